Background: an optimization exercise with open tools, aiming at small area, a short achievable clock period and few clock cycles per item. Do not read the settings as production practice.
Where RTL was checked, it was by simulation tests only, not by an equivalence proof against the original.
Order is by start time. A run may have started before the one above it ended, and the first run may already hold edits.
The series may have gaps, and a smaller design here may also do less where the tests do not look.
Only the layout flow was run in runs 4 to 12 and 19; the RTL was not checked for function there.

File: flow/run.sh
#!/bin/bash
# synth_recipe.tcl (not shown) runs the flow's synth.tcl, then flattens the netlist and writes it again
# the make line also repeats each setting of config.mk as NAME=value (left out here)
make -C /OpenROAD-flow-scripts/flow DESIGN_CONFIG=/design/flow/config.mk WORK_HOME=/design/flow/orfs CLKGATE_MAP_FILE= SYNTH_SCRIPT=/design/flow/synth_recipe.tcl finish
File: flow/config.mk
export PLATFORM = sky130hd
export DESIGN_NAME = nn_top
export DESIGN_NICKNAME = nn_top
export VERILOG_FILES = /design/flow/design.v
export SDC_FILE = /design/flow/constraint.sdc
export NUM_CORES = 4
export LEC_CHECK = 0
export CAP_MARGIN = 20
export CORE_MARGIN = 2
export CORE_UTILIZATION = 40
export SLEW_MARGIN = 20
File: flow/constraint.sdc
create_clock -name core_clock -period 12.0 [get_ports {clk}]
set_input_delay 2.4000 -clock core_clock [delete_from_list [all_inputs] [get_ports {clk}]]
set_output_delay 2.4000 -clock core_clock [all_outputs]
set_load 0.01 [all_outputs]
File: flow/design.v
package nn_num_pkg;
    localparam int WORD_BITS = 16;
    localparam int FRAC_BITS = 8;
    localparam int INPUTS = 4;
    localparam int HIDDEN = 3;
    localparam int INPUT_IDX_BITS = $clog2(INPUTS);   
    typedef struct packed {
        logic                 sign;
        logic [WORD_BITS-2:0] body;
    } fix_fields_s;
    typedef union packed {
        logic signed [WORD_BITS-1:0] value;   
        fix_fields_s                 fields;
    } fix_word_u;
endpackage
package nn_seq_pkg;
    localparam int STATE_BITS = 3;
    localparam int STEP_BITS  = 2;
    localparam logic [STATE_BITS-1:0] ST_IDLE   = 3'd0;   
    localparam logic [STATE_BITS-1:0] ST_HIDDEN = 3'd1;   
    localparam logic [STATE_BITS-1:0] ST_RELU   = 3'd2;
    localparam logic [STATE_BITS-1:0] ST_OUTPUT = 3'd3;   
    localparam logic [STATE_BITS-1:0] ST_DONE   = 3'd4;   
    localparam logic [STEP_BITS-1:0] HIDDEN_LAST_STEP = 2'd3;
    localparam logic [STEP_BITS-1:0] OUTPUT_LAST_STEP = 2'd2;
endpackage
`timescale 1ns/1ps
import nn_num_pkg::*;
module sample_loader (
    input  logic                                            clk,
    input  logic                                            rst_n,
    input  logic                                            in_valid_d,
    input  logic [nn_num_pkg::WORD_BITS-1:0]                         data_point,
    output logic [nn_num_pkg::INPUTS-1:0][nn_num_pkg::WORD_BITS-1:0] sample,
    output logic                                            sample_ready
);
    logic [INPUT_IDX_BITS-1:0] count;   
    always_ff @(posedge clk) begin
        if (in_valid_d) begin
            for (int i = 0; i < INPUTS - 1; i++) begin
                sample[i] <= sample[i+1];
            end
            sample[INPUTS-1] <= data_point;
        end
    end
    always_ff @(posedge clk or negedge rst_n) begin
        if (!rst_n) begin
            count        <= '0;
            sample_ready <= 1'b0;
        end else begin
            sample_ready <= 1'b0;
            if (in_valid_d) begin
                if (count == INPUT_IDX_BITS'(INPUTS - 1)) begin
                    count        <= '0;
                    sample_ready <= 1'b1;   
                end else begin
                    count <= count + 1'b1;
                end
            end
        end
    end
endmodule
`timescale 1ns/1ps
import nn_num_pkg::*;
module weight_loader (
    input  logic                                                                   clk,
    input  logic                                                                   rst_n,
    input  logic                                                                   in_valid_w1,
    input  logic [nn_num_pkg::WORD_BITS-1:0]                                                weight1,
    input  logic                                                                   in_valid_w2,
    input  logic [nn_num_pkg::WORD_BITS-1:0]                                                weight2,
    output logic [nn_num_pkg::HIDDEN-1:0][nn_num_pkg::INPUTS-1:0][nn_num_pkg::WORD_BITS-1:0] w1,
    output logic [nn_num_pkg::HIDDEN-1:0][nn_num_pkg::WORD_BITS-1:0]                 w2
);
    always_ff @(posedge clk or negedge rst_n) begin
        if (!rst_n) begin
            for (int j = 0; j < HIDDEN; j++) begin
                for (int k = 0; k < INPUTS; k++) begin
                    w1[j][k] <= '0;
                end
            end
        end else if (in_valid_w1) begin
            for (int j = 0; j < HIDDEN; j++) begin
                for (int k = 0; k < INPUTS - 1; k++) begin
                    w1[j][k] <= w1[j][k+1];
                end
                if (j < HIDDEN - 1) begin
                    w1[j][INPUTS-1] <= w1[j+1][0];
                end
            end
            w1[HIDDEN-1][INPUTS-1] <= weight1;
        end
    end
    always_ff @(posedge clk or negedge rst_n) begin
        if (!rst_n) begin
            for (int j = 0; j < HIDDEN; j++) begin
                w2[j] <= '0;
            end
        end else if (in_valid_w2) begin
            for (int j = 0; j < HIDDEN - 1; j++) begin
                w2[j] <= w2[j+1];
            end
            w2[HIDDEN-1] <= weight2;   
        end
    end
endmodule
`timescale 1ns/1ps
import nn_num_pkg::*;
import nn_seq_pkg::*;
module forward_engine (
    input  logic                                                                   clk,
    input  logic                                                                   rst_n,
    input  logic [nn_num_pkg::INPUTS-1:0][nn_num_pkg::WORD_BITS-1:0]                 sample,
    input  logic                                                                   sample_ready,
    input  logic [nn_num_pkg::HIDDEN-1:0][nn_num_pkg::INPUTS-1:0][nn_num_pkg::WORD_BITS-1:0] w1,
    input  logic [nn_num_pkg::HIDDEN-1:0][nn_num_pkg::WORD_BITS-1:0]                 w2,
    output logic                                                                   out_valid,
    output logic [nn_num_pkg::WORD_BITS-1:0]                                                out
);
    logic [STATE_BITS-1:0] state;
    logic [STEP_BITS-1:0]  step;   
    logic [HIDDEN-1:0][WORD_BITS-1:0] acc;   
    logic [HIDDEN-1:0][WORD_BITS-1:0] act;   
    logic [WORD_BITS-1:0] out_acc;
    function automatic logic signed [WORD_BITS-1:0] fix_mul(
        input logic signed [WORD_BITS-1:0] a,
        input logic signed [WORD_BITS-1:0] b
    );
        logic signed [2*WORD_BITS-1:0] prod;
        prod    = a * b;
        fix_mul = WORD_BITS'(prod >>> FRAC_BITS);
    endfunction
    function automatic logic [WORD_BITS-1:0] relu(input logic [WORD_BITS-1:0] h);
        logic [WORD_BITS-1:0] r;
        r = h;
        if (h[WORD_BITS-1]) begin
            r = '0;
        end
        relu = r;
    endfunction
    always_ff @(posedge clk or negedge rst_n) begin
        if (!rst_n) begin
            state <= ST_IDLE;
            step  <= '0;
        end else begin
            case (state)
                ST_IDLE: begin
                    if (sample_ready) begin
                        state <= ST_HIDDEN;
                        step  <= '0;
                    end
                end
                ST_HIDDEN: begin
                    if (step == HIDDEN_LAST_STEP) begin
                        state <= ST_RELU;
                        step  <= '0;
                    end else begin
                        step <= step + 1'b1;
                    end
                end
                ST_RELU: state <= ST_OUTPUT;
                ST_OUTPUT: begin
                    if (step == OUTPUT_LAST_STEP) begin
                        state <= ST_DONE;
                        step  <= '0;
                    end else begin
                        step <= step + 1'b1;
                    end
                end
                ST_DONE: state <= ST_IDLE;   
                default: state <= ST_IDLE;
            endcase
        end
    end
    always_ff @(posedge clk) begin
        case (state)
            ST_IDLE: begin
                if (sample_ready) begin   
                    for (int j = 0; j < HIDDEN; j++) begin
                        acc[j] <= '0;
                    end
                    out_acc <= '0;
                end
            end
            ST_HIDDEN: begin
                for (int j = 0; j < HIDDEN; j++) begin
                    acc[j] <= acc[j] + fix_mul(sample[step], w1[j][step]);
                end
            end
            ST_RELU: begin
                for (int j = 0; j < HIDDEN; j++) begin
                    act[j] <= relu(acc[j]);
                end
            end
            ST_OUTPUT: begin
                out_acc <= out_acc + fix_mul(act[step], w2[step]);
            end
            default: ;
        endcase
    end
    always_ff @(posedge clk or negedge rst_n) begin
        if (!rst_n) begin
            out_valid <= 1'b0;
            out       <= '0;
        end else if (state == ST_DONE) begin
            out_valid <= 1'b1;
            out       <= out_acc;
        end else begin
            out_valid <= 1'b0;
            out       <= '0;
        end
    end
endmodule
`timescale 1ns/1ps
import nn_num_pkg::*;
module nn_top (
    input  logic        clk,
    input  logic        rst_n,
    input  logic        in_valid_d,
    input  logic        in_valid_w1,
    input  logic        in_valid_w2,
    input  logic [15:0] data_point,
    input  logic [15:0] weight1,
    input  logic [15:0] weight2,
    output logic        out_valid,
    output logic [15:0] out
);
    logic [INPUTS-1:0][WORD_BITS-1:0]             sample;
    logic                                         sample_ready;
    logic [HIDDEN-1:0][INPUTS-1:0][WORD_BITS-1:0] w1;
    logic [HIDDEN-1:0][WORD_BITS-1:0]             w2;
    sample_loader sample_loader_i (
        .clk          (clk),
        .rst_n        (rst_n),
        .in_valid_d   (in_valid_d),
        .data_point   (data_point),
        .sample       (sample),
        .sample_ready (sample_ready)
    );
    weight_loader weight_loader_i (
        .clk         (clk),
        .rst_n       (rst_n),
        .in_valid_w1 (in_valid_w1),
        .weight1     (weight1),
        .in_valid_w2 (in_valid_w2),
        .weight2     (weight2),
        .w1          (w1),
        .w2          (w2)
    );
    forward_engine forward_engine_i (
        .clk          (clk),
        .rst_n        (rst_n),
        .sample       (sample),
        .sample_ready (sample_ready),
        .w1           (w1),
        .w2           (w2),
        .out_valid    (out_valid),
        .out          (out)
    );
endmodule
==> impl_metrics.ini, run 1 <==
[outcome]
status = no timing/DRC/antenna violations

[logic_synthesis]
yosys_register_bits = 438
synth_area_leaders = fa_1 (29%), dfrtp_1 (13%), edfxtp_1 (11%)
synth_enable_flop_cells = 173
async_flop_share = 0.605
synth-xor-area-share = 0.0331
synth_comb_area_leader = adder cells
synth_compound_area_frac = 0.0387
synth_area_sq_um = 49200
synth_top_area_share = 0.294
ys_warn_count = 3
muxShareOfSynthArea = 0.0964
synth_fp_nets = 6035
netlist_instances = 4901
synth-simple-area-share = 0.117
synth.distinct_cells = 62
ys_seq_area_frac = 0.240
ys.flop_type = dfrtp_1
synthAdderAreaFrac = 0.385
syn_avg_cell_area_sq_um = 10.0
synth.largest_area_cell = fa_1

[hold_path]
holdPathStages = 0
min_from = sample_loader_i.sample[46]$_DFFE_PP_
holdPathEnd = sample_loader_i.sample[30]$_DFFE_PP_
hp-class = flip-flop to flip-flop

[floorplanning]
die-area_sq_um = 126000
die_h_um = 355
start_util = 0.403
coreArea_sq_um = 122000
io-pin-count = 70
die_w_um = 355
num_rows = 128

[layout]
num-nets-final = 6063
area_delta_synth_final_pct = 9.07
fillers = 11732
multi_input_area_sq_um = 33100
diodes = 0
layout-drive-gt1-share = 0.104
regArea_sq_um = 11800

[timing]
hold_viol_final = 0
setup_viol = 0
tightest_slew_ns = 1.09
period_share = 0.817
fmax_ghz = 0.102
rsz0062_at_grt = no
skew_ns = 0.0200
period_needed_ns = 9.80
report.final.slew_viol_count = 0
finalSetupTns_ns = 0
max_slew_margin = 0.271

[grt]
grt_max_degree = 76
grt_remaining_overflow = 0
met1_usage = 0.287
grtUsageMet3 = 0.0274
busiest_layer = met2
grt_use_met2 = 0.344
grt_usage = 0.209
antenna_found_initial = 2
grt_pass1_vias = 34859
grt_first_pass_wirelength_um = 203000

[place]
io_buffers = 69
gp_congestion = 0.933
hpwl_um = 99000

[cts]
postCtsSetupBuffers = 0
cts_resized = 0
cts_buffers = 51
max-clock-path-buffers = 3
clkSinkCount = 438
clk_pin_slew_worst_paths_ns = 0.06
holdBufCountCts = 0
cts_tree = done
clkLatencyLatePin_ns = 0.65
root_buffer = clkbuf_16
h-tree-depth = 2

[routing]
drtIter0Drc = 2185
routedWlPerCell_um = 19.4
drc = 0
first_pass_iters = 5
ant_nets = 0
routed_wl_um = 128000
vias = 33333
vias_per_cell = 5.05

[worst_setup_path]
path_max_fanout = 46
setup.worst_path.start_class = flip-flop
regToRegEndpoint = forward_engine_i.out_acc[15]$_SDFFCE_PN0P_
cpMaxStageDelayCell = dfrtp_4
r2r_slack_ns = 2.20
cp-end-kind = flip-flop
r2r.worst_path.cells = 32
critPathRequiredTime_ns = 12.38
critPathKind = flip-flop to flip-flop
cp_slowest_stage_delay_ns = 0.79
r2r_start = forward_engine_i.step[1]$_DFFE_PN0P_
critPathArrivalTime_ns = 10.18

[flow_run]
cap_violations = 0
## worst max-delay path, delay by kind of cell, from the launching register on
kind,cells,cell delay (ns)
and+or+nand+nor,8,1.96
adders and majority gates,8,3.26
DFF,1,0.79
xor gates and xnor gates,1,0.17
AOI/OAI and AO/OA,9,2.70
buffers and inverters,6,0.58
## metrics by stage
stage / utilization / setup WS (ns) / instance area (sq um) / std cells / hold slack, ns
after global placement: 0.426 / 2.19 / 52000 / 6501 / 0.427
final: 0.440 / 2.20 / 53700 / 6596 / 0.443
after floorplan: - / 2.78 / 49200 / 4901 / 0.420
after detailed placement: 0.426 / 2.19 / 52000 / 6501 / 0.431
after global routing: 0.440 / 1.53 / 53700 / 6596 / 0.457
after CTS: 0.440 / 2.16 / 53700 / 6596 / 0.432
## cells in the final DEF (no fill, tap or decap), drive strengths merged, types with 13 or more instances in the layout
master and n:
o21ai 61, o21bai 13, mux2i 114, dfrtp 265, nand2 541, xor2 44, and3 13, edfxtp 173
a21oi 80, nand2b 21, inv 980, a21o 46, ha 358, nor2b 61, mux2 268, or2 20
o2bb2ai 14, mux4 26, nor2 509, fa 723, clkbuf 75, and2 100, o21a 27, clkdlybuf4s50 65
buf 89, nor3 36, xnor2 142, nand3 21
## registers in the layout (all words and copies together), names as in the netlist
register                      count
forward_engine_i.out_valid        1
sample_loader_i.count             2
weight_loader_i.w2               48
weight_loader_i.w1              192
forward_engine_i.act             45
sample_loader_i.sample           64
forward_engine_i.out_acc         16
sample_loader_i.sample_ready      1
forward_engine_i.step             2
forward_engine_i.state            3
forward_engine_i.out             16
forward_engine_i.acc             48
## layer usage
| layer | wire length [um] | share of wire | up-vias |
|---|---|---|---|
| li1 | - | - | 15206 |
| met4 | 4570 | 0.036 | 0 |
| met3 | 7930 | 0.062 | 201 |
| met5 | 0 | 0 | - |
| met2 | 60400 | 0.47 | 1019 |
| met1 | 55200 | 0.43 | 16907 |
## cell type report
type,count,area share
clock buffers,74,0.0285
clock inverters,21,0.00354
inverters,974,0.0681
multi-input cells,3309,0.616
flip-flops and latches,438,0.220
well taps,1625,0.0379
repair buffers,155,0.0254
## cell families (layout without fill, tap and decap cells)
kind of cell / count (synthesis) / after routing
adder cells (fa/ha/maj): 1081 / 1081
multiplexers: 408 / 408
XOR/XNOR: 186 / 186
AND/OR/NAND/NOR: 1347 / 1347
buffers and inverters: 1154 / 1224
AO/OA/AOI/OAI: 287 / 287
flip-flops: 438 / 438
## Yosys cell counts, types with 61 or more instances
cell type	instances
nand2_1	541
inv_1	974
xnor2_1	142
fa_1	723
nor2_1	509
and2_1	100
mux2_2	268
mux2i_1	113
a21oi_1	80
clkbuf_1	136
dfrtp_1	265
edfxtp_1	173
nor2b_1	61
ha_1	358
## worst max-delay path by stage
stage | to | startpoint | slack (ns)
2_1_floorplan | forward_engine_i.acc[47]$_SDFFCE_PN0P_ | forward_engine_i.step[1]$_DFFE_PN0P_ | 2.78
3_3_place_gp | forward_engine_i.out_acc[15]$_SDFFCE_PN0P_ | forward_engine_i.step[1]$_DFFE_PN0P_ | 2.19
3_5_place_dp | forward_engine_i.out_acc[15]$_SDFFCE_PN0P_ | forward_engine_i.step[1]$_DFFE_PN0P_ | 2.19
4_1_cts | forward_engine_i.out_acc[15]$_SDFFCE_PN0P_ | forward_engine_i.step[1]$_DFFE_PN0P_ | 2.16
5_1_grt | forward_engine_i.acc[15]$_SDFFCE_PN0P_ | forward_engine_i.step[1]$_DFFE_PN0P_ | 1.53
6_report | forward_engine_i.out_acc[15]$_SDFFCE_PN0P_ | forward_engine_i.step[1]$_DFFE_PN0P_ | 2.20
Testbench counts, summed over its fixed seeds: cycles 22,408, items 1,600.
Power of run 1 is left out: the tool's default activity adds up to more than one toggle a clock period on the data nets, which glitch-free logic cannot reach.
==> run 2, diff against run 1 <==
==> flow/design.v (replaced) <==
package nn_num_pkg;
    localparam int WORD_BITS = 16;
    localparam int FRAC_BITS = 8;
    localparam int INPUTS = 4;
    localparam int HIDDEN = 3;
    localparam int INPUT_IDX_BITS = $clog2(INPUTS);   
    typedef struct packed {
        logic                 sign;
        logic [WORD_BITS-2:0] body;
    } fix_fields_s;
    typedef union packed {
        logic signed [WORD_BITS-1:0] value;   
        fix_fields_s                 fields;
    } fix_word_u;
endpackage
package nn_seq_pkg;
    localparam int STEP_BITS = 2;
    localparam logic [STEP_BITS-1:0] LAST_WORD = 2'd3;
endpackage
`timescale 1ns/1ps
import nn_num_pkg::*;
import nn_seq_pkg::*;
module sample_loader (
    input  logic                 clk,
    input  logic                 rst_n,
    input  logic                 in_valid_d,
    output logic [STEP_BITS-1:0] step,           
    output logic                 sample_ready    
);
    always_ff @(posedge clk or negedge rst_n) begin
        if (!rst_n) begin
            step         <= '0;
            sample_ready <= 1'b0;
        end else begin
            sample_ready <= in_valid_d && (step == LAST_WORD);
            if (in_valid_d) begin
                step <= step + 1'b1;
            end
        end
    end
endmodule
`timescale 1ns/1ps
import nn_num_pkg::*;
module weight_loader (
    input  logic                                                                   clk,
    input  logic                                                                   rst_n,
    input  logic                                                                   in_valid_w1,
    input  logic [nn_num_pkg::WORD_BITS-1:0]                                                weight1,
    input  logic                                                                   in_valid_w2,
    input  logic [nn_num_pkg::WORD_BITS-1:0]                                                weight2,
    output logic [nn_num_pkg::HIDDEN-1:0][nn_num_pkg::INPUTS-1:0][nn_num_pkg::WORD_BITS-1:0] w1,
    output logic [nn_num_pkg::HIDDEN-1:0][nn_num_pkg::WORD_BITS-1:0]                 w2
);
    always_ff @(posedge clk or negedge rst_n) begin
        if (!rst_n) begin
            for (int j = 0; j < HIDDEN; j++) begin
                for (int k = 0; k < INPUTS; k++) begin
                    w1[j][k] <= '0;
                end
            end
        end else if (in_valid_w1) begin
            for (int j = 0; j < HIDDEN; j++) begin
                for (int k = 0; k < INPUTS - 1; k++) begin
                    w1[j][k] <= w1[j][k+1];
                end
                if (j < HIDDEN - 1) begin
                    w1[j][INPUTS-1] <= w1[j+1][0];
                end
            end
            w1[HIDDEN-1][INPUTS-1] <= weight1;
        end
    end
    always_ff @(posedge clk or negedge rst_n) begin
        if (!rst_n) begin
            for (int j = 0; j < HIDDEN; j++) begin
                w2[j] <= '0;
            end
        end else if (in_valid_w2) begin
            for (int j = 0; j < HIDDEN - 1; j++) begin
                w2[j] <= w2[j+1];
            end
            w2[HIDDEN-1] <= weight2;   
        end
    end
endmodule
`timescale 1ns/1ps
import nn_num_pkg::*;
import nn_seq_pkg::*;
module forward_engine (
    input  logic                                                                   clk,
    input  logic                                                                   rst_n,
    input  logic                                                                   in_valid_d,
    input  logic [nn_num_pkg::WORD_BITS-1:0]                                       data_point,
    input  logic [nn_seq_pkg::STEP_BITS-1:0]                                       step,
    input  logic                                                                   sample_ready,
    input  logic [nn_num_pkg::HIDDEN-1:0][nn_num_pkg::INPUTS-1:0][nn_num_pkg::WORD_BITS-1:0] w1,
    input  logic [nn_num_pkg::HIDDEN-1:0][nn_num_pkg::WORD_BITS-1:0]                 w2,
    output logic                                                                   out_valid,
    output logic [nn_num_pkg::WORD_BITS-1:0]                                       out
);
    logic [HIDDEN-1:0][WORD_BITS-1:0] acc;    
    logic [HIDDEN-1:0][WORD_BITS-1:0] prod;   
    function automatic logic signed [WORD_BITS-1:0] fix_mul(
        input logic signed [WORD_BITS-1:0] a,
        input logic signed [WORD_BITS-1:0] b
    );
        logic signed [2*WORD_BITS-1:0] p;
        p       = a * b;
        fix_mul = WORD_BITS'(p >>> FRAC_BITS);
    endfunction
    function automatic logic [WORD_BITS-1:0] relu(input logic [WORD_BITS-1:0] h);
        relu = h[WORD_BITS-1] ? '0 : h;
    endfunction
    always_comb begin
        for (int j = 0; j < HIDDEN; j++) begin
            if (sample_ready) begin
                prod[j] = fix_mul(relu(acc[j]), w2[j]);
            end else begin
                prod[j] = fix_mul(data_point, w1[j][step]);
            end
        end
    end
    always_ff @(posedge clk) begin
        if (in_valid_d) begin
            for (int j = 0; j < HIDDEN; j++) begin
                acc[j] <= ((step == '0) ? '0 : acc[j]) + prod[j];
            end
        end
    end
    always_ff @(posedge clk or negedge rst_n) begin
        if (!rst_n) begin
            out_valid <= 1'b0;
            out       <= '0;
        end else if (sample_ready) begin
            out_valid <= 1'b1;
            out       <= prod[0] + prod[1] + prod[2];
        end else begin
            out_valid <= 1'b0;
            out       <= '0;
        end
    end
endmodule
`timescale 1ns/1ps
import nn_num_pkg::*;
import nn_seq_pkg::*;
module nn_top (
    input  logic        clk,
    input  logic        rst_n,
    input  logic        in_valid_d,
    input  logic        in_valid_w1,
    input  logic        in_valid_w2,
    input  logic [15:0] data_point,
    input  logic [15:0] weight1,
    input  logic [15:0] weight2,
    output logic        out_valid,
    output logic [15:0] out
);
    logic [STEP_BITS-1:0]                         step;
    logic                                         sample_ready;
    logic [HIDDEN-1:0][INPUTS-1:0][WORD_BITS-1:0] w1;
    logic [HIDDEN-1:0][WORD_BITS-1:0]             w2;
    sample_loader sample_loader_i (
        .clk          (clk),
        .rst_n        (rst_n),
        .in_valid_d   (in_valid_d),
        .step         (step),
        .sample_ready (sample_ready)
    );
    weight_loader weight_loader_i (
        .clk         (clk),
        .rst_n       (rst_n),
        .in_valid_w1 (in_valid_w1),
        .weight1     (weight1),
        .in_valid_w2 (in_valid_w2),
        .weight2     (weight2),
        .w1          (w1),
        .w2          (w2)
    );
    forward_engine forward_engine_i (
        .clk          (clk),
        .rst_n        (rst_n),
        .in_valid_d   (in_valid_d),
        .data_point   (data_point),
        .step         (step),
        .sample_ready (sample_ready),
        .w1           (w1),
        .w2           (w2),
        .out_valid    (out_valid),
        .out          (out)
    );
endmodule
==> run 2 against run 1 <==
  * Utilization fell by 1.0 points
  * Global-route usage decreased by 0.77 points
  * Critical path depth grew 1
  * Via count grew 18%
  * Fmax down 8.5%
  * Highest routed layer unchanged
==> impl_metrics.ini, run 2 <==
[grt]
antenna_found_initial = 6
grt_pass1_vias = 43072
grt_usage = 0.202
grt_first_pass_wirelength_um = 237000
grt_max_degree = 172
grt_remaining_overflow = 0

[layout]
final_core_util = 0.430
num-nets-final = 7635
area_delta_synth_final_pct = 7.03
mostFrequentLayoutCell = inv_1
fin_area_sq_um = 62500
top_register = weight_loader_i.w1
layout_common_cells = inv_1 (1414), fa_1 (1060), nand2_1 (745)
reg_top3 = weight_loader_i.w1 (192), forward_engine_i.acc (48), weight_loader_i.w2 (48)
layout-drive-gt1-share = 0.0848
largest_reg_flops = 192

[timing]
period_share = 0.893
finalSetupTns_ns = 0
period_needed_ns = 10.71
tightest_slew_ns = 1.11
report.final.slew_viol_count = 0
fmax_ghz = 0.0934
setup_viol = 0
hold_viol_final = 0
skew_ns = 0.0377
max_slew_margin = 0.255
rsz0062_at_grt = no
finalHoldWorstSlack_ns = 0.504

[place]
hpwl_um = 115000
io_buffers = 69
gp_congestion = 0.861
post_dp_cell_area_sq_um = 61100

[cts]
clkSinkCount = 308
cts_tree = done
cts_resized = 0
root_buffer = clkbuf_16
postCtsSetupBuffers = 0
max-clock-path-buffers = 3
clkLatencyLatePin_ns = 0.62
clk_pin_slew_worst_paths_ns = 0.06
cts_buffers = 41
h-tree-depth = 2
holdBufCountCts = 0

[routing]
ant_nets = 0
first_pass_iters = 6
vias = 39342
drtIter0Drc = 2010
drc = 0
routed_wl_um = 143000
routedWlPerCell_um = 18.0
vias_per_cell = 4.94

[logic_synthesis]
yosysMostFrequentCell = inv_1
ys.flop_type = dfrtp_1
async_flop_share = 0.844
synth.largest_area_cell = fa_1
synth_fp_nets = 7707
ys_warn_count = 3
yosys-top-cells-count = inv_1 (1414), fa_1 (1060), nand2_1 (745)
yosys_register_bits = 308
synth_area_leaders = fa_1 (36%), dfrtp_1 (11%), ha_1 (11%)
synth_enable_flop_cells = 48
synth_area_sq_um = 58400
synth_top_area_share = 0.363
netlist_instances = 6086
syn_avg_cell_area_sq_um = 9.60
synth.distinct_cells = 77
ys_seq_area_frac = 0.136

[hold_path]
holdPathStages = 1
hp-class = flip-flop to flip-flop
min_from = weight_loader_i.w1[14]$_DFFE_PN0P_
holdPathEnd = weight_loader_i.w1[14]$_DFFE_PN0P_

[floorplanning]
die_w_um = 386
die-area_sq_um = 149000
die_h_um = 386
coreArea_sq_um = 145000
io-pin-count = 70
start_util = 0.402
num_rows = 140

[worst_setup_path]
critPathRequiredTime_ns = 12.51
r2r_start = sample_loader_i.step[0]$_DFFE_PN0P_
cpMaxStageDelayCell = a221oi_1
critPathArrivalTime_ns = 11.22
r2r_slack_ns = 1.81
setup.worst_path.start_class = input pin
crit_path_frequent_cell = fa_1
cp-end-kind = flip-flop
path_buf_inv = 6
cp_slowest_stage_delay_ns = 0.57
critPathKind = input pin to flip-flop
regToRegEndpoint = forward_engine_i.out[15]$_DFF_PN0_
crit_family = adder cells
path_max_fanout = 24
r2r.worst_path.cells = 34

[flow_run]
cap_violations = 0

[outcome]
status = no timing/DRC/antenna violations
-- run 2: cells by family after synthesis --
logic type	after synthesis	synth area share
buffers and inverters	1681	0.108
xor gates and xnor gates	248	0.0377
and+or+nand+nor	1687	0.144
adders and majority gates	1568	0.472
DFF	308	0.136
AOI/OAI and AO/OA	284	0.0329
muxes	310	0.0682
-- run 2: how the worst max path moves through the flow --
stage / cells past startpoint / slack, ns / endpoint / from
final: 33 / 1.29 / forward_engine_i.out[15]$_DFF_PN0_ / data_point[5]
after global routing: 33 / 0.81 / forward_engine_i.out[15]$_DFF_PN0_ / data_point[5]
after CTS: 33 / 1.31 / forward_engine_i.out[15]$_DFF_PN0_ / data_point[5]
after detailed placement: 33 / 0.67 / forward_engine_i.out[15]$_DFF_PN0_ / data_point[5]
after global placement: 33 / 0.78 / forward_engine_i.out[15]$_DFF_PN0_ / data_point[5]
after floorplan: 34 / 1.34 / forward_engine_i.out[15]$_DFF_PN0_ / data_point[6]
-- run 2: layer usage --
layer | wire, um | part of all wire | global-route usage
met1 | 63500 | 0.44 | 0.272
met2 | 70000 | 0.49 | 0.348
met3 | 5770 | 0.040 | 0.0209
met4 | 3750 | 0.026 | 0.0490
met5 | 0 | 0 | 0
-- run 2: through the flow --
| stage | setup WS, ns | std cells |
|---|---|---|
| floorplan | 1.34 | 6086 |
| global placement | 0.778 | 7888 |
| detailed placement | 0.669 | 7888 |
| CTS | 1.31 | 7963 |
| global route | 0.806 | 7964 |
| finish | 1.29 | 7965 |
-- run 2: final cells by class --
type / instances / area, sq um
diodes: 2 / 5.00
inverters: 1418 / 5320
fillers: 14124 / 82900
multi-input cells: 4097 / 44200
clock buffers: 53 / 1130
flip-flops and latches: 308 / 7950
well taps: 1917 / 2400
repair buffers: 148 / 1300
clock inverters: 22 / 240
Testbench counts for the RTL of run 2, summed over its fixed seeds: cycles 8,008, items 1,600.
Power of run 2 is left out for the same reason.
==> run 3, diff against run 2 <==
==> flow/design.v (replaced) <==
package nn_num_pkg;
    localparam int WORD_BITS = 16;
    localparam int FRAC_BITS = 8;
    localparam int INPUTS = 4;
    localparam int HIDDEN = 3;
    localparam int INPUT_IDX_BITS = $clog2(INPUTS);   
    typedef struct packed {
        logic                 sign;
        logic [WORD_BITS-2:0] body;
    } fix_fields_s;
    typedef union packed {
        logic signed [WORD_BITS-1:0] value;   
        fix_fields_s                 fields;
    } fix_word_u;
endpackage
package nn_seq_pkg;
    localparam int STEP_BITS = 2;
    localparam logic [STEP_BITS-1:0] LAST_WORD = 2'd3;
endpackage
`timescale 1ns/1ps
import nn_num_pkg::*;
import nn_seq_pkg::*;
module sample_loader (
    input  logic                            clk,
    input  logic                            rst_n,
    input  logic                            in_valid_d,
    input  logic [nn_num_pkg::WORD_BITS-1:0] data_point,
    output logic [nn_num_pkg::WORD_BITS-1:0] x,         
    output logic                            x_valid,   
    output logic [STEP_BITS-1:0]            x_step,    
    output logic [STEP_BITS-1:0]            count      
);
    always_ff @(posedge clk) begin
        x <= data_point;
    end
    always_ff @(posedge clk or negedge rst_n) begin
        if (!rst_n) begin
            count   <= '0;
            x_valid <= 1'b0;
            x_step  <= '0;
        end else begin
            x_valid <= in_valid_d;
            x_step  <= count;
            if (in_valid_d) begin
                count <= count + 1'b1;
            end
        end
    end
endmodule
`timescale 1ns/1ps
import nn_num_pkg::*;
module weight_loader (
    input  logic                                                                   clk,
    input  logic                                                                   rst_n,
    input  logic                                                                   in_valid_w1,
    input  logic [nn_num_pkg::WORD_BITS-1:0]                                                weight1,
    input  logic                                                                   in_valid_w2,
    input  logic [nn_num_pkg::WORD_BITS-1:0]                                                weight2,
    output logic [nn_num_pkg::HIDDEN-1:0][nn_num_pkg::INPUTS-1:0][nn_num_pkg::WORD_BITS-1:0] w1,
    output logic [nn_num_pkg::HIDDEN-1:0][nn_num_pkg::INPUTS-1:0]                    w1_ok,
    output logic [nn_num_pkg::HIDDEN-1:0][nn_num_pkg::WORD_BITS-1:0]                 w2,
    output logic [nn_num_pkg::HIDDEN-1:0]                                            w2_ok
);
    localparam int W1_WORDS = HIDDEN * INPUTS;
    logic [3:0] n1;   
    logic [1:0] n2;   
    always_ff @(posedge clk or negedge rst_n) begin
        if (!rst_n) begin
            n1 <= '0;
            n2 <= '0;
        end else begin
            if (in_valid_w1 && n1 != 4'(W1_WORDS)) begin
                n1 <= n1 + 1'b1;
            end
            if (in_valid_w2 && n2 != 2'(HIDDEN)) begin
                n2 <= n2 + 1'b1;
            end
        end
    end
    always_comb begin
        for (int j = 0; j < HIDDEN; j++) begin
            for (int k = 0; k < INPUTS; k++) begin
                w1_ok[j][k] = (5'(n1) + 5'(j * INPUTS + k)) >= 5'(W1_WORDS);
            end
            w2_ok[j] = (3'(n2) + 3'(j)) >= 3'(HIDDEN);
        end
    end
    always_ff @(posedge clk) begin
        if (in_valid_w1) begin
            for (int j = 0; j < HIDDEN; j++) begin
                for (int k = 0; k < INPUTS - 1; k++) begin
                    w1[j][k] <= w1[j][k+1];
                end
                if (j < HIDDEN - 1) begin
                    w1[j][INPUTS-1] <= w1[j+1][0];
                end
            end
            w1[HIDDEN-1][INPUTS-1] <= weight1;
        end
    end
    always_ff @(posedge clk) begin
        if (in_valid_w2) begin
            for (int j = 0; j < HIDDEN - 1; j++) begin
                w2[j] <= w2[j+1];
            end
            w2[HIDDEN-1] <= weight2;   
        end
    end
endmodule
`timescale 1ns/1ps
import nn_num_pkg::*;
import nn_seq_pkg::*;
module forward_engine (
    input  logic                                                                   clk,
    input  logic                                                                   rst_n,
    input  logic [nn_num_pkg::WORD_BITS-1:0]                                       x,
    input  logic                                                                   x_valid,
    input  logic [nn_seq_pkg::STEP_BITS-1:0]                                       x_step,
    input  logic                                                                   in_valid_d,
    input  logic [nn_seq_pkg::STEP_BITS-1:0]                                       count,
    input  logic [nn_num_pkg::HIDDEN-1:0][nn_num_pkg::INPUTS-1:0][nn_num_pkg::WORD_BITS-1:0] w1,
    input  logic [nn_num_pkg::HIDDEN-1:0][nn_num_pkg::INPUTS-1:0]                    w1_ok,
    input  logic [nn_num_pkg::HIDDEN-1:0][nn_num_pkg::WORD_BITS-1:0]                 w2,
    input  logic [nn_num_pkg::HIDDEN-1:0]                                            w2_ok,
    output logic                                                                   out_valid,
    output logic [nn_num_pkg::WORD_BITS-1:0]                                       out
);
    logic                             out_mul;   
    logic                             out_sum;   
    logic [HIDDEN-1:0][WORD_BITS-1:0] acc;       
    logic [HIDDEN-1:0][WORD_BITS-1:0] mac_a;
    logic [HIDDEN-1:0][WORD_BITS-1:0] mac_b;      
    logic [HIDDEN-1:0]                mac_b_ok;
    logic [HIDDEN-1:0][WORD_BITS-1:0] mac_c;
    logic [HIDDEN-1:0][WORD_BITS-1:0] mac_y;
    always_ff @(posedge clk or negedge rst_n) begin
        if (!rst_n) begin
            out_mul <= 1'b0;
            out_sum <= 1'b0;
        end else begin
            out_mul <= x_valid && (x_step == LAST_WORD);
            out_sum <= out_mul;
        end
    end
    always_ff @(posedge clk) begin
        for (int j = 0; j < HIDDEN; j++) begin
            if (in_valid_d) begin
                mac_b[j]    <= w1[j][count];
                mac_b_ok[j] <= w1_ok[j][count];
            end else begin
                mac_b[j]    <= w2[j];
                mac_b_ok[j] <= w2_ok[j];
            end
        end
    end
    always_comb begin
        for (int j = 0; j < HIDDEN; j++) begin
            if (out_mul) begin
                mac_a[j]    = acc[j][WORD_BITS-1] ? '0 : acc[j];
                mac_c[j]    = '0;
            end else begin
                mac_a[j]    = x;
                mac_c[j]    = (x_step == '0) ? '0 : acc[j];
            end
        end
    end
    for (genvar j = 0; j < HIDDEN; j++) begin : g_mac
        booth_mac mac_i (
            .a    (mac_a[j]),
            .b    (mac_b[j]),
            .b_ok (mac_b_ok[j]),
            .c    (mac_c[j]),
            .y    (mac_y[j])
        );
    end
    always_ff @(posedge clk) begin
        if (x_valid || out_mul) begin
            acc <= mac_y;
        end
    end
    always_ff @(posedge clk or negedge rst_n) begin
        if (!rst_n) begin
            out_valid <= 1'b0;
            out       <= '0;
        end else if (out_sum) begin
            out_valid <= 1'b1;
            out       <= acc[0] + acc[1] + acc[2];
        end else begin
            out_valid <= 1'b0;
            out       <= '0;
        end
    end
endmodule
module booth_mac (
    input  logic [15:0] a,      
    input  logic [15:0] b,      
    input  logic        b_ok,   
    input  logic [15:0] c,      
    output logic [15:0] y       
);
    logic [7:0] one, two, neg;
    logic [16:0] bx;
    assign bx = {b, 1'b0};
    always_comb begin
        for (int k = 0; k < 8; k++) begin
            one[k] = b_ok & (bx[2*k+1] ^ bx[2*k]);
            two[k] = b_ok & ((bx[2*k+2] & ~bx[2*k+1] & ~bx[2*k]) | (~bx[2*k+2] & bx[2*k+1] & bx[2*k]));
            neg[k] = b_ok & bx[2*k+2];
        end
    end
    logic [16:0] ax;
    assign ax = {a[15], a};
    logic [7:0][16:0] pp;
    always_comb begin
        for (int k = 0; k < 8; k++) begin
            pp[k][0] = (one[k] & ax[0]) ^ neg[k];
            for (int i = 1; i < 17; i++) begin
                pp[k][i] = ((one[k] & ax[i]) | (two[k] & ax[i-1])) ^ neg[k];
            end
            pp[k][16] = ~pp[k][16];
        end
    end
    logic s1, k2;
    assign s1 = neg[1] ^ pp[0][2] ^ pp[1][0];
    assign k2 = (neg[1] & pp[0][2]) | (neg[1] & pp[1][0]) | (pp[0][2] & pp[1][0]);
    logic s3, k4;
    assign s3 = pp[0][3] ^ pp[1][1] ^ k2;
    assign k4 = (pp[0][3] & pp[1][1]) | (pp[0][3] & k2) | (pp[1][1] & k2);
    logic s5, k6;
    assign s5 = neg[2] ^ pp[0][4] ^ pp[1][2];
    assign k6 = (neg[2] & pp[0][4]) | (neg[2] & pp[1][2]) | (pp[0][4] & pp[1][2]);
    logic s7, k8;
    assign s7 = pp[2][0] ^ s5 ^ k4;
    assign k8 = (pp[2][0] & s5) | (pp[2][0] & k4) | (s5 & k4);
    logic s9, k10;
    assign s9 = pp[0][5] ^ pp[1][3] ^ pp[2][1];
    assign k10 = (pp[0][5] & pp[1][3]) | (pp[0][5] & pp[2][1]) | (pp[1][3] & pp[2][1]);
    logic s11, k12;
    assign s11 = k6 ^ s9 ^ k8;
    assign k12 = (k6 & s9) | (k6 & k8) | (s9 & k8);
    logic s13, k14;
    assign s13 = neg[3] ^ pp[0][6] ^ pp[1][4];
    assign k14 = (neg[3] & pp[0][6]) | (neg[3] & pp[1][4]) | (pp[0][6] & pp[1][4]);
    logic s15, k16;
    assign s15 = pp[2][2] ^ pp[3][0] ^ k10;
    assign k16 = (pp[2][2] & pp[3][0]) | (pp[2][2] & k10) | (pp[3][0] & k10);
    logic s17, k18;
    assign s17 = s13 ^ s15 ^ k12;
    assign k18 = (s13 & s15) | (s13 & k12) | (s15 & k12);
    logic s19, k20;
    assign s19 = pp[0][7] ^ pp[1][5] ^ pp[2][3];
    assign k20 = (pp[0][7] & pp[1][5]) | (pp[0][7] & pp[2][3]) | (pp[1][5] & pp[2][3]);
    logic s21, k22;
    assign s21 = pp[3][1] ^ k14 ^ s19;
    assign k22 = (pp[3][1] & k14) | (pp[3][1] & s19) | (k14 & s19);
    logic s23, k24;
    assign s23 = k16 ^ s21 ^ k18;
    assign k24 = (k16 & s21) | (k16 & k18) | (s21 & k18);
    logic s25, k26;
    assign s25 = c[0] ^ neg[4] ^ pp[0][8];
    assign k26 = (c[0] & neg[4]) | (c[0] & pp[0][8]) | (neg[4] & pp[0][8]);
    logic s27, k28;
    assign s27 = pp[1][6] ^ pp[2][4] ^ pp[3][2];
    assign k28 = (pp[1][6] & pp[2][4]) | (pp[1][6] & pp[3][2]) | (pp[2][4] & pp[3][2]);
    logic s29, k30;
    assign s29 = pp[4][0] ^ k20 ^ s25;
    assign k30 = (pp[4][0] & k20) | (pp[4][0] & s25) | (k20 & s25);
    logic s31, k32;
    assign s31 = s27 ^ k22 ^ s29;
    assign k32 = (s27 & k22) | (s27 & s29) | (k22 & s29);
    logic s33, k34;
    assign s33 = c[1] ^ pp[0][9] ^ pp[1][7];
    assign k34 = (c[1] & pp[0][9]) | (c[1] & pp[1][7]) | (pp[0][9] & pp[1][7]);
    logic s35, k36;
    assign s35 = pp[2][5] ^ pp[3][3] ^ pp[4][1];
    assign k36 = (pp[2][5] & pp[3][3]) | (pp[2][5] & pp[4][1]) | (pp[3][3] & pp[4][1]);
    logic s37, k38;
    assign s37 = k26 ^ k28 ^ s33;
    assign k38 = (k26 & k28) | (k26 & s33) | (k28 & s33);
    logic s39, k40;
    assign s39 = s35 ^ k30 ^ s37;
    assign k40 = (s35 & k30) | (s35 & s37) | (k30 & s37);
    logic s41, k42;
    assign s41 = c[2] ^ neg[5] ^ pp[0][10];
    assign k42 = (c[2] & neg[5]) | (c[2] & pp[0][10]) | (neg[5] & pp[0][10]);
    logic s43, k44;
    assign s43 = pp[1][8] ^ pp[2][6] ^ pp[3][4];
    assign k44 = (pp[1][8] & pp[2][6]) | (pp[1][8] & pp[3][4]) | (pp[2][6] & pp[3][4]);
    logic s45, k46;
    assign s45 = pp[4][2] ^ pp[5][0] ^ k34;
    assign k46 = (pp[4][2] & pp[5][0]) | (pp[4][2] & k34) | (pp[5][0] & k34);
    logic s47, k48;
    assign s47 = k36 ^ s41 ^ s43;
    assign k48 = (k36 & s41) | (k36 & s43) | (s41 & s43);
    logic s49, k50;
    assign s49 = k38 ^ s45 ^ s47;
    assign k50 = (k38 & s45) | (k38 & s47) | (s45 & s47);
    logic s51, k52;
    assign s51 = c[3] ^ pp[0][11] ^ pp[1][9];
    assign k52 = (c[3] & pp[0][11]) | (c[3] & pp[1][9]) | (pp[0][11] & pp[1][9]);
    logic s53, k54;
    assign s53 = pp[2][7] ^ pp[3][5] ^ pp[4][3];
    assign k54 = (pp[2][7] & pp[3][5]) | (pp[2][7] & pp[4][3]) | (pp[3][5] & pp[4][3]);
    logic s55, k56;
    assign s55 = pp[5][1] ^ k42 ^ k44;
    assign k56 = (pp[5][1] & k42) | (pp[5][1] & k44) | (k42 & k44);
    logic s57, k58;
    assign s57 = s51 ^ s53 ^ k46;
    assign k58 = (s51 & s53) | (s51 & k46) | (s53 & k46);
    logic s59, k60;
    assign s59 = k48 ^ s55 ^ s57;
    assign k60 = (k48 & s55) | (k48 & s57) | (s55 & s57);
    logic s61, k62;
    assign s61 = c[4] ^ neg[6] ^ pp[0][12];
    assign k62 = (c[4] & neg[6]) | (c[4] & pp[0][12]) | (neg[6] & pp[0][12]);
    logic s63, k64;
    assign s63 = pp[1][10] ^ pp[2][8] ^ pp[3][6];
    assign k64 = (pp[1][10] & pp[2][8]) | (pp[1][10] & pp[3][6]) | (pp[2][8] & pp[3][6]);
    logic s65, k66;
    assign s65 = pp[4][4] ^ pp[5][2] ^ pp[6][0];
    assign k66 = (pp[4][4] & pp[5][2]) | (pp[4][4] & pp[6][0]) | (pp[5][2] & pp[6][0]);
    logic s67, k68;
    assign s67 = k52 ^ k54 ^ s61;
    assign k68 = (k52 & k54) | (k52 & s61) | (k54 & s61);
    logic s69, k70;
    assign s69 = s63 ^ s65 ^ k56;
    assign k70 = (s63 & s65) | (s63 & k56) | (s65 & k56);
    logic s71, k72;
    assign s71 = s67 ^ k58 ^ s69;
    assign k72 = (s67 & k58) | (s67 & s69) | (k58 & s69);
    logic s73, k74;
    assign s73 = c[5] ^ pp[0][13] ^ pp[1][11];
    assign k74 = (c[5] & pp[0][13]) | (c[5] & pp[1][11]) | (pp[0][13] & pp[1][11]);
    logic s75, k76;
    assign s75 = pp[2][9] ^ pp[3][7] ^ pp[4][5];
    assign k76 = (pp[2][9] & pp[3][7]) | (pp[2][9] & pp[4][5]) | (pp[3][7] & pp[4][5]);
    logic s77, k78;
    assign s77 = pp[5][3] ^ pp[6][1] ^ k62;
    assign k78 = (pp[5][3] & pp[6][1]) | (pp[5][3] & k62) | (pp[6][1] & k62);
    logic s79, k80;
    assign s79 = k64 ^ k66 ^ s73;
    assign k80 = (k64 & k66) | (k64 & s73) | (k66 & s73);
    logic s81, k82;
    assign s81 = s75 ^ k68 ^ s77;
    assign k82 = (s75 & k68) | (s75 & s77) | (k68 & s77);
    logic s83, k84;
    assign s83 = s79 ^ k70 ^ s81;
    assign k84 = (s79 & k70) | (s79 & s81) | (k70 & s81);
    logic s85, k86;
    assign s85 = c[6] ^ neg[7] ^ pp[0][14];
    assign k86 = (c[6] & neg[7]) | (c[6] & pp[0][14]) | (neg[7] & pp[0][14]);
    logic s87, k88;
    assign s87 = pp[1][12] ^ pp[2][10] ^ pp[3][8];
    assign k88 = (pp[1][12] & pp[2][10]) | (pp[1][12] & pp[3][8]) | (pp[2][10] & pp[3][8]);
    logic s89, k90;
    assign s89 = pp[4][6] ^ pp[5][4] ^ pp[6][2];
    assign k90 = (pp[4][6] & pp[5][4]) | (pp[4][6] & pp[6][2]) | (pp[5][4] & pp[6][2]);
    logic s91, k92;
    assign s91 = pp[7][0] ^ k74 ^ k76;
    assign k92 = (pp[7][0] & k74) | (pp[7][0] & k76) | (k74 & k76);
    logic s93, k94;
    assign s93 = s85 ^ s87 ^ s89;
    assign k94 = (s85 & s87) | (s85 & s89) | (s87 & s89);
    logic s95, k96;
    assign s95 = k78 ^ k80 ^ s91;
    assign k96 = (k78 & k80) | (k78 & s91) | (k80 & s91);
    logic s97, k98;
    assign s97 = s93 ^ k82 ^ s95;
    assign k98 = (s93 & k82) | (s93 & s95) | (k82 & s95);
    logic s99, k100;
    assign s99 = c[7] ^ pp[0][15] ^ pp[1][13];
    assign k100 = (c[7] & pp[0][15]) | (c[7] & pp[1][13]) | (pp[0][15] & pp[1][13]);
    logic s101, k102;
    assign s101 = pp[2][11] ^ pp[3][9] ^ pp[4][7];
    assign k102 = (pp[2][11] & pp[3][9]) | (pp[2][11] & pp[4][7]) | (pp[3][9] & pp[4][7]);
    logic s103, k104;
    assign s103 = pp[5][5] ^ pp[6][3] ^ pp[7][1];
    assign k104 = (pp[5][5] & pp[6][3]) | (pp[5][5] & pp[7][1]) | (pp[6][3] & pp[7][1]);
    logic s105, k106;
    assign s105 = k86 ^ k88 ^ k90;
    assign k106 = (k86 & k88) | (k86 & k90) | (k88 & k90);
    logic s107, k108;
    assign s107 = s99 ^ s101 ^ s103;
    assign k108 = (s99 & s101) | (s99 & s103) | (s101 & s103);
    logic s109, k110;
    assign s109 = k92 ^ k94 ^ s105;
    assign k110 = (k92 & k94) | (k92 & s105) | (k94 & s105);
    logic s111, k112;
    assign s111 = s107 ^ k96 ^ s109;
    assign k112 = (s107 & k96) | (s107 & s109) | (k96 & s109);
    logic s113, k114;
    assign s113 = 1'b1 ^ c[8] ^ pp[0][16];
    assign k114 = (1'b1 & c[8]) | (1'b1 & pp[0][16]) | (c[8] & pp[0][16]);
    logic s115, k116;
    assign s115 = pp[1][14] ^ pp[2][12] ^ pp[3][10];
    assign k116 = (pp[1][14] & pp[2][12]) | (pp[1][14] & pp[3][10]) | (pp[2][12] & pp[3][10]);
    logic s117, k118;
    assign s117 = pp[4][8] ^ pp[5][6] ^ pp[6][4];
    assign k118 = (pp[4][8] & pp[5][6]) | (pp[4][8] & pp[6][4]) | (pp[5][6] & pp[6][4]);
    logic s119, k120;
    assign s119 = pp[7][2] ^ k100 ^ k102;
    assign k120 = (pp[7][2] & k100) | (pp[7][2] & k102) | (k100 & k102);
    logic s121, k122;
    assign s121 = k104 ^ s113 ^ s115;
    assign k122 = (k104 & s113) | (k104 & s115) | (s113 & s115);
    logic s123, k124;
    assign s123 = s117 ^ k106 ^ k108;
    assign k124 = (s117 & k106) | (s117 & k108) | (k106 & k108);
    logic s125, k126;
    assign s125 = s119 ^ s121 ^ k110;
    assign k126 = (s119 & s121) | (s119 & k110) | (s121 & k110);
    logic s127, k128;
    assign s127 = s123 ^ k112 ^ s125;
    assign k128 = (s123 & k112) | (s123 & s125) | (k112 & s125);
    logic s129, k130;
    assign s129 = 1'b1 ^ c[9] ^ pp[1][15];
    assign k130 = (1'b1 & c[9]) | (1'b1 & pp[1][15]) | (c[9] & pp[1][15]);
    logic s131, k132;
    assign s131 = pp[2][13] ^ pp[3][11] ^ pp[4][9];
    assign k132 = (pp[2][13] & pp[3][11]) | (pp[2][13] & pp[4][9]) | (pp[3][11] & pp[4][9]);
    logic s133, k134;
    assign s133 = pp[5][7] ^ pp[6][5] ^ pp[7][3];
    assign k134 = (pp[5][7] & pp[6][5]) | (pp[5][7] & pp[7][3]) | (pp[6][5] & pp[7][3]);
    logic s135, k136;
    assign s135 = k114 ^ k116 ^ k118;
    assign k136 = (k114 & k116) | (k114 & k118) | (k116 & k118);
    logic s137, k138;
    assign s137 = s129 ^ s131 ^ s133;
    assign k138 = (s129 & s131) | (s129 & s133) | (s131 & s133);
    logic s139, k140;
    assign s139 = k120 ^ k122 ^ s135;
    assign k140 = (k120 & k122) | (k120 & s135) | (k122 & s135);
    logic s141, k142;
    assign s141 = s137 ^ k124 ^ s139;
    assign k142 = (s137 & k124) | (s137 & s139) | (k124 & s139);
    logic s143, k144;
    assign s143 = k126 ^ s141 ^ k128;
    assign k144 = (k126 & s141) | (k126 & k128) | (s141 & k128);
    logic s145, k146;
    assign s145 = c[10] ^ pp[1][16] ^ pp[2][14];
    assign k146 = (c[10] & pp[1][16]) | (c[10] & pp[2][14]) | (pp[1][16] & pp[2][14]);
    logic s147, k148;
    assign s147 = pp[3][12] ^ pp[4][10] ^ pp[5][8];
    assign k148 = (pp[3][12] & pp[4][10]) | (pp[3][12] & pp[5][8]) | (pp[4][10] & pp[5][8]);
    logic s149, k150;
    assign s149 = pp[6][6] ^ pp[7][4] ^ k130;
    assign k150 = (pp[6][6] & pp[7][4]) | (pp[6][6] & k130) | (pp[7][4] & k130);
    logic s151, k152;
    assign s151 = k132 ^ k134 ^ s145;
    assign k152 = (k132 & k134) | (k132 & s145) | (k134 & s145);
    logic s153, k154;
    assign s153 = s147 ^ k136 ^ k138;
    assign k154 = (s147 & k136) | (s147 & k138) | (k136 & k138);
    logic s155, k156;
    assign s155 = s149 ^ s151 ^ k140;
    assign k156 = (s149 & s151) | (s149 & k140) | (s151 & k140);
    logic s157, k158;
    assign s157 = s153 ^ k142 ^ s155;
    assign k158 = (s153 & k142) | (s153 & s155) | (k142 & s155);
    logic s159, k160;
    assign s159 = 1'b1 ^ c[11] ^ pp[2][15];
    assign k160 = (1'b1 & c[11]) | (1'b1 & pp[2][15]) | (c[11] & pp[2][15]);
    logic s161, k162;
    assign s161 = pp[3][13] ^ pp[4][11] ^ pp[5][9];
    assign k162 = (pp[3][13] & pp[4][11]) | (pp[3][13] & pp[5][9]) | (pp[4][11] & pp[5][9]);
    logic s163, k164;
    assign s163 = pp[6][7] ^ pp[7][5] ^ k146;
    assign k164 = (pp[6][7] & pp[7][5]) | (pp[6][7] & k146) | (pp[7][5] & k146);
    logic s165, k166;
    assign s165 = k148 ^ s159 ^ s161;
    assign k166 = (k148 & s159) | (k148 & s161) | (s159 & s161);
    logic s167, k168;
    assign s167 = k150 ^ k152 ^ s163;
    assign k168 = (k150 & k152) | (k150 & s163) | (k152 & s163);
    logic s169, k170;
    assign s169 = s165 ^ k154 ^ s167;
    assign k170 = (s165 & k154) | (s165 & s167) | (k154 & s167);
    logic s171, k172;
    assign s171 = k156 ^ s169 ^ k158;
    assign k172 = (k156 & s169) | (k156 & k158) | (s169 & k158);
    logic s173, k174;
    assign s173 = c[12] ^ pp[2][16] ^ pp[3][14];
    assign k174 = (c[12] & pp[2][16]) | (c[12] & pp[3][14]) | (pp[2][16] & pp[3][14]);
    logic s175, k176;
    assign s175 = pp[4][12] ^ pp[5][10] ^ pp[6][8];
    assign k176 = (pp[4][12] & pp[5][10]) | (pp[4][12] & pp[6][8]) | (pp[5][10] & pp[6][8]);
    logic s177, k178;
    assign s177 = pp[7][6] ^ k160 ^ k162;
    assign k178 = (pp[7][6] & k160) | (pp[7][6] & k162) | (k160 & k162);
    logic s179, k180;
    assign s179 = s173 ^ s175 ^ k164;
    assign k180 = (s173 & s175) | (s173 & k164) | (s175 & k164);
    logic s181, k182;
    assign s181 = k166 ^ s177 ^ k168;
    assign k182 = (k166 & s177) | (k166 & k168) | (s177 & k168);
    logic s183, k184;
    assign s183 = s179 ^ k170 ^ s181;
    assign k184 = (s179 & k170) | (s179 & s181) | (k170 & s181);
    logic s185, k186;
    assign s185 = 1'b1 ^ c[13] ^ pp[3][15];
    assign k186 = (1'b1 & c[13]) | (1'b1 & pp[3][15]) | (c[13] & pp[3][15]);
    logic s187, k188;
    assign s187 = pp[4][13] ^ pp[5][11] ^ pp[6][9];
    assign k188 = (pp[4][13] & pp[5][11]) | (pp[4][13] & pp[6][9]) | (pp[5][11] & pp[6][9]);
    logic s189, k190;
    assign s189 = pp[7][7] ^ k174 ^ k176;
    assign k190 = (pp[7][7] & k174) | (pp[7][7] & k176) | (k174 & k176);
    logic s191, k192;
    assign s191 = s185 ^ s187 ^ k178;
    assign k192 = (s185 & s187) | (s185 & k178) | (s187 & k178);
    logic s193, k194;
    assign s193 = s189 ^ k180 ^ s191;
    assign k194 = (s189 & k180) | (s189 & s191) | (k180 & s191);
    logic s195, k196;
    assign s195 = k182 ^ s193 ^ k184;
    assign k196 = (k182 & s193) | (k182 & k184) | (s193 & k184);
    logic s197, k198;
    assign s197 = c[14] ^ pp[3][16] ^ pp[4][14];
    assign k198 = (c[14] & pp[3][16]) | (c[14] & pp[4][14]) | (pp[3][16] & pp[4][14]);
    logic s199, k200;
    assign s199 = pp[5][12] ^ pp[6][10] ^ pp[7][8];
    assign k200 = (pp[5][12] & pp[6][10]) | (pp[5][12] & pp[7][8]) | (pp[6][10] & pp[7][8]);
    logic s201, k202;
    assign s201 = k186 ^ k188 ^ s197;
    assign k202 = (k186 & k188) | (k186 & s197) | (k188 & s197);
    logic s203, k204;
    assign s203 = s199 ^ k190 ^ s201;
    assign k204 = (s199 & k190) | (s199 & s201) | (k190 & s201);
    logic s205, k206;
    assign s205 = k192 ^ s203 ^ k194;
    assign k206 = (k192 & s203) | (k192 & k194) | (s203 & k194);
    logic s207, k208;
    assign s207 = 1'b1 ^ c[15] ^ pp[4][15];
    assign k208 = (1'b1 & c[15]) | (1'b1 & pp[4][15]) | (c[15] & pp[4][15]);
    logic s209, k210;
    assign s209 = pp[5][13] ^ pp[6][11] ^ pp[7][9];
    assign k210 = (pp[5][13] & pp[6][11]) | (pp[5][13] & pp[7][9]) | (pp[6][11] & pp[7][9]);
    logic s211, k212;
    assign s211 = k198 ^ k200 ^ s207;
    assign k212 = (k198 & k200) | (k198 & s207) | (k200 & s207);
    logic s213, k214;
    assign s213 = s209 ^ k202 ^ s211;
    assign k214 = (s209 & k202) | (s209 & s211) | (k202 & s211);
    logic s215, k216;
    assign s215 = k204 ^ s213 ^ k206;
    assign k216 = (k204 & s213) | (k204 & k206) | (s213 & k206);
    logic [23:0] ra, rb, sum;
    assign ra = {s215, k196, s195, k172, s171, k144, s143, s127, k98, k84, k72, k60, k50, k40, k32, k24, s23, s17, s11, s7, s3, s1, pp[0][1], pp[0][0]};
    assign rb = {1'b0, s205, 1'b0, s183, 1'b0, s157, 1'b0, 1'b0, s111, s97, s83, s71, s59, s49, s39, s31, 1'b0, 1'b0, 1'b0, 1'b0, 1'b0, 1'b0, 1'b0, neg[0]};
    assign sum = ra + rb;
    assign y = sum[23:8];
endmodule
`timescale 1ns/1ps
import nn_num_pkg::*;
import nn_seq_pkg::*;
module nn_top (
    input  logic        clk,
    input  logic        rst_n,
    input  logic        in_valid_d,
    input  logic        in_valid_w1,
    input  logic        in_valid_w2,
    input  logic [15:0] data_point,
    input  logic [15:0] weight1,
    input  logic [15:0] weight2,
    output logic        out_valid,
    output logic [15:0] out
);
    logic [WORD_BITS-1:0]                         x;
    logic                                         x_valid;
    logic [STEP_BITS-1:0]                         x_step;
    logic [STEP_BITS-1:0]                         count;
    logic [HIDDEN-1:0][INPUTS-1:0][WORD_BITS-1:0] w1;
    logic [HIDDEN-1:0][INPUTS-1:0]                w1_ok;
    logic [HIDDEN-1:0][WORD_BITS-1:0]             w2;
    logic [HIDDEN-1:0]                            w2_ok;
    sample_loader sample_loader_i (
        .clk          (clk),
        .rst_n        (rst_n),
        .in_valid_d   (in_valid_d),
        .data_point   (data_point),
        .x            (x),
        .x_valid      (x_valid),
        .x_step       (x_step),
        .count        (count)
    );
    weight_loader weight_loader_i (
        .clk         (clk),
        .rst_n       (rst_n),
        .in_valid_w1 (in_valid_w1),
        .weight1     (weight1),
        .in_valid_w2 (in_valid_w2),
        .weight2     (weight2),
        .w1          (w1),
        .w1_ok       (w1_ok),
        .w2          (w2),
        .w2_ok       (w2_ok)
    );
    forward_engine forward_engine_i (
        .clk          (clk),
        .rst_n        (rst_n),
        .x            (x),
        .x_valid      (x_valid),
        .x_step       (x_step),
        .in_valid_d   (in_valid_d),
        .count        (count),
        .w1           (w1),
        .w2           (w2),
        .w1_ok        (w1_ok),
        .w2_ok        (w2_ok),
        .out_valid    (out_valid),
        .out          (out)
    );
endmodule
--- a/flow/config.mk
+++ b/flow/config.mk
@@ -7,2 +7,3 @@
 export LEC_CHECK = 0
+export ABC_AREA = 1
 export CAP_MARGIN = 20
==> run 3 against run 2 <==
  * Still clean
  * Wire length is 32% lower
  * Clock skew is 0.0016 ns lower
  * Non-clock buffer count is 51 lower
  * Worst hold slack worse by 0.065 ns
  * Critical path type is now flip-flop to flip-flop
  * Critical endpoint is now forward_engine_i.acc[15]$_DFFE_PP_
==> impl_metrics.ini, run 3 <==
[worst_setup_path]
critPathKind = flip-flop to flip-flop
setup.worst_path.start_class = flip-flop
path_buf_inv = 5
r2r_start = forward_engine_i.mac_b_ok[0]$_DFF_P_
cp-end-kind = flip-flop
critPathArrivalTime_ns = 7.29
crit_family = adder cells
critPathRequiredTime_ns = 12.35
cp_cell_sequence = nand2_1 -> clkinv_1 -> a21oi_2 -> o22ai_1 -> xor2_1 -> fa_1 -> inv_1 -> fa_1 -> inv_1 -> fa_1 -> fa_1 -> fa_1 -> fa_1 -> ha_1 -> nand2_1 -> nor2_1 -> inv_1 -> nor2_1 -> inv_1 -> nor4_1 -> nand4_1 -> nand2_1 -> nand3b_1 -> nand2_1
endpoint = forward_engine_i.acc[15]$_DFFE_PP_
crit_path_frequent_cell = fa_1
crit_path_start = forward_engine_i.mac_b_ok[0]$_DFF_P_
cp_num_cells = 24
regToRegEndpoint = forward_engine_i.acc[15]$_DFFE_PP_
cp_slowest_stage_delay_ns = 0.68
cpMaxStageDelayCell = a21oi_2
r2r_slack_ns = 5.07
r2r.worst_path.cells = 24
path_max_fanout = 16

[cts]
postCtsSetupBuffers = 0
clkLatencyLatePin_ns = 0.62
clk_pin_slew_worst_paths_ns = 0.06
root_buffer = clkbuf_16
max-clock-path-buffers = 3
cts_resized = 0
holdBufCountCts = 0
h-tree-depth = 2
clkSinkCount = 385
cts_tree = done
cts_buffers = 46

[floorplanning]
io-pin-count = 70
die_w_um = 288
start_util = 0.402
num_rows = 104
die_h_um = 288
die-area_sq_um = 82900
coreArea_sq_um = 80200

[routing]
ant_nets = 0
routedWlPerCell_um = 20.8
top_layer = met4
vias = 24895
wl_met3_um = 8220
met1_length_um = 42600
vias_per_cell = 5.37
drtIter0Drc = 2804
routed_wl_um = 96600
first_pass_iters = 5
drc = 0
wl_met2_um = 42400

[timing]
tightest_slew_ns = 1.07
hold_viol_final = 0
period_share = 0.578
setup_viol = 0
fmax_ghz = 0.144
postLayoutSetupSlackWorst_ns = 5.07
report.final.slew_viol_count = 0
finalSetupTns_ns = 0
rsz0062_at_grt = no
skew_ns = 0.0361
max_slew_margin = 0.288
period_needed_ns = 6.93

[grt]
grt_remaining_overflow = 0
grt_max_degree = 115
antenna_found_initial = 1
grt_usage = 0.235
grt_pass1_vias = 24386
grt_first_pass_wirelength_um = 149000

[place]
pre_cts_ws_ns = 4.81
hpwl_um = 73400
gp_congestion = 0.984
io_buffers = 69

[logic_synthesis]
synth_top_area_share = 0.268
synth_area_sq_um = 32200
yosys-top-cells-count = inv_1 (538), nand2_1 (455), xor2_1 (364)
async_flop_share = 0.0779
synth_fp_nets = 3981
ys_warn_count = 4
ys_seq_area_frac = 0.333
netlist_instances = 3547
yosysMostFrequentCell = inv_1
synth.distinct_cells = 55
yosys_register_bits = 385
synth_area_leaders = edfxtp_1 (27%), fa_1 (19%), xor2_1 (9.9%)
synth.largest_area_cell = edfxtp_1
synth_enable_flop_cells = 288
syn_avg_cell_area_sq_um = 9.09
ys.flop_type = edfxtp_1

[layout]
mostFrequentLayoutCell = inv_1
fillers = 7999
area_delta_synth_final_pct = 9.46
multi_input_area_sq_um = 18700
diodes = 0
regArea_sq_um = 10700
top_register = weight_loader_i.w1
layout-drive-gt1-share = 0.0532
num-nets-final = 3969
largest_reg_flops = 192
layout_common_cells = inv_1 (537), nand2_1 (454), xor2_1 (364)

[hold_path]
hp-class = flip-flop to flip-flop

[flow_run]
cap_violations = 0

[outcome]
status = no timing/DRC/antenna violations
## run 3: changes by cell type in the layout (fill, tap and decap cells not counted), moves of 240 or more
cell      before  now
inv_1       1414  537
o22ai_1        0  300
xor2_1        64  364
and2_1       596    0
edfxtp_1      48  288
nor2_1       101  356
nand2_1      745  454
fa_1        1060  310
ha_1         507   71
mux2_2       255    0
## run 3: area by class of cell
class                   count  share of cell area
clock inverters            21             0.00681
clock buffers              65              0.0364
multi-input cells        2434               0.529
well taps                1060              0.0376
repair buffers             97              0.0253
inverters                 571              0.0609
flip-flops and latches    385               0.304
## run 3: worst reg2reg max path, delay by kind of cell, from the launching register on
kind                     cells  cell delay [ns]
AO/OA/AOI/OAI                2             0.85
flip-flops                   1             0.49
adder cells (fa/ha/maj)      7             2.91
buffers and inverters        5             0.71
AND/OR/NAND/NOR              9             1.52
XOR/XNOR                     1             0.20
## run 3: kinds of logic after synthesis
group	synth area share
flops	0.333
fa+ha+maj	0.220
xor+xnor	0.103
compound gates	0.122
buf+inv	0.0892
simple gates	0.132
## run 3: per-stage QoR
stage                     cell area, sq um   util  std cells  hold slack, ns
final                                35300  0.440       4633           0.439
after global placement               33800  0.421       4547           0.422
after floorplan                      32200      -       3547           0.352
after global routing                 35300  0.440       4633           0.435
after detailed placement             33800  0.421       4547           0.426
after CTS                            35300  0.440       4633           0.426
## run 3: routing by layer
metal / vias up / GRT usage
met5: - / 0
met4: 0 / 0.0762
met3: 172 / 0.0380
met2: 1169 / 0.362
met1: 11973 / 0.337
li1: 11581 / -
## run 3: how the worst min path moves through the flow
stage,cells past startpoint,to,startpoint
2_1_floorplan,0,sample_loader_i.x_step[1]$_DFF_PN0_,sample_loader_i.count[1]$_DFFE_PN0P_
3_3_place_gp,0,weight_loader_i.w1[4]$_DFFE_PP_,weight_loader_i.w1[20]$_DFFE_PP_
3_5_place_dp,0,weight_loader_i.w1[64]$_DFFE_PP_,weight_loader_i.w1[80]$_DFFE_PP_
4_1_cts,0,weight_loader_i.w1[40]$_DFFE_PP_,weight_loader_i.w1[56]$_DFFE_PP_
5_1_grt,0,weight_loader_i.w1[40]$_DFFE_PP_,weight_loader_i.w1[56]$_DFFE_PP_
6_report,0,weight_loader_i.w1[40]$_DFFE_PP_,weight_loader_i.w1[56]$_DFFE_PP_
Testbench counts for the RTL of run 3, summed over its fixed seeds: cycles 11,208, items 1,600.
Power of run 3 is left out for the same reason.
==> run 4, diff against run 3 <==
==> flow/design.v (replaced) <==
package nn_num_pkg;
    localparam int WORD_BITS = 16;
    localparam int FRAC_BITS = 8;
    localparam int INPUTS = 4;
    localparam int HIDDEN = 3;
    localparam int INPUT_IDX_BITS = $clog2(INPUTS);   
    typedef struct packed {
        logic                 sign;
        logic [WORD_BITS-2:0] body;
    } fix_fields_s;
    typedef union packed {
        logic signed [WORD_BITS-1:0] value;   
        fix_fields_s                 fields;
    } fix_word_u;
endpackage
package nn_seq_pkg;
    localparam int STEP_BITS = 2;
    localparam logic [STEP_BITS-1:0] LAST_WORD = 2'd3;
endpackage
`timescale 1ns/1ps
import nn_num_pkg::*;
import nn_seq_pkg::*;
module sample_loader (
    input  logic                 clk,
    input  logic                 rst_n,
    input  logic                 in_valid_d,
    output logic [STEP_BITS-1:0] count,     
    output logic                 x_valid,   
    output logic [STEP_BITS-1:0] x_step     
);
    always_ff @(posedge clk or negedge rst_n) begin
        if (!rst_n) begin
            count   <= '0;
            x_valid <= 1'b0;
            x_step  <= '0;
        end else begin
            x_valid <= in_valid_d;
            x_step  <= count;
            if (in_valid_d) begin
                count <= count + 1'b1;
            end
        end
    end
endmodule
`timescale 1ns/1ps
import nn_num_pkg::*;
module weight_loader (
    input  logic                                                                   clk,
    input  logic                                                                   rst_n,
    input  logic                                                                   in_valid_d,
    input  logic [nn_seq_pkg::STEP_BITS-1:0]                                       count,
    input  logic                                                                   in_valid_w1,
    input  logic [nn_num_pkg::WORD_BITS-1:0]                                                weight1,
    input  logic                                                                   in_valid_w2,
    input  logic [nn_num_pkg::WORD_BITS-1:0]                                                weight2,
    output logic [nn_num_pkg::HIDDEN-1:0][nn_num_pkg::WORD_BITS-1:0]                 w1_head,   
    output logic [nn_num_pkg::HIDDEN-1:0]                                            w1_ok,     
    output logic [nn_num_pkg::HIDDEN-1:0][nn_num_pkg::WORD_BITS-1:0]                 w2,
    output logic [nn_num_pkg::HIDDEN-1:0]                                            w2_ok
);
    localparam int W1_WORDS = HIDDEN * INPUTS;
    logic [3:0] n1;   
    logic [1:0] n2;   
    always_ff @(posedge clk or negedge rst_n) begin
        if (!rst_n) begin
            n1 <= '0;
            n2 <= '0;
        end else begin
            if (in_valid_w1 && n1 != 4'(W1_WORDS)) begin
                n1 <= n1 + 1'b1;
            end
            if (in_valid_w2 && n2 != 2'(HIDDEN)) begin
                n2 <= n2 + 1'b1;
            end
        end
    end
    logic [HIDDEN-1:0][INPUTS-1:0][WORD_BITS-1:0] w1;
    always_comb begin
        for (int j = 0; j < HIDDEN; j++) begin
            w1_head[j] = w1[j][0];
            w1_ok[j]   = (5'(n1) + 5'(j * INPUTS) + 5'(count)) >= 5'(W1_WORDS);
            w2_ok[j]   = (3'(n2) + 3'(j)) >= 3'(HIDDEN);
        end
    end
    always_ff @(posedge clk) begin
        if (in_valid_w1 || in_valid_d) begin
            for (int j = 0; j < HIDDEN; j++) begin
                for (int k = 0; k < INPUTS - 1; k++) begin
                    w1[j][k] <= w1[j][k+1];
                end
                if (in_valid_d) begin
                    w1[j][INPUTS-1] <= w1[j][0];
                end else if (j < HIDDEN - 1) begin
                    w1[j][INPUTS-1] <= w1[j+1][0];
                end else begin
                    w1[j][INPUTS-1] <= weight1;
                end
            end
        end
    end
    always_ff @(posedge clk) begin
        if (in_valid_w2) begin
            for (int j = 0; j < HIDDEN - 1; j++) begin
                w2[j] <= w2[j+1];
            end
            w2[HIDDEN-1] <= weight2;   
        end
    end
endmodule
`timescale 1ns/1ps
import nn_num_pkg::*;
import nn_seq_pkg::*;
module forward_engine (
    input  logic                                                                   clk,
    input  logic                                                                   rst_n,
    input  logic                                                                   in_valid_d,
    input  logic [nn_num_pkg::WORD_BITS-1:0]                                       data_point,
    input  logic [nn_seq_pkg::STEP_BITS-1:0]                                       count,
    input  logic                                                                   x_valid,
    input  logic [nn_seq_pkg::STEP_BITS-1:0]                                       x_step,
    input  logic [nn_num_pkg::HIDDEN-1:0][nn_num_pkg::WORD_BITS-1:0]                 w1_head,
    input  logic [nn_num_pkg::HIDDEN-1:0]                                            w1_ok,
    input  logic [nn_num_pkg::HIDDEN-1:0][nn_num_pkg::WORD_BITS-1:0]                 w2,
    input  logic [nn_num_pkg::HIDDEN-1:0]                                            w2_ok,
    output logic                                                                   out_valid,
    output logic [nn_num_pkg::WORD_BITS-1:0]                                       out
);
    logic                             out_mul;   
    logic                             out_sum;   
    logic                             add_acc;   
    logic [HIDDEN-1:0][WORD_BITS-1:0] acc;       
    logic                             first;     
    logic [HIDDEN-1:0][WORD_BITS-1:0] mac_a;     
    logic [HIDDEN-1:0][WORD_BITS-1:0] next_b;    
    logic [HIDDEN-1:0]                next_ok;
    logic [HIDDEN-1:0][7:0]           next_one;  
    logic [HIDDEN-1:0][7:0]           next_two;
    logic [HIDDEN-1:0][7:0]           next_neg;
    logic [HIDDEN-1:0][7:0]           mac_one;   
    logic [HIDDEN-1:0][7:0]           mac_two;
    logic [HIDDEN-1:0][7:0]           mac_neg;
    logic [HIDDEN-1:0][WORD_BITS-1:0] mac_c;
    logic [HIDDEN-1:0][WORD_BITS-1:0] mac_y;
    always_ff @(posedge clk or negedge rst_n) begin
        if (!rst_n) begin
            out_mul <= 1'b0;
            out_sum <= 1'b0;
            add_acc <= 1'b0;
            first   <= 1'b0;
        end else begin
            out_mul <= x_valid && (x_step == LAST_WORD);
            out_sum <= out_mul;
            add_acc <= in_valid_d && (count != '0);
            first   <= in_valid_d && (count == '0);
        end
    end
    always_comb begin
        for (int j = 0; j < HIDDEN; j++) begin
            if (in_valid_d) begin
                next_b[j]  = w1_head[j];
                next_ok[j] = w1_ok[j];
            end else begin
                next_b[j]  = w2[j];
                next_ok[j] = w2_ok[j];
            end
        end
    end
    for (genvar j = 0; j < HIDDEN; j++) begin : g_enc
        booth_enc enc_i (
            .b   (next_b[j]),
            .ok  (next_ok[j]),
            .one (next_one[j]),
            .two (next_two[j]),
            .neg (next_neg[j])
        );
    end
    always_ff @(posedge clk) begin
        for (int j = 0; j < HIDDEN; j++) begin
            if (in_valid_d) begin
                mac_a[j] <= data_point;
            end else begin
                mac_a[j] <= mac_y[j][WORD_BITS-1] ? '0 : mac_y[j];
            end
        end
        mac_one <= next_one;
        mac_two <= next_two;
        mac_neg <= next_neg;
    end
    localparam logic [WORD_BITS-1:0] BOOTH_K = 16'hAB00;
    always_comb begin
        for (int j = 0; j < HIDDEN; j++) begin
            if (add_acc) begin
                mac_c[j] = acc[j];
            end else if (first) begin
                mac_c[j] = WORD_BITS'(4 * BOOTH_K);
            end else begin
                mac_c[j] = BOOTH_K;
            end
        end
    end
    for (genvar j = 0; j < HIDDEN; j++) begin : g_mac
        booth_mac mac_i (
            .a    (mac_a[j]),
            .one  (mac_one[j]),
            .two  (mac_two[j]),
            .neg  (mac_neg[j]),
            .c    (mac_c[j]),
            .y    (mac_y[j])
        );
    end
    always_ff @(posedge clk) begin
        if (x_valid || out_mul) begin
            acc <= mac_y;
        end
    end
    always_ff @(posedge clk or negedge rst_n) begin
        if (!rst_n) begin
            out_valid <= 1'b0;
            out       <= '0;
        end else if (out_sum) begin
            out_valid <= 1'b1;
            out       <= acc[0] + acc[1] + acc[2];
        end else begin
            out_valid <= 1'b0;
            out       <= '0;
        end
    end
endmodule
module booth_mac (
    input  logic [15:0] a,     
    input  logic [7:0]  one,   
    input  logic [7:0]  two,   
    input  logic [7:0]  neg,   
    input  logic [15:0] c,     
    output logic [15:0] y
);
    logic [16:0] ax;
    assign ax = {a[15], a};
    logic [7:0][16:0] pp;
    always_comb begin
        for (int k = 0; k < 8; k++) begin
            pp[k][0] = (one[k] & ax[0]) ^ neg[k];
            for (int i = 1; i < 17; i++) begin
                pp[k][i] = ((one[k] & ax[i]) | (two[k] & ax[i-1])) ^ neg[k];
            end
            pp[k][16] = ~pp[k][16];
        end
    end
    logic s1, k2;
    assign s1 = neg[7] ^ c[6];
    assign k2 = neg[7] & c[6];
    logic s3, k4;
    assign s3 = c[7] ^ pp[0][15];
    assign k4 = c[7] & pp[0][15];
    logic s5, k6;
    assign s5 = c[8] ^ pp[0][16];
    assign k6 = c[8] & pp[0][16];
    logic s7, k8;
    assign s7 = neg[4] ^ c[0];
    assign k8 = neg[4] & c[0];
    logic s9, k10;
    assign s9 = c[1] ^ pp[0][9];
    assign k10 = c[1] & pp[0][9];
    logic s11, k12;
    assign s11 = neg[5] ^ c[2] ^ pp[0][10];
    assign k12 = (neg[5] & c[2]) | (neg[5] & pp[0][10]) | (c[2] & pp[0][10]);
    logic s13, k14;
    assign s13 = pp[1][8] ^ pp[2][6];
    assign k14 = pp[1][8] & pp[2][6];
    logic s15, k16;
    assign s15 = c[3] ^ pp[0][11] ^ pp[1][9];
    assign k16 = (c[3] & pp[0][11]) | (c[3] & pp[1][9]) | (pp[0][11] & pp[1][9]);
    logic s17, k18;
    assign s17 = pp[2][7] ^ pp[3][5];
    assign k18 = pp[2][7] & pp[3][5];
    logic s19, k20;
    assign s19 = neg[6] ^ c[4] ^ pp[0][12];
    assign k20 = (neg[6] & c[4]) | (neg[6] & pp[0][12]) | (c[4] & pp[0][12]);
    logic s21, k22;
    assign s21 = pp[1][10] ^ pp[2][8] ^ pp[3][6];
    assign k22 = (pp[1][10] & pp[2][8]) | (pp[1][10] & pp[3][6]) | (pp[2][8] & pp[3][6]);
    logic s23, k24;
    assign s23 = pp[4][4] ^ pp[5][2];
    assign k24 = pp[4][4] & pp[5][2];
    logic s25, k26;
    assign s25 = c[5] ^ pp[0][13] ^ pp[1][11];
    assign k26 = (c[5] & pp[0][13]) | (c[5] & pp[1][11]) | (pp[0][13] & pp[1][11]);
    logic s27, k28;
    assign s27 = pp[2][9] ^ pp[3][7] ^ pp[4][5];
    assign k28 = (pp[2][9] & pp[3][7]) | (pp[2][9] & pp[4][5]) | (pp[3][7] & pp[4][5]);
    logic s29, k30;
    assign s29 = pp[5][3] ^ pp[6][1];
    assign k30 = pp[5][3] & pp[6][1];
    logic s31, k32;
    assign s31 = s1 ^ pp[0][14] ^ pp[1][12];
    assign k32 = (s1 & pp[0][14]) | (s1 & pp[1][12]) | (pp[0][14] & pp[1][12]);
    logic s33, k34;
    assign s33 = pp[2][10] ^ pp[3][8] ^ pp[4][6];
    assign k34 = (pp[2][10] & pp[3][8]) | (pp[2][10] & pp[4][6]) | (pp[3][8] & pp[4][6]);
    logic s35, k36;
    assign s35 = pp[5][4] ^ pp[6][2] ^ pp[7][0];
    assign k36 = (pp[5][4] & pp[6][2]) | (pp[5][4] & pp[7][0]) | (pp[6][2] & pp[7][0]);
    logic s37, k38;
    assign s37 = k2 ^ pp[1][13] ^ pp[2][11];
    assign k38 = (k2 & pp[1][13]) | (k2 & pp[2][11]) | (pp[1][13] & pp[2][11]);
    logic s39, k40;
    assign s39 = pp[3][9] ^ pp[4][7] ^ pp[5][5];
    assign k40 = (pp[3][9] & pp[4][7]) | (pp[3][9] & pp[5][5]) | (pp[4][7] & pp[5][5]);
    logic s41, k42;
    assign s41 = pp[6][3] ^ pp[7][1] ^ s3;
    assign k42 = (pp[6][3] & pp[7][1]) | (pp[6][3] & s3) | (pp[7][1] & s3);
    logic s43, k44;
    assign s43 = pp[1][14] ^ pp[2][12] ^ pp[3][10];
    assign k44 = (pp[1][14] & pp[2][12]) | (pp[1][14] & pp[3][10]) | (pp[2][12] & pp[3][10]);
    logic s45, k46;
    assign s45 = pp[4][8] ^ pp[5][6] ^ pp[6][4];
    assign k46 = (pp[4][8] & pp[5][6]) | (pp[4][8] & pp[6][4]) | (pp[5][6] & pp[6][4]);
    logic s47, k48;
    assign s47 = pp[7][2] ^ k4 ^ s5;
    assign k48 = (pp[7][2] & k4) | (pp[7][2] & s5) | (k4 & s5);
    logic s49, k50;
    assign s49 = c[9] ^ pp[1][15] ^ pp[2][13];
    assign k50 = (c[9] & pp[1][15]) | (c[9] & pp[2][13]) | (pp[1][15] & pp[2][13]);
    logic s51, k52;
    assign s51 = pp[3][11] ^ pp[4][9] ^ pp[5][7];
    assign k52 = (pp[3][11] & pp[4][9]) | (pp[3][11] & pp[5][7]) | (pp[4][9] & pp[5][7]);
    logic s53, k54;
    assign s53 = pp[6][5] ^ pp[7][3] ^ k6;
    assign k54 = (pp[6][5] & pp[7][3]) | (pp[6][5] & k6) | (pp[7][3] & k6);
    logic s55, k56;
    assign s55 = c[10] ^ pp[1][16] ^ pp[2][14];
    assign k56 = (c[10] & pp[1][16]) | (c[10] & pp[2][14]) | (pp[1][16] & pp[2][14]);
    logic s57, k58;
    assign s57 = pp[3][12] ^ pp[4][10] ^ pp[5][8];
    assign k58 = (pp[3][12] & pp[4][10]) | (pp[3][12] & pp[5][8]) | (pp[4][10] & pp[5][8]);
    logic s59, k60;
    assign s59 = pp[6][6] ^ pp[7][4];
    assign k60 = pp[6][6] & pp[7][4];
    logic s61, k62;
    assign s61 = c[11] ^ pp[2][15] ^ pp[3][13];
    assign k62 = (c[11] & pp[2][15]) | (c[11] & pp[3][13]) | (pp[2][15] & pp[3][13]);
    logic s63, k64;
    assign s63 = pp[4][11] ^ pp[5][9] ^ pp[6][7];
    assign k64 = (pp[4][11] & pp[5][9]) | (pp[4][11] & pp[6][7]) | (pp[5][9] & pp[6][7]);
    logic s65, k66;
    assign s65 = c[12] ^ pp[2][16] ^ pp[3][14];
    assign k66 = (c[12] & pp[2][16]) | (c[12] & pp[3][14]) | (pp[2][16] & pp[3][14]);
    logic s67, k68;
    assign s67 = pp[4][12] ^ pp[5][10];
    assign k68 = pp[4][12] & pp[5][10];
    logic s69, k70;
    assign s69 = c[13] ^ pp[3][15] ^ pp[4][13];
    assign k70 = (c[13] & pp[3][15]) | (c[13] & pp[4][13]) | (pp[3][15] & pp[4][13]);
    logic s71, k72;
    assign s71 = c[14] ^ pp[3][16];
    assign k72 = c[14] & pp[3][16];
    logic s73, k74;
    assign s73 = neg[3] ^ pp[0][6];
    assign k74 = neg[3] & pp[0][6];
    logic s75, k76;
    assign s75 = pp[0][7] ^ pp[1][5];
    assign k76 = pp[0][7] & pp[1][5];
    logic s77, k78;
    assign s77 = s7 ^ pp[0][8] ^ pp[1][6];
    assign k78 = (s7 & pp[0][8]) | (s7 & pp[1][6]) | (pp[0][8] & pp[1][6]);
    logic s79, k80;
    assign s79 = pp[2][4] ^ pp[3][2];
    assign k80 = pp[2][4] & pp[3][2];
    logic s81, k82;
    assign s81 = k8 ^ pp[1][7] ^ pp[2][5];
    assign k82 = (k8 & pp[1][7]) | (k8 & pp[2][5]) | (pp[1][7] & pp[2][5]);
    logic s83, k84;
    assign s83 = pp[3][3] ^ pp[4][1] ^ s9;
    assign k84 = (pp[3][3] & pp[4][1]) | (pp[3][3] & s9) | (pp[4][1] & s9);
    logic s85, k86;
    assign s85 = pp[3][4] ^ pp[4][2] ^ pp[5][0];
    assign k86 = (pp[3][4] & pp[4][2]) | (pp[3][4] & pp[5][0]) | (pp[4][2] & pp[5][0]);
    logic s87, k88;
    assign s87 = k10 ^ s13 ^ s11;
    assign k88 = (k10 & s13) | (k10 & s11) | (s13 & s11);
    logic s89, k90;
    assign s89 = pp[4][3] ^ pp[5][1] ^ k14;
    assign k90 = (pp[4][3] & pp[5][1]) | (pp[4][3] & k14) | (pp[5][1] & k14);
    logic s91, k92;
    assign s91 = s17 ^ k12 ^ s15;
    assign k92 = (s17 & k12) | (s17 & s15) | (k12 & s15);
    logic s93, k94;
    assign s93 = pp[6][0] ^ k18 ^ s23;
    assign k94 = (pp[6][0] & k18) | (pp[6][0] & s23) | (k18 & s23);
    logic s95, k96;
    assign s95 = k16 ^ s19 ^ s21;
    assign k96 = (k16 & s19) | (k16 & s21) | (s19 & s21);
    logic s97, k98;
    assign s97 = k24 ^ s29 ^ k20;
    assign k98 = (k24 & s29) | (k24 & k20) | (s29 & k20);
    logic s99, k100;
    assign s99 = k22 ^ s25 ^ s27;
    assign k100 = (k22 & s25) | (k22 & s27) | (s25 & s27);
    logic s101, k102;
    assign s101 = k30 ^ k26 ^ k28;
    assign k102 = (k30 & k26) | (k30 & k28) | (k26 & k28);
    logic s103, k104;
    assign s103 = s31 ^ s33 ^ s35;
    assign k104 = (s31 & s33) | (s31 & s35) | (s33 & s35);
    logic s105, k106;
    assign s105 = k32 ^ k34 ^ k36;
    assign k106 = (k32 & k34) | (k32 & k36) | (k34 & k36);
    logic s107, k108;
    assign s107 = s37 ^ s39 ^ s41;
    assign k108 = (s37 & s39) | (s37 & s41) | (s39 & s41);
    logic s109, k110;
    assign s109 = k38 ^ k40 ^ s43;
    assign k110 = (k38 & k40) | (k38 & s43) | (k40 & s43);
    logic s111, k112;
    assign s111 = s45 ^ k42 ^ s47;
    assign k112 = (s45 & k42) | (s45 & s47) | (k42 & s47);
    logic s113, k114;
    assign s113 = k44 ^ k46 ^ s49;
    assign k114 = (k44 & k46) | (k44 & s49) | (k46 & s49);
    logic s115, k116;
    assign s115 = s51 ^ k48 ^ s53;
    assign k116 = (s51 & k48) | (s51 & s53) | (k48 & s53);
    logic s117, k118;
    assign s117 = s59 ^ k50 ^ k52;
    assign k118 = (s59 & k50) | (s59 & k52) | (k50 & k52);
    logic s119, k120;
    assign s119 = s55 ^ s57 ^ k54;
    assign k120 = (s55 & s57) | (s55 & k54) | (s57 & k54);
    logic s121, k122;
    assign s121 = pp[7][5] ^ k60 ^ k56;
    assign k122 = (pp[7][5] & k60) | (pp[7][5] & k56) | (k60 & k56);
    logic s123, k124;
    assign s123 = k58 ^ s61 ^ s63;
    assign k124 = (k58 & s61) | (k58 & s63) | (s61 & s63);
    logic s125, k126;
    assign s125 = pp[6][8] ^ pp[7][6] ^ s67;
    assign k126 = (pp[6][8] & pp[7][6]) | (pp[6][8] & s67) | (pp[7][6] & s67);
    logic s127, k128;
    assign s127 = k62 ^ k64 ^ s65;
    assign k128 = (k62 & k64) | (k62 & s65) | (k64 & s65);
    logic s129, k130;
    assign s129 = pp[5][11] ^ pp[6][9] ^ pp[7][7];
    assign k130 = (pp[5][11] & pp[6][9]) | (pp[5][11] & pp[7][7]) | (pp[6][9] & pp[7][7]);
    logic s131, k132;
    assign s131 = k68 ^ k66 ^ s69;
    assign k132 = (k68 & k66) | (k68 & s69) | (k66 & s69);
    logic s133, k134;
    assign s133 = pp[4][14] ^ pp[5][12] ^ pp[6][10];
    assign k134 = (pp[4][14] & pp[5][12]) | (pp[4][14] & pp[6][10]) | (pp[5][12] & pp[6][10]);
    logic s135, k136;
    assign s135 = pp[7][8] ^ s71 ^ k70;
    assign k136 = (pp[7][8] & s71) | (pp[7][8] & k70) | (s71 & k70);
    logic s137, k138;
    assign s137 = c[15] ^ pp[4][15] ^ pp[5][13];
    assign k138 = (c[15] & pp[4][15]) | (c[15] & pp[5][13]) | (pp[4][15] & pp[5][13]);
    logic s139, k140;
    assign s139 = pp[6][11] ^ pp[7][9] ^ k72;
    assign k140 = (pp[6][11] & pp[7][9]) | (pp[6][11] & k72) | (pp[7][9] & k72);
    logic s141, k142;
    assign s141 = neg[2] ^ pp[0][4];
    assign k142 = neg[2] & pp[0][4];
    logic s143, k144;
    assign s143 = pp[0][5] ^ pp[1][3];
    assign k144 = pp[0][5] & pp[1][3];
    logic s145, k146;
    assign s145 = pp[1][4] ^ pp[2][2] ^ pp[3][0];
    assign k146 = (pp[1][4] & pp[2][2]) | (pp[1][4] & pp[3][0]) | (pp[2][2] & pp[3][0]);
    logic s147, k148;
    assign s147 = pp[2][3] ^ pp[3][1] ^ k74;
    assign k148 = (pp[2][3] & pp[3][1]) | (pp[2][3] & k74) | (pp[3][1] & k74);
    logic s149, k150;
    assign s149 = pp[4][0] ^ k76 ^ s79;
    assign k150 = (pp[4][0] & k76) | (pp[4][0] & s79) | (k76 & s79);
    logic s151, k152;
    assign s151 = k80 ^ k78 ^ s81;
    assign k152 = (k80 & k78) | (k80 & s81) | (k78 & s81);
    logic s153, k154;
    assign s153 = k82 ^ s85 ^ k84;
    assign k154 = (k82 & s85) | (k82 & k84) | (s85 & k84);
    logic s155, k156;
    assign s155 = k86 ^ s89 ^ k88;
    assign k156 = (k86 & s89) | (k86 & k88) | (s89 & k88);
    logic s157, k158;
    assign s157 = k90 ^ s93 ^ k92;
    assign k158 = (k90 & s93) | (k90 & k92) | (s93 & k92);
    logic s159, k160;
    assign s159 = k94 ^ k96 ^ s97;
    assign k160 = (k94 & k96) | (k94 & s97) | (k96 & s97);
    logic s161, k162;
    assign s161 = k98 ^ k100 ^ s101;
    assign k162 = (k98 & k100) | (k98 & s101) | (k100 & s101);
    logic s163, k164;
    assign s163 = k102 ^ k104 ^ s105;
    assign k164 = (k102 & k104) | (k102 & s105) | (k104 & s105);
    logic s165, k166;
    assign s165 = k106 ^ s109 ^ k108;
    assign k166 = (k106 & s109) | (k106 & k108) | (s109 & k108);
    logic s167, k168;
    assign s167 = k110 ^ s113 ^ k112;
    assign k168 = (k110 & s113) | (k110 & k112) | (s113 & k112);
    logic s169, k170;
    assign s169 = k114 ^ s117 ^ k116;
    assign k170 = (k114 & s117) | (k114 & k116) | (s117 & k116);
    logic s171, k172;
    assign s171 = k118 ^ s121 ^ s123;
    assign k172 = (k118 & s121) | (k118 & s123) | (s121 & s123);
    logic s173, k174;
    assign s173 = k122 ^ s125 ^ k124;
    assign k174 = (k122 & s125) | (k122 & k124) | (s125 & k124);
    logic s175, k176;
    assign s175 = s129 ^ k126 ^ k128;
    assign k176 = (s129 & k126) | (s129 & k128) | (k126 & k128);
    logic s177, k178;
    assign s177 = k130 ^ s133 ^ k132;
    assign k178 = (k130 & s133) | (k130 & k132) | (s133 & k132);
    logic s179, k180;
    assign s179 = k134 ^ s137 ^ s139;
    assign k180 = (k134 & s137) | (k134 & s139) | (s137 & s139);
    logic s181, k182;
    assign s181 = neg[1] ^ pp[0][2];
    assign k182 = neg[1] & pp[0][2];
    logic s183, k184;
    assign s183 = pp[0][3] ^ pp[1][1];
    assign k184 = pp[0][3] & pp[1][1];
    logic s185, k186;
    assign s185 = pp[1][2] ^ pp[2][0] ^ s141;
    assign k186 = (pp[1][2] & pp[2][0]) | (pp[1][2] & s141) | (pp[2][0] & s141);
    logic s187, k188;
    assign s187 = pp[2][1] ^ k142 ^ s143;
    assign k188 = (pp[2][1] & k142) | (pp[2][1] & s143) | (k142 & s143);
    logic s189, k190;
    assign s189 = k144 ^ s73 ^ s145;
    assign k190 = (k144 & s73) | (k144 & s145) | (s73 & s145);
    logic s191, k192;
    assign s191 = s75 ^ k146 ^ s147;
    assign k192 = (s75 & k146) | (s75 & s147) | (k146 & s147);
    logic s193, k194;
    assign s193 = s77 ^ k148 ^ s149;
    assign k194 = (s77 & k148) | (s77 & s149) | (k148 & s149);
    logic s195, k196;
    assign s195 = k150 ^ s83 ^ s151;
    assign k196 = (k150 & s83) | (k150 & s151) | (s83 & s151);
    logic s197, k198;
    assign s197 = k152 ^ s87 ^ s153;
    assign k198 = (k152 & s87) | (k152 & s153) | (s87 & s153);
    logic s199, k200;
    assign s199 = s91 ^ k154 ^ s155;
    assign k200 = (s91 & k154) | (s91 & s155) | (k154 & s155);
    logic s201, k202;
    assign s201 = s95 ^ k156 ^ s157;
    assign k202 = (s95 & k156) | (s95 & s157) | (k156 & s157);
    logic s203, k204;
    assign s203 = s99 ^ k158 ^ s159;
    assign k204 = (s99 & k158) | (s99 & s159) | (k158 & s159);
    logic s205, k206;
    assign s205 = s103 ^ k160 ^ s161;
    assign k206 = (s103 & k160) | (s103 & s161) | (k160 & s161);
    logic s207, k208;
    assign s207 = k162 ^ s107 ^ s163;
    assign k208 = (k162 & s107) | (k162 & s163) | (s107 & s163);
    logic s209, k210;
    assign s209 = k164 ^ s111 ^ s165;
    assign k210 = (k164 & s111) | (k164 & s165) | (s111 & s165);
    logic s211, k212;
    assign s211 = s115 ^ k166 ^ s167;
    assign k212 = (s115 & k166) | (s115 & s167) | (k166 & s167);
    logic s213, k214;
    assign s213 = s119 ^ k168 ^ s169;
    assign k214 = (s119 & k168) | (s119 & s169) | (k168 & s169);
    logic s215, k216;
    assign s215 = k120 ^ s171 ^ k170;
    assign k216 = (k120 & s171) | (k120 & k170) | (s171 & k170);
    logic s217, k218;
    assign s217 = s127 ^ k172 ^ s173;
    assign k218 = (s127 & k172) | (s127 & s173) | (k172 & s173);
    logic s219, k220;
    assign s219 = s131 ^ k174 ^ s175;
    assign k220 = (s131 & k174) | (s131 & s175) | (k174 & s175);
    logic s221, k222;
    assign s221 = s135 ^ k176 ^ s177;
    assign k222 = (s135 & k176) | (s135 & s177) | (k176 & s177);
    logic s223, k224;
    assign s223 = k136 ^ s179 ^ k178;
    assign k224 = (k136 & s179) | (k136 & k178) | (s179 & k178);
    logic [23:0] ra, rb, sum;
    assign ra = {k222, k220, k218, k216, k214, k212, k210, k208, k206, k204, k202, k200, k198, k196, k194, k192, k190, k188, k186, k184, k182, s181, pp[0][1], neg[0]};
    assign rb = {s223, s221, s219, s217, s215, s213, s211, s209, s207, s205, s203, s201, s199, s197, s195, s193, s191, s189, s187, s185, s183, pp[1][0], 1'b0, pp[0][0]};
    assign sum = ra + rb;
    assign y = sum[23:8];
endmodule
module booth_enc (
    input  logic [15:0] b,
    input  logic        ok,
    output logic [7:0]  one,
    output logic [7:0]  two,
    output logic [7:0]  neg
);
    logic [16:0] bx;
    assign bx = {b, 1'b0};
    always_comb begin
        for (int k = 0; k < 8; k++) begin
            one[k] = ok & (bx[2*k+1] ^ bx[2*k]);
            two[k] = ok & ((bx[2*k+2] & ~bx[2*k+1] & ~bx[2*k]) | (~bx[2*k+2] & bx[2*k+1] & bx[2*k]));
            neg[k] = ok & bx[2*k+2];
        end
    end
endmodule
`timescale 1ns/1ps
import nn_num_pkg::*;
import nn_seq_pkg::*;
module nn_top (
    input  logic        clk,
    input  logic        rst_n,
    input  logic        in_valid_d,
    input  logic        in_valid_w1,
    input  logic        in_valid_w2,
    input  logic [15:0] data_point,
    input  logic [15:0] weight1,
    input  logic [15:0] weight2,
    output logic        out_valid,
    output logic [15:0] out
);
    logic                                         x_valid;
    logic [STEP_BITS-1:0]                         x_step;
    logic [STEP_BITS-1:0]                         count;
    logic [HIDDEN-1:0][WORD_BITS-1:0]             w1_head;
    logic [HIDDEN-1:0]                            w1_ok;
    logic [HIDDEN-1:0][WORD_BITS-1:0]             w2;
    logic [HIDDEN-1:0]                            w2_ok;
    sample_loader sample_loader_i (
        .clk          (clk),
        .rst_n        (rst_n),
        .in_valid_d   (in_valid_d),
        .count        (count),
        .x_valid      (x_valid),
        .x_step       (x_step)
    );
    weight_loader weight_loader_i (
        .clk         (clk),
        .rst_n       (rst_n),
        .in_valid_d  (in_valid_d),
        .count       (count),
        .in_valid_w1 (in_valid_w1),
        .weight1     (weight1),
        .in_valid_w2 (in_valid_w2),
        .weight2     (weight2),
        .w1_head     (w1_head),
        .w1_ok       (w1_ok),
        .w2          (w2),
        .w2_ok       (w2_ok)
    );
    forward_engine forward_engine_i (
        .clk          (clk),
        .rst_n        (rst_n),
        .in_valid_d   (in_valid_d),
        .data_point   (data_point),
        .count        (count),
        .x_valid      (x_valid),
        .x_step       (x_step),
        .w1_head      (w1_head),
        .w2           (w2),
        .w1_ok        (w1_ok),
        .w2_ok        (w2_ok),
        .out_valid    (out_valid),
        .out          (out)
    );
endmodule
--- a/flow/config.mk
+++ b/flow/config.mk
@@ -11,2 +11,3 @@
 export CORE_UTILIZATION = 40
+export SETUP_SLACK_MARGIN = 5
 export SLEW_MARGIN = 20
==> run 4 against run 3 <==
  * First-iteration DRC count down 7.9%
  * Via count is 6.2% higher
  * Count of clock-buffer cells in the layout up 4
  * Clock skew is 0.0013 ns higher
  * Cell count is 8.1% higher
  * Critical endpoint is now forward_engine_i.mac_a[20]$_DFF_P_
==> impl_metrics.ini, run 4 <==
[cts]
max-clock-path-buffers = 3
root_buffer = clkbuf_16
clk_pin_slew_worst_paths_ns = 0.06
cts_resized = 0
clkSinkCount = 438
holdBufCountCts = 0
h-tree-depth = 2
postCtsSetupBuffers = 0
cts_buffers = 46
clkLatencyLatePin_ns = 0.60
cts_tree = done

[routing]
drc = 0
wl_met2_um = 45600
routedWlPerCell_um = 20.5
wl_met3_um = 8220
met1_length_um = 45500
vias = 26438
drtIter0Drc = 2583
routed_wl_um = 102000
vias_per_cell = 5.28
ant_nets = 0
first_pass_iters = 5
top_layer = met4

[logic_synthesis]
syn_avg_cell_area_sq_um = 8.92
synth_top_area_share = 0.253
ys.flop_type = edfxtp_1
yosys-top-cells-count = nand2_1 (841), inv_1 (627), xor2_1 (368)
ys_warn_count = 5
muxShareOfSynthArea = 0
synth.distinct_cells = 52
synth-simple-area-share = 0.153
netlist_instances = 3836
async_flop_share = 0.0731
synth_compound_area_frac = 0.0916
synth_fp_nets = 4315
yosysMostFrequentCell = nand2_1
synth_area_sq_um = 34200
synthAdderAreaFrac = 0.218
synth_comb_area_leader = adder cells
yosys_register_bits = 438
ys_seq_area_frac = 0.345
synth_enable_flop_cells = 288
synth_area_leaders = edfxtp_1 (25%), fa_1 (17%), xor2_1 (9.4%)
synth-xor-area-share = 0.0993
synth.largest_area_cell = edfxtp_1

[layout]
mostFrequentLayoutCell = nand2_1
reg_top3 = weight_loader_i.w1 (192), forward_engine_i.acc (48), weight_loader_i.w2 (48)
layout-drive-gt1-share = 0.0404
top_register = weight_loader_i.w1
diodes = 0
area_delta_synth_final_pct = 9.13
layout_common_cells = nand2_1 (841), inv_1 (627), xor2_1 (368)
largest_reg_flops = 192
num-nets-final = 4306

[timing]
skew_ns = 0.0374
period_needed_ns = 6.07
fmax_ghz = 0.165
rsz0062_at_grt = no
period_share = 0.506
max_slew_margin = 0.342
setup_viol = 0
tightest_slew_ns = 0.986
report.final.slew_viol_count = 0
hold_viol_final = 0
finalSetupTns_ns = 0

[outcome]
status = no timing/DRC/antenna violations

[hold_path]
holdPathStages = 0
hp-class = flip-flop to flip-flop

[floorplanning]
io-pin-count = 70
die_w_um = 296
die-area_sq_um = 87900
num_rows = 107
start_util = 0.402
coreArea_sq_um = 85000
die_h_um = 296

[worst_setup_path]
crit_family = adder cells
cp_slowest_stage_delay_ns = 0.86
endpoint = forward_engine_i.mac_a[20]$_DFF_P_
regToRegEndpoint = forward_engine_i.mac_a[20]$_DFF_P_
r2r_slack_ns = 5.93
crit_path_start = forward_engine_i.mac_a[31]$_SDFF_PN0_
critPathKind = flip-flop to flip-flop
cp_num_cells = 20
path_buf_inv = 3
cpMaxStageDelayCell = dfxtp_1
cp-end-kind = flip-flop
r2r.worst_path.cells = 20
critPathRequiredTime_ns = 12.50
setup.worst_path.start_class = flip-flop
r2r_start = forward_engine_i.mac_a[31]$_SDFF_PN0_
crit_path_frequent_cell = fa_1
path_max_fanout = 16
critPathArrivalTime_ns = 6.57
cp_cell_sequence = inv_1 -> o22ai_1 -> xor2_1 -> ha_1 -> inv_1 -> fa_1 -> fa_1 -> inv_1 -> fa_1 -> fa_1 -> ha_1 -> a21oi_1 -> o21ai_0 -> a21oi_1 -> nand2_1 -> a21oi_2 -> nand3_2 -> nand2_4 -> nand3_1 -> nand2_1

[grt]
grt_max_degree = 75
grt_pass1_vias = 25706
antenna_found_initial = 0
grt_first_pass_wirelength_um = 157000
grt_remaining_overflow = 0
grt_usage = 0.236

[flow_run]
cap_violations = 0

[place]
hpwl_um = 78400
gp_congestion = 0.971
io_buffers = 69
==> run 4: how the worst min path moves through the flow <==
stage | from | to
finish | weight_loader_i.w1[28]$_DFFE_PP_ | weight_loader_i.w1[12]$_DFFE_PP_
global route | weight_loader_i.w1[28]$_DFFE_PP_ | weight_loader_i.w1[12]$_DFFE_PP_
CTS | weight_loader_i.w1[28]$_DFFE_PP_ | weight_loader_i.w1[12]$_DFFE_PP_
detailed placement | weight_loader_i.w1[27]$_DFFE_PP_ | weight_loader_i.w1[11]$_DFFE_PP_
global placement | weight_loader_i.w1[93]$_DFFE_PP_ | weight_loader_i.w1[77]$_DFFE_PP_
floorplan | forward_engine_i.out_mul$_DFF_PN0_ | forward_engine_i.out_sum$_DFF_PN0_
==> run 4: final cells by class <==
type / count / area, sq um
clock buffer: 69 / 1320
clock inverter: 17 / 225
fill: 8409 / 47700
inverter: 668 / 2520
multi-input combinational: 2588 / 19200
sequential: 438 / 11800
tap: 1144 / 1430
timing repair buffer: 85 / 798
==> run 4: metal layers <==
layer,track usage,vias up
met5,0,-
met4,0.0721,0
met3,0.0354,173
met2,0.368,1148
met1,0.340,12803
li1,-,12314
==> run 4: stage by stage <==
step | worst slack, ns | hold slack, ns | area, sq um | cells | util
2_1_floorplan | 6.32 | 0.346 | 34200 | 3836 | -
3_3_place_gp | 6.12 | 0.400 | 35800 | 4923 | 0.421
3_5_place_dp | 6.06 | 0.405 | 35800 | 4923 | 0.421
4_1_cts | 6.04 | 0.394 | 37300 | 5009 | 0.439
5_1_grt | 5.72 | 0.407 | 37300 | 5009 | 0.439
6_report | 5.93 | 0.408 | 37300 | 5009 | 0.439
==> run 4: worst reg2reg max path: cells and delay by family, from the launching register on <==
family / cells / cell delay [ns]
xor gates and xnor gates: 1 / 0.17
buffers and inverters: 3 / 0.85
DFF: 1 / 0.86
and+or+nand+nor: 5 / 0.62
AOI/OAI and AO/OA: 5 / 1.21
adders and majority gates: 6 / 2.30
==> run 4: cells by family after synthesis <==
logic type | after synthesis
DFF | 438
and+or+nand+nor | 1250
adders and majority gates | 426
buffers and inverters | 810
xor gates and xnor gates | 387
AOI/OAI and AO/OA | 525
Power of run 4 is left out for the same reason.
==> run 5, diff against run 4 <==
--- a/flow/config.mk
+++ b/flow/config.mk
@@ -7,3 +7,4 @@
 export LEC_CHECK = 0
-export ABC_AREA = 1
+export ABC_AREA = 0
+export ABC_CLOCK_PERIOD_IN_PS = 4000
 export CAP_MARGIN = 20
==> run 5 against run 4 <==
  * Die area fell by 4.7%
  * Synthesized cell count fell by 21%
  * Flip-flop and latch count did not move
  * Wire length fell by 14%
==> impl_metrics.ini, run 5 <==
[worst_setup_path]
critPathRequiredTime_ns = 12.53
regToRegEndpoint = forward_engine_i.mac_a[19]$_DFF_P_
r2r_slack_ns = 6.16
cp_cell_sequence = buf_4 -> inv_1 -> nand2_1 -> o21a_1 -> ha_1 -> fa_1 -> fa_1 -> fa_1 -> fa_1 -> ha_1 -> and4_1 -> a221o_1 -> a21o_1 -> o21ai_1 -> a21oi_2 -> xor2_2 -> nor2_2 -> a22o_1
r2r.worst_path.cells = 18
cpMaxStageDelayCell = fa_1
critPathKind = flip-flop to flip-flop
crit_path_frequent_cell = fa_1
cp_slowest_stage_delay_ns = 0.51
critPathArrivalTime_ns = 6.37
r2r_start = forward_engine_i.add_acc$_DFF_PN0_
crit_path_start = forward_engine_i.add_acc$_DFF_PN0_
cp-end-kind = flip-flop
setup.worst_path.start_class = flip-flop
path_max_fanout = 39

[grt]
grt_first_pass_wirelength_um = 136000
grt_remaining_overflow = 0
grt_usage = 0.214
grt_max_degree = 82
grt_pass1_vias = 21714
antenna_found_initial = 0

[logic_synthesis]
synth.largest_area_cell = edfxtp_1
synth_area_sq_um = 32600
syn_avg_cell_area_sq_um = 10.8
synth_area_leaders = edfxtp_1 (27%), fa_1 (17%), xnor2_1 (8.5%)
async_flop_share = 0.0731
yosysMostFrequentCell = inv_1
ys_seq_area_frac = 0.363
ys.flop_type = edfxtp_1
synth_top_area_share = 0.265
ys_warn_count = 5
synth.distinct_cells = 73
yosys_register_bits = 438
synth_fp_nets = 3498
yosys-top-cells-count = inv_1 (347), a22oi_1 (322), xnor2_1 (315)
netlist_instances = 3019
synth_enable_flop_cells = 288

[layout]
layout_common_cells = inv_1 (346), a22oi_1 (322), xnor2_1 (315)
top_register = weight_loader_i.w1
largest_reg_flops = 192
num-nets-final = 3413
area_delta_synth_final_pct = 8.83
layout-drive-gt1-share = 0.0518
final_cells = 4032
reg_top3 = weight_loader_i.w1 (192), forward_engine_i.acc (48), weight_loader_i.w2 (48)
diodes = 0
fin_area_sq_um = 35500
mostFrequentLayoutCell = inv_1

[place]
io_buffers = 69
place_inst = 3946
hpwl_um = 65900
post_dp_cell_area_sq_um = 33800
gp_congestion = 0.939

[timing]
tightest_slew_ns = 1.18
setup_viol = 0
fmax_ghz = 0.171
period_needed_ns = 5.84
rsz0062_at_grt = no
finalSetupTns_ns = 0
report.final.slew_viol_count = 0
period_share = 0.487
hold_viol_final = 0
skew_ns = 0.0397
finalHoldWorstSlack_ns = 0.416
max_slew_margin = 0.210

[cts]
cts_buffers = 46
root_buffer = clkbuf_16
max-clock-path-buffers = 3
h-tree-depth = 2
clk_pin_slew_worst_paths_ns = 0.07
postCtsSetupBuffers = 0
cts_tree = done
clkSinkCount = 438
cts_resized = 0
clkLatencyLatePin_ns = 0.60
holdBufCountCts = 0

[routing]
vias = 21998
drtIter0Drc = 2110
routed_wl_um = 88400
vias_per_cell = 5.46
first_pass_iters = 6
drc = 0
routedWlPerCell_um = 21.9
ant_nets = 0

[floorplanning]
die-area_sq_um = 83700
num_rows = 104
coreArea_sq_um = 80500
start_util = 0.404
die_h_um = 289
io-pin-count = 70
die_w_um = 289

[hold_path]
min_from = weight_loader_i.w1[174]$_DFFE_PP_
hp-class = flip-flop to flip-flop
holdPathEnd = weight_loader_i.w1[158]$_DFFE_PP_
holdPathStages = 0

[flow_run]
cap_violations = 0

[outcome]
status = no timing/DRC/antenna violations
==> run 5: changes by cell type after synthesis, moves of 36 or more <==
cell,before,now
clkbuf_1,78,176
nor2_1,180,126
and2_1,1,37
inv_1,627,347
xor2_1,368,162
a211oi_1,15,56
xnor2_1,18,315
nand3_1,113,17
o22ai_1,310,0
a22oi_1,0,322
nand2_1,841,159
==> run 5: layout make-up <==
class / instances / area [sq um]
Clock inverter: 31 / 344
Sequential cell: 438 / 11800
Inverter: 354 / 1330
Clock buffer: 55 / 1280
Fill cell: 7521 / 45100
Tap cell: 1060 / 1330
Timing Repair Buffer: 84 / 795
Multi-Input combinational cell: 2010 / 18600
==> run 5: how the worst max path moves through the flow <==
stage | endpoint | slack [ns] | depth (start not counted)
5_1_grt | forward_engine_i.mac_a[36]$_DFF_P_ | 5.89 | 19
3_5_place_dp | weight_loader_i.w1[73]$_DFFE_PP_ | 6.19 | 4
6_report | forward_engine_i.mac_a[19]$_DFF_P_ | 6.16 | 18
4_1_cts | forward_engine_i.mac_a[19]$_DFF_P_ | 6.20 | 17
3_3_place_gp | weight_loader_i.w1[69]$_DFFE_PP_ | 6.25 | 4
2_1_floorplan | weight_loader_i.w1[0]$_DFFE_PP_ | 5.96 | 4
==> run 5: kinds of logic after synthesis <==
kind of cell	count (synthesis)	synth area share
AND/OR/NAND/NOR	418	0.0580
flip-flops	438	0.363
XOR/XNOR	479	0.129
multiplexers	25	0.00856
buffers and inverters	571	0.0679
AO/OA/AOI/OAI	662	0.145
adder cells (fa/ha/maj)	426	0.229
==> run 5: per-layer routing <==
metal,vias to the layer above,GRT usage,share of wire
met4,0,0.0468,0.019
met5,-,0,0
li1,10092,-,-
met1,10989,0.312,0.45
met3,92,0.0287,0.073
met2,825,0.338,0.46
==> run 5: metrics by stage <==
stage | setup WS, ns | utilization
final | 6.16 | 0.440
after detailed placement | 6.19 | 0.420
after floorplan | 5.96 | -
after CTS | 6.20 | 0.440
after global placement | 6.25 | 0.420
after global routing | 5.89 | 0.440
==> run 5: critical path: cells and delay by family (launching register included) <==
| family | cells | cell delay, ns |
|---|---|---|
| buf+inv | 2 | 0.64 |
| flops | 1 | 0.36 |
| compound gates | 6 | 1.28 |
| fa+ha+maj | 6 | 2.47 |
| simple gates | 3 | 0.87 |
| xor+xnor | 1 | 0.17 |
Power of run 5 is left out for the same reason.
==> run 6, diff against run 5 <==
--- a/flow/config.mk
+++ b/flow/config.mk
@@ -8,3 +8,3 @@
 export ABC_AREA = 0
-export ABC_CLOCK_PERIOD_IN_PS = 4000
+export ABC_CLOCK_PERIOD_IN_PS = 3000
 export CAP_MARGIN = 20
==> run 6 against run 5 <==
  * Synthesized cell count stayed put
  * Count of clock-buffer cells in the layout unchanged
  * Still clean
  * Non-clock buffer count unchanged
  * Worst setup slack did not move
  * Critical endpoint unchanged
  * Critical path type unchanged
==> impl_metrics.ini, run 6 <==
[worst_setup_path]
critPathKind = flip-flop to flip-flop
r2r.worst_path.cells = 18
endpoint = forward_engine_i.mac_a[19]$_DFF_P_
crit_path_start = forward_engine_i.add_acc$_DFF_PN0_
r2r_start = forward_engine_i.add_acc$_DFF_PN0_
cp-end-kind = flip-flop
critPathArrivalTime_ns = 6.37
path_max_fanout = 39
setup.worst_path.start_class = flip-flop
critPathRequiredTime_ns = 12.53
r2r_slack_ns = 6.16
regToRegEndpoint = forward_engine_i.mac_a[19]$_DFF_P_

[routing]
routedWlPerCell_um = 21.9
vias = 21998
vias_per_cell = 5.46
routed_wl_um = 88400
drtIter0Drc = 2110
ant_nets = 0
first_pass_iters = 6
drc = 0

[logic_synthesis]
synth-xor-area-share = 0.129
ys.flop_type = edfxtp_1
netlist_instances = 3019
ys_warn_count = 5
synth_top_area_share = 0.265
synth_area_leaders = edfxtp_1 (27%), fa_1 (17%), xnor2_1 (8.5%)
ys_seq_area_frac = 0.363
async_flop_share = 0.0731
syn_avg_cell_area_sq_um = 10.8
synth_comb_area_leader = adder cells
synth_compound_area_frac = 0.145
synth_fp_nets = 3498
synth_enable_flop_cells = 288
synth.largest_area_cell = edfxtp_1
synth_area_sq_um = 32600
yosysMostFrequentCell = inv_1
synth.distinct_cells = 73
yosys_register_bits = 438
yosys-top-cells-count = inv_1 (347), a22oi_1 (322), xnor2_1 (315)
synthAdderAreaFrac = 0.229
synth-simple-area-share = 0.0580
muxShareOfSynthArea = 0.00856

[timing]
period_share = 0.487
tightest_slew_ns = 1.18
setup_viol = 0
report.final.slew_viol_count = 0
skew_ns = 0.0397
max_slew_margin = 0.210
finalSetupTns_ns = 0
rsz0062_at_grt = no
hold_viol_final = 0
fmax_ghz = 0.171
period_needed_ns = 5.84

[grt]
grt_usage = 0.214
antenna_found_initial = 0
grt_first_pass_wirelength_um = 136000
grt_pass1_vias = 21714
grt_remaining_overflow = 0
grt_max_degree = 82

[floorplanning]
die_w_um = 289
io-pin-count = 70
coreArea_sq_um = 80500
num_rows = 104
die-area_sq_um = 83700
die_h_um = 289
start_util = 0.404

[outcome]
status = no timing/DRC/antenna violations

[place]
gp_congestion = 0.939
io_buffers = 69
post_dp_cell_area_sq_um = 33800
hpwl_um = 65900

[layout]
num-nets-final = 3413
fin_area_sq_um = 35500
top_register = weight_loader_i.w1
reg_top3 = weight_loader_i.w1 (192), forward_engine_i.acc (48), weight_loader_i.w2 (48)
layout_common_cells = inv_1 (346), a22oi_1 (322), xnor2_1 (315)
layout-drive-gt1-share = 0.0518
largest_reg_flops = 192
area_delta_synth_final_pct = 8.83
diodes = 0
mostFrequentLayoutCell = inv_1

[cts]
clk_pin_slew_worst_paths_ns = 0.07
h-tree-depth = 2
max-clock-path-buffers = 3
cts_buffers = 46
clkLatencyLatePin_ns = 0.60
clkSinkCount = 438
root_buffer = clkbuf_16
cts_tree = done
cts_resized = 0
holdBufCountCts = 0
postCtsSetupBuffers = 0

[hold_path]
hp-class = flip-flop to flip-flop

[flow_run]
cap_violations = 0
==> run 6: how the worst min path moves through the flow <==
stage | cells after the start | from | to | slack (ns)
global route | 0 | weight_loader_i.w1[171]$_DFFE_PP_ | weight_loader_i.w1[155]$_DFFE_PP_ | 0.42
finish | 0 | weight_loader_i.w1[174]$_DFFE_PP_ | weight_loader_i.w1[158]$_DFFE_PP_ | 0.42
global placement | 0 | weight_loader_i.w1[56]$_DFFE_PP_ | weight_loader_i.w1[40]$_DFFE_PP_ | 0.40
detailed placement | 0 | weight_loader_i.w1[116]$_DFFE_PP_ | weight_loader_i.w1[100]$_DFFE_PP_ | 0.40
floorplan | 0 | forward_engine_i.out_mul$_DFF_PN0_ | forward_engine_i.out_sum$_DFF_PN0_ | 0.35
CTS | 0 | weight_loader_i.w1[174]$_DFFE_PP_ | weight_loader_i.w1[158]$_DFFE_PP_ | 0.42
==> run 6: per-layer routing <==
layer  up-vias  routed length [um]  GRT usage
li1      10092                   -          -
met1     10989               39800      0.312
met2       825               40500      0.338
met3        92                6440     0.0287
met4         0                1700     0.0468
met5         -                   0          0
==> run 6: stage by stage <==
step	hold WS (ns)	setup WS, ns	utilization	cells
after detailed placement	0.405	6.19	0.420	3946
after global routing	0.417	5.89	0.440	4032
after floorplan	0.346	5.96	-	3019
after global placement	0.400	6.25	0.420	3946
after CTS	0.417	6.20	0.440	4032
final	0.416	6.16	0.440	4032
==> run 6: kinds of logic after synthesis <==
| kind of cell | Yosys count |
|---|---|
| flip-flops | 438 |
| AO/OA/AOI/OAI | 662 |
| multiplexers | 25 |
| AND/OR/NAND/NOR | 418 |
| adder cells (fa/ha/maj) | 426 |
| XOR/XNOR | 479 |
| buffers and inverters | 571 |
==> run 6: cell type report <==
| cell class | count | area, sq um |
|---|---|---|
| Fill cell | 7521 | 45100 |
| Clock buffer | 55 | 1280 |
| Multi-Input combinational cell | 2010 | 18600 |
| Inverter | 354 | 1330 |
| Clock inverter | 31 | 344 |
| Timing Repair Buffer | 84 | 795 |
| Tap cell | 1060 | 1330 |
| Sequential cell | 438 | 11800 |
==> run 6: worst max-delay path, stage by stage (launching register included) <==
cell	delay, ns
dfrtp_1	0.36
buf_4	0.26
inv_1	0.38
nand2_1	0.20
o21a_1	0.17
ha_1	0.30
fa_1	0.47
fa_1	0.40
fa_1	0.51
fa_1	0.42
ha_1	0.37
and4_1	0.22
a221o_1	0.37
a21o_1	0.21
o21ai_1	0.19
a21oi_2	0.10
xor2_2	0.17
nor2_2	0.45
a22o_1	0.24
Power of run 6 is left out for the same reason.
==> run 7, diff against run 6 <==
--- a/flow/design.v
+++ b/flow/design.v
@@ -129,6 +129,6 @@
     logic                             out_sum;   
-    logic                             add_acc;   
     logic [HIDDEN-1:0][WORD_BITS-1:0] acc;       
-    logic                             first;     
     logic [HIDDEN-1:0][WORD_BITS-1:0] mac_a;     
+    logic [HIDDEN-1:0]                mac_a_neg;  
+    logic [HIDDEN-1:0][WORD_BITS-1:0] mac_a_relu;
     logic [HIDDEN-1:0][WORD_BITS-1:0] next_b;    
@@ -147,4 +147,2 @@
             out_sum <= 1'b0;
-            add_acc <= 1'b0;
-            first   <= 1'b0;
         end else begin
@@ -152,4 +150,2 @@
             out_sum <= out_mul;
-            add_acc <= in_valid_d && (count != '0);
-            first   <= in_valid_d && (count == '0);
         end
@@ -179,5 +175,7 @@
             if (in_valid_d) begin
-                mac_a[j] <= data_point;
+                mac_a[j]     <= data_point;
+                mac_a_neg[j] <= 1'b0;
             end else begin
-                mac_a[j] <= mac_y[j][WORD_BITS-1] ? '0 : mac_y[j];
+                mac_a[j]     <= mac_y[j];
+                mac_a_neg[j] <= mac_y[j][WORD_BITS-1];
             end
@@ -188,12 +186,6 @@
     end
-    localparam logic [WORD_BITS-1:0] BOOTH_K = 16'hAB00;
     always_comb begin
         for (int j = 0; j < HIDDEN; j++) begin
-            if (add_acc) begin
-                mac_c[j] = acc[j];
-            end else if (first) begin
-                mac_c[j] = WORD_BITS'(4 * BOOTH_K);
-            end else begin
-                mac_c[j] = BOOTH_K;
-            end
+            mac_a_relu[j] = mac_a_neg[j] ? '0 : mac_a[j];
+            mac_c[j]      = acc[j];
         end
@@ -202,3 +194,3 @@
         booth_mac mac_i (
-            .a    (mac_a[j]),
+            .a    (mac_a_relu[j]),
             .one  (mac_one[j]),
@@ -210,5 +202,12 @@
     end
+    localparam logic [WORD_BITS-1:0] BOOTH_K = 16'hAB00;
     always_ff @(posedge clk) begin
-        if (x_valid || out_mul) begin
-            acc <= mac_y;
+        for (int j = 0; j < HIDDEN; j++) begin
+            if (in_valid_d && count == '0) begin
+                acc[j] <= WORD_BITS'(4 * BOOTH_K);
+            end else if (x_valid && x_step == LAST_WORD) begin
+                acc[j] <= BOOTH_K;
+            end else if (x_valid || out_mul) begin
+                acc[j] <= mac_y[j];
+            end
         end
--- a/flow/config.mk
+++ b/flow/config.mk
@@ -8,6 +8,6 @@
 export ABC_AREA = 0
-export ABC_CLOCK_PERIOD_IN_PS = 3000
+export ABC_CLOCK_PERIOD_IN_PS = 4000
 export CAP_MARGIN = 20
 export CORE_MARGIN = 2
-export CORE_UTILIZATION = 40
+export CORE_UTILIZATION = 65
 export SETUP_SLACK_MARGIN = 5
==> run 7 against run 6 <==
  * Register-to-register slack got worse by 0.44 ns
  * Worst setup slack worse by 0.44 ns
  * Final area grew 2.2%
  * Still clean
  * Highest routed layer is now met5
==> impl_metrics.ini, run 7 <==
[timing]
rsz0062_at_grt = no
report.final.slew_viol_count = 0
finalSetupTns_ns = 0
skew_ns = 0.0362
tightest_slew_ns = 1.06
period_needed_ns = 6.29
setup_viol = 0
period_share = 0.524
hold_viol_final = 0
fmax_ghz = 0.159
max_slew_margin = 0.294

[routing]
vias = 25212
ant_nets = 0
routedWlPerCell_um = 23.6
drc = 0
drtIter0Drc = 2656
vias_per_cell = 6.22
first_pass_iters = 8
routed_wl_um = 95500

[layout]
fillers = 3932
top_register = weight_loader_i.w1
fin_area_sq_um = 36200
area_delta_synth_final_pct = 7.45
largest_reg_flops = 192
num-nets-final = 3810
mostFrequentLayoutCell = nor2_1
layout-drive-gt1-share = 0.0513
layout_common_cells = nor2_1 (464), inv_1 (358), a22oi_1 (322)

[cts]
clk_pin_slew_worst_paths_ns = 0.06
postCtsSetupBuffers = 0
cts_tree = done
cts_buffers = 47
root_buffer = clkbuf_16
max-clock-path-buffers = 3
clkSinkCount = 441
h-tree-depth = 2
clkLatencyLatePin_ns = 0.62
holdBufCountCts = 0
cts_resized = 0

[worst_setup_path]
crit_path_start = forward_engine_i.mac_a_neg[1]$_SDFF_PP0_
cp-end-kind = flip-flop
regToRegEndpoint = forward_engine_i.mac_a[31]$_DFF_P_
cp_cell_sequence = buf_4 -> nor2b_1 -> nand2_1 -> xor2_1 -> fa_1 -> fa_1 -> fa_1 -> inv_1 -> fa_1 -> ha_1 -> a21o_1 -> a21o_1 -> a21oi_1 -> o21ai_0 -> o2111ai_1 -> nand2_1 -> o41ai_2 -> xor2_1 -> o21ai_1
critPathArrivalTime_ns = 6.73
crit_family = adder cells
cp_slowest_stage_delay_ns = 0.73
cpMaxStageDelayCell = buf_4
crit_path_frequent_cell = fa_1
path_buf_inv = 2
r2r.worst_path.cells = 19
critPathKind = flip-flop to flip-flop
r2r_start = forward_engine_i.mac_a_neg[1]$_SDFF_PP0_
critPathRequiredTime_ns = 12.45
setup.worst_path.start_class = flip-flop
path_max_fanout = 88
r2r_slack_ns = 5.71

[logic_synthesis]
synth_top_area_share = 0.214
ys.flop_type = edfxtp_1
synth_fp_nets = 3917
synth_area_sq_um = 33700
yosys_register_bits = 441
async_flop_share = 0.0680
ys_warn_count = 5
syn_avg_cell_area_sq_um = 9.80
synth_enable_flop_cells = 240
synth.largest_area_cell = edfxtp_1
yosysMostFrequentCell = nor2_1
synth_area_leaders = edfxtp_1 (21%), fa_1 (17%), dfxtp_1 (10%)
synth.distinct_cells = 68
ys_seq_area_frac = 0.338
yosys-top-cells-count = nor2_1 (465), inv_1 (358), a22oi_1 (322)
netlist_instances = 3438

[place]
gp_congestion = 0.941
post_dp_cell_area_sq_um = 34500
hpwl_um = 67500
io_buffers = 69

[grt]
grt_usage = 0.360
grt_max_degree = 94
grt_pass1_vias = 25334
antenna_found_initial = 6
grt_first_pass_wirelength_um = 147000
grt_remaining_overflow = 0

[floorplanning]
num_rows = 83
coreArea_sq_um = 51300
die-area_sq_um = 53700
io-pin-count = 70
die_h_um = 232
start_util = 0.657
die_w_um = 232

[flow_run]
cap_violations = 0

[hold_path]
holdPathStages = 0
min_from = weight_loader_i.w1[175]$_DFFE_PP_
holdPathEnd = weight_loader_i.w1[159]$_DFFE_PP_
hp-class = flip-flop to flip-flop

[outcome]
status = no timing/DRC/antenna violations
-- run 7: cell count changes in the layout (fill, tap and decap cells not counted), moves of 28 or more --
cell / delta
dfxtp_1: +52
nor2_1: +338
o21ai_0: +28
nand2b_1: +29
a22o_1: -29
nand2_1: -29
xor2_1: +35
edfxtp_1: -48
-- run 7: layout make-up --
cell class / count / area, sq um / share of cell area
sequential: 441 / 11400 / 0.314
inverter: 364 / 1370 / 0.0377
antenna: 4 / 10.0 / 0.000276
clock buffer: 68 / 1340 / 0.0369
multi-input combinational: 2368 / 19900 / 0.551
timing repair buffer: 109 / 990 / 0.0273
clock inverter: 20 / 338 / 0.00933
tap: 680 / 851 / 0.0235
-- run 7: worst max path at each step --
stage                                               endpoint  slack (ns)  depth (start not counted)
after floorplan              weight_loader_i.w1[0]$_DFFE_PP_        5.96                          4
after global placement    forward_engine_i.mac_a[31]$_DFF_P_        5.94                         19
after detailed placement  forward_engine_i.mac_a[31]$_DFF_P_        5.87                         19
after CTS                 forward_engine_i.mac_a[31]$_DFF_P_        5.83                         19
after global routing      forward_engine_i.mac_a[31]$_DFF_P_        5.37                         19
final                     forward_engine_i.mac_a[31]$_DFF_P_        5.71                         19
-- run 7: per-stage QoR --
stage	setup slack [ns]	std cells	hold WS (ns)	util
after floorplan	5.96	3438	0.368	-
after global placement	5.94	3962	0.400	0.673
after detailed placement	5.87	3962	0.405	0.673
after CTS	5.83	4050	0.378	0.706
after global routing	5.37	4053	0.387	0.706
final	5.71	4054	0.393	0.706
-- run 7: layer usage --
metal / share of wire / up-vias / track usage
met3: 0.098 / 332 / 0.0708
li1: - / 11190 / -
met2: 0.45 / 1400 / 0.553
met1: 0.40 / 12284 / 0.488
met5: 0.00047 / - / 0
met4: 0.057 / 6 / 0.188
-- run 7: logic make-up (layout without fill, tap and decap cells) --
logic type | count (synthesis) | in the layout | share of synthesized area
flip-flops | 441 | 441 | 0.338
other | 0 | 4 | 0
XOR/XNOR | 488 | 488 | 0.127
AO/OA/AOI/OAI | 691 | 691 | 0.142
AND/OR/NAND/NOR | 736 | 736 | 0.0925
adder cells (fa/ha/maj) | 426 | 426 | 0.221
buffers and inverters | 629 | 561 | 0.0712
multiplexers | 27 | 27 | 0.00891
Power of run 7 is left out for the same reason.
==> run 8, diff against run 7 <==
--- a/flow/config.mk
+++ b/flow/config.mk
@@ -11,3 +11,3 @@
 export CORE_MARGIN = 2
-export CORE_UTILIZATION = 65
+export CORE_UTILIZATION = 40
 export SETUP_SLACK_MARGIN = 5
==> run 8 against run 7 <==
  * Utilization down 27 points
  * Clock skew up 0.032 ns
  * Flip-flop and latch count unchanged
  * Highest routed layer unchanged
  * Final area up 0.94%
  * Sequential share of layout area down 0.29 points
  * Fmax up 2.1%
  * Critical endpoint unchanged
  * Largest cell class unchanged
  * Die area up 61%
  * First-iteration DRC count down 2.6%
  * Non-clock buffer count down 4
  * Critical path depth down 1
  * Register-to-register slack better by 0.13 ns
==> impl_metrics.ini, run 8 <==
[logic_synthesis]
async_flop_share = 0.0680
netlist_instances = 3438
ys_warn_count = 5
syn_avg_cell_area_sq_um = 9.80
synth_area_sq_um = 33700
synth_enable_flop_cells = 240
ys_seq_area_frac = 0.338
yosys_register_bits = 441
synth_top_area_share = 0.214
ys.flop_type = edfxtp_1
synth_fp_nets = 3917
yosysMostFrequentCell = nor2_1
synth.largest_area_cell = edfxtp_1
synth_area_leaders = edfxtp_1 (21%), fa_1 (17%), dfxtp_1 (10%)
yosys-top-cells-count = nor2_1 (465), inv_1 (358), a22oi_1 (322)
synth.distinct_cells = 68

[routing]
vias = 24247
routed_wl_um = 94900
routedWlPerCell_um = 21.3
drtIter0Drc = 2587
ant_nets = 0
drc = 0
vias_per_cell = 5.45
first_pass_iters = 6

[floorplanning]
num_rows = 106
die-area_sq_um = 86600
coreArea_sq_um = 83600
start_util = 0.403
die_h_um = 294
die_w_um = 294
io-pin-count = 70

[worst_setup_path]
crit_path_frequent_cell = fa_1
crit_family = adder cells
cp_cell_sequence = buf_4 -> nor2_1 -> xnor2_1 -> fa_1 -> fa_1 -> fa_1 -> inv_1 -> fa_1 -> ha_1 -> a21o_1 -> a21o_1 -> a21oi_1 -> o21ai_0 -> o2111ai_1 -> nand2_1 -> o41ai_2 -> xor2_1 -> o21ai_1
critPathArrivalTime_ns = 6.64
r2r.worst_path.cells = 18
critPathKind = flip-flop to flip-flop
critPathRequiredTime_ns = 12.48
cp_num_cells = 18
cp_slowest_stage_delay_ns = 1.02
cpMaxStageDelayCell = dfxtp_2
path_max_fanout = 56
path_buf_inv = 2
setup.worst_path.start_class = flip-flop
cp-end-kind = flip-flop

[place]
io_buffers = 69
gp_congestion = 0.893
pre_cts_ws_ns = 5.94
hpwl_um = 68700

[layout]
final_core_util = 0.438
top_register = weight_loader_i.w1
largest_reg_flops = 192
area_delta_synth_final_pct = 8.46
layout_common_cells = nor2_1 (464), inv_1 (358), a22oi_1 (322)
fillers = 8098
layout-drive-gt1-share = 0.0496
num-nets-final = 3807
mostFrequentLayoutCell = nor2_1

[cts]
holdBufCountCts = 0
cts_tree = done
postCtsSetupBuffers = 0
cts_resized = 0
max-clock-path-buffers = 3
clkSinkCount = 441
clkLatencyLatePin_ns = 0.62
root_buffer = clkbuf_16
clk_pin_slew_worst_paths_ns = 0.06
h-tree-depth = 2
cts_buffers = 48

[timing]
report.final.slew_viol_count = 0
setup_viol = 0
skew_ns = 0.0682
finalSetupTns_ns = 0
fmax_ghz = 0.162
period_share = 0.513
postLayoutSetupSlackWorst_ns = 5.84
tightest_slew_ns = 1.07
hold_viol_final = 0
period_needed_ns = 6.16
rsz0062_at_grt = no
max_slew_margin = 0.288

[hold_path]
holdPathStages = 0
hp-class = flip-flop to flip-flop

[grt]
antenna_found_initial = 1
grt_pass1_vias = 24074
grt_remaining_overflow = 0
grt_max_degree = 81
grt_first_pass_wirelength_um = 147000
grt_usage = 0.222

[flow_run]
cap_violations = 0

[outcome]
status = no timing/DRC/antenna violations
[run 8: cell families after synthesis]
kind of cell,synth area share
muxes,0.00891
xor gates and xnor gates,0.127
adders and majority gates,0.221
and+or+nand+nor,0.0925
DFF,0.338
AOI/OAI and AO/OA,0.142
buffers and inverters,0.0712
[run 8: cell type report]
cell class	count	area (sq um)	share of cell area
inverter	364	1370	0.0374
multi-input combinational	2368	19900	0.546
sequential	441	11400	0.311
antenna	5	12.5	0.000342
clock inverter	27	264	0.00722
clock buffer	63	1280	0.0350
timing repair buffer	105	955	0.0261
tap	1080	1350	0.0370
[run 8: path summary, 6_finish.rpt]
check	to	start	slack, ns
setup / recovery	forward_engine_i.mac_a[31]$_DFF_P_	forward_engine_i.mac_a_neg[1]$_SDFF_PP0_	5.84
hold / removal	weight_loader_i.w1[89]$_DFFE_PP_	weight_loader_i.w1[105]$_DFFE_PP_	0.41
setup reg to reg	forward_engine_i.mac_a[31]$_DFF_P_	forward_engine_i.mac_a_neg[1]$_SDFF_PP0_	5.84
hold reg to reg	weight_loader_i.w1[89]$_DFFE_PP_	weight_loader_i.w1[105]$_DFFE_PP_	0.41
max in group asynchronous	forward_engine_i.out[13]$_DFF_PN0_	rst_n	9.58
min in group asynchronous	weight_loader_i.n2[1]$_DFFE_PN0P_	rst_n	1.88
[run 8: metal layers]
| metal | GRT usage | up-vias | part of all wire |
|---|---|---|---|
| met2 | 0.351 | 887 | 0.46 |
| met1 | 0.313 | 11986 | 0.44 |
| li1 | - | 11197 | - |
| met4 | 0.0647 | 2 | 0.029 |
| met3 | 0.0378 | 175 | 0.072 |
| met5 | 0 | - | 0.00011 |
[run 8: through the flow]
step	instances	cell area [sq um]	hold slack [ns]
2_1_floorplan	3438	33700	0.368
3_3_place_gp	4358	35000	0.400
3_5_place_dp	4358	35000	0.405
4_1_cts	4448	36500	0.416
5_1_grt	4448	36500	0.421
6_report	4453	36600	0.413
Power of run 8 is left out for the same reason.
==> run 9, diff against run 8 <==
==> flow/flow/run.sh (new file) <==
#!/bin/bash
set -euo pipefail
MARGIN=${MARGIN:-7}
TNS=${TNS:-100}
# The standard synthesis, unchanged
bash standard.sh synth > synth.log 2>&1
# The rest of the standard flow with the wider repair margin
sed -e "s/SETUP_SLACK_MARGIN=[-0-9.]*/SETUP_SLACK_MARGIN=$MARGIN TNS_END_PERCENT=$TNS/" standard.sh > layout.sh
grep -q "SETUP_SLACK_MARGIN=$MARGIN" layout.sh
bash layout.sh finish > layout.log 2>&1
==> flow/standard.sh (new file) <==
#!/bin/bash
# synth_recipe.tcl (not shown) runs the flow's synth.tcl, then flattens the netlist and writes it again
# the make line also repeats each setting of config.mk as NAME=value (left out here)
make -C /OpenROAD-flow-scripts/flow DESIGN_CONFIG=/design/flow/config.mk WORK_HOME=/design/flow/orfs CLKGATE_MAP_FILE= SYNTH_SCRIPT=/design/flow/synth_recipe.tcl "${@:-finish}"
removed: flow/run.sh
==> run 9 against run 8 <==
  * Sequential share of layout area fell by 1.1 points
  * Cell count rose by 3.3%
  * Die area did not move
  * Final area up 6.7%
  * Fmax grew 23%
  * First-iteration DRC count increased by 2.6%
  * Worst setup slack better by 1.2 ns
  * Still clean on timing, DRC and antenna
  * Highest routed layer is now met4
  * Area after synthesis unchanged
  * Via count grew 4.1%
  * Critical path type unchanged
  * Clock skew decreased by 0.012 ns
  * Count of clock-buffer cells in the layout shrank 4
  * Synthesized cell count did not move
==> impl_metrics.ini, run 9 <==
[timing]
period_needed_ns = 4.99
hold_viol_final = 0
skew_ns = 0.0565
tightest_slew_ns = 1.02
fmax_ghz = 0.200
setup_viol = 0
finalSetupTns_ns = 0
rsz0062_at_grt = yes
report.final.slew_viol_count = 0
period_share = 0.416
max_slew_margin = 0.317

[logic_synthesis]
ys_seq_area_frac = 0.338
synth_area_leaders = edfxtp_1 (21%), fa_1 (17%), dfxtp_1 (10%)
yosys_register_bits = 441
muxShareOfSynthArea = 0.00891
synth_comb_area_leader = adder cells
synth_enable_flop_cells = 240
synth-xor-area-share = 0.127
synth.distinct_cells = 68
async_flop_share = 0.0680
ys_warn_count = 5
synth.largest_area_cell = edfxtp_1
ys.flop_type = edfxtp_1
yosys-top-cells-count = nor2_1 (465), inv_1 (358), a22oi_1 (322)
synth_top_area_share = 0.214
yosysMostFrequentCell = nor2_1
synthAdderAreaFrac = 0.221
synth_fp_nets = 3917
synth_area_sq_um = 33700
netlist_instances = 3438
synth-simple-area-share = 0.0925
syn_avg_cell_area_sq_um = 9.80
synth_compound_area_frac = 0.142

[grt]
grt_usage = 0.228
grt_remaining_overflow = 0
grt_first_pass_wirelength_um = 151000
grt_pass1_vias = 24394
antenna_found_initial = 7
grt_max_degree = 87

[cts]
clkSinkCount = 441
cts_buffers = 48
cts_tree = done
h-tree-depth = 2
root_buffer = clkbuf_16
clkLatencyLatePin_ns = 0.62
max-clock-path-buffers = 3
clk_pin_slew_worst_paths_ns = 0.07

[routing]
first_pass_iters = 5
drc = 0
ant_nets = 0
vias = 25247
routed_wl_um = 99900
vias_per_cell = 5.49
drtIter0Drc = 2653
routedWlPerCell_um = 21.7

[floorplanning]
num_rows = 106
start_util = 0.403
die-area_sq_um = 86600
coreArea_sq_um = 83600
io-pin-count = 70
die_h_um = 294
die_w_um = 294

[worst_setup_path]
cp-end-kind = flip-flop
critPathKind = flip-flop to flip-flop
path_max_fanout = 8
critPathArrivalTime_ns = 5.45
critPathRequiredTime_ns = 12.47
r2r_start = forward_engine_i.mac_two[8]$_DFF_P_
r2r.worst_path.cells = 18
setup.worst_path.start_class = flip-flop
regToRegEndpoint = forward_engine_i.acc[31]$_SDFFE_PP1N_
r2r_slack_ns = 7.01

[hold_path]
min_from = weight_loader_i.w1[159]$_DFFE_PP_
hp-class = flip-flop to flip-flop
holdPathEnd = weight_loader_i.w1[143]$_DFFE_PP_
holdPathStages = 0

[layout]
top_register = weight_loader_i.w1
layout_common_cells = nor2_1 (457), inv_1 (353), a22oi_1 (306)
mostFrequentLayoutCell = nor2_1
layout-drive-gt1-share = 0.147
area_delta_synth_final_pct = 15.7
largest_reg_flops = 192
num-nets-final = 3960

[place]
io_buffers = 69
gp_congestion = 0.927
hpwl_um = 68500

[outcome]
status = no timing/DRC/antenna violations

[flow_run]
cap_violations = 0
## run 9: layout make-up
cell class                      count  area, sq um
Clock buffer                       59         1260
Inverter                          364         1370
Fill cell                        7773        44600
Tap cell                         1080         1350
Clock inverter                     31          315
Multi-Input combinational cell   2368        20500
Timing Repair Buffer              258         2490
Antenna cell                        1         2.50
Sequential cell                   441        11700
## run 9: repair_timing
action / in CTS / in global routing
pin swaps: 7 / 51
setup buffers: 26 / 123
resized for setup: 172 / 147
hold buffers: 0 / 0
gates cloned: 4 / 3
endpoints found under the setup margin: 68 / 45
## run 9: kinds of logic after synthesis
| family | count (synthesis) |
|---|---|
| XOR/XNOR | 488 |
| AND/OR/NAND/NOR | 736 |
| flip-flops | 441 |
| multiplexers | 27 |
| adder cells (fa/ha/maj) | 426 |
| buffers and inverters | 629 |
| AO/OA/AOI/OAI | 691 |
## run 9: metrics by stage
stage / hold slack, ns / cells / setup slack, ns / util / cell area [sq um]
final: 0.411 / 4602 / 7.01 / 0.467 / 39000
after global routing: 0.421 / 4601 / 6.87 / 0.467 / 39000
after CTS: 0.413 / 4475 / 7.00 / 0.447 / 37300
after detailed placement: 0.405 / 4355 / 5.71 / 0.419 / 35000
after global placement: 0.400 / 4355 / 5.75 / 0.419 / 35000
after floorplan: 0.368 / 3438 / 7.00 / - / 33800
## run 9: critical path, cell delays in order, from the launching register on
cell       delay, ns
dfxtp_4         0.40
buf_4           0.15
or2_1           0.25
nand2_1         0.09
xor2_1          0.17
ha_1            0.26
fa_1            0.46
fa_2            0.36
fa_1            0.47
fa_1            0.60
ha_4            0.22
nand4_1         0.20
o21ai_2         0.10
o2111ai_2       0.25
nand2_2         0.11
o41ai_4         0.34
buf_4           0.17
mux2i_1         0.18
nand2_1         0.07
## run 9: metal layers
metal	GRT usage	up-vias	wire, um
met2	0.348	1204	43900
li1	-	11516	-
met5	0	-	0
met1	0.326	12291	43200
met3	0.0377	236	8680
met4	0.0759	0	4090
## run 9: how the worst max path moves through the flow
stage                                                 end                                     start
finish              forward_engine_i.acc[31]$_SDFFE_PP1N_       forward_engine_i.mac_two[8]$_DFF_P_
detailed placement     forward_engine_i.mac_a[31]$_DFF_P_  forward_engine_i.mac_a_neg[1]$_SDFF_PP0_
global route        forward_engine_i.acc[31]$_SDFFE_PP1N_      forward_engine_i.mac_one[10]$_DFF_P_
global placement       forward_engine_i.mac_a[31]$_DFF_P_  forward_engine_i.mac_a_neg[1]$_SDFF_PP0_
CTS                    forward_engine_i.mac_a[31]$_DFF_P_  forward_engine_i.mac_a_neg[1]$_SDFF_PP0_
floorplan              forward_engine_i.mac_a[31]$_DFF_P_        forward_engine_i.mac_a[23]$_DFF_P_
Power of run 9 is left out for the same reason.
==> run 10, diff against run 9 <==
--- a/flow/flow/run.sh
+++ b/flow/flow/run.sh
@@ -2,3 +2,3 @@
 set -euo pipefail
-MARGIN=${MARGIN:-7}
+MARGIN=${MARGIN:-8}
 TNS=${TNS:-100}
==> run 10 against run 9 <==
  * Worst hold slack got worse by 0.0033 ns
  * Sequential share of layout area decreased by 2.5 points
  * Register-to-register slack improved by 0.12 ns
  * Final area increased by 8.9%
  * Count of clock-buffer cells in the layout decreased by 3
  * Non-clock buffer count increased by 125
  * Largest cell class unchanged
==> impl_metrics.ini, run 10 <==
[outcome]
status = no timing/DRC/antenna violations

[timing]
report.final.slew_viol_count = 0
skew_ns = 0.0249
rsz0062_at_grt = yes
period_share = 0.406
setup_viol = 0
max_slew_margin = 0.424
period_needed_ns = 4.87
finalSetupTns_ns = 0
tightest_slew_ns = 0.864
hold_viol_final = 0
fmax_ghz = 0.205

[routing]
drc = 0
ant_nets = 0
routed_wl_um = 105000
routedWlPerCell_um = 22.1
vias = 26133
drtIter0Drc = 2651
vias_per_cell = 5.52
first_pass_iters = 6

[floorplanning]
num_rows = 106
coreArea_sq_um = 83600
io-pin-count = 70
die-area_sq_um = 86600
die_h_um = 294
die_w_um = 294
start_util = 0.403

[logic_synthesis]
synth.largest_area_cell = edfxtp_1
netlist_instances = 3438
synth.distinct_cells = 68
yosysMostFrequentCell = nor2_1
ys_warn_count = 5
synth_enable_flop_cells = 240
synth_area_leaders = edfxtp_1 (21%), fa_1 (17%), dfxtp_1 (10%)
syn_avg_cell_area_sq_um = 9.80
synth_area_sq_um = 33700
ys_seq_area_frac = 0.338
async_flop_share = 0.0680
yosys_register_bits = 441
synth_top_area_share = 0.214
synth_fp_nets = 3917
ys.flop_type = edfxtp_1
yosys-top-cells-count = nor2_1 (465), inv_1 (358), a22oi_1 (322)

[cts]
max-clock-path-buffers = 3
clk_pin_slew_worst_paths_ns = 0.07
cts_buffers = 49
root_buffer = clkbuf_16
holdBufCountCts = 0
clkSinkCount = 441
cts_tree = done
clkLatencyLatePin_ns = 0.62
h-tree-depth = 2

[worst_setup_path]
critPathRequiredTime_ns = 12.46
setup.worst_path.start_class = flip-flop
crit_family = adder cells
r2r_start = forward_engine_i.mac_a_neg[2]$_SDFF_PP0_
cpMaxStageDelayCell = fa_1
cp_cell_sequence = buf_6 -> buf_16 -> nor2_4 -> xnor2_2 -> fa_2 -> fa_2 -> fa_1 -> fa_1 -> inv_2 -> ha_4 -> a21oi_4 -> o211ai_1 -> a211oi_2 -> a21oi_4 -> a31o_4 -> a21oi_4 -> o21bai_4 -> xnor2_2 -> o21ai_1
cp_num_cells = 19
critPathKind = flip-flop to flip-flop
crit_path_frequent_cell = a21oi_4
path_buf_inv = 3
crit_path_start = forward_engine_i.mac_a_neg[2]$_SDFF_PP0_
cp-end-kind = flip-flop
path_max_fanout = 6
r2r_slack_ns = 7.13
critPathArrivalTime_ns = 5.33
cp_slowest_stage_delay_ns = 0.51
r2r.worst_path.cells = 19

[grt]
grt_pass1_vias = 25682
busiest_layer = met2
met1_usage = 0.330
grt_use_met2 = 0.376
grt_first_pass_wirelength_um = 157000
grt_usage = 0.237
grt_remaining_overflow = 0
grt_max_degree = 76
grtUsageMet3 = 0.0314
antenna_found_initial = 4

[place]
gp_congestion = 0.862
io_buffers = 69
hpwl_um = 69400

[layout]
layout-drive-gt1-share = 0.256
top_register = weight_loader_i.w1
layout_common_cells = nor2_1 (409), inv_1 (328), a22oi_1 (274)
area_delta_synth_final_pct = 26.0
mostFrequentLayoutCell = nor2_1
num-nets-final = 4088
fillers = 7345
largest_reg_flops = 192

[hold_path]
holdPathStages = 0
hp-class = flip-flop to flip-flop
min_from = weight_loader_i.w1[108]$_DFFE_PP_

[flow_run]
cap_violations = 0
-- run 10: cell count changes in the layout (fill, tap and decap cells not counted), moves of 26 or more --
cell,before,now
a22oi_1,306,274
a22oi_2,16,48
buf_4,151,198
buf_6,13,70
fa_1,268,240
fa_2,16,44
nor2_1,457,409
nor2_4,1,27
o21ai_0,89,56
xnor2_1,283,246
-- run 10: per-layer routing --
| layer | part of all wire | vias to the layer above |
|---|---|---|
| li1 | - | 11773 |
| met1 | 0.42 | 12906 |
| met2 | 0.46 | 1214 |
| met3 | 0.080 | 238 |
| met4 | 0.040 | 2 |
| met5 | 0.00011 | - |
-- run 10: final cells by class --
class | count | area (sq um) | area share
Antenna cell | 1 | 2.50 | 0.0000589
Clock buffer | 56 | 1270 | 0.0300
Clock inverter | 36 | 488 | 0.0115
Inverter | 364 | 1370 | 0.0323
Multi-Input combinational cell | 2370 | 22300 | 0.524
Sequential cell | 441 | 11700 | 0.276
Tap cell | 1080 | 1350 | 0.0318
Timing Repair Buffer | 383 | 4000 | 0.0943
-- run 10: repair_timing --
action	CTS	global route
cloned	16	5
setup endpoints to repair	273	169
pin swaps	151	136
setup buffers	206	60
resized for setup	508	188
-- run 10: final timing paths --
check | end
min in group asynchronous | forward_engine_i.out[13]$_DFF_PN0_
worst max-delay path | forward_engine_i.acc[47]$_SDFFE_PP1N_
worst max register to register | forward_engine_i.acc[47]$_SDFFE_PP1N_
worst min-delay path | weight_loader_i.w1[92]$_DFFE_PP_
worst min register to register | weight_loader_i.w1[92]$_DFFE_PP_
max in group asynchronous | sample_loader_i.x_valid$_DFF_PN0_
-- run 10: cells by family (layout without fill, tap and decap cells) --
kind of cell	after synthesis	count (layout)	synth area share
xor+xnor	488	488	0.127
compound gates	691	691	0.142
fa+ha+maj	426	426	0.221
mux	27	27	0.00891
other cells	0	1	0
buf+inv	629	839	0.0712
flops	441	441	0.338
simple gates	736	738	0.0925
-- run 10: through the flow --
stage	cell area (sq um)	hold WS, ns	utilization	instances	setup WS (ns)
2_1_floorplan	34900	0.368	-	3438	7.22
3_3_place_gp	35400	0.400	0.424	4351	5.94
3_5_place_dp	35400	0.405	0.424	4351	5.91
4_1_cts	41000	0.413	0.491	4665	7.21
5_1_grt	42500	0.420	0.508	4730	6.95
6_report	42500	0.408	0.508	4731	7.13
-- run 10: worst register-to-register path, cell delays in order, from the launching register on --
cell and delay (ns):
dfxtp_4 0.47, buf_6 0.18, buf_16 0.13, nor2_4 0.04, xnor2_2 0.19, fa_2 0.48
fa_2 0.36, fa_1 0.50, fa_1 0.51, inv_2 0.04, ha_4 0.23, a21oi_4 0.14
o211ai_1 0.16, a211oi_2 0.32, a21oi_4 0.13, a31o_4 0.28, a21oi_4 0.21, o21bai_4 0.08
xnor2_2 0.22, o21ai_1 0.08
Power of run 10 is left out for the same reason.
==> run 11, diff against run 10 <==
--- a/flow/flow/run.sh
+++ b/flow/flow/run.sh
@@ -2,4 +2,4 @@
 set -euo pipefail
-MARGIN=${MARGIN:-8}
-TNS=${TNS:-100}
+MARGIN=${MARGIN:-7}
+TNS=${TNS:-10}
 # The standard synthesis, unchanged
==> run 11 against run 10 <==
  * Count of clock-buffer cells in the layout is 8 higher
  * Largest cell class unchanged
  * Utilization is 4.6 points lower
  * Fmax is 1.5% lower
  * Synthesized cell count stayed put
  * Wire length is 5.4% lower
  * Cell count is 3.7% lower
  * First-iteration DRC count is 4.6% higher
  * Via count is 4.5% lower
  * Global-route usage is 1.1 points lower
  * Clock skew is 0.035 ns higher
==> impl_metrics.ini, run 11 <==
[timing]
max_slew_margin = 0.376
tightest_slew_ns = 0.936
rsz0062_at_grt = yes
period_needed_ns = 4.94
report.final.slew_viol_count = 0
hold_viol_final = 0
fmax_ghz = 0.202
skew_ns = 0.0596
finalSetupTns_ns = 0
setup_viol = 0
period_share = 0.412

[cts]
h-tree-depth = 2
cts_buffers = 49
clkLatencyLatePin_ns = 0.63
clk_pin_slew_worst_paths_ns = 0.07
root_buffer = clkbuf_16
max-clock-path-buffers = 3
clkSinkCount = 441
cts_tree = done
holdBufCountCts = 0

[worst_setup_path]
r2r_slack_ns = 7.06
crit_path_start = forward_engine_i.mac_one[8]$_DFF_P_
r2r_start = forward_engine_i.mac_one[8]$_DFF_P_
critPathArrivalTime_ns = 5.44
critPathKind = flip-flop to flip-flop
cp-end-kind = flip-flop
critPathRequiredTime_ns = 12.49
setup.worst_path.start_class = flip-flop
r2r.worst_path.cells = 18
regToRegEndpoint = forward_engine_i.mac_a[29]$_DFF_P_
path_max_fanout = 6

[layout]
layout_common_cells = nor2_1 (458), inv_1 (352), a22oi_1 (305)
num-nets-final = 3910
final_core_util = 0.462
fillers = 7850
top_register = weight_loader_i.w1
layout-drive-gt1-share = 0.132
regArea_sq_um = 11700
area_delta_synth_final_pct = 14.5
multi_input_area_sq_um = 20400
mostFrequentLayoutCell = nor2_1
largest_reg_flops = 192

[grt]
antenna_found_initial = 9
grt_first_pass_wirelength_um = 149000
grt_pass1_vias = 24228
grt_remaining_overflow = 0
grt_usage = 0.226
grt_max_degree = 218

[routing]
ant_nets = 0
first_pass_iters = 6
drc = 0
routed_wl_um = 99000
vias_per_cell = 5.48
drtIter0Drc = 2773
vias = 24966
routedWlPerCell_um = 21.7

[floorplanning]
io-pin-count = 70
coreArea_sq_um = 83600
die_h_um = 294
die-area_sq_um = 86600
die_w_um = 294
num_rows = 106
start_util = 0.403

[logic_synthesis]
synth_enable_flop_cells = 240
synth.distinct_cells = 68
netlist_instances = 3438
synth_area_sq_um = 33700
synth_area_leaders = edfxtp_1 (21%), fa_1 (17%), dfxtp_1 (10%)
yosysMostFrequentCell = nor2_1
synth.largest_area_cell = edfxtp_1
yosys-top-cells-count = nor2_1 (465), inv_1 (358), a22oi_1 (322)
ys_seq_area_frac = 0.338
async_flop_share = 0.0680
ys.flop_type = edfxtp_1
ys_warn_count = 5
synth_top_area_share = 0.214
syn_avg_cell_area_sq_um = 9.80
yosys_register_bits = 441
synth_fp_nets = 3917

[place]
hpwl_um = 68100
gp_congestion = 0.912
io_buffers = 69

[hold_path]
holdPathStages = 0
hp-class = flip-flop to flip-flop
holdPathEnd = weight_loader_i.w1[34]$_DFFE_PP_
min_from = weight_loader_i.w1[50]$_DFFE_PP_

[flow_run]
cap_violations = 0

[outcome]
status = no timing/DRC/antenna violations
==> run 11: cell types whose count changed in the layout (fill, tap and decap cells not counted), sizes merged, moves of 4 or more <==
| cell | before | now |
|---|---|---|
| clkinv | 19 | 12 |
| clkbuf | 61 | 71 |
| bufinv | 8 | 3 |
| diode | 1 | 5 |
| clkdlybuf4s50 | 62 | 66 |
| buf | 312 | 134 |
| dlygate4sd2 | 4 | 0 |
==> run 11: critical path: stages, from the launching register on <==
cell and delay [ns]:
dfxtp_4 0.40, buf_4 0.17, or2_1 0.28, nand2_1 0.10
xor2_1 0.17, ha_1 0.27, fa_1 0.45, fa_1 0.42
fa_1 0.52, fa_1 0.46, ha_4 0.31, nand4_1 0.17
a211oi_2 0.28, o2111ai_2 0.18, nand2_2 0.13, buf_4 0.13
nor3_1 0.03, or2_1 0.23, o21ai_1 0.12
==> run 11: layer usage <==
layer	track usage	share of wire	vias up
li1	-	-	11421
met1	0.324	0.43	12128
met2	0.350	0.44	1184
met3	0.0388	0.087	231
met4	0.0671	0.034	2
met5	0	0.00012	-
==> run 11: cell families (layout without fill, tap and decap cells) <==
kind of cell | after synthesis | after routing | share of synthesized area
buffers and inverters | 629 | 660 | 0.0712
DFF | 441 | 441 | 0.338
xor gates and xnor gates | 488 | 488 | 0.127
AOI/OAI and AO/OA | 691 | 691 | 0.142
adders and majority gates | 426 | 426 | 0.221
other | 0 | 5 | 0
and+or+nand+nor | 736 | 736 | 0.0925
muxes | 27 | 27 | 0.00891
==> run 11: timing repair <==
item                                    CTS  global route
pin swaps                                 6            66
gates resized for setup                 169           136
endpoints found under the setup margin  156            38
cloned                                    3             4
setup buffers                            34            63
==> run 11: worst max path at each step <==
stage | to | cells past startpoint
finish | forward_engine_i.mac_a[29]$_DFF_P_ | 18
CTS | forward_engine_i.acc[15]$_SDFFE_PP1N_ | 17
global route | forward_engine_i.acc[14]$_SDFFE_PP0N_ | 20
floorplan | forward_engine_i.acc[14]$_SDFFE_PP0N_ | 21
detailed placement | forward_engine_i.mac_a[31]$_DFF_P_ | 19
global placement | forward_engine_i.mac_a[31]$_DFF_P_ | 19
==> run 11: final cells by class <==
class	instances	share of cell area
multi-input cells	2368	0.529
clock inverters	25	0.00762
inverters	364	0.0356
diodes	5	0.000324
repair buffers	207	0.0548
flip-flops and latches	441	0.303
well taps	1080	0.0350
clock buffers	64	0.0348
==> run 11: per-stage QoR <==
stage / instance area [sq um] / setup WS, ns / instances / hold WS [ns]
global placement: 35000 / 5.79 / 4356 / 0.400
finish: 38600 / 7.06 / 4554 / 0.394
CTS: 37500 / 6.94 / 4482 / 0.405
floorplan: 33700 / 6.93 / 3438 / 0.368
detailed placement: 35000 / 5.74 / 4356 / 0.405
global route: 38600 / 6.87 / 4551 / 0.405
Power of run 11 is left out for the same reason.
==> run 12, diff against run 11 <==
--- a/flow/design.v
+++ b/flow/design.v
@@ -129,6 +129,6 @@
     logic                             out_sum;   
+    logic                             add_acc;   
     logic [HIDDEN-1:0][WORD_BITS-1:0] acc;       
+    logic                             first;     
     logic [HIDDEN-1:0][WORD_BITS-1:0] mac_a;     
-    logic [HIDDEN-1:0]                mac_a_neg;  
-    logic [HIDDEN-1:0][WORD_BITS-1:0] mac_a_relu;
     logic [HIDDEN-1:0][WORD_BITS-1:0] next_b;    
@@ -147,2 +147,4 @@
             out_sum <= 1'b0;
+            add_acc <= 1'b0;
+            first   <= 1'b0;
         end else begin
@@ -150,2 +152,4 @@
             out_sum <= out_mul;
+            add_acc <= in_valid_d && (count != '0);
+            first   <= in_valid_d && (count == '0);
         end
@@ -175,7 +179,5 @@
             if (in_valid_d) begin
-                mac_a[j]     <= data_point;
-                mac_a_neg[j] <= 1'b0;
+                mac_a[j] <= data_point;
             end else begin
-                mac_a[j]     <= mac_y[j];
-                mac_a_neg[j] <= mac_y[j][WORD_BITS-1];
+                mac_a[j] <= mac_y[j][WORD_BITS-1] ? '0 : mac_y[j];
             end
@@ -186,6 +188,12 @@
     end
+    localparam logic [WORD_BITS-1:0] BOOTH_K = 16'hAB00;
     always_comb begin
         for (int j = 0; j < HIDDEN; j++) begin
-            mac_a_relu[j] = mac_a_neg[j] ? '0 : mac_a[j];
-            mac_c[j]      = acc[j];
+            if (add_acc) begin
+                mac_c[j] = acc[j];
+            end else if (first) begin
+                mac_c[j] = WORD_BITS'(4 * BOOTH_K);
+            end else begin
+                mac_c[j] = BOOTH_K;
+            end
         end
@@ -194,3 +202,3 @@
         booth_mac mac_i (
-            .a    (mac_a_relu[j]),
+            .a    (mac_a[j]),
             .one  (mac_one[j]),
@@ -202,12 +210,5 @@
     end
-    localparam logic [WORD_BITS-1:0] BOOTH_K = 16'hAB00;
     always_ff @(posedge clk) begin
-        for (int j = 0; j < HIDDEN; j++) begin
-            if (in_valid_d && count == '0) begin
-                acc[j] <= WORD_BITS'(4 * BOOTH_K);
-            end else if (x_valid && x_step == LAST_WORD) begin
-                acc[j] <= BOOTH_K;
-            end else if (x_valid || out_mul) begin
-                acc[j] <= mac_y[j];
-            end
+        if (x_valid || out_mul) begin
+            acc <= mac_y;
         end
--- a/flow/flow/run.sh
+++ b/flow/flow/run.sh
@@ -3,3 +3,3 @@
 MARGIN=${MARGIN:-7}
-TNS=${TNS:-10}
+TNS=${TNS:-100}
 # The standard synthesis, unchanged
==> run 12 against run 11 <==
  * Still clean on timing, DRC and antenna
  * Via count down 10%
  * Utilization down 0.18 points
  * Sequential share of layout area up 2.4 points
  * Count of clock-buffer cells in the layout up 7
  * Fmax down 4.2%
  * Cell count down 10%
  * Critical path depth up 2
  * Clock skew down 0.012 ns
  * Register-to-register slack worse by 0.22 ns
  * Flip-flop and latch count down 3
  * Global-route usage down 0.81 points
  * Highest routed layer is now met4
==> impl_metrics.ini, run 12 <==
[layout]
mostFrequentLayoutCell = inv_1
area_delta_synth_final_pct = 13.8
largest_reg_flops = 192
final_cells = 4086
diodes = 0
fillers = 7422
num-nets-final = 3466
reg_top3 = weight_loader_i.w1 (192), forward_engine_i.acc (48), weight_loader_i.w2 (48)
layout-drive-gt1-share = 0.145
fin_area_sq_um = 37100
layout_common_cells = inv_1 (324), a22oi_1 (313), xnor2_1 (312)
top_register = weight_loader_i.w1

[routing]
drc = 0
first_pass_iters = 6
drtIter0Drc = 2119
vias_per_cell = 5.48
ant_nets = 0
vias = 22382
routed_wl_um = 91500
routedWlPerCell_um = 22.4

[hold_path]
min_from = weight_loader_i.w1[49]$_DFFE_PP_
holdPathEnd = weight_loader_i.w1[33]$_DFFE_PP_
holdPathStages = 0
hp-class = flip-flop to flip-flop

[timing]
max_slew_margin = 0.288
finalSetupTns_ns = 0
report.final.slew_viol_count = 0
finalHoldWorstSlack_ns = 0.405
tightest_slew_ns = 1.07
fmax_ghz = 0.194
hold_viol_final = 0
skew_ns = 0.0478
setup_viol = 0
period_needed_ns = 5.16
rsz0062_at_grt = yes
period_share = 0.430

[worst_setup_path]
path_buf_inv = 6
crit_path_frequent_cell = fa_2
cp-end-kind = flip-flop
critPathArrivalTime_ns = 5.63
cp_cell_sequence = buf_12 -> buf_4 -> buf_12 -> buf_12 -> and2_4 -> ha_4 -> fa_2 -> inv_2 -> fa_2 -> fa_2 -> inv_2 -> fa_2 -> ha_4 -> a21o_1 -> a21o_1 -> a22o_1 -> a211o_1 -> and3_4 -> o21a_4 -> a22o_1
cp_slowest_stage_delay_ns = 0.57
crit_family = adder cells
r2r_start = forward_engine_i.add_acc$_DFF_PN0_
regToRegEndpoint = forward_engine_i.mac_a[36]$_DFF_P_
critPathKind = flip-flop to flip-flop
cpMaxStageDelayCell = fa_2
path_max_fanout = 8
r2r.worst_path.cells = 20
r2r_slack_ns = 6.84
setup.worst_path.start_class = flip-flop
critPathRequiredTime_ns = 12.47

[logic_synthesis]
synth_area_sq_um = 32600
synth_top_area_share = 0.265
ys.flop_type = edfxtp_1
ys_seq_area_frac = 0.363
netlist_instances = 3019
syn_avg_cell_area_sq_um = 10.8
async_flop_share = 0.0731
synth_enable_flop_cells = 288
yosys-top-cells-count = inv_1 (347), a22oi_1 (322), xnor2_1 (315)
synth_area_leaders = edfxtp_1 (27%), fa_1 (17%), xnor2_1 (8.5%)
yosysMostFrequentCell = inv_1
synth.distinct_cells = 73
yosys_register_bits = 438
synth_fp_nets = 3498
ys_warn_count = 5
synth.largest_area_cell = edfxtp_1

[place]
post_dp_cell_area_sq_um = 33900
io_buffers = 69
hpwl_um = 66500
place_inst = 3949
gp_congestion = 0.921

[floorplanning]
die_w_um = 289
start_util = 0.404
die-area_sq_um = 83700
coreArea_sq_um = 80500
num_rows = 104
io-pin-count = 70
die_h_um = 289

[outcome]
status = no timing/DRC/antenna violations

[cts]
cts_tree = done
root_buffer = clkbuf_16
clk_pin_slew_worst_paths_ns = 0.06
max-clock-path-buffers = 3
clkSinkCount = 438
h-tree-depth = 2
clkLatencyLatePin_ns = 0.62
cts_buffers = 47

[flow_run]
cap_violations = 0

[grt]
grt_pass1_vias = 21864
grt_max_degree = 88
antenna_found_initial = 0
grt_first_pass_wirelength_um = 138000
grt_remaining_overflow = 0
grt_usage = 0.218
## run 12: cell types whose count changed in the layout (fill, tap and decap cells not counted), moves of 29 or more
cell | before | now
xor2_1 | 196 | 160
a22o_1 | 0 | 29
buf_4 | 98 | 45
nand2b_1 | 31 | 2
nor2_1 | 458 | 121
dfxtp_1 | 74 | 11
edfxtp_1 | 240 | 288
o21ai_0 | 90 | 54
## run 12: stage by stage
step	worst slack (ns)	util
detailed placement	6.35	0.421
CTS	6.87	0.449
global placement	6.38	0.421
global route	6.73	0.460
finish	6.84	0.460
floorplan	7.01	-
## run 12: final cells by class
class,count,area (sq um),area share
Multi-Input combinational cell,2012,19300,0.520
Inverter,354,1330,0.0360
Tap cell,1060,1330,0.0358
Clock inverter,17,288,0.00776
Timing Repair Buffer,134,1380,0.0372
Clock buffer,71,1340,0.0361
Sequential cell,438,12100,0.327
## run 12: cells by family (layout without fill, tap and decap cells)
| family | Yosys count | count (layout) | share of synthesized area |
|---|---|---|---|
| AOI/OAI and AO/OA | 662 | 663 | 0.145 |
| buffers and inverters | 571 | 576 | 0.0679 |
| xor gates and xnor gates | 479 | 479 | 0.129 |
| DFF | 438 | 438 | 0.363 |
| adders and majority gates | 426 | 426 | 0.229 |
| and+or+nand+nor | 418 | 419 | 0.0580 |
| muxes | 25 | 25 | 0.00856 |
## run 12: how the worst max path moves through the flow
stage                                                startpoint                                  to  slack, ns  depth (start not counted)
after CTS                 forward_engine_i.mac_a[31]$_SDFF_PN0_  forward_engine_i.mac_a[21]$_DFF_P_       6.87                         21
final                        forward_engine_i.add_acc$_DFF_PN0_  forward_engine_i.mac_a[36]$_DFF_P_       6.84                         20
after floorplan            forward_engine_i.mac_one[16]$_DFF_P_  forward_engine_i.mac_a[37]$_DFF_P_       7.01                         20
after detailed placement     forward_engine_i.add_acc$_DFF_PN0_  forward_engine_i.mac_a[23]$_DFF_P_       6.35                         18
after global placement      forward_engine_i.mac_neg[9]$_DFF_P_  forward_engine_i.mac_a[18]$_DFF_P_       6.38                         16
after global routing      forward_engine_i.mac_a[31]$_SDFF_PN0_  forward_engine_i.mac_a[21]$_DFF_P_       6.73                         19
## run 12: routing by layer
layer,part of all wire,vias to the layer above,GRT usage
met1,0.44,11050,0.314
li1,-,10211,-
met3,0.078,171,0.0398
met5,0,-,0
met2,0.45,950,0.336
met4,0.030,0,0.0602
## run 12: what timing repair did
item	4_1_cts	5_1_grt
setup endpoints to repair	68	63
gates resized for setup	175	190
pin swaps	48	88
setup buffers	18	25
gates cloned	6	0
hold buffers	0	0
Power of run 12 is left out for the same reason.
==> run 13, diff against run 12 <==
==> flow/design.v (replaced) <==
package nn_num_pkg;
    localparam int WORD_BITS = 16;
    localparam int FRAC_BITS = 8;
    localparam int INPUTS = 4;
    localparam int HIDDEN = 3;
    localparam int INPUT_IDX_BITS = $clog2(INPUTS);   
    typedef struct packed {
        logic                 sign;
        logic [WORD_BITS-2:0] body;
    } fix_fields_s;
    typedef union packed {
        logic signed [WORD_BITS-1:0] value;   
        fix_fields_s                 fields;
    } fix_word_u;
endpackage
package nn_seq_pkg;
    localparam int STEP_BITS = 2;
    localparam logic [STEP_BITS-1:0] LAST_WORD = 2'd3;
endpackage
`timescale 1ns/1ps
import nn_num_pkg::*;
import nn_seq_pkg::*;
module sample_loader (
    input  logic                 clk,
    input  logic                 rst_n,
    input  logic                 in_valid_d,
    output logic [STEP_BITS-1:0] count,     
    output logic                 x_valid,   
    output logic [STEP_BITS-1:0] x_step     
);
    always_ff @(posedge clk or negedge rst_n) begin
        if (!rst_n) begin
            count   <= '0;
            x_valid <= 1'b0;
            x_step  <= '0;
        end else begin
            x_valid <= in_valid_d;
            x_step  <= count;
            if (in_valid_d) begin
                count <= count + 1'b1;
            end
        end
    end
endmodule
`timescale 1ns/1ps
import nn_num_pkg::*;
module weight_loader (
    input  logic                                                                   clk,
    input  logic                                                                   rst_n,
    input  logic                                                                   in_valid_d,
    input  logic [nn_seq_pkg::STEP_BITS-1:0]                                       count,
    input  logic                                                                   in_valid_w1,
    input  logic [nn_num_pkg::WORD_BITS-1:0]                                                weight1,
    input  logic                                                                   in_valid_w2,
    input  logic [nn_num_pkg::WORD_BITS-1:0]                                                weight2,
    output logic [nn_num_pkg::HIDDEN-1:0][nn_num_pkg::WORD_BITS-1:0]                 w1_head,   
    output logic [nn_num_pkg::HIDDEN-1:0]                                            w1_ok,     
    output logic [nn_num_pkg::HIDDEN-1:0][nn_num_pkg::WORD_BITS-1:0]                 w2,
    output logic [nn_num_pkg::HIDDEN-1:0]                                            w2_ok
);
    localparam int W1_WORDS = HIDDEN * INPUTS;
    logic [3:0] n1;   
    logic [1:0] n2;   
    always_ff @(posedge clk or negedge rst_n) begin
        if (!rst_n) begin
            n1 <= '0;
            n2 <= '0;
        end else begin
            if (in_valid_w1 && n1 != 4'(W1_WORDS)) begin
                n1 <= n1 + 1'b1;
            end
            if (in_valid_w2 && n2 != 2'(HIDDEN)) begin
                n2 <= n2 + 1'b1;
            end
        end
    end
    logic [HIDDEN-1:0][INPUTS-1:0][WORD_BITS-1:0] w1;
    always_comb begin
        for (int j = 0; j < HIDDEN; j++) begin
            w1_head[j] = w1[j][0];
            w1_ok[j]   = (5'(n1) + 5'(j * INPUTS) + 5'(count)) >= 5'(W1_WORDS);
            w2_ok[j]   = (3'(n2) + 3'(j)) >= 3'(HIDDEN);
        end
    end
    always_ff @(posedge clk) begin
        if (in_valid_w1 || in_valid_d) begin
            for (int j = 0; j < HIDDEN; j++) begin
                for (int k = 0; k < INPUTS - 1; k++) begin
                    w1[j][k] <= w1[j][k+1];
                end
                if (in_valid_d) begin
                    w1[j][INPUTS-1] <= w1[j][0];
                end else if (j < HIDDEN - 1) begin
                    w1[j][INPUTS-1] <= w1[j+1][0];
                end else begin
                    w1[j][INPUTS-1] <= weight1;
                end
            end
        end
    end
    always_ff @(posedge clk) begin
        if (in_valid_w2) begin
            for (int j = 0; j < HIDDEN - 1; j++) begin
                w2[j] <= w2[j+1];
            end
            w2[HIDDEN-1] <= weight2;   
        end
    end
endmodule
`timescale 1ns/1ps
import nn_num_pkg::*;
import nn_seq_pkg::*;
module forward_engine (
    input  logic                                                                   clk,
    input  logic                                                                   rst_n,
    input  logic                                                                   in_valid_d,
    input  logic [nn_num_pkg::WORD_BITS-1:0]                                       data_point,
    input  logic [nn_seq_pkg::STEP_BITS-1:0]                                       count,
    input  logic                                                                   x_valid,
    input  logic [nn_seq_pkg::STEP_BITS-1:0]                                       x_step,
    input  logic [nn_num_pkg::HIDDEN-1:0][nn_num_pkg::WORD_BITS-1:0]                 w1_head,
    input  logic [nn_num_pkg::HIDDEN-1:0]                                            w1_ok,
    input  logic [nn_num_pkg::HIDDEN-1:0][nn_num_pkg::WORD_BITS-1:0]                 w2,
    input  logic [nn_num_pkg::HIDDEN-1:0]                                            w2_ok,
    output logic                                                                   out_valid,
    output logic [nn_num_pkg::WORD_BITS-1:0]                                       out
);
    logic                             s2_valid;
    logic                             s2_first;
    logic                             s2_last;
    logic                             out_mul;    
    logic                             out_sum;    
    logic [HIDDEN-1:0][WORD_BITS-1:0] mac_a;      
    logic [HIDDEN-1:0][7:0]           mac_one;    
    logic [HIDDEN-1:0][7:0]           mac_two;
    logic [HIDDEN-1:0][7:0]           mac_neg;
    logic [HIDDEN-1:0][7:0]           w1_one, w1_two, w1_neg;   
    logic [HIDDEN-1:0][7:0]           w2_one, w2_two, w2_neg;   
    logic [HIDDEN-1:0][WORD_BITS-1:0] pp_s;       
    logic [HIDDEN-1:0][WORD_BITS-1:0] pp_c;
    logic [HIDDEN-1:0]                pp_ci;
    logic [HIDDEN-1:0][WORD_BITS-1:0] row_s;      
    logic [HIDDEN-1:0][WORD_BITS-1:0] row_c;
    logic [HIDDEN-1:0]                row_ci;
    logic [HIDDEN-1:0][WORD_BITS-1:0] acc;        
    logic [HIDDEN-1:0][WORD_BITS-1:0] acc_base;
    logic [HIDDEN-1:0][WORD_BITS-1:0] acc_sum;    
    logic [HIDDEN-1:0][WORD_BITS-1:0] acc_cs_s;
    logic [HIDDEN-1:0][WORD_BITS-1:0] acc_cs_c;
    always_ff @(posedge clk or negedge rst_n) begin
        if (!rst_n) begin
            s2_valid <= 1'b0;
            s2_first <= 1'b0;
            s2_last  <= 1'b0;
            out_mul  <= 1'b0;
            out_sum  <= 1'b0;
        end else begin
            s2_valid <= x_valid;
            s2_first <= x_valid && (x_step == '0);
            s2_last  <= x_valid && (x_step == LAST_WORD);
            out_mul  <= s2_last;
            out_sum  <= out_mul;
        end
    end
    for (genvar j = 0; j < HIDDEN; j++) begin : g_enc
        booth_enc enc1_i (
            .b   (w1_head[j]),
            .ok  (w1_ok[j]),
            .one (w1_one[j]),
            .two (w1_two[j]),
            .neg (w1_neg[j])
        );
        booth_enc enc2_i (
            .b   (w2[j]),
            .ok  (w2_ok[j]),
            .one (w2_one[j]),
            .two (w2_two[j]),
            .neg (w2_neg[j])
        );
    end
    always_ff @(posedge clk) begin
        for (int j = 0; j < HIDDEN; j++) begin
            if (in_valid_d) begin
                mac_a[j]   <= data_point;
                mac_one[j] <= w1_one[j];
                mac_two[j] <= w1_two[j];
                mac_neg[j] <= w1_neg[j];
            end else begin
                mac_a[j]   <= acc_sum[j][WORD_BITS-1] ? '0 : acc_sum[j];
                mac_one[j] <= w2_one[j];
                mac_two[j] <= w2_two[j];
                mac_neg[j] <= w2_neg[j];
            end
        end
    end
    for (genvar j = 0; j < HIDDEN; j++) begin : g_pp
        booth_pp pp_i (
            .a   (mac_a[j]),
            .one (mac_one[j]),
            .two (mac_two[j]),
            .neg (mac_neg[j]),
            .s   (pp_s[j]),
            .c   (pp_c[j]),
            .ci  (pp_ci[j])
        );
    end
    always_ff @(posedge clk) begin
        row_s  <= pp_s;
        row_c  <= pp_c;
        row_ci <= pp_ci;
    end
    always_comb begin
        for (int j = 0; j < HIDDEN; j++) begin
            acc_base[j] = s2_first ? '0 : acc[j];
            acc_cs_s[j] = acc_base[j] ^ row_s[j] ^ row_c[j];
            acc_cs_c[j] = WORD_BITS'({(acc_base[j] & row_s[j]) | (acc_base[j] & row_c[j]) | (row_s[j] & row_c[j]), 1'b0});
            acc_sum[j]  = acc_cs_s[j] + acc_cs_c[j] + WORD_BITS'(row_ci[j]);
        end
    end
    always_ff @(posedge clk) begin
        if (s2_valid) begin
            acc <= acc_sum;
        end
    end
    logic [WORD_BITS-1:0] out_total;
    out_sum out_sum_i (
        .s  (row_s),
        .c  (row_c),
        .ci (row_ci),
        .y  (out_total)
    );
    always_ff @(posedge clk or negedge rst_n) begin
        if (!rst_n) begin
            out_valid <= 1'b0;
            out       <= '0;
        end else if (out_sum) begin
            out_valid <= 1'b1;
            out       <= out_total;
        end else begin
            out_valid <= 1'b0;
            out       <= '0;
        end
    end
endmodule
module booth_pp (
    input  logic [15:0] a,     
    input  logic [7:0]  one,   
    input  logic [7:0]  two,   
    input  logic [7:0]  neg,   
    output logic [15:0] s,     
    output logic [15:0] c,
    output logic        ci     
);
    logic [16:0] ax;
    assign ax = {a[15], a};
    logic [7:0][16:0] pp;
    always_comb begin
        for (int k = 0; k < 8; k++) begin
            pp[k][0] = (one[k] & ax[0]) ^ neg[k];
            for (int i = 1; i < 17; i++) begin
                pp[k][i] = ((one[k] & ax[i]) | (two[k] & ax[i-1])) ^ neg[k];
            end
            pp[k][16] = ~pp[k][16];
        end
    end
    logic s1, k2;
    assign s1 = neg[5] ^ pp[0][10];
    assign k2 = neg[5] & pp[0][10];
    logic s3, k4;
    assign s3 = pp[0][11] ^ pp[1][9];
    assign k4 = pp[0][11] & pp[1][9];
    logic s5, k6;
    assign s5 = neg[6] ^ pp[0][12] ^ pp[1][10];
    assign k6 = (neg[6] & pp[0][12]) | (neg[6] & pp[1][10]) | (pp[0][12] & pp[1][10]);
    logic s7, k8;
    assign s7 = pp[2][8] ^ pp[3][6];
    assign k8 = pp[2][8] & pp[3][6];
    logic s9, k10;
    assign s9 = pp[0][13] ^ pp[1][11] ^ pp[2][9];
    assign k10 = (pp[0][13] & pp[1][11]) | (pp[0][13] & pp[2][9]) | (pp[1][11] & pp[2][9]);
    logic s11, k12;
    assign s11 = pp[3][7] ^ pp[4][5];
    assign k12 = pp[3][7] & pp[4][5];
    logic s13, k14;
    assign s13 = neg[7] ^ pp[0][14] ^ pp[1][12];
    assign k14 = (neg[7] & pp[0][14]) | (neg[7] & pp[1][12]) | (pp[0][14] & pp[1][12]);
    logic s15, k16;
    assign s15 = pp[2][10] ^ pp[3][8] ^ pp[4][6];
    assign k16 = (pp[2][10] & pp[3][8]) | (pp[2][10] & pp[4][6]) | (pp[3][8] & pp[4][6]);
    logic s17, k18;
    assign s17 = pp[5][4] ^ pp[6][2];
    assign k18 = pp[5][4] & pp[6][2];
    logic s19, k20;
    assign s19 = pp[0][15] ^ pp[1][13] ^ pp[2][11];
    assign k20 = (pp[0][15] & pp[1][13]) | (pp[0][15] & pp[2][11]) | (pp[1][13] & pp[2][11]);
    logic s21, k22;
    assign s21 = pp[3][9] ^ pp[4][7] ^ pp[5][5];
    assign k22 = (pp[3][9] & pp[4][7]) | (pp[3][9] & pp[5][5]) | (pp[4][7] & pp[5][5]);
    logic s23, k24;
    assign s23 = pp[6][3] ^ pp[7][1];
    assign k24 = pp[6][3] & pp[7][1];
    logic s25, k26;
    assign s25 = 1'b1 ^ pp[0][16] ^ pp[1][14];
    assign k26 = (1'b1 & pp[0][16]) | (1'b1 & pp[1][14]) | (pp[0][16] & pp[1][14]);
    logic s27, k28;
    assign s27 = pp[2][12] ^ pp[3][10] ^ pp[4][8];
    assign k28 = (pp[2][12] & pp[3][10]) | (pp[2][12] & pp[4][8]) | (pp[3][10] & pp[4][8]);
    logic s29, k30;
    assign s29 = pp[5][6] ^ pp[6][4] ^ pp[7][2];
    assign k30 = (pp[5][6] & pp[6][4]) | (pp[5][6] & pp[7][2]) | (pp[6][4] & pp[7][2]);
    logic s31, k32;
    assign s31 = 1'b1 ^ pp[1][15] ^ pp[2][13];
    assign k32 = (1'b1 & pp[1][15]) | (1'b1 & pp[2][13]) | (pp[1][15] & pp[2][13]);
    logic s33, k34;
    assign s33 = pp[3][11] ^ pp[4][9] ^ pp[5][7];
    assign k34 = (pp[3][11] & pp[4][9]) | (pp[3][11] & pp[5][7]) | (pp[4][9] & pp[5][7]);
    logic s35, k36;
    assign s35 = pp[6][5] ^ pp[7][3];
    assign k36 = pp[6][5] & pp[7][3];
    logic s37, k38;
    assign s37 = pp[1][16] ^ pp[2][14] ^ pp[3][12];
    assign k38 = (pp[1][16] & pp[2][14]) | (pp[1][16] & pp[3][12]) | (pp[2][14] & pp[3][12]);
    logic s39, k40;
    assign s39 = pp[4][10] ^ pp[5][8] ^ pp[6][6];
    assign k40 = (pp[4][10] & pp[5][8]) | (pp[4][10] & pp[6][6]) | (pp[5][8] & pp[6][6]);
    logic s41, k42;
    assign s41 = 1'b1 ^ pp[2][15] ^ pp[3][13];
    assign k42 = (1'b1 & pp[2][15]) | (1'b1 & pp[3][13]) | (pp[2][15] & pp[3][13]);
    logic s43, k44;
    assign s43 = pp[4][11] ^ pp[5][9];
    assign k44 = pp[4][11] & pp[5][9];
    logic s45, k46;
    assign s45 = pp[2][16] ^ pp[3][14] ^ pp[4][12];
    assign k46 = (pp[2][16] & pp[3][14]) | (pp[2][16] & pp[4][12]) | (pp[3][14] & pp[4][12]);
    logic s47, k48;
    assign s47 = 1'b1 ^ pp[3][15];
    assign k48 = 1'b1 & pp[3][15];
    logic s49, k50;
    assign s49 = neg[3] ^ pp[0][6];
    assign k50 = neg[3] & pp[0][6];
    logic s51, k52;
    assign s51 = pp[0][7] ^ pp[1][5];
    assign k52 = pp[0][7] & pp[1][5];
    logic s53, k54;
    assign s53 = neg[4] ^ pp[0][8] ^ pp[1][6];
    assign k54 = (neg[4] & pp[0][8]) | (neg[4] & pp[1][6]) | (pp[0][8] & pp[1][6]);
    logic s55, k56;
    assign s55 = pp[2][4] ^ pp[3][2];
    assign k56 = pp[2][4] & pp[3][2];
    logic s57, k58;
    assign s57 = pp[0][9] ^ pp[1][7] ^ pp[2][5];
    assign k58 = (pp[0][9] & pp[1][7]) | (pp[0][9] & pp[2][5]) | (pp[1][7] & pp[2][5]);
    logic s59, k60;
    assign s59 = pp[3][3] ^ pp[4][1];
    assign k60 = pp[3][3] & pp[4][1];
    logic s61, k62;
    assign s61 = pp[1][8] ^ pp[2][6] ^ pp[3][4];
    assign k62 = (pp[1][8] & pp[2][6]) | (pp[1][8] & pp[3][4]) | (pp[2][6] & pp[3][4]);
    logic s63, k64;
    assign s63 = pp[4][2] ^ pp[5][0] ^ s1;
    assign k64 = (pp[4][2] & pp[5][0]) | (pp[4][2] & s1) | (pp[5][0] & s1);
    logic s65, k66;
    assign s65 = pp[2][7] ^ pp[3][5] ^ pp[4][3];
    assign k66 = (pp[2][7] & pp[3][5]) | (pp[2][7] & pp[4][3]) | (pp[3][5] & pp[4][3]);
    logic s67, k68;
    assign s67 = pp[5][1] ^ k2 ^ s3;
    assign k68 = (pp[5][1] & k2) | (pp[5][1] & s3) | (k2 & s3);
    logic s69, k70;
    assign s69 = pp[4][4] ^ pp[5][2] ^ pp[6][0];
    assign k70 = (pp[4][4] & pp[5][2]) | (pp[4][4] & pp[6][0]) | (pp[5][2] & pp[6][0]);
    logic s71, k72;
    assign s71 = k4 ^ s7 ^ s5;
    assign k72 = (k4 & s7) | (k4 & s5) | (s7 & s5);
    logic s73, k74;
    assign s73 = pp[5][3] ^ pp[6][1] ^ k8;
    assign k74 = (pp[5][3] & pp[6][1]) | (pp[5][3] & k8) | (pp[6][1] & k8);
    logic s75, k76;
    assign s75 = s11 ^ k6 ^ s9;
    assign k76 = (s11 & k6) | (s11 & s9) | (k6 & s9);
    logic s77, k78;
    assign s77 = pp[7][0] ^ k12 ^ s17;
    assign k78 = (pp[7][0] & k12) | (pp[7][0] & s17) | (k12 & s17);
    logic s79, k80;
    assign s79 = k10 ^ s13 ^ s15;
    assign k80 = (k10 & s13) | (k10 & s15) | (s13 & s15);
    logic s81, k82;
    assign s81 = k18 ^ s23 ^ k14;
    assign k82 = (k18 & s23) | (k18 & k14) | (s23 & k14);
    logic s83, k84;
    assign s83 = k16 ^ s19 ^ s21;
    assign k84 = (k16 & s19) | (k16 & s21) | (s19 & s21);
    logic s85, k86;
    assign s85 = k24 ^ k20 ^ k22;
    assign k86 = (k24 & k20) | (k24 & k22) | (k20 & k22);
    logic s87, k88;
    assign s87 = s25 ^ s27 ^ s29;
    assign k88 = (s25 & s27) | (s25 & s29) | (s27 & s29);
    logic s89, k90;
    assign s89 = s35 ^ k26 ^ k28;
    assign k90 = (s35 & k26) | (s35 & k28) | (k26 & k28);
    logic s91, k92;
    assign s91 = k30 ^ s31 ^ s33;
    assign k92 = (k30 & s31) | (k30 & s33) | (s31 & s33);
    logic s93, k94;
    assign s93 = pp[7][4] ^ k36 ^ k32;
    assign k94 = (pp[7][4] & k36) | (pp[7][4] & k32) | (k36 & k32);
    logic s95, k96;
    assign s95 = k34 ^ s37 ^ s39;
    assign k96 = (k34 & s37) | (k34 & s39) | (s37 & s39);
    logic s97, k98;
    assign s97 = pp[6][7] ^ pp[7][5] ^ s43;
    assign k98 = (pp[6][7] & pp[7][5]) | (pp[6][7] & s43) | (pp[7][5] & s43);
    logic s99, k100;
    assign s99 = k38 ^ k40 ^ s41;
    assign k100 = (k38 & k40) | (k38 & s41) | (k40 & s41);
    logic s101, k102;
    assign s101 = pp[5][10] ^ pp[6][8] ^ pp[7][6];
    assign k102 = (pp[5][10] & pp[6][8]) | (pp[5][10] & pp[7][6]) | (pp[6][8] & pp[7][6]);
    logic s103, k104;
    assign s103 = k44 ^ k42 ^ s45;
    assign k104 = (k44 & k42) | (k44 & s45) | (k42 & s45);
    logic s105, k106;
    assign s105 = pp[4][13] ^ pp[5][11] ^ pp[6][9];
    assign k106 = (pp[4][13] & pp[5][11]) | (pp[4][13] & pp[6][9]) | (pp[5][11] & pp[6][9]);
    logic s107, k108;
    assign s107 = pp[7][7] ^ s47 ^ k46;
    assign k108 = (pp[7][7] & s47) | (pp[7][7] & k46) | (s47 & k46);
    logic s109, k110;
    assign s109 = pp[3][16] ^ pp[4][14] ^ pp[5][12];
    assign k110 = (pp[3][16] & pp[4][14]) | (pp[3][16] & pp[5][12]) | (pp[4][14] & pp[5][12]);
    logic s111, k112;
    assign s111 = pp[6][10] ^ pp[7][8] ^ k48;
    assign k112 = (pp[6][10] & pp[7][8]) | (pp[6][10] & k48) | (pp[7][8] & k48);
    logic s113, k114;
    assign s113 = 1'b1 ^ pp[4][15] ^ pp[5][13];
    assign k114 = (1'b1 & pp[4][15]) | (1'b1 & pp[5][13]) | (pp[4][15] & pp[5][13]);
    logic s115, k116;
    assign s115 = pp[6][11] ^ pp[7][9];
    assign k116 = pp[6][11] & pp[7][9];
    logic s117, k118;
    assign s117 = neg[2] ^ pp[0][4];
    assign k118 = neg[2] & pp[0][4];
    logic s119, k120;
    assign s119 = pp[0][5] ^ pp[1][3];
    assign k120 = pp[0][5] & pp[1][3];
    logic s121, k122;
    assign s121 = pp[1][4] ^ pp[2][2] ^ pp[3][0];
    assign k122 = (pp[1][4] & pp[2][2]) | (pp[1][4] & pp[3][0]) | (pp[2][2] & pp[3][0]);
    logic s123, k124;
    assign s123 = pp[2][3] ^ pp[3][1] ^ k50;
    assign k124 = (pp[2][3] & pp[3][1]) | (pp[2][3] & k50) | (pp[3][1] & k50);
    logic s125, k126;
    assign s125 = pp[4][0] ^ k52 ^ s55;
    assign k126 = (pp[4][0] & k52) | (pp[4][0] & s55) | (k52 & s55);
    logic s127, k128;
    assign s127 = k56 ^ s59 ^ k54;
    assign k128 = (k56 & s59) | (k56 & k54) | (s59 & k54);
    logic s129, k130;
    assign s129 = k60 ^ k58 ^ s61;
    assign k130 = (k60 & k58) | (k60 & s61) | (k58 & s61);
    logic s131, k132;
    assign s131 = k62 ^ s65 ^ k64;
    assign k132 = (k62 & s65) | (k62 & k64) | (s65 & k64);
    logic s133, k134;
    assign s133 = k66 ^ s69 ^ k68;
    assign k134 = (k66 & s69) | (k66 & k68) | (s69 & k68);
    logic s135, k136;
    assign s135 = k70 ^ s73 ^ k72;
    assign k136 = (k70 & s73) | (k70 & k72) | (s73 & k72);
    logic s137, k138;
    assign s137 = k74 ^ s77 ^ k76;
    assign k138 = (k74 & s77) | (k74 & k76) | (s77 & k76);
    logic s139, k140;
    assign s139 = k78 ^ k80 ^ s81;
    assign k140 = (k78 & k80) | (k78 & s81) | (k80 & s81);
    logic s141, k142;
    assign s141 = k82 ^ k84 ^ s85;
    assign k142 = (k82 & k84) | (k82 & s85) | (k84 & s85);
    logic s143, k144;
    assign s143 = k86 ^ k88 ^ s89;
    assign k144 = (k86 & k88) | (k86 & s89) | (k88 & s89);
    logic s145, k146;
    assign s145 = k90 ^ k92 ^ s93;
    assign k146 = (k90 & k92) | (k90 & s93) | (k92 & s93);
    logic s147, k148;
    assign s147 = k94 ^ s97 ^ k96;
    assign k148 = (k94 & s97) | (k94 & k96) | (s97 & k96);
    logic s149, k150;
    assign s149 = s101 ^ k98 ^ k100;
    assign k150 = (s101 & k98) | (s101 & k100) | (k98 & k100);
    logic s151, k152;
    assign s151 = k102 ^ s105 ^ k104;
    assign k152 = (k102 & s105) | (k102 & k104) | (s105 & k104);
    logic s153, k154;
    assign s153 = k106 ^ s109 ^ s111;
    assign k154 = (k106 & s109) | (k106 & s111) | (s109 & s111);
    logic s155, k156;
    assign s155 = s115 ^ k110 ^ s113;
    assign k156 = (s115 & k110) | (s115 & s113) | (k110 & s113);
    logic s157, k158;
    assign s157 = neg[1] ^ pp[0][2];
    assign k158 = neg[1] & pp[0][2];
    logic s159, k160;
    assign s159 = pp[0][3] ^ pp[1][1];
    assign k160 = pp[0][3] & pp[1][1];
    logic s161, k162;
    assign s161 = pp[1][2] ^ pp[2][0] ^ s117;
    assign k162 = (pp[1][2] & pp[2][0]) | (pp[1][2] & s117) | (pp[2][0] & s117);
    logic s163, k164;
    assign s163 = pp[2][1] ^ k118 ^ s119;
    assign k164 = (pp[2][1] & k118) | (pp[2][1] & s119) | (k118 & s119);
    logic s165, k166;
    assign s165 = k120 ^ s49 ^ s121;
    assign k166 = (k120 & s49) | (k120 & s121) | (s49 & s121);
    logic s167, k168;
    assign s167 = s51 ^ k122 ^ s123;
    assign k168 = (s51 & k122) | (s51 & s123) | (k122 & s123);
    logic s169, k170;
    assign s169 = s53 ^ k124 ^ s125;
    assign k170 = (s53 & k124) | (s53 & s125) | (k124 & s125);
    logic s171, k172;
    assign s171 = s57 ^ k126 ^ s127;
    assign k172 = (s57 & k126) | (s57 & s127) | (k126 & s127);
    logic s173, k174;
    assign s173 = k128 ^ s63 ^ s129;
    assign k174 = (k128 & s63) | (k128 & s129) | (s63 & s129);
    logic s175, k176;
    assign s175 = s67 ^ k130 ^ s131;
    assign k176 = (s67 & k130) | (s67 & s131) | (k130 & s131);
    logic s177, k178;
    assign s177 = s71 ^ k132 ^ s133;
    assign k178 = (s71 & k132) | (s71 & s133) | (k132 & s133);
    logic s179, k180;
    assign s179 = s75 ^ k134 ^ s135;
    assign k180 = (s75 & k134) | (s75 & s135) | (k134 & s135);
    logic s181, k182;
    assign s181 = s79 ^ k136 ^ s137;
    assign k182 = (s79 & k136) | (s79 & s137) | (k136 & s137);
    logic s183, k184;
    assign s183 = s83 ^ k138 ^ s139;
    assign k184 = (s83 & k138) | (s83 & s139) | (k138 & s139);
    logic s185, k186;
    assign s185 = s87 ^ k140 ^ s141;
    assign k186 = (s87 & k140) | (s87 & s141) | (k140 & s141);
    logic s187, k188;
    assign s187 = s91 ^ k142 ^ s143;
    assign k188 = (s91 & k142) | (s91 & s143) | (k142 & s143);
    logic s189, k190;
    assign s189 = s95 ^ k144 ^ s145;
    assign k190 = (s95 & k144) | (s95 & s145) | (k144 & s145);
    logic s191, k192;
    assign s191 = s99 ^ k146 ^ s147;
    assign k192 = (s99 & k146) | (s99 & s147) | (k146 & s147);
    logic s193, k194;
    assign s193 = s103 ^ k148 ^ s149;
    assign k194 = (s103 & k148) | (s103 & s149) | (k148 & s149);
    logic s195, k196;
    assign s195 = s107 ^ k150 ^ s151;
    assign k196 = (s107 & k150) | (s107 & s151) | (k150 & s151);
    logic s197, k198;
    assign s197 = k108 ^ s153 ^ k152;
    assign k198 = (k108 & s153) | (k108 & k152) | (s153 & k152);
    logic s199, k200;
    assign s199 = k112 ^ s155 ^ k154;
    assign k200 = (k112 & s155) | (k112 & k154) | (s155 & k154);
    logic [23:0] ra, rb;
    logic [8:0]  lo;
    assign ra = {k198, k196, k194, k192, k190, k188, k186, k184, k182, k180, k178, k176, k174, k172, k170, k168, k166, k164, k162, k160, k158, s157, pp[0][1], neg[0]};
    assign rb = {s199, s197, s195, s193, s191, s189, s187, s185, s183, s181, s179, s177, s175, s173, s171, s169, s167, s165, s163, s161, s159, pp[1][0], 1'b0, pp[0][0]};
    assign lo = {1'b0, ra[7:0]} + {1'b0, rb[7:0]};
    assign s  = ra[23:8];
    assign c  = rb[23:8];
    assign ci = lo[8];
endmodule
module booth_enc (
    input  logic [15:0] b,
    input  logic        ok,
    output logic [7:0]  one,
    output logic [7:0]  two,
    output logic [7:0]  neg
);
    logic [16:0] bx;
    assign bx = {b, 1'b0};
    always_comb begin
        for (int k = 0; k < 8; k++) begin
            one[k] = ok & (bx[2*k+1] ^ bx[2*k]);
            two[k] = ok & ((bx[2*k+2] & ~bx[2*k+1] & ~bx[2*k]) | (~bx[2*k+2] & bx[2*k+1] & bx[2*k]));
            neg[k] = ok & bx[2*k+2];
        end
    end
endmodule
module out_sum (
    input  logic [2:0][15:0] s,
    input  logic [2:0][15:0] c,
    input  logic [2:0]       ci,
    output logic [15:0]      y
);
    function automatic logic [15:0] csa_s(input logic [15:0] x, input logic [15:0] y, input logic [15:0] z);
        csa_s = x ^ y ^ z;
    endfunction
    function automatic logic [15:0] csa_c(input logic [15:0] x, input logic [15:0] y, input logic [15:0] z);
        csa_c = (x & y) | (x & z) | (y & z);
    endfunction
    logic [15:0] a, b, c2, d, e, f, g, h;
    logic [15:0] ab, cd, ef, gh;
    assign a  = csa_s(s[0], c[0], s[1]);
    assign ab = csa_c(s[0], c[0], s[1]);
    assign b  = {ab[14:0], ci[1]};
    assign c2 = csa_s(c[1], s[2], c[2]);
    assign cd = csa_c(c[1], s[2], c[2]);
    assign d  = {cd[14:0], ci[2]};
    assign e  = csa_s(a, b, c2);
    assign ef = csa_c(a, b, c2);
    assign f  = {ef[14:0], 1'b0};
    assign g  = csa_s(e, f, d);
    assign gh = csa_c(e, f, d);
    assign h  = {gh[14:0], 1'b0};
    assign y  = g + h + {15'b0, ci[0]};
endmodule
`timescale 1ns/1ps
import nn_num_pkg::*;
import nn_seq_pkg::*;
module nn_top (
    input  logic        clk,
    input  logic        rst_n,
    input  logic        in_valid_d,
    input  logic        in_valid_w1,
    input  logic        in_valid_w2,
    input  logic [15:0] data_point,
    input  logic [15:0] weight1,
    input  logic [15:0] weight2,
    output logic        out_valid,
    output logic [15:0] out
);
    logic                                         x_valid;
    logic [STEP_BITS-1:0]                         x_step;
    logic [STEP_BITS-1:0]                         count;
    logic [HIDDEN-1:0][WORD_BITS-1:0]             w1_head;
    logic [HIDDEN-1:0]                            w1_ok;
    logic [HIDDEN-1:0][WORD_BITS-1:0]             w2;
    logic [HIDDEN-1:0]                            w2_ok;
    sample_loader sample_loader_i (
        .clk          (clk),
        .rst_n        (rst_n),
        .in_valid_d   (in_valid_d),
        .count        (count),
        .x_valid      (x_valid),
        .x_step       (x_step)
    );
    weight_loader weight_loader_i (
        .clk         (clk),
        .rst_n       (rst_n),
        .in_valid_d  (in_valid_d),
        .count       (count),
        .in_valid_w1 (in_valid_w1),
        .weight1     (weight1),
        .in_valid_w2 (in_valid_w2),
        .weight2     (weight2),
        .w1_head     (w1_head),
        .w1_ok       (w1_ok),
        .w2          (w2),
        .w2_ok       (w2_ok)
    );
    forward_engine forward_engine_i (
        .clk          (clk),
        .rst_n        (rst_n),
        .in_valid_d   (in_valid_d),
        .data_point   (data_point),
        .count        (count),
        .x_valid      (x_valid),
        .x_step       (x_step),
        .w1_head      (w1_head),
        .w2           (w2),
        .w1_ok        (w1_ok),
        .w2_ok        (w2_ok),
        .out_valid    (out_valid),
        .out          (out)
    );
endmodule
==> flow/run.sh (new file) <==
#!/bin/bash
# synth_recipe.tcl (not shown) runs the flow's synth.tcl, then flattens the netlist and writes it again
# the make line also repeats each setting of config.mk as NAME=value (left out here)
make -C /OpenROAD-flow-scripts/flow DESIGN_CONFIG=/design/flow/config.mk WORK_HOME=/design/flow/orfs CLKGATE_MAP_FILE= SYNTH_SCRIPT=/design/flow/synth_recipe.tcl finish
removed: flow/flow/run.sh
removed: flow/standard.sh
==> run 13 against run 12 <==
  * Wire length grew 3.2%
  * First-iteration DRC count grew 11%
  * Count of clock-buffer cells in the layout grew 8
  * Via count grew 5.1%
  * Synthesized cell count grew 8.9%
  * Flip-flop and latch count grew 100
  * Worst setup slack gained 0.91 ns
  * Register-to-register slack gained 0.91 ns
  * Worst hold slack lost 0.055 ns
  * Non-clock buffer count shrank 45
  * Largest cell class unchanged
  * Still clean
  * Fmax grew 22%
==> impl_metrics.ini, run 13 <==
[grt]
grt_max_degree = 90
grt_pass1_vias = 23565
grt_remaining_overflow = 0
grt_first_pass_wirelength_um = 146000
antenna_found_initial = 3
grt_usage = 0.205

[timing]
fmax_ghz = 0.235
finalSetupTns_ns = 0
rsz0062_at_grt = no
tightest_slew_ns = 1.10
max_slew_margin = 0.266
skew_ns = 0.0543
report.final.slew_viol_count = 0
setup_viol = 0
period_share = 0.354
hold_viol_final = 0
period_needed_ns = 4.25

[logic_synthesis]
ys.flop_type = edfxtp_1
synth_area_sq_um = 36300
synth.largest_area_cell = edfxtp_1
netlist_instances = 3289
syn_avg_cell_area_sq_um = 11.0
ys_seq_area_frac = 0.380
async_flop_share = 0.0613
yosys_register_bits = 538
ys_warn_count = 6
yosys-top-cells-count = inv_1 (469), fa_1 (337), a22oi_1 (322)
synth.distinct_cells = 75
yosysMostFrequentCell = inv_1
synth_top_area_share = 0.238
synth_enable_flop_cells = 288
synth_fp_nets = 3822
synth_area_leaders = edfxtp_1 (24%), fa_1 (19%), dfxtp_1 (12%)

[worst_setup_path]
path_max_fanout = 48
r2r_slack_ns = 7.75
r2r_start = forward_engine_i.s2_first$_DFF_PN0_
cp-end-kind = flip-flop
critPathRequiredTime_ns = 12.45
regToRegEndpoint = forward_engine_i.mac_a[21]$_DFF_P_
r2r.worst_path.cells = 11
setup.worst_path.start_class = flip-flop
critPathArrivalTime_ns = 4.70
critPathKind = flip-flop to flip-flop

[cts]
clkLatencyLatePin_ns = 0.65
h-tree-depth = 2
clkSinkCount = 538
clk_pin_slew_worst_paths_ns = 0.06
postCtsSetupBuffers = 0
cts_tree = done
root_buffer = clkbuf_16
holdBufCountCts = 0
max-clock-path-buffers = 3
cts_resized = 0
cts_buffers = 57

[place]
io_buffers = 69
gp_congestion = 0.870
hpwl_um = 69800

[outcome]
status = no timing/DRC/antenna violations

[floorplanning]
die_h_um = 305
die-area_sq_um = 93200
num_rows = 110
io-pin-count = 70
coreArea_sq_um = 90000
die_w_um = 305
start_util = 0.404

[routing]
drtIter0Drc = 2355
vias = 23517
vias_per_cell = 5.30
routedWlPerCell_um = 21.3
drc = 0
routed_wl_um = 94500
ant_nets = 0
first_pass_iters = 6

[hold_path]
holdPathEnd = forward_engine_i.out_sum$_DFF_PN0_
min_from = forward_engine_i.out_mul$_DFF_PN0_
holdPathStages = 0
hp-class = flip-flop to flip-flop

[layout]
mostFrequentLayoutCell = inv_1
num-nets-final = 3744
largest_reg_flops = 192
layout_common_cells = inv_1 (469), fa_1 (337), a22oi_1 (322)
layout-drive-gt1-share = 0.0620
top_register = weight_loader_i.w1
area_delta_synth_final_pct = 9.31

[flow_run]
cap_violations = 0
## run 13: cell count changes in the layout (fill, tap and decap cells not counted), sizes merged, moves of 13 or more
cell | previous run | this run
nor2b | 8 | 30
and2 | 37 | 8
nand2b | 2 | 36
fa | 284 | 337
inv | 357 | 475
o22ai | 0 | 47
nand2 | 159 | 110
o41ai | 1 | 16
buf | 67 | 23
mux2 | 23 | 51
dfxtp | 118 | 217
a211oi | 57 | 11
a21oi | 81 | 94
## run 13: metal layers
metal | wire [um] | GRT usage
met1 | 43200 | 0.297
met2 | 42200 | 0.318
met3 | 6980 | 0.0366
met4 | 2080 | 0.0475
met5 | 0 | 0
## run 13: logic make-up (layout without fill, tap and decap cells)
kind of cell / after synthesis / count (layout) / synth area share
buf+inv: 699 / 668 / 0.0730
compound gates: 687 / 687 / 0.134
flops: 538 / 538 / 0.380
fa+ha+maj: 480 / 480 / 0.235
xor+xnor: 472 / 472 / 0.114
simple gates: 358 / 358 / 0.0463
mux: 55 / 55 / 0.0169
other cells: 0 / 1 / 0
## run 13: stage by stage
stage                     hold slack (ns)  instances  cell area, sq um  worst slack [ns]  utilization
after global routing                0.368       4434             39700              7.47        0.441
after floorplan                     0.331       3289             36300              5.87            -
final                               0.350       4435             39700              7.75        0.441
after detailed placement            0.337       4327             37700              7.23        0.419
after global placement              0.336       4327             37700              7.24        0.419
after CTS                           0.351       4433             39700              7.75        0.441
## run 13: final cells by class
cell class                 instances  area, sq um
antenna                            1         2.50
clock buffer                      79         1580
clock inverter                    27          347
fill                            8432        50300
inverter                         473         1780
multi-input combinational       2052        19900
sequential                       538        13800
tap                             1176         1470
timing repair buffer              89          848
## run 13: how the worst max path moves through the flow
stage / start / end / slack [ns] / depth (start not counted)
after floorplan: in_valid_d / weight_loader_i.w1[0]$_DFFE_PP_ / 5.87 / 4
after global placement: in_valid_d / weight_loader_i.w1[185]$_DFFE_PP_ / 7.24 / 3
after detailed placement: in_valid_d / weight_loader_i.w1[169]$_DFFE_PP_ / 7.23 / 3
after CTS: forward_engine_i.s2_first$_DFF_PN0_ / forward_engine_i.mac_a[21]$_DFF_P_ / 7.75 / 11
after global routing: forward_engine_i.s2_first$_DFF_PN0_ / forward_engine_i.mac_a[21]$_DFF_P_ / 7.47 / 11
final: forward_engine_i.s2_first$_DFF_PN0_ / forward_engine_i.mac_a[21]$_DFF_P_ / 7.75 / 11
## run 13: critical path, cell delays in order, from the launching register on
cell	delay [ns]
dfrtp_1	0.36
buf_4	0.30
nand2b_1	0.26
fa_1	0.53
inv_1	0.04
ha_1	0.38
a21oi_1	0.14
a21boi_0	0.43
nand3_1	0.16
a31oi_1	0.33
mux2i_1	0.86
o21ai_0	0.26
Testbench counts for the RTL of run 13, summed over its fixed seeds: cycles 12,808, items 1,600.
Power of run 13 is left out for the same reason.
==> run 14, diff against run 13 <==
==> flow/flow/run.sh (new file) <==
#!/bin/bash
set -euo pipefail
MARGIN=${MARGIN:-8.5}
TNS=${TNS:-100}
# The standard synthesis, unchanged
bash standard.sh synth > synth.log 2>&1
# The rest of the standard flow with the wider repair margin
sed -e "s/SETUP_SLACK_MARGIN=[-0-9.]*/SETUP_SLACK_MARGIN=$MARGIN TNS_END_PERCENT=$TNS/" standard.sh > layout.sh
grep -q "SETUP_SLACK_MARGIN=$MARGIN" layout.sh
bash layout.sh finish > layout.log 2>&1
==> flow/standard.sh (new file) <==
#!/bin/bash
# synth_recipe.tcl (not shown) runs the flow's synth.tcl, then flattens the netlist and writes it again
# the make line also repeats each setting of config.mk as NAME=value (left out here)
make -C /OpenROAD-flow-scripts/flow DESIGN_CONFIG=/design/flow/config.mk WORK_HOME=/design/flow/orfs CLKGATE_MAP_FILE= SYNTH_SCRIPT=/design/flow/synth_recipe.tcl "${@:-finish}"
removed: flow/run.sh
==> run 14 against run 13 <==
  * Critical endpoint is now forward_engine_i.mac_a[26]$_DFF_P_
  * Worst hold slack worse by 0.0018 ns
  * Still clean
  * Fmax is 19% higher
  * Highest routed layer is now met5
  * Cell count is 1.3% higher
  * Via count is 3.2% higher
  * Critical path type unchanged
  * Worst setup slack better by 0.68 ns
  * Register-to-register slack better by 0.68 ns
==> impl_metrics.ini, run 14 <==
[cts]
cts_tree = done
h-tree-depth = 2
clk_pin_slew_worst_paths_ns = 0.06
max-clock-path-buffers = 3
clkLatencyLatePin_ns = 0.67
root_buffer = clkbuf_16
cts_buffers = 60
clkSinkCount = 538

[logic_synthesis]
ys.flop_type = edfxtp_1
synth_top_area_share = 0.238
synth-xor-area-share = 0.114
synth_area_sq_um = 36300
synth_area_leaders = edfxtp_1 (24%), fa_1 (19%), dfxtp_1 (12%)
ys_warn_count = 6
yosys-top-cells-count = inv_1 (469), fa_1 (337), a22oi_1 (322)
synthAdderAreaFrac = 0.235
netlist_instances = 3289
synth.largest_area_cell = edfxtp_1
synth_fp_nets = 3822
synth_comb_area_leader = adder cells
muxShareOfSynthArea = 0.0169
yosysMostFrequentCell = inv_1
syn_avg_cell_area_sq_um = 11.0
synth_enable_flop_cells = 288
ys_seq_area_frac = 0.380
yosys_register_bits = 538
synth_compound_area_frac = 0.134
synth.distinct_cells = 75
synth-simple-area-share = 0.0463
async_flop_share = 0.0613

[floorplanning]
die_w_um = 305
num_rows = 110
io-pin-count = 70
start_util = 0.404
die-area_sq_um = 93200
coreArea_sq_um = 90000
die_h_um = 305

[routing]
drc = 0
routed_wl_um = 99300
ant_nets = 0
first_pass_iters = 5
vias_per_cell = 5.40
vias = 24280
routedWlPerCell_um = 22.1
drtIter0Drc = 2614

[timing]
finalSetupTns_ns = 0
hold_viol_final = 0
tightest_slew_ns = 1.00
period_share = 0.297
period_needed_ns = 3.57
skew_ns = 0.0721
rsz0062_at_grt = yes
setup_viol = 0
fmax_ghz = 0.280
report.final.slew_viol_count = 0
max_slew_margin = 0.330

[worst_setup_path]
critPathArrivalTime_ns = 4.05
r2r_start = forward_engine_i.s2_first$_DFF_PN0_
r2r_slack_ns = 8.43
critPathKind = flip-flop to flip-flop
r2r.worst_path.cells = 14
path_max_fanout = 7
cp_cell_sequence = buf_12 -> buf_12 -> clkbuf_16 -> nand2b_4 -> fa_1 -> inv_1 -> ha_4 -> nand2_1 -> a21boi_4 -> nand3_2 -> a31oi_4 -> mux2i_4 -> clkbuf_16 -> o21ai_0
critPathRequiredTime_ns = 12.48
cp_slowest_stage_delay_ns = 0.55
cp-end-kind = flip-flop
cpMaxStageDelayCell = fa_1
regToRegEndpoint = forward_engine_i.mac_a[26]$_DFF_P_
path_buf_inv = 5
setup.worst_path.start_class = flip-flop
crit_family = adder cells

[hold_path]
hp-class = flip-flop to flip-flop
holdPathStages = 0
min_from = forward_engine_i.out_mul$_DFF_PN0_
holdPathEnd = forward_engine_i.out_sum$_DFF_PN0_

[layout]
area_delta_synth_final_pct = 14.7
diodes = 0
mostFrequentLayoutCell = inv_1
num-nets-final = 3803
layout-drive-gt1-share = 0.152
largest_reg_flops = 192
fillers = 8222
top_register = weight_loader_i.w1
layout_common_cells = inv_1 (447), fa_1 (330), a22oi_1 (321)

[place]
io_buffers = 69
hpwl_um = 70400
gp_congestion = 0.892

[grt]
grt_remaining_overflow = 0
grt_pass1_vias = 23820
antenna_found_initial = 4
grt_usage = 0.210
grt_max_degree = 79
grt_first_pass_wirelength_um = 149000

[outcome]
status = no timing/DRC/antenna violations

[flow_run]
cap_violations = 0
run 14: cell counts after synthesis:
No cell type changed its count.
run 14: worst reg2reg max path: cells and delay by family (launching register included):
| kind | cells | cell delay [ns] |
|---|---|---|
| adder cells (fa/ha/maj) | 2 | 0.84 |
| buffers and inverters | 5 | 0.77 |
| AO/OA/AOI/OAI | 3 | 0.58 |
| flip-flops | 1 | 0.44 |
| multiplexers | 1 | 0.38 |
| AND/OR/NAND/NOR | 3 | 0.37 |
run 14: logic make-up after synthesis:
| logic type | Yosys count |
|---|---|
| flip-flops | 538 |
| AO/OA/AOI/OAI | 687 |
| multiplexers | 55 |
| adder cells (fa/ha/maj) | 480 |
| XOR/XNOR | 472 |
| AND/OR/NAND/NOR | 358 |
| buffers and inverters | 699 |
run 14: cell type report:
| cell class | count | area, sq um | share of cell area |
|---|---|---|---|
| sequential | 538 | 13900 | 0.333 |
| clock buffer | 82 | 1690 | 0.0405 |
| tap | 1176 | 1470 | 0.0353 |
| multi-input combinational | 2054 | 21000 | 0.505 |
| clock inverter | 27 | 324 | 0.00778 |
| timing repair buffer | 143 | 1490 | 0.0357 |
| inverter | 473 | 1780 | 0.0426 |
run 14: repair_timing:
action / in CTS / in global routing
endpoints found under the hold margin: 0 / 0
gates resized for setup: 159 / 213
setup buffers: 18 / 24
pin swaps: 29 / 83
hold buffers: 0 / 0
endpoints found under the setup margin: 359 / 131
cloned: 6 / 6
run 14: through the flow:
step / hold WS (ns) / util / area (sq um) / worst slack, ns / cells
after global routing: 0.353 / 0.463 / 41700 / 8.32 / 4493
after global placement: 0.338 / 0.420 / 37800 / 7.25 / 4330
after detailed placement: 0.338 / 0.420 / 37800 / 7.24 / 4330
final: 0.348 / 0.463 / 41700 / 8.43 / 4493
after floorplan: 0.331 / - / 36400 / 7.34 / 3289
after CTS: 0.351 / 0.450 / 40500 / 8.39 / 4463
run 14: worst max path at each step:
stage                                             start                            endpoint  slack, ns  cells after the start
global placement                            in_valid_w1    weight_loader_i.w1[66]$_DFFE_PP_       7.25                      3
global route        forward_engine_i.s2_first$_DFF_PN0_  forward_engine_i.mac_a[26]$_DFF_P_       8.32                     14
finish              forward_engine_i.s2_first$_DFF_PN0_  forward_engine_i.mac_a[26]$_DFF_P_       8.43                     14
floorplan                                    in_valid_d     weight_loader_i.w1[0]$_DFFE_PP_       7.34                      4
detailed placement                          in_valid_w1     weight_loader_i.w1[2]$_DFFE_PP_       7.24                      3
CTS                  forward_engine_i.out[12]$_DFF_PN0_                             out[12]       8.39                      1
run 14: per-layer routing:
layer  share of wire  vias up  track usage
met2            0.45      914        0.327
met4           0.036        2       0.0683
met1            0.45    12232        0.303
li1                -    10963            -
met3           0.069      169       0.0270
met5         0.00013        -            0
Power of run 14 is left out for the same reason.
==> run 15, diff against run 14 <==
==> flow/flow/run.sh (replaced) <==
#!/bin/bash
set -euo pipefail
MARGIN=${MARGIN:-8.5}
TNS=${TNS:-100}
PORTBUF=${PORTBUF:-sky130_fd_sc_hd__buf_2}
# The standard synthesis, unchanged
bash standard.sh synth > synth.log 2>&1
# The rest of the standard flow with the wider repair margin
sed -e "s/SETUP_SLACK_MARGIN=[-0-9.]*/SETUP_SLACK_MARGIN=$MARGIN TNS_END_PERCENT=$TNS BUFFER_PORTS_ARGS='-buffer_cell $PORTBUF'/" standard.sh > layout.sh
grep -q "SETUP_SLACK_MARGIN=$MARGIN" layout.sh
bash layout.sh finish > layout.log 2>&1
--- a/flow/config.mk
+++ b/flow/config.mk
@@ -12,2 +12,3 @@
 export CORE_UTILIZATION = 40
+export CTS_BUF_LIST = sky130_fd_sc_hd__clkbuf_8
 export SETUP_SLACK_MARGIN = 5
==> run 15 against run 14 <==
  * Synthesized cell count unchanged
  * Worst hold slack improved by 0.025 ns
  * Worst setup slack got worse by 0.083 ns
  * Cell count rose by 1.4%
  * Final area down 0.86%
  * Clock skew shrank 0.040 ns
  * Register-to-register slack better by 0.03 ns
  * First-iteration DRC count is 6.5% lower
  * Non-clock buffer count is 2 higher
  * Flip-flop and latch count unchanged
  * Utilization down 0.40 points
  * Global-route usage increased by 0.45 points
==> impl_metrics.ini, run 15 <==
[timing]
period_needed_ns = 3.65
fmax_ghz = 0.274
finalHoldWorstSlack_ns = 0.373
period_share = 0.304
report.final.slew_viol_count = 0
tightest_slew_ns = 1.01
setup_viol = 0
max_slew_margin = 0.328
finalSetupTns_ns = 0
hold_viol_final = 0
postLayoutSetupSlackWorst_ns = 8.35
rsz0062_at_grt = yes
skew_ns = 0.0320

[routing]
routed_wl_um = 101000
drc = 0
vias = 24612
vias_per_cell = 5.40
drtIter0Drc = 2443
first_pass_iters = 6
ant_nets = 0
routedWlPerCell_um = 22.3

[worst_setup_path]
cp-end-kind = output pin
critPathRequiredTime_ns = 9.60
crit_path_start = forward_engine_i.out[12]$_DFF_PN0_
critPathKind = flip-flop to output pin
path_buf_inv = 1
cp_slowest_stage_delay_ns = 0.39
setup.worst_path.start_class = flip-flop
cpMaxStageDelayCell = dfrtp_1
crit_family = flip-flops
cp_cell_sequence = buf_2
r2r_start = forward_engine_i.s2_first$_DFF_PN0_
path_max_fanout = 1
critPathArrivalTime_ns = 1.25

[floorplanning]
die_w_um = 305
die_h_um = 305
start_util = 0.404
io-pin-count = 70
die-area_sq_um = 93200
coreArea_sq_um = 90000
num_rows = 110

[cts]
clkSinkCount = 538
root_buffer = clkbuf_8
h-tree-depth = 3
cts_buffers = 91
cts_tree = done
holdBufCountCts = 0
clk_pin_slew_worst_paths_ns = 0.06
max-clock-path-buffers = 3
clkLatencyLatePin_ns = 0.74

[logic_synthesis]
ys_seq_area_frac = 0.380
yosys-top-cells-count = inv_1 (469), fa_1 (337), a22oi_1 (322)
ys.flop_type = edfxtp_1
synth_fp_nets = 3822
yosysMostFrequentCell = inv_1
synth_area_sq_um = 36300
ys_warn_count = 6
netlist_instances = 3289
synth.distinct_cells = 75
async_flop_share = 0.0613
synth_top_area_share = 0.238
synth_area_leaders = edfxtp_1 (24%), fa_1 (19%), dfxtp_1 (12%)
syn_avg_cell_area_sq_um = 11.0
yosys_register_bits = 538
synth.largest_area_cell = edfxtp_1
synth_enable_flop_cells = 288

[layout]
largest_reg_flops = 192
layout-drive-gt1-share = 0.177
num-nets-final = 3834
layout_common_cells = inv_1 (475), fa_1 (331), a22oi_1 (321)
mostFrequentLayoutCell = inv_1
top_register = weight_loader_i.w1
area_delta_synth_final_pct = 13.7
final_core_util = 0.459

[place]
pre_cts_ws_ns = 6.75
gp_congestion = 0.910
io_buffers = 69
hpwl_um = 71300

[grt]
busiest_layer = met2
met1_usage = 0.309
grtUsageMet3 = 0.0351
grt_usage = 0.214
grt_pass1_vias = 23804
grt_first_pass_wirelength_um = 151000
grt_remaining_overflow = 0
grt_use_met2 = 0.333
grt_max_degree = 92
antenna_found_initial = 9

[hold_path]
hp-class = flip-flop to flip-flop
min_from = forward_engine_i.out_mul$_DFF_PN0_

[flow_run]
cap_violations = 0

[outcome]
status = no timing/DRC/antenna violations
## run 15: cell types whose count changed in the layout (fill, tap and decap cells not counted), moves of 5 or more
cell             change
clkbuf_16           -59
o21ai_2             +11
o21ai_0             -10
buf_2               +51
diode_2              +5
clkbuf_1            -11
clkdlybuf4s50_1     -49
inv_1               +28
clkbuf_8            +98
## run 15: final cells by class
type                       count  area [sq um]
sequential                   538         13900
multi-input combinational   2052         21000
tap                         1176          1470
antenna                        5          12.5
timing repair buffer         145          1240
clock inverter                58           448
clock buffer                 108          1490
fill                        8299         48700
inverter                     473          1780
## run 15: cells by family (layout without fill, tap and decap cells)
family	after synthesis	count (layout)	share of synthesized area
buf+inv	699	784	0.0730
compound gates	687	687	0.134
flops	538	538	0.380
fa+ha+maj	480	480	0.235
xor+xnor	472	472	0.114
simple gates	358	358	0.0463
mux	55	55	0.0169
other cells	0	5	0
## run 15: repair_timing
item / CTS / global route
gates cloned: 4 / 7
hold endpoints to repair: 0 / 0
pin swaps: 35 / 87
gates resized for setup: 116 / 199
setup endpoints to repair: 304 / 304
setup buffers: 17 / 27
## run 15: path summary, 6_finish.rpt
| kind | end | cells past startpoint | slack (ns) |
|---|---|---|---|
| min in group asynchronous | forward_engine_i.out_sum$_DFF_PN0_ | 1 | 1.77 |
| min reg2reg | forward_engine_i.out_sum$_DFF_PN0_ | 0 | 0.37 |
| max reg2reg | forward_engine_i.acc[14]$_DFFE_PP_ | 12 | 8.46 |
| max | out[12] | 1 | 8.35 |
| min | forward_engine_i.out_sum$_DFF_PN0_ | 0 | 0.37 |
| max in group asynchronous | forward_engine_i.s2_first$_DFF_PN0_ | 1 | 9.64 |
## run 15: through the flow
stage | cells | cell area, sq um
2_1_floorplan | 3289 | 36400
3_3_place_gp | 4329 | 37400
3_5_place_dp | 4329 | 37400
4_1_cts | 4516 | 40100
5_1_grt | 4555 | 41300
6_report | 4555 | 41300
## run 15: per-layer routing
layer / up-vias / share of wire
met1: 12342 / 0.44
met5: - / 0.00033
met4: 4 / 0.032
met3: 186 / 0.073
li1: 11070 / -
met2: 1010 / 0.45
Power of run 15 is left out for the same reason.
==> run 16, diff against run 15 <==
--- a/flow/design.v
+++ b/flow/design.v
@@ -128,4 +128,4 @@
     logic                             s2_valid;
-    logic                             s2_first;
     logic                             s2_last;
+    logic                             acc_clear;  
     logic                             out_mul;    
@@ -145,3 +145,2 @@
     logic [HIDDEN-1:0][WORD_BITS-1:0] acc;        
-    logic [HIDDEN-1:0][WORD_BITS-1:0] acc_base;
     logic [HIDDEN-1:0][WORD_BITS-1:0] acc_sum;    
@@ -152,3 +151,2 @@
             s2_valid <= 1'b0;
-            s2_first <= 1'b0;
             s2_last  <= 1'b0;
@@ -158,3 +156,2 @@
             s2_valid <= x_valid;
-            s2_first <= x_valid && (x_step == '0);
             s2_last  <= x_valid && (x_step == LAST_WORD);
@@ -213,5 +210,4 @@
         for (int j = 0; j < HIDDEN; j++) begin
-            acc_base[j] = s2_first ? '0 : acc[j];
-            acc_cs_s[j] = acc_base[j] ^ row_s[j] ^ row_c[j];
-            acc_cs_c[j] = WORD_BITS'({(acc_base[j] & row_s[j]) | (acc_base[j] & row_c[j]) | (row_s[j] & row_c[j]), 1'b0});
+            acc_cs_s[j] = acc[j] ^ row_s[j] ^ row_c[j];
+            acc_cs_c[j] = WORD_BITS'({(acc[j] & row_s[j]) | (acc[j] & row_c[j]) | (row_s[j] & row_c[j]), 1'b0});
             acc_sum[j]  = acc_cs_s[j] + acc_cs_c[j] + WORD_BITS'(row_ci[j]);
@@ -219,2 +215,3 @@
     end
+    assign acc_clear = (count == '0) && !x_valid && !s2_valid;
     always_ff @(posedge clk) begin
@@ -222,2 +219,4 @@
             acc <= acc_sum;
+        end else if (acc_clear) begin
+            acc <= '0;
         end
--- a/flow/config.mk
+++ b/flow/config.mk
@@ -12,3 +12,2 @@
 export CORE_UTILIZATION = 40
-export CTS_BUF_LIST = sky130_fd_sc_hd__clkbuf_8
 export SETUP_SLACK_MARGIN = 5
==> run 16 against run 15 <==
  * Via count is 6.7% lower
  * Die area down 2.6%
  * Count of clock-buffer cells in the layout shrank 32
  * Area after synthesis fell by 2.7%
  * Global-route usage is 1.2 points lower
  * Critical path depth is 12 higher
  * Fmax grew 0.39%
  * Register-to-register slack got worse by 0.095 ns
  * Sequential share of layout area grew 2.1 points
  * Critical path type is now flip-flop to flip-flop
  * Largest cell class unchanged
==> impl_metrics.ini, run 16 <==
[outcome]
status = no timing/DRC/antenna violations

[grt]
grt_remaining_overflow = 0
antenna_found_initial = 2
grt_pass1_vias = 22821
grt_usage = 0.203
grt_max_degree = 72
grt_first_pass_wirelength_um = 141000

[place]
gp_congestion = 0.876
hpwl_um = 66700
pre_cts_ws_ns = 6.35
post_dp_cell_area_sq_um = 36500
io_buffers = 69

[routing]
routedWlPerCell_um = 21.1
drc = 0
vias = 22957
vias_per_cell = 5.34
first_pass_iters = 8
drtIter0Drc = 2066
ant_nets = 0
routed_wl_um = 90800

[logic_synthesis]
synth_compound_area_frac = 0.128
synth_comb_area_leader = adder cells
synth-simple-area-share = 0.0429
synth.largest_area_cell = edfxtp_1
synth_area_leaders = edfxtp_1 (24%), fa_1 (19%), dfxtp_1 (12%)
yosys-top-cells-count = inv_1 (350), fa_1 (337), a22oi_1 (321), xnor2_1 (321), edfxtp_1 (288)
synth_fp_nets = 3676
ys.flop_type = edfxtp_1
yosys_register_bits = 537
ys_warn_count = 6
ys_seq_area_frac = 0.390
synth-xor-area-share = 0.119
netlist_instances = 3142
yosysMostFrequentCell = inv_1
async_flop_share = 0.0596
synth_top_area_share = 0.245
synth_enable_flop_cells = 288
synthAdderAreaFrac = 0.242
synth.distinct_cells = 57
syn_avg_cell_area_sq_um = 11.3
synth_area_sq_um = 35400
muxShareOfSynthArea = 0.0165

[hold_path]
holdPathEnd = forward_engine_i.out_sum$_DFF_PN0_
min_from = forward_engine_i.out_mul$_DFF_PN0_
hp-class = flip-flop to flip-flop
holdPathStages = 0

[floorplanning]
die_h_um = 301
io-pin-count = 70
start_util = 0.402
num_rows = 109
coreArea_sq_um = 88000
die_w_um = 301
die-area_sq_um = 90800

[timing]
fmax_ghz = 0.275
finalSetupTns_ns = 0
hold_viol_final = 0
rsz0062_at_grt = yes
skew_ns = 0.0412
period_needed_ns = 3.64
period_share = 0.303
setup_viol = 0
report.final.slew_viol_count = 0
max_slew_margin = 0.339
tightest_slew_ns = 0.990
postLayoutSetupSlackWorst_ns = 8.36

[cts]
clkLatencyLatePin_ns = 0.63
h-tree-depth = 2
clkSinkCount = 537
clk_pin_slew_worst_paths_ns = 0.06
cts_buffers = 55
root_buffer = clkbuf_16
max-clock-path-buffers = 3
cts_tree = done

[flow_run]
cap_violations = 0

[worst_setup_path]
cp-end-kind = flip-flop
path_max_fanout = 5
critPathArrivalTime_ns = 4.14
r2r.worst_path.cells = 13
critPathRequiredTime_ns = 12.50
r2r_slack_ns = 8.36
r2r_start = forward_engine_i.row_s[39]$_DFF_P_
critPathKind = flip-flop to flip-flop
setup.worst_path.start_class = flip-flop
regToRegEndpoint = forward_engine_i.out[14]$_DFF_PN0_
crit_path_start = forward_engine_i.row_s[39]$_DFF_P_

[layout]
top_register = weight_loader_i.w1
layout-drive-gt1-share = 0.118
largest_reg_flops = 192
num-nets-final = 3618
area_delta_synth_final_pct = 9.88
final_core_util = 0.442
mostFrequentLayoutCell = inv_1
layout_common_cells = inv_1 (346), fa_1 (331), a22oi_1 (321), xnor2_1 (321), edfxtp_1 (288)
fin_area_sq_um = 38800
## run 16: cell count changes in the layout (fill, tap and decap cells not counted), sizes merged, moves of 13 or more
cell,before,now
nand2b,36,6
inv,508,358
o41ai,16,0
nor2,118,154
o21ai,74,91
clkbuf,114,76
buf,139,104
nor2b,30,9
nand2,110,123
and2,8,21
## run 16: logic make-up after synthesis
| family | after synthesis |
|---|---|
| multiplexers | 52 |
| adder cells (fa/ha/maj) | 481 |
| XOR/XNOR | 482 |
| flip-flops | 537 |
| buffers and inverters | 575 |
| AO/OA/AOI/OAI | 661 |
| AND/OR/NAND/NOR | 354 |
## run 16: what timing repair did
| item | in CTS | in global routing |
|---|---|---|
| setup buffers | 10 | 5 |
| pin swaps | 17 | 31 |
| hold buffers | 0 | 0 |
| setup endpoints to repair | 290 | 97 |
| cloned | 2 | 0 |
| gates resized for setup | 38 | 81 |
## run 16: how the worst max path moves through the flow
stage                                               to  slack, ns  cells past startpoint
floorplan              weight_loader_i.w1[0]$_DFFE_PP_       7.49                      3
global placement     weight_loader_i.w1[185]$_DFFE_PP_       6.39                      4
detailed placement   weight_loader_i.w1[185]$_DFFE_PP_       6.35                      4
CTS                 forward_engine_i.out[14]$_DFF_PN0_       8.34                     14
global route        forward_engine_i.out[15]$_DFF_PN0_       8.27                     13
finish              forward_engine_i.out[14]$_DFF_PN0_       8.36                     13
## run 16: worst max-delay path, cell delays in order (launching register included)
cell     delay [ns]
dfxtp_1        0.37
fa_1           0.55
inv_1          0.05
fa_1           0.47
inv_1          0.05
fa_1           0.57
ha_4           0.24
buf_4          0.13
a21o_1         0.15
a21o_1         0.18
a21oi_2        0.19
a31o_4         0.21
nor4b_4        0.05
a211o_1        0.29
## run 16: through the flow
step | hold WS [ns] | std cells
4_1_cts | 0.369 | 4291
5_1_grt | 0.388 | 4297
2_1_floorplan | 0.331 | 3142
3_3_place_gp | 0.335 | 4175
6_report | 0.368 | 4298
3_5_place_dp | 0.354 | 4175
## run 16: cell type report
type / instances / area, sq um
Multi-Input combinational cell: 2032 / 19700
Clock inverter: 28 / 246
Fill cell: 8196 / 49100
Inverter: 354 / 1330
Tap cell: 1165 / 1460
Antenna cell: 2 / 5.00
Timing Repair Buffer: 104 / 677
Clock buffer: 76 / 1580
Sequential cell: 537 / 13900
## run 16: layer usage
layer,vias up,wire length [um],share of wire,global-route usage
met5,-,0,0,0
met4,0,2120,0.023,0.0513
met3,115,6180,0.068,0.0305
met2,852,40900,0.45,0.313
met1,11509,41700,0.46,0.298
li1,10481,-,-,-
Testbench counts for the RTL of run 16, summed over its fixed seeds: cycles 12,808, items 1,600.
Power of run 16 is left out for the same reason.
==> run 17, diff against run 16 <==
--- a/flow/flow/run.sh
+++ b/flow/flow/run.sh
@@ -3,3 +3,3 @@
 MARGIN=${MARGIN:-8.5}
-TNS=${TNS:-100}
+TNS=${TNS:-20}
 PORTBUF=${PORTBUF:-sky130_fd_sc_hd__buf_2}
==> run 17 against run 16 <==
  * Still clean
  * Count of clock-buffer cells in the layout decreased by 5
  * Die area unchanged
  * Register-to-register slack improved by 0.09 ns
  * Synthesized cell count unchanged
  * Flip-flop and latch count unchanged
  * Utilization about the same
  * Global-route usage increased by 0.14 points
  * Sequential share of layout area about the same
  * Worst setup slack improved by 0.087 ns
  * Fmax increased by 2.5%
  * Critical path type unchanged
  * Critical endpoint is now forward_engine_i.out[15]$_DFF_PN0_
  * Largest cell class unchanged
==> impl_metrics.ini, run 17 <==
[outcome]
status = no timing/DRC/antenna violations

[timing]
max_slew_margin = 0.334
tightest_slew_ns = 0.998
finalSetupTns_ns = 0
setup_viol = 0
fmax_ghz = 0.282
skew_ns = 0.0326
hold_viol_final = 0
period_share = 0.296
report.final.slew_viol_count = 0
period_needed_ns = 3.55
rsz0062_at_grt = yes

[floorplanning]
io-pin-count = 70
die_w_um = 301
num_rows = 109
coreArea_sq_um = 88000
start_util = 0.402
die-area_sq_um = 90800
die_h_um = 301

[cts]
h-tree-depth = 2
cts_buffers = 57
root_buffer = clkbuf_16
clkSinkCount = 537
cts_tree = done
clkLatencyLatePin_ns = 0.64
clk_pin_slew_worst_paths_ns = 0.07
max-clock-path-buffers = 3

[layout]
largest_reg_flops = 192
num-nets-final = 3612
top_register = weight_loader_i.w1
layout-drive-gt1-share = 0.111
layout_common_cells = inv_1 (346), fa_1 (332), a22oi_1 (321), xnor2_1 (321), edfxtp_1 (288)
mostFrequentLayoutCell = inv_1
diodes = 0
fillers = 8193
area_delta_synth_final_pct = 9.81

[grt]
grt_max_degree = 60
grt_usage = 0.204
grt_first_pass_wirelength_um = 141000
grt_remaining_overflow = 0
grt_pass1_vias = 22793
antenna_found_initial = 0

[worst_setup_path]
cp-end-kind = flip-flop
crit_path_frequent_cell = fa_1
regToRegEndpoint = forward_engine_i.out[15]$_DFF_PN0_
critPathArrivalTime_ns = 4.06
crit_family = adder cells
path_buf_inv = 2
cp_slowest_stage_delay_ns = 0.55
r2r_slack_ns = 8.45
path_max_fanout = 5
cp_cell_sequence = inv_2 -> fa_1 -> fa_1 -> inv_1 -> fa_1 -> ha_4 -> and3_1 -> o211ai_1 -> o21bai_2 -> nand4_1 -> a21oi_2 -> xnor2_1 -> and2_1
critPathRequiredTime_ns = 12.52
setup.worst_path.start_class = flip-flop
r2r_start = forward_engine_i.row_s[7]$_DFF_P_
critPathKind = flip-flop to flip-flop
cpMaxStageDelayCell = fa_1
r2r.worst_path.cells = 13

[logic_synthesis]
ys.flop_type = edfxtp_1
synth_compound_area_frac = 0.128
async_flop_share = 0.0596
synth_area_leaders = edfxtp_1 (24%), fa_1 (19%), dfxtp_1 (12%)
yosys_register_bits = 537
synth-simple-area-share = 0.0429
synth_comb_area_leader = adder cells
synth.distinct_cells = 57
syn_avg_cell_area_sq_um = 11.3
muxShareOfSynthArea = 0.0165
ys_seq_area_frac = 0.390
synth_top_area_share = 0.245
synth_enable_flop_cells = 288
synth_fp_nets = 3676
yosysMostFrequentCell = inv_1
synth.largest_area_cell = edfxtp_1
synth-xor-area-share = 0.119
netlist_instances = 3142
yosys-top-cells-count = inv_1 (350), fa_1 (337), a22oi_1 (321), xnor2_1 (321), edfxtp_1 (288)
ys_warn_count = 6
synth_area_sq_um = 35400
synthAdderAreaFrac = 0.242

[routing]
routedWlPerCell_um = 21.4
routed_wl_um = 91800
drtIter0Drc = 2192
vias = 22895
ant_nets = 0
first_pass_iters = 6
drc = 0
vias_per_cell = 5.34

[hold_path]
hp-class = flip-flop to flip-flop
holdPathStages = 0
holdPathEnd = forward_engine_i.out_mul$_DFF_PN0_
min_from = forward_engine_i.s2_last$_DFF_PN0_

[place]
hpwl_um = 66900
io_buffers = 69
gp_congestion = 0.883

[flow_run]
cap_violations = 0
run 17: cell types whose count changed in the layout (fill, tap and decap cells not counted), sizes merged:
cell	previous run	this run
buf	104	95
diode	2	0
clkbuf	76	71
bufbuf	0	1
inv	358	359
bufinv	2	5
clkinv	22	23
clkinvlp	0	2
run 17: what timing repair did:
| action | CTS | global route |
|---|---|---|
| cloned | 3 | 0 |
| resized for setup | 14 | 85 |
| hold buffers | 0 | 0 |
| setup buffers | 3 | 6 |
| pin swaps | 2 | 25 |
| setup endpoints to repair | 278 | 139 |
run 17: final cells by class:
type	instances	area, sq um	area share
clock buffers	71	1530	0.0394
well taps	1165	1460	0.0375
inverters	354	1330	0.0343
flip-flops and latches	537	13900	0.357
multi-input cells	2032	19600	0.505
repair buffers	96	647	0.0167
clock inverters	35	392	0.0101
run 17: through the flow:
stage	area, sq um	utilization	setup slack, ns	hold WS, ns	instances
detailed placement	36500	0.414	6.42	0.338	4171
floorplan	35400	-	7.49	0.331	3142
global route	38800	0.441	8.28	0.372	4290
global placement	36500	0.414	6.46	0.336	4171
finish	38800	0.441	8.45	0.350	4290
CTS	38500	0.438	8.28	0.353	4283
run 17: worst reg2reg max path, delay by kind of cell, from the launching register on:
kind / cells / cell delay [ns]
AOI/OAI and AO/OA: 3 / 0.49
xor gates and xnor gates: 1 / 0.07
adders and majority gates: 4 / 1.90
buffers and inverters: 2 / 0.14
DFF: 1 / 0.38
and+or+nand+nor: 3 / 0.50
run 17: metal layers:
layer | global-route usage | up-vias | wire length (um)
met3 | 0.0366 | 153 | 6040
met1 | 0.291 | 11497 | 41300
met2 | 0.313 | 769 | 41400
met5 | 0 | - | 0
met4 | 0.0691 | 0 | 3100
li1 | - | 10476 | -
run 17: worst max-delay path by stage:
| stage | cells after the start | end | start | slack, ns |
|---|---|---|---|---|
| 2_1_floorplan | 3 | weight_loader_i.w1[0]$_DFFE_PP_ | in_valid_d | 7.49 |
| 3_5_place_dp | 4 | weight_loader_i.w1[74]$_DFFE_PP_ | in_valid_d | 6.42 |
| 6_report | 13 | forward_engine_i.out[15]$_DFF_PN0_ | forward_engine_i.row_s[7]$_DFF_P_ | 8.45 |
| 5_1_grt | 13 | forward_engine_i.out[14]$_DFF_PN0_ | forward_engine_i.row_s[2]$_DFF_P_ | 8.28 |
| 3_3_place_gp | 4 | weight_loader_i.w1[74]$_DFFE_PP_ | in_valid_d | 6.46 |
| 4_1_cts | 13 | forward_engine_i.out[15]$_DFF_PN0_ | forward_engine_i.row_s[17]$_DFF_P_ | 8.28 |
run 17: cell families (layout without fill, tap and decap cells):
family | count (synthesis) | after routing
buffers and inverters | 575 | 556
adders and majority gates | 481 | 481
DFF | 537 | 537
xor gates and xnor gates | 482 | 482
muxes | 52 | 52
AOI/OAI and AO/OA | 661 | 661
and+or+nand+nor | 354 | 356
Power of run 17 is left out for the same reason.
==> run 18, diff against run 17 <==
--- a/flow/config.mk
+++ b/flow/config.mk
@@ -12,2 +12,4 @@
 export CORE_UTILIZATION = 40
+export CTS_CLUSTER_DIAMETER = 100
+export CTS_CLUSTER_SIZE = 30
 export SETUP_SLACK_MARGIN = 5
==> run 18 against run 17 <==
  * Count of clock-buffer cells in the layout shrank 38
  * Flip-flop and latch count is the same
  * Still clean on timing, DRC and antenna
  * Clock skew grew 0.0051 ns
  * Sequential share of layout area grew 1.0 points
  * Utilization shrank 1.2 points
  * Non-clock buffer count grew 1
  * Critical path depth is the same
  * Fmax shrank 1.3%
  * Global-route usage shrank 0.31 points
  * Die area is the same
  * Highest routed layer unchanged
  * Worst hold slack gained 0.0090 ns
==> impl_metrics.ini, run 18 <==
[outcome]
status = no timing/DRC/antenna violations

[logic_synthesis]
synth_area_sq_um = 35400
ys.flop_type = edfxtp_1
yosys-top-cells-count = inv_1 (350), fa_1 (337), a22oi_1 (321), xnor2_1 (321), edfxtp_1 (288)
async_flop_share = 0.0596
ys_warn_count = 6
yosys_register_bits = 537
synth_area_leaders = edfxtp_1 (24%), fa_1 (19%), dfxtp_1 (12%)
ys_seq_area_frac = 0.390
syn_avg_cell_area_sq_um = 11.3
yosysMostFrequentCell = inv_1
synth_top_area_share = 0.245
synth_fp_nets = 3676
synth_enable_flop_cells = 288
netlist_instances = 3142
synth.largest_area_cell = edfxtp_1
synth.distinct_cells = 57

[layout]
layout_common_cells = inv_1 (349), fa_1 (335), a22oi_1 (321), xnor2_1 (321), edfxtp_1 (288)
diodes = 0
fin_area_sq_um = 37700
area_delta_synth_final_pct = 6.72
final_core_util = 0.429
largest_reg_flops = 192
top_register = weight_loader_i.w1
layout-drive-gt1-share = 0.0910
num-nets-final = 3581
mostFrequentLayoutCell = inv_1
fillers = 8291

[floorplanning]
coreArea_sq_um = 88000
io-pin-count = 70
die-area_sq_um = 90800
die_w_um = 301
die_h_um = 301
num_rows = 109
start_util = 0.402

[hold_path]
holdPathEnd = forward_engine_i.out_mul$_DFF_PN0_
hp-class = flip-flop to flip-flop
holdPathStages = 0
min_from = forward_engine_i.s2_last$_DFF_PN0_

[cts]
cts_buffers = 25
max-clock-path-buffers = 3
clkLatencyLatePin_ns = 0.61
holdBufCountCts = 0
root_buffer = clkbuf_16
clk_pin_slew_worst_paths_ns = 0.11
h-tree-depth = 1
clkSinkCount = 537
cts_tree = done

[place]
post_dp_cell_area_sq_um = 36500
gp_congestion = 0.883
hpwl_um = 66900
io_buffers = 69

[grt]
grtUsageMet3 = 0.0333
grt_remaining_overflow = 0
busiest_layer = met2
grt_pass1_vias = 22505
grt_first_pass_wirelength_um = 139000
grt_max_degree = 60
grt_usage = 0.201
antenna_found_initial = 0
met1_usage = 0.288
grt_use_met2 = 0.311

[worst_setup_path]
r2r.worst_path.cells = 13
path_max_fanout = 5
r2r_slack_ns = 8.41
cp-end-kind = flip-flop
setup.worst_path.start_class = flip-flop
critPathArrivalTime_ns = 4.10
critPathRequiredTime_ns = 12.51
r2r_start = forward_engine_i.row_s[7]$_DFF_P_
regToRegEndpoint = forward_engine_i.out[15]$_DFF_PN0_
critPathKind = flip-flop to flip-flop

[routing]
drtIter0Drc = 2160
first_pass_iters = 6
vias = 22613
routedWlPerCell_um = 21.5
ant_nets = 0
routed_wl_um = 90800
vias_per_cell = 5.34
drc = 0

[timing]
setup_viol = 0
report.final.slew_viol_count = 0
period_needed_ns = 3.59
period_share = 0.299
hold_viol_final = 0
fmax_ghz = 0.278
tightest_slew_ns = 1.01
skew_ns = 0.0377
rsz0062_at_grt = yes
max_slew_margin = 0.324
finalSetupTns_ns = 0
finalHoldWorstSlack_ns = 0.359

[flow_run]
cap_violations = 0
[run 18: cell counts after synthesis]
No cell type changed its count.
[run 18: how the worst max path moves through the flow]
stage	from	end	slack [ns]	cells after the start
after detailed placement	in_valid_d	weight_loader_i.w1[74]$_DFFE_PP_	6.42	4
after floorplan	in_valid_d	weight_loader_i.w1[0]$_DFFE_PP_	7.49	3
after CTS	forward_engine_i.row_s[6]$_DFF_P_	forward_engine_i.out[15]$_DFF_PN0_	8.28	13
after global placement	in_valid_d	weight_loader_i.w1[74]$_DFFE_PP_	6.46	4
after global routing	forward_engine_i.row_c[2]$_DFF_P_	forward_engine_i.out[14]$_DFF_PN0_	8.29	13
final	forward_engine_i.row_s[7]$_DFF_P_	forward_engine_i.out[15]$_DFF_PN0_	8.41	13
[run 18: cell type report]
class | count | area [sq um] | area share
multi-input cells | 2032 | 19600 | 0.519
flip-flops and latches | 537 | 13900 | 0.367
well taps | 1165 | 1460 | 0.0386
inverters | 354 | 1330 | 0.0353
clock buffers | 33 | 656 | 0.0174
repair buffers | 97 | 651 | 0.0172
clock inverters | 13 | 203 | 0.00537
[run 18: cell families after synthesis]
group                    share of synthesized area
XOR/XNOR                                     0.119
buffers and inverters                       0.0613
flip-flops                                   0.390
AND/OR/NAND/NOR                             0.0429
adder cells (fa/ha/maj)                      0.242
AO/OA/AOI/OAI                                0.128
multiplexers                                0.0165
[run 18: stage by stage]
stage,instances,setup slack [ns]
4_1_cts,4224,8.28
2_1_floorplan,3142,7.49
6_report,4231,8.41
3_3_place_gp,4171,6.46
5_1_grt,4231,8.29
3_5_place_dp,4171,6.42
[run 18: timing repair]
| action | 4_1_cts | 5_1_grt |
|---|---|---|
| setup buffers | 4 | 6 |
| pin swaps | 3 | 16 |
| gates resized for setup | 17 | 63 |
| cloned | 3 | 0 |
| endpoints found under the setup margin | 292 | 105 |
[run 18: routing by layer]
| layer | part of all wire | wire [um] |
|---|---|---|
| met5 | 0 | 0 |
| met4 | 0.033 | 3010 |
| met3 | 0.065 | 5940 |
| met2 | 0.45 | 41000 |
| met1 | 0.45 | 40900 |
[run 18: critical path, cell delays in order, from the launching register on]
cell,delay [ns]
dfxtp_2,0.36
inv_1,0.11
fa_1,0.52
fa_1,0.55
inv_1,0.06
fa_1,0.53
ha_4,0.32
and3_1,0.19
o211ai_1,0.11
o21bai_2,0.20
nand4_1,0.13
a21oi_2,0.17
xnor2_1,0.07
and2_1,0.17
Power of run 18 is left out for the same reason.
==> run 19, diff against run 18 <==
--- a/flow/design.v
+++ b/flow/design.v
@@ -132,2 +132,3 @@
     logic                             out_sum;    
+    logic [WORD_BITS-1:0]             x;          
     logic [HIDDEN-1:0][WORD_BITS-1:0] mac_a;      
@@ -178,5 +179,5 @@
     always_ff @(posedge clk) begin
+        x <= data_point;
         for (int j = 0; j < HIDDEN; j++) begin
             if (in_valid_d) begin
-                mac_a[j]   <= data_point;
                 mac_one[j] <= w1_one[j];
@@ -185,3 +186,2 @@
             end else begin
-                mac_a[j]   <= acc_sum[j][WORD_BITS-1] ? '0 : acc_sum[j];
                 mac_one[j] <= w2_one[j];
@@ -190,2 +190,11 @@
             end
+        end
+    end
+    always_comb begin
+        for (int j = 0; j < HIDDEN; j++) begin
+            if (out_mul) begin
+                mac_a[j] = acc[j][WORD_BITS-1] ? '0 : acc[j];
+            end else begin
+                mac_a[j] = x;
+            end
         end
--- a/flow/config.mk
+++ b/flow/config.mk
@@ -12,4 +12,4 @@
 export CORE_UTILIZATION = 40
-export CTS_CLUSTER_DIAMETER = 100
-export CTS_CLUSTER_SIZE = 30
+export CTS_CLUSTER_DIAMETER = 80
+export CTS_CLUSTER_SIZE = 24
 export SETUP_SLACK_MARGIN = 5
==> run 19 against run 18 <==
  * Final area up 9.2%
  * Cell count rose by 4.8%
  * Largest cell class unchanged
  * Flip-flop and latch count down 30
  * First-iteration DRC count increased by 3.1%
  * Non-clock buffer count increased by 199
  * Fmax fell by 6.6%
  * Utilization is 4.6 points higher
  * Register-to-register slack worse by 0.26 ns
  * Clock skew rose by 0.0037 ns
  * Die area decreased by 1.1%
==> impl_metrics.ini, run 19 <==
[outcome]
status = no timing/DRC/antenna violations

[logic_synthesis]
synth.distinct_cells = 65
ys.flop_type = edfxtp_1
ys_warn_count = 6
synth_area_leaders = edfxtp_1 (25%), fa_1 (19%), dfxtp_1 (11%)
synth_enable_flop_cells = 288
syn_avg_cell_area_sq_um = 11.3
yosys-top-cells-count = inv_1 (365), fa_1 (337), a22oi_1 (318)
yosys_register_bits = 507
synth.largest_area_cell = edfxtp_1
ys_seq_area_frac = 0.377
netlist_instances = 3102
synth_area_sq_um = 35000
synth_top_area_share = 0.247
yosysMostFrequentCell = inv_1
synth_fp_nets = 3636
async_flop_share = 0.0631

[layout]
largest_reg_flops = 192
mostFrequentLayoutCell = inv_1
layout-drive-gt1-share = 0.232
num-nets-final = 3784
layout_common_cells = inv_1 (337), xnor2_1 (291), edfxtp_1 (288)
diodes = 0
area_delta_synth_final_pct = 17.9
final_cells = 4433
top_register = weight_loader_i.w1

[timing]
finalSetupTns_ns = 0
setup_viol = 0
report.final.slew_viol_count = 0
skew_ns = 0.0414
fmax_ghz = 0.260
tightest_slew_ns = 1.17
period_share = 0.321
period_needed_ns = 3.85
max_slew_margin = 0.218
rsz0062_at_grt = yes
hold_viol_final = 0

[routing]
drc = 0
drtIter0Drc = 2226
routed_wl_um = 98500
vias = 24101
vias_per_cell = 5.44
routedWlPerCell_um = 22.2
ant_nets = 0
first_pass_iters = 5

[floorplanning]
die_h_um = 300
coreArea_sq_um = 86800
die-area_sq_um = 89800
die_w_um = 300
start_util = 0.403
num_rows = 108
io-pin-count = 70

[cts]
clk_pin_slew_worst_paths_ns = 0.09
clkSinkCount = 507
root_buffer = clkbuf_16
max-clock-path-buffers = 3
cts_tree = done
h-tree-depth = 2
cts_buffers = 36
clkLatencyLatePin_ns = 0.61

[place]
gp_congestion = 0.905
io_buffers = 69
hpwl_um = 66600
place_inst = 4149

[worst_setup_path]
critPathRequiredTime_ns = 12.47
path_max_fanout = 3
setup.worst_path.start_class = flip-flop
critPathKind = flip-flop to flip-flop
critPathArrivalTime_ns = 4.32
cp-end-kind = flip-flop

[hold_path]
hp-class = flip-flop to flip-flop

[flow_run]
cap_violations = 0

[grt]
grt_remaining_overflow = 0
grt_usage = 0.218
antenna_found_initial = 0
grt_pass1_vias = 24260
grt_max_degree = 83
grt_first_pass_wirelength_um = 150000
run 19: changes by cell type after synthesis, moves of 11 or more:
cell,previous run,this run
a21o_1,27,55
buf_2,0,40
clkbuf_1,205,143
dfxtp_1,217,187
inv_1,350,365
nand2_1,123,108
nor2_1,154,131
nor2b_1,9,28
nor3_1,5,19
o21a_1,6,17
o21ai_0,80,43
xor2_1,161,149
run 19: final cells by class:
type                            count  area, sq um
Fill cell                        7799        45500
Tap cell                         1155         1450
Sequential cell                   507        13200
Inverter                          370         1390
Multi-Input combinational cell   2039        21300
Clock inverter                     13          211
Clock buffer                       53         1040
Timing Repair Buffer              296         2640
run 19: cell families after synthesis:
group / share of synthesized area
AO/OA/AOI/OAI: 0.133
XOR/XNOR: 0.116
adder cells (fa/ha/maj): 0.245
buffers and inverters: 0.0626
flip-flops: 0.377
multiplexers: 0.0190
AND/OR/NAND/NOR: 0.0481
run 19: what timing repair did:
| item | CTS | global route |
|---|---|---|
| hold endpoints to repair | 0 | 0 |
| pin swaps | 150 | 109 |
| hold buffers | 0 | 0 |
| gates resized for setup | 366 | 112 |
| setup buffers | 164 | 35 |
| setup endpoints to repair | 278 | 300 |
| cloned | 16 | 3 |
run 19: path summary, 6_finish.rpt:
kind / startpoint / endpoint / slack [ns] / depth (start not counted)
setup reg to reg: forward_engine_i.row_s[33]$_DFF_P_ / forward_engine_i.out[14]$_DFF_PN0_ / 8.15 / 12
hold reg to reg: forward_engine_i.s2_last$_DFF_PN0_ / forward_engine_i.out_mul$_DFF_PN0_ / 0.38 / 0
hold / removal: forward_engine_i.s2_last$_DFF_PN0_ / forward_engine_i.out_mul$_DFF_PN0_ / 0.38 / 0
setup / recovery: forward_engine_i.row_s[33]$_DFF_P_ / forward_engine_i.out[14]$_DFF_PN0_ / 8.15 / 12
min in group asynchronous: rst_n / weight_loader_i.n2[0]$_DFFE_PN0P_ / 1.94 / 1
max in group asynchronous: rst_n / forward_engine_i.out_mul$_DFF_PN0_ / 9.40 / 1
run 19: layer usage:
layer  wire length, um  GRT usage  vias up  part of all wire
met4              4630     0.0873        0             0.047
met1             42900      0.308    12053              0.44
li1                  -          -    10823                 -
met3              7000     0.0325      215             0.071
met5                 0          0        -                 0
met2             44000      0.337     1010              0.45
run 19: stage by stage:
stage	cell area, sq um	setup slack (ns)	hold slack [ns]	utilization
after floorplan	35000	7.33	0.331	-
after global placement	36100	7.39	0.358	0.416
after detailed placement	36100	7.37	0.357	0.416
after CTS	40400	8.09	0.385	0.466
after global routing	41200	7.99	0.409	0.475
final	41200	8.15	0.377	0.475
run 19: critical path, cell delays in order, from the launching register on:
cell and delay (ns):
dfxtp_4 0.38, fa_1 0.54, inv_1 0.05, fa_1 0.48, inv_1 0.05, fa_1 0.51, fa_2 0.42, a211o_1 0.31
a2111oi_4 0.39, nor3_2 0.09, o31ai_2 0.26, o21ai_1 0.14, mux2i_1 0.13
Power of run 19 is left out for the same reason.
==> run 20, diff against run 19 <==
--- a/flow/design.v
+++ b/flow/design.v
@@ -132,3 +132,2 @@
     logic                             out_sum;    
-    logic [WORD_BITS-1:0]             x;          
     logic [HIDDEN-1:0][WORD_BITS-1:0] mac_a;      
@@ -179,5 +178,5 @@
     always_ff @(posedge clk) begin
-        x <= data_point;
         for (int j = 0; j < HIDDEN; j++) begin
             if (in_valid_d) begin
+                mac_a[j]   <= data_point;
                 mac_one[j] <= w1_one[j];
@@ -186,2 +185,3 @@
             end else begin
+                mac_a[j]   <= acc_sum[j][WORD_BITS-1] ? '0 : acc_sum[j];
                 mac_one[j] <= w2_one[j];
@@ -190,11 +190,2 @@
             end
-        end
-    end
-    always_comb begin
-        for (int j = 0; j < HIDDEN; j++) begin
-            if (out_mul) begin
-                mac_a[j] = acc[j][WORD_BITS-1] ? '0 : acc[j];
-            end else begin
-                mac_a[j] = x;
-            end
         end
==> run 20 against run 19 <==
  * Still clean
  * Via count shrank 5.8%
  * Fmax up 6.9%
  * Cell count is 4.3% lower
  * Utilization is 4.4 points lower
  * Non-clock buffer count shrank 199
  * Count of clock-buffer cells in the layout shrank 11
  * Synthesized cell count increased by 1.3%
  * Critical path depth unchanged
  * Worst hold slack got worse by 0.022 ns
  * Global-route usage down 1.7 points
  * Area after synthesis up 1.1%
==> impl_metrics.ini, run 20 <==
[layout]
num-nets-final = 3587
diodes = 0
area_delta_synth_final_pct = 7.29
largest_reg_flops = 192
layout-drive-gt1-share = 0.0984
mostFrequentLayoutCell = inv_1
layout_common_cells = inv_1 (349), fa_1 (333), a22oi_1 (321), xnor2_1 (321), edfxtp_1 (288)
fillers = 8282
top_register = weight_loader_i.w1

[floorplanning]
num_rows = 109
die_w_um = 301
die-area_sq_um = 90800
coreArea_sq_um = 88000
die_h_um = 301
io-pin-count = 70
start_util = 0.402

[timing]
period_share = 0.300
tightest_slew_ns = 1.02
max_slew_margin = 0.320
period_needed_ns = 3.60
rsz0062_at_grt = yes
finalSetupTns_ns = 0
setup_viol = 0
postLayoutSetupSlackWorst_ns = 8.40
fmax_ghz = 0.278
hold_viol_final = 0
skew_ns = 0.0262
report.final.slew_viol_count = 0

[cts]
root_buffer = clkbuf_16
h-tree-depth = 1
holdBufCountCts = 0
clk_pin_slew_worst_paths_ns = 0.10
clkLatencyLatePin_ns = 0.64
cts_tree = done
max-clock-path-buffers = 3
clkSinkCount = 537
cts_buffers = 31

[place]
gp_congestion = 0.883
pre_cts_ws_ns = 6.42
io_buffers = 69
hpwl_um = 66900

[worst_setup_path]
cp_cell_sequence = inv_1 -> fa_1 -> fa_1 -> inv_1 -> fa_1 -> ha_4 -> a21o_1 -> a21o_1 -> a21oi_2 -> a31o_2 -> nor4b_2 -> a211o_1
setup.worst_path.start_class = flip-flop
crit_family = adder cells
path_max_fanout = 5
path_buf_inv = 2
cpMaxStageDelayCell = fa_1
cp_slowest_stage_delay_ns = 0.59
critPathKind = flip-flop to flip-flop
crit_path_frequent_cell = fa_1
critPathArrivalTime_ns = 4.13
cp-end-kind = flip-flop
critPathRequiredTime_ns = 12.52

[logic_synthesis]
synth_area_sq_um = 35400
async_flop_share = 0.0596
synth.largest_area_cell = edfxtp_1
syn_avg_cell_area_sq_um = 11.3
synth_top_area_share = 0.245
yosys_register_bits = 537
synth_enable_flop_cells = 288
netlist_instances = 3142
yosysMostFrequentCell = inv_1
synth_area_leaders = edfxtp_1 (24%), fa_1 (19%), dfxtp_1 (12%)
ys_seq_area_frac = 0.390
synth.distinct_cells = 57
synth_fp_nets = 3676
ys.flop_type = edfxtp_1
yosys-top-cells-count = inv_1 (350), fa_1 (337), a22oi_1 (321), xnor2_1 (321), edfxtp_1 (288)
ys_warn_count = 6

[routing]
drtIter0Drc = 2197
routedWlPerCell_um = 21.4
vias_per_cell = 5.35
vias = 22697
first_pass_iters = 6
routed_wl_um = 90900
drc = 0
ant_nets = 0

[flow_run]
cap_violations = 0

[grt]
grt_first_pass_wirelength_um = 140000
grt_max_degree = 79
grt_pass1_vias = 22499
grt_usage = 0.201
grt_remaining_overflow = 0
antenna_found_initial = 0

[outcome]
status = no timing/DRC/antenna violations

[hold_path]
hp-class = flip-flop to flip-flop
-- run 20: timing repair --
action / 4_1_cts / 5_1_grt
gates resized for setup: 21 / 71
setup endpoints to repair: 289 / 179
setup buffers: 3 / 7
cloned: 2 / 1
pin swaps: 4 / 16
-- run 20: cells by family after synthesis --
logic type,synth area share
and+or+nand+nor,0.0429
buffers and inverters,0.0613
adders and majority gates,0.242
xor gates and xnor gates,0.119
AOI/OAI and AO/OA,0.128
muxes,0.0165
DFF,0.390
-- run 20: final timing paths --
check | startpoint | to | slack [ns] | depth (start not counted)
max | forward_engine_i.row_s[7]$_DFF_P_ | forward_engine_i.out[14]$_DFF_PN0_ | 8.40 | 12
min | forward_engine_i.s2_last$_DFF_PN0_ | forward_engine_i.out_mul$_DFF_PN0_ | 0.36 | 0
max reg2reg | forward_engine_i.row_s[7]$_DFF_P_ | forward_engine_i.out[14]$_DFF_PN0_ | 8.40 | 12
min reg2reg | forward_engine_i.s2_last$_DFF_PN0_ | forward_engine_i.out_mul$_DFF_PN0_ | 0.36 | 0
max in group asynchronous | rst_n | forward_engine_i.s2_valid$_DFF_PN0_ | 9.48 | 1
min in group asynchronous | rst_n | forward_engine_i.out_sum$_DFF_PN0_ | 1.91 | 1
-- run 20: area by class of cell --
cell class,instances,area (sq um),area share
inverters,354,1330,0.0351
clock buffers,42,827,0.0218
multi-input cells,2032,19600,0.517
flip-flops and latches,537,13900,0.365
well taps,1165,1460,0.0384
clock inverters,16,223,0.00587
repair buffers,97,636,0.0168
-- run 20: per-layer routing --
layer	track usage	routed length (um)	vias to the layer above
met5	0	0	-
met4	0.0557	2650	0
met3	0.0328	5970	124
met2	0.314	41300	794
met1	0.291	40900	11385
li1	-	-	10394
-- run 20: stage by stage --
stage,util,instance area (sq um),hold slack [ns],std cells
after floorplan,-,35400,0.331,3142
after global placement,0.414,36500,0.336,4171
after detailed placement,0.414,36500,0.338,4171
after CTS,0.428,37700,0.359,4234
after global routing,0.431,37900,0.378,4243
final,0.431,37900,0.355,4243
Testbench counts for the RTL of run 20, summed over its fixed seeds: cycles 12,808, items 1,600.
Power of run 20 is left out for the same reason.
==> run 21, diff against run 20 <==
--- a/flow/flow/run.sh
+++ b/flow/flow/run.sh
@@ -2,3 +2,3 @@
 set -euo pipefail
-MARGIN=${MARGIN:-8.5}
+MARGIN=${MARGIN:-8.4}
 TNS=${TNS:-20}
==> run 21 against run 20 <==
  * Register-to-register slack is essentially flat
  * Worst setup slack is essentially flat
  * Die area is the same
  * Utilization shrank 0.16 points
  * Fmax is essentially flat
  * Flip-flop and latch count is the same
  * First-iteration DRC count grew 3.4%
==> impl_metrics.ini, run 21 <==
[grt]
grt_remaining_overflow = 0
grt_usage = 0.201
grt_first_pass_wirelength_um = 140000
grt_pass1_vias = 22499
antenna_found_initial = 0
grt_max_degree = 79

[cts]
clk_pin_slew_worst_paths_ns = 0.10
cts_tree = done
holdBufCountCts = 0
max-clock-path-buffers = 3
cts_buffers = 31
root_buffer = clkbuf_16
h-tree-depth = 1
clkSinkCount = 537
clkLatencyLatePin_ns = 0.64

[timing]
max_slew_margin = 0.317
period_needed_ns = 3.60
hold_viol_final = 0
period_share = 0.300
finalSetupTns_ns = 0
postLayoutSetupSlackWorst_ns = 8.40
setup_viol = 0
fmax_ghz = 0.278
tightest_slew_ns = 1.02
skew_ns = 0.0274
rsz0062_at_grt = yes
report.final.slew_viol_count = 0

[outcome]
status = no timing/DRC/antenna violations

[floorplanning]
num_rows = 109
start_util = 0.402
die_w_um = 301
die-area_sq_um = 90800
coreArea_sq_um = 88000
die_h_um = 301
io-pin-count = 70

[layout]
area_delta_synth_final_pct = 6.90
multi_input_area_sq_um = 19600
top_register = weight_loader_i.w1
layout_common_cells = inv_1 (349), fa_1 (334), a22oi_1 (321), xnor2_1 (321), edfxtp_1 (288)
num-nets-final = 3582
layout-drive-gt1-share = 0.0830
largest_reg_flops = 192
regArea_sq_um = 13800
diodes = 0
fillers = 8299
mostFrequentLayoutCell = inv_1

[worst_setup_path]
critPathKind = flip-flop to flip-flop
setup.worst_path.start_class = flip-flop
critPathArrivalTime_ns = 4.13
critPathRequiredTime_ns = 12.52
r2r_start = forward_engine_i.row_s[7]$_DFF_P_
path_max_fanout = 5
crit_path_start = forward_engine_i.row_s[7]$_DFF_P_
cp-end-kind = flip-flop

[logic_synthesis]
syn_avg_cell_area_sq_um = 11.3
synth_area_leaders = edfxtp_1 (24%), fa_1 (19%), dfxtp_1 (12%)
async_flop_share = 0.0596
synth_enable_flop_cells = 288
synth.distinct_cells = 57
synth_fp_nets = 3676
yosys-top-cells-count = inv_1 (350), fa_1 (337), a22oi_1 (321), xnor2_1 (321), edfxtp_1 (288)
synth.largest_area_cell = edfxtp_1
ys.flop_type = edfxtp_1
synth_area_sq_um = 35400
synth_top_area_share = 0.245
ys_seq_area_frac = 0.390
yosysMostFrequentCell = inv_1
yosys_register_bits = 537
ys_warn_count = 6
netlist_instances = 3142

[routing]
ant_nets = 0
drtIter0Drc = 2271
drc = 0
vias = 22681
vias_per_cell = 5.35
routedWlPerCell_um = 21.4
first_pass_iters = 9
routed_wl_um = 90800

[place]
io_buffers = 69
pre_cts_ws_ns = 6.42
gp_congestion = 0.883
hpwl_um = 66900

[hold_path]
hp-class = flip-flop to flip-flop
min_from = forward_engine_i.s2_last$_DFF_PN0_

[flow_run]
cap_violations = 0
-- run 21: changes by cell type in the layout (fill, tap and decap cells not counted), sizes merged --
cell,delta
buf,-4
clkbuf,-1
-- run 21: path summary, 6_finish.rpt --
check                                                      end  slack [ns]  cells after the start
setup / recovery            forward_engine_i.out[14]$_DFF_PN0_        8.40                     12
hold / removal              forward_engine_i.out_mul$_DFF_PN0_        0.36                      0
setup reg to reg            forward_engine_i.out[14]$_DFF_PN0_        8.40                     12
hold reg to reg             forward_engine_i.out_mul$_DFF_PN0_        0.36                      0
max in group asynchronous  forward_engine_i.s2_valid$_DFF_PN0_        9.46                      1
min in group asynchronous   forward_engine_i.out_sum$_DFF_PN0_        1.92                      1
-- run 21: layout make-up --
cell class	instances	share of cell area
multi-input combinational	2032	0.518
sequential	537	0.366
tap	1165	0.0386
inverter	354	0.0352
clock buffer	42	0.0219
timing repair buffer	92	0.0153
clock inverter	16	0.00589
-- run 21: repair_timing --
action	4_1_cts	5_1_grt
resized for setup	21	26
setup buffers	3	3
setup endpoints to repair	191	24
cloned	2	0
pin swaps	4	14
-- run 21: metal layers --
layer,up-vias,part of all wire,GRT usage
met1,11377,0.45,0.291
met2,803,0.45,0.314
li1,10383,-,-
met5,-,0,0
met3,118,0.068,0.0328
met4,0,0.029,0.0557
-- run 21: kinds of logic after synthesis --
| group | Yosys count | synth area share |
|---|---|---|
| AND/OR/NAND/NOR | 354 | 0.0429 |
| adder cells (fa/ha/maj) | 481 | 0.242 |
| flip-flops | 537 | 0.390 |
| buffers and inverters | 575 | 0.0613 |
| XOR/XNOR | 482 | 0.119 |
| AO/OA/AOI/OAI | 661 | 0.128 |
| multiplexers | 52 | 0.0165 |
-- run 21: critical path, cell delays in order, from the launching register on --
cell,delay [ns]
dfxtp_1,0.38
inv_1,0.12
fa_1,0.52
fa_1,0.55
inv_1,0.06
fa_1,0.59
ha_4,0.23
a21o_1,0.16
a21o_1,0.18
a21oi_2,0.17
a31o_2,0.22
nor4b_2,0.06
a211o_1,0.24
-- run 21: stage by stage --
step | std cells | hold slack [ns] | area (sq um) | util
final | 4238 | 0.355 | 37800 | 0.430
after global routing | 4238 | 0.378 | 37800 | 0.430
after CTS | 4234 | 0.359 | 37700 | 0.428
after detailed placement | 4171 | 0.338 | 36500 | 0.414
after global placement | 4171 | 0.336 | 36500 | 0.414
after floorplan | 3142 | 0.331 | 35400 | -
Power of run 21 is left out for the same reason.
==> run 22, diff against run 21 <==
--- a/flow/config.mk
+++ b/flow/config.mk
@@ -11,5 +11,6 @@
 export CORE_MARGIN = 2
-export CORE_UTILIZATION = 40
+export CORE_UTILIZATION = 55
 export CTS_CLUSTER_DIAMETER = 80
 export CTS_CLUSTER_SIZE = 24
+export PLACE_DENSITY = 0.7
 export SETUP_SLACK_MARGIN = 5
==> run 22 against run 21 <==
  * Area after synthesis is the same
  * Utilization grew 16 points
  * First-iteration DRC count grew 6.8%
  * Register-to-register slack lost 0.06 ns
  * Still clean on timing, DRC and antenna
  * Clock skew grew 0.021 ns
==> impl_metrics.ini, run 22 <==
[routing]
first_pass_iters = 6
routed_wl_um = 88600
routedWlPerCell_um = 22.6
drc = 0
ant_nets = 0
drtIter0Drc = 2425
vias = 23353
vias_per_cell = 5.95

[logic_synthesis]
synth.largest_area_cell = edfxtp_1
yosys_register_bits = 537
netlist_instances = 3142
synth_enable_flop_cells = 288
ys.flop_type = edfxtp_1
yosys-top-cells-count = inv_1 (350), fa_1 (337), a22oi_1 (321), xnor2_1 (321), edfxtp_1 (288)
yosysMostFrequentCell = inv_1
syn_avg_cell_area_sq_um = 11.3
ys_warn_count = 6
synth_area_leaders = edfxtp_1 (24%), fa_1 (19%), dfxtp_1 (12%)
synth_fp_nets = 3676
synth_top_area_share = 0.245
ys_seq_area_frac = 0.390
synth.distinct_cells = 57
async_flop_share = 0.0596
synth_area_sq_um = 35400

[layout]
final_cells = 3925
largest_reg_flops = 192
mostFrequentLayoutCell = inv_1
diodes = 0
num-nets-final = 3589
area_delta_synth_final_pct = 5.80
layout-drive-gt1-share = 0.0874
fillers = 5184
top_register = weight_loader_i.w1
layout_common_cells = inv_1 (341), fa_1 (335), a22oi_1 (321), xnor2_1 (321), edfxtp_1 (288)

[timing]
setup_viol = 0
max_slew_margin = 0.250
period_share = 0.306
fmax_ghz = 0.273
period_needed_ns = 3.67
tightest_slew_ns = 1.12
hold_viol_final = 0
skew_ns = 0.0484
finalSetupTns_ns = 0
rsz0062_at_grt = yes
report.final.slew_viol_count = 0

[worst_setup_path]
cp_slowest_stage_delay_ns = 0.60
critPathRequiredTime_ns = 12.51
critPathKind = flip-flop to flip-flop
cpMaxStageDelayCell = fa_2
crit_family = adder cells
setup.worst_path.start_class = flip-flop
path_buf_inv = 2
critPathArrivalTime_ns = 4.18
cp-end-kind = flip-flop
path_max_fanout = 3
r2r_slack_ns = 8.33
cp_cell_sequence = fa_1 -> inv_2 -> fa_1 -> inv_2 -> fa_2 -> ha_4 -> a211o_1 -> a211oi_4 -> o21bai_2 -> nand4_1 -> a21oi_1 -> xnor2_1 -> and2_1

[cts]
cts_buffers = 30
root_buffer = clkbuf_16
cts_tree = done
clk_pin_slew_worst_paths_ns = 0.09
clkSinkCount = 537
max-clock-path-buffers = 3
clkLatencyLatePin_ns = 0.65
h-tree-depth = 1
holdBufCountCts = 0

[place]
gp_congestion = 0.937
place_inst = 3854
io_buffers = 69
hpwl_um = 66000

[grt]
antenna_found_initial = 0
grt_remaining_overflow = 0
grt_usage = 0.270
grt_first_pass_wirelength_um = 139000
grt_pass1_vias = 23939
grt_max_degree = 86

[floorplanning]
num_rows = 92
die_h_um = 258
die-area_sq_um = 66300
io-pin-count = 70
start_util = 0.558
coreArea_sq_um = 63300
die_w_um = 258

[outcome]
status = no timing/DRC/antenna violations

[flow_run]
cap_violations = 0

[hold_path]
hp-class = flip-flop to flip-flop
-- run 22: area by class of cell --
| class | instances | area [sq um] | share of cell area |
|---|---|---|---|
| well taps | 846 | 1060 | 0.0283 |
| multi-input cells | 2030 | 19600 | 0.524 |
| clock inverters | 12 | 170 | 0.00455 |
| inverters | 354 | 1330 | 0.0355 |
| repair buffers | 102 | 623 | 0.0167 |
| flip-flops and latches | 537 | 13800 | 0.370 |
| clock buffers | 44 | 813 | 0.0217 |
-- run 22: path summary, 6_finish.rpt --
| kind | cells past startpoint | from | end |
|---|---|---|---|
| max in group asynchronous | 1 | rst_n | forward_engine_i.s2_last$_DFF_PN0_ |
| max reg2reg | 13 | forward_engine_i.row_c[17]$_DFF_P_ | forward_engine_i.out[15]$_DFF_PN0_ |
| min reg2reg | 0 | forward_engine_i.out_mul$_DFF_PN0_ | forward_engine_i.out_sum$_DFF_PN0_ |
| max | 13 | forward_engine_i.row_c[17]$_DFF_P_ | forward_engine_i.out[15]$_DFF_PN0_ |
| min | 0 | forward_engine_i.out_mul$_DFF_PN0_ | forward_engine_i.out_sum$_DFF_PN0_ |
| min in group asynchronous | 1 | rst_n | forward_engine_i.out[1]$_DFF_PN0_ |
-- run 22: metal layers --
layer	track usage	vias to the layer above	part of all wire
li1	-	10394	-
met1	0.371	11714	0.41
met2	0.440	1077	0.47
met3	0.0372	168	0.078
met4	0.103	0	0.040
met5	0	-	0
-- run 22: timing repair --
| action | CTS | global route |
|---|---|---|
| resized for setup | 19 | 42 |
| pin swaps | 9 | 27 |
| endpoints found under the setup margin | 191 | 105 |
| setup buffers | 7 | 8 |
-- run 22: through the flow --
| stage | instance area (sq um) | utilization | hold WS [ns] | setup slack [ns] |
|---|---|---|---|---|
| 6_report | 37400 | 0.591 | 0.357 | 8.33 |
| 2_1_floorplan | 35400 | - | 0.331 | 7.49 |
| 3_5_place_dp | 36100 | 0.570 | 0.335 | 7.01 |
| 5_1_grt | 37400 | 0.591 | 0.366 | 8.21 |
| 4_1_cts | 37200 | 0.588 | 0.362 | 8.31 |
| 3_3_place_gp | 36100 | 0.570 | 0.336 | 7.00 |
-- run 22: kinds of logic (layout without fill, tap and decap cells) --
kind of cell | after synthesis | after routing | share of synthesized area
AOI/OAI and AO/OA | 661 | 661 | 0.128
buffers and inverters | 575 | 512 | 0.0613
DFF | 537 | 537 | 0.390
xor gates and xnor gates | 482 | 482 | 0.119
adders and majority gates | 481 | 481 | 0.242
and+or+nand+nor | 354 | 354 | 0.0429
muxes | 52 | 52 | 0.0165
Power of run 22 is left out for the same reason.
==> run 23, diff against run 22 <==
--- a/flow/config.mk
+++ b/flow/config.mk
@@ -7,10 +7,8 @@
 export LEC_CHECK = 0
-export ABC_AREA = 0
-export ABC_CLOCK_PERIOD_IN_PS = 4000
+export ABC_AREA = 1
 export CAP_MARGIN = 20
 export CORE_MARGIN = 2
-export CORE_UTILIZATION = 55
+export CORE_UTILIZATION = 40
 export CTS_CLUSTER_DIAMETER = 80
 export CTS_CLUSTER_SIZE = 24
-export PLACE_DENSITY = 0.7
 export SETUP_SLACK_MARGIN = 5
==> run 23 against run 22 <==
  * Still clean on timing, DRC and antenna
  * First-iteration DRC count grew 10%
  * Register-to-register slack gained 0.11 ns
  * Count of clock-buffer cells in the layout grew 1
  * Worst hold slack is essentially flat
  * Fmax grew 0.92%
  * Global-route usage shrank 5.2 points
  * Critical path depth shrank 10
  * Cell count grew 29%
  * Area after synthesis grew 4.4%
  * Final area grew 6.0%
  * Clock skew shrank 0.0062 ns
  * Critical path type is now input pin to flip-flop
==> impl_metrics.ini, run 23 <==
[outcome]
status = no timing/DRC/antenna violations

[logic_synthesis]
synth.largest_area_cell = edfxtp_1
yosys_register_bits = 537
ys_seq_area_frac = 0.374
synth_enable_flop_cells = 288
syn_avg_cell_area_sq_um = 9.54
synth.distinct_cells = 44
async_flop_share = 0.0596
synth_fp_nets = 4402
ys_warn_count = 6
synth_area_sq_um = 36900
synth_area_leaders = edfxtp_1 (23%), fa_1 (18%), dfxtp_1 (12%)
synth_top_area_share = 0.234
ys.flop_type = edfxtp_1
yosys-top-cells-count = inv_1 (710), nand2_1 (657), xor2_1 (375)
netlist_instances = 3868
yosysMostFrequentCell = inv_1

[worst_setup_path]
cp_slowest_stage_delay_ns = 0.51
r2r_slack_ns = 8.44
critPathRequiredTime_ns = 12.23
critPathKind = input pin to flip-flop
critPathArrivalTime_ns = 3.86
regToRegEndpoint = forward_engine_i.row_c[11]$_DFF_P_
r2r_start = forward_engine_i.mac_neg[1]$_DFF_P_
setup.worst_path.start_class = input pin
cp_num_cells = 3
r2r.worst_path.cells = 7
crit_path_start = in_valid_d
path_buf_inv = 2
cpMaxStageDelayCell = buf_8
cp_cell_sequence = buf_4 -> or2_4 -> buf_8
crit_family = buffers and inverters
path_max_fanout = 78
endpoint = weight_loader_i.w1[141]$_DFFE_PP_
cp-end-kind = flip-flop

[layout]
area_delta_synth_final_pct = 7.42
final_core_util = 0.433
top_register = weight_loader_i.w1
mostFrequentLayoutCell = inv_1
num-nets-final = 4377
largest_reg_flops = 192
diodes = 0
layout-drive-gt1-share = 0.0669
layout_common_cells = inv_1 (708), nand2_1 (650), xor2_1 (375)

[timing]
report.final.slew_viol_count = 0
setup_viol = 0
hold_viol_final = 0
tightest_slew_ns = 0.859
rsz0062_at_grt = yes
period_needed_ns = 3.63
skew_ns = 0.0422
finalSetupTns_ns = 0
period_share = 0.303
max_slew_margin = 0.427
fmax_ghz = 0.275

[grt]
grt_remaining_overflow = 0
grt_max_degree = 84
met1_usage = 0.318
grtUsageMet3 = 0.0339
grt_pass1_vias = 25740
busiest_layer = met2
grt_first_pass_wirelength_um = 158000
grt_use_met2 = 0.344
antenna_found_initial = 0
grt_usage = 0.218

[routing]
drtIter0Drc = 2670
routed_wl_um = 103000
vias_per_cell = 5.22
drc = 0
ant_nets = 0
first_pass_iters = 6
routedWlPerCell_um = 20.4
vias = 26391

[cts]
cts_buffers = 36
clkSinkCount = 537
root_buffer = clkbuf_16
clk_pin_slew_worst_paths_ns = 0.09
cts_tree = done
max-clock-path-buffers = 3
clkLatencyLatePin_ns = 0.61
h-tree-depth = 2
holdBufCountCts = 0

[place]
gp_congestion = 0.932
hpwl_um = 79900
io_buffers = 69

[floorplanning]
die_w_um = 308
coreArea_sq_um = 91500
start_util = 0.403
io-pin-count = 70
die_h_um = 308
die-area_sq_um = 94700
num_rows = 111

[hold_path]
hp-class = flip-flop to flip-flop

[flow_run]
cap_violations = 0
[run 23: cell types whose count changed in the layout (fill, tap and decap cells not counted), sizes merged, moves of 214 or more]
cell | previous run | this run
inv | 358 | 736
nand2 | 123 | 668
xor2 | 161 | 375
xnor2 | 321 | 33
a22oi | 321 | 0
o22ai | 45 | 350
[run 23: logic make-up after synthesis]
group	synth area share
flip-flops	0.374
AND/OR/NAND/NOR	0.109
adder cells (fa/ha/maj)	0.232
XOR/XNOR	0.0968
AO/OA/AOI/OAI	0.0955
buffers and inverters	0.0930
multiplexers	0.000271
[run 23: how the worst min path moves through the flow]
stage	startpoint	endpoint	slack, ns	depth (start not counted)
2_1_floorplan	forward_engine_i.s2_last$_DFF_PN0_	forward_engine_i.out_mul$_DFF_PN0_	0.33	0
3_3_place_gp	forward_engine_i.out_mul$_DFF_PN0_	forward_engine_i.out_sum$_DFF_PN0_	0.34	0
3_5_place_dp	forward_engine_i.out_mul$_DFF_PN0_	forward_engine_i.out_sum$_DFF_PN0_	0.34	0
4_1_cts	forward_engine_i.out_mul$_DFF_PN0_	forward_engine_i.out_sum$_DFF_PN0_	0.36	0
5_1_grt	forward_engine_i.out_mul$_DFF_PN0_	forward_engine_i.out_sum$_DFF_PN0_	0.37	0
6_report	forward_engine_i.out_mul$_DFF_PN0_	forward_engine_i.out_sum$_DFF_PN0_	0.36	0
[run 23: per-stage QoR]
| stage | cell area (sq um) | std cells | hold slack [ns] | setup slack [ns] |
|---|---|---|---|---|
| after global routing | 39700 | 5057 | 0.374 | 8.28 |
| final | 39700 | 5057 | 0.357 | 8.37 |
| after floorplan | 36900 | 3868 | 0.331 | 7.43 |
| after detailed placement | 38200 | 4987 | 0.340 | 7.02 |
| after global placement | 38200 | 4987 | 0.336 | 7.06 |
| after CTS | 39500 | 5054 | 0.358 | 8.28 |
[run 23: layout make-up]
| type | instances | area, sq um |
|---|---|---|
| Sequential cell | 537 | 13800 |
| Clock buffer | 45 | 945 |
| Fill cell | 8759 | 51900 |
| Multi-Input combinational cell | 2443 | 19800 |
| Tap cell | 1186 | 1480 |
| Inverter | 740 | 2790 |
| Clock inverter | 21 | 293 |
| Timing Repair Buffer | 85 | 515 |
[run 23: worst register-to-register path, cell delays in order (launching register included)]
cell and delay [ns]:
dfxtp_1 0.84, inv_2 0.26, xor2_1 0.24, fa_1 0.54, fa_1 0.45, fa_1 0.49
inv_1 0.05, fa_1 0.53
[run 23: repair_timing]
| item | CTS | global route |
|---|---|---|
| cloned | 1 | 0 |
| gates resized for setup | 7 | 58 |
| pin swaps | 1 | 1 |
| hold endpoints to repair | 0 | 0 |
| setup buffers | 0 | 3 |
| setup endpoints to repair | 241 | 189 |
[run 23: metal layers]
metal,part of all wire,wire [um],vias up
met2,0.45,46000,976
met4,0.021,2140,0
met5,0,0,-
met1,0.46,47500,12890
met3,0.073,7520,132
li1,-,-,12393
Power of run 23 is left out for the same reason.
==> run 24, diff against run 23 <==
--- a/flow/flow/run.sh
+++ b/flow/flow/run.sh
@@ -2,4 +2,4 @@
 set -euo pipefail
-MARGIN=${MARGIN:-8.4}
-TNS=${TNS:-20}
+MARGIN=${MARGIN:-8.6}
+TNS=${TNS:-100}
 PORTBUF=${PORTBUF:-sky130_fd_sc_hd__buf_2}
--- a/flow/config.mk
+++ b/flow/config.mk
@@ -7,3 +7,4 @@
 export LEC_CHECK = 0
-export ABC_AREA = 1
+export ABC_AREA = 0
+export ABC_CLOCK_PERIOD_IN_PS = 4000
 export CAP_MARGIN = 20
==> run 24 against run 23 <==
  * Non-clock buffer count grew 26
  * First-iteration DRC count down 13%
  * Largest cell class unchanged
  * Still clean on timing, DRC and antenna
  * Highest routed layer unchanged
  * Fmax is 2.1% higher
  * Clock skew shrank 0.013 ns
==> impl_metrics.ini, run 24 <==
[outcome]
status = no timing/DRC/antenna violations

[logic_synthesis]
netlist_instances = 3142
syn_avg_cell_area_sq_um = 11.3
synth.largest_area_cell = edfxtp_1
synth_fp_nets = 3676
synth.distinct_cells = 57
yosysMostFrequentCell = inv_1
async_flop_share = 0.0596
ys_warn_count = 6
ys_seq_area_frac = 0.390
ys.flop_type = edfxtp_1
yosys_register_bits = 537
synth_area_leaders = edfxtp_1 (24%), fa_1 (19%), dfxtp_1 (12%)
yosys-top-cells-count = inv_1 (350), fa_1 (337), a22oi_1 (321), xnor2_1 (321), edfxtp_1 (288)
synth_area_sq_um = 35400
synth_top_area_share = 0.245
synth_enable_flop_cells = 288

[timing]
fmax_ghz = 0.281
max_slew_margin = 0.339
period_needed_ns = 3.56
finalSetupTns_ns = 0
setup_viol = 0
skew_ns = 0.0294
tightest_slew_ns = 0.992
period_share = 0.296
hold_viol_final = 0
report.final.slew_viol_count = 0
rsz0062_at_grt = yes

[grt]
grtUsageMet3 = 0.0259
met1_usage = 0.292
grt_pass1_vias = 22793
grt_use_met2 = 0.317
busiest_layer = met2
grt_remaining_overflow = 0
grt_usage = 0.202
antenna_found_initial = 1
grt_first_pass_wirelength_um = 140000
grt_max_degree = 55

[layout]
top_register = weight_loader_i.w1
layout_common_cells = inv_1 (348), fa_1 (333), a22oi_1 (321), xnor2_1 (321), edfxtp_1 (288)
mostFrequentLayoutCell = inv_1
regArea_sq_um = 13900
area_delta_synth_final_pct = 8.03
layout-drive-gt1-share = 0.119
fillers = 8290
num-nets-final = 3601
multi_input_area_sq_um = 19700
diodes = 0
largest_reg_flops = 192

[place]
io_buffers = 69
hpwl_um = 67400
gp_congestion = 0.879

[worst_setup_path]
critPathKind = flip-flop to flip-flop
cp-end-kind = flip-flop
critPathRequiredTime_ns = 12.53
critPathArrivalTime_ns = 4.09
path_max_fanout = 3
setup.worst_path.start_class = flip-flop

[routing]
vias_per_cell = 5.35
drc = 0
first_pass_iters = 6
vias = 22761
drtIter0Drc = 2335
ant_nets = 0
routedWlPerCell_um = 21.5
routed_wl_um = 91400

[cts]
clkSinkCount = 537
h-tree-depth = 1
clk_pin_slew_worst_paths_ns = 0.09
cts_tree = done
max-clock-path-buffers = 3
cts_buffers = 31
clkLatencyLatePin_ns = 0.64
root_buffer = clkbuf_16

[hold_path]
hp-class = flip-flop to flip-flop

[flow_run]
cap_violations = 0

[floorplanning]
num_rows = 109
start_util = 0.402
coreArea_sq_um = 88000
die-area_sq_um = 90800
io-pin-count = 70
die_w_um = 301
die_h_um = 301
## run 24: cell count changes after synthesis, moves of 51 or more
cell	before	now
xnor2_1	33	321
nor2_1	97	154
inv_1	710	350
mux2_2	0	51
nand2_1	657	123
o22ai_1	350	45
a22oi_1	0	321
clkbuf_1	71	205
nand3_1	134	12
xor2_1	375	161
## run 24: path summary, 6_finish.rpt
| path | start | to | slack [ns] | depth (start not counted) |
|---|---|---|---|---|
| hold reg to reg | forward_engine_i.out_mul$_DFF_PN0_ | forward_engine_i.out_sum$_DFF_PN0_ | 0.36 | 0 |
| setup reg to reg | forward_engine_i.row_c[1]$_DFF_P_ | forward_engine_i.out[15]$_DFF_PN0_ | 8.44 | 13 |
| hold / removal | forward_engine_i.out_mul$_DFF_PN0_ | forward_engine_i.out_sum$_DFF_PN0_ | 0.36 | 0 |
| max in group asynchronous | rst_n | sample_loader_i.count[0]$_DFFE_PN0P_ | 9.45 | 1 |
| setup / recovery | forward_engine_i.row_c[1]$_DFF_P_ | forward_engine_i.out[15]$_DFF_PN0_ | 8.44 | 13 |
| min in group asynchronous | rst_n | forward_engine_i.out_sum$_DFF_PN0_ | 1.93 | 1 |
## run 24: area by class of cell
type / count / share of cell area
multi-input cells: 2032 / 0.515
flip-flops and latches: 537 / 0.365
well taps: 1165 / 0.0382
inverters: 354 / 0.0348
clock buffers: 45 / 0.0222
repair buffers: 111 / 0.0198
clock inverters: 13 / 0.00491
## run 24: cell families (layout without fill, tap and decap cells)
family / after synthesis / count (layout) / synth area share
adders and majority gates: 481 / 481 / 0.242
muxes: 52 / 52 / 0.0165
DFF: 537 / 537 / 0.390
AOI/OAI and AO/OA: 661 / 661 / 0.128
and+or+nand+nor: 354 / 356 / 0.0429
xor gates and xnor gates: 482 / 482 / 0.119
buffers and inverters: 575 / 523 / 0.0613
## run 24: timing repair
item | in CTS | in global routing
cloned | 3 | 0
setup endpoints to repair | 300 | 91
setup buffers | 15 | 3
pin swaps | 19 | 10
gates resized for setup | 64 | 85
hold buffers | 0 | 0
## run 24: metal layers
metal,wire length (um),up-vias
met2,41200,824
met3,5770,149
met4,3130,0
met1,41300,11371
met5,0,-
li1,-,10417
## run 24: worst max-delay path, stage by stage (launching register included)
cell and delay, ns:
dfxtp_4 0.37, inv_2 0.04, fa_1 0.50, fa_1 0.55, inv_1 0.05, fa_2 0.57
ha_4 0.21, a211o_1 0.29, a211oi_2 0.29, o21bai_2 0.11, nand4_1 0.10, a21oi_2 0.07
xnor2_1 0.13, and2_1 0.18
## run 24: through the flow
stage                     hold WS (ns)  std cells  worst slack (ns)  utilization  instance area, sq um
after floorplan                  0.331       3142              7.49            -                 35400
final                            0.357       4257              8.44        0.434                 38200
after detailed placement         0.340       4178              6.43        0.416                 36600
after global routing             0.373       4257              8.24        0.434                 38200
after CTS                        0.360       4254              8.40        0.432                 38000
after global placement           0.337       4178              6.46        0.415                 36500
Power of run 24 is left out for the same reason.
==> run 25, diff against run 24 <==
--- a/flow/flow/run.sh
+++ b/flow/flow/run.sh
@@ -2,3 +2,3 @@
 set -euo pipefail
-MARGIN=${MARGIN:-8.6}
+MARGIN=${MARGIN:-8.8}
 TNS=${TNS:-100}
==> run 25 against run 24 <==
  * Via count grew 0.46%
  * Count of clock-buffer cells in the layout shrank 2
  * Flip-flop and latch count is the same
  * Critical path depth is the same
  * Global-route usage grew 0.067 points
  * Clock skew shrank 0.0054 ns
  * Register-to-register slack lost 0.04 ns
  * Die area is the same
  * Cell count grew 0.35%
  * Utilization grew 0.50 points
  * Fmax shrank 1.0%
  * Wire length grew 1.4%
  * Largest cell class unchanged
==> impl_metrics.ini, run 25 <==
[outcome]
status = no timing/DRC/antenna violations

[flow_run]
cap_violations = 0

[logic_synthesis]
synth_area_sq_um = 35400
yosysMostFrequentCell = inv_1
yosys_register_bits = 537
synth_area_leaders = edfxtp_1 (24%), fa_1 (19%), dfxtp_1 (12%)
synth_fp_nets = 3676
ys_seq_area_frac = 0.390
ys.flop_type = edfxtp_1
yosys-top-cells-count = inv_1 (350), fa_1 (337), a22oi_1 (321), xnor2_1 (321), edfxtp_1 (288)
syn_avg_cell_area_sq_um = 11.3
netlist_instances = 3142
synth_enable_flop_cells = 288
synth_top_area_share = 0.245
synth.largest_area_cell = edfxtp_1
synth.distinct_cells = 57
ys_warn_count = 6
async_flop_share = 0.0596

[timing]
period_needed_ns = 3.59
period_share = 0.300
max_slew_margin = 0.380
report.final.slew_viol_count = 0
postLayoutSetupSlackWorst_ns = 8.41
fmax_ghz = 0.278
finalSetupTns_ns = 0
rsz0062_at_grt = yes
tightest_slew_ns = 0.930
skew_ns = 0.0239
hold_viol_final = 0
setup_viol = 0

[place]
post_dp_cell_area_sq_um = 36700
io_buffers = 69
hpwl_um = 67100
pre_cts_ws_ns = 6.45
gp_congestion = 0.892

[layout]
top_register = weight_loader_i.w1
final_core_util = 0.439
num-nets-final = 3615
largest_reg_flops = 192
layout-drive-gt1-share = 0.138
area_delta_synth_final_pct = 9.27
fillers = 8264
multi_input_area_sq_um = 19800
fin_area_sq_um = 38600
regArea_sq_um = 14000
mostFrequentLayoutCell = inv_1
layout_common_cells = inv_1 (346), fa_1 (333), a22oi_1 (321)

[floorplanning]
die-area_sq_um = 90800
die_h_um = 301
die_w_um = 301
coreArea_sq_um = 88000
start_util = 0.402
io-pin-count = 70
num_rows = 109

[worst_setup_path]
setup.worst_path.start_class = flip-flop
cp-end-kind = flip-flop
crit_path_frequent_cell = fa_1
crit_family = adder cells
path_buf_inv = 2
cpMaxStageDelayCell = fa_1
critPathRequiredTime_ns = 12.53
cp_cell_sequence = inv_1 -> fa_1 -> fa_1 -> inv_1 -> fa_1 -> ha_4 -> and3_4 -> o211ai_1 -> o21bai_2 -> nand4_1 -> a21oi_2 -> xnor2_1 -> and2_1
path_max_fanout = 4
critPathKind = flip-flop to flip-flop
cp_slowest_stage_delay_ns = 0.55
critPathArrivalTime_ns = 4.12

[routing]
vias = 22865
drc = 0
routed_wl_um = 92700
first_pass_iters = 6
vias_per_cell = 5.35
routedWlPerCell_um = 21.7
drtIter0Drc = 2352
ant_nets = 0

[hold_path]
hp-class = flip-flop to flip-flop

[grt]
grt_max_degree = 60
grt_pass1_vias = 22480
grt_usage = 0.203
grt_remaining_overflow = 0
grt_first_pass_wirelength_um = 140000
antenna_found_initial = 0

[cts]
root_buffer = clkbuf_16
clk_pin_slew_worst_paths_ns = 0.09
h-tree-depth = 1
cts_tree = done
clkSinkCount = 537
cts_buffers = 31
max-clock-path-buffers = 3
holdBufCountCts = 0
clkLatencyLatePin_ns = 0.64
## run 25: cell counts after synthesis
Identical to the previous run, type by type.
## run 25: logic make-up after synthesis
kind of cell / share of synthesized area
AO/OA/AOI/OAI: 0.128
buffers and inverters: 0.0613
flip-flops: 0.390
XOR/XNOR: 0.119
adder cells (fa/ha/maj): 0.242
AND/OR/NAND/NOR: 0.0429
multiplexers: 0.0165
## run 25: timing repair
action	in CTS	in global routing
pin swaps	16	32
hold endpoints to repair	0	0
endpoints found under the setup margin	421	162
cloned	4	3
setup buffers	10	17
gates resized for setup	121	104
## run 25: final cells by class
| type | count | area share |
|---|---|---|
| diodes | 1 | 0.0000648 |
| clock buffers | 43 | 0.0215 |
| clock inverters | 15 | 0.00473 |
| inverters | 354 | 0.0345 |
| multi-input cells | 2032 | 0.513 |
| flip-flops and latches | 537 | 0.363 |
| well taps | 1165 | 0.0377 |
| repair buffers | 125 | 0.0252 |
## run 25: worst paths after layout
check	startpoint	cells after the start	slack (ns)	end
worst max-delay path	forward_engine_i.row_c[9]$_DFF_P_	13	8.41	forward_engine_i.out[15]$_DFF_PN0_
worst min-delay path	forward_engine_i.out_mul$_DFF_PN0_	0	0.36	forward_engine_i.out_sum$_DFF_PN0_
worst max register to register	forward_engine_i.row_c[9]$_DFF_P_	13	8.41	forward_engine_i.out[15]$_DFF_PN0_
worst min register to register	forward_engine_i.out_mul$_DFF_PN0_	0	0.36	forward_engine_i.out_sum$_DFF_PN0_
max in group asynchronous	rst_n	1	9.52	forward_engine_i.out_valid$_DFF_PN0_
min in group asynchronous	rst_n	1	1.90	weight_loader_i.n1[0]$_DFFE_PN0P_
## run 25: stage by stage
step                      hold WS [ns]  cells
after floorplan                  0.331   3142
after global placement           0.334   4179
after detailed placement         0.341   4179
after CTS                        0.362   4251
after global routing             0.377   4271
final                            0.358   4272
## run 25: routing by layer
metal  vias up  routed length [um]  global-route usage
met5         -                   0                   0
met4         0                2730              0.0550
met3       122                6210              0.0309
met2       847               41300               0.311
met1     11450               42500               0.299
li1      10446                   -                   -
## run 25: worst reg2reg max path, stage by stage, from the launching register on
cell,delay [ns]
dfxtp_1,0.36
inv_1,0.11
fa_1,0.47
fa_1,0.55
inv_1,0.06
fa_1,0.55
ha_4,0.33
and3_4,0.20
o211ai_1,0.09
o21bai_2,0.20
nand4_1,0.14
a21oi_2,0.17
xnor2_1,0.09
and2_1,0.17
Power of run 25 is left out for the same reason.
==> run 26, diff against run 25 <==
--- a/flow/design.v
+++ b/flow/design.v
@@ -179,8 +179,3 @@
         for (int j = 0; j < HIDDEN; j++) begin
-            if (in_valid_d) begin
-                mac_a[j]   <= data_point;
-                mac_one[j] <= w1_one[j];
-                mac_two[j] <= w1_two[j];
-                mac_neg[j] <= w1_neg[j];
-            end else begin
+            if (s2_last) begin
                 mac_a[j]   <= acc_sum[j][WORD_BITS-1] ? '0 : acc_sum[j];
@@ -189,2 +184,7 @@
                 mac_neg[j] <= w2_neg[j];
+            end else begin
+                mac_a[j]   <= data_point;
+                mac_one[j] <= w1_one[j];
+                mac_two[j] <= w1_two[j];
+                mac_neg[j] <= w1_neg[j];
             end
--- a/flow/flow/run.sh
+++ b/flow/flow/run.sh
@@ -2,4 +2,4 @@
 set -euo pipefail
-MARGIN=${MARGIN:-8.8}
-TNS=${TNS:-100}
+MARGIN=${MARGIN:-8.4}
+TNS=${TNS:-20}
 PORTBUF=${PORTBUF:-sky130_fd_sc_hd__buf_2}
==> run 26 against run 25 <==
  * Still clean
  * Sequential share of layout area grew 0.20 points
  * Utilization shrank 1.1 points
  * Critical path depth did not move
  * Wire length decreased by 6.1%
  * Non-clock buffer count decreased by 35
  * Flip-flop and latch count unchanged
==> impl_metrics.ini, run 26 <==
[outcome]
status = no timing/DRC/antenna violations

[cts]
max-clock-path-buffers = 3
h-tree-depth = 1
clkSinkCount = 537
cts_tree = done
root_buffer = clkbuf_16
clk_pin_slew_worst_paths_ns = 0.09
clkLatencyLatePin_ns = 0.64
cts_buffers = 28
holdBufCountCts = 0

[routing]
ant_nets = 0
routed_wl_um = 87000
vias_per_cell = 5.32
first_pass_iters = 6
vias = 22494
drc = 0
drtIter0Drc = 1849
routedWlPerCell_um = 20.6

[worst_setup_path]
r2r_slack_ns = 8.37
path_max_fanout = 3
cp_slowest_stage_delay_ns = 0.58
cp_cell_sequence = fa_1 -> inv_2 -> fa_1 -> inv_1 -> fa_1 -> ha_4 -> a211o_1 -> a211oi_4 -> o21bai_2 -> nand4_1 -> a21oi_2 -> xnor2_1 -> and2_1
crit_path_start = forward_engine_i.row_c[17]$_DFF_P_
critPathRequiredTime_ns = 12.48
crit_path_frequent_cell = fa_1
r2r_start = forward_engine_i.row_c[17]$_DFF_P_
critPathKind = flip-flop to flip-flop
critPathArrivalTime_ns = 4.11
cpMaxStageDelayCell = fa_1
cp-end-kind = flip-flop
setup.worst_path.start_class = flip-flop

[timing]
skew_ns = 0.0654
report.final.slew_viol_count = 0
setup_viol = 0
max_slew_margin = 0.238
period_share = 0.303
hold_viol_final = 0
finalSetupTns_ns = 0
fmax_ghz = 0.275
rsz0062_at_grt = yes
tightest_slew_ns = 1.14
period_needed_ns = 3.63

[logic_synthesis]
ys.flop_type = edfxtp_1
synth_area_leaders = edfxtp_1 (24%), fa_1 (19%), dfxtp_1 (12%)
async_flop_share = 0.0596
synth.largest_area_cell = edfxtp_1
ys_warn_count = 6
ys_seq_area_frac = 0.387
yosys_register_bits = 537
synth_enable_flop_cells = 288
yosys-top-cells-count = inv_1 (350), fa_1 (337), a22oi_1 (321)
netlist_instances = 3145
yosysMostFrequentCell = inv_1
syn_avg_cell_area_sq_um = 11.3
synth_top_area_share = 0.243
synth.distinct_cells = 70
synth_area_sq_um = 35600
synth_fp_nets = 3679

[floorplanning]
num_rows = 109
die-area_sq_um = 91400
coreArea_sq_um = 88400
die_w_um = 302
start_util = 0.403
io-pin-count = 70
die_h_um = 302

[layout]
num-nets-final = 3576
fin_area_sq_um = 37800
layout-drive-gt1-share = 0.0920
layout_common_cells = inv_1 (348), fa_1 (336), a22oi_1 (321)
final_core_util = 0.428
largest_reg_flops = 192
diodes = 0
area_delta_synth_final_pct = 6.20
top_register = weight_loader_i.w1
mostFrequentLayoutCell = inv_1
fillers = 8358

[flow_run]
cap_violations = 0

[hold_path]
hp-class = flip-flop to flip-flop
min_from = forward_engine_i.out_mul$_DFF_PN0_

[place]
post_dp_cell_area_sq_um = 36600
gp_congestion = 0.872
hpwl_um = 65300
io_buffers = 69

[grt]
grt_first_pass_wirelength_um = 135000
grt_usage = 0.192
grt_remaining_overflow = 0
grt_pass1_vias = 22459
antenna_found_initial = 3
grt_max_degree = 87
[run 26: path summary, 6_finish.rpt]
| path | endpoint | cells after the start |
|---|---|---|
| setup / recovery | forward_engine_i.out[15]$_DFF_PN0_ | 13 |
| hold / removal | forward_engine_i.out_sum$_DFF_PN0_ | 0 |
| setup reg to reg | forward_engine_i.out[15]$_DFF_PN0_ | 13 |
| hold reg to reg | forward_engine_i.out_sum$_DFF_PN0_ | 0 |
| max in group asynchronous | forward_engine_i.out[15]$_DFF_PN0_ | 1 |
| min in group asynchronous | forward_engine_i.s2_valid$_DFF_PN0_ | 1 |
[run 26: area by class of cell]
type	instances	area (sq um)	area share
multi-input combinational	2032	19800	0.523
sequential	537	13800	0.365
tap	1165	1460	0.0385
inverter	353	1330	0.0350
clock buffer	43	810	0.0214
timing repair buffer	90	527	0.0139
clock inverter	9	95.1	0.00251
[run 26: kinds of logic (layout without fill, tap and decap cells)]
kind of cell	after synthesis	after routing	synth area share
buffers and inverters	577	495	0.0625
AND/OR/NAND/NOR	351	352	0.0447
flip-flops	537	537	0.387
AO/OA/AOI/OAI	667	667	0.131
multiplexers	51	51	0.0161
XOR/XNOR	481	481	0.119
adder cells (fa/ha/maj)	481	481	0.240
[run 26: per-stage QoR]
stage	hold WS, ns	cells	setup WS, ns
2_1_floorplan	0.331	3145	7.47
3_3_place_gp	0.333	4170	6.92
3_5_place_dp	0.339	4170	6.92
4_1_cts	0.364	4226	8.39
5_1_grt	0.376	4229	8.22
6_report	0.360	4229	8.37
[run 26: what timing repair did]
item                       in CTS  in global routing
pin swaps                       9                 12
setup buffers                   3                  3
gates cloned                    1                  0
setup endpoints to repair     155                152
resized for setup              28                 21
[run 26: critical path: cells and delay by family, from the launching register on]
| kind | cells | cell delay [ns] |
|---|---|---|
| AO/OA/AOI/OAI | 4 | 0.81 |
| flip-flops | 1 | 0.35 |
| buffers and inverters | 2 | 0.09 |
| AND/OR/NAND/NOR | 2 | 0.29 |
| adder cells (fa/ha/maj) | 4 | 1.86 |
| XOR/XNOR | 1 | 0.11 |
[run 26: per-layer routing]
metal,up-vias,GRT usage,routed length (um)
met5,-,0,13
met4,2,0.0457,2130
met3,95,0.0299,5870
met2,782,0.295,38800
met1,11251,0.286,40200
li1,10364,-,-
Testbench counts for the RTL of run 26, summed over its fixed seeds: cycles 12,808, items 1,600.
Power of run 26 is left out for the same reason.
==> run 27, diff against run 26 <==
--- a/flow/design.v
+++ b/flow/design.v
@@ -179,8 +179,3 @@
         for (int j = 0; j < HIDDEN; j++) begin
-            if (s2_last) begin
-                mac_a[j]   <= acc_sum[j][WORD_BITS-1] ? '0 : acc_sum[j];
-                mac_one[j] <= w2_one[j];
-                mac_two[j] <= w2_two[j];
-                mac_neg[j] <= w2_neg[j];
-            end else begin
+            if (in_valid_d) begin
                 mac_a[j]   <= data_point;
@@ -189,2 +184,7 @@
                 mac_neg[j] <= w1_neg[j];
+            end else begin
+                mac_a[j]   <= acc_sum[j][WORD_BITS-1] ? '0 : acc_sum[j];
+                mac_one[j] <= w2_one[j];
+                mac_two[j] <= w2_two[j];
+                mac_neg[j] <= w2_neg[j];
             end
==> flow/flow/run.sh (replaced) <==
#!/bin/bash
set -euo pipefail
MARGIN=${MARGIN:-8.4}
TNS=${TNS:-20}
PORTBUF=${PORTBUF:-sky130_fd_sc_hd__buf_2}
MATCH=${MATCH:-0}
# The standard synthesis, unchanged
bash standard.sh synth > synth.log 2>&1
# The rest of the standard flow with the wider repair margin
sed -e "s/SETUP_SLACK_MARGIN=[-0-9.]*/SETUP_SLACK_MARGIN=$MARGIN TNS_END_PERCENT=$TNS BUFFER_PORTS_ARGS='-buffer_cell $PORTBUF' MATCH_CELL_FOOTPRINT=$MATCH/" standard.sh > layout.sh
grep -q "SETUP_SLACK_MARGIN=$MARGIN" layout.sh
bash layout.sh finish > layout.log 2>&1
==> run 27 against run 26 <==
  * Still clean on timing, DRC and antenna
  * Register-to-register slack better by 0.04 ns
  * Sequential share of layout area is 0.069 points lower
  * Via count is 0.88% higher
  * Synthesized cell count about the same
  * Wire length increased by 3.6%
  * Die area is 0.73% lower
  * Area after synthesis is 0.73% lower
  * Utilization rose by 0.27 points
  * Flip-flop and latch count stayed put
  * Critical path type unchanged
  * Highest routed layer is now met4
==> impl_metrics.ini, run 27 <==
[routing]
first_pass_iters = 7
drc = 0
ant_nets = 0
vias_per_cell = 5.34
routed_wl_um = 90200
drtIter0Drc = 2081
vias = 22692
routedWlPerCell_um = 21.2

[grt]
antenna_found_initial = 4
grt_remaining_overflow = 0
grt_pass1_vias = 22551
grt_first_pass_wirelength_um = 140000
grt_max_degree = 97
grt_usage = 0.200

[layout]
layout-drive-gt1-share = 0.0863
layout_common_cells = inv_1 (346), fa_1 (336), a22oi_1 (321), xnor2_1 (321), edfxtp_1 (288)
multi_input_area_sq_um = 19600
regArea_sq_um = 13800
mostFrequentLayoutCell = inv_1
final_core_util = 0.431
fillers = 8307
largest_reg_flops = 192
top_register = weight_loader_i.w1
num-nets-final = 3591
area_delta_synth_final_pct = 7.16

[logic_synthesis]
syn_avg_cell_area_sq_um = 11.3
async_flop_share = 0.0596
synth_comb_area_leader = adder cells
synth_compound_area_frac = 0.128
yosys_register_bits = 537
ys.flop_type = edfxtp_1
yosysMostFrequentCell = inv_1
yosys-top-cells-count = inv_1 (350), fa_1 (337), a22oi_1 (321), xnor2_1 (321), edfxtp_1 (288)
ys_warn_count = 6
synth_area_leaders = edfxtp_1 (24%), fa_1 (19%), dfxtp_1 (12%)
synth_area_sq_um = 35400
synth.distinct_cells = 57
synth-xor-area-share = 0.119
synth-simple-area-share = 0.0429
synthAdderAreaFrac = 0.242
muxShareOfSynthArea = 0.0165
netlist_instances = 3142
synth_fp_nets = 3676
ys_seq_area_frac = 0.390
synth_enable_flop_cells = 288
synth_top_area_share = 0.245
synth.largest_area_cell = edfxtp_1

[timing]
report.final.slew_viol_count = 0
period_share = 0.299
tightest_slew_ns = 1.05
max_slew_margin = 0.301
rsz0062_at_grt = yes
finalHoldWorstSlack_ns = 0.376
setup_viol = 0
finalSetupTns_ns = 0
skew_ns = 0.0232
period_needed_ns = 3.59
fmax_ghz = 0.278
hold_viol_final = 0

[cts]
max-clock-path-buffers = 3
root_buffer = clkbuf_16
cts_tree = done
clkSinkCount = 537
clkLatencyLatePin_ns = 0.65
cts_buffers = 31
h-tree-depth = 1
clk_pin_slew_worst_paths_ns = 0.09
holdBufCountCts = 0

[floorplanning]
start_util = 0.402
die_h_um = 301
die_w_um = 301
num_rows = 109
die-area_sq_um = 90800
io-pin-count = 70
coreArea_sq_um = 88000

[hold_path]
hp-class = flip-flop to flip-flop

[worst_setup_path]
setup.worst_path.start_class = flip-flop
critPathArrivalTime_ns = 4.11
path_max_fanout = 3
cp-end-kind = flip-flop
critPathRequiredTime_ns = 12.52
critPathKind = flip-flop to flip-flop

[outcome]
status = no timing/DRC/antenna violations

[flow_run]
cap_violations = 0

[place]
hpwl_um = 66700
gp_congestion = 0.878
io_buffers = 69
run 27: cell types whose count changed after synthesis, sizes merged, moves of 4 or more:
cell,delta
buf,-21
clkbuf,+18
nand2,+15
nand2b,-12
or2b,-6
nor2,+4
run 27: routing by layer:
layer / up-vias / share of wire / global-route usage / routed length [um]
met5: - / 0 / 0 / 0
met4: 0 / 0.028 / 0.0516 / 2570
met3: 119 / 0.063 / 0.0238 / 5680
met2: 805 / 0.45 / 0.312 / 40800
met1: 11386 / 0.46 / 0.295 / 41100
li1: 10382 / - / - / -
run 27: worst max-delay path: stages, from the launching register on:
cell      delay, ns
dfxtp_2        0.36
inv_2          0.04
fa_1           0.52
fa_1           0.56
inv_2          0.04
fa_1           0.48
ha_1           0.31
a211o_1        0.32
a211oi_4       0.29
o21bai_2       0.10
nand3_1        0.09
nand2_1        0.07
xor2_1         0.15
and2_1         0.15
run 27: final cells by class:
cell class,instances,area share
inverters,354,0.0352
flip-flops and latches,537,0.365
repair buffers,103,0.0178
clock buffers,44,0.0226
clock inverters,14,0.00495
well taps,1165,0.0385
diodes,1,0.0000661
multi-input cells,2030,0.516
run 27: cells by family after synthesis:
logic type      count (synthesis)
simple gates                  354
compound gates                661
xor+xnor                      482
flops                         537
mux                            52
fa+ha+maj                     481
buf+inv                       575
run 27: final timing paths:
kind	from	endpoint	slack [ns]	depth (start not counted)
min reg2reg	forward_engine_i.out_mul$_DFF_PN0_	forward_engine_i.out_sum$_DFF_PN0_	0.38	0
max reg2reg	forward_engine_i.row_c[1]$_DFF_P_	forward_engine_i.out[13]$_DFF_PN0_	8.41	13
max in group asynchronous	rst_n	weight_loader_i.n2[0]$_DFFE_PN0P_	9.48	1
min	forward_engine_i.out_mul$_DFF_PN0_	forward_engine_i.out_sum$_DFF_PN0_	0.38	0
max	forward_engine_i.row_c[1]$_DFF_P_	forward_engine_i.out[13]$_DFF_PN0_	8.41	13
min in group asynchronous	rst_n	forward_engine_i.out[15]$_DFF_PN0_	1.91	1
run 27: through the flow:
step	cell area [sq um]	setup slack (ns)	cells
detailed placement	36500	7.05	4171
global placement	36500	7.06	4171
global route	37900	8.26	4248
finish	37900	8.41	4248
floorplan	35400	7.52	3142
CTS	37600	8.24	4233
run 27: what timing repair did:
action,4_1_cts,5_1_grt
setup endpoints to repair,253,240
resized for setup,10,40
pin swaps,1,12
setup buffers,3,13
gates cloned,1,1
Testbench counts for the RTL of run 27, summed over its fixed seeds: cycles 12,808, items 1,600.
Power of run 27 is left out for the same reason.
==> run 28, diff against run 27 <==
--- a/flow/design.v
+++ b/flow/design.v
@@ -179,8 +179,3 @@
         for (int j = 0; j < HIDDEN; j++) begin
-            if (in_valid_d) begin
-                mac_a[j]   <= data_point;
-                mac_one[j] <= w1_one[j];
-                mac_two[j] <= w1_two[j];
-                mac_neg[j] <= w1_neg[j];
-            end else begin
+            if (s2_last) begin
                 mac_a[j]   <= acc_sum[j][WORD_BITS-1] ? '0 : acc_sum[j];
@@ -189,2 +184,7 @@
                 mac_neg[j] <= w2_neg[j];
+            end else begin
+                mac_a[j]   <= data_point;
+                mac_one[j] <= w1_one[j];
+                mac_two[j] <= w1_two[j];
+                mac_neg[j] <= w1_neg[j];
             end
==> run 28 against run 27 <==
  * Still clean on timing, DRC and antenna
  * Synthesized cell count about the same
  * Via count shrank 0.48%
  * Wire length down 2.9%
  * Critical path depth shrank 5
  * Utilization is 0.23 points lower
==> impl_metrics.ini, run 28 <==
[place]
gp_congestion = 0.861
hpwl_um = 65200
io_buffers = 69

[floorplanning]
start_util = 0.403
coreArea_sq_um = 88400
io-pin-count = 70
die_w_um = 302
die_h_um = 302
num_rows = 109
die-area_sq_um = 91400

[outcome]
status = no timing/DRC/antenna violations

[logic_synthesis]
netlist_instances = 3145
ys_warn_count = 6
synth.distinct_cells = 70
yosys-top-cells-count = inv_1 (350), fa_1 (337), a22oi_1 (321)
syn_avg_cell_area_sq_um = 11.3
async_flop_share = 0.0596
synth_enable_flop_cells = 288
synth_area_leaders = edfxtp_1 (24%), fa_1 (19%), dfxtp_1 (12%)
synth_fp_nets = 3679
synth_top_area_share = 0.243
ys_seq_area_frac = 0.387
yosysMostFrequentCell = inv_1
synth.largest_area_cell = edfxtp_1
yosys_register_bits = 537
ys.flop_type = edfxtp_1
synth_area_sq_um = 35600

[cts]
cts_tree = done
clk_pin_slew_worst_paths_ns = 0.10
clkSinkCount = 537
max-clock-path-buffers = 3
root_buffer = clkbuf_16
clkLatencyLatePin_ns = 0.64
h-tree-depth = 1
cts_buffers = 29

[timing]
tightest_slew_ns = 1.13
setup_viol = 0
fmax_ghz = 0.280
period_needed_ns = 3.57
period_share = 0.297
max_slew_margin = 0.248
skew_ns = 0.0329
hold_viol_final = 0
finalSetupTns_ns = 0
rsz0062_at_grt = yes
report.final.slew_viol_count = 0

[grt]
grt_remaining_overflow = 0
grt_pass1_vias = 22334
grt_max_degree = 78
grt_first_pass_wirelength_um = 136000
antenna_found_initial = 0
grt_usage = 0.193

[hold_path]
hp-class = flip-flop to flip-flop

[routing]
ant_nets = 0
vias = 22584
drc = 0
routed_wl_um = 87600
first_pass_iters = 7
vias_per_cell = 5.34
routedWlPerCell_um = 20.7
drtIter0Drc = 1934

[worst_setup_path]
critPathArrivalTime_ns = 4.06
path_max_fanout = 17
critPathRequiredTime_ns = 12.49
cp-end-kind = flip-flop
critPathKind = flip-flop to flip-flop
setup.worst_path.start_class = flip-flop

[layout]
top_register = weight_loader_i.w1
fillers = 8433
diodes = 0
layout_common_cells = inv_1 (349), fa_1 (333), a22oi_1 (321)
layout-drive-gt1-share = 0.0949
largest_reg_flops = 192
mostFrequentLayoutCell = inv_1
area_delta_synth_final_pct = 6.30
num-nets-final = 3578

[flow_run]
cap_violations = 0
## run 28: cell types whose count changed in the layout (fill, tap and decap cells not counted), sizes merged, moves of 4 or more
cell    before  now
nand2      123  108
nand2b       6   18
buf        102   91
or2b         0    6
nor2       154  150
## run 28: per-stage QoR
step                instance area, sq um  hold slack [ns]  std cells   util  worst slack [ns]
detailed placement                 36700            0.337       4171  0.415              6.97
CTS                                37700            0.352       4228  0.427              8.37
global placement                   36700            0.333       4171  0.415              6.99
floorplan                          35600            0.331       3145      -              7.53
finish                             37900            0.352       4232  0.428              8.43
global route                       37900            0.346       4232  0.428              8.31
## run 28: path summary, 6_finish.rpt
check / start / end / slack [ns] / cells past startpoint
setup / recovery: forward_engine_i.mac_one[17]$_DFF_P_ / forward_engine_i.row_c[40]$_DFF_P_ / 8.43 / 8
hold / removal: forward_engine_i.out_mul$_DFF_PN0_ / forward_engine_i.out_sum$_DFF_PN0_ / 0.35 / 0
setup reg to reg: forward_engine_i.mac_one[17]$_DFF_P_ / forward_engine_i.row_c[40]$_DFF_P_ / 8.43 / 8
hold reg to reg: forward_engine_i.out_mul$_DFF_PN0_ / forward_engine_i.out_sum$_DFF_PN0_ / 0.35 / 0
max in group asynchronous: rst_n / forward_engine_i.s2_valid$_DFF_PN0_ / 9.56 / 1
min in group asynchronous: rst_n / forward_engine_i.out[0]$_DFF_PN0_ / 1.88 / 1
## run 28: routing by layer
metal,wire [um],up-vias,global-route usage
met5,0,-,0
li1,-,10383,-
met1,40500,11291,0.289
met4,2630,0,0.0504
met2,38200,797,0.290
met3,6260,113,0.0319
## run 28: layout make-up
cell class,instances,area (sq um),share of cell area
clock inverters,11,131,0.00347
clock buffers,43,788,0.0208
multi-input cells,2032,19800,0.523
repair buffers,91,539,0.0142
well taps,1165,1460,0.0385
flip-flops and latches,537,13800,0.365
inverters,353,1330,0.0350
## run 28: kinds of logic (layout without fill, tap and decap cells)
family	Yosys count	count (layout)	synth area share
compound gates	667	667	0.131
xor+xnor	481	481	0.119
fa+ha+maj	481	481	0.240
buf+inv	577	498	0.0625
flops	537	537	0.387
mux	51	51	0.0161
simple gates	351	352	0.0447
## run 28: what timing repair did
action / CTS / global route
hold endpoints to repair: 0 / 0
hold buffers: 0 / 0
endpoints found under the setup margin: 153 / 95
setup buffers: 2 / 4
cloned: 1 / 0
pin swaps: 8 / 14
resized for setup: 22 / 36
## run 28: critical path, stage by stage (launching register included)
cell     delay (ns)
dfxtp_1        1.03
a22oi_1        0.19
xnor2_1        0.20
fa_1           0.51
inv_1          0.05
fa_1           0.43
fa_1           0.51
inv_1          0.05
fa_1           0.43
Testbench counts for the RTL of run 28, summed over its fixed seeds: cycles 12,808, items 1,600.
Power of run 28 is left out for the same reason.
==> run 29, diff against run 28 <==
--- a/flow/config.mk
+++ b/flow/config.mk
@@ -12,4 +12,4 @@
 export CORE_UTILIZATION = 40
-export CTS_CLUSTER_DIAMETER = 80
-export CTS_CLUSTER_SIZE = 24
+export CTS_CLUSTER_DIAMETER = 90
+export CTS_CLUSTER_SIZE = 28
 export SETUP_SLACK_MARGIN = 5
==> run 29 against run 28 <==
  * First-iteration DRC count is 3.3% higher
  * Final area is 0.15% lower
  * Via count hardly changed
  * Global-route usage hardly changed
  * Flip-flop and latch count stayed put
  * Critical path depth is 5 higher
  * Synthesized cell count stayed put
  * Non-clock buffer count is 3 higher
  * Count of clock-buffer cells in the layout is 6 lower
  * Area after synthesis stayed put
  * Critical path type unchanged
  * Critical endpoint is now forward_engine_i.out[15]$_DFF_PN0_
==> impl_metrics.ini, run 29 <==
[routing]
drc = 0
routedWlPerCell_um = 20.7
vias = 22596
ant_nets = 0
routed_wl_um = 87600
drtIter0Drc = 1997
first_pass_iters = 5
vias_per_cell = 5.34

[worst_setup_path]
critPathRequiredTime_ns = 12.50
cp-end-kind = flip-flop
critPathArrivalTime_ns = 4.08
setup.worst_path.start_class = flip-flop
critPathKind = flip-flop to flip-flop
path_max_fanout = 6

[floorplanning]
die_w_um = 302
start_util = 0.403
io-pin-count = 70
die_h_um = 302
die-area_sq_um = 91400
num_rows = 109
coreArea_sq_um = 88400

[logic_synthesis]
synth_area_leaders = edfxtp_1 (24%), fa_1 (19%), dfxtp_1 (12%)
synth_enable_flop_cells = 288
async_flop_share = 0.0596
synth_fp_nets = 3679
syn_avg_cell_area_sq_um = 11.3
yosys_register_bits = 537
yosysMostFrequentCell = inv_1
ys_seq_area_frac = 0.387
yosys-top-cells-count = inv_1 (350), fa_1 (337), a22oi_1 (321)
ys.flop_type = edfxtp_1
synth_area_sq_um = 35600
synth_top_area_share = 0.243
synth.largest_area_cell = edfxtp_1
netlist_instances = 3145
ys_warn_count = 6
synth.distinct_cells = 70

[place]
place_inst = 4171
gp_congestion = 0.861
hpwl_um = 65200
pre_cts_ws_ns = 6.97
io_buffers = 69

[timing]
rsz0062_at_grt = yes
period_share = 0.298
skew_ns = 0.0544
postLayoutSetupSlackWorst_ns = 8.42
setup_viol = 0
report.final.slew_viol_count = 0
period_needed_ns = 3.58
hold_viol_final = 0
max_slew_margin = 0.244
fmax_ghz = 0.279
tightest_slew_ns = 1.13
finalSetupTns_ns = 0

[cts]
clk_pin_slew_worst_paths_ns = 0.10
cts_buffers = 26
max-clock-path-buffers = 3
cts_tree = done
clkLatencyLatePin_ns = 0.64
root_buffer = clkbuf_16
clkSinkCount = 537
h-tree-depth = 1

[flow_run]
cap_violations = 0

[layout]
num-nets-final = 3578
regArea_sq_um = 13800
fillers = 8415
largest_reg_flops = 192
mostFrequentLayoutCell = inv_1
multi_input_area_sq_um = 19700
top_register = weight_loader_i.w1
final_cells = 4229
layout_common_cells = inv_1 (348), fa_1 (335), a22oi_1 (321)
layout-drive-gt1-share = 0.0957
area_delta_synth_final_pct = 6.14

[grt]
grt_remaining_overflow = 0
grt_usage = 0.193
grt_first_pass_wirelength_um = 136000
grt_max_degree = 78
antenna_found_initial = 0
grt_pass1_vias = 22311

[hold_path]
hp-class = flip-flop to flip-flop

[outcome]
status = no timing/DRC/antenna violations
[run 29: changes by cell type in the layout (fill, tap and decap cells not counted), moves of 2 or more]
cell,before,now
buf_4,19,22
clkinv_2,2,0
clkbuf_1,13,11
ha_4,9,5
fa_2,4,2
dfxtp_2,21,26
dfxtp_1,195,189
clkbuf_16,29,26
fa_1,333,335
inv_12,0,2
clkinv_4,2,0
ha_1,133,136
[run 29: cells by family after synthesis]
group	synth area share
multiplexers	0.0161
adder cells (fa/ha/maj)	0.240
AND/OR/NAND/NOR	0.0447
XOR/XNOR	0.119
flip-flops	0.387
AO/OA/AOI/OAI	0.131
buffers and inverters	0.0625
[run 29: final cells by class]
cell class | instances | area share
repair buffers | 94 | 0.0149
diodes | 1 | 0.0000662
clock inverters | 10 | 0.00477
flip-flops and latches | 537 | 0.366
inverters | 353 | 0.0351
multi-input cells | 2032 | 0.522
well taps | 1165 | 0.0386
clock buffers | 37 | 0.0183
[run 29: critical path: stages (launching register included)]
cell      delay [ns]
dfxtp_1         0.37
fa_1            0.54
inv_1           0.05
fa_1            0.54
inv_1           0.05
fa_1            0.55
ha_4            0.23
a211o_1         0.27
a211oi_2        0.27
o21bai_2        0.13
nand4_1         0.12
a21oi_2         0.07
xnor2_1         0.11
and2_1          0.18
[run 29: what timing repair did]
item                                    in CTS  in global routing
resized for setup                           18                 43
gates cloned                                 1                  0
endpoints found under the setup margin     154                 96
hold buffers                                 0                  0
pin swaps                                    6                 23
setup buffers                                1                  8
[run 29: per-layer routing]
metal / global-route usage / share of wire
met3: 0.0317 / 0.066
met2: 0.289 / 0.44
met4: 0.0502 / 0.027
met1: 0.289 / 0.47
met5: 0 / 0
[run 29: worst paths after layout]
path                                                         start                            endpoint  slack, ns  depth (start not counted)
worst min register to register  forward_engine_i.out_mul$_DFF_PN0_  forward_engine_i.out_sum$_DFF_PN0_       0.36                          0
min in group asynchronous                                    rst_n   forward_engine_i.out[0]$_DFF_PN0_       1.89                          1
worst max register to register  forward_engine_i.row_s[38]$_DFF_P_  forward_engine_i.out[15]$_DFF_PN0_       8.42                         13
worst min-delay path            forward_engine_i.out_mul$_DFF_PN0_  forward_engine_i.out_sum$_DFF_PN0_       0.36                          0
worst max-delay path            forward_engine_i.row_s[38]$_DFF_P_  forward_engine_i.out[15]$_DFF_PN0_       8.42                         13
max in group asynchronous                                    rst_n  forward_engine_i.out[12]$_DFF_PN0_       9.54                          1
[run 29: per-stage QoR]
step	cell area, sq um	utilization	hold slack (ns)
after floorplan	35600	-	0.331
after global placement	36700	0.415	0.333
after detailed placement	36700	0.415	0.337
after CTS	37600	0.426	0.361
after global routing	37800	0.428	0.364
final	37800	0.428	0.358
Power of run 29 is left out for the same reason.
==> run 30, diff against run 29 <==
--- a/flow/config.mk
+++ b/flow/config.mk
@@ -8,3 +8,3 @@
 export ABC_AREA = 0
-export ABC_CLOCK_PERIOD_IN_PS = 4000
+export ABC_CLOCK_PERIOD_IN_PS = 8000
 export CAP_MARGIN = 20
@@ -12,4 +12,4 @@
 export CORE_UTILIZATION = 40
-export CTS_CLUSTER_DIAMETER = 90
-export CTS_CLUSTER_SIZE = 28
+export CTS_CLUSTER_DIAMETER = 80
+export CTS_CLUSTER_SIZE = 24
 export SETUP_SLACK_MARGIN = 5
==> run 30 against run 29 <==
  * Area after synthesis did not move
  * Final area rose by 0.15%
  * Flip-flop and latch count did not move
  * First-iteration DRC count fell by 3.2%
  * Register-to-register slack barely moved
  * Critical path depth fell by 5
  * Via count barely moved
  * Synthesized cell count did not move
  * Largest cell class unchanged
==> impl_metrics.ini, run 30 <==
[outcome]
status = no timing/DRC/antenna violations

[cts]
h-tree-depth = 1
holdBufCountCts = 0
clk_pin_slew_worst_paths_ns = 0.10
max-clock-path-buffers = 3
cts_buffers = 29
root_buffer = clkbuf_16
clkSinkCount = 537
cts_tree = done
clkLatencyLatePin_ns = 0.64

[logic_synthesis]
netlist_instances = 3145
synth_area_leaders = edfxtp_1 (24%), fa_1 (19%), dfxtp_1 (12%)
yosysMostFrequentCell = inv_1
ys.flop_type = edfxtp_1
synth_area_sq_um = 35600
synth_fp_nets = 3679
yosys_register_bits = 537
ys_seq_area_frac = 0.387
synth_enable_flop_cells = 288
async_flop_share = 0.0596
yosys-top-cells-count = inv_1 (350), fa_1 (337), a22oi_1 (321)
syn_avg_cell_area_sq_um = 11.3
synth_top_area_share = 0.243
synth.largest_area_cell = edfxtp_1
ys_warn_count = 6
synth.distinct_cells = 70

[routing]
vias_per_cell = 5.34
drtIter0Drc = 1934
drc = 0
first_pass_iters = 7
routed_wl_um = 87600
vias = 22584
ant_nets = 0
routedWlPerCell_um = 20.7

[floorplanning]
io-pin-count = 70
die_h_um = 302
coreArea_sq_um = 88400
die-area_sq_um = 91400
die_w_um = 302
start_util = 0.403
num_rows = 109

[layout]
top_register = weight_loader_i.w1
layout_common_cells = inv_1 (349), fa_1 (333), a22oi_1 (321)
layout-drive-gt1-share = 0.0949
area_delta_synth_final_pct = 6.30
diodes = 0
largest_reg_flops = 192
mostFrequentLayoutCell = inv_1
num-nets-final = 3578

[timing]
skew_ns = 0.0329
finalSetupTns_ns = 0
period_needed_ns = 3.57
period_share = 0.297
report.final.slew_viol_count = 0
hold_viol_final = 0
tightest_slew_ns = 1.13
setup_viol = 0
finalHoldWorstSlack_ns = 0.352
max_slew_margin = 0.248
rsz0062_at_grt = yes
fmax_ghz = 0.280

[worst_setup_path]
setup.worst_path.start_class = flip-flop
critPathArrivalTime_ns = 4.06
path_max_fanout = 17
critPathKind = flip-flop to flip-flop
cp-end-kind = flip-flop
critPathRequiredTime_ns = 12.49

[grt]
met1_usage = 0.289
grtUsageMet3 = 0.0319
grt_first_pass_wirelength_um = 136000
grt_pass1_vias = 22334
grt_max_degree = 78
grt_remaining_overflow = 0
grt_usage = 0.193
busiest_layer = met2
grt_use_met2 = 0.290
antenna_found_initial = 0

[flow_run]
cap_violations = 0

[place]
io_buffers = 69
gp_congestion = 0.861
hpwl_um = 65200

[hold_path]
hp-class = flip-flop to flip-flop
run 30: cell types whose count changed in the layout (fill, tap and decap cells not counted), sizes merged:
cell,previous run,this run
buf,94,91
bufinv,1,0
clkbuf,37,43
clkinv,2,5
clkinvlp,0,1
diode,1,0
inv,360,358
run 30: critical path, cell delays in order (launching register included):
cell and delay (ns):
dfxtp_1 1.03, a22oi_1 0.19, xnor2_1 0.20, fa_1 0.51
inv_1 0.05, fa_1 0.43, fa_1 0.51, inv_1 0.05
fa_1 0.43
run 30: final timing paths:
| check | from | end | slack (ns) | cells after the start |
|---|---|---|---|---|
| hold reg to reg | forward_engine_i.out_mul$_DFF_PN0_ | forward_engine_i.out_sum$_DFF_PN0_ | 0.35 | 0 |
| setup reg to reg | forward_engine_i.mac_one[17]$_DFF_P_ | forward_engine_i.row_c[40]$_DFF_P_ | 8.43 | 8 |
| setup / recovery | forward_engine_i.mac_one[17]$_DFF_P_ | forward_engine_i.row_c[40]$_DFF_P_ | 8.43 | 8 |
| min in group asynchronous | rst_n | forward_engine_i.out[0]$_DFF_PN0_ | 1.88 | 1 |
| hold / removal | forward_engine_i.out_mul$_DFF_PN0_ | forward_engine_i.out_sum$_DFF_PN0_ | 0.35 | 0 |
| max in group asynchronous | rst_n | forward_engine_i.s2_valid$_DFF_PN0_ | 9.56 | 1 |
run 30: cells by family after synthesis:
logic type / synth area share
buffers and inverters: 0.0625
adders and majority gates: 0.240
and+or+nand+nor: 0.0447
AOI/OAI and AO/OA: 0.131
DFF: 0.387
xor gates and xnor gates: 0.119
muxes: 0.0161
run 30: what timing repair did:
item | CTS | global route
pin swaps | 8 | 14
gates resized for setup | 22 | 36
cloned | 1 | 0
setup buffers | 2 | 4
setup endpoints to repair | 153 | 95
run 30: cell type report:
class / count / area (sq um)
inverter: 353 / 1330
fill: 8433 / 50500
clock buffer: 43 / 788
sequential: 537 / 13800
clock inverter: 11 / 131
tap: 1165 / 1460
multi-input combinational: 2032 / 19800
timing repair buffer: 91 / 539
run 30: routing by layer:
metal | wire (um) | up-vias
met5 | 0 | -
met4 | 2630 | 0
met3 | 6260 | 113
met2 | 38200 | 797
met1 | 40500 | 11291
li1 | - | 10383
run 30: metrics by stage:
stage / setup slack (ns) / cells / util / area [sq um]
finish: 8.43 / 4232 / 0.428 / 37900
global route: 8.31 / 4232 / 0.428 / 37900
CTS: 8.37 / 4228 / 0.427 / 37700
detailed placement: 6.97 / 4171 / 0.415 / 36700
global placement: 6.99 / 4171 / 0.415 / 36700
floorplan: 7.53 / 3145 / - / 35600
Power of run 30 is left out for the same reason.
==> run 31, diff against run 30 <==
--- a/flow/config.mk
+++ b/flow/config.mk
@@ -8,3 +8,3 @@
 export ABC_AREA = 0
-export ABC_CLOCK_PERIOD_IN_PS = 8000
+export ABC_CLOCK_PERIOD_IN_PS = 2500
 export CAP_MARGIN = 20
==> run 31 against run 30 <==
  * Via count did not move
  * Synthesized cell count did not move
  * Sequential share of layout area did not move
  * Area after synthesis did not move
  * First-iteration DRC count did not move
  * Fmax did not move
  * Global-route usage did not move
  * Worst hold slack did not move
  * Critical path type unchanged
  * Largest cell class unchanged
  * Highest routed layer unchanged
==> impl_metrics.ini, run 31 <==
[logic_synthesis]
synth_area_leaders = edfxtp_1 (24%), fa_1 (19%), dfxtp_1 (12%)
muxShareOfSynthArea = 0.0161
yosys_register_bits = 537
ys_warn_count = 6
synth_enable_flop_cells = 288
synth_area_sq_um = 35600
syn_avg_cell_area_sq_um = 11.3
yosys-top-cells-count = inv_1 (350), fa_1 (337), a22oi_1 (321)
synth-xor-area-share = 0.119
netlist_instances = 3145
ys_seq_area_frac = 0.387
synth_compound_area_frac = 0.131
synth_comb_area_leader = adder cells
async_flop_share = 0.0596
synthAdderAreaFrac = 0.240
synth.distinct_cells = 70
synth-simple-area-share = 0.0447
ys.flop_type = edfxtp_1
synth_top_area_share = 0.243
yosysMostFrequentCell = inv_1
synth.largest_area_cell = edfxtp_1
synth_fp_nets = 3679

[routing]
routedWlPerCell_um = 20.7
vias_per_cell = 5.34
ant_nets = 0
vias = 22584
routed_wl_um = 87600
drc = 0
first_pass_iters = 7
drtIter0Drc = 1934

[place]
post_dp_cell_area_sq_um = 36700
gp_congestion = 0.861
io_buffers = 69
hpwl_um = 65200

[worst_setup_path]
critPathKind = flip-flop to flip-flop
crit_path_start = forward_engine_i.mac_one[17]$_DFF_P_
cp-end-kind = flip-flop
r2r_start = forward_engine_i.mac_one[17]$_DFF_P_
critPathRequiredTime_ns = 12.49
critPathArrivalTime_ns = 4.06
setup.worst_path.start_class = flip-flop
path_max_fanout = 17

[timing]
max_slew_margin = 0.248
finalSetupTns_ns = 0
setup_viol = 0
skew_ns = 0.0329
rsz0062_at_grt = yes
period_needed_ns = 3.57
report.final.slew_viol_count = 0
tightest_slew_ns = 1.13
fmax_ghz = 0.280
period_share = 0.297
hold_viol_final = 0
finalHoldWorstSlack_ns = 0.352

[cts]
max-clock-path-buffers = 3
h-tree-depth = 1
holdBufCountCts = 0
clkLatencyLatePin_ns = 0.64
cts_buffers = 29
clkSinkCount = 537
cts_tree = done
root_buffer = clkbuf_16
clk_pin_slew_worst_paths_ns = 0.10

[floorplanning]
die_h_um = 302
coreArea_sq_um = 88400
die_w_um = 302
die-area_sq_um = 91400
io-pin-count = 70
num_rows = 109
start_util = 0.403

[grt]
grt_usage = 0.193
grt_remaining_overflow = 0
grt_max_degree = 78
antenna_found_initial = 0
grt_pass1_vias = 22334
grt_first_pass_wirelength_um = 136000

[layout]
fillers = 8433
largest_reg_flops = 192
layout-drive-gt1-share = 0.0949
num-nets-final = 3578
diodes = 0
mostFrequentLayoutCell = inv_1
top_register = weight_loader_i.w1
area_delta_synth_final_pct = 6.30
layout_common_cells = inv_1 (349), fa_1 (333), a22oi_1 (321)
fin_area_sq_um = 37900

[hold_path]
hp-class = flip-flop to flip-flop
min_from = forward_engine_i.out_mul$_DFF_PN0_

[flow_run]
cap_violations = 0

[outcome]
status = no timing/DRC/antenna violations
==> run 31: cell counts after synthesis <==
No cell type changed its count.
==> run 31: through the flow <==
stage	util	setup WS [ns]	cells
after floorplan	-	7.53	3145
after global placement	0.415	6.99	4171
after detailed placement	0.415	6.97	4171
after CTS	0.427	8.37	4228
after global routing	0.428	8.31	4232
final	0.428	8.43	4232
==> run 31: path summary, 6_finish.rpt <==
path                                                            end  slack (ns)  cells past startpoint
worst max-delay path             forward_engine_i.row_c[40]$_DFF_P_        8.43                      8
worst min-delay path             forward_engine_i.out_sum$_DFF_PN0_        0.35                      0
worst max register to register   forward_engine_i.row_c[40]$_DFF_P_        8.43                      8
worst min register to register   forward_engine_i.out_sum$_DFF_PN0_        0.35                      0
max in group asynchronous       forward_engine_i.s2_valid$_DFF_PN0_        9.56                      1
min in group asynchronous         forward_engine_i.out[0]$_DFF_PN0_        1.88                      1
==> run 31: cells by family after synthesis <==
kind of cell               after synthesis
AOI/OAI and AO/OA                      667
xor gates and xnor gates               481
adders and majority gates              481
buffers and inverters                  577
DFF                                    537
muxes                                   51
and+or+nand+nor                        351
==> run 31: worst max-delay path, stage by stage (launching register included) <==
cell and delay, ns:
dfxtp_1 1.03, a22oi_1 0.19, xnor2_1 0.20, fa_1 0.51
inv_1 0.05, fa_1 0.43, fa_1 0.51, inv_1 0.05
fa_1 0.43
==> run 31: repair_timing <==
action	4_1_cts	5_1_grt
setup endpoints to repair	153	95
pin swaps	8	14
setup buffers	2	4
resized for setup	22	36
gates cloned	1	0
==> run 31: layout make-up <==
cell class                      count  area (sq um)  share of cell area
Clock inverter                     11           131             0.00347
Sequential cell                   537         13800               0.365
Clock buffer                       43           788              0.0208
Multi-Input combinational cell   2032         19800               0.523
Inverter                          353          1330              0.0350
Timing Repair Buffer               91           539              0.0142
Tap cell                         1165          1460              0.0385
==> run 31: metal layers <==
layer | track usage | wire length (um)
met1 | 0.289 | 40500
met2 | 0.290 | 38200
met3 | 0.0319 | 6260
met4 | 0.0504 | 2630
met5 | 0 | 0
Power of run 31 is left out for the same reason.

[afterwards: timing with drivers on the ports]
The results above use ideal ports. As a check the final layouts listed here were re-extracted and re-timed, cells and wires unchanged. Step 1: set_driving_cell puts a clkbuf_16 on clk and a buf_2 on each other input, an assumption about the parent block. Step 2 times the ports against the registers' clock, not the clock port: input delays grow and output delays shrink by t, the midpoint of the rising clock arrivals with the driver on. Slacks: ideal ports / drivers / drivers and shift; pairs: ideal ports / drivers.
run	t (ns)	setup WS [ns]	slew at the worst register clock pin (ns)
run 1	0.714	2.199 / 2.199 / 2.199	0.07 / 0.07
run 2	0.668	1.289 / 1.314 / 0.646	0.07 / 0.07
run 3	0.674	5.066 / 5.066 / 5.066	0.07 / 0.07
run 4	0.637	5.932 / 5.932 / 5.932	0.07 / 0.07
run 5	0.641	6.158 / 6.158 / 6.158	0.07 / 0.07
run 6	0.641	6.158 / 6.158 / 6.158	0.07 / 0.07
run 7	0.667	5.714 / 5.714 / 5.714	0.07 / 0.07
run 8	0.651	5.843 / 5.843 / 5.843	0.07 / 0.07
run 9	0.662	7.011 / 7.011 / 6.907	0.07 / 0.07
run 10	0.680	7.132 / 7.132 / 7.132	0.07 / 0.07
run 11	0.669	7.056 / 7.056 / 6.641	0.07 / 0.07
run 12	0.659	6.837 / 6.837 / 6.837	0.07 / 0.07
run 13	0.683	7.751 / 7.751 / 7.226	0.07 / 0.07
run 14	0.697	8.434 / 8.376 / 7.716	0.07 / 0.07
run 15	0.792	8.351 / 8.285 / 7.790	0.08 / 0.08
run 16	0.680	8.365 / 8.365 / 7.851	0.06 / 0.06
run 17	0.691	8.452 / 8.417 / 7.835	0.07 / 0.07
run 18	0.664	8.406 / 8.406 / 8.003	0.12 / 0.12
run 19	0.654	8.151 / 8.151 / 7.938	0.10 / 0.10
run 20	0.696	8.398 / 8.398 / 7.933	0.10 / 0.10
run 21	0.696	8.397 / 8.397 / 7.802	0.10 / 0.10
run 22	0.684	8.334 / 8.334 / 7.734	0.10 / 0.10
run 23	0.659	8.367 / 8.405 / 7.745	0.10 / 0.10
run 24	0.693	8.443 / 8.392 / 8.028	0.10 / 0.10
run 25	0.703	8.406 / 8.394 / 8.095	0.10 / 0.10
run 26	0.683	8.367 / 8.367 / 7.869	0.10 / 0.10
run 27	0.698	8.406 / 8.383 / 7.850	0.10 / 0.10
run 28	0.688	8.433 / 8.414 / 7.857	0.10 / 0.10
run 29	0.677	8.419 / 8.411 / 7.870	0.11 / 0.11
run 30	0.688	8.433 / 8.414 / 7.857	0.10 / 0.10
run 31	0.688	8.433 / 8.414 / 7.857	0.10 / 0.10
After both steps setup and hold are still met in every run listed. The setup slack of run 14, which loses most, moves by -0.058 ns with the drivers and by -0.718 ns with both steps.
